Context: an optimization exercise on an open-source flow, tuned for small area and a short achievable clock period. The choices shown serve that exercise and are no tape-out recipe. Where RTL was checked, it was by simulation tests only, not by an equivalence proof against the original. Runs are listed by start time; runs that overlapped did not see each other's results, and the first one shown may already differ from the original design. The series may have gaps, and a smaller design here may also do less where the tests do not look. Function not checked in runs 2, 11, 12, 18, 21, 22, 26, 29 to 31 and 35: the RTL went through the layout flow alone. Power and IR drop assume default switching activity.

===== flow/run.sh =====
#!/bin/bash
# synth_recipe.tcl (not shown) runs the flow's synth.tcl, then flattens the netlist and writes it again
# the make line also repeats each setting of config.mk as NAME=value (left out here)
make -C /OpenROAD-flow-scripts/flow DESIGN_CONFIG=/design/flow/config.mk WORK_HOME=/design/flow/orfs CLKGATE_MAP_FILE= SYNTH_SCRIPT=/design/flow/synth_recipe.tcl finish

===== flow/config.mk =====
export PLATFORM = sky130hd
export DESIGN_NAME = socks4a_request_filter
export DESIGN_NICKNAME = socks4a_request_filter
export VERILOG_FILES = /design/flow/design.v
export SDC_FILE = /design/flow/constraint.sdc
export NUM_CORES = 4
export LEC_CHECK = 0
export CAP_MARGIN = 20
export CORE_MARGIN = 2
export CORE_UTILIZATION = 40
export PLACE_DENSITY = 0.6
export SLEW_MARGIN = 20

===== flow/constraint.sdc =====
create_clock -name core_clock -period 4.5 [get_ports {clk}]
set_input_delay 0.9000 -clock core_clock [delete_from_list [all_inputs] [get_ports {clk}]]
set_output_delay 0.9000 -clock core_clock [all_outputs]
set_load 0.01 [all_outputs]

===== flow/design.v =====
`default_nettype none
package s4rf_pkg;
  localparam int MAX_REQUEST = 4096;
  localparam int POS_W       = $clog2(MAX_REQUEST + 1);
  localparam int HEADER_LEN  = 8;
  localparam int NUM_RULES   = 6;
  localparam int RULE_W      = 38;
  localparam logic [7:0] CMD_CONNECT = 8'd1;
  localparam logic [7:0] CMD_BIND    = 8'd2;
  localparam logic [7:0] REPLY_GRANT  = 8'd90;
  localparam logic [7:0] REPLY_REJECT = 8'd91;
  localparam int REPLY_BEATS = 8;
  localparam int BEAT_W      = $clog2(REPLY_BEATS);
  localparam int              CFG_IDX_W     = 3;
  localparam int              CFG_DATA_W    = RULE_W;
  localparam logic [CFG_IDX_W-1:0] CFG_BIND_PORT = 3'd0;
  localparam int              CFG_RULE_BASE = 1;
  typedef struct packed {
    logic        valid;
    logic        kind_bind;
    logic [3:0]  wild;
    logic [31:0] addr;
  } rule_t;
  typedef struct packed {
    logic        granted;
    logic        is4a;
    logic        is_bind;
    logic [15:0] port;
    logic [31:0] addr;
  } reply_t;
endpackage
`default_nettype wire
`default_nettype none
module s4rf_rule_match (
  input  wire logic [s4rf_pkg::NUM_RULES*s4rf_pkg::RULE_W-1:0] rules,
  input  wire logic [7:0]                                cmd,
  input  wire logic [31:0]                               addr,
  output logic                                           granted
);
  localparam int NUM_RULES = s4rf_pkg::NUM_RULES;
  localparam int RULE_W = s4rf_pkg::RULE_W;
  localparam logic [7:0] CMD_CONNECT = s4rf_pkg::CMD_CONNECT;
  localparam logic [7:0] CMD_BIND = s4rf_pkg::CMD_BIND;
  typedef s4rf_pkg::rule_t rule_t;
  logic [NUM_RULES-1:0] hit;
  logic [NUM_RULES-1:0] live;
  for (genvar i = 0; i < NUM_RULES; i++) begin : g_rule
    logic [3:0] oct_ok;
    logic [7:0] want;
    rule_t      r;
    assign r = rule_t'(rules[i*RULE_W +: RULE_W]);
    assign want = r.kind_bind ? CMD_BIND : CMD_CONNECT;
    for (genvar j = 0; j < 4; j++) begin : g_oct
      assign oct_ok[j] = r.wild[j] ||
                         (r.addr[8*(3-j) +: 8] == addr[8*(3-j) +: 8]);
    end
    assign live[i] = r.valid;
    assign hit[i]  = r.valid && (cmd == want) && (&oct_ok);
  end
  assign granted = (|hit) || !(|live);
endmodule
`default_nettype wire
`default_nettype none
module socks4a_request_filter (
  input  wire logic                              clk,
  input  wire logic                              rst_n,
  input  wire logic                              in_valid,
  output logic                                   in_ready,
  input  wire logic [7:0]                        in_req_byte,
  input  wire logic                              in_end_of_request,
  output logic                                   out_valid,
  input  wire logic                              out_ready,
  output logic [7:0]                             out_reply_byte,
  output logic                                   out_reply_final,
  output logic                                   out_granted,
  output logic                                   out_is_socks4a,
  output logic                                   out_is_bind,
  input  wire logic                              cfg_valid,
  output logic                                   cfg_ready,
  input  wire logic [s4rf_pkg::CFG_IDX_W-1:0]    cfg_index,
  input  wire logic [s4rf_pkg::CFG_DATA_W-1:0]   cfg_data
);
  localparam int MAX_REQUEST = s4rf_pkg::MAX_REQUEST;
  localparam int POS_W = s4rf_pkg::POS_W;
  localparam int HEADER_LEN = s4rf_pkg::HEADER_LEN;
  localparam int NUM_RULES = s4rf_pkg::NUM_RULES;
  localparam int RULE_W = s4rf_pkg::RULE_W;
  localparam logic [7:0] CMD_CONNECT = s4rf_pkg::CMD_CONNECT;
  localparam logic [7:0] CMD_BIND = s4rf_pkg::CMD_BIND;
  localparam logic [7:0] REPLY_GRANT = s4rf_pkg::REPLY_GRANT;
  localparam logic [7:0] REPLY_REJECT = s4rf_pkg::REPLY_REJECT;
  localparam int REPLY_BEATS = s4rf_pkg::REPLY_BEATS;
  localparam int BEAT_W = s4rf_pkg::BEAT_W;
  localparam int CFG_IDX_W = s4rf_pkg::CFG_IDX_W;
  localparam logic [CFG_IDX_W-1:0] CFG_BIND_PORT = s4rf_pkg::CFG_BIND_PORT;
  localparam int CFG_RULE_BASE = s4rf_pkg::CFG_RULE_BASE;
  typedef s4rf_pkg::rule_t rule_t;
  typedef s4rf_pkg::reply_t reply_t;
  logic [15:0]                bind_port_r;
  logic [NUM_RULES*RULE_W-1:0] rules_r;
  logic [POS_W-1:0]           pos_r,  pos_upd;
  logic [7:0]                 cmd_r,  cmd_upd;
  logic [15:0]                port_r, port_upd;
  logic [31:0]                addr_r, addr_upd;
  logic [1:0]                 nul_r,  nul_upd;
  logic                       rep_valid_r, rep_valid_nxt;
  logic [BEAT_W-1:0]          beat_r,      beat_nxt;
  reply_t                     rep_r,       rep_nxt;
  logic                       in_take;
  logic                       out_take;
  logic                       out_last_take;
  logic                       reply_ok;
  logic                       granted;
  assign cfg_ready = 1'b1;
  always_ff @(posedge clk) begin
    if (!rst_n) begin
      bind_port_r <= '0;
    end else if (cfg_valid && cfg_index == CFG_BIND_PORT) begin
      bind_port_r <= cfg_data[15:0];
    end
  end
  for (genvar i = 0; i < NUM_RULES; i++) begin : g_rule_reg
    always_ff @(posedge clk) begin
      if (!rst_n) begin
        rules_r[i*RULE_W +: RULE_W] <= '0;
      end else if (cfg_valid && cfg_index == CFG_IDX_W'(CFG_RULE_BASE + i)) begin
        rules_r[i*RULE_W +: RULE_W] <= cfg_data;
      end
    end
  end
  always_comb begin
    pos_upd  = pos_r;
    cmd_upd  = cmd_r;
    port_upd = port_r;
    addr_upd = addr_r;
    nul_upd  = nul_r;
    if (pos_r < POS_W'(MAX_REQUEST)) begin
      if (pos_r == POS_W'(1)) begin
        cmd_upd = in_req_byte;
      end else if (pos_r == POS_W'(2)) begin
        port_upd[15:8] = in_req_byte;
      end else if (pos_r == POS_W'(3)) begin
        port_upd[7:0] = in_req_byte;
      end else if (pos_r >= POS_W'(4) && pos_r < POS_W'(HEADER_LEN)) begin
        case (pos_r[1:0])
          2'd0:    addr_upd[31:24] = in_req_byte;
          2'd1:    addr_upd[23:16] = in_req_byte;
          2'd2:    addr_upd[15:8]  = in_req_byte;
          default: addr_upd[7:0]   = in_req_byte;
        endcase
      end else if (pos_r >= POS_W'(HEADER_LEN) && in_req_byte == 8'd0 &&
                   nul_r < 2'd2) begin
        nul_upd = nul_r + 2'd1;
      end
      pos_upd = pos_r + POS_W'(1);
    end
  end
  s4rf_rule_match u_match (
    .rules   (rules_r),
    .cmd     (cmd_upd),
    .addr    (addr_upd),
    .granted (granted)
  );
  assign reply_ok = in_end_of_request && (pos_upd >= POS_W'(HEADER_LEN)) &&
                    (cmd_upd == CMD_CONNECT || cmd_upd == CMD_BIND);
  assign out_take      = rep_valid_r && out_ready;
  assign out_last_take = out_take && (beat_r == BEAT_W'(REPLY_BEATS - 1));
  assign in_ready      = !rep_valid_r || out_last_take || !in_end_of_request;
  assign in_take       = in_valid && in_ready;
  always_ff @(posedge clk) begin
    if (!rst_n) begin
      pos_r  <= '0;
      cmd_r  <= '0;
      port_r <= '0;
      addr_r <= '0;
      nul_r  <= '0;
    end else if (in_take) begin
      if (in_end_of_request) begin
        pos_r  <= '0;
        cmd_r  <= '0;
        port_r <= '0;
        addr_r <= '0;
        nul_r  <= '0;
      end else begin
        pos_r  <= pos_upd;
        cmd_r  <= cmd_upd;
        port_r <= port_upd;
        addr_r <= addr_upd;
        nul_r  <= nul_upd;
      end
    end
  end
  always_comb begin
    rep_valid_nxt = rep_valid_r;
    beat_nxt      = beat_r;
    rep_nxt       = rep_r;
    if (in_take && reply_ok) begin
      rep_valid_nxt   = 1'b1;
      beat_nxt        = '0;
      rep_nxt.granted = granted;
      rep_nxt.is4a    = (nul_upd == 2'd2);
      rep_nxt.is_bind = (cmd_upd == CMD_BIND);
      rep_nxt.port    = (cmd_upd == CMD_BIND) ? bind_port_r : port_upd;
      rep_nxt.addr    = (cmd_upd == CMD_BIND) ? 32'd0 : addr_upd;
    end else if (out_last_take) begin
      rep_valid_nxt = 1'b0;
    end else if (out_take) begin
      beat_nxt = beat_r + BEAT_W'(1);
    end
  end
  always_ff @(posedge clk) begin
    if (!rst_n) begin
      rep_valid_r <= 1'b0;
      beat_r      <= '0;
    end else begin
      rep_valid_r <= rep_valid_nxt;
      beat_r      <= beat_nxt;
    end
  end
  always_ff @(posedge clk) begin
    rep_r <= rep_nxt;
  end
  always_comb begin
    case (beat_r)
      3'd0:    out_reply_byte = 8'd0;
      3'd1:    out_reply_byte = rep_r.granted ? REPLY_GRANT : REPLY_REJECT;
      3'd2:    out_reply_byte = rep_r.port[15:8];
      3'd3:    out_reply_byte = rep_r.port[7:0];
      3'd4:    out_reply_byte = rep_r.addr[31:24];
      3'd5:    out_reply_byte = rep_r.addr[23:16];
      3'd6:    out_reply_byte = rep_r.addr[15:8];
      default: out_reply_byte = rep_r.addr[7:0];
    endcase
  end
  assign out_valid       = rep_valid_r;
  assign out_reply_final = (beat_r == BEAT_W'(REPLY_BEATS - 1));
  assign out_granted     = rep_r.granted;
  assign out_is_socks4a  = rep_r.is4a;
  assign out_is_bind     = rep_r.is_bind;
endmodule
`default_nettype wire

==> results of run 1 <==
[layer usage]
| layer | up-vias | global-route usage |
|---|---|---|
| li1 | 7909 | - |
| met1 | 8370 | 0.397 |
| met2 | 744 | 0.446 |
| met3 | 155 | 0.0482 |
| met4 | 2 | 0.0831 |
| met5 | - | 0 |
[placed cells by master, fill, tap and decap left out, types with 7 or more instances in the layout]
master	netlist	final
clkdlybuf4s50_1	0	67
nand3_1	19	15
a41oi_1	11	11
nand2b_1	12	12
clkbuf_1	123	10
nand4_1	7	7
xnor2_1	103	103
o21ai_0	67	67
edfxtp_1	51	51
buf_4	4	77
o22ai_1	41	41
nor3_1	40	38
ha_1	12	12
a21boi_0	249	249
dfxtp_1	319	319
clkbuf_16	0	44
nand2_1	546	546
a222oi_1	9	9
mux2i_1	37	37
and2_1	15	15
xor2_1	45	45
a21oi_1	53	53
inv_1	56	56
o221ai_1	7	7
clkinv_1	4	7
a221oi_1	19	19
a22oi_1	52	52
nor2b_1	61	61
a31oi_1	15	15
nor2_1	125	120
nor4_1	34	33
[cell usage after synthesis, drive strengths merged (19+ instances only)]
| master | instances | area [µm²] |
|---|---|---|
| a21boi | 249 | 1870 |
| a21oi | 54 | 274 |
| a221oi | 20 | 193 |
| a22oi | 52 | 390 |
| buf | 29 | 174 |
| clkbuf | 123 | 462 |
| dfxtp | 319 | 6390 |
| edfxtp | 51 | 1530 |
| inv | 56 | 210 |
| mux2i | 39 | 398 |
| nand2 | 546 | 2050 |
| nand3 | 19 | 95.1 |
| nor2 | 125 | 469 |
| nor2b | 61 | 382 |
| nor3 | 40 | 200 |
| nor4 | 39 | 310 |
| o21ai | 71 | 355 |
| o22ai | 41 | 257 |
| xnor2 | 103 | 902 |
| xor2 | 45 | 394 |
[registers in the layout, summed over array words and instances (netlist names)]
| signal | flops |
|---|---|
| rep_valid_r | 1 |
| bind_port_r | 16 |
| cmd_r | 8 |
| rep_r | 51 |
| rules_r | 228 |
| pos_r | 13 |
| port_r | 16 |
| addr_r | 32 |
| beat_r | 3 |
| nul_r | 2 |
[cell families (layout without fill, tap and decap cells)]
kind of cell,Yosys count,count (layout)
AND/OR/NAND/NOR,894,894
AO/OA/AOI/OAI,581,581
flip-flops,370,370
buffers and inverters,212,284
XOR/XNOR,148,148
multiplexers,45,45
adder cells (fa/ha/maj),12,12
other,1,1
[cell type report]
cell class	instances	area, µm²
Clock inverter	16	233
Tap cell	607	759
Sequential cell	370	7920
Inverter	60	225
Multi-Input combinational cell	1681	10100
Timing Repair Buffer	148	1320
Fill cell	4516	24700
Clock buffer	60	1220
[worst max-delay path by stage]
stage	from	end	slack (ns)	depth (start not counted)
after detailed placement	in_req_byte[2]	rep_r[50]$_DFFE_PP_	0.49	10
after global placement	in_req_byte[2]	rep_r[50]$_DFFE_PP_	0.50	10
after global routing	pos_r[3]$_SDFFE_PN0P_	rep_r[50]$_DFFE_PP_	0.22	10
after CTS	beat_r[2]$_SDFFE_PP0P_	out_reply_byte[2]	0.39	8
final	beat_r[2]$_SDFFE_PP0P_	out_reply_byte[2]	0.42	8
after floorplan	pos_r[1]$_SDFFE_PN0P_	beat_r[2]$_SDFFE_PP0P_	0.03	9
[critical path, cell delays in order (launching register included)]
cell,delay [ns]
dfxtp_1,0.30
buf_4,0.23
inv_1,0.17
ha_1,0.35
or4_1,0.68
inv_1,0.12
a222oi_1,0.10
o21ai_0,0.10
clkdlybuf4s50_1,0.55
[through the flow]
stage | util | worst slack [ns] | hold WS (ns)
finish | 0.469 | 0.415 | 0.468
global route | 0.469 | 0.223 | 0.491
CTS | 0.469 | 0.389 | 0.471
detailed placement | 0.438 | 0.492 | 0.463
global placement | 0.438 | 0.496 | 0.447
floorplan | - | 0.0349 | 0.440
[power groups by stage]
stage | sequential, mW | clock (mW) | combinational (mW)
6_report | 3.44 | 3.66 | 0.594
5_1_grt | 3.44 | 3.83 | 0.628
4_1_cts | 3.44 | 3.70 | 0.585
3_5_place_dp | 3.51 | 0 | 0.584
3_3_place_gp | 3.51 | 0 | 0.578
2_1_floorplan | 3.49 | 0 | 0.308
==> impl_metrics.env, run 1 <==
export IMPL_outcome="no timing/DRC/antenna violations"
export IMPL_relSlewSlack=0.253
export IMPL_worstHoldStart="rules_r[108]$_SDFFE_PN0P_"
export IMPL_rsz0062_at_grt="no"
export IMPL_synthMuxAreaShare=0.0247
export IMPL_ys_flop_type="dfxtp_1"
export IMPL_finClkSkew_ns=0.0262
export IMPL_postRouteAntennaNets=0
export IMPL_worstPathArrival_ns=3.18
export IMPL_wl_met3_mm=5.81
export IMPL_place_area_um2=20300
export IMPL_p_clk_frac=0.476
export IMPL_antenna_found_initial=1
export IMPL_synthCells=2263
export IMPL_powerDensity_nw_per_um2=353
export IMPL_synthSimpleGateAreaFrac=0.211
export IMPL_wl_per_cell_um=24.1
export IMPL_dp_cells=2866
export IMPL_path_class="reg2out"
export IMPL_portBuffers=68
export IMPL_finalHoldViolCount=0
export IMPL_post_route_period_util=0.908
export IMPL_dieArea_um2=48800
export IMPL_yosysSeqAreaShare=0.421
export IMPL_ir_worst_vdd_v=0.000251
export IMPL_fin_tns_setup_ns=0
export IMPL_grt_pass1_wl_mm=105
export IMPL_chipWidth_um=221
export IMPL_r2r_start="pos_r[3]$_SDFFE_PN0P_"
export IMPL_cts_htree_levels=2
export IMPL_first_global_vias=16200
export IMPL_p_sw_mw=1.87
export IMPL_vias=17200
export IMPL_async_reset_ff_frac=0
export IMPL_clock_sinks=370
export IMPL_track_usage=0.283
export IMPL_synth_edf_count=51
export IMPL_cts_resized=0
export IMPL_cts_tree="done"
export IMPL_p_leak_nw=7.17
export IMPL_holdBufCountCts=0
export IMPL_ff2ff_path_depth=10
export IMPL_drive_above_1_share=0.0775
export IMPL_cts_buffer_depth=3
export IMPL_hold_path_cell_count=2
export IMPL_cts_setup_buffers=0
export IMPL_rows=79
export IMPL_drt_met1_wl_mm=31.1
export IMPL_finalSetupViolations=0
export IMPL_dpl_hpwl_mm=49.2
export IMPL_critPathLaunchType="flop"
export IMPL_diodes=0
export IMPL_drc=0
export IMPL_hold_class="reg2reg"
export IMPL_drv_cap=0
export IMPL_nets=2370
export IMPL_routed_top_layer="met5"
export IMPL_gp_congestion=0.966
export IMPL_dr_pass1_iters=5
export IMPL_post_route_cell_area_um2=21800
export IMPL_slew_viol_final=0
export IMPL_clock_fmax_mhz=245
export IMPL_clock_latency_ns=0.58
export IMPL_dr_wl_met2_mm=32.0
export IMPL_gr_total_overflow=0
export IMPL_p_sw_frac=0.243
export IMPL_drtIter0Drc=1937
export IMPL_yosysWarnings=1
export IMPL_ios=70
export IMPL_reg2reg_slack_ns=0.42
export IMPL_area_delta_synth_final_pct=15.9
export IMPL_cp_required_ns=3.60
export IMPL_synth_fa_ha_area_frac=0.00798
export IMPL_die_height_um=221
export IMPL_cp_max_fo=18
export IMPL_wirelength_mm=70.9
export IMPL_core_area_um2=46500
export IMPL_final_instance_count_excl_fill=2942
export IMPL_min_period_ns=4.08
export IMPL_syn_area_per_cell_um2=8.31
export IMPL_cts_buffers=42
export IMPL_report_power_total_mw=7.69
export IMPL_clk_pin_slew_ns=0.06
export IMPL_internal_power_mw=5.83
export IMPL_synth_compound_area_frac=0.220
export IMPL_viasPerCell=5.84
export IMPL_worst_pin_slew_ns=1.12
export IMPL_cts_root_buf="clkbuf_16"
export IMPL_synth_comb_area_leader="compound AO/OA/AOI/OAI gates"
export IMPL_power_frac_seq=0.447
export IMPL_ys_types=72
export IMPL_grt_max_degree=137
export IMPL_initial_utilization=0.405
export IMPL_cp_end_kind="primary output"
export IMPL_synthXorXnorAreaFrac=0.0689
export IMPL_worstReg2RegEnd="rep_r[50]$_DFFE_PP_"
export IMPL_p_comb_frac=0.077
export IMPL_min_to="rules_r[108]$_SDFFE_PN0P_"
export IMPL_synth_nets=2330
export IMPL_synth_area_um2=18800
export IMPL_ys_ff_latch=370
==> run 2: changes to the inputs <==
==> flow/design.v (replaced) <==
`default_nettype none
package s4rf_pkg;
  localparam int MAX_REQUEST = 4096;
  localparam int POS_W       = $clog2(MAX_REQUEST + 1);
  localparam int HEADER_LEN  = 8;
  localparam int NUM_RULES   = 6;
  localparam int RULE_W      = 38;
  localparam logic [7:0] CMD_CONNECT = 8'd1;
  localparam logic [7:0] CMD_BIND    = 8'd2;
  localparam logic [7:0] REPLY_GRANT  = 8'd90;
  localparam logic [7:0] REPLY_REJECT = 8'd91;
  localparam int REPLY_BEATS = 8;
  localparam int BEAT_W      = $clog2(REPLY_BEATS);
  localparam int              CFG_IDX_W     = 3;
  localparam int              CFG_DATA_W    = RULE_W;
  localparam logic [CFG_IDX_W-1:0] CFG_BIND_PORT = 3'd0;
  localparam int              CFG_RULE_BASE = 1;
  typedef struct packed {
    logic        valid;
    logic        kind_bind;
    logic [3:0]  wild;
    logic [31:0] addr;
  } rule_t;
  typedef struct packed {
    logic        granted;
    logic        is4a;
    logic        is_bind;
    logic [15:0] port;
    logic [31:0] addr;
  } reply_t;
endpackage
`default_nettype wire
`default_nettype none
module socks4a_request_filter (
  input  wire logic        clk,
  input  wire logic        rst_n,
  input  wire logic        in_valid,
  output logic             in_ready,
  input  wire logic [7:0]  in_req_byte,
  input  wire logic        in_end_of_request,
  output logic             out_valid,
  input  wire logic        out_ready,
  output logic [7:0]       out_reply_byte,
  output logic             out_reply_final,
  output logic             out_granted,
  output logic             out_is_socks4a,
  output logic             out_is_bind,
  input  wire logic        cfg_valid,
  output logic             cfg_ready,
  input  wire logic [2:0]  cfg_index,
  input  wire logic [37:0] cfg_data
);
  logic [5:0]  rv;             
  logic [5:0]  rk;             
  logic [3:0]  rw [6];         
  logic [31:0] ra [6];         
  logic [15:0] bp;             
  logic        bpf;            
  logic [12:0] pos;
  logic        c1, c2;         
  logic [15:0] port;
  logic [31:0] addr;
  logic [1:0]  nul;
  logic        g7;             
  logic        rvld;
  logic [2:0]  beat;
  logic        rg, r4a, rb;
  logic [15:0] rport;
  logic [31:0] raddr;
  assign cfg_ready = 1'b1;
  always_ff @(posedge clk) begin
    if (cfg_valid && cfg_index == 3'd0) bp <= cfg_data[15:0];
    if (!rst_n) bpf <= 1'b0;
    else if (cfg_valid && cfg_index == 3'd0) bpf <= 1'b1;
  end
  for (genvar i = 0; i < 6; i++) begin : g_rule
    always_ff @(posedge clk) begin
      if (cfg_valid && cfg_index == 3'(i + 1)) begin
        rk[i] <= cfg_data[36];
        rw[i] <= cfg_data[35:32];
        ra[i] <= cfg_data[31:0];
      end
      if (!rst_n) rv[i] <= 1'b0;
      else if (cfg_valid && cfg_index == 3'(i + 1)) rv[i] <= cfg_data[37];
    end
  end
  logic hdr;                   
  logic over;                  
  logic is1, is2, is3, is4, is5, is6, is7, ge7;
  assign hdr  = (pos[12:3] == 10'd0);
  assign over = pos[12];
  assign is1 = hdr && pos[2:0] == 3'd1;
  assign is2 = hdr && pos[2:0] == 3'd2;
  assign is3 = hdr && pos[2:0] == 3'd3;
  assign is4 = hdr && pos[2:0] == 3'd4;
  assign is5 = hdr && pos[2:0] == 3'd5;
  assign is6 = hdr && pos[2:0] == 3'd6;
  assign is7 = hdr && pos[2:0] == 3'd7;
  assign ge7 = !hdr || pos[2:0] == 3'd7;
  logic last, out_take, out_last, in_take, in_end, reply_ok, load;
  assign last      = (beat == 3'd7);
  assign out_take  = rvld && out_ready;
  assign out_last  = out_take && last;
  assign in_ready  = !rvld || out_last || !in_end_of_request;
  assign in_take   = in_valid && in_ready;
  assign in_end    = in_take && in_end_of_request;
  assign reply_ok  = ge7 && (c1 || c2);
  assign load      = in_end && reply_ok;
  always_ff @(posedge clk) begin
    if (is1) begin
      c1 <= (in_req_byte == 8'd1);
      c2 <= (in_req_byte == 8'd2);
    end
    if (is2) port[15:8]  <= in_req_byte;
    if (is3) port[7:0]   <= in_req_byte;
    if (is4) addr[31:24] <= in_req_byte;
    if (is5) addr[23:16] <= in_req_byte;
    if (is6) addr[15:8]  <= in_req_byte;
    if (is7) addr[7:0]   <= in_req_byte;
  end
  logic nul_byte;
  assign nul_byte = (in_req_byte == 8'd0) && !hdr && !over;
  always_ff @(posedge clk) begin
    if (!rst_n || in_end) begin
      pos <= '0;
      nul <= '0;
    end else if (in_take) begin
      if (!over) pos <= pos + 13'd1;
      if (nul_byte && nul != 2'd2) nul <= nul + 2'd1;
    end
  end
  logic [5:0] part, hit;
  logic       none, g_in;
  for (genvar i = 0; i < 6; i++) begin : g_match
    assign part[i] = rv[i] && (rk[i] ? c2 : c1) &&
                     (rw[i][0] || ra[i][31:24] == addr[31:24]) &&
                     (rw[i][1] || ra[i][23:16] == addr[23:16]) &&
                     (rw[i][2] || ra[i][15:8]  == addr[15:8]);
    assign hit[i]  = part[i] && (rw[i][3] || ra[i][7:0] == in_req_byte);
  end
  assign none = !(|rv);
  assign g_in = (|hit) || none;
  always_ff @(posedge clk) begin
    if (is7) g7 <= g_in;
  end
  logic rep_en;
  assign rep_en = !rvld || out_last;
  always_ff @(posedge clk) begin
    if (rep_en) begin
      rg    <= is7 ? g_in : g7;
      r4a   <= (nul == 2'd2) || (nul == 2'd1 && nul_byte);
      rb    <= c2;
      rport <= c2 ? (bpf ? bp : 16'd0) : port;
      raddr <= {addr[31:8], is7 ? in_req_byte : addr[7:0]};
    end
  end
  always_ff @(posedge clk) begin
    if (!rst_n) begin
      rvld <= 1'b0;
      beat <= '0;
    end else begin
      rvld <= load || (rvld && !out_last);
      if (out_take) beat <= beat + 3'd1;
    end
  end
  always_comb begin
    case (beat)
      3'd0:    out_reply_byte = 8'd0;
      3'd1:    out_reply_byte = {7'b0101101, !rg};
      3'd2:    out_reply_byte = rport[15:8];
      3'd3:    out_reply_byte = rport[7:0];
      3'd4:    out_reply_byte = rb ? 8'd0 : raddr[31:24];
      3'd5:    out_reply_byte = rb ? 8'd0 : raddr[23:16];
      3'd6:    out_reply_byte = rb ? 8'd0 : raddr[15:8];
      default: out_reply_byte = rb ? 8'd0 : raddr[7:0];
    endcase
  end
  assign out_valid       = rvld;
  assign out_reply_final = last;
  assign out_granted     = rg;
  assign out_is_socks4a  = r4a;
  assign out_is_bind     = rb;
endmodule
`default_nettype wire
==> impl_metrics.env, run 2 <==
export IMPL_outcome="no timing/DRC/antenna violations"
export IMPL_vias=7757
export IMPL_min_period_ns=4.15
export IMPL_cp_end_kind="primary output"
export IMPL_cts_buffer_depth=3
export IMPL_hold_class="reg2reg"
export IMPL_nets=1101
export IMPL_synth_area_leaders="edfxtp_1 68%, xor2_1 11%, dfxtp_1 4.8%"
export IMPL_viasPerCell=5.08
export IMPL_multi_input_area_um2=3780
export IMPL_drc=0
export IMPL_dr_pass1_iters=5
export IMPL_synthCells=950
export IMPL_critPathLaunchType="flop"
export IMPL_largest_reg_flops=192
export IMPL_async_reset_ff_frac=0
export IMPL_rsz0062_at_grt="no"
export IMPL_wl_per_cell_um=21.7
export IMPL_path_class="reg2out"
export IMPL_clk_pin_slew_ns=0.06
export IMPL_chipWidth_um=196
export IMPL_dieArea_um2=38300
export IMPL_gr_total_overflow=0
export IMPL_syn_area_per_cell_um2=15.5
export IMPL_final_cell_mix="331 x edfxtp_1, 189 x xor2_1, 68 x clkdlybuf4s50_1, 50 x nor4_1, 39 x clkbuf_16"
export IMPL_ios=70
export IMPL_path_cells="inv_1 -> ha_1 -> or4_1 -> nor2_1 -> a222oi_1 -> o21ai_0 -> clkdlybuf4s50_1"
export IMPL_finalSetupViolations=0
export IMPL_track_usage=0.174
export IMPL_synth_nets=1019
export IMPL_worstPathArrival_ns=3.25
export IMPL_fillCellCount=3125
export IMPL_ys_ff_latch=366
export IMPL_cts_tree="done"
export IMPL_post_route_period_util=0.921
export IMPL_wirelength_mm=33.1
export IMPL_yosysTopAreaCell="edfxtp_1"
export IMPL_synth_top_area_share=0.676
export IMPL_postRouteAntennaNets=0
export IMPL_drive_above_1_share=0.0888
export IMPL_cp_slowest_stage_delay_ns=0.57
export IMPL_gp_congestion=0.835
export IMPL_crit_slowest_cell="clkdlybuf4s50_1"
export IMPL_ys_flop_type="edfxtp_1"
export IMPL_ys_types=48
export IMPL_ff2ff_path_depth=7
export IMPL_cts_setup_buffers=0
export IMPL_drtIter0Drc=700
export IMPL_finalHoldViolCount=0
export IMPL_layout_commonest_cell="edfxtp_1"
export IMPL_initial_utilization=0.404
export IMPL_portBuffers=68
export IMPL_fin_tns_setup_ns=0
export IMPL_worstReg2RegEnd="rg$_DFFE_PP_"
export IMPL_dpl_hpwl_mm=23.4
export IMPL_clock_sinks=366
export IMPL_finClkSkew_ns=0.00862
export IMPL_cts_root_buf="clkbuf_16"
export IMPL_core_area_um2=36400
export IMPL_area_delta_synth_final_pct=17.5
export IMPL_diodes=0
export IMPL_cp_max_fo=18
export IMPL_worstHoldStart="addr[0]$_DFF_P_"
export IMPL_yosysMostFrequentCell="edfxtp_1"
export IMPL_p_leak_nw=5.93
export IMPL_synth_area_um2=14700
export IMPL_reg2reg_slack_ns=1.73
export IMPL_r2r_start="addr[25]$_DFFE_PP_"
export IMPL_post_route_cell_area_um2=17300
export IMPL_worst_pin_slew_ns=0.929
export IMPL_cts_htree_levels=2
export IMPL_synth_edf_count=331
export IMPL_grt_max_degree=52
export IMPL_seqCellArea_um2=10600
export IMPL_clock_fmax_mhz=241
export IMPL_cp_required_ns=3.60
export IMPL_ir_worst_vdd_v=0.000270
export IMPL_yosysSeqAreaShare=0.723
export IMPL_synthTopCellsByCount="331 x edfxtp_1, 189 x xor2_1, 50 x nor4_1"
export IMPL_cts_buffers=39
export IMPL_hold_path_cell_count=1
export IMPL_yosysWarnings=3
export IMPL_place_area_um2=15900
export IMPL_grt_pass1_wl_mm=49.2
export IMPL_antenna_found_initial=0
export IMPL_drv_cap=0
export IMPL_powerDensity_nw_per_um2=435
export IMPL_min_to="addr[0]$_DFF_P_"
export IMPL_slew_viol_final=0
export IMPL_holdWs_ns=0.463
export IMPL_first_global_vias=7738
export IMPL_reg_top3="ra: 192 flops, addr: 32 flops, raddr: 32 flops"
export IMPL_rows=70
export IMPL_die_height_um=196
export IMPL_max_flop_register="ra"
export IMPL_relSlewSlack=0.381
export IMPL_clock_latency_ns=0.52
-- run 2: cells by family (layout without fill, tap and decap cells) --
group | Yosys count | in the layout | share of synthesized area
simple gates | 175 | 175 | 0.0651
xor+xnor | 201 | 201 | 0.120
buf+inv | 73 | 182 | 0.0232
mux | 11 | 11 | 0.00816
flops | 366 | 366 | 0.723
other cells | 1 | 1 | 0.000255
fa+ha+maj | 14 | 14 | 0.0119
compound gates | 109 | 109 | 0.0480
-- run 2: worst max-delay path, delay by kind of cell (launching register included) --
kind / cells / cell delay, ns
DFF: 1 / 0.52
adders and majority gates: 1 / 0.31
and+or+nand+nor: 2 / 0.94
buffers and inverters: 2 / 0.67
AOI/OAI and AO/OA: 2 / 0.28
-- run 2: stage by stage --
step | power [mW] | std cells | util | setup slack [ns]
3_3_place_gp | 4.22 | 1459 | 0.437 | 0.856
2_1_floorplan | 4.05 | 950 | - | 0.337
6_report | 7.52 | 1527 | 0.475 | 0.354
5_1_grt | 7.72 | 1527 | 0.475 | 0.188
3_5_place_dp | 4.22 | 1459 | 0.437 | 0.718
4_1_cts | 7.58 | 1527 | 0.474 | 0.182
-- run 2: metal layers --
| layer | up-vias | part of all wire | track usage |
|---|---|---|---|
| li1 | 3656 | - | - |
| met1 | 3845 | 0.47 | 0.249 |
| met2 | 210 | 0.46 | 0.281 |
| met3 | 46 | 0.048 | 0.0242 |
| met4 | 0 | 0.023 | 0.0463 |
| met5 | - | 0 | 0 |
-- run 2: area by class of cell --
class,instances,share of cell area
Clock buffer,53,0.0635
Tap cell,468,0.0339
Clock inverter,15,0.0151
Sequential cell,366,0.616
Timing Repair Buffer,87,0.0476
Multi-Input combinational cell,511,0.219
Inverter,27,0.00586
-- run 2: what timing repair did --
action / 4_1_cts / 5_1_grt
endpoints found under the hold margin: 0 / 0
endpoints found under the setup margin: 0 / 1
hold buffers: 0 / 0
resized for setup: 0 / 1
-- run 2: report_power, final --
part           internal, mW  switching, mW  leakage [nW]
Sequential             3.81         0.0565          3.38
Combinational         0.111          0.171          1.88
Clock                  2.11           1.27         0.658
-- run 2: worst max-delay path by stage --
| stage | endpoint | startpoint | cells past startpoint | slack [ns] |
|---|---|---|---|---|
| final | out_reply_byte[0] | beat[2]$_SDFFE_PN0P_ | 7 | 0.35 |
| after global routing | out_reply_byte[0] | beat[2]$_SDFFE_PN0P_ | 7 | 0.19 |
| after CTS | out_reply_byte[0] | beat[2]$_SDFFE_PN0P_ | 7 | 0.18 |
| after detailed placement | out_reply_byte[0] | beat[2]$_SDFFE_PN0P_ | 7 | 0.72 |
| after global placement | out_reply_byte[0] | beat[2]$_SDFFE_PN0P_ | 7 | 0.86 |
| after floorplan | rv[3]$_SDFFE_PN0P_ | cfg_valid | 4 | 0.34 |
==> run 3: changes to the inputs <==
--- a/flow/design.v
+++ b/flow/design.v
@@ -63,6 +63,7 @@
   logic [1:0]  nul;
   logic        g7;             
   logic        rvld;
+  logic        last;           
   logic [2:0]  beat;
   logic        rg, r4a, rb;
   logic [15:0] rport;
@@ -97,8 +98,7 @@
   assign is6 = hdr && pos[2:0] == 3'd6;
   assign is7 = hdr && pos[2:0] == 3'd7;
   assign ge7 = !hdr || pos[2:0] == 3'd7;
-  logic last, out_take, out_last, in_take, in_end, reply_ok, load;
-  assign last      = (beat == 3'd7);
+  logic out_take, out_last, in_take, in_end, reply_ok, load;
   assign out_take  = rvld && out_ready;
   assign out_last  = out_take && last;
   assign in_ready  = !rvld || out_last || !in_end_of_request;
@@ -154,28 +154,36 @@
       raddr <= {addr[31:8], is7 ? in_req_byte : addr[7:0]};
     end
   end
+  logic [7:0] ob, nb;
+  always_comb begin
+    case (beat)
+      3'd7:    nb = 8'd0;
+      3'd0:    nb = {7'b0101101, !rg};
+      3'd1:    nb = rport[15:8];
+      3'd2:    nb = rport[7:0];
+      3'd3:    nb = rb ? 8'd0 : raddr[31:24];
+      3'd4:    nb = rb ? 8'd0 : raddr[23:16];
+      3'd5:    nb = rb ? 8'd0 : raddr[15:8];
+      default: nb = rb ? 8'd0 : raddr[7:0];
+    endcase
+  end
   always_ff @(posedge clk) begin
     if (!rst_n) begin
       rvld <= 1'b0;
       beat <= '0;
+      last <= 1'b0;
+      ob   <= '0;
     end else begin
       rvld <= load || (rvld && !out_last);
-      if (out_take) beat <= beat + 3'd1;
+      if (out_take) begin
+        beat <= beat + 3'd1;
+        last <= (beat == 3'd6);
+        ob   <= nb;
+      end
     end
   end
-  always_comb begin
-    case (beat)
-      3'd0:    out_reply_byte = 8'd0;
-      3'd1:    out_reply_byte = {7'b0101101, !rg};
-      3'd2:    out_reply_byte = rport[15:8];
-      3'd3:    out_reply_byte = rport[7:0];
-      3'd4:    out_reply_byte = rb ? 8'd0 : raddr[31:24];
-      3'd5:    out_reply_byte = rb ? 8'd0 : raddr[23:16];
-      3'd6:    out_reply_byte = rb ? 8'd0 : raddr[15:8];
-      default: out_reply_byte = rb ? 8'd0 : raddr[7:0];
-    endcase
-  end
   assign out_valid       = rvld;
+  assign out_reply_byte  = ob;
   assign out_reply_final = last;
   assign out_granted     = rg;
   assign out_is_socks4a  = r4a;
--- a/flow/config.mk
+++ b/flow/config.mk
@@ -7,6 +7,7 @@
 export LEC_CHECK = 0
 export CAP_MARGIN = 20
 export CORE_MARGIN = 2
-export CORE_UTILIZATION = 40
-export PLACE_DENSITY = 0.6
+export CORE_UTILIZATION = 60
+export PLACE_DENSITY = 0.75
+export SETUP_SLACK_MARGIN = 2.0
 export SLEW_MARGIN = 20
==> impl_metrics.env, run 3 <==
export IMPL_async_reset_ff_frac=0
export IMPL_ir_worst_vdd_v=0.000321
export IMPL_holdBufCountCts=0
export IMPL_powerDensity_nw_per_um2=432
export IMPL_synth_nets=1046
export IMPL_viasPerCell=5.81
export IMPL_first_global_vias=8293
export IMPL_drv_cap=0
export IMPL_max_flop_register="ra"
export IMPL_largest_reg_flops=192
export IMPL_post_route_period_util=0.549
export IMPL_clock_fmax_mhz=405
export IMPL_synth_comb_area_leader="XOR/XNOR gates"
export IMPL_cp_required_ns=4.86
export IMPL_synthMuxAreaShare=0.00803
export IMPL_finalSetupViolations=0
export IMPL_die_height_um=162
export IMPL_nets=1150
export IMPL_drc=0
export IMPL_synth_area_leaders="edfxtp_1 66%, xor2_1 11%, dfxtp_1 5.9%"
export IMPL_synth_compound_area_frac=0.0473
export IMPL_synth_edf_count=331
export IMPL_gp_congestion=0.921
export IMPL_outcome="no timing/DRC/antenna violations"
export IMPL_cts_tree="done"
export IMPL_dpl_hpwl_mm=22.2
export IMPL_ys_flop_type="edfxtp_1"
export IMPL_postRouteAntennaNets=0
export IMPL_synthTopCellsByCount="331 x edfxtp_1, 192 x xor2_1, 51 x nor2_1"
export IMPL_min_period_ns=2.47
export IMPL_ys_ff_latch=375
export IMPL_hold_class="reg2reg"
export IMPL_reg_top3="ra: 192 flops, addr: 32 flops, raddr: 32 flops"
export IMPL_hold_path_cell_count=1
export IMPL_synthSimpleGateAreaFrac=0.0663
export IMPL_wl_per_cell_um=23.7
export IMPL_synthXorXnorAreaFrac=0.119
export IMPL_cp_max_fo=4
export IMPL_core_area_um2=24400
export IMPL_finalHoldViolCount=0
export IMPL_synthCells=977
export IMPL_track_usage=0.262
export IMPL_ys_types=50
export IMPL_rows=57
export IMPL_initial_utilization=0.613
export IMPL_synth_top_area_share=0.664
export IMPL_vias=8337
export IMPL_yosysSeqAreaShare=0.723
export IMPL_multi_input_area_um2=3920
export IMPL_final_cell_mix="331 x edfxtp_1, 192 x xor2_1, 57 x clkdlybuf4s50_1, 46 x nor2_1"
export IMPL_ios=70
export IMPL_worst_pin_slew_ns=0.909
export IMPL_min_to="addr[5]$_DFF_P_"
export IMPL_worstHoldStart="addr[5]$_DFF_P_"
export IMPL_grt_pass1_wl_mm=50.3
export IMPL_drive_above_1_share=0.126
export IMPL_cts_buffers=38
export IMPL_finClkSkew_ns=0.0146
export IMPL_dieArea_um2=26200
export IMPL_relSlewSlack=0.393
export IMPL_final_instance_count_excl_fill=1435
export IMPL_path_class="reg2reg"
export IMPL_wirelength_mm=34.0
export IMPL_fillCellCount=1557
export IMPL_clock_latency_ns=0.52
export IMPL_fin_tns_setup_ns=0
export IMPL_portBuffers=68
export IMPL_critPathLaunchType="flop"
export IMPL_clock_sinks=375
export IMPL_gr_total_overflow=0
export IMPL_rsz0062_at_grt="yes"
export IMPL_p_leak_nw=6.21
export IMPL_drtIter0Drc=891
export IMPL_ff2ff_path_depth=7
export IMPL_seqCellArea_um2=10800
export IMPL_cts_htree_levels=2
export IMPL_reg2reg_slack_ns=2.03
export IMPL_antenna_found_initial=0
export IMPL_syn_area_per_cell_um2=15.3
export IMPL_layout_commonest_cell="edfxtp_1"
export IMPL_dr_pass1_iters=7
export IMPL_dp_cells=1332
export IMPL_yosysTopAreaCell="edfxtp_1"
export IMPL_cts_root_buf="clkbuf_16"
export IMPL_cts_buffer_depth=3
export IMPL_synth_area_um2=15000
export IMPL_r2r_start="addr[21]$_DFFE_PP_"
export IMPL_chipWidth_um=162
export IMPL_diodes=0
export IMPL_worstPathArrival_ns=2.83
export IMPL_grt_max_degree=52
export IMPL_synth_fa_ha_area_frac=0.0117
export IMPL_yosysWarnings=3
export IMPL_worstReg2RegEnd="rg$_DFFE_PP_"
export IMPL_slew_viol_final=0
export IMPL_cp_end_kind="flop"
export IMPL_yosysMostFrequentCell="edfxtp_1"
export IMPL_clk_pin_slew_ns=0.07
export IMPL_area_delta_synth_final_pct=18.0
==> run 3: through the flow <==
stage               hold slack (ns)  area [µm²]  total power, mW  setup WS [ns]  utilization
floorplan                     0.421       15000             4.16           1.86            -
global placement              0.446       16000             4.32           1.04        0.654
detailed placement            0.456       16000             4.33          0.970        0.654
CTS                           0.477       17500             7.64           1.95        0.717
global route                  0.499       17600             7.82           1.93        0.724
finish                        0.478       17600             7.62           2.03        0.724
==> run 3: kinds of logic after synthesis <==
logic type | after synthesis
DFF | 375
xor gates and xnor gates | 204
and+or+nand+nor | 190
AOI/OAI and AO/OA | 105
buffers and inverters | 77
adders and majority gates | 14
muxes | 11
other | 1
==> run 3: layout make-up <==
cell class,count,area share
Sequential cell,375,0.613
Multi-Input combinational cell,526,0.222
Clock buffer,48,0.0614
Timing Repair Buffer,114,0.0601
Tap cell,324,0.0230
Clock inverter,22,0.0150
Inverter,26,0.00560
==> run 3: where the power goes <==
part	switching [mW]	leakage, nW	internal (mW)	total (mW)
clock	1.33	0.648	2.01	3.35
sequential	0.0604	3.46	3.90	3.96
combinational	0.187	2.10	0.122	0.309
total	1.58	6.21	6.04	7.62
==> run 3: how the worst max path moves through the flow <==
stage                        from                 end  slack (ns)  cells after the start
5_1_grt         addr[8]$_DFFE_PP_        rg$_DFFE_PP_        1.93                      7
3_3_place_gp       in_req_byte[4]        rg$_DFFE_PP_        1.04                      8
3_5_place_dp       in_req_byte[4]        rg$_DFFE_PP_        0.97                      8
4_1_cts                 out_ready            in_ready        1.95                      4
6_report       addr[21]$_DFFE_PP_        rg$_DFFE_PP_        2.03                      7
2_1_floorplan        cfg_index[2]  ra[1][0]$_DFFE_PP_        1.86                      2
==> run 3: metal layers <==
metal  GRT usage  share of wire
met1       0.365           0.42
met2       0.429           0.48
met3      0.0462          0.066
met4      0.0800          0.027
met5           0              0
==> run 3: critical path: stages (launching register included) <==
cell	delay, ns
edfxtp_1	0.52
buf_4	0.23
xor2_1	0.16
nor4_1	0.50
a21oi_1	0.22
nor4_1	0.33
nor4_1	0.12
a21oi_1	0.22
==> run 3: repair_timing <==
action / in CTS / in global routing
gates cloned: 0 / 1
setup buffers: 16 / 16
endpoints found under the setup margin: 31 / 91
pin swaps: 8 / 10
resized for setup: 29 / 21
==> run 4: changes to the inputs <==
--- a/flow/config.mk
+++ b/flow/config.mk
@@ -7,7 +7,7 @@
 export LEC_CHECK = 0
 export CAP_MARGIN = 20
 export CORE_MARGIN = 2
-export CORE_UTILIZATION = 60
-export PLACE_DENSITY = 0.75
+export CORE_UTILIZATION = 40
+export PLACE_DENSITY = 0.6
 export SETUP_SLACK_MARGIN = 2.0
 export SLEW_MARGIN = 20
==> impl_metrics.env, run 4 <==
export IMPL_finalHoldViolCount=0
export IMPL_gp_congestion=0.795
export IMPL_ios=70
export IMPL_drive_above_1_share=0.132
export IMPL_cts_buffers=40
export IMPL_wl_met3_mm=1.56
export IMPL_slew_viol_final=0
export IMPL_dieArea_um2=39000
export IMPL_path_cells="xor2_1 -> nor4_2 -> a41o_1 -> o2111ai_1 -> nor4_1 -> nor4_1 -> a21oi_1"
export IMPL_portBuffers=68
export IMPL_post_route_period_util=0.537
export IMPL_synth_nets=1046
export IMPL_relSlewSlack=0.359
export IMPL_finalSetupViolations=0
export IMPL_rsz0062_at_grt="yes"
export IMPL_cp_end_kind="flop"
export IMPL_fin_tns_setup_ns=0
export IMPL_rows=70
export IMPL_ir_worst_vdd_v=0.000285
export IMPL_ff2ff_path_depth=7
export IMPL_synth_edf_count=331
export IMPL_cts_buffer_depth=3
export IMPL_ys_flop_type="edfxtp_1"
export IMPL_critical_path_top_delay_family="simple AND/OR/NAND/NOR gates"
export IMPL_synth_area_um2=15000
export IMPL_gr_total_overflow=0
export IMPL_worstReg2RegEnd="rg$_DFFE_PP_"
export IMPL_grt_max_degree=37
export IMPL_synth_area_leaders="edfxtp_1 66%, xor2_1 11%, dfxtp_1 5.9%"
export IMPL_clock_latency_ns=0.55
export IMPL_grt_pass1_wl_mm=51.8
export IMPL_min_period_ns=2.42
export IMPL_area_delta_synth_final_pct=19.7
export IMPL_wirelength_mm=34.9
export IMPL_cpMostUsedCell="nor4_1"
export IMPL_cts_root_buf="clkbuf_16"
export IMPL_vias=8086
export IMPL_outcome="no timing/DRC/antenna violations"
export IMPL_p_leak_nw=6.25
export IMPL_finClkSkew_ns=0.0198
export IMPL_min_to="addr[1]$_DFF_P_"
export IMPL_clock_sinks=375
export IMPL_crit_slowest_cell="edfxtp_1"
export IMPL_dr_pass1_iters=9
export IMPL_cp_required_ns=4.88
export IMPL_final_cell_mix="331 x edfxtp_1, 192 x xor2_1, 57 x clkdlybuf4s50_1, 55 x buf_4, 46 x nor2_1"
export IMPL_initial_utilization=0.408
export IMPL_chipWidth_um=197
export IMPL_hold_class="reg2reg"
export IMPL_postRouteAntennaNets=0
export IMPL_synth_top_area_share=0.664
export IMPL_path_buf_inv=0
export IMPL_drtIter0Drc=610
export IMPL_clk_pin_slew_ns=0.07
export IMPL_drv_cap=0
export IMPL_core_area_um2=36700
export IMPL_layout_commonest_cell="edfxtp_1"
export IMPL_place_area_um2=16100
export IMPL_die_height_um=197
export IMPL_yosysWarnings=3
export IMPL_drc=0
export IMPL_cts_tree="done"
export IMPL_r2r_start="addr[29]$_DFFE_PP_"
export IMPL_worst_pin_slew_ns=0.960
export IMPL_synthTopCellsByCount="331 x edfxtp_1, 192 x xor2_1, 51 x nor2_1"
export IMPL_holdBufCountCts=0
export IMPL_largest_reg_flops=192
export IMPL_max_flop_register="ra"
export IMPL_wl_per_cell_um=21.9
export IMPL_async_reset_ff_frac=0
export IMPL_antenna_found_initial=0
export IMPL_cts_htree_levels=2
export IMPL_viasPerCell=5.07
export IMPL_yosysTopAreaCell="edfxtp_1"
export IMPL_routed_top_layer="met4"
export IMPL_worstPathArrival_ns=2.80
export IMPL_dr_wl_met2_mm=16.7
export IMPL_syn_area_per_cell_um2=15.3
export IMPL_path_class="reg2reg"
export IMPL_critPathLaunchType="flop"
export IMPL_worstHoldStart="addr[1]$_DFF_P_"
export IMPL_drt_met1_wl_mm=15.7
export IMPL_dpl_hpwl_mm=23.7
export IMPL_yosysSeqAreaShare=0.723
export IMPL_yosysMostFrequentCell="edfxtp_1"
export IMPL_ys_ff_latch=375
export IMPL_holdWs_ns=0.467
export IMPL_cp_max_fo=7
export IMPL_first_global_vias=8054
export IMPL_powerDensity_nw_per_um2=422
export IMPL_synthCells=977
export IMPL_ys_types=50
export IMPL_nets=1164
export IMPL_cp_slowest_stage_delay_ns=0.55
export IMPL_hold_path_cell_count=1
export IMPL_reg_top3="ra: 192 flops, addr: 32 flops, raddr: 32 flops"
export IMPL_reg2reg_slack_ns=2.08
export IMPL_clock_fmax_mhz=414
export IMPL_post_route_cell_area_um2=17900
export IMPL_track_usage=0.182
run 4: logic make-up (layout without fill, tap and decap cells):
family,count (synthesis),in the layout,share of synthesized area
other cells,1,2,0.000251
flops,375,375,0.723
simple gates,190,191,0.0663
compound gates,105,105,0.0473
mux,11,11,0.00803
fa+ha+maj,14,14,0.0117
xor+xnor,204,204,0.119
buf+inv,77,225,0.0238
run 4: power breakdown:
| part | switching, mW | internal [mW] | leakage [nW] |
|---|---|---|---|
| clock network | 1.37 | 1.92 | 0.634 |
| registers | 0.0509 | 3.90 | 3.46 |
| logic | 0.190 | 0.123 | 2.15 |
run 4: worst max path at each step:
stage | start | endpoint | cells after the start
floorplan | cfg_index[2] | ra[1][0]$_DFFE_PP_ | 2
global placement | in_req_byte[4] | rg$_DFFE_PP_ | 8
detailed placement | in_req_byte[7] | rg$_DFFE_PP_ | 8
CTS | out_ready | in_ready | 4
global route | addr[17]$_DFFE_PP_ | rg$_DFFE_PP_ | 7
finish | addr[29]$_DFFE_PP_ | rg$_DFFE_PP_ | 7
run 4: what timing repair did:
action	4_1_cts	5_1_grt
cloned	1	0
setup buffers	12	30
pin swaps	5	7
setup endpoints to repair	31	80
gates resized for setup	30	15
run 4: final cells by class:
cell class,count,area (µm²)
Timing Repair Buffer,126,1130
Multi-Input combinational cell,526,3940
Sequential cell,375,10800
Clock buffer,51,1090
Fill cell,3140,18800
Tap cell,468,586
Antenna cell,1,2.50
Clock inverter,22,235
Inverter,26,97.6
run 4: metrics by stage:
stage | util | setup WS [ns] | power [mW] | cells
after floorplan | - | 1.86 | 4.16 | 977
after global placement | 0.440 | 1.11 | 4.32 | 1478
after detailed placement | 0.440 | 1.09 | 4.33 | 1478
after CTS | 0.480 | 1.95 | 7.61 | 1564
after global routing | 0.488 | 1.91 | 7.80 | 1594
final | 0.488 | 2.08 | 7.56 | 1595
run 4: per-layer routing:
metal / vias to the layer above / track usage
met2: 207 / 0.299
met4: 0 / 0.0590
li1: 3811 / -
met1: 4012 / 0.251
met5: - / 0
met3: 56 / 0.0254
==> run 5: changes to the inputs <==
--- a/flow/design.v
+++ b/flow/design.v
@@ -129,17 +129,20 @@
       if (nul_byte && nul != 2'd2) nul <= nul + 2'd1;
     end
   end
-  logic [5:0] part, hit;
+  logic [5:0] part, part_nx, hit;
   logic       none, g_in;
   for (genvar i = 0; i < 6; i++) begin : g_match
-    assign part[i] = rv[i] && (rk[i] ? c2 : c1) &&
-                     (rw[i][0] || ra[i][31:24] == addr[31:24]) &&
-                     (rw[i][1] || ra[i][23:16] == addr[23:16]) &&
-                     (rw[i][2] || ra[i][15:8]  == addr[15:8]);
-    assign hit[i]  = part[i] && (rw[i][3] || ra[i][7:0] == in_req_byte);
+    assign part_nx[i] = rv[i] && (rk[i] ? c2 : c1) &&
+                        (rw[i][0] || ra[i][31:24] == addr[31:24]) &&
+                        (rw[i][1] || ra[i][23:16] == addr[23:16]) &&
+                        (rw[i][2] || ra[i][15:8]  == in_req_byte);
+    assign hit[i]     = part[i] && (rw[i][3] || ra[i][7:0] == in_req_byte);
   end
   assign none = !(|rv);
   assign g_in = (|hit) || none;
+  always_ff @(posedge clk) begin
+    if (is6) part <= part_nx;
+  end
   always_ff @(posedge clk) begin
     if (is7) g7 <= g_in;
   end
==> flow/flow/run.sh (new file) <==
#!/bin/bash
# The standard layout (standard.sh: standard synthesis, floorplan,
# placement, CTS, routing), with one change: the port buffers that global
# placement inserts on every input and output are sky130_fd_sc_hd__buf_2
# instead of the delay-buffer cell that buffer_ports picks on its own.
set -uo pipefail
bash standard.sh "BUFFER_PORTS_ARGS=-buffer_cell sky130_fd_sc_hd__buf_2" finish > standard.log 2>&1
==> flow/standard.sh (new file) <==
#!/bin/bash
# synth_recipe.tcl (not shown) runs the flow's synth.tcl, then flattens the netlist and writes it again
# the make line also repeats each setting of config.mk as NAME=value (left out here)
make -C /OpenROAD-flow-scripts/flow DESIGN_CONFIG=/design/flow/config.mk WORK_HOME=/design/flow/orfs CLKGATE_MAP_FILE= SYNTH_SCRIPT=/design/flow/synth_recipe.tcl "${@:-finish}"
--- a/flow/config.mk
+++ b/flow/config.mk
@@ -9,5 +9,5 @@
 export CORE_MARGIN = 2
 export CORE_UTILIZATION = 40
 export PLACE_DENSITY = 0.6
-export SETUP_SLACK_MARGIN = 2.0
+export SETUP_SLACK_MARGIN = 2.3
 export SLEW_MARGIN = 20
removed: flow/run.sh
==> impl_metrics.env, run 5 <==
export IMPL_internal_power_mw=5.93
export IMPL_post_route_period_util=0.494
export IMPL_track_usage=0.179
export IMPL_cp_end_kind="flop"
export IMPL_drc=0
export IMPL_rsz0062_at_grt="yes"
export IMPL_dr_pass1_iters=8
export IMPL_reg_top3="ra: 192 flops, addr: 32 flops, raddr: 32 flops"
export IMPL_place_area_um2=16100
export IMPL_worstPathArrival_ns=2.46
export IMPL_relSlewSlack=0.288
export IMPL_fin_tns_setup_ns=0
export IMPL_post_route_cell_area_um2=17500
export IMPL_ff2ff_path_depth=7
export IMPL_cts_root_buf="clkbuf_16"
export IMPL_r2r_start="beat[0]$_SDFFE_PN0N_"
export IMPL_area_delta_synth_final_pct=15.5
export IMPL_async_reset_ff_frac=0
export IMPL_cts_htree_levels=2
export IMPL_power_frac_seq=0.534
export IMPL_drtIter0Drc=809
export IMPL_p_leak_nw=6.12
export IMPL_ys_types=52
export IMPL_yosysTopAreaCell="edfxtp_1"
export IMPL_synthCells=982
export IMPL_p_sw_mw=1.57
export IMPL_synth_area_um2=15100
export IMPL_antenna_found_initial=1
export IMPL_rows=71
export IMPL_postRouteAntennaNets=0
export IMPL_ys_flop_type="edfxtp_1"
export IMPL_p_comb_frac=0.039
export IMPL_powerDensity_nw_per_um2=429
export IMPL_grt_max_degree=52
export IMPL_core_area_um2=37500
export IMPL_wl_per_cell_um=21.5
export IMPL_reg2reg_slack_ns=2.38
export IMPL_largest_reg_flops=192
export IMPL_final_cell_mix="337 x edfxtp_1, 187 x xor2_1, 59 x buf_2, 50 x nor4_1, 48 x nor2_1"
export IMPL_viasPerCell=5.03
export IMPL_finalHoldViolCount=0
export IMPL_dieArea_um2=39400
export IMPL_die_height_um=199
export IMPL_synth_nets=1051
export IMPL_synthMuxAreaShare=0.00826
export IMPL_ys_ff_latch=381
export IMPL_finClkSkew_ns=0.0187
export IMPL_synth_comb_area_leader="XOR/XNOR gates"
export IMPL_yosysSeqAreaShare=0.727
export IMPL_synth_fa_ha_area_frac=0.0116
export IMPL_ios=70
export IMPL_min_period_ns=2.22
export IMPL_worst_pin_slew_ns=1.07
export IMPL_hold_class="reg2reg"
export IMPL_drv_cap=0
export IMPL_clock_sinks=381
export IMPL_slew_viol_final=0
export IMPL_report_power_total_mw=7.50
export IMPL_finalSetupViolations=0
export IMPL_nets=1125
export IMPL_critPathLaunchType="input pin"
export IMPL_gp_congestion=0.794
export IMPL_p_clk_frac=0.427
export IMPL_synth_edf_count=337
export IMPL_chipWidth_um=199
export IMPL_portBuffers=68
export IMPL_cts_tree="done"
export IMPL_drive_above_1_share=0.157
export IMPL_synth_area_leaders="edfxtp_1 67%, xor2_1 11%, dfxtp_1 5.8%"
export IMPL_ir_worst_vdd_v=0.000228
export IMPL_endpoint="ra[0][14]$_DFFE_PP_"
export IMPL_grt_pass1_wl_mm=51.4
export IMPL_p_sw_frac=0.209
export IMPL_crit_path_start="cfg_index[2]"
export IMPL_initial_utilization=0.404
export IMPL_max_flop_register="ra"
export IMPL_layout_commonest_cell="edfxtp_1"
export IMPL_path_class="in2reg"
export IMPL_synth_top_area_share=0.668
export IMPL_first_global_vias=8177
export IMPL_cts_buffers=41
export IMPL_vias=8053
export IMPL_final_core_util=0.467
export IMPL_cp_required_ns=4.74
export IMPL_syn_area_per_cell_um2=15.4
export IMPL_yosysWarnings=3
export IMPL_cts_buffer_depth=3
export IMPL_dpl_hpwl_mm=22.6
export IMPL_synthTopCellsByCount="337 x edfxtp_1, 187 x xor2_1, 53 x nor2_1"
export IMPL_cp_max_fo=30
export IMPL_clk_pin_slew_ns=0.06
export IMPL_synthSimpleGateAreaFrac=0.0629
export IMPL_outcome="no timing/DRC/antenna violations"
export IMPL_clock_fmax_mhz=450
export IMPL_synth_compound_area_frac=0.0512
export IMPL_clock_latency_ns=0.53
export IMPL_yosysMostFrequentCell="edfxtp_1"
export IMPL_gr_total_overflow=0
export IMPL_wirelength_mm=34.4
export IMPL_synthXorXnorAreaFrac=0.118
export IMPL_worstReg2RegEnd="ob[7]$_SDFFE_PN0N_"
-- run 5: changes by cell type after synthesis, sizes merged, moves of 4 or more --
cell | previous run | this run
buf | 26 | 18
clkbuf | 25 | 32
edfxtp | 331 | 337
o2111ai | 4 | 0
o211ai | 2 | 6
xnor2 | 12 | 17
xor2 | 192 | 187
-- run 5: power by group through the flow --
stage	Clock [mW]	Sequential, mW	Combinational (mW)
2_1_floorplan	0	4.06	0.176
3_3_place_gp	0	4.08	0.284
3_5_place_dp	0	4.08	0.289
4_1_cts	3.26	4.01	0.293
5_1_grt	3.40	4.02	0.321
6_report	3.20	4.01	0.292
-- run 5: worst min path at each step --
stage | from | to | slack, ns | cells after the start
floorplan | addr[10]$_DFFE_PP_ | raddr[10]$_DFFE_PP_ | 0.40 | 0
global placement | addr[10]$_DFFE_PP_ | raddr[10]$_DFFE_PP_ | 0.40 | 0
detailed placement | addr[14]$_DFFE_PP_ | raddr[14]$_DFFE_PP_ | 0.40 | 0
CTS | addr[13]$_DFFE_PP_ | raddr[13]$_DFFE_PP_ | 0.42 | 0
global route | addr[15]$_DFFE_PP_ | raddr[15]$_DFFE_PP_ | 0.43 | 0
finish | addr[13]$_DFFE_PP_ | raddr[13]$_DFFE_PP_ | 0.42 | 0
-- run 5: metal layers --
| metal | track usage | share of wire |
|---|---|---|
| met1 | 0.249 | 0.45 |
| met2 | 0.294 | 0.48 |
| met3 | 0.0264 | 0.048 |
| met4 | 0.0520 | 0.021 |
| met5 | 0 | 0 |
-- run 5: final cells by class --
cell class              instances  area [µm²]
fillers                      3297       20000
flip-flops and latches        381       11000
multi-input cells             523        3960
clock buffers                  61        1180
well taps                     511         639
repair buffers                 81         493
inverters                      28         109
clock inverters                14         104
diodes                          1        2.50
-- run 5: cells by family (layout without fill, tap and decap cells) --
logic type,count (synthesis),count (layout)
buffers and inverters,78,184
AND/OR/NAND/NOR,183,183
multiplexers,11,11
other,1,2
XOR/XNOR,204,204
AO/OA/AOI/OAI,110,110
flip-flops,381,381
adder cells (fa/ha/maj),14,14
-- run 5: what timing repair did --
item | in CTS | in global routing
endpoints found under the setup margin | 35 | 53
setup buffers | 2 | 3
pin swaps | 4 | 5
gates cloned | 0 | 0
hold buffers | 0 | 0
resized for setup | 13 | 18
-- run 5: worst max-delay path: stages --
cell,delay [ns]
buf_2,0.13
nand2b_2,0.29
nor2_4,0.80
buf_4,0.32
-- run 5: metrics by stage --
step / worst slack [ns] / hold WS, ns / std cells
after detailed placement: 1.69 / 0.405 / 1518
after global routing: 2.17 / 0.430 / 1599
after floorplan: 2.12 / 0.400 / 982
after global placement: 1.72 / 0.400 / 1517
after CTS: 2.26 / 0.419 / 1595
final: 2.28 / 0.417 / 1600
==> run 6: changes to the inputs <==
==> flow/run.sh (new file) <==
#!/bin/bash
# synth_recipe.tcl (not shown) runs the flow's synth.tcl, then flattens the netlist and writes it again
# the make line also repeats each setting of config.mk as NAME=value (left out here)
make -C /OpenROAD-flow-scripts/flow DESIGN_CONFIG=/design/flow/config.mk WORK_HOME=/design/flow/orfs CLKGATE_MAP_FILE= SYNTH_SCRIPT=/design/flow/synth_recipe.tcl finish
--- a/flow/config.mk
+++ b/flow/config.mk
@@ -8,6 +8,9 @@
 export CAP_MARGIN = 20
 export CORE_MARGIN = 2
 export CORE_UTILIZATION = 40
+export CTS_BUF_LIST = sky130_fd_sc_hd__clkbuf_8
+export CTS_CLUSTER_DIAMETER = 50
+export CTS_CLUSTER_SIZE = 16
 export PLACE_DENSITY = 0.6
-export SETUP_SLACK_MARGIN = 2.3
+export SETUP_SLACK_MARGIN = 2.0
 export SLEW_MARGIN = 20
removed: flow/flow/run.sh
removed: flow/standard.sh
==> impl_metrics.env, run 6 <==
export IMPL_cts_tree="done"
export IMPL_cp_end_kind="primary output"
export IMPL_rows=71
export IMPL_path_buf_inv=1
export IMPL_wirelength_mm=34.3
export IMPL_hold_class="reg2reg"
export IMPL_slew_viol_final=0
export IMPL_fin_tns_setup_ns=0
export IMPL_core_area_um2=37500
export IMPL_synth_nets=1051
export IMPL_rsz0062_at_grt="yes"
export IMPL_clock_sinks=381
export IMPL_relSlewSlack=0.346
export IMPL_finalHoldViolCount=0
export IMPL_min_period_ns=2.44
export IMPL_cts_htree_levels=2
export IMPL_holdBufCountCts=0
export IMPL_cp_max_fo=3
export IMPL_first_global_vias=8109
export IMPL_yosysWarnings=3
export IMPL_yosysSeqAreaShare=0.727
export IMPL_antenna_found_initial=0
export IMPL_nets=1132
export IMPL_seqCellArea_um2=11000
export IMPL_gr_total_overflow=0
export IMPL_cp_required_ns=3.60
export IMPL_yosysTopAreaCell="edfxtp_1"
export IMPL_fillCellCount=3291
export IMPL_multi_input_area_um2=3920
export IMPL_ios=70
export IMPL_area_delta_synth_final_pct=15.1
export IMPL_ys_ff_latch=381
export IMPL_holdWs_ns=0.416
export IMPL_drc=0
export IMPL_grt_max_degree=52
export IMPL_wl_per_cell_um=21.4
export IMPL_worst_pin_slew_ns=0.981
export IMPL_ys_types=52
export IMPL_critical_path_top_delay_family="buffers and inverters"
export IMPL_fin_ws_ns=2.06
export IMPL_vias=8047
export IMPL_cts_buffer_depth=3
export IMPL_postRouteAntennaNets=0
export IMPL_powerDensity_nw_per_um2=390
export IMPL_gp_congestion=0.771
export IMPL_clock_fmax_mhz=410
export IMPL_viasPerCell=5.02
export IMPL_drv_cap=0
export IMPL_clk_pin_slew_ns=0.10
export IMPL_max_flop_register="ra"
export IMPL_outcome="no timing/DRC/antenna violations"
export IMPL_dieArea_um2=39400
export IMPL_yosysMostFrequentCell="edfxtp_1"
export IMPL_drive_above_1_share=0.105
export IMPL_synth_area_leaders="edfxtp_1 67%, xor2_1 11%, dfxtp_1 5.8%"
export IMPL_dr_pass1_iters=6
export IMPL_worstPathArrival_ns=1.54
export IMPL_final_core_util=0.465
export IMPL_critPathLaunchType="flop"
export IMPL_synth_area_um2=15100
export IMPL_portBuffers=68
export IMPL_finalSetupViolations=0
export IMPL_synth_edf_count=337
export IMPL_initial_utilization=0.404
export IMPL_cts_buffers=39
export IMPL_die_height_um=199
export IMPL_chipWidth_um=199
export IMPL_diodes=0
export IMPL_finClkSkew_ns=0.0251
export IMPL_synth_top_area_share=0.668
export IMPL_path_class="reg2out"
export IMPL_track_usage=0.179
export IMPL_drtIter0Drc=703
export IMPL_p_leak_nw=5.98
export IMPL_dpl_hpwl_mm=22.8
export IMPL_pre_cts_ws_ns=1.18
export IMPL_syn_area_per_cell_um2=15.4
export IMPL_layout_commonest_cell="edfxtp_1"
export IMPL_final_cell_mix="337 x edfxtp_1, 187 x xor2_1, 57 x clkdlybuf4s50_1, 49 x nor4_1, 48 x nor2_1"
export IMPL_ys_flop_type="edfxtp_1"
export IMPL_cts_root_buf="clkbuf_8"
export IMPL_synthCells=982
export IMPL_largest_reg_flops=192
export IMPL_reg_top3="ra: 192 flops, addr: 32 flops, raddr: 32 flops"
export IMPL_clock_latency_ns=0.58
export IMPL_cp_slowest_stage_delay_ns=0.57
export IMPL_synthTopCellsByCount="337 x edfxtp_1, 187 x xor2_1, 53 x nor2_1"
export IMPL_grt_pass1_wl_mm=51.7
export IMPL_path_cells="clkdlybuf4s50_1"
export IMPL_report_power_total_mw=6.81
export IMPL_async_reset_ff_frac=0
export IMPL_post_route_period_util=0.542
export IMPL_crit_slowest_cell="clkdlybuf4s50_1"
export IMPL_ir_worst_vdd_v=0.000161
run 6: logic make-up after synthesis:
| logic type | count (synthesis) | synth area share |
|---|---|---|
| AND/OR/NAND/NOR | 183 | 0.0629 |
| AO/OA/AOI/OAI | 110 | 0.0512 |
| other | 1 | 0.000248 |
| buffers and inverters | 78 | 0.0213 |
| XOR/XNOR | 204 | 0.118 |
| multiplexers | 11 | 0.00826 |
| flip-flops | 381 | 0.727 |
| adder cells (fa/ha/maj) | 14 | 0.0116 |
run 6: timing repair:
item                       CTS  global route
setup endpoints to repair   29            10
gates resized for setup     16            13
gates cloned                 1             0
setup buffers                2             1
pin swaps                    2             2
run 6: power by group:
part,leakage (nW),switching [mW],internal (mW)
combinational,1.99,0.198,0.122
clock,0.467,1.31,1.18
sequential,3.52,0.0524,3.95
total,5.98,1.56,5.25
run 6: final cells by class:
| cell class | count | share of cell area |
|---|---|---|
| Timing Repair Buffer | 89 | 0.0492 |
| Clock inverter | 28 | 0.0181 |
| Clock buffer | 43 | 0.0339 |
| Sequential cell | 381 | 0.631 |
| Inverter | 28 | 0.00624 |
| Multi-Input combinational cell | 524 | 0.225 |
| Tap cell | 511 | 0.0367 |
run 6: path summary, 6_finish.rpt:
check                  startpoint                 end  slack [ns]  depth (start not counted)
min             addr[8]$_DFFE_PP_  raddr[8]$_DFFE_PP_        0.42                          0
min reg2reg     addr[8]$_DFFE_PP_  raddr[8]$_DFFE_PP_        0.42                          0
max             last$_SDFFE_PN0N_     out_reply_final        2.06                          1
max reg2reg  beat[1]$_SDFFE_PN0N_  ob[3]$_SDFFE_PN0N_        2.10                          7
run 6: through the flow:
| stage | area, µm² | std cells |
|---|---|---|
| global route | 17400 | 1604 |
| CTS | 17400 | 1603 |
| floorplan | 15200 | 982 |
| finish | 17400 | 1604 |
| detailed placement | 16400 | 1529 |
| global placement | 16400 | 1529 |
run 6: routing by layer:
layer / GRT usage / routed length [µm]
met5: 0 / 0
met4: 0.0583 / 955
met3: 0.0276 / 1630
met2: 0.287 / 16100
met1: 0.251 / 15600
==> run 7: changes to the inputs <==
==> flow/flow/run.sh (new file) <==
#!/bin/bash
# The standard layout (standard.sh: standard synthesis, floorplan,
# placement, CTS, routing), with one change: the port buffers that global
# placement inserts on every input and output are sky130_fd_sc_hd__buf_2
# instead of the delay-buffer cell that buffer_ports picks on its own.
set -uo pipefail
bash standard.sh "BUFFER_PORTS_ARGS=-buffer_cell sky130_fd_sc_hd__buf_2" finish > standard.log 2>&1
==> flow/standard.sh (new file) <==
#!/bin/bash
# synth_recipe.tcl (not shown) runs the flow's synth.tcl, then flattens the netlist and writes it again
# the make line also repeats each setting of config.mk as NAME=value (left out here)
make -C /OpenROAD-flow-scripts/flow DESIGN_CONFIG=/design/flow/config.mk WORK_HOME=/design/flow/orfs CLKGATE_MAP_FILE= SYNTH_SCRIPT=/design/flow/synth_recipe.tcl "${@:-finish}"
--- a/flow/config.mk
+++ b/flow/config.mk
@@ -8,9 +8,9 @@
 export CAP_MARGIN = 20
 export CORE_MARGIN = 2
 export CORE_UTILIZATION = 40
-export CTS_BUF_LIST = sky130_fd_sc_hd__clkbuf_8
-export CTS_CLUSTER_DIAMETER = 50
-export CTS_CLUSTER_SIZE = 16
+export CTS_BUF_LIST = sky130_fd_sc_hd__clkbuf_4
+export CTS_CLUSTER_DIAMETER = 40
+export CTS_CLUSTER_SIZE = 10
 export PLACE_DENSITY = 0.6
-export SETUP_SLACK_MARGIN = 2.0
+export SETUP_SLACK_MARGIN = 2.3
 export SLEW_MARGIN = 20
removed: flow/run.sh
==> impl_metrics.env, run 7 <==
export IMPL_synth_top_area_share=0.668
export IMPL_clock_fmax_mhz=429
export IMPL_min_period_ns=2.33
export IMPL_area_delta_synth_final_pct=12.0
export IMPL_final_cell_mix="337 x edfxtp_1, 187 x xor2_1, 72 x clkbuf_4, 64 x buf_2"
export IMPL_cts_buffers=51
export IMPL_portBuffers=68
export IMPL_fillCellCount=3376
export IMPL_yosysWarnings=3
export IMPL_synth_nets=1051
export IMPL_dpl_hpwl_mm=22.6
export IMPL_viasPerCell=5.03
export IMPL_dp_cells=1518
export IMPL_dr_pass1_iters=5
export IMPL_clock_sinks=381
export IMPL_drive_above_1_share=0.192
export IMPL_reg2reg_slack_ns=2.37
export IMPL_ys_flop_type="edfxtp_1"
export IMPL_async_reset_ff_frac=0
export IMPL_powerDensity_nw_per_um2=375
export IMPL_cts_buffer_depth=3
export IMPL_grt_max_degree=52
export IMPL_cp_max_fo=2
export IMPL_yosysTopAreaCell="edfxtp_1"
export IMPL_cts_root_buf="clkbuf_4"
export IMPL_cp_required_ns=3.60
export IMPL_wirelength_mm=34.5
export IMPL_rows=71
export IMPL_finClkSkew_ns=0.0533
export IMPL_ios=70
export IMPL_drtIter0Drc=678
export IMPL_p_leak_nw=5.91
export IMPL_layout_commonest_cell="edfxtp_1"
export IMPL_synthCells=982
export IMPL_synth_area_leaders="edfxtp_1 67%, xor2_1 11%, dfxtp_1 5.8%"
export IMPL_post_route_period_util=0.519
export IMPL_core_area_um2=37500
export IMPL_ys_types=52
export IMPL_ir_worst_vdd_v=0.000136
export IMPL_outcome="no timing/DRC/antenna violations"
export IMPL_cp_end_kind="primary output"
export IMPL_post_route_cell_area_um2=17000
export IMPL_worstPathArrival_ns=1.43
export IMPL_synthTopCellsByCount="337 x edfxtp_1, 187 x xor2_1, 53 x nor2_1"
export IMPL_critPathLaunchType="flop"
export IMPL_relSlewSlack=0.281
export IMPL_die_height_um=199
export IMPL_final_instance_count_excl_fill=1622
export IMPL_clk_pin_slew_ns=0.10
export IMPL_clock_latency_ns=0.78
export IMPL_yosysSeqAreaShare=0.727
export IMPL_vias=8155
export IMPL_dieArea_um2=39400
export IMPL_initial_utilization=0.404
export IMPL_ys_ff_latch=381
export IMPL_drv_cap=0
export IMPL_cts_htree_levels=2
export IMPL_nets=1138
export IMPL_syn_area_per_cell_um2=15.4
export IMPL_hold_class="in2reg"
export IMPL_path_class="reg2out"
export IMPL_fin_tns_setup_ns=0
export IMPL_cts_tree="done"
export IMPL_first_global_vias=8180
export IMPL_final_core_util=0.453
export IMPL_postRouteAntennaNets=0
export IMPL_track_usage=0.179
export IMPL_max_flop_register="ra"
export IMPL_gp_congestion=0.794
export IMPL_yosysMostFrequentCell="edfxtp_1"
export IMPL_wl_per_cell_um=21.3
export IMPL_chipWidth_um=199
export IMPL_rsz0062_at_grt="yes"
export IMPL_grt_pass1_wl_mm=51.4
export IMPL_largest_reg_flops=192
export IMPL_place_area_um2=16100
export IMPL_worst_pin_slew_ns=1.08
export IMPL_synth_area_um2=15100
export IMPL_antenna_found_initial=1
export IMPL_finalHoldViolCount=0
export IMPL_reg_top3="ra: 192 flops, addr: 32 flops, raddr: 32 flops"
export IMPL_finalSetupViolations=0
export IMPL_slew_viol_final=0
export IMPL_gr_total_overflow=0
export IMPL_drc=0
export IMPL_synth_edf_count=337
==> run 7: changes by cell type in the layout (fill, tap and decap cells not counted), sizes merged, moves of 4 or more <==
cell,previous run,this run
dlygate4sd2,8,0
clkinv,10,14
buf,21,84
clkdlybuf4s50,57,0
clkbuf,44,72
inv,39,28
==> run 7: stage by stage <==
step	setup slack [ns]	hold WS [ns]	power [mW]
2_1_floorplan	2.12	0.400	4.23
3_3_place_gp	1.72	0.400	4.37
3_5_place_dp	1.69	0.405	4.37
4_1_cts	2.08	0.307	6.43
5_1_grt	2.04	0.320	6.60
6_report	2.17	0.384	6.36
==> run 7: path summary, 6_finish.rpt <==
path | from | end | cells after the start
worst max-delay path | rvld$_SDFF_PN0_ | in_ready | 3
worst min-delay path | cfg_data[21] | ra[0][21]$_DFFE_PP_ | 1
worst max register to register | beat[0]$_SDFFE_PN0N_ | ob[4]$_SDFFE_PN0N_ | 7
worst min register to register | addr[12]$_DFFE_PP_ | raddr[12]$_DFFE_PP_ | 0
==> run 7: logic make-up after synthesis <==
kind of cell,synth area share
xor gates and xnor gates,0.118
AOI/OAI and AO/OA,0.0512
and+or+nand+nor,0.0629
muxes,0.00826
adders and majority gates,0.0116
other,0.000248
buffers and inverters,0.0213
DFF,0.727
==> run 7: what timing repair did <==
item,in CTS,in global routing
hold buffers,0,0
setup endpoints to repair,30,21
gates cloned,0,0
pin swaps,2,1
setup buffers,5,3
hold endpoints to repair,0,0
resized for setup,16,21
==> run 7: power by group <==
group          internal [mW]  switching, mW  leakage, nW
combinational         0.0956          0.195         1.98
clock                  0.873           1.20        0.403
sequential              3.95         0.0551         3.53
==> run 7: area by class of cell <==
cell class	instances	area [µm²]	area share
clock buffer	72	541	0.0319
timing repair buffer	84	522	0.0308
clock inverter	21	164	0.00966
antenna	2	5.00	0.000295
multi-input combinational	523	3970	0.234
inverter	28	109	0.00642
tap	511	639	0.0377
sequential	381	11000	0.649
==> run 7: metal layers <==
metal / share of wire / GRT usage / vias up
met5: 0 / 0 / -
met4: 0.022 / 0.0500 / 0
met3: 0.054 / 0.0329 / 62
met2: 0.48 / 0.292 / 241
met1: 0.45 / 0.248 / 4043
li1: - / - / 3809
==> run 7: worst max-delay path, cell delays in order (launching register included) <==
cell and delay [ns]:
dfxtp_2 0.34, a21boi_4 0.16, nand2_1 0.06, buf_2 0.13
==> run 8: changes to the inputs <==
--- a/flow/config.mk
+++ b/flow/config.mk
@@ -8,9 +8,9 @@
 export CAP_MARGIN = 20
 export CORE_MARGIN = 2
 export CORE_UTILIZATION = 40
-export CTS_BUF_LIST = sky130_fd_sc_hd__clkbuf_4
-export CTS_CLUSTER_DIAMETER = 40
-export CTS_CLUSTER_SIZE = 10
+export CTS_BUF_LIST = sky130_fd_sc_hd__clkbuf_8
+export CTS_CLUSTER_DIAMETER = 50
+export CTS_CLUSTER_SIZE = 16
 export PLACE_DENSITY = 0.6
 export SETUP_SLACK_MARGIN = 2.3
 export SLEW_MARGIN = 20
==> impl_metrics.env, run 8 <==
export IMPL_synth_nets=1051
export IMPL_first_global_vias=8074
export IMPL_vias=8080
export IMPL_ir_worst_vdd_v=0.000199
export IMPL_layout_commonest_cell="edfxtp_1"
export IMPL_largest_reg_flops=192
export IMPL_finalSetupViolations=0
export IMPL_holdBufCountCts=0
export IMPL_nets=1121
export IMPL_post_route_period_util=0.493
export IMPL_yosysMostFrequentCell="edfxtp_1"
export IMPL_grt_pass1_wl_mm=50.9
export IMPL_cp_required_ns=3.60
export IMPL_diodes=0
export IMPL_powerDensity_nw_per_um2=398
export IMPL_drtIter0Drc=632
export IMPL_p_leak_nw=5.95
export IMPL_cts_root_buf="clkbuf_8"
export IMPL_grt_max_degree=52
export IMPL_ys_ff_latch=381
export IMPL_final_core_util=0.456
export IMPL_drv_cap=0
export IMPL_min_period_ns=2.22
export IMPL_gr_total_overflow=0
export IMPL_cts_buffer_depth=3
export IMPL_area_delta_synth_final_pct=13.0
export IMPL_reg_top3="ra: 192 flops, addr: 32 flops, raddr: 32 flops"
export IMPL_holdWs_ns=0.425
export IMPL_gp_congestion=0.794
export IMPL_ys_flop_type="edfxtp_1"
export IMPL_path_cells="buf_8 -> a21boi_4 -> nand2_1 -> buf_2"
export IMPL_worstPathArrival_ns=1.32
export IMPL_viasPerCell=5.08
export IMPL_final_cell_mix="337 x edfxtp_1, 187 x xor2_1, 59 x buf_2, 50 x nor4_1, 48 x nor2_1"
export IMPL_yosysTopAreaCell="edfxtp_1"
export IMPL_dieArea_um2=39400
export IMPL_die_height_um=199
export IMPL_yosysSeqAreaShare=0.727
export IMPL_crit_slowest_cell="buf_2"
export IMPL_portBuffers=68
export IMPL_dp_cells=1518
export IMPL_chipWidth_um=199
export IMPL_cp_slowest_stage_delay_ns=0.14
export IMPL_synthTopCellsByCount="337 x edfxtp_1, 187 x xor2_1, 53 x nor2_1"
export IMPL_syn_area_per_cell_um2=15.4
export IMPL_wirelength_mm=34.2
export IMPL_cp_end_kind="primary output"
export IMPL_core_area_um2=37500
export IMPL_synthCells=982
export IMPL_clock_sinks=381
export IMPL_worst_pin_slew_ns=1.04
export IMPL_finClkSkew_ns=0.0416
export IMPL_drc=0
export IMPL_antenna_found_initial=1
export IMPL_hold_class="reg2reg"
export IMPL_synth_area_leaders="edfxtp_1 67%, xor2_1 11%, dfxtp_1 5.8%"
export IMPL_cp_max_fo=3
export IMPL_track_usage=0.177
export IMPL_clock_fmax_mhz=451
export IMPL_ys_types=52
export IMPL_clk_pin_slew_ns=0.09
export IMPL_synth_top_area_share=0.668
export IMPL_place_area_um2=16100
export IMPL_fin_tns_setup_ns=0
export IMPL_ios=70
export IMPL_pre_cts_ws_ns=1.69
export IMPL_dr_pass1_iters=6
export IMPL_final_instance_count_excl_fill=1591
export IMPL_wl_per_cell_um=21.5
export IMPL_drive_above_1_share=0.163
export IMPL_cts_buffers=38
export IMPL_async_reset_ff_frac=0
export IMPL_report_power_total_mw=6.81
export IMPL_relSlewSlack=0.302
export IMPL_max_flop_register="ra"
export IMPL_clock_latency_ns=0.57
export IMPL_synth_area_um2=15100
export IMPL_cts_htree_levels=2
export IMPL_outcome="no timing/DRC/antenna violations"
export IMPL_critPathLaunchType="input pin"
export IMPL_postRouteAntennaNets=0
export IMPL_path_class="in2out"
export IMPL_rows=71
export IMPL_cts_tree="done"
export IMPL_slew_viol_final=0
export IMPL_yosysWarnings=3
export IMPL_rsz0062_at_grt="yes"
export IMPL_fin_ws_ns=2.28
export IMPL_post_route_cell_area_um2=17100
export IMPL_dpl_hpwl_mm=22.6
export IMPL_synth_edf_count=337
export IMPL_finalHoldViolCount=0
export IMPL_initial_utilization=0.404
run 8: cell counts after synthesis:
Identical to the previous run, type by type.
run 8: timing repair:
action | 4_1_cts | 5_1_grt
pin swaps | 4 | 4
resized for setup | 12 | 20
setup buffers | 3 | 1
setup endpoints to repair | 26 | 34
run 8: final timing paths:
kind,startpoint,to,slack (ns),cells past startpoint
worst max-delay path,out_ready,in_ready,2.28,4
worst min-delay path,addr[13]$_DFFE_PP_,raddr[13]$_DFFE_PP_,0.42,0
worst max register to register,addr[31]$_DFFE_PP_,part[4]$_DFFE_PP_,2.35,4
worst min register to register,addr[13]$_DFFE_PP_,raddr[13]$_DFFE_PP_,0.42,0
run 8: logic make-up (layout without fill, tap and decap cells):
family,Yosys count,count (layout),share of synthesized area
compound gates,110,110,0.0512
xor+xnor,204,204,0.118
fa+ha+maj,14,14,0.0116
buf+inv,78,176,0.0213
flops,381,381,0.727
mux,11,11,0.00826
other cells,1,1,0.000248
simple gates,183,183,0.0629
run 8: worst max-delay path, delay by kind of cell:
kind,cells,cell delay [ns]
AND/OR/NAND/NOR,1,0.06
AO/OA/AOI/OAI,1,0.12
buffers and inverters,2,0.24
run 8: layout make-up:
| class | instances | area (µm²) |
|---|---|---|
| fill | 3335 | 20400 |
| sequential | 381 | 11000 |
| clock inverter | 28 | 355 |
| clock buffer | 40 | 551 |
| timing repair buffer | 80 | 485 |
| tap | 511 | 639 |
| multi-input combinational | 523 | 3960 |
| inverter | 28 | 109 |
run 8: power breakdown:
part | total, mW | internal (mW) | switching [mW] | leakage [nW]
clock network | 2.52 | 1.24 | 1.28 | 0.462
logic | 0.292 | 0.0972 | 0.195 | 1.96
registers | 4.00 | 3.95 | 0.0553 | 3.52
run 8: per-layer routing:
layer	up-vias	GRT usage	part of all wire
met1	4057	0.249	0.45
met4	0	0.0415	0.018
li1	3736	-	-
met5	-	0	0
met3	46	0.0256	0.053
met2	241	0.291	0.48
==> run 9: changes to the inputs <==
==> flow/flow/run.sh (replaced) <==
#!/bin/bash
# The standard layout (standard.sh: standard synthesis, floorplan,
# placement, CTS, routing), with two changes:
#  - the port buffers that global placement inserts on every input and output
#    are sky130_fd_sc_hd__buf_2 instead of the delay-buffer cell that
#    buffer_ports picks on its own;
#  - clock tree synthesis uses larger sink clusters and no dummy loads.
set -uo pipefail
bash standard.sh "BUFFER_PORTS_ARGS=-buffer_cell sky130_fd_sc_hd__buf_2" \
  "CTS_ARGS=-sink_clustering_enable -repair_clock_nets -dont_use_dummy_load -buf_list sky130_fd_sc_hd__clkbuf_8 -sink_clustering_size 16 -sink_clustering_max_diameter 50" \
  finish > standard.log 2>&1
--- a/flow/config.mk
+++ b/flow/config.mk
@@ -8,9 +8,6 @@
 export CAP_MARGIN = 20
 export CORE_MARGIN = 2
 export CORE_UTILIZATION = 40
-export CTS_BUF_LIST = sky130_fd_sc_hd__clkbuf_8
-export CTS_CLUSTER_DIAMETER = 50
-export CTS_CLUSTER_SIZE = 16
 export PLACE_DENSITY = 0.6
 export SETUP_SLACK_MARGIN = 2.3
 export SLEW_MARGIN = 20
==> impl_metrics.env, run 9 <==
export IMPL_outcome="no timing/DRC/antenna violations"
export IMPL_initial_utilization=0.404
export IMPL_ys_flop_type="edfxtp_1"
export IMPL_cp_slowest_stage_delay_ns=0.13
export IMPL_dp_cells=1518
export IMPL_cts_root_buf="clkbuf_8"
export IMPL_yosysSeqAreaShare=0.727
export IMPL_synth_edf_count=337
export IMPL_cts_htree_levels=2
export IMPL_yosysMostFrequentCell="edfxtp_1"
export IMPL_holdWs_ns=0.425
export IMPL_hold_path_cell_count=0
export IMPL_ff2ff_path_depth=7
export IMPL_vias=8024
export IMPL_cp_depth=4
export IMPL_largest_reg_flops=192
export IMPL_synthSimpleGateAreaFrac=0.0629
export IMPL_cts_tree="done"
export IMPL_ys_ff_latch=381
export IMPL_synthXorXnorAreaFrac=0.118
export IMPL_nets=1125
export IMPL_postRouteAntennaNets=0
export IMPL_crit_path_start="out_ready"
export IMPL_relSlewSlack=0.288
export IMPL_ios=70
export IMPL_clock_fmax_mhz=451
export IMPL_fillCellCount=3369
export IMPL_powerDensity_nw_per_um2=365
export IMPL_core_area_um2=37500
export IMPL_synth_nets=1051
export IMPL_cts_buffer_depth=3
export IMPL_viasPerCell=5.13
export IMPL_track_usage=0.176
export IMPL_worst_pin_slew_ns=1.06
export IMPL_finalHoldViolCount=0
export IMPL_clock_sinks=381
export IMPL_layout_commonest_cell="edfxtp_1"
export IMPL_yosysTopAreaCell="edfxtp_1"
export IMPL_chipWidth_um=199
export IMPL_critPathLaunchType="input pin"
export IMPL_multi_input_area_um2=3980
export IMPL_drtIter0Drc=703
export IMPL_final_instance_count_excl_fill=1565
export IMPL_syn_area_per_cell_um2=15.4
export IMPL_post_route_period_util=0.493
export IMPL_synthMuxAreaShare=0.00826
export IMPL_async_reset_ff_frac=0
export IMPL_slew_viol_final=0
export IMPL_crit_slowest_cell="buf_2"
export IMPL_path_buf_inv=2
export IMPL_antenna_found_initial=1
export IMPL_cp_required_ns=3.60
export IMPL_gp_congestion=0.794
export IMPL_cp_max_fo=3
export IMPL_synth_area_leaders="edfxtp_1 67%, xor2_1 11%, dfxtp_1 5.8%"
export IMPL_ir_worst_vdd_v=0.000173
export IMPL_reg_top3="ra: 192 flops, addr: 32 flops, raddr: 32 flops"
export IMPL_dpl_hpwl_mm=22.6
export IMPL_wirelength_mm=34.4
export IMPL_diodes=0
export IMPL_reg2reg_slack_ns=2.38
export IMPL_gr_total_overflow=0
export IMPL_drive_above_1_share=0.148
export IMPL_r2r_start="beat[0]$_SDFFE_PN0N_"
export IMPL_cts_buffers=38
export IMPL_die_height_um=199
export IMPL_synthTopCellsByCount="337 x edfxtp_1, 187 x xor2_1, 53 x nor2_1"
export IMPL_drc=0
export IMPL_clk_pin_slew_ns=0.08
export IMPL_pre_cts_ws_ns=1.69
export IMPL_synth_comb_area_leader="XOR/XNOR gates"
export IMPL_synthCells=982
export IMPL_hold_class="reg2reg"
export IMPL_path_class="in2out"
export IMPL_cp_end_kind="primary output"
export IMPL_finClkSkew_ns=0.0815
export IMPL_first_global_vias=8028
export IMPL_synth_fa_ha_area_frac=0.0116
export IMPL_grt_pass1_wl_mm=50.7
export IMPL_critical_path_top_delay_family="buffers and inverters"
export IMPL_synth_area_um2=15100
export IMPL_rows=71
export IMPL_holdBufCountCts=0
export IMPL_seqCellArea_um2=11000
export IMPL_drv_cap=0
export IMPL_worstHoldStart="addr[14]$_DFFE_PP_"
export IMPL_dieArea_um2=39400
export IMPL_worstPathArrival_ns=1.32
export IMPL_finalSetupViolations=0
export IMPL_synth_compound_area_frac=0.0512
export IMPL_fin_ws_ns=2.28
export IMPL_min_period_ns=2.22
export IMPL_final_cell_mix="337 x edfxtp_1, 187 x xor2_1, 59 x buf_2, 49 x nor4_1, 48 x nor2_1"
export IMPL_wl_per_cell_um=22.0
export IMPL_p_leak_nw=5.77
export IMPL_ys_types=52
export IMPL_portBuffers=68
export IMPL_area_delta_synth_final_pct=10.7
export IMPL_max_flop_register="ra"
export IMPL_dr_pass1_iters=5
export IMPL_synth_top_area_share=0.668
export IMPL_rsz0062_at_grt="yes"
export IMPL_yosysWarnings=3
export IMPL_path_cells="buf_8 -> a21boi_4 -> nand2_1 -> buf_2"
export IMPL_fin_tns_setup_ns=0
export IMPL_grt_max_degree=52
export IMPL_clock_latency_ns=0.57
-- run 9: cell counts after synthesis --
Identical to the previous run, type by type.
-- run 9: cell type report --
cell class | count | share of cell area
Clock buffer | 38 | 0.0312
Inverter | 28 | 0.00650
Multi-Input combinational cell | 526 | 0.238
Sequential cell | 381 | 0.657
Tap cell | 511 | 0.0382
Timing Repair Buffer | 81 | 0.0296
-- run 9: per-stage QoR --
step | utilization | power, mW | cell area, µm²
floorplan | - | 4.23 | 15300
global placement | 0.428 | 4.37 | 16000
detailed placement | 0.428 | 4.37 | 16100
CTS | 0.444 | 6.16 | 16600
global route | 0.447 | 6.32 | 16800
finish | 0.447 | 6.11 | 16800
-- run 9: cells by family after synthesis --
group / after synthesis
AOI/OAI and AO/OA: 110
xor gates and xnor gates: 204
adders and majority gates: 14
buffers and inverters: 78
DFF: 381
muxes: 11
other: 1
and+or+nand+nor: 183
-- run 9: path summary, 6_finish.rpt --
check	to
setup / recovery	in_ready
hold / removal	raddr[14]$_DFFE_PP_
setup reg to reg	ob[7]$_SDFFE_PN0N_
hold reg to reg	raddr[14]$_DFFE_PP_
-- run 9: timing repair --
action                                 4_1_cts  5_1_grt
cloned                                       1        2
pin swaps                                    4        5
setup endpoints to repair                   25       42
gates resized for setup                     11       24
endpoints found under the hold margin        0        0
setup buffers                                2        3
-- run 9: report_power, final --
group,internal (mW),total [mW],switching [mW]
logic,0.0979,0.295,0.197
clock network,0.754,1.81,1.06
registers,3.95,4.00,0.0552
-- run 9: layer usage --
metal	routed length [µm]	global-route usage	share of wire	vias up
li1	-	-	-	3719
met5	0	0	0	-
met1	15500	0.248	0.45	4024
met4	624	0.0434	0.018	0
met3	1790	0.0256	0.052	47
met2	16500	0.290	0.48	234
==> run 10: changes to the inputs <==
--- a/flow/flow/run.sh
+++ b/flow/flow/run.sh
@@ -7,5 +7,5 @@
 #  - clock tree synthesis uses larger sink clusters and no dummy loads.
 set -uo pipefail
 bash standard.sh "BUFFER_PORTS_ARGS=-buffer_cell sky130_fd_sc_hd__buf_2" \
-  "CTS_ARGS=-sink_clustering_enable -repair_clock_nets -dont_use_dummy_load -buf_list sky130_fd_sc_hd__clkbuf_8 -sink_clustering_size 16 -sink_clustering_max_diameter 50" \
+  "CTS_ARGS=-sink_clustering_enable -repair_clock_nets -dont_use_dummy_load -buf_list sky130_fd_sc_hd__clkbuf_16 -sink_clustering_size 30 -sink_clustering_max_diameter 60" \
   finish > standard.log 2>&1
==> impl_metrics.env, run 10 <==
export IMPL_drive_above_1_share=0.137
export IMPL_rsz0062_at_grt="yes"
export IMPL_portBuffers=68
export IMPL_crit_slowest_cell="nor2_4"
export IMPL_slew_viol_final=0
export IMPL_cp_required_ns=4.74
export IMPL_synthSimpleGateAreaFrac=0.0629
export IMPL_largest_reg_flops=192
export IMPL_holdBufCountCts=0
export IMPL_report_power_total_mw=6.47
export IMPL_synth_nets=1051
export IMPL_die_height_um=199
export IMPL_finClkSkew_ns=0.0369
export IMPL_antenna_found_initial=0
export IMPL_clock_latency_ns=0.58
export IMPL_worstPathArrival_ns=2.47
export IMPL_relSlewSlack=0.294
export IMPL_cts_root_buf="clkbuf_16"
export IMPL_viasPerCell=5.11
export IMPL_ir_worst_vdd_v=0.000240
export IMPL_clock_fmax_mhz=450
export IMPL_ys_types=52
export IMPL_critPathLaunchType="input pin"
export IMPL_yosysSeqAreaShare=0.727
export IMPL_reg_top3="ra: 192 flops, addr: 32 flops, raddr: 32 flops"
export IMPL_yosysTopAreaCell="edfxtp_1"
export IMPL_cp_slowest_stage_delay_ns=0.80
export IMPL_layout_commonest_cell="edfxtp_1"
export IMPL_post_route_period_util=0.494
export IMPL_postRouteAntennaNets=0
export IMPL_r2r_start="beat[0]$_SDFFE_PN0N_"
export IMPL_p_leak_nw=5.83
export IMPL_synth_fa_ha_area_frac=0.0116
export IMPL_dieArea_um2=39400
export IMPL_fin_tns_setup_ns=0
export IMPL_synthMuxAreaShare=0.00826
export IMPL_synth_area_um2=15100
export IMPL_synthCells=982
export IMPL_seqCellArea_um2=11000
export IMPL_synth_comb_area_leader="XOR/XNOR gates"
export IMPL_path_class="in2reg"
export IMPL_yosysWarnings=3
export IMPL_vias=7920
export IMPL_track_usage=0.176
export IMPL_drc=0
export IMPL_synthXorXnorAreaFrac=0.118
export IMPL_dr_pass1_iters=5
export IMPL_yosysMostFrequentCell="edfxtp_1"
export IMPL_syn_area_per_cell_um2=15.4
export IMPL_min_to="raddr[15]$_DFFE_PP_"
export IMPL_final_cell_mix="337 x edfxtp_1, 187 x xor2_1, 59 x buf_2, 50 x nor4_1, 48 x nor2_1"
export IMPL_grt_max_degree=52
export IMPL_drtIter0Drc=711
export IMPL_crit_path_start="cfg_index[2]"
export IMPL_cp_max_fo=30
export IMPL_synth_area_leaders="edfxtp_1 67%, xor2_1 11%, dfxtp_1 5.8%"
export IMPL_clock_sinks=381
export IMPL_cts_buffer_depth=3
export IMPL_nets=1111
export IMPL_wl_per_cell_um=21.8
export IMPL_area_delta_synth_final_pct=11.6
export IMPL_gp_congestion=0.794
export IMPL_ios=70
export IMPL_hold_class="reg2reg"
export IMPL_ys_flop_type="edfxtp_1"
export IMPL_rows=71
export IMPL_diodes=0
export IMPL_cts_tree="done"
export IMPL_ff2ff_path_depth=7
export IMPL_worstReg2RegEnd="ob[1]$_SDFFE_PN0N_"
export IMPL_min_period_ns=2.22
export IMPL_multi_input_area_um2=3950
export IMPL_post_route_cell_area_um2=16900
export IMPL_worst_pin_slew_ns=1.06
export IMPL_worstHoldStart="addr[15]$_DFFE_PP_"
export IMPL_finalSetupViolations=0
export IMPL_holdWs_ns=0.425
export IMPL_hold_path_cell_count=0
export IMPL_finalHoldViolCount=0
export IMPL_powerDensity_nw_per_um2=383
export IMPL_initial_utilization=0.404
export IMPL_reg2reg_slack_ns=2.39
export IMPL_fillCellCount=3351
export IMPL_chipWidth_um=199
export IMPL_drv_cap=0
export IMPL_cts_htree_levels=1
export IMPL_synth_edf_count=337
export IMPL_core_area_um2=37500
export IMPL_grt_pass1_wl_mm=50.8
export IMPL_place_area_um2=16100
export IMPL_async_reset_ff_frac=0
export IMPL_path_cells="buf_2 -> nand2b_2 -> nor2_4 -> buf_4"
export IMPL_outcome="no timing/DRC/antenna violations"
export IMPL_first_global_vias=8034
export IMPL_wirelength_mm=33.8
export IMPL_gr_total_overflow=0
export IMPL_synthTopCellsByCount="337 x edfxtp_1, 187 x xor2_1, 53 x nor2_1"
export IMPL_cts_buffers=28
export IMPL_max_flop_register="ra"
export IMPL_synth_top_area_share=0.668
export IMPL_dpl_hpwl_mm=22.6
export IMPL_ys_ff_latch=381
export IMPL_synth_compound_area_frac=0.0512
export IMPL_cp_end_kind="flop"
export IMPL_clk_pin_slew_ns=0.08
[run 10: changes by cell type in the layout (fill, tap and decap cells not counted), moves of 2 or more]
cell / delta
clkbuf_4: +2
nor2_2: -3
clkbuf_8: -38
clkbuf_16: +28
buf_4: -2
[run 10: critical path, delay by kind of cell]
kind | cells | cell delay [ns]
and+or+nand+nor | 2 | 1.09
buffers and inverters | 2 | 0.45
[run 10: metrics by stage]
step / setup WS [ns] / util / std cells
3_5_place_dp: 1.69 / 0.428 / 1518
4_1_cts: 2.26 / 0.449 / 1549
5_1_grt: 2.19 / 0.451 / 1551
2_1_floorplan: 2.12 / - / 982
6_report: 2.28 / 0.451 / 1551
3_3_place_gp: 1.72 / 0.428 / 1517
[run 10: final cells by class]
type                            count  area share
Clock buffer                       28      0.0415
Multi-Input combinational cell    523       0.234
Tap cell                          511      0.0379
Inverter                           28     0.00644
Sequential cell                   381       0.652
Timing Repair Buffer               80      0.0287
[run 10: worst max-delay path by stage]
stage / end / cells after the start
after floorplan: rv[3]$_SDFFE_PN0P_ / 4
after CTS: in_ready / 4
after global routing: ra[0][14]$_DFFE_PP_ / 4
final: ra[0][14]$_DFFE_PP_ / 4
after detailed placement: part[4]$_DFFE_PP_ / 5
after global placement: ra[0][14]$_DFFE_PP_ / 4
[run 10: layer usage]
metal  routed length, µm  global-route usage  share of wire
met1               15100               0.248           0.45
met2               16400               0.291           0.49
met3                1620              0.0220          0.048
met4                 642              0.0426          0.019
met5                   0                   0              0
[run 10: cells by family after synthesis]
group / Yosys count
muxes: 11
xor gates and xnor gates: 204
and+or+nand+nor: 183
other: 1
buffers and inverters: 78
AOI/OAI and AO/OA: 110
adders and majority gates: 14
DFF: 381
[run 10: repair_timing]
action,in CTS,in global routing
pin swaps,4,5
endpoints found under the setup margin,34,39
setup buffers,3,1
gates resized for setup,12,18
gates cloned,0,0
[run 10: where the power goes]
group / leakage, nW / switching (mW) / total [mW] / internal [mW]
clock network: 0.345 / 1.09 / 2.18 / 1.09
registers: 3.52 / 0.0548 / 4.00 / 3.95
logic: 1.96 / 0.193 / 0.291 / 0.0971
total: 5.83 / 1.34 / 6.47 / 5.14
==> run 11: changes to the inputs <==
--- a/flow/design.v
+++ b/flow/design.v
@@ -153,17 +153,19 @@
       rg    <= is7 ? g_in : g7;
       r4a   <= (nul == 2'd2) || (nul == 2'd1 && nul_byte);
       rb    <= c2;
-      rport <= c2 ? (bpf ? bp : 16'd0) : port;
+      rport <= port;
       raddr <= {addr[31:8], is7 ? in_req_byte : addr[7:0]};
     end
   end
-  logic [7:0] ob, nb;
+  logic [7:0]  ob, nb;
+  logic [15:0] bpv;
+  assign bpv = bpf ? bp : 16'd0;
   always_comb begin
     case (beat)
       3'd7:    nb = 8'd0;
       3'd0:    nb = {7'b0101101, !rg};
-      3'd1:    nb = rport[15:8];
-      3'd2:    nb = rport[7:0];
+      3'd1:    nb = rb ? bpv[15:8] : rport[15:8];
+      3'd2:    nb = rb ? bpv[7:0]  : rport[7:0];
       3'd3:    nb = rb ? 8'd0 : raddr[31:24];
       3'd4:    nb = rb ? 8'd0 : raddr[23:16];
       3'd5:    nb = rb ? 8'd0 : raddr[15:8];
--- a/flow/flow/run.sh
+++ b/flow/flow/run.sh
@@ -7,5 +7,5 @@
 #  - clock tree synthesis uses larger sink clusters and no dummy loads.
 set -uo pipefail
 bash standard.sh "BUFFER_PORTS_ARGS=-buffer_cell sky130_fd_sc_hd__buf_2" \
-  "CTS_ARGS=-sink_clustering_enable -repair_clock_nets -dont_use_dummy_load -buf_list sky130_fd_sc_hd__clkbuf_16 -sink_clustering_size 30 -sink_clustering_max_diameter 60" \
+  "CTS_ARGS=-sink_clustering_enable -repair_clock_nets -dont_use_dummy_load -buf_list sky130_fd_sc_hd__clkbuf_8 -sink_clustering_size 16 -sink_clustering_max_diameter 50" \
   finish > standard.log 2>&1
==> impl_metrics.env, run 11 <==
export IMPL_portBuffers=68
export IMPL_track_usage=0.182
export IMPL_path_buf_inv=2
export IMPL_layout_commonest_cell="edfxtp_1"
export IMPL_hold_class="reg2reg"
export IMPL_yosysWarnings=3
export IMPL_critical_path_top_delay_family="buffers and inverters"
export IMPL_reg_top3="ra: 192 flops, addr: 32 flops, raddr: 32 flops"
export IMPL_finClkSkew_ns=0.0710
export IMPL_initial_utilization=0.404
export IMPL_ys_flop_type="edfxtp_1"
export IMPL_fin_tns_setup_ns=0
export IMPL_wirelength_mm=34.6
export IMPL_nets=1113
export IMPL_cts_htree_levels=2
export IMPL_cts_buffer_depth=3
export IMPL_synth_edf_count=337
export IMPL_cp_max_fo=3
export IMPL_chipWidth_um=198
export IMPL_rows=71
export IMPL_cp_end_kind="primary output"
export IMPL_p_clk_frac=0.298
export IMPL_relSlewSlack=0.331
export IMPL_cp_slowest_stage_delay_ns=0.14
export IMPL_outcome="no timing/DRC/antenna violations"
export IMPL_gr_total_overflow=0
export IMPL_internal_power_mw=4.80
export IMPL_viasPerCell=5.13
export IMPL_worst_pin_slew_ns=1.00
export IMPL_first_global_vias=7934
export IMPL_wl_per_cell_um=22.3
export IMPL_cts_root_buf="clkbuf_8"
export IMPL_power_frac_seq=0.655
export IMPL_core_area_um2=37400
export IMPL_p_comb_frac=0.048
export IMPL_ir_worst_vdd_v=0.000255
export IMPL_postRouteAntennaNets=0
export IMPL_report_power_total_mw=6.11
export IMPL_synth_area_leaders="edfxtp_1 67%, xor2_1 11%, dfxtp_1 5.8%"
export IMPL_clock_latency_ns=0.57
export IMPL_clock_sinks=381
export IMPL_drc=0
export IMPL_finalHoldViolCount=0
export IMPL_p_sw_frac=0.214
export IMPL_finalSetupViolations=0
export IMPL_path_cells="buf_8 -> a21boi_4 -> nand2_1 -> buf_2"
export IMPL_worstHoldStart="port[0]$_DFFE_PP_"
export IMPL_vias=7963
export IMPL_syn_area_per_cell_um2=15.6
export IMPL_die_height_um=198
export IMPL_cts_tree="done"
export IMPL_diodes=0
export IMPL_drive_above_1_share=0.154
export IMPL_min_period_ns=2.23
export IMPL_max_flop_register="ra"
export IMPL_synthTopCellsByCount="337 x edfxtp_1, 188 x xor2_1, 50 x nor4_1"
export IMPL_ys_ff_latch=381
export IMPL_worstPathArrival_ns=1.33
export IMPL_clock_fmax_mhz=449
export IMPL_slew_viol_final=0
export IMPL_multi_input_area_um2=3950
export IMPL_yosysSeqAreaShare=0.729
export IMPL_antenna_found_initial=1
export IMPL_area_delta_synth_final_pct=10.9
export IMPL_post_route_period_util=0.495
export IMPL_grt_max_degree=52
export IMPL_fillCellCount=3311
export IMPL_largest_reg_flops=192
export IMPL_p_leak_nw=5.70
export IMPL_rsz0062_at_grt="yes"
export IMPL_cts_buffers=38
export IMPL_drtIter0Drc=628
export IMPL_crit_path_start="out_ready"
export IMPL_cp_required_ns=3.60
export IMPL_p_sw_mw=1.31
export IMPL_synth_area_um2=15100
export IMPL_drv_cap=0
export IMPL_synth_nets=1036
export IMPL_dieArea_um2=39300
export IMPL_yosysMostFrequentCell="edfxtp_1"
export IMPL_path_class="in2out"
export IMPL_gp_congestion=0.788
export IMPL_final_core_util=0.447
export IMPL_seqCellArea_um2=11000
export IMPL_dr_pass1_iters=5
export IMPL_powerDensity_nw_per_um2=365
export IMPL_ys_types=54
export IMPL_crit_slowest_cell="a21boi_4"
export IMPL_ios=70
export IMPL_clk_pin_slew_ns=0.09
export IMPL_async_reset_ff_frac=0
export IMPL_r2r_start="last$_SDFFE_PN0N_"
export IMPL_synthCells=967
export IMPL_yosysTopAreaCell="edfxtp_1"
export IMPL_critPathLaunchType="input pin"
export IMPL_grt_pass1_wl_mm=51.7
export IMPL_final_cell_mix="337 x edfxtp_1, 188 x xor2_1, 61 x buf_2, 50 x nor4_1, 42 x dfxtp_1"
export IMPL_holdBufCountCts=0
export IMPL_dpl_hpwl_mm=23.0
export IMPL_synth_top_area_share=0.670
run 11: final timing paths:
path,end,slack (ns),depth (start not counted)
setup / recovery,in_ready,2.27,4
hold / removal,rport[0]$_DFFE_PP_,0.42,0
setup reg to reg,pos[11]$_SDFFE_PP0P_,2.41,8
hold reg to reg,rport[0]$_DFFE_PP_,0.42,0
run 11: power by group through the flow:
| stage | Clock (mW) | Sequential [mW] | Combinational, mW |
|---|---|---|---|
| after floorplan | 0 | 4.05 | 0.176 |
| after global placement | 0 | 4.08 | 0.283 |
| after detailed placement | 0 | 4.08 | 0.287 |
| after CTS | 1.88 | 4.00 | 0.292 |
| after global routing | 2.02 | 4.01 | 0.323 |
| final | 1.82 | 4.00 | 0.291 |
run 11: cell families after synthesis:
logic type,share of synthesized area
xor gates and xnor gates,0.118
AOI/OAI and AO/OA,0.0521
DFF,0.729
and+or+nand+nor,0.0623
buffers and inverters,0.0186
muxes,0.00804
adders and majority gates,0.0116
other,0.000248
run 11: repair_timing:
item / in CTS / in global routing
setup buffers: 5 / 4
pin swaps: 3 / 3
endpoints found under the setup margin: 31 / 17
resized for setup: 11 / 14
run 11: layer usage:
| layer | track usage | vias to the layer above | part of all wire |
|---|---|---|---|
| met4 | 0.0496 | 2 | 0.021 |
| li1 | - | 3692 | - |
| met2 | 0.303 | 214 | 0.49 |
| met1 | 0.249 | 4006 | 0.44 |
| met3 | 0.0279 | 49 | 0.053 |
| met5 | 0 | - | 0.00020 |
run 11: stage by stage:
step / setup WS, ns / cells / hold WS [ns] / cell area [µm²]
2_1_floorplan: 2.12 / 967 / 0.400 / 15300
4_1_cts: 2.23 / 1548 / 0.419 / 16600
6_report: 2.27 / 1553 / 0.419 / 16700
3_3_place_gp: 1.68 / 1504 / 0.400 / 16000
3_5_place_dp: 1.60 / 1505 / 0.405 / 16000
5_1_grt: 2.22 / 1553 / 0.414 / 16700
run 11: layout make-up:
type                       count  area share
inverter                      17     0.00404
tap                          511      0.0382
sequential                   381       0.658
timing repair buffer          86      0.0326
clock buffer                  38      0.0313
multi-input combinational    520       0.236
==> run 12: changes to the inputs <==
--- a/flow/config.mk
+++ b/flow/config.mk
@@ -7,7 +7,7 @@
 export LEC_CHECK = 0
 export CAP_MARGIN = 20
 export CORE_MARGIN = 2
-export CORE_UTILIZATION = 40
-export PLACE_DENSITY = 0.6
+export CORE_UTILIZATION = 60
+export PLACE_DENSITY = 0.7
 export SETUP_SLACK_MARGIN = 2.3
 export SLEW_MARGIN = 20
==> impl_metrics.env, run 12 <==
export IMPL_chipWidth_um=163
export IMPL_syn_area_per_cell_um2=15.6
export IMPL_rows=58
export IMPL_reg_top3="ra: 192 flops, addr: 32 flops, raddr: 32 flops"
export IMPL_grt_pass1_wl_mm=48.1
export IMPL_first_global_vias=7971
export IMPL_r2r_start="pos[4]$_SDFFE_PP0P_"
export IMPL_clock_latency_ns=0.55
export IMPL_synth_nets=1036
export IMPL_critPathLaunchType="input pin"
export IMPL_final_instance_count_excl_fill=1369
export IMPL_synth_area_leaders="edfxtp_1 67%, xor2_1 11%, dfxtp_1 5.8%"
export IMPL_dieArea_um2=26400
export IMPL_finalSetupViolations=0
export IMPL_drtIter0Drc=623
export IMPL_nets=1110
export IMPL_clk_pin_slew_ns=0.09
export IMPL_portBuffers=68
export IMPL_dpl_hpwl_mm=21.4
export IMPL_cts_htree_levels=2
export IMPL_fin_ws_ns=2.24
export IMPL_layout_commonest_cell="edfxtp_1"
export IMPL_dr_pass1_iters=5
export IMPL_powerDensity_nw_per_um2=365
export IMPL_synth_top_area_share=0.670
export IMPL_max_flop_register="ra"
export IMPL_yosysSeqAreaShare=0.729
export IMPL_synthTopCellsByCount="337 x edfxtp_1, 188 x xor2_1, 50 x nor4_1"
export IMPL_drv_cap=0
export IMPL_finClkSkew_ns=0.0389
export IMPL_crit_path_start="out_ready"
export IMPL_final_cell_mix="337 x edfxtp_1, 188 x xor2_1, 60 x buf_2, 50 x nor4_1, 43 x dfxtp_1"
export IMPL_min_period_ns=2.26
export IMPL_place_area_um2=15900
export IMPL_synth_edf_count=337
export IMPL_die_height_um=163
export IMPL_cts_buffers=35
export IMPL_rsz0062_at_grt="yes"
export IMPL_holdBufCountCts=0
export IMPL_fillCellCount=1789
export IMPL_clock_fmax_mhz=443
export IMPL_cts_tree="done"
export IMPL_cp_max_fo=3
export IMPL_grt_use_met1=0.348
export IMPL_cp_end_kind="primary output"
export IMPL_yosysMostFrequentCell="edfxtp_1"
export IMPL_drive_above_1_share=0.148
export IMPL_use_met3=0.0374
export IMPL_ir_worst_vdd_v=0.000304
export IMPL_reg2reg_slack_ns=2.42
export IMPL_busiest_layer="met2"
export IMPL_track_usage=0.251
export IMPL_synth_area_um2=15100
export IMPL_largest_reg_flops=192
export IMPL_relSlewSlack=0.371
export IMPL_yosysWarnings=3
export IMPL_dp_cells=1326
export IMPL_gr_total_overflow=0
export IMPL_worstPathArrival_ns=1.36
export IMPL_antenna_found_initial=1
export IMPL_seqCellArea_um2=11000
export IMPL_area_delta_synth_final_pct=9.14
export IMPL_cp_required_ns=3.60
export IMPL_yosysTopAreaCell="edfxtp_1"
export IMPL_diodes=0
export IMPL_vias=8093
export IMPL_pre_cts_ws_ns=1.66
export IMPL_cts_buffer_depth=3
export IMPL_synthCells=967
export IMPL_grt_max_degree=52
export IMPL_post_route_period_util=0.501
export IMPL_gp_congestion=0.794
export IMPL_ys_ff_latch=381
export IMPL_path_class="in2out"
export IMPL_finalHoldViolCount=0
export IMPL_worst_pin_slew_ns=0.943
export IMPL_worstHoldStart="port[5]$_DFFE_PP_"
export IMPL_ios=70
export IMPL_postRouteAntennaNets=0
export IMPL_initial_utilization=0.605
export IMPL_hold_class="reg2reg"
export IMPL_multi_input_area_um2=3960
export IMPL_core_area_um2=25000
export IMPL_p_leak_nw=5.67
export IMPL_wl_per_cell_um=23.7
export IMPL_drc=0
export IMPL_cts_root_buf="clkbuf_8"
export IMPL_post_route_cell_area_um2=16500
export IMPL_grt_use_met2=0.424
export IMPL_async_reset_ff_frac=0
export IMPL_outcome="no timing/DRC/antenna violations"
export IMPL_viasPerCell=5.91
export IMPL_fin_tns_setup_ns=0
export IMPL_clock_sinks=381
export IMPL_ys_types=54
export IMPL_slew_viol_final=0
export IMPL_ys_flop_type="edfxtp_1"
export IMPL_wirelength_mm=32.4
run 12: cell counts after synthesis:
No cell type changed its count.
run 12: cell type report:
| class | count | area share |
|---|---|---|
| inverters | 17 | 0.00410 |
| multi-input cells | 522 | 0.240 |
| clock buffers | 35 | 0.0292 |
| well taps | 330 | 0.0251 |
| flip-flops and latches | 381 | 0.668 |
| repair buffers | 84 | 0.0333 |
run 12: logic make-up after synthesis:
| kind of cell | synth area share |
|---|---|
| simple gates | 0.0623 |
| other cells | 0.000248 |
| xor+xnor | 0.118 |
| mux | 0.00804 |
| flops | 0.729 |
| fa+ha+maj | 0.0116 |
| buf+inv | 0.0186 |
| compound gates | 0.0521 |
run 12: timing repair:
action | in CTS | in global routing
hold endpoints to repair | 0 | 0
gates cloned | 0 | 2
gates resized for setup | 10 | 11
pin swaps | 2 | 4
setup buffers | 3 | 2
endpoints found under the setup margin | 19 | 43
run 12: critical path: stages:
cell and delay, ns:
buf_8 0.10, a21boi_4 0.16, nand2_1 0.06, buf_2 0.13
run 12: per-layer routing:
metal | part of all wire | wire, µm
met3 | 0.065 | 2110
met4 | 0.024 | 768
met2 | 0.48 | 15700
met1 | 0.43 | 13900
met5 | 0.00034 | 11
run 12: report_power, final:
group          leakage [nW]  internal (mW)  switching [mW]
logic                  1.90         0.0995           0.191
clock network         0.252          0.698            1.03
registers              3.52           3.94          0.0528
total                  5.67           4.74            1.27
run 12: path summary, 6_finish.rpt:
check	end	depth (start not counted)
min	rport[5]$_DFFE_PP_	0
max	in_ready	4
min reg2reg	rport[5]$_DFFE_PP_	0
max reg2reg	port[4]$_DFFE_PP_	3
run 12: stage by stage:
| stage | power [mW] | util | hold slack [ns] |
|---|---|---|---|
| 2_1_floorplan | 4.23 | - | 0.400 |
| 3_3_place_gp | 4.36 | 0.632 | 0.400 |
| 3_5_place_dp | 4.37 | 0.635 | 0.405 |
| 4_1_cts | 6.06 | 0.657 | 0.423 |
| 5_1_grt | 6.21 | 0.660 | 0.428 |
| 6_report | 6.02 | 0.660 | 0.423 |
==> run 13: changes to the inputs <==
--- a/flow/design.v
+++ b/flow/design.v
@@ -64,7 +64,6 @@
   logic        g7;             
   logic        rvld;
   logic        last;           
-  logic [2:0]  beat;
   logic        rg, r4a, rb;
   logic [15:0] rport;
   logic [31:0] raddr;
@@ -157,33 +156,28 @@
       raddr <= {addr[31:8], is7 ? in_req_byte : addr[7:0]};
     end
   end
+  logic [7:0]  bt;
   logic [7:0]  ob, nb;
   logic [15:0] bpv;
-  assign bpv = bpf ? bp : 16'd0;
-  always_comb begin
-    case (beat)
-      3'd7:    nb = 8'd0;
-      3'd0:    nb = {7'b0101101, !rg};
-      3'd1:    nb = rb ? bpv[15:8] : rport[15:8];
-      3'd2:    nb = rb ? bpv[7:0]  : rport[7:0];
-      3'd3:    nb = rb ? 8'd0 : raddr[31:24];
-      3'd4:    nb = rb ? 8'd0 : raddr[23:16];
-      3'd5:    nb = rb ? 8'd0 : raddr[15:8];
-      default: nb = rb ? 8'd0 : raddr[7:0];
-    endcase
-  end
+  assign bpv  = bpf ? bp : 16'd0;
+  assign last = bt[7];
+  assign nb = ({8{bt[0]}} & {7'b0101101, !rg}) |
+              ({8{bt[1]}} & (rb ? bpv[15:8] : rport[15:8])) |
+              ({8{bt[2]}} & (rb ? bpv[7:0]  : rport[7:0])) |
+              ({8{bt[3] && !rb}} & raddr[31:24]) |
+              ({8{bt[4] && !rb}} & raddr[23:16]) |
+              ({8{bt[5] && !rb}} & raddr[15:8]) |
+              ({8{bt[6] && !rb}} & raddr[7:0]);
   always_ff @(posedge clk) begin
     if (!rst_n) begin
       rvld <= 1'b0;
-      beat <= '0;
-      last <= 1'b0;
+      bt   <= 8'd1;
       ob   <= '0;
     end else begin
       rvld <= load || (rvld && !out_last);
       if (out_take) begin
-        beat <= beat + 3'd1;
-        last <= (beat == 3'd6);
-        ob   <= nb;
+        bt <= {bt[6:0], bt[7]};
+        ob <= nb;
       end
     end
   end
--- a/flow/config.mk
+++ b/flow/config.mk
@@ -7,7 +7,8 @@
 export LEC_CHECK = 0
 export CAP_MARGIN = 20
 export CORE_MARGIN = 2
-export CORE_UTILIZATION = 60
-export PLACE_DENSITY = 0.7
-export SETUP_SLACK_MARGIN = 2.3
+export CORE_UTILIZATION = 40
+export PLACE_DENSITY = 0.6
+export SETUP_SLACK_MARGIN = 2.45
 export SLEW_MARGIN = 20
+export TNS_END_PERCENT = 5
==> impl_metrics.env, run 13 <==
export IMPL_outcome="no timing/DRC/antenna violations"
export IMPL_powerDensity_nw_per_um2=371
export IMPL_reg_top3="ra: 192 flops, addr: 32 flops, raddr: 32 flops"
export IMPL_internal_power_mw=4.83
export IMPL_ff2ff_path_depth=5
export IMPL_cp_max_fo=2
export IMPL_worstHoldStart="port[14]$_DFFE_PP_"
export IMPL_min_period_ns=2.21
export IMPL_antenna_found_initial=0
export IMPL_dr_pass1_iters=5
export IMPL_relSlewSlack=0.446
export IMPL_gp_congestion=0.824
export IMPL_area_delta_synth_final_pct=10.5
export IMPL_async_reset_ff_frac=0
export IMPL_cp_end_kind="primary output"
export IMPL_synth_area_um2=15000
export IMPL_initial_utilization=0.403
export IMPL_grt_use_met1=0.263
export IMPL_clk_pin_slew_ns=0.08
export IMPL_clock_fmax_mhz=453
export IMPL_ys_flop_type="edfxtp_1"
export IMPL_yosysTopAreaCell="edfxtp_1"
export IMPL_multi_input_area_um2=3810
export IMPL_clock_latency_ns=0.55
export IMPL_layout_commonest_cell="edfxtp_1"
export IMPL_p_clk_frac=0.292
export IMPL_drive_above_1_share=0.150
export IMPL_yosysWarnings=3
export IMPL_synth_nets=1019
export IMPL_reg2reg_slack_ns=2.39
export IMPL_drc=0
export IMPL_drv_cap=0
export IMPL_gr_total_overflow=0
export IMPL_holdBufCountCts=0
export IMPL_ir_worst_vdd_v=0.000210
export IMPL_grt_pass1_wl_mm=51.4
export IMPL_first_global_vias=7894
export IMPL_die_height_um=198
export IMPL_cts_buffers=37
export IMPL_finClkSkew_ns=0.0626
export IMPL_seqCellArea_um2=11100
export IMPL_synthCells=956
export IMPL_finalHoldViolCount=0
export IMPL_ys_ff_latch=385
export IMPL_synth_edf_count=337
export IMPL_vias=7943
export IMPL_synth_top_area_share=0.673
export IMPL_cp_slowest_stage_delay_ns=0.13
export IMPL_p_leak_nw=5.61
export IMPL_power_frac_seq=0.655
export IMPL_p_comb_frac=0.052
export IMPL_dieArea_um2=39200
export IMPL_nets=1094
export IMPL_yosysSeqAreaShare=0.737
export IMPL_grt_max_degree=52
export IMPL_slew_viol_final=0
export IMPL_yosysMostFrequentCell="edfxtp_1"
export IMPL_clock_sinks=385
export IMPL_portBuffers=68
export IMPL_p_sw_mw=1.33
export IMPL_largest_reg_flops=192
export IMPL_syn_area_per_cell_um2=15.7
export IMPL_cp_required_ns=3.60
export IMPL_fillCellCount=3321
export IMPL_track_usage=0.182
export IMPL_hold_class="reg2reg"
export IMPL_drtIter0Drc=645
export IMPL_busiest_layer="met2"
export IMPL_post_route_period_util=0.491
export IMPL_wl_per_cell_um=23.3
export IMPL_r2r_start="rb$_DFFE_PP_"
export IMPL_finalSetupViolations=0
export IMPL_worstPathArrival_ns=1.31
export IMPL_path_class="in2out"
export IMPL_min_to="rport[14]$_DFFE_PP_"
export IMPL_dpl_hpwl_mm=23.2
export IMPL_crit_slowest_cell="buf_2"
export IMPL_chipWidth_um=198
export IMPL_core_area_um2=37300
export IMPL_report_power_total_mw=6.17
export IMPL_wirelength_mm=35.0
export IMPL_ios=70
export IMPL_final_cell_mix="337 x edfxtp_1, 189 x xor2_1, 59 x buf_2, 48 x nor4_1, 48 x a21oi_1"
export IMPL_path_cells="buf_8 -> a21boi_4 -> nand2_1 -> buf_2"
export IMPL_viasPerCell=5.28
export IMPL_rows=71
export IMPL_grt_use_met2=0.291
export IMPL_synthTopCellsByCount="337 x edfxtp_1, 189 x xor2_1, 51 x nor4_1"
export IMPL_diodes=0
export IMPL_worst_pin_slew_ns=0.831
export IMPL_cts_root_buf="clkbuf_8"
export IMPL_rsz0062_at_grt="yes"
export IMPL_postRouteAntennaNets=0
export IMPL_hold_path_cell_count=0
export IMPL_fin_tns_setup_ns=0
export IMPL_p_sw_frac=0.217
export IMPL_cts_tree="done"
export IMPL_cts_buffer_depth=3
export IMPL_use_met3=0.0278
export IMPL_cts_htree_levels=2
export IMPL_critPathLaunchType="input pin"
export IMPL_max_flop_register="ra"
export IMPL_synth_area_leaders="edfxtp_1 67%, xor2_1 11%, dfxtp_1 6.4%"
export IMPL_ys_types=44
export IMPL_worstReg2RegEnd="ob[2]$_SDFFE_PN0N_"
==> run 13: critical path: cells and delay by family <==
family          cells  cell delay (ns)
buf+inv             2             0.23
simple gates        1             0.06
compound gates      1             0.12
==> run 13: logic make-up (layout without fill, tap and decap cells) <==
group                    after synthesis  in the layout  synth area share
flip-flops                           385            385             0.737
XOR/XNOR                             203            203             0.118
AND/OR/NAND/NOR                      160            160            0.0566
AO/OA/AOI/OAI                        125            125            0.0560
buffers and inverters                 63            136            0.0176
multiplexers                          11             11           0.00807
adder cells (fa/ha/maj)                8              8           0.00665
other                                  1              1          0.000249
==> run 13: worst max path at each step <==
stage                                    start  slack (ns)  cells after the start                   to
final                                out_ready        2.29                      4             in_ready
after global routing            in_req_byte[6]        2.24                      6  nul[1]$_SDFFE_PP0P_
after CTS                 pos[12]$_SDFFE_PP0N_        2.25                      5         rg$_DFFE_PP_
after detailed placement        in_req_byte[4]        1.53                      5    part[5]$_DFFE_PP_
after global placement          in_req_byte[6]        1.67                      6         rg$_DFFE_PP_
after floorplan                      cfg_valid        2.11                      4   rv[3]$_SDFFE_PN0P_
==> run 13: power groups by stage <==
stage	clock (mW)	combinational (mW)	sequential (mW)
6_report	1.80	0.321	4.04
5_1_grt	1.99	0.352	4.05
4_1_cts	1.86	0.324	4.04
3_5_place_dp	0	0.311	4.13
3_3_place_gp	0	0.305	4.13
2_1_floorplan	0	0.183	4.10
==> run 13: area by class of cell <==
class,count,share of cell area
timing repair buffer,87,0.0348
sequential,385,0.667
tap,474,0.0357
multi-input combinational,508,0.229
clock buffer,37,0.0306
inverter,12,0.00294
==> run 13: per-stage QoR <==
step / utilization / hold WS (ns) / cells / instance area (µm²) / setup WS [ns]
after floorplan: - / 0.400 / 956 / 15100 / 2.11
after global routing: 0.445 / 0.409 / 1503 / 16600 / 2.24
after detailed placement: 0.427 / 0.405 / 1454 / 15900 / 1.53
after global placement: 0.425 / 0.400 / 1451 / 15900 / 1.67
after CTS: 0.444 / 0.387 / 1500 / 16600 / 2.25
final: 0.445 / 0.387 / 1503 / 16600 / 2.29
==> run 13: what timing repair did <==
action	CTS	global route
endpoints found under the setup margin	86	57
setup buffers	9	2
pin swaps	2	0
resized for setup	16	3
==> run 13: per-layer routing <==
layer  part of all wire  vias up
li1                   -     3670
met1               0.46     4007
met4              0.017        0
met5                  0        -
met2               0.47      222
met3              0.051       44
==> run 14: changes to the inputs <==
--- a/flow/config.mk
+++ b/flow/config.mk
@@ -7,8 +7,7 @@
 export LEC_CHECK = 0
 export CAP_MARGIN = 20
 export CORE_MARGIN = 2
-export CORE_UTILIZATION = 40
-export PLACE_DENSITY = 0.6
-export SETUP_SLACK_MARGIN = 2.45
+export CORE_UTILIZATION = 50
+export PLACE_DENSITY = 0.65
+export SETUP_SLACK_MARGIN = 2.3
 export SLEW_MARGIN = 20
-export TNS_END_PERCENT = 5
==> impl_metrics.env, run 14 <==
export IMPL_outcome="no timing/DRC/antenna violations"
export IMPL_nets=1095
export IMPL_worst_pin_slew_ns=0.978
export IMPL_synth_area_um2=15000
export IMPL_yosysMostFrequentCell="edfxtp_1"
export IMPL_multi_input_area_um2=3800
export IMPL_area_delta_synth_final_pct=9.26
export IMPL_clock_sinks=385
export IMPL_async_reset_ff_frac=0
export IMPL_p_sw_frac=0.214
export IMPL_p_leak_nw=5.59
export IMPL_antenna_found_initial=0
export IMPL_p_sw_mw=1.30
export IMPL_core_area_um2=29600
export IMPL_grt_max_degree=52
export IMPL_cp_end_kind="primary output"
export IMPL_finalHoldViolCount=0
export IMPL_p_comb_frac=0.053
export IMPL_portBuffers=68
export IMPL_drc=0
export IMPL_first_global_vias=7716
export IMPL_drive_above_1_share=0.148
export IMPL_path_class="in2out"
export IMPL_cts_root_buf="clkbuf_8"
export IMPL_relSlewSlack=0.347
export IMPL_wirelength_mm=33.7
export IMPL_layout_commonest_cell="edfxtp_1"
export IMPL_syn_area_per_cell_um2=15.7
export IMPL_synth_nets=1019
export IMPL_synth_edf_count=337
export IMPL_dieArea_um2=31500
export IMPL_grt_pass1_wl_mm=48.5
export IMPL_p_clk_frac=0.285
export IMPL_pre_cts_ws_ns=1.67
export IMPL_vias=7985
export IMPL_max_flop_register="ra"
export IMPL_holdWs_ns=0.416
export IMPL_slew_viol_final=0
export IMPL_final_instance_count_excl_fill=1420
export IMPL_fillCellCount=2406
export IMPL_powerDensity_nw_per_um2=371
export IMPL_largest_reg_flops=192
export IMPL_dr_pass1_iters=5
export IMPL_gp_congestion=0.785
export IMPL_rows=63
export IMPL_post_route_period_util=0.489
export IMPL_final_cell_mix="337 x edfxtp_1, 189 x xor2_1, 60 x buf_2, 51 x nor4_1, 48 x a21oi_1"
export IMPL_dp_cells=1370
export IMPL_cts_htree_levels=2
export IMPL_rsz0062_at_grt="yes"
export IMPL_ys_ff_latch=385
export IMPL_reg_top3="ra: 192 flops, addr: 32 flops, raddr: 32 flops"
export IMPL_yosysTopAreaCell="edfxtp_1"
export IMPL_ys_types=44
export IMPL_synthTopCellsByCount="337 x edfxtp_1, 189 x xor2_1, 51 x nor4_1"
export IMPL_yosysSeqAreaShare=0.737
export IMPL_diodes=0
export IMPL_cp_required_ns=3.60
export IMPL_cts_buffers=35
export IMPL_fin_ws_ns=2.30
export IMPL_synth_area_leaders="edfxtp_1 67%, xor2_1 11%, dfxtp_1 6.4%"
export IMPL_initial_utilization=0.508
export IMPL_clock_fmax_mhz=454
export IMPL_ios=70
export IMPL_ir_worst_vdd_v=0.000202
export IMPL_drv_cap=0
export IMPL_finalSetupViolations=0
export IMPL_track_usage=0.213
export IMPL_power_frac_seq=0.663
export IMPL_cts_tree="done"
export IMPL_internal_power_mw=4.79
export IMPL_finClkSkew_ns=0.0512
export IMPL_synth_top_area_share=0.673
export IMPL_clock_latency_ns=0.55
export IMPL_viasPerCell=5.62
export IMPL_worstPathArrival_ns=1.30
export IMPL_critPathLaunchType="input pin"
export IMPL_cp_max_fo=2
export IMPL_min_period_ns=2.20
export IMPL_clk_pin_slew_ns=0.05
export IMPL_holdBufCountCts=0
export IMPL_cts_buffer_depth=3
export IMPL_ys_flop_type="edfxtp_1"
export IMPL_yosysWarnings=3
export IMPL_seqCellArea_um2=11100
export IMPL_die_height_um=177
export IMPL_wl_per_cell_um=23.7
export IMPL_dpl_hpwl_mm=21.9
export IMPL_synthCells=956
export IMPL_postRouteAntennaNets=0
export IMPL_gr_total_overflow=0
export IMPL_drtIter0Drc=562
export IMPL_hold_class="reg2reg"
export IMPL_chipWidth_um=177
export IMPL_fin_tns_setup_ns=0
run 14: per-stage QoR:
step | power [mW] | utilization | cell area, µm²
final | 6.09 | 0.555 | 16400
after floorplan | 4.28 | - | 15200
after global placement | 4.43 | 0.533 | 15800
after detailed placement | 4.43 | 0.533 | 15800
after global routing | 6.29 | 0.555 | 16400
after CTS | 6.14 | 0.551 | 16300
run 14: timing repair:
action / 4_1_cts / 5_1_grt
pin swaps: 2 / 3
endpoints found under the setup margin: 4 / 42
gates cloned: 0 / 1
endpoints found under the hold margin: 0 / 0
setup buffers: 4 / 9
resized for setup: 9 / 4
run 14: layer usage:
metal  routed length [µm]  track usage
met5                    0            0
met1                15400        0.303
met4                  618       0.0519
met3                 1740       0.0353
met2                15900        0.346
run 14: path summary, 6_finish.rpt:
path / from / endpoint / slack [ns] / depth (start not counted)
setup / recovery: out_ready / in_ready / 2.30 / 4
hold / removal: port[14]$_DFFE_PP_ / rport[14]$_DFFE_PP_ / 0.42 / 0
setup reg to reg: addr[21]$_DFFE_PP_ / part[5]$_DFFE_PP_ / 2.35 / 4
hold reg to reg: port[14]$_DFFE_PP_ / rport[14]$_DFFE_PP_ / 0.42 / 0
run 14: cell type report:
class	count	share of cell area
flip-flops and latches	385	0.674
multi-input cells	509	0.231
repair buffers	89	0.0327
inverters	12	0.00297
clock buffers	35	0.0293
well taps	390	0.0297
run 14: power groups by stage:
stage                     registers [mW]  logic, mW  clock network, mW
after floorplan                     4.10      0.188                  0
after CTS                           4.04      0.317               1.78
final                               4.04      0.320               1.73
after detailed placement            4.13      0.306                  0
after global routing                4.05      0.348               1.90
after global placement              4.12      0.302                  0
run 14: cell families after synthesis:
group,Yosys count,synth area share
compound gates,125,0.0560
xor+xnor,203,0.118
fa+ha+maj,8,0.00665
buf+inv,63,0.0176
flops,385,0.737
mux,11,0.00807
other cells,1,0.000249
simple gates,160,0.0566
run 14: worst max-delay path, cell delays in order:
cell and delay [ns]:
buf_8 0.10, a21boi_4 0.11, nand2_1 0.05, buf_2 0.13
==> run 15: changes to the inputs <==
==> flow/flow/run.sh (replaced) <==
#!/bin/bash
# The standard layout (standard.sh: standard synthesis, floorplan,
# placement, CTS, routing), with two changes:
#  - the port buffers that global placement inserts on every input and output
#    are sky130_fd_sc_hd__buf_1 instead of the delay-buffer cell that
#    buffer_ports picks on its own;
#  - clock tree synthesis uses larger sink clusters and no dummy loads.
set -uo pipefail
bash standard.sh "BUFFER_PORTS_ARGS=-buffer_cell sky130_fd_sc_hd__buf_1" \
  "CTS_ARGS=-sink_clustering_enable -repair_clock_nets -dont_use_dummy_load -buf_list sky130_fd_sc_hd__clkbuf_8 -sink_clustering_size 20 -sink_clustering_max_diameter 60" \
  finish > standard.log 2>&1
--- a/flow/config.mk
+++ b/flow/config.mk
@@ -7,7 +7,7 @@
 export LEC_CHECK = 0
 export CAP_MARGIN = 20
 export CORE_MARGIN = 2
-export CORE_UTILIZATION = 50
-export PLACE_DENSITY = 0.65
+export CORE_UTILIZATION = 40
+export PLACE_DENSITY = 0.6
 export SETUP_SLACK_MARGIN = 2.3
 export SLEW_MARGIN = 20
==> impl_metrics.env, run 15 <==
export IMPL_ys_types=44
export IMPL_critical_path_top_delay_family="simple AND/OR/NAND/NOR gates"
export IMPL_cp_max_fo=28
export IMPL_path_class="in2reg"
export IMPL_slew_viol_final=0
export IMPL_synth_compound_area_frac=0.0560
export IMPL_synth_edf_count=337
export IMPL_rows=71
export IMPL_drtIter0Drc=723
export IMPL_die_height_um=198
export IMPL_drc=0
export IMPL_synth_area_um2=15000
export IMPL_cts_buffer_depth=3
export IMPL_synth_area_leaders="edfxtp_1 67%, xor2_1 11%, dfxtp_1 6.4%"
export IMPL_fin_tns_setup_ns=0
export IMPL_cts_buffers=28
export IMPL_cp_required_ns=4.73
export IMPL_ios=70
export IMPL_gp_congestion=0.806
export IMPL_wl_per_cell_um=23.5
export IMPL_synthCells=956
export IMPL_min_period_ns=2.31
export IMPL_worstHoldStart="port[3]$_DFFE_PP_"
export IMPL_relSlewSlack=0.403
export IMPL_worstPathArrival_ns=2.54
export IMPL_cts_tree="done"
export IMPL_grt_pass1_wl_mm=52.4
export IMPL_crit_slowest_cell="buf_4"
export IMPL_final_cell_mix="337 x edfxtp_1, 189 x xor2_1, 58 x buf_1, 48 x nor4_1, 48 x a21oi_1"
export IMPL_cp_slowest_stage_delay_ns=0.48
export IMPL_max_flop_register="ra"
export IMPL_track_usage=0.182
export IMPL_post_route_period_util=0.513
export IMPL_nets=1103
export IMPL_powerDensity_nw_per_um2=362
export IMPL_ys_ff_latch=385
export IMPL_ys_flop_type="edfxtp_1"
export IMPL_hold_class="reg2reg"
export IMPL_final_instance_count_excl_fill=1512
export IMPL_clock_latency_ns=0.61
export IMPL_cp_end_kind="flop"
export IMPL_outcome="no timing/DRC/antenna violations"
export IMPL_drv_cap=0
export IMPL_synth_top_area_share=0.673
export IMPL_layout_commonest_cell="edfxtp_1"
export IMPL_postRouteAntennaNets=0
export IMPL_finalHoldViolCount=0
export IMPL_wirelength_mm=35.5
export IMPL_grt_max_degree=52
export IMPL_first_global_vias=7995
export IMPL_drive_above_1_share=0.102
export IMPL_yosysTopAreaCell="edfxtp_1"
export IMPL_dp_cells=1467
export IMPL_gr_total_overflow=0
export IMPL_chipWidth_um=198
export IMPL_synth_nets=1019
export IMPL_clock_fmax_mhz=433
export IMPL_synthMuxAreaShare=0.00807
export IMPL_dr_pass1_iters=5
export IMPL_initial_utilization=0.403
export IMPL_critPathLaunchType="input pin"
export IMPL_cts_htree_levels=1
export IMPL_yosysMostFrequentCell="edfxtp_1"
export IMPL_portBuffers=68
export IMPL_diodes=0
export IMPL_syn_area_per_cell_um2=15.7
export IMPL_synthSimpleGateAreaFrac=0.0566
export IMPL_final_core_util=0.442
export IMPL_core_area_um2=37300
export IMPL_synthTopCellsByCount="337 x edfxtp_1, 189 x xor2_1, 51 x nor4_1"
export IMPL_area_delta_synth_final_pct=9.68
export IMPL_cts_root_buf="clkbuf_8"
export IMPL_vias=8020
export IMPL_viasPerCell=5.30
export IMPL_rsz0062_at_grt="yes"
export IMPL_clock_sinks=385
export IMPL_path_buf_inv=2
export IMPL_r2r_start="addr[28]$_DFFE_PP_"
export IMPL_synth_comb_area_leader="XOR/XNOR gates"
export IMPL_finalSetupViolations=0
export IMPL_async_reset_ff_frac=0
export IMPL_yosysWarnings=3
export IMPL_reg_top3="ra: 192 flops, addr: 32 flops, raddr: 32 flops"
export IMPL_clk_pin_slew_ns=0.12
export IMPL_path_cells="buf_1 -> nand2b_1 -> nor2_4 -> buf_4"
export IMPL_dieArea_um2=39200
export IMPL_yosysSeqAreaShare=0.737
export IMPL_holdBufCountCts=0
export IMPL_antenna_found_initial=0
export IMPL_worst_pin_slew_ns=0.895
export IMPL_p_leak_nw=5.44
export IMPL_dpl_hpwl_mm=23.6
export IMPL_crit_path_start="cfg_index[1]"
export IMPL_finClkSkew_ns=0.0707
export IMPL_synthXorXnorAreaFrac=0.118
export IMPL_largest_reg_flops=192
export IMPL_ir_worst_vdd_v=0.000276
export IMPL_synth_fa_ha_area_frac=0.00665
## run 15: worst paths after layout
check                       endpoint  slack (ns)  depth (start not counted)
setup / recovery     rk[5]$_DFFE_PP_        2.19                          4
hold / removal    rport[3]$_DFFE_PP_        0.39                          0
setup reg to reg   part[0]$_DFFE_PP_        2.38                          4
hold reg to reg   rport[3]$_DFFE_PP_        0.39                          0
## run 15: layout make-up
| class | count | area [µm²] |
|---|---|---|
| fill | 3390 | 20800 |
| sequential | 385 | 11100 |
| multi-input combinational | 510 | 3830 |
| tap | 474 | 593 |
| timing repair buffer | 103 | 562 |
| clock buffer | 28 | 385 |
| inverter | 12 | 48.8 |
## run 15: report_power, final
group	internal, mW	switching, mW
sequential	3.98	0.0566
combinational	0.108	0.218
clock	0.556	1.04
## run 15: per-stage QoR
stage	area (µm²)	power (mW)	setup WS, ns	hold WS [ns]
finish	16500	5.97	2.19	0.395
global route	16500	6.18	2.10	0.402
CTS	16400	6.01	2.24	0.394
detailed placement	15900	4.44	1.35	0.405
global placement	15900	4.43	1.42	0.401
floorplan	15200	4.28	1.95	0.400
## run 15: logic make-up (layout without fill, tap and decap cells)
family                   after synthesis  in the layout
AND/OR/NAND/NOR                      160            162
XOR/XNOR                             203            203
adder cells (fa/ha/maj)                8              8
AO/OA/AOI/OAI                        125            125
buffers and inverters                 63            143
other                                  1              1
multiplexers                          11             11
flip-flops                           385            385
## run 15: timing repair
item,in CTS,in global routing
resized for setup,15,17
pin swaps,3,6
setup buffers,5,10
setup endpoints to repair,27,77
cloned,1,1
## run 15: worst register-to-register path, cell delays in order, from the launching register on
cell      delay (ns)
edfxtp_1        0.61
xor2_1          0.24
nor4_1          0.43
a21oi_1         0.18
nor4_1          0.43
## run 15: metal layers
metal  global-route usage  wire, µm
met1                0.266     16500
met5                    0         0
met2                0.298     16600
met4               0.0317       617
met3               0.0210      1830
==> run 16: changes to the inputs <==
==> flow/flow/run.sh (replaced) <==
#!/bin/bash
# The standard layout (standard.sh: standard synthesis, floorplan,
# placement, CTS, routing), with two changes:
#  - the port buffers that global placement inserts on every input and output
#    are sky130_fd_sc_hd__buf_2 instead of the delay-buffer cell that
#    buffer_ports picks on its own;
#  - clock tree synthesis uses larger sink clusters and no dummy loads.
set -uo pipefail
bash standard.sh "BUFFER_PORTS_ARGS=-buffer_cell sky130_fd_sc_hd__buf_2" \
  "CTS_ARGS=-sink_clustering_enable -repair_clock_nets -dont_use_dummy_load -buf_list sky130_fd_sc_hd__clkbuf_8 -sink_clustering_size 16 -sink_clustering_max_diameter 50" \
  finish > standard.log 2>&1
==> impl_metrics.env, run 16 <==
export IMPL_cp_required_ns=3.60
export IMPL_core_area_um2=37300
export IMPL_chipWidth_um=198
export IMPL_final_cell_mix="337 x edfxtp_1, 189 x xor2_1, 59 x buf_2, 50 x nor4_1, 48 x a21oi_1"
export IMPL_clk_pin_slew_ns=0.09
export IMPL_dr_pass1_iters=5
export IMPL_viasPerCell=5.29
export IMPL_report_power_total_mw=6.19
export IMPL_gp_congestion=0.806
export IMPL_ios=70
export IMPL_synth_nets=1019
export IMPL_hold_path_cell_count=0
export IMPL_grt_max_degree=52
export IMPL_cts_tree="done"
export IMPL_synth_area_um2=15000
export IMPL_p_leak_nw=5.60
export IMPL_final_instance_count_excl_fill=1502
export IMPL_wl_per_cell_um=23.6
export IMPL_yosysWarnings=3
export IMPL_syn_area_per_cell_um2=15.7
export IMPL_dieArea_um2=39200
export IMPL_reg_top3="ra: 192 flops, addr: 32 flops, raddr: 32 flops"
export IMPL_dpl_hpwl_mm=23.5
export IMPL_wirelength_mm=35.4
export IMPL_drtIter0Drc=797
export IMPL_rows=71
export IMPL_first_global_vias=7999
export IMPL_power_frac_seq=0.653
export IMPL_holdBufCountCts=0
export IMPL_portBuffers=68
export IMPL_area_delta_synth_final_pct=10.3
export IMPL_finalSetupViolations=0
export IMPL_synth_area_leaders="edfxtp_1 67%, xor2_1 11%, dfxtp_1 6.4%"
export IMPL_cts_htree_levels=2
export IMPL_cp_end_kind="primary output"
export IMPL_drc=0
export IMPL_finClkSkew_ns=0.0542
export IMPL_slew_viol_final=0
export IMPL_rsz0062_at_grt="yes"
export IMPL_p_comb_frac=0.052
export IMPL_cts_root_buf="clkbuf_8"
export IMPL_critical_path_top_delay_family="buffers and inverters"
export IMPL_nets=1093
export IMPL_critPathLaunchType="input pin"
export IMPL_drive_above_1_share=0.149
export IMPL_async_reset_ff_frac=0
export IMPL_gr_total_overflow=0
export IMPL_clock_fmax_mhz=452
export IMPL_path_class="in2out"
export IMPL_min_period_ns=2.21
export IMPL_yosysMostFrequentCell="edfxtp_1"
export IMPL_diodes=0
export IMPL_relSlewSlack=0.439
export IMPL_finalHoldViolCount=0
export IMPL_path_buf_inv=2
export IMPL_fin_tns_setup_ns=0
export IMPL_p_sw_frac=0.220
export IMPL_largest_reg_flops=192
export IMPL_dp_cells=1456
export IMPL_cts_buffer_depth=3
export IMPL_post_route_period_util=0.492
export IMPL_synth_top_area_share=0.673
export IMPL_max_flop_register="ra"
export IMPL_cp_depth=4
export IMPL_antenna_found_initial=1
export IMPL_synth_edf_count=337
export IMPL_worst_pin_slew_ns=0.841
export IMPL_yosysSeqAreaShare=0.737
export IMPL_path_cells="buf_8 -> a21boi_4 -> nand2_1 -> buf_2"
export IMPL_initial_utilization=0.403
export IMPL_powerDensity_nw_per_um2=373
export IMPL_cp_max_fo=2
export IMPL_clock_sinks=385
export IMPL_clock_latency_ns=0.56
export IMPL_vias=7950
export IMPL_synthTopCellsByCount="337 x edfxtp_1, 189 x xor2_1, 51 x nor4_1"
export IMPL_track_usage=0.181
export IMPL_ys_ff_latch=385
export IMPL_internal_power_mw=4.83
export IMPL_ir_worst_vdd_v=0.000186
export IMPL_ys_types=44
export IMPL_p_sw_mw=1.36
export IMPL_p_clk_frac=0.295
export IMPL_crit_slowest_cell="buf_2"
export IMPL_ff2ff_path_depth=5
export IMPL_grt_pass1_wl_mm=51.4
export IMPL_worstPathArrival_ns=1.31
export IMPL_yosysTopAreaCell="edfxtp_1"
export IMPL_cts_buffers=37
export IMPL_drv_cap=0
export IMPL_ys_flop_type="edfxtp_1"
export IMPL_synthCells=956
export IMPL_postRouteAntennaNets=0
export IMPL_die_height_um=198
export IMPL_outcome="no timing/DRC/antenna violations"
export IMPL_cp_slowest_stage_delay_ns=0.13
export IMPL_layout_commonest_cell="edfxtp_1"
export IMPL_hold_class="reg2reg"
-- run 16: cells by family after synthesis --
group / count (synthesis) / synth area share
xor+xnor: 203 / 0.118
other cells: 1 / 0.000249
simple gates: 160 / 0.0566
mux: 11 / 0.00807
compound gates: 125 / 0.0560
fa+ha+maj: 8 / 0.00665
flops: 385 / 0.737
buf+inv: 63 / 0.0176
-- run 16: worst reg2reg max path: stages (launching register included) --
cell and delay (ns):
edfxtp_1 0.49, buf_4 0.21, and2_1 0.36, a22o_1 0.30, a221oi_1 0.44, a211oi_1 0.13
-- run 16: path summary, 6_finish.rpt --
kind                      start             endpoint  slack, ns
max                   out_ready             in_ready       2.29
min reg2reg  addr[11]$_DFFE_PP_  raddr[11]$_DFFE_PP_       0.39
min          addr[11]$_DFFE_PP_  raddr[11]$_DFFE_PP_       0.39
max reg2reg        rb$_DFFE_PP_   ob[5]$_SDFFE_PN0N_       2.42
-- run 16: layout make-up --
cell class	count	area, µm²
Multi-Input combinational cell	510	3810
Inverter	12	48.8
Timing Repair Buffer	84	542
Tap cell	474	593
Sequential cell	385	11100
Fill cell	3338	20700
Clock buffer	37	509
-- run 16: metrics by stage --
stage	hold slack, ns	instance area (µm²)	setup slack, ns	util
2_1_floorplan	0.400	15200	1.95	-
3_3_place_gp	0.400	15900	1.73	0.426
3_5_place_dp	0.405	16000	1.66	0.428
4_1_cts	0.385	16500	2.21	0.442
5_1_grt	0.391	16600	2.24	0.445
6_report	0.390	16600	2.29	0.445
-- run 16: metal layers --
metal	GRT usage	share of wire	up-vias
met1	0.253	0.44	3978
met2	0.296	0.47	258
met3	0.0307	0.064	51
met5	0	0	-
li1	-	-	3663
met4	0.0462	0.021	0
-- run 16: repair_timing --
| action | CTS | global route |
|---|---|---|
| cloned | 0 | 2 |
| resized for setup | 4 | 19 |
| setup buffers | 4 | 3 |
| pin swaps | 1 | 7 |
| endpoints found under the setup margin | 8 | 12 |
-- run 16: power by group through the flow --
stage	sequential (mW)	combinational [mW]	clock (mW)
after floorplan	4.10	0.188	0
after detailed placement	4.13	0.311	0
final	4.04	0.321	1.82
after CTS	4.05	0.319	1.87
after global routing	4.05	0.352	2.00
after global placement	4.13	0.303	0
==> run 17: changes to the inputs <==
--- a/flow/flow/run.sh
+++ b/flow/flow/run.sh
@@ -7,5 +7,5 @@
 #  - clock tree synthesis uses larger sink clusters and no dummy loads.
 set -uo pipefail
 bash standard.sh "BUFFER_PORTS_ARGS=-buffer_cell sky130_fd_sc_hd__buf_2" \
-  "CTS_ARGS=-sink_clustering_enable -repair_clock_nets -dont_use_dummy_load -buf_list sky130_fd_sc_hd__clkbuf_8 -sink_clustering_size 16 -sink_clustering_max_diameter 50" \
+  "CTS_ARGS=-sink_clustering_enable -repair_clock_nets -dont_use_dummy_load -buf_list sky130_fd_sc_hd__clkbuf_8 -sink_clustering_size 20 -sink_clustering_max_diameter 60" \
   finish > standard.log 2>&1
==> impl_metrics.env, run 17 <==
export IMPL_die_height_um=198
export IMPL_wirelength_mm=34.9
export IMPL_core_area_um2=37300
export IMPL_synth_top_area_share=0.673
export IMPL_layout_commonest_cell="edfxtp_1"
export IMPL_cp_end_kind="primary output"
export IMPL_syn_area_per_cell_um2=15.7
export IMPL_p_leak_nw=5.51
export IMPL_path_cells="buf_2 -> a21boi_4 -> nand2_1 -> buf_2"
export IMPL_max_flop_register="ra"
export IMPL_async_reset_ff_frac=0
export IMPL_grt_max_degree=52
export IMPL_diodes=0
export IMPL_cp_required_ns=3.60
export IMPL_synth_area_um2=15000
export IMPL_track_usage=0.179
export IMPL_antenna_found_initial=1
export IMPL_worstPathArrival_ns=1.36
export IMPL_first_global_vias=7867
export IMPL_ys_flop_type="edfxtp_1"
export IMPL_finClkSkew_ns=0.0334
export IMPL_path_class="in2out"
export IMPL_ys_types=44
export IMPL_synthTopCellsByCount="337 x edfxtp_1, 189 x xor2_1, 51 x nor4_1"
export IMPL_min_period_ns=2.26
export IMPL_synth_edf_count=337
export IMPL_synth_nets=1019
export IMPL_crit_slowest_cell="buf_2"
export IMPL_gp_congestion=0.806
export IMPL_drc=0
export IMPL_ir_worst_vdd_v=0.000267
export IMPL_drtIter0Drc=708
export IMPL_dpl_hpwl_mm=23.5
export IMPL_cpMostUsedCell="buf_2"
export IMPL_gr_total_overflow=0
export IMPL_ios=70
export IMPL_synth_area_leaders="edfxtp_1 67%, xor2_1 11%, dfxtp_1 6.4%"
export IMPL_final_cell_mix="337 x edfxtp_1, 189 x xor2_1, 62 x buf_2, 48 x nor4_1, 48 x a21oi_1"
export IMPL_yosysSeqAreaShare=0.737
export IMPL_postRouteAntennaNets=0
export IMPL_drv_cap=0
export IMPL_cts_buffer_depth=3
export IMPL_cts_root_buf="clkbuf_8"
export IMPL_synthCells=956
export IMPL_nets=1082
export IMPL_chipWidth_um=198
export IMPL_initial_utilization=0.403
export IMPL_yosysWarnings=3
export IMPL_post_route_period_util=0.501
export IMPL_viasPerCell=5.32
export IMPL_final_instance_count_excl_fill=1491
export IMPL_finalSetupViolations=0
export IMPL_rsz0062_at_grt="yes"
export IMPL_critPathLaunchType="input pin"
export IMPL_powerDensity_nw_per_um2=362
export IMPL_cp_max_fo=3
export IMPL_hold_class="reg2reg"
export IMPL_cts_htree_levels=1
export IMPL_fin_tns_setup_ns=0
export IMPL_relSlewSlack=0.429
export IMPL_yosysMostFrequentCell="edfxtp_1"
export IMPL_reg_top3="ra: 192 flops, addr: 32 flops, raddr: 32 flops"
export IMPL_cp_slowest_stage_delay_ns=0.13
export IMPL_cts_buffers=28
export IMPL_worst_pin_slew_ns=0.855
export IMPL_final_core_util=0.441
export IMPL_clock_fmax_mhz=443
export IMPL_vias=7933
export IMPL_dieArea_um2=39200
export IMPL_clock_latency_ns=0.60
export IMPL_finalHoldViolCount=0
export IMPL_ys_ff_latch=385
export IMPL_outcome="no timing/DRC/antenna violations"
export IMPL_dr_pass1_iters=5
export IMPL_area_delta_synth_final_pct=9.30
export IMPL_rows=71
export IMPL_dp_cells=1456
export IMPL_clock_sinks=385
export IMPL_yosysTopAreaCell="edfxtp_1"
export IMPL_drive_above_1_share=0.141
export IMPL_slew_viol_final=0
export IMPL_clk_pin_slew_ns=0.12
export IMPL_cts_tree="done"
export IMPL_largest_reg_flops=192
export IMPL_grt_pass1_wl_mm=50.9
export IMPL_portBuffers=68
export IMPL_wl_per_cell_um=23.4
[run 17: per-stage QoR]
stage | setup WS (ns) | hold WS (ns) | cell area (µm²) | power (mW)
6_report | 2.24 | 0.425 | 16400 | 5.95
5_1_grt | 2.21 | 0.421 | 16400 | 6.15
4_1_cts | 2.21 | 0.418 | 16400 | 5.98
3_5_place_dp | 1.66 | 0.405 | 16000 | 4.44
3_3_place_gp | 1.73 | 0.400 | 15900 | 4.43
2_1_floorplan | 1.95 | 0.400 | 15200 | 4.28
[run 17: worst max-delay path: cells and delay by family]
kind,cells,cell delay (ns)
simple gates,1,0.06
compound gates,1,0.13
buf+inv,2,0.26
[run 17: worst paths after layout]
check,startpoint,end,slack [ns],cells past startpoint
max,out_ready,in_ready,2.24,4
min,port[15]$_DFFE_PP_,rport[15]$_DFFE_PP_,0.43,0
max reg2reg,rb$_DFFE_PP_,ob[5]$_SDFFE_PN0N_,2.43,5
min reg2reg,port[15]$_DFFE_PP_,rport[15]$_DFFE_PP_,0.43,0
[run 17: metal layers]
layer / routed length [µm] / part of all wire / global-route usage
met4: 578 / 0.017 / 0.0323
met2: 16600 / 0.47 / 0.294
met5: 0 / 0 / 0
met3: 1970 / 0.056 / 0.0249
met1: 15800 / 0.45 / 0.256
[run 17: cell type report]
class	count	area [µm²]
tap	474	593
inverter	12	48.8
sequential	385	11100
clock buffer	28	385
multi-input combinational	509	3820
timing repair buffer	83	508
fill	3346	20900
[run 17: power by group]
part	switching, mW	leakage [nW]	internal (mW)	total [mW]
registers	0.0595	3.52	3.98	4.04
logic	0.211	1.80	0.106	0.317
clock network	1.03	0.201	0.557	1.59
[run 17: what timing repair did]
action                     CTS  global route
setup buffers                3             3
setup endpoints to repair   15             9
gates cloned                 0             1
hold buffers                 0             0
gates resized for setup      2            16
pin swaps                    1             4
[run 17: cells by family after synthesis]
| logic type | share of synthesized area |
|---|---|
| flops | 0.737 |
| xor+xnor | 0.118 |
| simple gates | 0.0566 |
| compound gates | 0.0560 |
| buf+inv | 0.0176 |
| mux | 0.00807 |
| fa+ha+maj | 0.00665 |
| other cells | 0.000249 |
==> run 18: changes to the inputs <==
--- a/flow/design.v
+++ b/flow/design.v
@@ -63,6 +63,7 @@
   logic [1:0]  nul;
   logic        g7;             
   logic        rvld;
+  logic        bsy;            
   logic        last;           
   logic        rg, r4a, rb;
   logic [15:0] rport;
@@ -100,7 +101,7 @@
   logic out_take, out_last, in_take, in_end, reply_ok, load;
   assign out_take  = rvld && out_ready;
   assign out_last  = out_take && last;
-  assign in_ready  = !rvld || out_last || !in_end_of_request;
+  assign in_ready  = !(in_end_of_request && (bsy || (last && !out_ready)));
   assign in_take   = in_valid && in_ready;
   assign in_end    = in_take && in_end_of_request;
   assign reply_ok  = ge7 && (c1 || c2);
@@ -171,10 +172,12 @@
   always_ff @(posedge clk) begin
     if (!rst_n) begin
       rvld <= 1'b0;
+      bsy  <= 1'b0;
       bt   <= 8'd1;
       ob   <= '0;
     end else begin
       rvld <= load || (rvld && !out_last);
+      bsy  <= load || (bsy && !(out_take && bt[6]));
       if (out_take) begin
         bt <= {bt[6:0], bt[7]};
         ob <= nb;
--- a/flow/flow/run.sh
+++ b/flow/flow/run.sh
@@ -7,5 +7,5 @@
 #  - clock tree synthesis uses larger sink clusters and no dummy loads.
 set -uo pipefail
 bash standard.sh "BUFFER_PORTS_ARGS=-buffer_cell sky130_fd_sc_hd__buf_2" \
-  "CTS_ARGS=-sink_clustering_enable -repair_clock_nets -dont_use_dummy_load -buf_list sky130_fd_sc_hd__clkbuf_8 -sink_clustering_size 20 -sink_clustering_max_diameter 60" \
+  "CTS_ARGS=-sink_clustering_enable -repair_clock_nets -dont_use_dummy_load -buf_list sky130_fd_sc_hd__clkbuf_8 -sink_clustering_size 16 -sink_clustering_max_diameter 50" \
   finish > standard.log 2>&1
==> impl_metrics.env, run 18 <==
export IMPL_chipWidth_um=199
export IMPL_synthTopCellsByCount="337 x edfxtp_1, 174 x xor2_1, 49 x dfxtp_1, 49 x nor4_1, 37 x nand2_1"
export IMPL_min_to="raddr[10]$_DFFE_PN_"
export IMPL_path_class="in2reg"
export IMPL_dieArea_um2=39700
export IMPL_reg2reg_slack_ns=2.31
export IMPL_clk_pin_slew_ns=0.09
export IMPL_wirelength_mm=35.3
export IMPL_synthCells=964
export IMPL_pre_cts_ws_ns=1.58
export IMPL_clock_fmax_mhz=449
export IMPL_largest_reg_flops=192
export IMPL_final_core_util=0.448
export IMPL_post_route_cell_area_um2=16800
export IMPL_dpl_hpwl_mm=22.8
export IMPL_finalSetupViolations=0
export IMPL_hold_path_cell_count=0
export IMPL_postRouteAntennaNets=0
export IMPL_async_reset_ff_frac=0
export IMPL_ys_types=55
export IMPL_p_leak_nw=5.62
export IMPL_antenna_found_initial=2
export IMPL_yosysWarnings=3
export IMPL_report_power_total_mw=6.12
export IMPL_synth_area_um2=15200
export IMPL_grt_pass1_wl_mm=51.2
export IMPL_clock_latency_ns=0.58
export IMPL_worstReg2RegEnd="rg$_DFFE_PN_"
export IMPL_fin_tns_setup_ns=0
export IMPL_gp_congestion=0.818
export IMPL_cts_tree="done"
export IMPL_fillCellCount=3325
export IMPL_syn_area_per_cell_um2=15.8
export IMPL_rsz0062_at_grt="yes"
export IMPL_yosysMostFrequentCell="edfxtp_1"
export IMPL_cts_htree_levels=2
export IMPL_die_height_um=199
export IMPL_post_route_period_util=0.495
export IMPL_yosysSeqAreaShare=0.729
export IMPL_first_global_vias=8055
export IMPL_slew_viol_final=0
export IMPL_portBuffers=68
export IMPL_fin_ws_ns=2.27
export IMPL_layout_commonest_cell="edfxtp_1"
export IMPL_multi_input_area_um2=3890
export IMPL_nets=1114
export IMPL_diodes=0
export IMPL_reg_top3="ra: 192 flops, addr: 32 flops, raddr: 32 flops"
export IMPL_critPathLaunchType="input pin"
export IMPL_outcome="no timing/DRC/antenna violations"
export IMPL_place_area_um2=16100
export IMPL_wl_per_cell_um=22.6
export IMPL_hold_class="reg2reg"
export IMPL_clock_sinks=386
export IMPL_ys_flop_type="edfxtp_1"
export IMPL_synth_top_area_share=0.664
export IMPL_ir_worst_vdd_v=0.000270
export IMPL_gr_total_overflow=0
export IMPL_grt_max_degree=39
export IMPL_r2r_start="pos[12]$_SDFFE_PP0N_"
export IMPL_cp_end_kind="flop"
export IMPL_initial_utilization=0.405
export IMPL_synthMuxAreaShare=0.00854
export IMPL_yosysTopAreaCell="edfxtp_1"
export IMPL_ys_ff_latch=386
export IMPL_final_cell_mix="337 x edfxtp_1, 174 x xor2_1, 63 x buf_2, 49 x nor4_1, 48 x dfxtp_1"
export IMPL_synth_compound_area_frac=0.0577
export IMPL_synth_fa_ha_area_frac=0.00657
export IMPL_min_period_ns=2.23
export IMPL_dr_pass1_iters=5
export IMPL_synth_edf_count=337
export IMPL_synth_nets=1027
export IMPL_worstPathArrival_ns=2.56
export IMPL_seqCellArea_um2=11100
export IMPL_viasPerCell=5.19
export IMPL_worstHoldStart="addr[10]$_DFFE_PP_"
export IMPL_ff2ff_path_depth=6
export IMPL_ios=70
export IMPL_relSlewSlack=0.288
export IMPL_powerDensity_nw_per_um2=364
export IMPL_synthXorXnorAreaFrac=0.111
export IMPL_synth_comb_area_leader="XOR/XNOR gates"
export IMPL_synthSimpleGateAreaFrac=0.0632
export IMPL_max_flop_register="ra"
export IMPL_area_delta_synth_final_pct=10.4
export IMPL_drv_cap=0
export IMPL_track_usage=0.177
export IMPL_synth_area_leaders="edfxtp_1 66%, xor2_1 10%, dfxtp_1 6.4%"
export IMPL_core_area_um2=37600
export IMPL_drc=0
export IMPL_cp_max_fo=19
export IMPL_cp_required_ns=4.83
export IMPL_drive_above_1_share=0.159
export IMPL_finalHoldViolCount=0
export IMPL_finClkSkew_ns=0.0845
export IMPL_drtIter0Drc=642
export IMPL_cts_root_buf="clkbuf_8"
export IMPL_holdBufCountCts=0
export IMPL_worst_pin_slew_ns=1.07
export IMPL_rows=71
export IMPL_vias=8104
export IMPL_cts_buffer_depth=3
export IMPL_cts_buffers=38
==> run 18: worst max path at each step <==
stage,startpoint,slack (ns),endpoint
CTS,in_req_byte[0],2.25,rg$_DFFE_PN_
floorplan,cfg_valid,2.12,rv[3]$_SDFFE_PN0P_
global placement,in_req_byte[1],1.64,rg$_DFFE_PN_
finish,in_req_byte[3],2.27,part[3]$_DFFE_PP_
detailed placement,in_req_byte[1],1.58,rg$_DFFE_PN_
global route,in_req_byte[3],2.21,rg$_DFFE_PN_
==> run 18: cell families (layout without fill, tap and decap cells) <==
family / after synthesis / after routing
DFF: 386 / 386
muxes: 12 / 12
buffers and inverters: 65 / 147
xor gates and xnor gates: 193 / 193
and+or+nand+nor: 168 / 171
AOI/OAI and AO/OA: 131 / 131
other: 1 / 1
adders and majority gates: 8 / 8
==> run 18: area by class of cell <==
class / instances / share of cell area
clock buffers: 38 / 0.0311
multi-input cells: 516 / 0.232
flip-flops and latches: 386 / 0.660
well taps: 511 / 0.0380
repair buffers: 92 / 0.0353
inverters: 17 / 0.00379
==> run 18: metrics by stage <==
step	cells	hold slack [ns]
after floorplan	964	0.400
after global placement	1500	0.402
after detailed placement	1501	0.405
after CTS	1549	0.392
after global routing	1560	0.393
final	1560	0.389
==> run 18: metal layers <==
metal / wire length, µm / global-route usage / share of wire / up-vias
li1: - / - / - / 3740
met1: 15600 / 0.245 / 0.44 / 4093
met2: 17100 / 0.293 / 0.49 / 225
met3: 1860 / 0.0278 / 0.053 / 44
met4: 635 / 0.0478 / 0.018 / 2
met5: 13 / 0 / 0.00037 / -
==> run 18: power by group <==
group / switching [mW] / leakage, nW / total [mW] / internal [mW]
Combinational: 0.182 / 1.83 / 0.270 / 0.0875
Clock: 1.09 / 0.273 / 1.85 / 0.755
Sequential: 0.0350 / 3.52 / 4.01 / 3.97
==> run 18: what timing repair did <==
action	CTS	global route
resized for setup	11	5
pin swaps	3	5
cloned	1	2
setup buffers	9	8
endpoints found under the setup margin	59	29
==> run 18: critical path, stage by stage <==
cell	delay, ns
buf_2	0.50
xor2_1	0.14
nor4_1	0.59
a21oi_1	0.16
nor4_1	0.27
==> run 19: changes to the inputs <==
--- a/flow/design.v
+++ b/flow/design.v
@@ -63,7 +63,6 @@
   logic [1:0]  nul;
   logic        g7;             
   logic        rvld;
-  logic        bsy;            
   logic        last;           
   logic        rg, r4a, rb;
   logic [15:0] rport;
@@ -101,7 +100,7 @@
   logic out_take, out_last, in_take, in_end, reply_ok, load;
   assign out_take  = rvld && out_ready;
   assign out_last  = out_take && last;
-  assign in_ready  = !(in_end_of_request && (bsy || (last && !out_ready)));
+  assign in_ready  = !rvld || out_last || !in_end_of_request;
   assign in_take   = in_valid && in_ready;
   assign in_end    = in_take && in_end_of_request;
   assign reply_ok  = ge7 && (c1 || c2);
@@ -172,12 +171,10 @@
   always_ff @(posedge clk) begin
     if (!rst_n) begin
       rvld <= 1'b0;
-      bsy  <= 1'b0;
       bt   <= 8'd1;
       ob   <= '0;
     end else begin
       rvld <= load || (rvld && !out_last);
-      bsy  <= load || (bsy && !(out_take && bt[6]));
       if (out_take) begin
         bt <= {bt[6:0], bt[7]};
         ob <= nb;
--- a/flow/config.mk
+++ b/flow/config.mk
@@ -9,5 +9,5 @@
 export CORE_MARGIN = 2
 export CORE_UTILIZATION = 40
 export PLACE_DENSITY = 0.6
-export SETUP_SLACK_MARGIN = 2.3
+export SETUP_SLACK_MARGIN = 2.2
 export SLEW_MARGIN = 20
==> impl_metrics.env, run 19 <==
export IMPL_outcome="no timing/DRC/antenna violations"
export IMPL_dieArea_um2=39200
export IMPL_die_height_um=198
export IMPL_ys_types=44
export IMPL_wirelength_mm=35.1
export IMPL_grt_pass1_wl_mm=51.5
export IMPL_cts_buffer_depth=3
export IMPL_busiest_layer="met2"
export IMPL_finalSetupViolations=0
export IMPL_cts_root_buf="clkbuf_8"
export IMPL_finalHoldViolCount=0
export IMPL_critPathLaunchType="input pin"
export IMPL_ys_flop_type="edfxtp_1"
export IMPL_yosysMostFrequentCell="edfxtp_1"
export IMPL_rsz0062_at_grt="yes"
export IMPL_gp_congestion=0.781
export IMPL_p_leak_nw=5.57
export IMPL_fillCellCount=3355
export IMPL_yosysWarnings=3
export IMPL_path_class="in2out"
export IMPL_antenna_found_initial=0
export IMPL_portBuffers=68
export IMPL_cpMostUsedCell="buf_2"
export IMPL_holdBufCountCts=0
export IMPL_clock_latency_ns=0.58
export IMPL_largest_reg_flops=192
export IMPL_clk_pin_slew_ns=0.08
export IMPL_cp_end_kind="primary output"
export IMPL_post_route_period_util=0.498
export IMPL_cts_tree="done"
export IMPL_fin_ws_ns=2.26
export IMPL_yosysTopAreaCell="edfxtp_1"
export IMPL_synthCells=956
export IMPL_final_cell_mix="337 x edfxtp_1, 189 x xor2_1, 67 x buf_2, 51 x nor4_1"
export IMPL_max_flop_register="ra"
export IMPL_multi_input_area_um2=3790
export IMPL_clock_fmax_mhz=446
export IMPL_postRouteAntennaNets=0
export IMPL_place_area_um2=15900
export IMPL_seqCellArea_um2=11100
export IMPL_cp_slowest_stage_delay_ns=0.13
export IMPL_synth_area_leaders="edfxtp_1 67%, xor2_1 11%, dfxtp_1 6.4%"
export IMPL_nets=1090
export IMPL_rows=71
export IMPL_drtIter0Drc=771
export IMPL_slew_viol_final=0
export IMPL_diodes=0
export IMPL_hold_class="reg2reg"
export IMPL_powerDensity_nw_per_um2=376
export IMPL_path_cells="buf_2 -> a21boi_4 -> nand2_1 -> buf_2"
export IMPL_vias=7913
export IMPL_area_delta_synth_final_pct=9.91
export IMPL_core_area_um2=37300
export IMPL_relSlewSlack=0.466
export IMPL_synth_area_um2=15000
export IMPL_first_global_vias=7900
export IMPL_hold_path_cell_count=0
export IMPL_ios=70
export IMPL_drc=0
export IMPL_ir_worst_vdd_v=0.000207
export IMPL_initial_utilization=0.403
export IMPL_yosysSeqAreaShare=0.737
export IMPL_viasPerCell=5.28
export IMPL_grt_max_degree=52
export IMPL_gr_total_overflow=0
export IMPL_min_period_ns=2.24
export IMPL_cts_buffers=39
export IMPL_syn_area_per_cell_um2=15.7
export IMPL_layout_commonest_cell="edfxtp_1"
export IMPL_wl_per_cell_um=23.4
export IMPL_drv_cap=0
export IMPL_use_met3=0.0266
export IMPL_post_route_cell_area_um2=16500
export IMPL_crit_slowest_cell="buf_2"
export IMPL_synth_edf_count=337
export IMPL_grt_use_met2=0.292
export IMPL_chipWidth_um=198
export IMPL_fin_tns_setup_ns=0
export IMPL_drive_above_1_share=0.140
export IMPL_synthTopCellsByCount="337 x edfxtp_1, 189 x xor2_1, 51 x nor4_1"
export IMPL_pre_cts_ws_ns=1.66
export IMPL_worst_pin_slew_ns=0.801
export IMPL_ys_ff_latch=385
export IMPL_cp_max_fo=3
export IMPL_cp_required_ns=3.60
export IMPL_dr_pass1_iters=5
export IMPL_async_reset_ff_frac=0
export IMPL_track_usage=0.181
export IMPL_ff2ff_path_depth=5
export IMPL_finClkSkew_ns=0.0883
export IMPL_synth_top_area_share=0.673
export IMPL_synth_nets=1019
export IMPL_worstPathArrival_ns=1.34
export IMPL_cts_htree_levels=2
export IMPL_report_power_total_mw=6.21
export IMPL_grt_use_met1=0.259
export IMPL_clock_sinks=385
export IMPL_reg_top3="ra: 192 flops, addr: 32 flops, raddr: 32 flops"
export IMPL_dpl_hpwl_mm=23.3
-- run 19: cell types whose count changed after synthesis, moves of 6 or more --
cell,change
nand2_1,-8
a21boi_0,-13
a222oi_1,-8
a22o_1,+16
a21oi_1,+13
buf_2,+14
inv_1,-6
a22oi_1,+6
nor2_1,+20
a21o_1,-7
buf_6,-12
xor2_1,+15
o21ai_0,-14
-- run 19: area by class of cell --
| class | instances | share of cell area |
|---|---|---|
| timing repair buffer | 80 | 0.0294 |
| inverter | 12 | 0.00295 |
| sequential | 385 | 0.670 |
| multi-input combinational | 509 | 0.229 |
| clock buffer | 39 | 0.0325 |
| tap | 474 | 0.0359 |
-- run 19: cells by family after synthesis --
kind of cell | share of synthesized area
AO/OA/AOI/OAI | 0.0560
multiplexers | 0.00807
adder cells (fa/ha/maj) | 0.00665
XOR/XNOR | 0.118
other | 0.000249
buffers and inverters | 0.0176
AND/OR/NAND/NOR | 0.0566
flip-flops | 0.737
-- run 19: path summary, 6_finish.rpt --
path	start	to	slack [ns]
setup / recovery	out_ready	in_ready	2.26
hold / removal	addr[11]$_DFFE_PP_	raddr[11]$_DFFE_PP_	0.42
setup reg to reg	pos[12]$_SDFFE_PP0N_	rg$_DFFE_PP_	2.42
hold reg to reg	addr[11]$_DFFE_PP_	raddr[11]$_DFFE_PP_	0.42
-- run 19: worst max-delay path: cells and delay by family --
family / cells / cell delay (ns)
buffers and inverters: 2 / 0.25
AO/OA/AOI/OAI: 1 / 0.12
AND/OR/NAND/NOR: 1 / 0.06
-- run 19: repair_timing --
item	in CTS	in global routing
setup endpoints to repair	3	13
pin swaps	1	2
gates cloned	0	1
setup buffers	4	0
gates resized for setup	1	2
-- run 19: metal layers --
| metal | wire length [µm] | part of all wire |
|---|---|---|
| met1 | 16600 | 0.47 |
| met2 | 16300 | 0.46 |
| met3 | 1490 | 0.043 |
| met4 | 696 | 0.020 |
| met5 | 0 | 0 |
-- run 19: power by group --
part	switching, mW	internal [mW]	total [mW]
clock	1.08	0.774	1.85
combinational	0.211	0.105	0.315
sequential	0.0588	3.98	4.04
-- run 19: per-stage QoR --
step	util	std cells	hold WS (ns)
final	0.443	1499	0.417
after global routing	0.443	1499	0.415
after CTS	0.442	1497	0.412
after detailed placement	0.427	1454	0.405
after global placement	0.426	1452	0.401
after floorplan	-	956	0.400
==> run 20: changes to the inputs <==
--- a/flow/config.mk
+++ b/flow/config.mk
@@ -9,5 +9,5 @@
 export CORE_MARGIN = 2
 export CORE_UTILIZATION = 40
 export PLACE_DENSITY = 0.6
-export SETUP_SLACK_MARGIN = 2.2
+export SETUP_SLACK_MARGIN = 2.5
 export SLEW_MARGIN = 20
==> impl_metrics.env, run 20 <==
export IMPL_report_power_total_mw=6.21
export IMPL_core_area_um2=37300
export IMPL_cp_required_ns=3.60
export IMPL_wirelength_mm=34.8
export IMPL_finClkSkew_ns=0.0614
export IMPL_diodes=0
export IMPL_yosysSeqAreaShare=0.737
export IMPL_layout_commonest_cell="edfxtp_1"
export IMPL_worst_pin_slew_ns=0.948
export IMPL_drv_cap=0
export IMPL_nets=1120
export IMPL_cp_end_kind="primary output"
export IMPL_yosysWarnings=3
export IMPL_finalHoldViolCount=0
export IMPL_powerDensity_nw_per_um2=367
export IMPL_yosysMostFrequentCell="edfxtp_1"
export IMPL_cp_max_fo=2
export IMPL_ios=70
export IMPL_track_usage=0.182
export IMPL_portBuffers=68
export IMPL_ys_types=44
export IMPL_chipWidth_um=198
export IMPL_post_route_period_util=0.493
export IMPL_synth_top_area_share=0.673
export IMPL_fin_tns_setup_ns=0
export IMPL_dieArea_um2=39200
export IMPL_synth_edf_count=337
export IMPL_drive_above_1_share=0.184
export IMPL_critical_path_top_delay_family="buffers and inverters"
export IMPL_clk_pin_slew_ns=0.08
export IMPL_ys_ff_latch=385
export IMPL_worstPathArrival_ns=1.32
export IMPL_cts_root_buf="clkbuf_8"
export IMPL_cts_tree="done"
export IMPL_wl_per_cell_um=22.8
export IMPL_p_leak_nw=5.79
export IMPL_ir_worst_vdd_v=0.000218
export IMPL_viasPerCell=5.25
export IMPL_hold_class="reg2reg"
export IMPL_drtIter0Drc=475
export IMPL_die_height_um=198
export IMPL_path_cells="buf_8 -> a21boi_4 -> nand2_2 -> buf_6"
export IMPL_synthCells=956
export IMPL_reg2reg_slack_ns=2.54
export IMPL_rsz0062_at_grt="yes"
export IMPL_slew_viol_final=0
export IMPL_min_period_ns=2.22
export IMPL_grt_pass1_wl_mm=51.3
export IMPL_clock_fmax_mhz=451
export IMPL_synth_area_um2=15000
export IMPL_synth_nets=1019
export IMPL_first_global_vias=7697
export IMPL_cts_buffers=38
export IMPL_rows=71
export IMPL_cp_slowest_stage_delay_ns=0.14
export IMPL_drc=0
export IMPL_syn_area_per_cell_um2=15.7
export IMPL_largest_reg_flops=192
export IMPL_outcome="no timing/DRC/antenna violations"
export IMPL_dr_pass1_iters=5
export IMPL_finalSetupViolations=0
export IMPL_fillCellCount=3293
export IMPL_grt_max_degree=52
export IMPL_final_cell_mix="337 x edfxtp_1, 189 x xor2_1, 56 x buf_2, 47 x a21oi_1"
export IMPL_gr_total_overflow=0
export IMPL_cts_buffer_depth=3
export IMPL_area_delta_synth_final_pct=12.6
export IMPL_clock_latency_ns=0.58
export IMPL_crit_slowest_cell="a21boi_4"
export IMPL_cts_htree_levels=2
export IMPL_postRouteAntennaNets=0
export IMPL_antenna_found_initial=4
export IMPL_synthTopCellsByCount="337 x edfxtp_1, 189 x xor2_1, 51 x nor4_1"
export IMPL_max_flop_register="ra"
export IMPL_path_class="in2out"
export IMPL_clock_sinks=385
export IMPL_synth_area_leaders="edfxtp_1 67%, xor2_1 11%, dfxtp_1 6.4%"
export IMPL_dpl_hpwl_mm=22.7
export IMPL_gp_congestion=0.774
export IMPL_critPathLaunchType="input pin"
export IMPL_async_reset_ff_frac=0
export IMPL_initial_utilization=0.403
export IMPL_relSlewSlack=0.366
export IMPL_reg_top3="ra: 192 flops, addr: 32 flops, raddr: 32 flops"
export IMPL_ys_flop_type="edfxtp_1"
export IMPL_vias=8026
export IMPL_path_buf_inv=2
export IMPL_yosysTopAreaCell="edfxtp_1"
run 20: cell counts after synthesis:
Identical to the previous run, type by type.
run 20: cell families after synthesis:
family / after synthesis / synth area share
flip-flops: 385 / 0.737
XOR/XNOR: 203 / 0.118
AND/OR/NAND/NOR: 160 / 0.0566
AO/OA/AOI/OAI: 125 / 0.0560
buffers and inverters: 63 / 0.0176
multiplexers: 11 / 0.00807
adder cells (fa/ha/maj): 8 / 0.00665
other: 1 / 0.000249
run 20: cell type report:
type                            instances  area, µm²  area share
Timing Repair Buffer                  110        788      0.0465
Multi-Input combinational cell        510       3900       0.230
Clock buffer                           38        523      0.0309
Sequential cell                       385      11100       0.654
Tap cell                              474        593      0.0350
Inverter                               12       48.8     0.00288
run 20: power by group:
part / internal, mW / switching (mW)
combinational: 0.122 / 0.221
sequential: 3.98 / 0.0494
clock: 0.753 / 1.08
total: 4.86 / 1.35
run 20: final timing paths:
path	start	endpoint	depth (start not counted)
max reg2reg	rb$_DFFE_PP_	ob[0]$_SDFFE_PN0N_	5
max	out_ready	in_ready	4
min reg2reg	port[1]$_DFFE_PP_	rport[1]$_DFFE_PP_	0
min	port[1]$_DFFE_PP_	rport[1]$_DFFE_PP_	0
run 20: layer usage:
layer  track usage  vias up  wire length [µm]
li1              -     3722                 -
met1         0.252     4013             15500
met2         0.287      225             16300
met3        0.0356       60              2050
met4        0.0607        6               939
met5             0        -                34
run 20: through the flow:
step / area, µm² / std cells / util / worst slack, ns / hold WS (ns)
3_5_place_dp: 16000 / 1454 / 0.428 / 1.75 / 0.405
4_1_cts: 16700 / 1502 / 0.447 / 2.26 / 0.415
2_1_floorplan: 15300 / 956 / - / 2.11 / 0.400
3_3_place_gp: 15900 / 1452 / 0.427 / 1.78 / 0.401
6_report: 16900 / 1529 / 0.454 / 2.28 / 0.414
5_1_grt: 16900 / 1529 / 0.454 / 2.25 / 0.412
run 20: repair_timing:
action,in CTS,in global routing
resized for setup,33,10
hold endpoints to repair,0,0
endpoints found under the setup margin,71,49
setup buffers,8,27
pin swaps,7,2
hold buffers,0,0
gates cloned,2,0
run 20: worst reg2reg max path, stage by stage (launching register included):
cell	delay (ns)
edfxtp_1	0.50
buf_4	0.24
and2_2	0.31
a22o_1	0.21
a221oi_1	0.41
a21oi_1	0.13
==> run 21: changes to the inputs <==
--- a/flow/design.v
+++ b/flow/design.v
@@ -63,6 +63,7 @@
   logic [1:0]  nul;
   logic        g7;             
   logic        rvld;
+  logic        bsy;            
   logic        last;           
   logic        rg, r4a, rb;
   logic [15:0] rport;
@@ -100,7 +101,7 @@
   logic out_take, out_last, in_take, in_end, reply_ok, load;
   assign out_take  = rvld && out_ready;
   assign out_last  = out_take && last;
-  assign in_ready  = !rvld || out_last || !in_end_of_request;
+  assign in_ready  = !(in_end_of_request && (bsy || (last && !out_ready)));
   assign in_take   = in_valid && in_ready;
   assign in_end    = in_take && in_end_of_request;
   assign reply_ok  = ge7 && (c1 || c2);
@@ -133,9 +134,10 @@
   for (genvar i = 0; i < 6; i++) begin : g_match
     assign part_nx[i] = rv[i] && (rk[i] ? c2 : c1) &&
                         (rw[i][0] || ra[i][31:24] == addr[31:24]) &&
-                        (rw[i][1] || ra[i][23:16] == addr[23:16]) &&
-                        (rw[i][2] || ra[i][15:8]  == in_req_byte);
-    assign hit[i]     = part[i] && (rw[i][3] || ra[i][7:0] == in_req_byte);
+                        (rw[i][1] || ra[i][23:16] == addr[23:16]);
+    assign hit[i]     = part[i] &&
+                        (rw[i][2] || ra[i][15:8] == addr[15:8]) &&
+                        (rw[i][3] || ra[i][7:0]  == in_req_byte);
   end
   assign none = !(|rv);
   assign g_in = (|hit) || none;
@@ -171,10 +173,12 @@
   always_ff @(posedge clk) begin
     if (!rst_n) begin
       rvld <= 1'b0;
+      bsy  <= 1'b0;
       bt   <= 8'd1;
       ob   <= '0;
     end else begin
       rvld <= load || (rvld && !out_last);
+      bsy  <= load || (bsy && !(out_take && bt[6]));
       if (out_take) begin
         bt <= {bt[6:0], bt[7]};
         ob <= nb;
--- a/flow/config.mk
+++ b/flow/config.mk
@@ -9,5 +9,5 @@
 export CORE_MARGIN = 2
 export CORE_UTILIZATION = 40
 export PLACE_DENSITY = 0.6
-export SETUP_SLACK_MARGIN = 2.5
+export SETUP_SLACK_MARGIN = 2.3
 export SLEW_MARGIN = 20
==> impl_metrics.env, run 21 <==
export IMPL_outcome="no timing/DRC/antenna violations"
export IMPL_min_period_ns=2.29
export IMPL_yosysTopAreaCell="edfxtp_1"
export IMPL_ys_types=53
export IMPL_rows=71
export IMPL_track_usage=0.182
export IMPL_dpl_hpwl_mm=23.7
export IMPL_cp_required_ns=3.60
export IMPL_path_class="in2out"
export IMPL_nets=1133
export IMPL_die_height_um=199
export IMPL_yosysWarnings=3
export IMPL_grt_max_degree=39
export IMPL_cts_buffer_depth=3
export IMPL_fin_tns_setup_ns=0
export IMPL_worst_pin_slew_ns=1.05
export IMPL_worstPathArrival_ns=1.39
export IMPL_fillCellCount=3290
export IMPL_initial_utilization=0.405
export IMPL_hold_class="reg2reg"
export IMPL_gr_total_overflow=0
export IMPL_place_area_um2=16100
export IMPL_cp_end_kind="primary output"
export IMPL_path_cells="buf_6 -> nor2b_4 -> o21a_2 -> inv_2 -> buf_6"
export IMPL_rsz0062_at_grt="yes"
export IMPL_wl_per_cell_um=22.5
export IMPL_dieArea_um2=39700
export IMPL_worstHoldStart="port[6]$_DFFE_PP_"
export IMPL_yosysMostFrequentCell="edfxtp_1"
export IMPL_cp_slowest_stage_delay_ns=0.14
export IMPL_multi_input_area_um2=3910
export IMPL_first_global_vias=7960
export IMPL_holdBufCountCts=0
export IMPL_finalHoldViolCount=0
export IMPL_critPathLaunchType="input pin"
export IMPL_cts_root_buf="clkbuf_8"
export IMPL_ios=70
export IMPL_ys_flop_type="edfxtp_1"
export IMPL_synth_edf_count=337
export IMPL_drv_cap=0
export IMPL_core_area_um2=37600
export IMPL_powerDensity_nw_per_um2=360
export IMPL_seqCellArea_um2=11100
export IMPL_cts_tree="done"
export IMPL_ff2ff_path_depth=13
export IMPL_postRouteAntennaNets=0
export IMPL_async_reset_ff_frac=0
export IMPL_ys_ff_latch=386
export IMPL_chipWidth_um=199
export IMPL_finalSetupViolations=0
export IMPL_p_leak_nw=5.81
export IMPL_relSlewSlack=0.299
export IMPL_grt_pass1_wl_mm=51.8
export IMPL_final_cell_mix="337 x edfxtp_1, 195 x xor2_1, 65 x buf_2, 49 x nor4_1, 48 x dfxtp_1"
export IMPL_drive_above_1_share=0.174
export IMPL_clk_pin_slew_ns=0.07
export IMPL_max_flop_register="ra"
export IMPL_drtIter0Drc=653
export IMPL_yosysSeqAreaShare=0.729
export IMPL_viasPerCell=5.09
export IMPL_r2r_start="bt[7]$_SDFFE_PN0P_"
export IMPL_hold_path_cell_count=0
export IMPL_synth_top_area_share=0.664
export IMPL_crit_path_start="out_ready"
export IMPL_clock_latency_ns=0.59
export IMPL_synth_area_leaders="edfxtp_1 66%, xor2_1 11%, dfxtp_1 6.4%"
export IMPL_synth_area_um2=15200
export IMPL_cts_htree_levels=2
export IMPL_synthTopCellsByCount="337 x edfxtp_1, 195 x xor2_1, 49 x dfxtp_1, 49 x nor4_1"
export IMPL_drc=0
export IMPL_crit_slowest_cell="o21a_2"
export IMPL_finClkSkew_ns=0.109
export IMPL_reg_top3="ra: 192 flops, addr: 32 flops, raddr: 32 flops"
export IMPL_area_delta_synth_final_pct=11.7
export IMPL_antenna_found_initial=6
export IMPL_layout_commonest_cell="edfxtp_1"
export IMPL_wirelength_mm=35.6
export IMPL_post_route_cell_area_um2=17000
export IMPL_holdWs_ns=0.413
export IMPL_slew_viol_final=0
export IMPL_synthCells=973
export IMPL_gp_congestion=0.827
export IMPL_clock_sinks=386
export IMPL_portBuffers=68
export IMPL_fin_ws_ns=2.21
export IMPL_syn_area_per_cell_um2=15.7
export IMPL_clock_fmax_mhz=437
export IMPL_final_core_util=0.453
export IMPL_cts_buffers=37
export IMPL_dr_pass1_iters=8
export IMPL_synth_nets=1036
export IMPL_cpMostUsedCell="buf_6"
export IMPL_post_route_period_util=0.509
export IMPL_vias=8044
export IMPL_cp_max_fo=2
export IMPL_largest_reg_flops=192
export IMPL_pre_cts_ws_ns=1.73
export IMPL_ir_worst_vdd_v=0.000267
[run 21: changes by cell type after synthesis, sizes merged, moves of 8 or more]
cell    before  now
a21oi       48   32
a22o        16    0
nor3         3   17
nand3        1   14
a21boi       1   11
a222oi       1    9
nor2        41   33
o21ai       10   18
[run 21: worst paths after layout]
| path | slack (ns) | endpoint |
|---|---|---|
| max | 2.21 | in_ready |
| min | 0.41 | rport[6]$_DFFE_PN_ |
| max reg2reg | 2.44 | pos[10]$_SDFFE_PP0P_ |
| min reg2reg | 0.41 | rport[6]$_DFFE_PN_ |
[run 21: kinds of logic (layout without fill, tap and decap cells)]
kind of cell             after synthesis  after routing  synth area share
flip-flops                           386            386             0.729
XOR/XNOR                             202            202             0.116
AND/OR/NAND/NOR                      184            186            0.0661
AO/OA/AOI/OAI                        112            112            0.0503
buffers and inverters                 69            162            0.0219
multiplexers                          11             11           0.00986
adder cells (fa/ha/maj)                8              8           0.00657
other                                  1              3          0.000246
[run 21: layout make-up]
class | count | area share
timing repair buffer | 107 | 0.0458
clock buffer | 37 | 0.0299
antenna | 2 | 0.000294
sequential | 386 | 0.653
inverter | 18 | 0.00397
multi-input combinational | 520 | 0.230
tap | 511 | 0.0376
[run 21: power by group]
part / total, mW / internal (mW) / switching, mW
registers: 4.04 / 3.98 / 0.0553
logic: 0.279 / 0.0968 / 0.182
clock network: 1.80 / 0.736 / 1.06
[run 21: per-stage QoR]
step,std cells,power [mW]
2_1_floorplan,973,4.24
3_3_place_gp,1506,4.37
3_5_place_dp,1506,4.38
4_1_cts,1565,6.16
5_1_grt,1579,6.33
6_report,1581,6.11
[run 21: worst max-delay path: cells and delay by family]
kind                   cells  cell delay, ns
and+or+nand+nor            1            0.09
AOI/OAI and AO/OA          1            0.14
buffers and inverters      3            0.25
[run 21: routing by layer]
| metal | share of wire | GRT usage | vias up |
|---|---|---|---|
| li1 | - | - | 3757 |
| met4 | 0.020 | 0.0428 | 4 |
| met2 | 0.47 | 0.298 | 201 |
| met5 | 0.00056 | 0 | - |
| met1 | 0.45 | 0.252 | 4031 |
| met3 | 0.053 | 0.0321 | 51 |
[run 21: repair_timing]
action / CTS / global route
setup buffers: 20 / 10
endpoints found under the setup margin: 14 / 33
hold endpoints to repair: 0 / 0
cloned: 2 / 1
pin swaps: 2 / 2
resized for setup: 9 / 4
==> run 22: changes to the inputs <==
==> flow/flow/run.sh (replaced) <==
#!/bin/bash
# The standard layout (standard.sh: standard synthesis, floorplan,
# placement, CTS, routing), with two changes:
#  - the port buffers that global placement inserts on every input and output
#    are sky130_fd_sc_hd__buf_4 instead of the delay-buffer cell that
#    buffer_ports picks on its own;
#  - clock tree synthesis uses larger sink clusters and no dummy loads.
set -uo pipefail
bash standard.sh "BUFFER_PORTS_ARGS=-buffer_cell sky130_fd_sc_hd__buf_4" \
  "CTS_ARGS=-sink_clustering_enable -repair_clock_nets -dont_use_dummy_load -buf_list sky130_fd_sc_hd__clkbuf_8 -sink_clustering_size 16 -sink_clustering_max_diameter 50" \
  finish > standard.log 2>&1
==> impl_metrics.env, run 22 <==
export IMPL_dpl_hpwl_mm=23.5
export IMPL_rows=71
export IMPL_seqCellArea_um2=11100
export IMPL_worst_pin_slew_ns=1.00
export IMPL_ir_worst_vdd_v=0.000212
export IMPL_cts_buffer_depth=3
export IMPL_fin_tns_setup_ns=0
export IMPL_holdWs_ns=0.409
export IMPL_area_delta_synth_final_pct=11.4
export IMPL_finalSetupViolations=0
export IMPL_vias=7913
export IMPL_wl_per_cell_um=22.3
export IMPL_reg_top3="ra: 192 flops, addr: 32 flops, raddr: 32 flops"
export IMPL_cts_buffers=37
export IMPL_cp_max_fo=2
export IMPL_synth_area_um2=15200
export IMPL_synth_area_leaders="edfxtp_1 66%, xor2_1 11%, dfxtp_1 6.4%"
export IMPL_worstHoldStart="port[8]$_DFFE_PP_"
export IMPL_clock_sinks=386
export IMPL_synthTopCellsByCount="337 x edfxtp_1, 195 x xor2_1, 49 x dfxtp_1, 49 x nor4_1"
export IMPL_max_flop_register="ra"
export IMPL_final_cell_mix="337 x edfxtp_1, 195 x xor2_1, 80 x buf_4, 49 x nor4_1, 48 x dfxtp_1"
export IMPL_critPathLaunchType="input pin"
export IMPL_gr_total_overflow=0
export IMPL_path_class="in2out"
export IMPL_grt_pass1_wl_mm=51.2
export IMPL_cp_depth=5
export IMPL_drc=0
export IMPL_drv_cap=0
export IMPL_r2r_start="addr[24]$_DFFE_PP_"
export IMPL_wirelength_mm=34.7
export IMPL_ios=70
export IMPL_hold_path_cell_count=0
export IMPL_path_cells="buf_8 -> nor2b_4 -> o21a_2 -> inv_2 -> buf_6"
export IMPL_slew_viol_final=0
export IMPL_antenna_found_initial=1
export IMPL_cts_root_buf="clkbuf_8"
export IMPL_powerDensity_nw_per_um2=361
export IMPL_holdBufCountCts=0
export IMPL_ys_types=53
export IMPL_synth_edf_count=337
export IMPL_synth_top_area_share=0.664
export IMPL_drive_above_1_share=0.158
export IMPL_cts_tree="done"
export IMPL_clock_latency_ns=0.58
export IMPL_p_leak_nw=5.74
export IMPL_rsz0062_at_grt="yes"
export IMPL_cp_slowest_stage_delay_ns=0.15
export IMPL_crit_path_start="out_ready"
export IMPL_fillCellCount=3295
export IMPL_critical_path_top_delay_family="buffers and inverters"
export IMPL_report_power_total_mw=6.12
export IMPL_diodes=0
export IMPL_ff2ff_path_depth=4
export IMPL_async_reset_ff_frac=0
export IMPL_cp_end_kind="primary output"
export IMPL_p_comb_frac=0.046
export IMPL_yosysMostFrequentCell="edfxtp_1"
export IMPL_relSlewSlack=0.329
export IMPL_post_route_period_util=0.509
export IMPL_p_sw_mw=1.30
export IMPL_path_buf_inv=3
export IMPL_core_area_um2=37600
export IMPL_dieArea_um2=39700
export IMPL_ys_ff_latch=386
export IMPL_worstPathArrival_ns=1.39
export IMPL_finClkSkew_ns=0.0718
export IMPL_initial_utilization=0.405
export IMPL_track_usage=0.180
export IMPL_ys_flop_type="edfxtp_1"
export IMPL_clk_pin_slew_ns=0.09
export IMPL_synthCells=973
export IMPL_multi_input_area_um2=3890
export IMPL_postRouteAntennaNets=0
export IMPL_p_sw_frac=0.212
export IMPL_cts_htree_levels=2
export IMPL_chipWidth_um=199
export IMPL_final_core_util=0.451
export IMPL_finalHoldViolCount=0
export IMPL_gp_congestion=0.780
export IMPL_dr_pass1_iters=8
export IMPL_drtIter0Drc=681
export IMPL_synth_nets=1036
export IMPL_p_clk_frac=0.295
export IMPL_hold_class="reg2reg"
export IMPL_min_period_ns=2.29
export IMPL_power_frac_seq=0.660
export IMPL_grt_max_degree=39
export IMPL_clock_fmax_mhz=437
export IMPL_yosysSeqAreaShare=0.729
export IMPL_yosysTopAreaCell="edfxtp_1"
export IMPL_largest_reg_flops=192
export IMPL_layout_commonest_cell="edfxtp_1"
export IMPL_place_area_um2=16200
export IMPL_portBuffers=68
export IMPL_crit_slowest_cell="o21a_2"
export IMPL_cp_required_ns=3.60
export IMPL_outcome="no timing/DRC/antenna violations"
export IMPL_first_global_vias=7782
export IMPL_yosysWarnings=3
export IMPL_internal_power_mw=4.82
export IMPL_syn_area_per_cell_um2=15.7
export IMPL_post_route_cell_area_um2=17000
export IMPL_die_height_um=199
export IMPL_viasPerCell=5.08
export IMPL_nets=1112
## run 22: cell count changes in the layout (fill, tap and decap cells not counted), sizes merged
cell    before  now
bufbuf       1    0
diode        2    0
buf        106   88
nor2        35   33
## run 22: through the flow
step | cells | setup WS [ns]
finish | 1558 | 2.21
floorplan | 973 | 2.12
global route | 1558 | 2.20
global placement | 1504 | 1.86
CTS | 1553 | 2.20
detailed placement | 1505 | 1.77
## run 22: power groups by stage
stage / Clock [mW] / Sequential [mW] / Combinational (mW)
after floorplan: 0 / 4.09 / 0.150
after global placement: 0 / 4.12 / 0.267
after detailed placement: 0 / 4.12 / 0.273
after CTS: 1.87 / 4.04 / 0.282
after global routing: 2.00 / 4.05 / 0.307
final: 1.80 / 4.04 / 0.280
## run 22: worst register-to-register path, stage by stage, from the launching register on
cell and delay (ns):
edfxtp_1 0.64, xor2_1 0.24, nor4_1 0.53, a21oi_1 0.19
nor3_1 0.29
## run 22: final cells by class
| type | count | area share |
|---|---|---|
| Timing Repair Buffer | 88 | 0.0444 |
| Clock buffer | 37 | 0.0300 |
| Inverter | 18 | 0.00398 |
| Sequential cell | 386 | 0.655 |
| Multi-Input combinational cell | 518 | 0.229 |
| Tap cell | 511 | 0.0377 |
## run 22: final timing paths
check	end	slack (ns)
max	in_ready	2.21
min	rport[8]$_DFFE_PN_	0.41
max reg2reg	part[0]$_DFFE_PP_	2.43
min reg2reg	rport[8]$_DFFE_PN_	0.41
## run 22: routing by layer
metal  vias to the layer above  wire length [µm]  global-route usage
met1                      3950             15800               0.256
met5                         -                 0                   0
met4                         0               806              0.0525
met2                       204             16100               0.280
met3                        50              1920              0.0351
li1                       3709                 -                   -
## run 22: repair_timing
item	in CTS	in global routing
setup buffers	11	2
endpoints found under the setup margin	3	18
resized for setup	7	1
pin swaps	1	1
## run 22: kinds of logic (layout without fill, tap and decap cells)
group	count (synthesis)	in the layout	share of synthesized area
AO/OA/AOI/OAI	112	112	0.0503
XOR/XNOR	202	202	0.116
adder cells (fa/ha/maj)	8	8	0.00657
buffers and inverters	69	143	0.0219
flip-flops	386	386	0.729
multiplexers	11	11	0.00986
other	1	1	0.000246
AND/OR/NAND/NOR	184	184	0.0661
==> run 23: changes to the inputs <==
--- a/flow/design.v
+++ b/flow/design.v
@@ -63,7 +63,6 @@
   logic [1:0]  nul;
   logic        g7;             
   logic        rvld;
-  logic        bsy;            
   logic        last;           
   logic        rg, r4a, rb;
   logic [15:0] rport;
@@ -101,7 +100,7 @@
   logic out_take, out_last, in_take, in_end, reply_ok, load;
   assign out_take  = rvld && out_ready;
   assign out_last  = out_take && last;
-  assign in_ready  = !(in_end_of_request && (bsy || (last && !out_ready)));
+  assign in_ready  = !rvld || out_last || !in_end_of_request;
   assign in_take   = in_valid && in_ready;
   assign in_end    = in_take && in_end_of_request;
   assign reply_ok  = ge7 && (c1 || c2);
@@ -134,10 +133,9 @@
   for (genvar i = 0; i < 6; i++) begin : g_match
     assign part_nx[i] = rv[i] && (rk[i] ? c2 : c1) &&
                         (rw[i][0] || ra[i][31:24] == addr[31:24]) &&
-                        (rw[i][1] || ra[i][23:16] == addr[23:16]);
-    assign hit[i]     = part[i] &&
-                        (rw[i][2] || ra[i][15:8] == addr[15:8]) &&
-                        (rw[i][3] || ra[i][7:0]  == in_req_byte);
+                        (rw[i][1] || ra[i][23:16] == addr[23:16]) &&
+                        (rw[i][2] || ra[i][15:8]  == in_req_byte);
+    assign hit[i]     = part[i] && (rw[i][3] || ra[i][7:0] == in_req_byte);
   end
   assign none = !(|rv);
   assign g_in = (|hit) || none;
@@ -173,12 +171,10 @@
   always_ff @(posedge clk) begin
     if (!rst_n) begin
       rvld <= 1'b0;
-      bsy  <= 1'b0;
       bt   <= 8'd1;
       ob   <= '0;
     end else begin
       rvld <= load || (rvld && !out_last);
-      bsy  <= load || (bsy && !(out_take && bt[6]));
       if (out_take) begin
         bt <= {bt[6:0], bt[7]};
         ob <= nb;
==> flow/flow/run.sh (replaced) <==
#!/bin/bash
# The standard layout (standard.sh: standard synthesis, floorplan,
# placement, CTS, routing), with two changes:
#  - the port buffers that global placement inserts on every input and output
#    are sky130_fd_sc_hd__buf_2 instead of the delay-buffer cell that
#    buffer_ports picks on its own;
#  - clock tree synthesis uses larger sink clusters and no dummy loads.
set -uo pipefail
bash standard.sh "BUFFER_PORTS_ARGS=-buffer_cell sky130_fd_sc_hd__buf_2" \
  "CTS_ARGS=-sink_clustering_enable -repair_clock_nets -dont_use_dummy_load -buf_list sky130_fd_sc_hd__clkbuf_8 -sink_clustering_size 16 -sink_clustering_max_diameter 50" \
  finish > standard.log 2>&1
--- a/flow/config.mk
+++ b/flow/config.mk
@@ -8,6 +8,6 @@
 export CAP_MARGIN = 20
 export CORE_MARGIN = 2
 export CORE_UTILIZATION = 40
-export PLACE_DENSITY = 0.6
+export PLACE_DENSITY = 0.75
 export SETUP_SLACK_MARGIN = 2.3
 export SLEW_MARGIN = 20
==> impl_metrics.env, run 23 <==
export IMPL_clk_pin_slew_ns=0.09
export IMPL_post_route_period_util=0.498
export IMPL_relSlewSlack=0.426
export IMPL_cts_tree="done"
export IMPL_yosysMostFrequentCell="edfxtp_1"
export IMPL_vias=8211
export IMPL_reg2reg_slack_ns=2.41
export IMPL_ios=70
export IMPL_viasPerCell=5.48
export IMPL_worstPathArrival_ns=1.34
export IMPL_slew_viol_final=0
export IMPL_hold_class="reg2reg"
export IMPL_nets=1089
export IMPL_largest_reg_flops=192
export IMPL_min_to="rport[15]$_DFFE_PP_"
export IMPL_core_area_um2=37300
export IMPL_grt_pass1_wl_mm=49.5
export IMPL_dr_pass1_iters=7
export IMPL_synthCells=956
export IMPL_initial_utilization=0.403
export IMPL_hold_path_cell_count=0
export IMPL_antenna_found_initial=0
export IMPL_pre_cts_ws_ns=1.70
export IMPL_cp_max_fo=3
export IMPL_chipWidth_um=198
export IMPL_max_flop_register="ra"
export IMPL_p_sw_mw=1.33
export IMPL_rows=71
export IMPL_wirelength_mm=34.1
export IMPL_cts_buffers=35
export IMPL_portBuffers=68
export IMPL_critPathLaunchType="input pin"
export IMPL_cts_htree_levels=2
export IMPL_ys_flop_type="edfxtp_1"
export IMPL_powerDensity_nw_per_um2=370
export IMPL_worstReg2RegEnd="ob[0]$_SDFFE_PN0N_"
export IMPL_internal_power_mw=4.79
export IMPL_power_frac_seq=0.661
export IMPL_r2r_start="rb$_DFFE_PP_"
export IMPL_synth_edf_count=337
export IMPL_worst_pin_slew_ns=0.859
export IMPL_final_core_util=0.443
export IMPL_min_period_ns=2.24
export IMPL_synth_top_area_share=0.673
export IMPL_outcome="no timing/DRC/antenna violations"
export IMPL_path_class="in2out"
export IMPL_syn_area_per_cell_um2=15.7
export IMPL_holdWs_ns=0.403
export IMPL_dpl_hpwl_mm=22.6
export IMPL_drtIter0Drc=942
export IMPL_finalSetupViolations=0
export IMPL_drc=0
export IMPL_finClkSkew_ns=0.0587
export IMPL_clock_sinks=385
export IMPL_dieArea_um2=39200
export IMPL_clock_fmax_mhz=446
export IMPL_p_clk_frac=0.287
export IMPL_wl_per_cell_um=22.8
export IMPL_yosysSeqAreaShare=0.737
export IMPL_gp_congestion=0.836
export IMPL_diodes=0
export IMPL_synthTopCellsByCount="337 x edfxtp_1, 189 x xor2_1, 51 x nor4_1"
export IMPL_rsz0062_at_grt="yes"
export IMPL_finalHoldViolCount=0
export IMPL_postRouteAntennaNets=0
export IMPL_reg_top3="ra: 192 flops, addr: 32 flops, raddr: 32 flops"
export IMPL_cp_end_kind="primary output"
export IMPL_p_leak_nw=5.56
export IMPL_synth_area_leaders="edfxtp_1 67%, xor2_1 11%, dfxtp_1 6.4%"
export IMPL_drive_above_1_share=0.145
export IMPL_yosysTopAreaCell="edfxtp_1"
export IMPL_fin_tns_setup_ns=0
export IMPL_ys_types=44
export IMPL_ir_worst_vdd_v=0.000253
export IMPL_clock_latency_ns=0.56
export IMPL_final_cell_mix="337 x edfxtp_1, 189 x xor2_1, 60 x buf_2, 51 x nor4_1, 48 x a21oi_1"
export IMPL_cp_required_ns=3.60
export IMPL_drv_cap=0
export IMPL_first_global_vias=8010
export IMPL_ys_ff_latch=385
export IMPL_synth_nets=1019
export IMPL_gr_total_overflow=0
export IMPL_layout_commonest_cell="edfxtp_1"
export IMPL_ff2ff_path_depth=5
export IMPL_die_height_um=198
export IMPL_async_reset_ff_frac=0
export IMPL_grt_max_degree=52
export IMPL_worstHoldStart="port[15]$_DFFE_PP_"
export IMPL_track_usage=0.173
export IMPL_p_sw_frac=0.217
export IMPL_cts_root_buf="clkbuf_8"
export IMPL_area_delta_synth_final_pct=9.77
export IMPL_p_comb_frac=0.052
export IMPL_yosysWarnings=3
export IMPL_fin_ws_ns=2.26
export IMPL_cts_buffer_depth=3
export IMPL_synth_area_um2=15000
[run 23: cell types whose count changed after synthesis, moves of 7 or more]
cell,before,now
o21ai_0,18,10
nor2_1,31,41
a21oi_1,32,48
mux2_2,0,8
a222oi_1,9,1
a21boi_0,11,0
nand3_1,14,1
nor3_1,15,3
a22o_1,0,16
mux2_4,8,0
xnor2_1,7,14
[run 23: cell type report]
cell class              count  area [µm²]
inverters                  12        48.8
multi-input cells         510        3800
repair buffers             82         502
clock buffers              35         482
fillers                  3271       20800
flip-flops and latches    385       11100
well taps                 474         593
[run 23: worst max-delay path by stage]
stage                       from  depth (start not counted)  slack (ns)             endpoint
floorplan           cfg_index[2]                          2        1.95   ra[0][0]$_DFFE_PP_
global placement       out_ready                          3        1.75   rport[9]$_DFFE_PP_
detailed placement     out_ready                          3        1.70  rport[12]$_DFFE_PP_
CTS                    out_ready                          4        2.22             in_ready
global route           out_ready                          4        2.20             in_ready
finish                 out_ready                          4        2.26             in_ready
[run 23: metal layers]
metal | track usage | routed length, µm
met1 | 0.241 | 14700
met2 | 0.278 | 16100
met3 | 0.0274 | 2610
met4 | 0.0549 | 815
met5 | 0 | 0
[run 23: through the flow]
stage	instances	area (µm²)	total power, mW
floorplan	956	15200	4.28
global placement	1453	15900	4.42
detailed placement	1453	15900	4.43
CTS	1493	16400	6.14
global route	1498	16500	6.30
finish	1498	16500	6.12
[run 23: cell families (layout without fill, tap and decap cells)]
logic type      count (synthesis)  count (layout)  synth area share
mux                            11              11           0.00807
xor+xnor                      203             203             0.118
compound gates                125             125            0.0560
simple gates                  160             162            0.0566
other cells                     1               1          0.000249
flops                         385             385             0.737
fa+ha+maj                       8               8           0.00665
buf+inv                        63             129            0.0176
[run 23: worst max-delay path, stage by stage]
cell and delay [ns]:
buf_4 0.13, a21boi_4 0.12, nand2_1 0.06, buf_2 0.13
[run 23: timing repair]
action                                  CTS  global route
endpoints found under the setup margin   73            26
hold buffers                              0             0
gates cloned                              0             2
resized for setup                         2            11
setup buffers                             5             0
pin swaps                                 2             4
[run 23: power by group through the flow]
stage / sequential (mW) / clock [mW] / combinational [mW]
final: 4.04 / 1.76 / 0.316
after global routing: 4.05 / 1.91 / 0.342
after CTS: 4.04 / 1.78 / 0.313
after detailed placement: 4.13 / 0 / 0.305
after global placement: 4.12 / 0 / 0.296
after floorplan: 4.10 / 0 / 0.188
==> run 24: changes to the inputs <==
--- a/flow/config.mk
+++ b/flow/config.mk
@@ -8,6 +8,7 @@
 export CAP_MARGIN = 20
 export CORE_MARGIN = 2
 export CORE_UTILIZATION = 40
-export PLACE_DENSITY = 0.75
+export GPL_TIMING_DRIVEN = 0
+export PLACE_DENSITY = 0.6
 export SETUP_SLACK_MARGIN = 2.3
 export SLEW_MARGIN = 20
==> impl_metrics.env, run 24 <==
export IMPL_slew_viol_final=0
export IMPL_dieArea_um2=39200
export IMPL_initial_utilization=0.403
export IMPL_cts_htree_levels=2
export IMPL_dr_pass1_iters=5
export IMPL_antenna_found_initial=0
export IMPL_synth_nets=1019
export IMPL_cp_end_kind="primary output"
export IMPL_fillCellCount=3259
export IMPL_die_height_um=198
export IMPL_relSlewSlack=0.372
export IMPL_holdBufCountCts=0
export IMPL_reg_top3="ra: 192 flops, addr: 32 flops, raddr: 32 flops"
export IMPL_yosysTopAreaCell="edfxtp_1"
export IMPL_grt_use_met2=0.291
export IMPL_synthTopCellsByCount="337 x edfxtp_1, 189 x xor2_1, 51 x nor4_1"
export IMPL_gr_total_overflow=0
export IMPL_min_period_ns=2.23
export IMPL_vias=8147
export IMPL_postRouteAntennaNets=0
export IMPL_async_reset_ff_frac=0
export IMPL_synth_edf_count=337
export IMPL_finalHoldViolCount=0
export IMPL_area_delta_synth_final_pct=13.6
export IMPL_worstPathArrival_ns=1.33
export IMPL_p_leak_nw=5.79
export IMPL_portBuffers=67
export IMPL_diodes=0
export IMPL_core_area_um2=37300
export IMPL_finClkSkew_ns=0.0987
export IMPL_grt_use_met1=0.251
export IMPL_nets=1147
export IMPL_cts_tree="done"
export IMPL_drive_above_1_share=0.169
export IMPL_drtIter0Drc=663
export IMPL_cts_buffers=39
export IMPL_grt_pass1_wl_mm=51.3
export IMPL_first_global_vias=8121
export IMPL_clock_sinks=385
export IMPL_rsz0062_at_grt="yes"
export IMPL_ys_ff_latch=385
export IMPL_synth_area_leaders="edfxtp_1 67%, xor2_1 11%, dfxtp_1 6.4%"
export IMPL_ios=70
export IMPL_dp_cells=1506
export IMPL_grt_max_degree=27
export IMPL_wl_per_cell_um=22.1
export IMPL_yosysWarnings=3
export IMPL_post_route_period_util=0.495
export IMPL_layout_commonest_cell="edfxtp_1"
export IMPL_cts_root_buf="clkbuf_8"
export IMPL_drv_cap=0
export IMPL_outcome="no timing/DRC/antenna violations"
export IMPL_viasPerCell=5.24
export IMPL_final_instance_count_excl_fill=1556
export IMPL_ys_types=44
export IMPL_clk_pin_slew_ns=0.10
export IMPL_rows=71
export IMPL_final_cell_mix="337 x edfxtp_1, 189 x xor2_1, 63 x buf_2, 47 x a21oi_1, 46 x dfxtp_1"
export IMPL_drc=0
export IMPL_critPathLaunchType="input pin"
export IMPL_cp_max_fo=2
export IMPL_cts_buffer_depth=3
export IMPL_syn_area_per_cell_um2=15.7
export IMPL_gp_congestion=0.802
export IMPL_yosysSeqAreaShare=0.737
export IMPL_wirelength_mm=34.4
export IMPL_synth_top_area_share=0.673
export IMPL_synthCells=956
export IMPL_busiest_layer="met2"
export IMPL_finalSetupViolations=0
export IMPL_track_usage=0.179
export IMPL_use_met3=0.0233
export IMPL_ys_flop_type="edfxtp_1"
export IMPL_fin_tns_setup_ns=0
export IMPL_cp_required_ns=3.60
export IMPL_max_flop_register="ra"
export IMPL_largest_reg_flops=192
export IMPL_yosysMostFrequentCell="edfxtp_1"
export IMPL_hold_class="reg2reg"
export IMPL_powerDensity_nw_per_um2=365
export IMPL_synth_area_um2=15000
export IMPL_clock_fmax_mhz=449
export IMPL_dpl_hpwl_mm=23.5
export IMPL_chipWidth_um=198
export IMPL_path_class="in2out"
export IMPL_worst_pin_slew_ns=0.938
export IMPL_clock_latency_ns=0.58
export IMPL_ir_worst_vdd_v=0.000204
-- run 24: final cells by class --
| class | instances | area [µm²] | share of cell area |
|---|---|---|---|
| Multi-Input combinational cell | 508 | 3860 | 0.226 |
| Buffer | 51 | 307 | 0.0179 |
| Inverter | 12 | 48.8 | 0.00285 |
| Timing Repair inverter | 1 | 7.51 | 0.000439 |
| Timing Repair Buffer | 86 | 656 | 0.0383 |
| Clock buffer | 39 | 537 | 0.0314 |
| Tap cell | 474 | 593 | 0.0347 |
| Sequential cell | 385 | 11100 | 0.648 |
-- run 24: worst max-delay path, stage by stage --
cell and delay, ns:
buf_8 0.10, a21boi_4 0.13, nand2_1 0.06, buf_2 0.13
-- run 24: repair_timing --
action,CTS,global route
setup buffers,7,3
setup endpoints to repair,71,12
pin swaps,3,9
gates resized for setup,17,23
cloned,1,0
-- run 24: cell families (layout without fill, tap and decap cells) --
kind of cell    Yosys count  in the layout  synth area share
flops                   385            385             0.737
xor+xnor                203            203             0.118
simple gates            160            160            0.0566
compound gates          125            125            0.0560
buf+inv                  63            189            0.0176
mux                      11             11           0.00807
fa+ha+maj                 8              8           0.00665
other cells               1              1          0.000249
-- run 24: final timing paths --
kind | startpoint | endpoint | slack [ns] | depth (start not counted)
worst min register to register | addr[15]$_DFFE_PP_ | raddr[15]$_DFFE_PP_ | 0.38 | 0
worst min-delay path | addr[15]$_DFFE_PP_ | raddr[15]$_DFFE_PP_ | 0.38 | 0
worst max register to register | addr[18]$_DFFE_PP_ | part[1]$_DFFE_PP_ | 2.38 | 5
worst max-delay path | out_ready | in_ready | 2.27 | 4
-- run 24: through the flow --
step / hold WS, ns / utilization / total power [mW] / setup slack, ns / cell area [µm²]
floorplan: 0.400 / - / 4.28 / 1.95 / 15200
global placement: 0.400 / 0.432 / 4.44 / 0.902 / 16100
detailed placement: 0.405 / 0.438 / 4.46 / 1.16 / 16300
CTS: 0.390 / 0.456 / 6.31 / 2.18 / 17000
global route: 0.391 / 0.458 / 6.46 / 2.23 / 17100
finish: 0.379 / 0.458 / 6.24 / 2.27 / 17100
-- run 24: per-layer routing --
layer | share of wire | up-vias | wire, µm
met5 | 0 | - | 0
li1 | - | 3776 | -
met4 | 0.028 | 0 | 959
met2 | 0.46 | 245 | 15900
met1 | 0.46 | 4071 | 15800
met3 | 0.048 | 55 | 1670
-- run 24: power by group --
| group | total, mW | leakage [nW] | internal, mW | switching [mW] |
|---|---|---|---|---|
| logic | 0.354 | 2.00 | 0.128 | 0.226 |
| registers | 4.03 | 3.52 | 3.98 | 0.0461 |
| clock network | 1.86 | 0.280 | 0.774 | 1.08 |
==> run 25: changes to the inputs <==
==> flow/flow/run.sh (replaced) <==
#!/bin/bash
# The standard layout (standard.sh: standard synthesis, floorplan,
# placement, CTS, routing), with two changes:
#  - the port buffers that global placement inserts on every input and output
#    are sky130_fd_sc_hd__buf_4 instead of the delay-buffer cell that
#    buffer_ports picks on its own;
#  - clock tree synthesis uses larger sink clusters and no dummy loads.
set -uo pipefail
bash standard.sh "BUFFER_PORTS_ARGS=-buffer_cell sky130_fd_sc_hd__buf_4" \
  "CTS_ARGS=-sink_clustering_enable -repair_clock_nets -dont_use_dummy_load -buf_list sky130_fd_sc_hd__clkbuf_8 -sink_clustering_size 20 -sink_clustering_max_diameter 60" \
  finish > standard.log 2>&1
--- a/flow/config.mk
+++ b/flow/config.mk
@@ -8,7 +8,6 @@
 export CAP_MARGIN = 20
 export CORE_MARGIN = 2
 export CORE_UTILIZATION = 40
-export GPL_TIMING_DRIVEN = 0
 export PLACE_DENSITY = 0.6
 export SETUP_SLACK_MARGIN = 2.3
 export SLEW_MARGIN = 20
==> impl_metrics.env, run 25 <==
export IMPL_relSlewSlack=0.460
export IMPL_p_leak_nw=5.59
export IMPL_drtIter0Drc=702
export IMPL_path_class="in2out"
export IMPL_final_instance_count_excl_fill=1491
export IMPL_cp_required_ns=3.60
export IMPL_cts_buffer_depth=3
export IMPL_yosysWarnings=3
export IMPL_chipWidth_um=198
export IMPL_die_height_um=198
export IMPL_synth_area_um2=15000
export IMPL_post_route_cell_area_um2=16700
export IMPL_track_usage=0.175
export IMPL_cts_htree_levels=1
export IMPL_vias=7773
export IMPL_wirelength_mm=34.1
export IMPL_worstPathArrival_ns=1.34
export IMPL_gr_total_overflow=0
export IMPL_largest_reg_flops=192
export IMPL_grt_max_degree=52
export IMPL_hold_path_cell_count=0
export IMPL_finClkSkew_ns=0.0531
export IMPL_cts_buffers=31
export IMPL_drc=0
export IMPL_syn_area_per_cell_um2=15.7
export IMPL_hold_class="reg2reg"
export IMPL_dpl_hpwl_mm=22.1
export IMPL_crit_path_start="out_ready"
export IMPL_viasPerCell=5.21
export IMPL_ys_types=44
export IMPL_final_core_util=0.446
export IMPL_slew_viol_final=0
export IMPL_ff2ff_path_depth=5
export IMPL_fin_tns_setup_ns=0
export IMPL_ios=70
export IMPL_worst_pin_slew_ns=0.810
export IMPL_holdWs_ns=0.409
export IMPL_synthCells=956
export IMPL_wl_per_cell_um=22.8
export IMPL_first_global_vias=7800
export IMPL_cp_max_fo=3
export IMPL_synth_area_leaders="edfxtp_1 67%, xor2_1 11%, dfxtp_1 6.4%"
export IMPL_yosysMostFrequentCell="edfxtp_1"
export IMPL_synthTopCellsByCount="337 x edfxtp_1, 189 x xor2_1, 51 x nor4_1"
export IMPL_postRouteAntennaNets=0
export IMPL_initial_utilization=0.403
export IMPL_async_reset_ff_frac=0
export IMPL_post_route_period_util=0.497
export IMPL_core_area_um2=37300
export IMPL_antenna_found_initial=0
export IMPL_clock_latency_ns=0.61
export IMPL_synth_edf_count=337
export IMPL_area_delta_synth_final_pct=10.7
export IMPL_drv_cap=0
export IMPL_portBuffers=68
export IMPL_final_cell_mix="337 x edfxtp_1, 189 x xor2_1, 71 x buf_4, 51 x nor4_1, 48 x a21oi_1"
export IMPL_outcome="no timing/DRC/antenna violations"
export IMPL_clock_sinks=385
export IMPL_gp_congestion=0.765
export IMPL_cts_tree="done"
export IMPL_cts_root_buf="clkbuf_8"
export IMPL_synth_top_area_share=0.673
export IMPL_clock_fmax_mhz=447
export IMPL_ir_worst_vdd_v=0.000285
export IMPL_yosysTopAreaCell="edfxtp_1"
export IMPL_cp_end_kind="primary output"
export IMPL_yosysSeqAreaShare=0.737
export IMPL_finalSetupViolations=0
export IMPL_max_flop_register="ra"
export IMPL_layout_commonest_cell="edfxtp_1"
export IMPL_diodes=0
export IMPL_finalHoldViolCount=0
export IMPL_fillCellCount=3320
export IMPL_place_area_um2=16100
export IMPL_dieArea_um2=39200
export IMPL_dp_cells=1450
export IMPL_worstHoldStart="addr[14]$_DFFE_PP_"
export IMPL_r2r_start="rb$_DFFE_PP_"
export IMPL_dr_pass1_iters=5
export IMPL_ys_flop_type="edfxtp_1"
export IMPL_powerDensity_nw_per_um2=361
export IMPL_rows=71
export IMPL_reg_top3="ra: 192 flops, addr: 32 flops, raddr: 32 flops"
export IMPL_clk_pin_slew_ns=0.11
export IMPL_ys_ff_latch=385
export IMPL_drive_above_1_share=0.138
export IMPL_min_period_ns=2.24
export IMPL_rsz0062_at_grt="yes"
export IMPL_grt_pass1_wl_mm=50.3
export IMPL_nets=1082
export IMPL_critPathLaunchType="input pin"
export IMPL_synth_nets=1019
==> run 25: worst paths after layout <==
check,to,slack (ns)
max,in_ready,2.26
min,raddr[14]$_DFFE_PP_,0.41
max reg2reg,ob[5]$_SDFFE_PN0N_,2.40
min reg2reg,raddr[14]$_DFFE_PP_,0.41
==> run 25: cell families after synthesis <==
logic type	after synthesis	synth area share
simple gates	160	0.0566
fa+ha+maj	8	0.00665
mux	11	0.00807
flops	385	0.737
compound gates	125	0.0560
xor+xnor	203	0.118
other cells	1	0.000249
buf+inv	63	0.0176
==> run 25: power breakdown <==
part	internal, mW	switching (mW)
Sequential	3.98	0.0583
Clock	0.612	1.04
Combinational	0.122	0.210
Total	4.72	1.30
==> run 25: repair_timing <==
item                                    4_1_cts  5_1_grt
endpoints found under the setup margin       55       18
hold buffers                                  0        0
pin swaps                                     2        1
gates resized for setup                       9        1
setup buffers                                 5        0
hold endpoints to repair                      0        0
==> run 25: final cells by class <==
| class | instances | area [µm²] | share of cell area |
|---|---|---|---|
| well taps | 474 | 593 | 0.0356 |
| flip-flops and latches | 385 | 11100 | 0.666 |
| clock buffers | 31 | 427 | 0.0256 |
| multi-input cells | 508 | 3790 | 0.228 |
| inverters | 12 | 48.8 | 0.00293 |
| repair buffers | 81 | 709 | 0.0426 |
==> run 25: through the flow <==
step,setup slack (ns),total power [mW]
floorplan,1.95,4.28
global route,2.22,6.24
global placement,1.70,4.44
detailed placement,1.66,4.45
CTS,2.25,6.07
finish,2.26,6.02
==> run 25: metal layers <==
layer / wire length [µm] / global-route usage / up-vias / part of all wire
met4: 547 / 0.0309 / 0 / 0.016
li1: - / - / 3637 / -
met2: 16100 / 0.289 / 204 / 0.47
met1: 15600 / 0.250 / 3896 / 0.46
met5: 0 / 0 / - / 0
met3: 1790 / 0.0245 / 36 / 0.052
==> run 25: worst max-delay path, cell delays in order <==
cell	delay, ns
buf_8	0.10
a21boi_4	0.14
nand2_1	0.08
buf_6	0.12
==> run 26: changes to the inputs <==
--- a/flow/design.v
+++ b/flow/design.v
@@ -63,6 +63,7 @@
   logic [1:0]  nul;
   logic        g7;             
   logic        rvld;
+  logic        bsy;            
   logic        last;           
   logic        rg, r4a, rb;
   logic [15:0] rport;
@@ -100,7 +101,7 @@
   logic out_take, out_last, in_take, in_end, reply_ok, load;
   assign out_take  = rvld && out_ready;
   assign out_last  = out_take && last;
-  assign in_ready  = !rvld || out_last || !in_end_of_request;
+  assign in_ready  = !(in_end_of_request && (bsy || (last && !out_ready)));
   assign in_take   = in_valid && in_ready;
   assign in_end    = in_take && in_end_of_request;
   assign reply_ok  = ge7 && (c1 || c2);
@@ -171,10 +172,12 @@
   always_ff @(posedge clk) begin
     if (!rst_n) begin
       rvld <= 1'b0;
+      bsy  <= 1'b0;
       bt   <= 8'd1;
       ob   <= '0;
     end else begin
       rvld <= load || (rvld && !out_last);
+      bsy  <= load || (bsy && !(out_take && bt[6]));
       if (out_take) begin
         bt <= {bt[6:0], bt[7]};
         ob <= nb;
==> impl_metrics.env, run 26 <==
export IMPL_postRouteAntennaNets=0
export IMPL_cp_required_ns=3.60
export IMPL_area_delta_synth_final_pct=10.8
export IMPL_gr_total_overflow=0
export IMPL_wl_per_cell_um=21.6
export IMPL_clk_pin_slew_ns=0.09
export IMPL_outcome="no timing/DRC/antenna violations"
export IMPL_fin_ws_ns=2.30
export IMPL_yosysWarnings=3
export IMPL_cts_htree_levels=1
export IMPL_first_global_vias=7866
export IMPL_synth_top_area_share=0.664
export IMPL_synthTopCellsByCount="337 x edfxtp_1, 174 x xor2_1, 49 x dfxtp_1, 49 x nor4_1, 37 x nand2_1"
export IMPL_dp_cells=1499
export IMPL_portBuffers=68
export IMPL_slew_viol_final=0
export IMPL_synth_area_leaders="edfxtp_1 66%, xor2_1 10%, dfxtp_1 6.4%"
export IMPL_post_route_period_util=0.488
export IMPL_track_usage=0.171
export IMPL_fillCellCount=3324
export IMPL_synth_area_um2=15200
export IMPL_path_class="in2out"
export IMPL_drc=0
export IMPL_drive_above_1_share=0.155
export IMPL_final_core_util=0.449
export IMPL_cts_buffer_depth=3
export IMPL_rsz0062_at_grt="yes"
export IMPL_grt_max_degree=44
export IMPL_synthCells=964
export IMPL_clock_sinks=386
export IMPL_finClkSkew_ns=0.0402
export IMPL_hold_class="reg2reg"
export IMPL_max_flop_register="ra"
export IMPL_drv_cap=0
export IMPL_yosysTopAreaCell="edfxtp_1"
export IMPL_dieArea_um2=39700
export IMPL_ys_ff_latch=386
export IMPL_drtIter0Drc=577
export IMPL_fin_tns_setup_ns=0
export IMPL_post_route_cell_area_um2=16900
export IMPL_holdBufCountCts=0
export IMPL_clock_latency_ns=0.61
export IMPL_yosysSeqAreaShare=0.729
export IMPL_worstPathArrival_ns=1.30
export IMPL_final_cell_mix="337 x edfxtp_1, 174 x xor2_1, 89 x buf_4, 48 x nor4_1, 48 x dfxtp_1"
export IMPL_viasPerCell=5.13
export IMPL_die_height_um=199
export IMPL_cp_max_fo=4
export IMPL_worst_pin_slew_ns=1.04
export IMPL_ios=70
export IMPL_dr_pass1_iters=5
export IMPL_reg_top3="ra: 192 flops, addr: 32 flops, raddr: 32 flops"
export IMPL_yosysMostFrequentCell="edfxtp_1"
export IMPL_chipWidth_um=199
export IMPL_ys_types=55
export IMPL_clock_fmax_mhz=455
export IMPL_place_area_um2=16200
export IMPL_min_period_ns=2.20
export IMPL_cp_end_kind="primary output"
export IMPL_wirelength_mm=33.5
export IMPL_initial_utilization=0.405
export IMPL_finalHoldViolCount=0
export IMPL_synth_edf_count=337
export IMPL_ys_flop_type="edfxtp_1"
export IMPL_cts_tree="done"
export IMPL_gp_congestion=0.812
export IMPL_relSlewSlack=0.306
export IMPL_ir_worst_vdd_v=0.000289
export IMPL_grt_pass1_wl_mm=49.5
export IMPL_path_cells="buf_6 -> nor2b_4 -> o21ai_2 -> buf_4"
export IMPL_crit_slowest_cell="buf_4"
export IMPL_cts_buffers=30
export IMPL_critPathLaunchType="input pin"
export IMPL_core_area_um2=37600
export IMPL_pre_cts_ws_ns=1.76
export IMPL_syn_area_per_cell_um2=15.8
export IMPL_cts_root_buf="clkbuf_8"
export IMPL_largest_reg_flops=192
export IMPL_vias=7952
export IMPL_final_instance_count_excl_fill=1551
export IMPL_synth_nets=1027
export IMPL_rows=71
export IMPL_diodes=0
export IMPL_finalSetupViolations=0
export IMPL_antenna_found_initial=1
export IMPL_async_reset_ff_frac=0
export IMPL_dpl_hpwl_mm=21.9
export IMPL_layout_commonest_cell="edfxtp_1"
export IMPL_powerDensity_nw_per_um2=350
export IMPL_nets=1105
export IMPL_p_leak_nw=5.61
export IMPL_cp_slowest_stage_delay_ns=0.14
-- run 26: cell types whose count changed in the layout (fill, tap and decap cells not counted), moves of 14 or more --
cell	change
nor2_1	-20
buf_4	+18
a22o_1	-16
xor2_1	-15
a21oi_1	-14
o21ai_0	+14
-- run 26: final timing paths --
kind / start / endpoint / slack (ns) / depth (start not counted)
max: out_ready / in_ready / 2.30 / 4
min: port[0]$_DFFE_PP_ / rport[0]$_DFFE_PN_ / 0.40 / 0
max reg2reg: addr[28]$_DFFE_PP_ / part[4]$_DFFE_PP_ / 2.39 / 4
min reg2reg: port[0]$_DFFE_PP_ / rport[0]$_DFFE_PN_ / 0.40 / 0
-- run 26: timing repair --
action	in CTS	in global routing
pin swaps	2	2
setup buffers	10	9
resized for setup	6	10
setup endpoints to repair	52	43
-- run 26: power by group --
group | leakage (nW) | internal [mW] | switching [mW]
sequential | 3.52 | 3.97 | 0.0332
clock | 0.216 | 0.593 | 1.02
combinational | 1.87 | 0.102 | 0.181
total | 5.61 | 4.66 | 1.24
-- run 26: critical path, delay by kind of cell --
| family | cells | cell delay [ns] |
|---|---|---|
| AO/OA/AOI/OAI | 1 | 0.06 |
| buffers and inverters | 2 | 0.24 |
| AND/OR/NAND/NOR | 1 | 0.10 |
-- run 26: per-stage QoR --
step                      power, mW  hold slack, ns
after floorplan                4.23           0.400
after global placement         4.36           0.401
after detailed placement       4.36           0.405
after CTS                      5.96           0.393
after global routing           6.09           0.411
final                          5.90           0.397
-- run 26: area by class of cell --
class / count / area [µm²] / share of cell area
flip-flops and latches: 386 / 11100 / 0.658
multi-input cells: 513 / 3900 / 0.231
clock buffers: 30 / 413 / 0.0245
well taps: 511 / 639 / 0.0379
repair buffers: 94 / 758 / 0.0449
inverters: 17 / 63.8 / 0.00378
-- run 26: cells by family (layout without fill, tap and decap cells) --
logic type	after synthesis	after routing	share of synthesized area
flops	386	386	0.729
xor+xnor	193	193	0.111
simple gates	168	168	0.0632
compound gates	131	131	0.0577
buf+inv	65	141	0.0242
mux	12	12	0.00854
fa+ha+maj	8	8	0.00657
other cells	1	1	0.000246
-- run 26: metal layers --
layer	track usage	wire length, µm	vias up
li1	-	-	3720
met1	0.243	15500	4007
met2	0.280	15900	179
met3	0.0192	1390	46
met4	0.0420	749	0
met5	0	0	-
==> run 27: changes to the inputs <==
--- a/flow/design.v
+++ b/flow/design.v
@@ -63,7 +63,6 @@
   logic [1:0]  nul;
   logic        g7;             
   logic        rvld;
-  logic        bsy;            
   logic        last;           
   logic        rg, r4a, rb;
   logic [15:0] rport;
@@ -101,7 +100,7 @@
   logic out_take, out_last, in_take, in_end, reply_ok, load;
   assign out_take  = rvld && out_ready;
   assign out_last  = out_take && last;
-  assign in_ready  = !(in_end_of_request && (bsy || (last && !out_ready)));
+  assign in_ready  = !rvld || out_last || !in_end_of_request;
   assign in_take   = in_valid && in_ready;
   assign in_end    = in_take && in_end_of_request;
   assign reply_ok  = ge7 && (c1 || c2);
@@ -172,12 +171,10 @@
   always_ff @(posedge clk) begin
     if (!rst_n) begin
       rvld <= 1'b0;
-      bsy  <= 1'b0;
       bt   <= 8'd1;
       ob   <= '0;
     end else begin
       rvld <= load || (rvld && !out_last);
-      bsy  <= load || (bsy && !(out_take && bt[6]));
       if (out_take) begin
         bt <= {bt[6:0], bt[7]};
         ob <= nb;
==> flow/flow/run.sh (replaced) <==
#!/bin/bash
# The standard layout (standard.sh: standard synthesis, floorplan,
# placement, CTS, routing), with two changes:
#  - the port buffers that global placement inserts on every input and output
#    are sky130_fd_sc_hd__buf_2 instead of the delay-buffer cell that
#    buffer_ports picks on its own;
#  - clock tree synthesis uses larger sink clusters and no dummy loads.
set -uo pipefail
bash standard.sh "BUFFER_PORTS_ARGS=-buffer_cell sky130_fd_sc_hd__buf_2" \
  "CTS_ARGS=-sink_clustering_enable -repair_clock_nets -dont_use_dummy_load -buf_list sky130_fd_sc_hd__clkbuf_8 -sink_clustering_size 20 -sink_clustering_max_diameter 60" \
  finish > standard.log 2>&1
--- a/flow/config.mk
+++ b/flow/config.mk
@@ -9,5 +9,5 @@
 export CORE_MARGIN = 2
 export CORE_UTILIZATION = 40
 export PLACE_DENSITY = 0.6
-export SETUP_SLACK_MARGIN = 2.3
+export SETUP_SLACK_MARGIN = 2.35
 export SLEW_MARGIN = 20
==> impl_metrics.env, run 27 <==
export IMPL_wirelength_mm=35.4
export IMPL_antenna_found_initial=1
export IMPL_critical_path_top_delay_family="buffers and inverters"
export IMPL_syn_area_per_cell_um2=15.7
export IMPL_synthTopCellsByCount="337 x edfxtp_1, 189 x xor2_1, 51 x nor4_1"
export IMPL_r2r_start="addr[24]$_DFFE_PP_"
export IMPL_grt_max_degree=52
export IMPL_yosysWarnings=3
export IMPL_dr_pass1_iters=5
export IMPL_largest_reg_flops=192
export IMPL_final_cell_mix="337 x edfxtp_1, 189 x xor2_1, 59 x buf_2, 49 x nor4_1, 48 x a21oi_1"
export IMPL_crit_slowest_cell="a21boi_4"
export IMPL_post_route_period_util=0.503
export IMPL_slew_viol_final=0
export IMPL_layout_commonest_cell="edfxtp_1"
export IMPL_ys_types=44
export IMPL_synthCells=956
export IMPL_min_period_ns=2.26
export IMPL_drive_above_1_share=0.150
export IMPL_nets=1095
export IMPL_clock_latency_ns=0.62
export IMPL_die_height_um=198
export IMPL_ys_ff_latch=385
export IMPL_min_to="raddr[8]$_DFFE_PP_"
export IMPL_cp_required_ns=3.60
export IMPL_critPathLaunchType="input pin"
export IMPL_yosysMostFrequentCell="edfxtp_1"
export IMPL_synth_top_area_share=0.673
export IMPL_drtIter0Drc=649
export IMPL_rows=71
export IMPL_clock_fmax_mhz=442
export IMPL_worst_pin_slew_ns=1.09
export IMPL_worstPathArrival_ns=1.36
export IMPL_max_flop_register="ra"
export IMPL_p_leak_nw=5.60
export IMPL_cp_slowest_stage_delay_ns=0.15
export IMPL_gr_total_overflow=0
export IMPL_fin_tns_setup_ns=0
export IMPL_cp_max_fo=3
export IMPL_post_route_cell_area_um2=16600
export IMPL_powerDensity_nw_per_um2=360
export IMPL_synth_area_um2=15000
export IMPL_ff2ff_path_depth=4
export IMPL_ir_worst_vdd_v=0.000209
export IMPL_yosysSeqAreaShare=0.737
export IMPL_cpMostUsedCell="buf_2"
export IMPL_reg2reg_slack_ns=2.37
export IMPL_clk_pin_slew_ns=0.10
export IMPL_outcome="no timing/DRC/antenna violations"
export IMPL_yosysTopAreaCell="edfxtp_1"
export IMPL_worstHoldStart="addr[8]$_DFFE_PP_"
export IMPL_ys_flop_type="edfxtp_1"
export IMPL_chipWidth_um=198
export IMPL_cts_htree_levels=1
export IMPL_place_area_um2=16000
export IMPL_hold_path_cell_count=0
export IMPL_finalHoldViolCount=0
export IMPL_cts_tree="done"
export IMPL_path_buf_inv=2
export IMPL_wl_per_cell_um=23.5
export IMPL_synth_edf_count=337
export IMPL_worstReg2RegEnd="part[5]$_DFFE_PP_"
export IMPL_synth_nets=1019
export IMPL_viasPerCell=5.26
export IMPL_area_delta_synth_final_pct=10.3
export IMPL_clock_sinks=385
export IMPL_cp_end_kind="primary output"
export IMPL_initial_utilization=0.403
export IMPL_path_cells="buf_2 -> a21boi_4 -> nand2_1 -> buf_2"
export IMPL_reg_top3="ra: 192 flops, addr: 32 flops, raddr: 32 flops"
export IMPL_gp_congestion=0.787
export IMPL_grt_pass1_wl_mm=51.7
export IMPL_ios=70
export IMPL_async_reset_ff_frac=0
export IMPL_portBuffers=68
export IMPL_dpl_hpwl_mm=23.7
export IMPL_dieArea_um2=39200
export IMPL_cts_buffer_depth=3
export IMPL_rsz0062_at_grt="yes"
export IMPL_track_usage=0.181
export IMPL_path_class="in2out"
export IMPL_postRouteAntennaNets=0
export IMPL_drv_cap=0
export IMPL_core_area_um2=37300
export IMPL_cts_root_buf="clkbuf_8"
export IMPL_first_global_vias=7962
export IMPL_finClkSkew_ns=0.0649
export IMPL_hold_class="reg2reg"
export IMPL_vias=7921
export IMPL_relSlewSlack=0.273
export IMPL_cts_buffers=29
export IMPL_synth_area_leaders="edfxtp_1 67%, xor2_1 11%, dfxtp_1 6.4%"
export IMPL_finalSetupViolations=0
export IMPL_drc=0
-- run 27: changes by cell type after synthesis, sizes merged, moves of 9 or more --
cell / change
a21boi: -12
a21oi: +13
xor2: +15
nor2: +20
nand2: -9
o21ai: -15
a22o: +16
-- run 27: stage by stage --
stage	util	hold WS, ns	total power [mW]	std cells	worst slack [ns]
2_1_floorplan	-	0.400	4.29	956	2.11
4_1_cts	0.441	0.402	6.01	1494	2.23
3_3_place_gp	0.426	0.400	4.43	1452	1.70
5_1_grt	0.445	0.411	6.17	1505	2.20
6_report	0.445	0.396	5.97	1506	2.24
3_5_place_dp	0.428	0.405	4.44	1455	1.55
-- run 27: cells by family after synthesis --
group / after synthesis / synth area share
AO/OA/AOI/OAI: 125 / 0.0560
XOR/XNOR: 203 / 0.118
adder cells (fa/ha/maj): 8 / 0.00665
buffers and inverters: 63 / 0.0176
flip-flops: 385 / 0.737
multiplexers: 11 / 0.00807
other: 1 / 0.000249
AND/OR/NAND/NOR: 160 / 0.0566
-- run 27: how the worst max path moves through the flow --
stage          slack [ns]           start  depth (start not counted)                  end
6_report             2.24       out_ready                          4             in_ready
3_3_place_gp         1.70  in_req_byte[6]                          6  nul[1]$_SDFFE_PP0P_
5_1_grt              2.20       out_ready                          4             in_ready
4_1_cts              2.23       out_ready                          4             in_ready
3_5_place_dp         1.55  in_req_byte[7]                          5    part[5]$_DFFE_PP_
2_1_floorplan        2.11       cfg_valid                          4   rv[3]$_SDFFE_PN0P_
-- run 27: metal layers --
metal	vias to the layer above	global-route usage	part of all wire
met5	-	0	0
met4	0	0.0459	0.022
met3	46	0.0225	0.055
met2	200	0.296	0.47
met1	4006	0.258	0.45
li1	3669	-	-
-- run 27: layout make-up --
| cell class | instances | area (µm²) |
|---|---|---|
| repair buffers | 95 | 633 |
| multi-input cells | 509 | 3830 |
| clock buffers | 29 | 399 |
| diodes | 2 | 5.00 |
| inverters | 12 | 48.8 |
| fillers | 3325 | 20700 |
| well taps | 474 | 593 |
| flip-flops and latches | 385 | 11100 |
-- run 27: what timing repair did --
item | in CTS | in global routing
hold buffers | 0 | 0
resized for setup | 7 | 13
setup endpoints to repair | 32 | 16
cloned | 0 | 1
setup buffers | 10 | 9
pin swaps | 1 | 3
-- run 27: power breakdown --
part / internal [mW] / switching, mW
combinational: 0.114 / 0.219
sequential: 3.98 / 0.0551
clock: 0.574 / 1.03
total: 4.67 / 1.30
==> run 28: changes to the inputs <==
--- a/flow/config.mk
+++ b/flow/config.mk
@@ -9,5 +9,5 @@
 export CORE_MARGIN = 2
 export CORE_UTILIZATION = 40
 export PLACE_DENSITY = 0.6
-export SETUP_SLACK_MARGIN = 2.35
+export SETUP_SLACK_MARGIN = 2.4
 export SLEW_MARGIN = 20
==> impl_metrics.env, run 28 <==
export IMPL_yosysMostFrequentCell="edfxtp_1"
export IMPL_dr_pass1_iters=5
export IMPL_viasPerCell=5.35
export IMPL_async_reset_ff_frac=0
export IMPL_syn_area_per_cell_um2=15.7
export IMPL_gr_total_overflow=0
export IMPL_diodes=0
export IMPL_cts_buffer_depth=3
export IMPL_ys_types=44
export IMPL_nets=1100
export IMPL_relSlewSlack=0.404
export IMPL_chipWidth_um=198
export IMPL_worstPathArrival_ns=1.31
export IMPL_yosysWarnings=3
export IMPL_reg2reg_slack_ns=2.47
export IMPL_endpoint="in_ready"
export IMPL_die_height_um=198
export IMPL_multi_input_area_um2=3870
export IMPL_synthCells=956
export IMPL_p_sw_frac=0.218
export IMPL_core_area_um2=37300
export IMPL_crit_path_start="out_ready"
export IMPL_yosysTopAreaCell="edfxtp_1"
export IMPL_antenna_found_initial=0
export IMPL_largest_reg_flops=192
export IMPL_initial_utilization=0.403
export IMPL_fin_tns_setup_ns=0
export IMPL_p_clk_frac=0.269
export IMPL_p_leak_nw=5.63
export IMPL_dieArea_um2=39200
export IMPL_cts_buffers=29
export IMPL_worst_pin_slew_ns=0.894
export IMPL_clock_fmax_mhz=452
export IMPL_ios=70
export IMPL_post_route_period_util=0.491
export IMPL_cp_end_kind="primary output"
export IMPL_cp_required_ns=3.60
export IMPL_final_cell_mix="337 x edfxtp_1, 189 x xor2_1, 57 x buf_2, 48 x a21oi_1, 47 x nor4_1"
export IMPL_ys_flop_type="edfxtp_1"
export IMPL_clock_latency_ns=0.61
export IMPL_track_usage=0.180
export IMPL_cp_max_fo=2
export IMPL_p_sw_mw=1.31
export IMPL_drtIter0Drc=694
export IMPL_internal_power_mw=4.68
export IMPL_seqCellArea_um2=11100
export IMPL_outcome="no timing/DRC/antenna violations"
export IMPL_layout_commonest_cell="edfxtp_1"
export IMPL_finClkSkew_ns=0.0657
export IMPL_worstReg2RegEnd="part[3]$_DFFE_PP_"
export IMPL_pre_cts_ws_ns=1.61
export IMPL_critPathLaunchType="input pin"
export IMPL_ys_ff_latch=385
export IMPL_hold_class="reg2reg"
export IMPL_drive_above_1_share=0.162
export IMPL_rows=71
export IMPL_synth_nets=1019
export IMPL_portBuffers=68
export IMPL_cts_tree="done"
export IMPL_wl_per_cell_um=23.6
export IMPL_max_flop_register="ra"
export IMPL_grt_pass1_wl_mm=51.3
export IMPL_powerDensity_nw_per_um2=359
export IMPL_synth_edf_count=337
export IMPL_postRouteAntennaNets=0
export IMPL_power_frac_seq=0.674
export IMPL_synthTopCellsByCount="337 x edfxtp_1, 189 x xor2_1, 51 x nor4_1"
export IMPL_drv_cap=0
export IMPL_path_class="in2out"
export IMPL_rsz0062_at_grt="yes"
export IMPL_fin_ws_ns=2.29
export IMPL_ir_worst_vdd_v=0.000232
export IMPL_finalSetupViolations=0
export IMPL_cts_htree_levels=1
export IMPL_p_comb_frac=0.057
export IMPL_cts_root_buf="clkbuf_8"
export IMPL_r2r_start="addr[19]$_DFFE_PP_"
export IMPL_grt_max_degree=52
export IMPL_clk_pin_slew_ns=0.12
export IMPL_area_delta_synth_final_pct=10.8
export IMPL_vias=8066
export IMPL_clock_sinks=385
export IMPL_wirelength_mm=35.6
export IMPL_synth_area_um2=15000
export IMPL_synth_area_leaders="edfxtp_1 67%, xor2_1 11%, dfxtp_1 6.4%"
export IMPL_final_core_util=0.447
export IMPL_slew_viol_final=0
export IMPL_yosysSeqAreaShare=0.737
export IMPL_finalHoldViolCount=0
export IMPL_reg_top3="ra: 192 flops, addr: 32 flops, raddr: 32 flops"
export IMPL_gp_congestion=0.792
export IMPL_fillCellCount=3277
export IMPL_first_global_vias=8073
export IMPL_ff2ff_path_depth=4
export IMPL_synth_top_area_share=0.673
export IMPL_dpl_hpwl_mm=23.3
export IMPL_drc=0
export IMPL_min_period_ns=2.21
-- run 28: cell counts after synthesis --
No cell type changed its count.
-- run 28: through the flow --
stage	total power, mW	cell area [µm²]	hold slack (ns)	cells
final	5.98	16700	0.399	1509
after global routing	6.18	16700	0.398	1509
after CTS	6.01	16400	0.399	1488
after detailed placement	4.44	15900	0.405	1454
after global placement	4.43	15900	0.401	1454
after floorplan	4.29	15300	0.400	956
-- run 28: cells by family (layout without fill, tap and decap cells) --
family,count (synthesis),count (layout),share of synthesized area
compound gates,125,125,0.0560
fa+ha+maj,8,8,0.00665
simple gates,160,163,0.0566
flops,385,385,0.737
xor+xnor,203,203,0.118
buf+inv,63,139,0.0176
other cells,1,1,0.000249
mux,11,11,0.00807
-- run 28: timing repair --
item,4_1_cts,5_1_grt
resized for setup,15,23
hold buffers,0,0
pin swaps,2,7
gates cloned,1,2
setup endpoints to repair,39,32
setup buffers,4,18
-- run 28: cell type report --
type	count	area share
well taps	474	0.0356
flip-flops and latches	385	0.665
multi-input cells	511	0.232
repair buffers	98	0.0403
clock buffers	29	0.0240
inverters	12	0.00293
-- run 28: worst max-delay path, cell delays in order --
cell	delay, ns
buf_8	0.10
a21boi_4	0.13
nand2_2	0.06
buf_6	0.12
-- run 28: power groups by stage --
stage	Combinational [mW]	Clock (mW)	Sequential [mW]
after floorplan	0.195	0	4.10
after global placement	0.308	0	4.12
after detailed placement	0.312	0	4.13
after CTS	0.323	1.64	4.04
after global routing	0.372	1.76	4.04
final	0.342	1.61	4.03
-- run 28: metal layers --
metal / track usage / wire length (µm) / vias up
met4: 0.0401 / 556 / 0
met3: 0.0245 / 2030 / 45
met5: 0 / 0 / -
li1: - / - / 3679
met2: 0.296 / 16900 / 257
met1: 0.257 / 16100 / 4085
-- run 28: how the worst min path moves through the flow --
stage	depth (start not counted)	slack (ns)	startpoint	endpoint
finish	0	0.40	addr[9]$_DFFE_PP_	raddr[9]$_DFFE_PP_
CTS	0	0.40	addr[9]$_DFFE_PP_	raddr[9]$_DFFE_PP_
detailed placement	0	0.40	addr[15]$_DFFE_PP_	raddr[15]$_DFFE_PP_
floorplan	0	0.40	addr[10]$_DFFE_PP_	raddr[10]$_DFFE_PP_
global placement	0	0.40	addr[11]$_DFFE_PP_	raddr[11]$_DFFE_PP_
global route	0	0.40	addr[9]$_DFFE_PP_	raddr[9]$_DFFE_PP_
==> run 29: changes to the inputs <==
--- a/flow/design.v
+++ b/flow/design.v
@@ -63,6 +63,7 @@
   logic [1:0]  nul;
   logic        g7;             
   logic        rvld;
+  logic        bsy;            
   logic        last;           
   logic        rg, r4a, rb;
   logic [15:0] rport;
@@ -100,8 +101,8 @@
   logic out_take, out_last, in_take, in_end, reply_ok, load;
   assign out_take  = rvld && out_ready;
   assign out_last  = out_take && last;
-  assign in_ready  = !rvld || out_last || !in_end_of_request;
-  assign in_take   = in_valid && in_ready;
+  assign in_ready  = !(in_end_of_request && (bsy || (last && !out_ready)));
+  assign in_take   = in_valid && (!rvld || out_last || !in_end_of_request);
   assign in_end    = in_take && in_end_of_request;
   assign reply_ok  = ge7 && (c1 || c2);
   assign load      = in_end && reply_ok;
@@ -171,10 +172,12 @@
   always_ff @(posedge clk) begin
     if (!rst_n) begin
       rvld <= 1'b0;
+      bsy  <= 1'b0;
       bt   <= 8'd1;
       ob   <= '0;
     end else begin
       rvld <= load || (rvld && !out_last);
+      bsy  <= load || (bsy && !(out_take && bt[6]));
       if (out_take) begin
         bt <= {bt[6:0], bt[7]};
         ob <= nb;
--- a/flow/config.mk
+++ b/flow/config.mk
@@ -9,5 +9,5 @@
 export CORE_MARGIN = 2
 export CORE_UTILIZATION = 40
 export PLACE_DENSITY = 0.6
-export SETUP_SLACK_MARGIN = 2.4
+export SETUP_SLACK_MARGIN = 2.3
 export SLEW_MARGIN = 20
==> impl_metrics.env, run 29 <==
export IMPL_clock_latency_ns=0.64
export IMPL_drtIter0Drc=599
export IMPL_rows=71
export IMPL_first_global_vias=7679
export IMPL_wirelength_mm=33.6
export IMPL_hold_class="reg2reg"
export IMPL_cts_root_buf="clkbuf_8"
export IMPL_ys_types=50
export IMPL_async_reset_ff_frac=0
export IMPL_pre_cts_ws_ns=1.70
export IMPL_cts_htree_levels=1
export IMPL_finClkSkew_ns=0.0671
export IMPL_cp_max_fo=4
export IMPL_die_height_um=199
export IMPL_post_route_cell_area_um2=16500
export IMPL_final_instance_count_excl_fill=1534
export IMPL_final_core_util=0.441
export IMPL_ys_ff_latch=386
export IMPL_antenna_found_initial=4
export IMPL_postRouteAntennaNets=0
export IMPL_place_area_um2=16100
export IMPL_layout_commonest_cell="edfxtp_1"
export IMPL_p_leak_nw=5.53
export IMPL_dieArea_um2=39500
export IMPL_worstPathArrival_ns=1.34
export IMPL_portBuffers=68
export IMPL_worst_pin_slew_ns=0.925
export IMPL_ios=70
export IMPL_ys_flop_type="edfxtp_1"
export IMPL_fillCellCount=3413
export IMPL_core_area_um2=37500
export IMPL_min_period_ns=2.24
export IMPL_syn_area_per_cell_um2=15.8
export IMPL_grt_pass1_wl_mm=49.0
export IMPL_critPathLaunchType="input pin"
export IMPL_post_route_period_util=0.497
export IMPL_nets=1086
export IMPL_synth_edf_count=337
export IMPL_area_delta_synth_final_pct=8.98
export IMPL_clock_sinks=386
export IMPL_slew_viol_final=0
export IMPL_viasPerCell=5.10
export IMPL_cp_required_ns=3.60
export IMPL_drv_cap=0
export IMPL_ff2ff_path_depth=4
export IMPL_holdWs_ns=0.403
export IMPL_cts_tree="done"
export IMPL_rsz0062_at_grt="yes"
export IMPL_initial_utilization=0.405
export IMPL_report_power_total_mw=6.00
export IMPL_drive_above_1_share=0.138
export IMPL_max_flop_register="ra"
export IMPL_final_cell_mix="337 x edfxtp_1, 189 x xor2_1, 68 x buf_2, 50 x a21oi_1, 49 x nor4_1"
export IMPL_clk_pin_slew_ns=0.10
export IMPL_largest_reg_flops=192
export IMPL_reg_top3="ra: 192 flops, addr: 32 flops, raddr: 32 flops"
export IMPL_synth_top_area_share=0.667
export IMPL_synth_area_leaders="edfxtp_1 67%, xor2_1 11%, dfxtp_1 6.5%"
export IMPL_yosysSeqAreaShare=0.732
export IMPL_fin_ws_ns=2.26
export IMPL_cp_end_kind="primary output"
export IMPL_clock_fmax_mhz=447
export IMPL_synthTopCellsByCount="337 x edfxtp_1, 189 x xor2_1, 50 x a21oi_1"
export IMPL_relSlewSlack=0.382
export IMPL_dpl_hpwl_mm=22.6
export IMPL_yosysMostFrequentCell="edfxtp_1"
export IMPL_gr_total_overflow=0
export IMPL_dp_cells=1498
export IMPL_yosysTopAreaCell="edfxtp_1"
export IMPL_path_class="in2out"
export IMPL_track_usage=0.170
export IMPL_synth_area_um2=15200
export IMPL_powerDensity_nw_per_um2=363
export IMPL_grt_max_degree=53
export IMPL_cts_buffer_depth=3
export IMPL_synthCells=961
export IMPL_dr_pass1_iters=5
export IMPL_hold_path_cell_count=0
export IMPL_gp_congestion=0.804
export IMPL_yosysWarnings=3
export IMPL_finalHoldViolCount=0
export IMPL_drc=0
export IMPL_finalSetupViolations=0
export IMPL_cts_buffers=30
export IMPL_chipWidth_um=199
export IMPL_wl_per_cell_um=21.9
export IMPL_outcome="no timing/DRC/antenna violations"
export IMPL_holdBufCountCts=0
export IMPL_vias=7831
export IMPL_fin_tns_setup_ns=0
export IMPL_ir_worst_vdd_v=0.000201
export IMPL_synth_nets=1024
==> run 29: final cells by class <==
type	instances	area, µm²	area share
Inverter	11	45.0	0.00272
Sequential cell	386	11100	0.672
Multi-Input combinational cell	514	3850	0.233
Clock buffer	30	413	0.0250
Tap cell	511	639	0.0387
Timing Repair Buffer	80	475	0.0288
Antenna cell	2	5.00	0.000303
==> run 29: worst max-delay path, cell delays in order <==
cell     delay [ns]
buf_2          0.13
nor2b_1        0.11
o21ai_1        0.06
buf_2          0.14
==> run 29: report_power, final <==
| part | switching [mW] | internal (mW) |
|---|---|---|
| sequential | 0.0548 | 3.99 |
| clock | 1.05 | 0.593 |
| combinational | 0.204 | 0.105 |
==> run 29: what timing repair did <==
action	4_1_cts	5_1_grt
setup buffers	3	1
setup endpoints to repair	3	16
resized for setup	3	1
==> run 29: path summary, 6_finish.rpt <==
path                           start                  to  slack (ns)
hold reg to reg    port[2]$_DFFE_PP_  rport[2]$_DFFE_PP_        0.40
setup reg to reg  addr[26]$_DFFE_PP_   part[0]$_DFFE_PP_        2.46
hold / removal     port[2]$_DFFE_PP_  rport[2]$_DFFE_PP_        0.40
setup / recovery           out_ready            in_ready        2.26
==> run 29: logic make-up (layout without fill, tap and decap cells) <==
kind of cell,count (synthesis),count (layout),share of synthesized area
flip-flops,386,386,0.732
XOR/XNOR,203,203,0.117
AND/OR/NAND/NOR,165,165,0.0597
AO/OA/AOI/OAI,127,127,0.0574
buffers and inverters,61,121,0.0198
multiplexers,10,10,0.00726
adder cells (fa/ha/maj),8,8,0.00660
other,1,3,0.000247
==> run 29: routing by layer <==
layer | global-route usage | part of all wire
met1 | 0.237 | 0.45
met4 | 0.0423 | 0.022
met3 | 0.0302 | 0.050
met2 | 0.277 | 0.48
met5 | 0 | 0
==> run 30: changes to the inputs <==
--- a/flow/flow/run.sh
+++ b/flow/flow/run.sh
@@ -7,5 +7,5 @@
 #  - clock tree synthesis uses larger sink clusters and no dummy loads.
 set -uo pipefail
 bash standard.sh "BUFFER_PORTS_ARGS=-buffer_cell sky130_fd_sc_hd__buf_2" \
-  "CTS_ARGS=-sink_clustering_enable -repair_clock_nets -dont_use_dummy_load -buf_list sky130_fd_sc_hd__clkbuf_8 -sink_clustering_size 20 -sink_clustering_max_diameter 60" \
+  "CTS_ARGS=-sink_clustering_enable -repair_clock_nets -dont_use_dummy_load -buf_list sky130_fd_sc_hd__clkbuf_8 -sink_clustering_size 16 -sink_clustering_max_diameter 50" \
   finish > standard.log 2>&1
==> impl_metrics.env, run 30 <==
export IMPL_grt_max_degree=53
export IMPL_hold_class="reg2reg"
export IMPL_grt_use_met2=0.275
export IMPL_max_flop_register="ra"
export IMPL_busiest_layer="met2"
export IMPL_viasPerCell=5.12
export IMPL_dr_pass1_iters=5
export IMPL_gp_congestion=0.804
export IMPL_nets=1093
export IMPL_relSlewSlack=0.388
export IMPL_dieArea_um2=39500
export IMPL_ys_flop_type="edfxtp_1"
export IMPL_clock_latency_ns=0.61
export IMPL_worst_pin_slew_ns=0.916
export IMPL_clock_fmax_mhz=457
export IMPL_finClkSkew_ns=0.0581
export IMPL_cp_required_ns=3.60
export IMPL_synth_area_leaders="edfxtp_1 67%, xor2_1 11%, dfxtp_1 6.5%"
export IMPL_rows=71
export IMPL_die_height_um=199
export IMPL_synthMuxAreaShare=0.00726
export IMPL_cts_tree="done"
export IMPL_ios=70
export IMPL_use_met3=0.0370
export IMPL_fin_tns_setup_ns=0
export IMPL_outcome="no timing/DRC/antenna violations"
export IMPL_cts_buffer_depth=3
export IMPL_finalSetupViolations=0
export IMPL_final_core_util=0.445
export IMPL_postRouteAntennaNets=0
export IMPL_synthTopCellsByCount="337 x edfxtp_1, 189 x xor2_1, 50 x a21oi_1"
export IMPL_synth_comb_area_leader="XOR/XNOR gates"
export IMPL_grt_pass1_wl_mm=49.2
export IMPL_async_reset_ff_frac=0
export IMPL_clock_sinks=386
export IMPL_area_delta_synth_final_pct=9.89
export IMPL_yosysSeqAreaShare=0.732
export IMPL_drc=0
export IMPL_fillCellCount=3421
export IMPL_yosysMostFrequentCell="edfxtp_1"
export IMPL_yosysWarnings=3
export IMPL_clk_pin_slew_ns=0.09
export IMPL_slew_viol_final=0
export IMPL_synth_nets=1024
export IMPL_antenna_found_initial=4
export IMPL_initial_utilization=0.405
export IMPL_grt_use_met1=0.238
export IMPL_min_period_ns=2.19
export IMPL_synthXorXnorAreaFrac=0.117
export IMPL_synthSimpleGateAreaFrac=0.0597
export IMPL_critPathLaunchType="input pin"
export IMPL_core_area_um2=37500
export IMPL_synth_area_um2=15200
export IMPL_reg_top3="ra: 192 flops, addr: 32 flops, raddr: 32 flops"
export IMPL_portBuffers=68
export IMPL_drv_cap=0
export IMPL_rsz0062_at_grt="yes"
export IMPL_first_global_vias=7754
export IMPL_cts_buffers=39
export IMPL_chipWidth_um=199
export IMPL_ys_ff_latch=386
export IMPL_synthCells=961
export IMPL_cp_max_fo=4
export IMPL_cp_end_kind="primary output"
export IMPL_path_class="in2out"
export IMPL_dpl_hpwl_mm=22.6
export IMPL_powerDensity_nw_per_um2=373
export IMPL_ys_types=50
export IMPL_cts_root_buf="clkbuf_8"
export IMPL_worstPathArrival_ns=1.29
export IMPL_wirelength_mm=33.6
export IMPL_synth_edf_count=337
export IMPL_p_leak_nw=5.59
export IMPL_drtIter0Drc=530
export IMPL_seqCellArea_um2=11100
export IMPL_syn_area_per_cell_um2=15.8
export IMPL_largest_reg_flops=192
export IMPL_final_cell_mix="337 x edfxtp_1, 189 x xor2_1, 63 x buf_2, 50 x a21oi_1, 49 x nor4_1"
export IMPL_holdWs_ns=0.406
export IMPL_synth_compound_area_frac=0.0574
export IMPL_post_route_period_util=0.486
export IMPL_yosysTopAreaCell="edfxtp_1"
export IMPL_place_area_um2=16100
export IMPL_multi_input_area_um2=3860
export IMPL_ir_worst_vdd_v=0.000195
export IMPL_gr_total_overflow=0
export IMPL_track_usage=0.173
export IMPL_finalHoldViolCount=0
export IMPL_cts_htree_levels=2
export IMPL_drive_above_1_share=0.147
export IMPL_layout_commonest_cell="edfxtp_1"
export IMPL_synth_top_area_share=0.667
export IMPL_vias=7889
export IMPL_wl_per_cell_um=21.8
export IMPL_post_route_cell_area_um2=16700
export IMPL_synth_fa_ha_area_frac=0.00660
[run 30: cell types whose count changed in the layout (fill, tap and decap cells not counted), sizes merged]
cell | before | now
buf | 80 | 74
clkbuf | 30 | 43
[run 30: metal layers]
metal | routed length [µm] | share of wire
met1 | 15100 | 0.45
met2 | 15900 | 0.47
met3 | 1750 | 0.052
met4 | 810 | 0.024
met5 | 0 | 0
[run 30: final cells by class]
type / instances / share of cell area
clock buffer: 39 / 0.0322
inverter: 11 / 0.00270
timing repair buffer: 78 / 0.0286
multi-input combinational: 514 / 0.232
sequential: 386 / 0.666
antenna: 2 / 0.000300
tap: 511 / 0.0384
[run 30: where the power goes]
group,switching [mW],internal [mW]
sequential,0.0555,3.99
clock,1.09,0.772
combinational,0.202,0.105
[run 30: kinds of logic (layout without fill, tap and decap cells)]
group	Yosys count	count (layout)
buffers and inverters	61	128
AND/OR/NAND/NOR	165	165
AO/OA/AOI/OAI	127	127
multiplexers	10	10
other	1	3
flip-flops	386	386
adder cells (fa/ha/maj)	8	8
XOR/XNOR	203	203
[run 30: through the flow]
| stage | worst slack, ns | std cells | power [mW] |
|---|---|---|---|
| after floorplan | 1.95 | 961 | 4.29 |
| after global placement | 1.76 | 1495 | 4.43 |
| after detailed placement | 1.70 | 1498 | 4.44 |
| after CTS | 2.28 | 1539 | 6.29 |
| after global routing | 2.26 | 1539 | 6.45 |
| final | 2.31 | 1541 | 6.22 |
[run 30: timing repair]
item                                   CTS  global route
setup buffers                            2             0
gates cloned                             0             0
setup endpoints to repair                2            25
hold buffers                             0             0
pin swaps                                1             2
endpoints found under the hold margin    0             0
resized for setup                        5             8
[run 30: worst paths after layout]
check / to / cells past startpoint / start / slack [ns]
worst min-delay path: rport[5]$_DFFE_PP_ / 0 / port[5]$_DFFE_PP_ / 0.41
worst max-delay path: in_ready / 4 / out_ready / 2.31
worst min register to register: rport[5]$_DFFE_PP_ / 0 / port[5]$_DFFE_PP_ / 0.41
worst max register to register: part[4]$_DFFE_PP_ / 4 / addr[31]$_DFFE_PP_ / 2.42
[run 30: worst max-delay path, stage by stage]
cell and delay [ns]:
buf_6 0.11, nor2b_4 0.10, o21ai_2 0.05, buf_2 0.14
==> run 31: changes to the inputs <==
--- a/flow/design.v
+++ b/flow/design.v
@@ -134,9 +134,10 @@
   for (genvar i = 0; i < 6; i++) begin : g_match
     assign part_nx[i] = rv[i] && (rk[i] ? c2 : c1) &&
                         (rw[i][0] || ra[i][31:24] == addr[31:24]) &&
-                        (rw[i][1] || ra[i][23:16] == addr[23:16]) &&
-                        (rw[i][2] || ra[i][15:8]  == in_req_byte);
-    assign hit[i]     = part[i] && (rw[i][3] || ra[i][7:0] == in_req_byte);
+                        (rw[i][1] || ra[i][23:16] == addr[23:16]);
+    assign hit[i]     = part[i] &&
+                        (rw[i][2] || ra[i][15:8] == addr[15:8]) &&
+                        (rw[i][3] || ra[i][7:0]  == in_req_byte);
   end
   assign none = !(|rv);
   assign g_in = (|hit) || none;
==> impl_metrics.env, run 31 <==
export IMPL_synth_nets=1056
export IMPL_nets=1139
export IMPL_area_delta_synth_final_pct=11.2
export IMPL_clock_latency_ns=0.58
export IMPL_yosysTopAreaCell="edfxtp_1"
export IMPL_hold_path_cell_count=0
export IMPL_dieArea_um2=39700
export IMPL_reg2reg_slack_ns=2.43
export IMPL_hold_class="reg2reg"
export IMPL_vias=8026
export IMPL_powerDensity_nw_per_um2=364
export IMPL_r2r_start="addr[9]$_DFFE_PP_"
export IMPL_portBuffers=68
export IMPL_holdBufCountCts=0
export IMPL_dpl_hpwl_mm=22.1
export IMPL_gp_congestion=0.781
export IMPL_postRouteAntennaNets=0
export IMPL_rsz0062_at_grt="yes"
export IMPL_grt_max_degree=53
export IMPL_worstReg2RegEnd="rg$_DFFE_PP_"
export IMPL_ys_flop_type="edfxtp_1"
export IMPL_fin_ws_ns=2.32
export IMPL_chipWidth_um=199
export IMPL_rows=71
export IMPL_yosysWarnings=3
export IMPL_yosysSeqAreaShare=0.727
export IMPL_synth_area_leaders="edfxtp_1 66%, xor2_1 11%, dfxtp_1 6.4%"
export IMPL_wirelength_mm=34.1
export IMPL_p_leak_nw=5.87
export IMPL_finalSetupViolations=0
export IMPL_cts_root_buf="clkbuf_8"
export IMPL_pre_cts_ws_ns=1.79
export IMPL_antenna_found_initial=2
export IMPL_max_flop_register="ra"
export IMPL_initial_utilization=0.406
export IMPL_slew_viol_final=0
export IMPL_synth_top_area_share=0.663
export IMPL_ys_types=49
export IMPL_worst_pin_slew_ns=0.764
export IMPL_yosysMostFrequentCell="edfxtp_1"
export IMPL_ir_worst_vdd_v=0.000247
export IMPL_relSlewSlack=0.491
export IMPL_finalHoldViolCount=0
export IMPL_gr_total_overflow=0
export IMPL_cp_max_fo=2
export IMPL_dr_pass1_iters=5
export IMPL_diodes=0
export IMPL_fin_tns_setup_ns=0
export IMPL_drive_above_1_share=0.155
export IMPL_worstPathArrival_ns=1.28
export IMPL_min_to="rport[8]$_DFFE_PP_"
export IMPL_clock_fmax_mhz=458
export IMPL_ios=70
export IMPL_cts_buffer_depth=3
export IMPL_min_period_ns=2.18
export IMPL_synthCells=993
export IMPL_outcome="no timing/DRC/antenna violations"
export IMPL_cts_buffers=38
export IMPL_ff2ff_path_depth=6
export IMPL_critPathLaunchType="input pin"
export IMPL_synth_area_um2=15300
export IMPL_reg_top3="ra: 192 flops, addr: 32 flops, raddr: 32 flops"
export IMPL_post_route_period_util=0.485
export IMPL_grt_pass1_wl_mm=49.6
export IMPL_final_cell_mix="337 x edfxtp_1, 200 x xor2_1, 66 x buf_2, 49 x nor4_1, 48 x dfxtp_1"
export IMPL_cp_end_kind="primary output"
export IMPL_ys_ff_latch=386
export IMPL_drc=0
export IMPL_largest_reg_flops=192
export IMPL_first_global_vias=7932
export IMPL_die_height_um=199
export IMPL_async_reset_ff_frac=0
export IMPL_cts_tree="done"
export IMPL_layout_commonest_cell="edfxtp_1"
export IMPL_path_class="in2out"
export IMPL_synth_edf_count=337
export IMPL_worstHoldStart="port[8]$_DFFE_PP_"
export IMPL_viasPerCell=5.06
export IMPL_syn_area_per_cell_um2=15.4
export IMPL_track_usage=0.173
export IMPL_finClkSkew_ns=0.0888
export IMPL_core_area_um2=37600
export IMPL_synthTopCellsByCount="337 x edfxtp_1, 200 x xor2_1, 49 x dfxtp_1, 49 x nor4_1, 46 x nand2_1"
export IMPL_wl_per_cell_um=21.5
export IMPL_cp_required_ns=3.60
export IMPL_clk_pin_slew_ns=0.06
export IMPL_drv_cap=0
export IMPL_cts_htree_levels=2
export IMPL_drtIter0Drc=595
export IMPL_clock_sinks=386
==> run 31: cell types whose count changed after synthesis, sizes merged, moves of 13 or more <==
cell | before | now
nand2 | 31 | 47
o21ai | 11 | 27
a22o | 15 | 1
inv | 10 | 24
a21boi | 2 | 15
==> run 31: metal layers <==
metal / part of all wire / vias up / GRT usage
met5: 0.00091 / - / 0
met4: 0.027 / 4 / 0.0589
met3: 0.056 / 62 / 0.0321
met2: 0.48 / 227 / 0.280
met1: 0.44 / 3975 / 0.236
li1: - / 3758 / -
==> run 31: how the worst max path moves through the flow <==
| stage | startpoint | endpoint | slack [ns] | depth (start not counted) |
|---|---|---|---|---|
| finish | out_ready | in_ready | 2.32 | 4 |
| floorplan | cfg_index[2] | ra[0][0]$_DFFE_PP_ | 1.95 | 2 |
| global route | rb$_DFFE_PP_ | out_is_bind | 2.29 | 2 |
| detailed placement | cfg_index[2] | rv[2]$_SDFFE_PN0P_ | 1.79 | 5 |
| global placement | in_req_byte[1] | rg$_DFFE_PP_ | 1.81 | 7 |
| CTS | rg$_DFFE_PP_ | out_granted | 2.30 | 1 |
==> run 31: per-stage QoR <==
| stage | hold WS [ns] | instance area (µm²) | power [mW] | util | std cells |
|---|---|---|---|---|---|
| after detailed placement | 0.405 | 16100 | 4.40 | 0.429 | 1527 |
| after floorplan | 0.400 | 15300 | 4.26 | - | 993 |
| after global routing | 0.418 | 17000 | 6.39 | 0.451 | 1585 |
| after global placement | 0.401 | 16100 | 4.40 | 0.428 | 1526 |
| final | 0.395 | 17000 | 6.18 | 0.451 | 1585 |
| after CTS | 0.396 | 16700 | 6.22 | 0.444 | 1568 |
==> run 31: worst max-delay path, cell delays in order <==
cell     delay, ns
buf_8         0.09
nor2b_1       0.09
o21ai_1       0.06
buf_2         0.14
==> run 31: area by class of cell <==
| cell class | count | area, µm² |
|---|---|---|
| Tap cell | 511 | 639 |
| Inverter | 24 | 93.8 |
| Clock buffer | 38 | 523 |
| Multi-Input combinational cell | 532 | 3910 |
| Timing Repair Buffer | 94 | 697 |
| Sequential cell | 386 | 11100 |
| Fill cell | 3326 | 20600 |
==> run 31: logic make-up (layout without fill, tap and decap cells) <==
| kind of cell | Yosys count | in the layout | synth area share |
|---|---|---|---|
| other | 1 | 1 | 0.000246 |
| AO/OA/AOI/OAI | 128 | 128 | 0.0531 |
| XOR/XNOR | 203 | 203 | 0.117 |
| buffers and inverters | 75 | 156 | 0.0234 |
| multiplexers | 10 | 10 | 0.00918 |
| flip-flops | 386 | 386 | 0.727 |
| AND/OR/NAND/NOR | 182 | 182 | 0.0635 |
| adder cells (fa/ha/maj) | 8 | 8 | 0.00656 |
==> run 31: repair_timing <==
item,4_1_cts,5_1_grt
resized for setup,8,8
cloned,0,2
pin swaps,1,1
endpoints found under the setup margin,17,20
setup buffers,3,12
==> run 31: power by group <==
part / internal (mW) / switching [mW] / total (mW)
clock network: 0.755 / 1.08 / 1.83
registers: 3.99 / 0.0569 / 4.05
logic: 0.108 / 0.187 / 0.295
==> run 32: changes to the inputs <==
--- a/flow/design.v
+++ b/flow/design.v
@@ -63,7 +63,6 @@
   logic [1:0]  nul;
   logic        g7;             
   logic        rvld;
-  logic        bsy;            
   logic        last;           
   logic        rg, r4a, rb;
   logic [15:0] rport;
@@ -101,8 +100,8 @@
   logic out_take, out_last, in_take, in_end, reply_ok, load;
   assign out_take  = rvld && out_ready;
   assign out_last  = out_take && last;
-  assign in_ready  = !(in_end_of_request && (bsy || (last && !out_ready)));
-  assign in_take   = in_valid && (!rvld || out_last || !in_end_of_request);
+  assign in_ready  = !rvld || out_last || !in_end_of_request;
+  assign in_take   = in_valid && in_ready;
   assign in_end    = in_take && in_end_of_request;
   assign reply_ok  = ge7 && (c1 || c2);
   assign load      = in_end && reply_ok;
@@ -134,10 +133,9 @@
   for (genvar i = 0; i < 6; i++) begin : g_match
     assign part_nx[i] = rv[i] && (rk[i] ? c2 : c1) &&
                         (rw[i][0] || ra[i][31:24] == addr[31:24]) &&
-                        (rw[i][1] || ra[i][23:16] == addr[23:16]);
-    assign hit[i]     = part[i] &&
-                        (rw[i][2] || ra[i][15:8] == addr[15:8]) &&
-                        (rw[i][3] || ra[i][7:0]  == in_req_byte);
+                        (rw[i][1] || ra[i][23:16] == addr[23:16]) &&
+                        (rw[i][2] || ra[i][15:8]  == in_req_byte);
+    assign hit[i]     = part[i] && (rw[i][3] || ra[i][7:0] == in_req_byte);
   end
   assign none = !(|rv);
   assign g_in = (|hit) || none;
@@ -173,12 +171,10 @@
   always_ff @(posedge clk) begin
     if (!rst_n) begin
       rvld <= 1'b0;
-      bsy  <= 1'b0;
       bt   <= 8'd1;
       ob   <= '0;
     end else begin
       rvld <= load || (rvld && !out_last);
-      bsy  <= load || (bsy && !(out_take && bt[6]));
       if (out_take) begin
         bt <= {bt[6:0], bt[7]};
         ob <= nb;
--- a/flow/config.mk
+++ b/flow/config.mk
@@ -5,9 +5,9 @@
 export SDC_FILE = /design/flow/constraint.sdc
 export NUM_CORES = 4
 export LEC_CHECK = 0
-export CAP_MARGIN = 20
+export CAP_MARGIN = 5
 export CORE_MARGIN = 2
 export CORE_UTILIZATION = 40
 export PLACE_DENSITY = 0.6
 export SETUP_SLACK_MARGIN = 2.3
-export SLEW_MARGIN = 20
+export SLEW_MARGIN = 5
==> impl_metrics.env, run 32 <==
export IMPL_outcome="no timing/DRC/antenna violations"
export IMPL_hold_class="reg2reg"
export IMPL_core_area_um2=37300
export IMPL_clock_fmax_mhz=453
export IMPL_clk_pin_slew_ns=0.10
export IMPL_cp_depth=4
export IMPL_path_cells="buf_8 -> a21boi_4 -> nand2_1 -> buf_2"
export IMPL_synth_top_area_share=0.673
export IMPL_ys_ff_latch=385
export IMPL_max_flop_register="ra"
export IMPL_grt_pass1_wl_mm=50.8
export IMPL_worstReg2RegEnd="ob[5]$_SDFFE_PN0N_"
export IMPL_wirelength_mm=35.0
export IMPL_p_leak_nw=5.57
export IMPL_clock_sinks=385
export IMPL_report_power_total_mw=6.17
export IMPL_yosysSeqAreaShare=0.737
export IMPL_nets=1089
export IMPL_critical_path_top_delay_family="buffers and inverters"
export IMPL_relSlewSlack=0.230
export IMPL_wl_per_cell_um=23.3
export IMPL_cts_buffer_depth=3
export IMPL_vias=7974
export IMPL_layout_commonest_cell="edfxtp_1"
export IMPL_cts_buffers=37
export IMPL_rsz0062_at_grt="yes"
export IMPL_crit_slowest_cell="buf_2"
export IMPL_drv_cap=0
export IMPL_cp_slowest_stage_delay_ns=0.13
export IMPL_cts_tree="done"
export IMPL_portBuffers=68
export IMPL_largest_reg_flops=192
export IMPL_synthTopCellsByCount="337 x edfxtp_1, 189 x xor2_1, 51 x nor4_1"
export IMPL_area_delta_synth_final_pct=9.86
export IMPL_post_route_period_util=0.491
export IMPL_initial_utilization=0.403
export IMPL_path_buf_inv=2
export IMPL_synth_area_um2=15000
export IMPL_ys_flop_type="edfxtp_1"
export IMPL_critPathLaunchType="input pin"
export IMPL_finalHoldViolCount=0
export IMPL_die_height_um=198
export IMPL_chipWidth_um=198
export IMPL_ios=70
export IMPL_drtIter0Drc=811
export IMPL_drc=0
export IMPL_cp_max_fo=2
export IMPL_clock_latency_ns=0.55
export IMPL_gp_congestion=0.806
export IMPL_synthCells=956
export IMPL_drive_above_1_share=0.146
export IMPL_grt_max_degree=52
export IMPL_ys_types=44
export IMPL_slew_viol_final=0
export IMPL_post_route_cell_area_um2=16500
export IMPL_gr_total_overflow=0
export IMPL_reg_top3="ra: 192 flops, addr: 32 flops, raddr: 32 flops"
export IMPL_rows=71
export IMPL_dr_pass1_iters=5
export IMPL_ir_worst_vdd_v=0.000186
export IMPL_holdWs_ns=0.414
export IMPL_endpoint="in_ready"
export IMPL_dpl_hpwl_mm=23.4
export IMPL_yosysWarnings=3
export IMPL_finClkSkew_ns=0.0399
export IMPL_path_class="in2out"
export IMPL_track_usage=0.180
export IMPL_reg2reg_slack_ns=2.39
export IMPL_cp_required_ns=3.60
export IMPL_cts_root_buf="clkbuf_8"
export IMPL_dieArea_um2=39200
export IMPL_cts_htree_levels=2
export IMPL_fin_tns_setup_ns=0
export IMPL_viasPerCell=5.32
export IMPL_pre_cts_ws_ns=1.66
export IMPL_syn_area_per_cell_um2=15.7
export IMPL_powerDensity_nw_per_um2=373
export IMPL_yosysTopAreaCell="edfxtp_1"
export IMPL_crit_path_start="out_ready"
export IMPL_fin_ws_ns=2.29
export IMPL_synth_area_leaders="edfxtp_1 67%, xor2_1 11%, dfxtp_1 6.4%"
export IMPL_antenna_found_initial=0
export IMPL_place_area_um2=15900
export IMPL_worstPathArrival_ns=1.31
export IMPL_cp_end_kind="primary output"
export IMPL_postRouteAntennaNets=0
export IMPL_finalSetupViolations=0
export IMPL_yosysMostFrequentCell="edfxtp_1"
export IMPL_diodes=0
export IMPL_r2r_start="rb$_DFFE_PP_"
export IMPL_holdBufCountCts=0
export IMPL_async_reset_ff_frac=0
export IMPL_first_global_vias=7904
export IMPL_synth_nets=1019
export IMPL_synth_edf_count=337
export IMPL_final_cell_mix="337 x edfxtp_1, 189 x xor2_1, 59 x buf_2, 49 x nor4_1, 48 x a21oi_1"
export IMPL_min_period_ns=2.21
export IMPL_worst_pin_slew_ns=1.15
export IMPL_ff2ff_path_depth=5
-- run 32: changes by cell type in the layout (fill, tap and decap cells not counted), moves of 8 or more --
| cell | change |
|---|---|
| a22o_1 | +15 |
| inv_1 | -13 |
| a21boi_0 | -13 |
| xnor2_1 | +11 |
| nand2_1 | -18 |
| o21ai_0 | -12 |
| nor2_1 | +8 |
| mux2_2 | +8 |
| xor2_1 | -11 |
-- run 32: per-stage QoR --
| stage | instances | utilization |
|---|---|---|
| 5_1_grt | 1498 | 0.443 |
| 6_report | 1498 | 0.443 |
| 4_1_cts | 1494 | 0.441 |
| 3_5_place_dp | 1454 | 0.426 |
| 3_3_place_gp | 1454 | 0.426 |
| 2_1_floorplan | 956 | - |
-- run 32: worst register-to-register path, delay by kind of cell (launching register included) --
family	cells	cell delay, ns
compound gates	3	0.88
buf+inv	1	0.21
flops	1	0.51
simple gates	1	0.36
-- run 32: cell families (layout without fill, tap and decap cells) --
logic type	Yosys count	count (layout)	synth area share
DFF	385	385	0.737
adders and majority gates	8	8	0.00665
muxes	11	11	0.00807
and+or+nand+nor	160	161	0.0566
AOI/OAI and AO/OA	125	125	0.0560
xor gates and xnor gates	203	203	0.118
other	1	1	0.000249
buffers and inverters	63	130	0.0176
-- run 32: worst min-delay path by stage --
stage,from,end,cells after the start
final,port[10]$_DFFE_PP_,rport[10]$_DFFE_PP_,0
after CTS,port[2]$_DFFE_PP_,rport[2]$_DFFE_PP_,0
after floorplan,addr[10]$_DFFE_PP_,raddr[10]$_DFFE_PP_,0
after detailed placement,addr[11]$_DFFE_PP_,raddr[11]$_DFFE_PP_,0
after global placement,port[5]$_DFFE_PP_,rport[5]$_DFFE_PP_,0
after global routing,port[10]$_DFFE_PP_,rport[10]$_DFFE_PP_,0
-- run 32: final cells by class --
type / instances / area, µm²
sequential: 385 / 11100
clock buffer: 37 / 509
tap: 474 / 593
timing repair buffer: 81 / 479
inverter: 12 / 48.8
multi-input combinational: 509 / 3810
fill: 3361 / 20800
-- run 32: per-layer routing --
layer | share of wire | up-vias | global-route usage
met5 | 0 | - | 0
met4 | 0.020 | 0 | 0.0457
met3 | 0.062 | 48 | 0.0271
met2 | 0.46 | 267 | 0.290
met1 | 0.45 | 4008 | 0.256
li1 | - | 3651 | -
-- run 32: timing repair --
action	4_1_cts	5_1_grt
setup buffers	3	3
endpoints found under the setup margin	5	15
cloned	0	1
pin swaps	1	5
resized for setup	4	20
-- run 32: power breakdown --
group / total [mW] / leakage, nW / internal [mW] / switching, mW
Clock: 1.81 / 0.266 / 0.737 / 1.07
Combinational: 0.316 / 1.79 / 0.106 / 0.210
Sequential: 4.04 / 3.52 / 3.98 / 0.0600
Total: 6.17 / 5.57 / 4.83 / 1.34
==> run 33: changes to the inputs <==
--- a/flow/config.mk
+++ b/flow/config.mk
@@ -5,9 +5,9 @@
 export SDC_FILE = /design/flow/constraint.sdc
 export NUM_CORES = 4
 export LEC_CHECK = 0
-export CAP_MARGIN = 5
+export CAP_MARGIN = 10
 export CORE_MARGIN = 2
 export CORE_UTILIZATION = 40
 export PLACE_DENSITY = 0.6
 export SETUP_SLACK_MARGIN = 2.3
-export SLEW_MARGIN = 5
+export SLEW_MARGIN = 10
==> impl_metrics.env, run 33 <==
export IMPL_outcome="no timing/DRC/antenna violations"
export IMPL_fin_tns_setup_ns=0
export IMPL_worst_pin_slew_ns=1.15
export IMPL_drv_cap=0
export IMPL_drtIter0Drc=811
export IMPL_min_period_ns=2.21
export IMPL_clock_sinks=385
export IMPL_p_comb_frac=0.051
export IMPL_critPathLaunchType="input pin"
export IMPL_area_delta_synth_final_pct=9.86
export IMPL_p_leak_nw=5.57
export IMPL_cts_root_buf="clkbuf_8"
export IMPL_fillCellCount=3361
export IMPL_ios=70
export IMPL_clock_fmax_mhz=453
export IMPL_core_area_um2=37300
export IMPL_pre_cts_ws_ns=1.66
export IMPL_ys_flop_type="edfxtp_1"
export IMPL_grt_pass1_wl_mm=50.8
export IMPL_final_cell_mix="337 x edfxtp_1, 189 x xor2_1, 59 x buf_2, 49 x nor4_1, 48 x a21oi_1"
export IMPL_die_height_um=198
export IMPL_clk_pin_slew_ns=0.10
export IMPL_power_frac_seq=0.655
export IMPL_gp_congestion=0.806
export IMPL_portBuffers=68
export IMPL_cts_htree_levels=2
export IMPL_synthTopCellsByCount="337 x edfxtp_1, 189 x xor2_1, 51 x nor4_1"
export IMPL_dpl_hpwl_mm=23.4
export IMPL_p_sw_frac=0.218
export IMPL_final_instance_count_excl_fill=1498
export IMPL_vias=7974
export IMPL_synth_top_area_share=0.673
export IMPL_gr_total_overflow=0
export IMPL_synth_area_leaders="edfxtp_1 67%, xor2_1 11%, dfxtp_1 6.4%"
export IMPL_wl_per_cell_um=23.3
export IMPL_nets=1089
export IMPL_cts_tree="done"
export IMPL_wirelength_mm=35.0
export IMPL_synthCells=956
export IMPL_first_global_vias=7904
export IMPL_viasPerCell=5.32
export IMPL_ys_ff_latch=385
export IMPL_ir_worst_vdd_v=0.000186
export IMPL_antenna_found_initial=0
export IMPL_p_sw_mw=1.34
export IMPL_grt_use_met1=0.256
export IMPL_finalSetupViolations=0
export IMPL_relSlewSlack=0.230
export IMPL_dr_pass1_iters=5
export IMPL_drc=0
export IMPL_holdWs_ns=0.414
export IMPL_ys_types=44
export IMPL_powerDensity_nw_per_um2=373
export IMPL_cp_max_fo=2
export IMPL_cp_required_ns=3.60
export IMPL_cts_buffer_depth=3
export IMPL_grt_max_degree=52
export IMPL_rsz0062_at_grt="yes"
export IMPL_synth_area_um2=15000
export IMPL_post_route_period_util=0.491
export IMPL_async_reset_ff_frac=0
export IMPL_cts_buffers=37
export IMPL_fin_ws_ns=2.29
export IMPL_p_clk_frac=0.293
export IMPL_drive_above_1_share=0.146
export IMPL_internal_power_mw=4.83
export IMPL_busiest_layer="met2"
export IMPL_finalHoldViolCount=0
export IMPL_syn_area_per_cell_um2=15.7
export IMPL_track_usage=0.180
export IMPL_yosysMostFrequentCell="edfxtp_1"
export IMPL_hold_class="reg2reg"
export IMPL_chipWidth_um=198
export IMPL_max_flop_register="ra"
export IMPL_worstPathArrival_ns=1.31
export IMPL_rows=71
export IMPL_postRouteAntennaNets=0
export IMPL_path_class="in2out"
export IMPL_finClkSkew_ns=0.0399
export IMPL_slew_viol_final=0
export IMPL_yosysSeqAreaShare=0.737
export IMPL_clock_latency_ns=0.55
export IMPL_grt_use_met2=0.290
export IMPL_initial_utilization=0.403
export IMPL_holdBufCountCts=0
export IMPL_dp_cells=1454
export IMPL_cp_end_kind="primary output"
export IMPL_reg_top3="ra: 192 flops, addr: 32 flops, raddr: 32 flops"
export IMPL_largest_reg_flops=192
export IMPL_layout_commonest_cell="edfxtp_1"
export IMPL_use_met3=0.0271
export IMPL_yosysTopAreaCell="edfxtp_1"
export IMPL_diodes=0
export IMPL_yosysWarnings=3
export IMPL_dieArea_um2=39200
export IMPL_synth_edf_count=337
export IMPL_synth_nets=1019
[run 33: cell counts after synthesis]
No cell type changed its count.
[run 33: routing by layer]
layer / share of wire / up-vias
met3: 0.062 / 48
li1: - / 3651
met1: 0.45 / 4008
met2: 0.46 / 267
met5: 0 / -
met4: 0.020 / 0
[run 33: power by group through the flow]
stage,Sequential [mW],Clock [mW],Combinational [mW]
3_5_place_dp,4.13,0,0.308
4_1_cts,4.05,1.87,0.313
5_1_grt,4.05,1.99,0.345
2_1_floorplan,4.10,0,0.188
3_3_place_gp,4.13,0,0.303
6_report,4.04,1.81,0.316
[run 33: what timing repair did]
action / in CTS / in global routing
gates resized for setup: 4 / 20
gates cloned: 0 / 1
pin swaps: 1 / 5
setup endpoints to repair: 5 / 15
setup buffers: 3 / 3
[run 33: logic make-up after synthesis]
family          share of synthesized area
mux                               0.00807
fa+ha+maj                         0.00665
simple gates                       0.0566
xor+xnor                            0.118
compound gates                     0.0560
flops                               0.737
buf+inv                            0.0176
other cells                      0.000249
[run 33: worst paths after layout]
path | startpoint | endpoint | slack [ns] | cells past startpoint
max reg2reg | rb$_DFFE_PP_ | ob[5]$_SDFFE_PN0N_ | 2.39 | 5
min | port[10]$_DFFE_PP_ | rport[10]$_DFFE_PP_ | 0.41 | 0
max | out_ready | in_ready | 2.29 | 4
min reg2reg | port[10]$_DFFE_PP_ | rport[10]$_DFFE_PP_ | 0.41 | 0
[run 33: cell type report]
| cell class | count | area, µm² | area share |
|---|---|---|---|
| flip-flops and latches | 385 | 11100 | 0.671 |
| clock buffers | 37 | 509 | 0.0308 |
| repair buffers | 81 | 479 | 0.0290 |
| inverters | 12 | 48.8 | 0.00295 |
| multi-input cells | 509 | 3810 | 0.231 |
| well taps | 474 | 593 | 0.0359 |
[run 33: per-stage QoR]
step                      power, mW  area (µm²)  utilization
after floorplan                4.28       15200            -
after global placement         4.43       15900        0.426
after detailed placement       4.44       15900        0.426
after CTS                      6.23       16400        0.441
after global routing           6.39       16500        0.443
final                          6.17       16500        0.443
[run 33: critical path, stage by stage]
cell      delay (ns)
buf_8           0.10
a21boi_4        0.12
nand2_1         0.06
buf_2           0.13
==> run 34: changes to the inputs <==
--- a/flow/flow/run.sh
+++ b/flow/flow/run.sh
@@ -7,5 +7,5 @@
 #  - clock tree synthesis uses larger sink clusters and no dummy loads.
 set -uo pipefail
 bash standard.sh "BUFFER_PORTS_ARGS=-buffer_cell sky130_fd_sc_hd__buf_2" \
-  "CTS_ARGS=-sink_clustering_enable -repair_clock_nets -dont_use_dummy_load -buf_list sky130_fd_sc_hd__clkbuf_8 -sink_clustering_size 16 -sink_clustering_max_diameter 50" \
+  "CTS_ARGS=-sink_clustering_enable -repair_clock_nets -dont_use_dummy_load -buf_list sky130_fd_sc_hd__clkbuf_8 -sink_clustering_size 20 -sink_clustering_max_diameter 60" \
   finish > standard.log 2>&1
==> impl_metrics.env, run 34 <==
export IMPL_outcome="no timing/DRC/antenna violations"
export IMPL_pre_cts_ws_ns=1.66
export IMPL_synth_area_um2=15000
export IMPL_synthCells=956
export IMPL_layout_commonest_cell="edfxtp_1"
export IMPL_drv_cap=0
export IMPL_path_cells="buf_8 -> a21boi_4 -> nand2_1 -> buf_2"
export IMPL_min_period_ns=2.23
export IMPL_syn_area_per_cell_um2=15.7
export IMPL_synth_top_area_share=0.673
export IMPL_yosysSeqAreaShare=0.737
export IMPL_chipWidth_um=198
export IMPL_fin_tns_setup_ns=0
export IMPL_gp_congestion=0.806
export IMPL_drtIter0Drc=733
export IMPL_first_global_vias=7803
export IMPL_post_route_cell_area_um2=16400
export IMPL_synthTopCellsByCount="337 x edfxtp_1, 189 x xor2_1, 51 x nor4_1"
export IMPL_finalHoldViolCount=0
export IMPL_dr_pass1_iters=5
export IMPL_ys_ff_latch=385
export IMPL_finClkSkew_ns=0.0388
export IMPL_cp_end_kind="primary output"
export IMPL_wirelength_mm=34.6
export IMPL_cts_buffer_depth=3
export IMPL_area_delta_synth_final_pct=8.97
export IMPL_hold_path_cell_count=0
export IMPL_rows=71
export IMPL_ys_types=44
export IMPL_dieArea_um2=39200
export IMPL_cts_root_buf="clkbuf_8"
export IMPL_portBuffers=68
export IMPL_drc=0
export IMPL_post_route_period_util=0.497
export IMPL_wl_per_cell_um=23.2
export IMPL_largest_reg_flops=192
export IMPL_gr_total_overflow=0
export IMPL_antenna_found_initial=0
export IMPL_p_clk_frac=0.266
export IMPL_fin_ws_ns=2.27
export IMPL_p_sw_mw=1.29
export IMPL_async_reset_ff_frac=0
export IMPL_relSlewSlack=0.224
export IMPL_grt_max_degree=52
export IMPL_postRouteAntennaNets=0
export IMPL_cts_htree_levels=1
export IMPL_worstPathArrival_ns=1.33
export IMPL_synth_nets=1019
export IMPL_fillCellCount=3374
export IMPL_ys_flop_type="edfxtp_1"
export IMPL_reg_top3="ra: 192 flops, addr: 32 flops, raddr: 32 flops"
export IMPL_cts_tree="done"
export IMPL_place_area_um2=15900
export IMPL_yosysMostFrequentCell="edfxtp_1"
export IMPL_yosysTopAreaCell="edfxtp_1"
export IMPL_critPathLaunchType="input pin"
export IMPL_nets=1081
export IMPL_p_leak_nw=5.50
export IMPL_path_class="in2out"
export IMPL_max_flop_register="ra"
export IMPL_crit_slowest_cell="a21boi_4"
export IMPL_diodes=0
export IMPL_drive_above_1_share=0.139
export IMPL_synth_edf_count=337
export IMPL_synth_area_leaders="edfxtp_1 67%, xor2_1 11%, dfxtp_1 6.4%"
export IMPL_ir_worst_vdd_v=0.000262
export IMPL_ff2ff_path_depth=5
export IMPL_p_sw_frac=0.218
export IMPL_track_usage=0.178
export IMPL_p_comb_frac=0.053
export IMPL_cp_required_ns=3.60
export IMPL_vias=7974
export IMPL_finalSetupViolations=0
export IMPL_internal_power_mw=4.64
export IMPL_powerDensity_nw_per_um2=362
export IMPL_initial_utilization=0.403
export IMPL_power_frac_seq=0.681
export IMPL_dpl_hpwl_mm=23.4
export IMPL_clock_latency_ns=0.60
export IMPL_ios=70
export IMPL_holdWs_ns=0.415
export IMPL_grt_pass1_wl_mm=50.4
export IMPL_viasPerCell=5.35
export IMPL_clock_sinks=385
export IMPL_final_cell_mix="337 x edfxtp_1, 189 x xor2_1, 63 x buf_2, 49 x nor4_1, 48 x a21oi_1"
export IMPL_cts_buffers=28
export IMPL_worst_pin_slew_ns=1.16
export IMPL_slew_viol_final=0
export IMPL_yosysWarnings=3
export IMPL_hold_class="reg2reg"
export IMPL_cp_max_fo=2
export IMPL_core_area_um2=37300
export IMPL_cp_slowest_stage_delay_ns=0.14
export IMPL_die_height_um=198
export IMPL_clock_fmax_mhz=448
export IMPL_rsz0062_at_grt="yes"
export IMPL_clk_pin_slew_ns=0.12
## run 34: per-layer routing
layer  up-vias  track usage  share of wire
met5         -            0              0
met4         0       0.0365          0.019
met3        45       0.0250          0.056
met2       235        0.289           0.47
met1      4056        0.257           0.46
li1       3638            -              -
## run 34: worst paths after layout
kind	startpoint	end	slack [ns]
min reg2reg	addr[10]$_DFFE_PP_	raddr[10]$_DFFE_PP_	0.41
max	out_ready	in_ready	2.27
min	addr[10]$_DFFE_PP_	raddr[10]$_DFFE_PP_	0.41
max reg2reg	rb$_DFFE_PP_	ob[5]$_SDFFE_PN0N_	2.39
## run 34: cells by family after synthesis
kind of cell / after synthesis / share of synthesized area
multiplexers: 11 / 0.00807
AO/OA/AOI/OAI: 125 / 0.0560
flip-flops: 385 / 0.737
adder cells (fa/ha/maj): 8 / 0.00665
other: 1 / 0.000249
buffers and inverters: 63 / 0.0176
XOR/XNOR: 203 / 0.118
AND/OR/NAND/NOR: 160 / 0.0566
## run 34: stage by stage
stage          cells  power [mW]  utilization
3_3_place_gp    1454        4.43        0.426
5_1_grt         1490        6.14        0.439
2_1_floorplan    956        4.28            -
6_report        1490        5.94        0.439
3_5_place_dp    1454        4.44        0.426
4_1_cts         1485        5.98        0.437
## run 34: worst max-delay path, delay by kind of cell
family                 cells  cell delay, ns
AOI/OAI and AO/OA          1            0.14
and+or+nand+nor            1            0.06
buffers and inverters      2            0.23
## run 34: power by group through the flow
stage / sequential [mW] / clock, mW / combinational (mW)
3_5_place_dp: 4.13 / 0 / 0.308
6_report: 4.04 / 1.58 / 0.313
4_1_cts: 4.04 / 1.63 / 0.314
5_1_grt: 4.05 / 1.74 / 0.343
3_3_place_gp: 4.13 / 0 / 0.303
2_1_floorplan: 4.10 / 0 / 0.188
## run 34: timing repair
item                       in CTS  in global routing
setup buffers                   3                  5
gates resized for setup         4                 14
setup endpoints to repair      13                  6
hold buffers                    0                  0
pin swaps                       0                  3
## run 34: final cells by class
type	instances	area [µm²]	share of cell area
Sequential cell	385	11100	0.676
Multi-Input combinational cell	508	3800	0.232
Timing Repair Buffer	83	477	0.0291
Clock buffer	28	385	0.0235
Inverter	12	48.8	0.00298
Tap cell	474	593	0.0362
==> run 35: changes to the inputs <==
--- a/flow/design.v
+++ b/flow/design.v
@@ -63,6 +63,7 @@
   logic [1:0]  nul;
   logic        g7;             
   logic        rvld;
+  logic        bsy;            
   logic        last;           
   logic        rg, r4a, rb;
   logic [15:0] rport;
@@ -100,8 +101,8 @@
   logic out_take, out_last, in_take, in_end, reply_ok, load;
   assign out_take  = rvld && out_ready;
   assign out_last  = out_take && last;
-  assign in_ready  = !rvld || out_last || !in_end_of_request;
-  assign in_take   = in_valid && in_ready;
+  assign in_ready  = !(in_end_of_request && (bsy || (last && !out_ready)));
+  assign in_take   = in_valid && (!rvld || out_last || !in_end_of_request);
   assign in_end    = in_take && in_end_of_request;
   assign reply_ok  = ge7 && (c1 || c2);
   assign load      = in_end && reply_ok;
@@ -171,10 +172,12 @@
   always_ff @(posedge clk) begin
     if (!rst_n) begin
       rvld <= 1'b0;
+      bsy  <= 1'b0;
       bt   <= 8'd1;
       ob   <= '0;
     end else begin
       rvld <= load || (rvld && !out_last);
+      bsy  <= load || (bsy && !(out_take && bt[6]));
       if (out_take) begin
         bt <= {bt[6:0], bt[7]};
         ob <= nb;
--- a/flow/flow/run.sh
+++ b/flow/flow/run.sh
@@ -7,5 +7,5 @@
 #  - clock tree synthesis uses larger sink clusters and no dummy loads.
 set -uo pipefail
 bash standard.sh "BUFFER_PORTS_ARGS=-buffer_cell sky130_fd_sc_hd__buf_2" \
-  "CTS_ARGS=-sink_clustering_enable -repair_clock_nets -dont_use_dummy_load -buf_list sky130_fd_sc_hd__clkbuf_8 -sink_clustering_size 20 -sink_clustering_max_diameter 60" \
+  "CTS_ARGS=-sink_clustering_enable -repair_clock_nets -dont_use_dummy_load -buf_list sky130_fd_sc_hd__clkbuf_8 -sink_clustering_size 16 -sink_clustering_max_diameter 50" \
   finish > standard.log 2>&1
==> impl_metrics.env, run 35 <==
export IMPL_syn_area_per_cell_um2=15.8
export IMPL_ys_types=50
export IMPL_path_buf_inv=1
export IMPL_min_period_ns=2.18
export IMPL_nets=1092
export IMPL_ff2ff_path_depth=4
export IMPL_path_class="in2reg"
export IMPL_clk_pin_slew_ns=0.09
export IMPL_layout_commonest_cell="edfxtp_1"
export IMPL_finClkSkew_ns=0.0591
export IMPL_portBuffers=68
export IMPL_cts_buffer_depth=3
export IMPL_finalSetupViolations=0
export IMPL_clock_latency_ns=0.57
export IMPL_area_delta_synth_final_pct=9.61
export IMPL_cp_end_kind="flop"
export IMPL_grt_pass1_wl_mm=49.3
export IMPL_min_to="rport[15]$_DFFE_PP_"
export IMPL_synthCells=961
export IMPL_place_area_um2=16000
export IMPL_critPathLaunchType="input pin"
export IMPL_cts_buffers=38
export IMPL_gp_congestion=0.804
export IMPL_fin_tns_setup_ns=0
export IMPL_synth_edf_count=337
export IMPL_first_global_vias=7736
export IMPL_path_cells="buf_2 -> xor2_1 -> nor4_1 -> a41o_1 -> a222oi_1 -> a32oi_1"
export IMPL_postRouteAntennaNets=0
export IMPL_cts_tree="done"
export IMPL_core_area_um2=37500
export IMPL_worstReg2RegEnd="part[0]$_DFFE_PP_"
export IMPL_hold_class="reg2reg"
export IMPL_finalHoldViolCount=0
export IMPL_final_cell_mix="337 x edfxtp_1, 189 x xor2_1, 63 x buf_2, 50 x a21oi_1, 49 x nor4_1"
export IMPL_rsz0062_at_grt="yes"
export IMPL_chipWidth_um=199
export IMPL_initial_utilization=0.405
export IMPL_post_route_period_util=0.485
export IMPL_hold_path_cell_count=0
export IMPL_yosysWarnings=3
export IMPL_ir_worst_vdd_v=0.000173
export IMPL_synthSimpleGateAreaFrac=0.0597
export IMPL_cp_max_fo=19
export IMPL_synth_comb_area_leader="XOR/XNOR gates"
export IMPL_crit_slowest_cell="buf_2"
export IMPL_vias=7908
export IMPL_drc=0
export IMPL_clock_fmax_mhz=458
export IMPL_powerDensity_nw_per_um2=372
export IMPL_reg2reg_slack_ns=2.44
export IMPL_post_route_cell_area_um2=16600
export IMPL_drv_cap=0
export IMPL_die_height_um=199
export IMPL_max_flop_register="ra"
export IMPL_largest_reg_flops=192
export IMPL_relSlewSlack=0.186
export IMPL_r2r_start="addr[26]$_DFFE_PP_"
export IMPL_crit_path_start="in_req_byte[2]"
export IMPL_critical_path_top_delay_family="compound AO/OA/AOI/OAI gates"
export IMPL_ys_ff_latch=386
export IMPL_reg_top3="ra: 192 flops, addr: 32 flops, raddr: 32 flops"
export IMPL_synthXorXnorAreaFrac=0.117
export IMPL_worst_pin_slew_ns=1.22
export IMPL_dr_pass1_iters=5
export IMPL_grt_max_degree=53
export IMPL_worstPathArrival_ns=2.47
export IMPL_synth_area_um2=15200
export IMPL_antenna_found_initial=4
export IMPL_track_usage=0.172
export IMPL_yosysTopAreaCell="edfxtp_1"
export IMPL_synth_compound_area_frac=0.0574
export IMPL_rows=71
export IMPL_synth_area_leaders="edfxtp_1 67%, xor2_1 11%, dfxtp_1 6.5%"
export IMPL_p_leak_nw=5.58
export IMPL_synthTopCellsByCount="337 x edfxtp_1, 189 x xor2_1, 50 x a21oi_1"
export IMPL_clock_sinks=386
export IMPL_wirelength_mm=33.4
export IMPL_dieArea_um2=39500
export IMPL_async_reset_ff_frac=0
export IMPL_holdBufCountCts=0
export IMPL_cp_required_ns=4.79
export IMPL_outcome="no timing/DRC/antenna violations"
export IMPL_cp_slowest_stage_delay_ns=0.51
export IMPL_yosysSeqAreaShare=0.732
export IMPL_ios=70
export IMPL_synth_top_area_share=0.667
export IMPL_synth_nets=1024
export IMPL_slew_viol_final=0
export IMPL_cts_htree_levels=2
export IMPL_yosysMostFrequentCell="edfxtp_1"
export IMPL_worstHoldStart="port[15]$_DFFE_PP_"
export IMPL_ys_flop_type="edfxtp_1"
export IMPL_synth_fa_ha_area_frac=0.00660
export IMPL_cts_root_buf="clkbuf_8"
export IMPL_gr_total_overflow=0
export IMPL_wl_per_cell_um=21.7
export IMPL_viasPerCell=5.14
export IMPL_drive_above_1_share=0.143
export IMPL_dpl_hpwl_mm=22.3
export IMPL_synthMuxAreaShare=0.00726
export IMPL_drtIter0Drc=537
-- run 35: cells by family after synthesis --
logic type                 Yosys count
AOI/OAI and AO/OA                  127
buffers and inverters               61
DFF                                386
and+or+nand+nor                    165
xor gates and xnor gates           203
adders and majority gates            8
other                                1
muxes                               10
-- run 35: final cells by class --
class                      instances  area (µm²)
fill                            3372       20900
sequential                       386       11100
multi-input combinational        514        3850
tap                              511         639
clock buffer                      38         523
timing repair buffer              78         460
inverter                          11        45.0
antenna                            2        5.00
-- run 35: worst max path at each step --
stage                         endpoint  slack, ns  depth (start not counted)
global placement    ra[0][5]$_DFFE_PP_       1.76                          4
global route        rv[1]$_SDFFE_PN0P_       2.25                          5
CTS                           in_ready       2.31                          3
floorplan           ra[0][0]$_DFFE_PP_       1.95                          2
finish                    rg$_DFFE_PP_       2.32                          6
detailed placement        rg$_DFFE_PP_       1.70                          6
-- run 35: per-stage QoR --
stage | utilization | hold slack, ns | power [mW] | cells | setup slack, ns
6_report | 0.444 | 0.413 | 6.19 | 1540 | 2.32
5_1_grt | 0.443 | 0.423 | 6.41 | 1538 | 2.25
4_1_cts | 0.442 | 0.414 | 6.26 | 1536 | 2.31
3_5_place_dp | 0.427 | 0.405 | 4.43 | 1495 | 1.70
3_3_place_gp | 0.427 | 0.401 | 4.43 | 1495 | 1.76
2_1_floorplan | - | 0.400 | 4.29 | 961 | 1.95
-- run 35: worst reg2reg max path: cells and delay by family, from the launching register on --
family / cells / cell delay, ns
AND/OR/NAND/NOR: 2 / 0.83
XOR/XNOR: 1 / 0.23
AO/OA/AOI/OAI: 1 / 0.17
flip-flops: 1 / 0.60
-- run 35: what timing repair did --
item                                    in CTS  in global routing
pin swaps                                    1                  1
setup buffers                                3                  0
endpoints found under the setup margin       6                 21
gates resized for setup                      7                  4
-- run 35: power by group --
group / total, mW / leakage, nW / switching [mW] / internal, mW
registers: 4.05 / 3.52 / 0.0553 / 3.99
logic: 0.305 / 1.78 / 0.200 / 0.104
clock network: 1.84 / 0.273 / 1.09 / 0.754
total: 6.19 / 5.58 / 1.34 / 4.85
-- run 35: layer usage --
| metal | wire length (µm) | track usage |
|---|---|---|
| met5 | 0 | 0 |
| met4 | 950 | 0.0561 |
| met3 | 1800 | 0.0327 |
| met2 | 15800 | 0.278 |
| met1 | 14900 | 0.233 |
==> run 36: changes to the inputs <==
--- a/flow/design.v
+++ b/flow/design.v
@@ -63,7 +63,6 @@
   logic [1:0]  nul;
   logic        g7;             
   logic        rvld;
-  logic        bsy;            
   logic        last;           
   logic        rg, r4a, rb;
   logic [15:0] rport;
@@ -101,8 +100,8 @@
   logic out_take, out_last, in_take, in_end, reply_ok, load;
   assign out_take  = rvld && out_ready;
   assign out_last  = out_take && last;
-  assign in_ready  = !(in_end_of_request && (bsy || (last && !out_ready)));
-  assign in_take   = in_valid && (!rvld || out_last || !in_end_of_request);
+  assign in_ready  = !rvld || out_last || !in_end_of_request;
+  assign in_take   = in_valid && in_ready;
   assign in_end    = in_take && in_end_of_request;
   assign reply_ok  = ge7 && (c1 || c2);
   assign load      = in_end && reply_ok;
@@ -172,12 +171,10 @@
   always_ff @(posedge clk) begin
     if (!rst_n) begin
       rvld <= 1'b0;
-      bsy  <= 1'b0;
       bt   <= 8'd1;
       ob   <= '0;
     end else begin
       rvld <= load || (rvld && !out_last);
-      bsy  <= load || (bsy && !(out_take && bt[6]));
       if (out_take) begin
         bt <= {bt[6:0], bt[7]};
         ob <= nb;
--- a/flow/flow/run.sh
+++ b/flow/flow/run.sh
@@ -7,5 +7,5 @@
 #  - clock tree synthesis uses larger sink clusters and no dummy loads.
 set -uo pipefail
 bash standard.sh "BUFFER_PORTS_ARGS=-buffer_cell sky130_fd_sc_hd__buf_2" \
-  "CTS_ARGS=-sink_clustering_enable -repair_clock_nets -dont_use_dummy_load -buf_list sky130_fd_sc_hd__clkbuf_8 -sink_clustering_size 16 -sink_clustering_max_diameter 50" \
+  "CTS_ARGS=-sink_clustering_enable -repair_clock_nets -dont_use_dummy_load -buf_list sky130_fd_sc_hd__clkbuf_4 -sink_clustering_size 10 -sink_clustering_max_diameter 40" \
   finish > standard.log 2>&1
==> impl_metrics.env, run 36 <==
export IMPL_die_height_um=198
export IMPL_report_power_total_mw=5.95
export IMPL_powerDensity_nw_per_um2=360
export IMPL_gr_total_overflow=0
export IMPL_nets=1121
export IMPL_antenna_found_initial=2
export IMPL_final_core_util=0.443
export IMPL_fillCellCount=3388
export IMPL_cts_tree="done"
export IMPL_synth_area_leaders="edfxtp_1 67%, xor2_1 11%, dfxtp_1 6.4%"
export IMPL_synth_edf_count=337
export IMPL_yosysMostFrequentCell="edfxtp_1"
export IMPL_synthCells=956
export IMPL_path_class="reg2out"
export IMPL_p_sw_frac=0.225
export IMPL_drtIter0Drc=698
export IMPL_finalHoldViolCount=0
export IMPL_final_instance_count_excl_fill=1531
export IMPL_hold_class="reg2reg"
export IMPL_critical_path_top_delay_family="flip-flops"
export IMPL_rows=71
export IMPL_chipWidth_um=198
export IMPL_seqCellArea_um2=11100
export IMPL_synthMuxAreaShare=0.00807
export IMPL_cts_root_buf="clkbuf_4"
export IMPL_grt_max_degree=52
export IMPL_ys_flop_type="edfxtp_1"
export IMPL_finalSetupViolations=0
export IMPL_multi_input_area_um2=3800
export IMPL_crit_slowest_cell="edfxtp_1"
export IMPL_relSlewSlack=0.216
export IMPL_critPathLaunchType="flop"
export IMPL_worstPathArrival_ns=1.42
export IMPL_drv_cap=0
export IMPL_rsz0062_at_grt="yes"
export IMPL_cts_htree_levels=2
export IMPL_viasPerCell=5.31
export IMPL_drc=0
export IMPL_power_frac_seq=0.679
export IMPL_p_comb_frac=0.054
export IMPL_area_delta_synth_final_pct=9.92
export IMPL_clock_latency_ns=0.73
export IMPL_fin_tns_setup_ns=0
export IMPL_clk_pin_slew_ns=0.11
export IMPL_synth_nets=1019
export IMPL_postRouteAntennaNets=0
export IMPL_synthXorXnorAreaFrac=0.118
export IMPL_yosysSeqAreaShare=0.737
export IMPL_outcome="no timing/DRC/antenna violations"
export IMPL_dpl_hpwl_mm=23.4
export IMPL_reg_top3="ra: 192 flops, addr: 32 flops, raddr: 32 flops"
export IMPL_gp_congestion=0.806
export IMPL_ys_types=44
export IMPL_cts_buffers=51
export IMPL_wirelength_mm=35.0
export IMPL_final_cell_mix="337 x edfxtp_1, 189 x xor2_1, 65 x buf_2, 51 x clkbuf_4, 50 x nor4_1"
export IMPL_path_buf_inv=1
export IMPL_dieArea_um2=39200
export IMPL_yosysTopAreaCell="edfxtp_1"
export IMPL_initial_utilization=0.403
export IMPL_syn_area_per_cell_um2=15.7
export IMPL_synthTopCellsByCount="337 x edfxtp_1, 189 x xor2_1, 51 x nor4_1"
export IMPL_cp_end_kind="primary output"
export IMPL_first_global_vias=7992
export IMPL_dr_pass1_iters=4
export IMPL_grt_pass1_wl_mm=51.3
export IMPL_finClkSkew_ns=0.101
export IMPL_min_period_ns=2.32
export IMPL_synth_comb_area_leader="XOR/XNOR gates"
export IMPL_max_flop_register="ra"
export IMPL_holdBufCountCts=0
export IMPL_largest_reg_flops=192
export IMPL_portBuffers=68
export IMPL_slew_viol_final=0
export IMPL_cp_max_fo=3
export IMPL_synth_compound_area_frac=0.0560
export IMPL_ir_worst_vdd_v=0.000199
export IMPL_synth_area_um2=15000
export IMPL_yosysWarnings=3
export IMPL_holdWs_ns=0.414
export IMPL_cp_slowest_stage_delay_ns=0.50
export IMPL_clock_sinks=385
export IMPL_dp_cells=1454
export IMPL_path_cells="buf_2"
export IMPL_p_sw_mw=1.34
export IMPL_drive_above_1_share=0.171
export IMPL_ys_ff_latch=385
export IMPL_post_route_period_util=0.515
export IMPL_async_reset_ff_frac=0
export IMPL_clock_fmax_mhz=432
export IMPL_p_clk_frac=0.267
export IMPL_synth_top_area_share=0.673
export IMPL_p_leak_nw=5.62
export IMPL_cp_required_ns=3.60
export IMPL_core_area_um2=37300
export IMPL_wl_per_cell_um=22.9
export IMPL_vias=8126
export IMPL_internal_power_mw=4.61
export IMPL_track_usage=0.182
export IMPL_layout_commonest_cell="edfxtp_1"
export IMPL_cts_buffer_depth=3
export IMPL_synthSimpleGateAreaFrac=0.0566
export IMPL_worst_pin_slew_ns=1.17
export IMPL_synth_fa_ha_area_frac=0.00665
export IMPL_ios=70
[run 36: through the flow]
stage / setup WS (ns) / area, µm²
finish: 2.18 / 16500
global placement: 1.73 / 15900
floorplan: 1.95 / 15200
detailed placement: 1.66 / 15900
global route: 2.08 / 16500
CTS: 2.14 / 16300
[run 36: final timing paths]
kind,start,end,slack [ns],cells after the start
worst min register to register,addr[11]$_DFFE_PP_,raddr[11]$_DFFE_PP_,0.41,0
worst max-delay path,rb$_DFFE_PP_,out_is_bind,2.18,1
worst min-delay path,addr[11]$_DFFE_PP_,raddr[11]$_DFFE_PP_,0.41,0
worst max register to register,addr[20]$_DFFE_PP_,part[3]$_DFFE_PP_,2.42,4
[run 36: cells by family after synthesis]
group,after synthesis
other,1
flip-flops,385
AND/OR/NAND/NOR,160
XOR/XNOR,203
multiplexers,11
buffers and inverters,63
AO/OA/AOI/OAI,125
adder cells (fa/ha/maj),8
[run 36: timing repair]
item                                    CTS  global route
pin swaps                                 2             0
setup buffers                             4            21
endpoints found under the setup margin   13            10
endpoints found under the hold margin     0             0
gates resized for setup                   6             4
cloned                                    0             0
[run 36: cell type report]
cell class                 instances  area share
sequential                       385       0.670
tap                              474      0.0359
multi-input combinational        508       0.230
clock buffer                      51      0.0232
timing repair buffer             100      0.0378
antenna                            1    0.000151
inverter                          12     0.00295
[run 36: layer usage]
layer  up-vias  track usage  wire, µm
met5         -            0         0
met4         0       0.0518       712
li1       3735            -         -
met3        58       0.0334      2200
met2       265        0.290     16300
met1      4068        0.257     15800
[run 36: power groups by stage]
stage	clock (mW)	sequential [mW]	combinational (mW)
floorplan	0	4.10	0.188
global placement	0	4.13	0.303
detailed placement	0	4.13	0.308
CTS	1.65	4.04	0.313
global route	1.79	4.05	0.355
finish	1.59	4.04	0.323
==> run 37: changes to the inputs <==
--- a/flow/flow/run.sh
+++ b/flow/flow/run.sh
@@ -7,5 +7,5 @@
 #  - clock tree synthesis uses larger sink clusters and no dummy loads.
 set -uo pipefail
 bash standard.sh "BUFFER_PORTS_ARGS=-buffer_cell sky130_fd_sc_hd__buf_2" \
-  "CTS_ARGS=-sink_clustering_enable -repair_clock_nets -dont_use_dummy_load -buf_list sky130_fd_sc_hd__clkbuf_4 -sink_clustering_size 10 -sink_clustering_max_diameter 40" \
+  "CTS_ARGS=-sink_clustering_enable -repair_clock_nets -dont_use_dummy_load -buf_list sky130_fd_sc_hd__clkbuf_8 -sink_clustering_size 16 -sink_clustering_max_diameter 50" \
   finish > standard.log 2>&1
--- a/flow/config.mk
+++ b/flow/config.mk
@@ -9,5 +9,5 @@
 export CORE_MARGIN = 2
 export CORE_UTILIZATION = 40
 export PLACE_DENSITY = 0.6
-export SETUP_SLACK_MARGIN = 2.3
+export SETUP_SLACK_MARGIN = 2.35
 export SLEW_MARGIN = 10
==> impl_metrics.env, run 37 <==
export IMPL_outcome="no timing/DRC/antenna violations"
export IMPL_ys_types=44
export IMPL_p_leak_nw=5.63
export IMPL_drive_above_1_share=0.152
export IMPL_post_route_cell_area_um2=16600
export IMPL_yosysWarnings=3
export IMPL_hold_path_cell_count=0
export IMPL_chipWidth_um=198
export IMPL_diodes=0
export IMPL_worstHoldStart="addr[8]$_DFFE_PP_"
export IMPL_crit_slowest_cell="buf_2"
export IMPL_cp_required_ns=3.60
export IMPL_critPathLaunchType="input pin"
export IMPL_yosysTopAreaCell="edfxtp_1"
export IMPL_reg_top3="ra: 192 flops, addr: 32 flops, raddr: 32 flops"
export IMPL_grt_max_degree=52
export IMPL_p_sw_mw=1.35
export IMPL_worst_pin_slew_ns=1.11
export IMPL_report_power_total_mw=6.18
export IMPL_min_to="raddr[8]$_DFFE_PP_"
export IMPL_dpl_hpwl_mm=23.5
export IMPL_viasPerCell=5.36
export IMPL_synth_nets=1019
export IMPL_cts_htree_levels=2
export IMPL_powerDensity_nw_per_um2=372
export IMPL_gp_congestion=0.787
export IMPL_ios=70
export IMPL_min_period_ns=2.20
export IMPL_drc=0
export IMPL_p_clk_frac=0.292
export IMPL_wl_per_cell_um=24.0
export IMPL_p_sw_frac=0.218
export IMPL_fin_ws_ns=2.30
export IMPL_cp_end_kind="primary output"
export IMPL_max_flop_register="ra"
export IMPL_r2r_start="addr[24]$_DFFE_PP_"
export IMPL_place_area_um2=15900
export IMPL_largest_reg_flops=192
export IMPL_synth_area_um2=15000
export IMPL_dieArea_um2=39200
export IMPL_relSlewSlack=0.259
export IMPL_layout_commonest_cell="edfxtp_1"
export IMPL_fillCellCount=3356
export IMPL_yosysSeqAreaShare=0.737
export IMPL_slew_viol_final=0
export IMPL_antenna_found_initial=1
export IMPL_worstReg2RegEnd="part[2]$_DFFE_PP_"
export IMPL_nets=1097
export IMPL_path_cells="buf_8 -> a21boi_4 -> nand2_1 -> buf_2"
export IMPL_track_usage=0.185
export IMPL_first_global_vias=8052
export IMPL_async_reset_ff_frac=0
export IMPL_post_route_period_util=0.489
export IMPL_clk_pin_slew_ns=0.09
export IMPL_clock_sinks=385
export IMPL_rows=71
export IMPL_synth_edf_count=337
export IMPL_gr_total_overflow=0
export IMPL_cts_root_buf="clkbuf_8"
export IMPL_drv_cap=0
export IMPL_die_height_um=198
export IMPL_grt_pass1_wl_mm=52.1
export IMPL_synthCells=956
export IMPL_syn_area_per_cell_um2=15.7
export IMPL_synthTopCellsByCount="337 x edfxtp_1, 189 x xor2_1, 51 x nor4_1"
export IMPL_vias=8077
export IMPL_rsz0062_at_grt="yes"
export IMPL_core_area_um2=37300
export IMPL_cts_tree="done"
export IMPL_cts_buffers=37
export IMPL_finalSetupViolations=0
export IMPL_area_delta_synth_final_pct=10.6
export IMPL_ys_flop_type="edfxtp_1"
export IMPL_worstPathArrival_ns=1.30
export IMPL_cp_max_fo=2
export IMPL_clock_fmax_mhz=454
export IMPL_drtIter0Drc=779
export IMPL_ir_worst_vdd_v=0.000217
export IMPL_fin_tns_setup_ns=0
export IMPL_p_comb_frac=0.054
export IMPL_initial_utilization=0.403
export IMPL_final_cell_mix="337 x edfxtp_1, 189 x xor2_1, 58 x buf_2, 49 x nor4_1"
export IMPL_postRouteAntennaNets=0
export IMPL_reg2reg_slack_ns=2.48
export IMPL_hold_class="reg2reg"
export IMPL_portBuffers=68
export IMPL_ys_ff_latch=385
export IMPL_dr_pass1_iters=5
export IMPL_cts_buffer_depth=3
export IMPL_internal_power_mw=4.83
export IMPL_path_class="in2out"
export IMPL_synth_area_leaders="edfxtp_1 67%, xor2_1 11%, dfxtp_1 6.4%"
export IMPL_power_frac_seq=0.654
export IMPL_finalHoldViolCount=0
export IMPL_synth_top_area_share=0.673
export IMPL_ff2ff_path_depth=4
export IMPL_finClkSkew_ns=0.0602
export IMPL_cp_slowest_stage_delay_ns=0.13
export IMPL_wirelength_mm=36.1
export IMPL_pre_cts_ws_ns=1.66
export IMPL_clock_latency_ns=0.58
export IMPL_yosysMostFrequentCell="edfxtp_1"
-- run 37: critical path: cells and delay by family --
family	cells	cell delay [ns]
and+or+nand+nor	1	0.05
buffers and inverters	2	0.23
AOI/OAI and AO/OA	1	0.12
-- run 37: final cells by class --
type                            count  area [µm²]  share of cell area
Inverter                           12        48.8             0.00293
Sequential cell                   385       11100               0.666
Timing Repair Buffer               87         551              0.0331
Clock buffer                       37         509              0.0306
Multi-Input combinational cell    511        3850               0.232
Tap cell                          474         593              0.0356
-- run 37: stage by stage --
| step | util | cells | hold WS, ns |
|---|---|---|---|
| final | 0.446 | 1506 | 0.396 |
| after global routing | 0.446 | 1506 | 0.400 |
| after CTS | 0.442 | 1497 | 0.400 |
| after detailed placement | 0.426 | 1452 | 0.405 |
| after global placement | 0.426 | 1452 | 0.400 |
| after floorplan | - | 956 | 0.400 |
-- run 37: how the worst max path moves through the flow --
stage / startpoint / endpoint / slack [ns] / cells after the start
after global routing: out_ready / in_ready / 2.26 / 4
final: out_ready / in_ready / 2.30 / 4
after CTS: out_ready / in_ready / 2.27 / 4
after global placement: in_req_byte[6] / nul[1]$_SDFFE_PP0P_ / 1.70 / 6
after detailed placement: in_req_byte[6] / nul[1]$_SDFFE_PP0P_ / 1.66 / 6
after floorplan: cfg_valid / rv[3]$_SDFFE_PN0P_ / 2.11 / 4
-- run 37: layer usage --
metal	GRT usage	vias up	share of wire
met1	0.261	4062	0.45
met4	0.0638	0	0.028
met3	0.0288	59	0.057
met2	0.292	278	0.46
li1	-	3678	-
met5	0	-	0
-- run 37: cells by family after synthesis --
logic type / after synthesis / share of synthesized area
compound gates: 125 / 0.0560
xor+xnor: 203 / 0.118
fa+ha+maj: 8 / 0.00665
buf+inv: 63 / 0.0176
flops: 385 / 0.737
mux: 11 / 0.00807
other cells: 1 / 0.000249
simple gates: 160 / 0.0566
-- run 37: what timing repair did --
| action | 4_1_cts | 5_1_grt |
|---|---|---|
| setup buffers | 6 | 7 |
| hold buffers | 0 | 0 |
| gates resized for setup | 9 | 18 |
| pin swaps | 5 | 6 |
| gates cloned | 2 | 1 |
| setup endpoints to repair | 68 | 61 |
-- run 37: power groups by stage --
stage          Combinational (mW)  Sequential, mW  Clock [mW]
6_report                    0.333            4.04        1.81
5_1_grt                     0.362            4.05        1.99
4_1_cts                     0.327            4.04        1.86
3_5_place_dp                0.313            4.13           0
3_3_place_gp                0.309            4.12           0
2_1_floorplan               0.194            4.10           0
==> run 38: changes to the inputs <==
--- a/flow/config.mk
+++ b/flow/config.mk
@@ -7,7 +7,7 @@
 export LEC_CHECK = 0
 export CAP_MARGIN = 10
 export CORE_MARGIN = 2
-export CORE_UTILIZATION = 40
-export PLACE_DENSITY = 0.6
-export SETUP_SLACK_MARGIN = 2.35
+export CORE_UTILIZATION = 45
+export PLACE_DENSITY = 0.65
+export SETUP_SLACK_MARGIN = 2.3
 export SLEW_MARGIN = 10
==> impl_metrics.env, run 38 <==
export IMPL_track_usage=0.191
export IMPL_gp_congestion=0.811
export IMPL_rsz0062_at_grt="yes"
export IMPL_final_instance_count_excl_fill=1463
export IMPL_rows=66
export IMPL_synth_edf_count=337
export IMPL_min_period_ns=2.26
export IMPL_cp_max_fo=21
export IMPL_ys_flop_type="edfxtp_1"
export IMPL_nets=1086
export IMPL_clock_sinks=385
export IMPL_grt_max_degree=52
export IMPL_ff2ff_path_depth=5
export IMPL_outcome="no timing/DRC/antenna violations"
export IMPL_dp_cells=1418
export IMPL_p_leak_nw=5.53
export IMPL_first_global_vias=7832
export IMPL_finalSetupViolations=0
export IMPL_postRouteAntennaNets=0
export IMPL_initial_utilization=0.460
export IMPL_worstReg2RegEnd="rg$_DFFE_PP_"
export IMPL_chipWidth_um=187
export IMPL_synth_top_area_share=0.673
export IMPL_cp_end_kind="flop"
export IMPL_clock_latency_ns=0.57
export IMPL_max_flop_register="ra"
export IMPL_min_to="raddr[13]$_DFFE_PP_"
export IMPL_post_route_period_util=0.502
export IMPL_drc=0
export IMPL_drive_above_1_share=0.141
export IMPL_synth_comb_area_leader="XOR/XNOR gates"
export IMPL_yosysTopAreaCell="edfxtp_1"
export IMPL_hold_path_cell_count=0
export IMPL_synthSimpleGateAreaFrac=0.0566
export IMPL_seqCellArea_um2=11100
export IMPL_wl_per_cell_um=23.3
export IMPL_dpl_hpwl_mm=22.0
export IMPL_hold_class="reg2reg"
export IMPL_critPathLaunchType="input pin"
export IMPL_synth_compound_area_frac=0.0560
export IMPL_cts_buffer_depth=3
export IMPL_dieArea_um2=34900
export IMPL_synthCells=956
export IMPL_ios=70
export IMPL_ys_ff_latch=385
export IMPL_ys_types=44
export IMPL_ir_worst_vdd_v=0.000250
export IMPL_grt_pass1_wl_mm=49.5
export IMPL_drv_cap=0
export IMPL_dr_pass1_iters=9
export IMPL_cts_htree_levels=2
export IMPL_holdWs_ns=0.400
export IMPL_drtIter0Drc=734
export IMPL_portBuffers=68
export IMPL_fillCellCount=2783
export IMPL_viasPerCell=5.43
export IMPL_use_met3=0.0338
export IMPL_area_delta_synth_final_pct=9.17
export IMPL_clk_pin_slew_ns=0.09
export IMPL_busiest_layer="met2"
export IMPL_worstHoldStart="addr[13]$_DFFE_PP_"
export IMPL_crit_slowest_cell="buf_2"
export IMPL_fin_tns_setup_ns=0
export IMPL_synth_fa_ha_area_frac=0.00665
export IMPL_clock_fmax_mhz=443
export IMPL_vias=7939
export IMPL_async_reset_ff_frac=0
export IMPL_reg_top3="ra: 192 flops, addr: 32 flops, raddr: 32 flops"
export IMPL_yosysMostFrequentCell="edfxtp_1"
export IMPL_slew_viol_final=0
export IMPL_synth_nets=1019
export IMPL_synth_area_um2=15000
export IMPL_worst_pin_slew_ns=1.21
export IMPL_powerDensity_nw_per_um2=374
export IMPL_largest_reg_flops=192
export IMPL_syn_area_per_cell_um2=15.7
export IMPL_core_area_um2=32700
export IMPL_synthMuxAreaShare=0.00807
export IMPL_relSlewSlack=0.190
export IMPL_r2r_start="pos[12]$_SDFFE_PP0N_"
export IMPL_synthTopCellsByCount="337 x edfxtp_1, 189 x xor2_1, 51 x nor4_1"
export IMPL_gr_total_overflow=0
export IMPL_reg2reg_slack_ns=2.44
export IMPL_antenna_found_initial=0
export IMPL_finClkSkew_ns=0.0591
export IMPL_path_class="in2reg"
export IMPL_yosysWarnings=3
export IMPL_multi_input_area_um2=3810
export IMPL_die_height_um=187
export IMPL_synthXorXnorAreaFrac=0.118
export IMPL_finalHoldViolCount=0
export IMPL_synth_area_leaders="edfxtp_1 67%, xor2_1 11%, dfxtp_1 6.4%"
export IMPL_cp_required_ns=4.75
export IMPL_diodes=0
export IMPL_layout_commonest_cell="edfxtp_1"
export IMPL_worstPathArrival_ns=2.51
export IMPL_cts_root_buf="clkbuf_8"
export IMPL_grt_use_met2=0.301
export IMPL_cp_slowest_stage_delay_ns=0.49
export IMPL_path_cells="buf_2 -> xor2_1 -> nor4_1 -> a41o_1 -> a222oi_1 -> a32oi_1"
export IMPL_cts_tree="done"
export IMPL_final_cell_mix="337 x edfxtp_1, 189 x xor2_1, 61 x buf_2, 51 x nor4_1, 48 x a21oi_1"
export IMPL_final_core_util=0.502
export IMPL_grt_use_met1=0.272
export IMPL_cts_buffers=36
export IMPL_wirelength_mm=34.1
export IMPL_yosysSeqAreaShare=0.737
==> run 38: cell counts after synthesis <==
Identical to the previous run, type by type.
==> run 38: report_power, final <==
part / leakage (nW) / internal [mW] / switching, mW / total [mW]
combinational: 1.75 / 0.102 / 0.209 / 0.312
sequential: 3.52 / 3.98 / 0.0575 / 4.04
clock: 0.259 / 0.717 / 1.07 / 1.79
==> run 38: how the worst max path moves through the flow <==
stage	cells past startpoint	start	slack, ns	to
after CTS	5	pos[12]$_SDFFE_PP0N_	2.21	rg$_DFFE_PP_
after floorplan	2	cfg_index[2]	1.95	ra[0][0]$_DFFE_PP_
after global placement	3	out_ready	1.68	rport[11]$_DFFE_PP_
after global routing	6	in_req_byte[0]	2.17	rg$_DFFE_PP_
final	6	in_req_byte[0]	2.24	rg$_DFFE_PP_
after detailed placement	6	in_req_byte[0]	1.64	rg$_DFFE_PP_
==> run 38: area by class of cell <==
type	instances	share of cell area
inverters	12	0.00297
flip-flops and latches	385	0.675
repair inverters	1	0.000457
well taps	442	0.0337
repair buffers	76	0.0259
clock buffers	36	0.0302
multi-input cells	511	0.232
==> run 38: logic make-up after synthesis <==
group	after synthesis
muxes	11
buffers and inverters	63
DFF	385
adders and majority gates	8
other	1
xor gates and xnor gates	203
and+or+nand+nor	160
AOI/OAI and AO/OA	125
==> run 38: what timing repair did <==
item                       in CTS  in global routing
gates cloned                    0                  4
resized for setup               2                 12
setup endpoints to repair      69                129
hold buffers                    0                  0
setup buffers                   3                  2
pin swaps                       1                  5
==> run 38: stage by stage <==
stage                     worst slack [ns]  total power [mW]  instance area [µm²]
after floorplan                       1.95              4.28                15200
after global placement                1.68              4.42                15800
after detailed placement              1.64              4.43                15800
after CTS                             2.21              6.18                16400
after global routing                  2.17              6.34                16400
final                                 2.24              6.14                16400
==> run 38: metal layers <==
layer / up-vias / wire length [µm]
met3: 62 / 2110
met4: 0 / 897
li1: 3651 / -
met2: 258 / 16000
met1: 3968 / 15200
met5: - / 0
==> run 38: critical path: cells and delay by family <==
kind	cells	cell delay [ns]
and+or+nand+nor	1	0.07
buffers and inverters	1	0.49
AOI/OAI and AO/OA	3	0.81
xor gates and xnor gates	1	0.21

==> separate check: timing with driven ports <==
Ports are ideal in the flow. The routed layouts listed here were re-timed in OpenROAD.
Step 1 sets driving cells, clkbuf_16 on the clock port and buf_2 on the other inputs (assumed; they add their load-dependent delay and slew).
Step 2, shift: input delay + t, output delay - t, t = (earliest + latest rising clock arrival at the registers) / 2. This alone moves slack from input paths to output paths.
Three values: no drivers, after step 1, after step 2; two values: the first two.
| run | t, ns | setup slack, ns | hold WS [ns] | worst setup path at the end | latest minus earliest clock arrival (ns) |
|---|---|---|---|---|---|
| run 1 | 0.625 | 0.415 / 0.359 / 0.333 | 0.468 / 0.468 / 0.468 | input to register | 0.026 / 0.026 |
| run 2 | 0.564 | 0.354 / 0.302 / 0.866 | 0.463 / 0.463 / 0.463 | register to output | 0.011 / 0.012 |
| run 3 | 0.571 | 2.030 / 2.030 / 1.529 | 0.478 / 0.478 / 0.478 | input to register | 0.019 / 0.019 |
| run 4 | 0.584 | 2.082 / 2.043 / 1.530 | 0.467 / 0.467 / 0.467 | input to register | 0.022 / 0.022 |
| run 5 | 0.579 | 2.279 / 2.250 / 1.727 | 0.417 / 0.417 / 0.417 | input to register | 0.021 / 0.021 |
| run 6 | 0.613 | 2.060 / 2.012 / 1.473 | 0.416 / 0.416 / 0.416 | input to register | 0.027 / 0.027 |
| run 7 | 0.802 | 2.166 / 2.120 / 1.706 | 0.384 / 0.358 / 0.431 | input to register | 0.053 / 0.054 |
| run 8 | 0.599 | 2.280 / 2.240 / 1.723 | 0.425 / 0.425 / 0.425 | input to register | 0.044 / 0.044 |
| run 9 | 0.582 | 2.281 / 2.241 / 1.836 | 0.425 / 0.425 / 0.425 | input to register | 0.088 / 0.088 |
| run 10 | 0.609 | 2.278 / 2.241 / 1.695 | 0.425 / 0.425 / 0.425 | input to register | 0.045 / 0.045 |
| run 11 | 0.586 | 2.271 / 2.230 / 1.797 | 0.419 / 0.419 / 0.419 | input to register | 0.076 / 0.076 |
| run 12 | 0.571 | 2.244 / 2.202 / 1.822 | 0.423 / 0.423 / 0.423 | input to register | 0.045 / 0.045 |
| run 13 | 0.566 | 2.291 / 2.253 / 1.756 | 0.387 / 0.387 / 0.387 | input to register | 0.062 / 0.063 |
| run 14 | 0.567 | 2.299 / 2.259 / 1.764 | 0.416 / 0.416 / 0.416 | input to register | 0.054 / 0.054 |
| run 15 | 0.619 | 2.191 / 2.205 / 1.588 | 0.395 / 0.395 / 0.395 | input to register | 0.074 / 0.073 |
| run 16 | 0.580 | 2.287 / 2.250 / 1.760 | 0.390 / 0.390 / 0.390 | input to register | 0.055 / 0.055 |
| run 17 | 0.625 | 2.245 / 2.227 / 1.734 | 0.425 / 0.425 / 0.425 | input to register | 0.048 / 0.048 |
| run 18 | 0.593 | 2.272 / 2.265 / 1.679 | 0.389 / 0.389 / 0.389 | input to register | 0.091 / 0.091 |
| run 19 | 0.575 | 2.257 / 2.239 / 1.722 | 0.417 / 0.417 / 0.417 | input to register | 0.089 / 0.089 |
| run 20 | 0.600 | 2.282 / 2.242 / 1.968 | 0.414 / 0.414 / 0.414 | input to register | 0.061 / 0.062 |
| run 21 | 0.585 | 2.210 / 2.180 / 1.841 | 0.413 / 0.413 / 0.413 | input to register | 0.110 / 0.109 |
| run 22 | 0.589 | 2.209 / 2.171 / 1.786 | 0.409 / 0.409 / 0.409 | input to register | 0.072 / 0.072 |
| run 23 | 0.581 | 2.259 / 2.237 / 1.760 | 0.403 / 0.403 / 0.403 | input to register | 0.060 / 0.059 |
| run 24 | 0.578 | 2.271 / 2.234 / 1.774 | 0.379 / 0.379 / 0.379 | input to register | 0.100 / 0.099 |
| run 25 | 0.635 | 2.263 / 2.226 / 1.841 | 0.409 / 0.409 / 0.409 | input to register | 0.073 / 0.073 |
| run 26 | 0.643 | 2.304 / 2.270 / 1.749 | 0.397 / 0.397 / 0.397 | input to register | 0.050 / 0.050 |
| run 27 | 0.635 | 2.235 / 2.217 / 1.726 | 0.396 / 0.396 / 0.396 | input to register | 0.074 / 0.074 |
| run 28 | 0.629 | 2.289 / 2.251 / 1.803 | 0.399 / 0.399 / 0.399 | input to register | 0.082 / 0.082 |
| run 29 | 0.657 | 2.263 / 2.240 / 1.702 | 0.403 / 0.403 / 0.403 | input to register | 0.068 / 0.069 |
| run 30 | 0.611 | 2.314 / 2.279 / 1.712 | 0.406 / 0.406 / 0.406 | input to register | 0.084 / 0.083 |
| run 31 | 0.583 | 2.318 / 2.277 / 1.854 | 0.395 / 0.395 / 0.395 | input to register | 0.099 / 0.099 |
| run 32 | 0.574 | 2.291 / 2.253 / 1.765 | 0.414 / 0.414 / 0.414 | input to register | 0.041 / 0.041 |
| run 33 | 0.574 | 2.291 / 2.253 / 1.765 | 0.414 / 0.414 / 0.414 | input to register | 0.041 / 0.041 |
| run 34 | 0.625 | 2.265 / 2.228 / 1.716 | 0.415 / 0.415 / 0.415 | input to register | 0.045 / 0.045 |
| run 35 | 0.593 | 2.316 / 2.275 / 1.741 | 0.413 / 0.413 / 0.413 | input to register | 0.062 / 0.062 |
| run 36 | 0.718 | 2.183 / 2.143 / 1.725 | 0.414 / 0.412 / 0.414 | input to register | 0.101 / 0.101 |
| run 37 | 0.585 | 2.298 / 2.261 / 1.793 | 0.396 / 0.396 / 0.396 | input to register | 0.061 / 0.062 |
| run 38 | 0.578 | 2.241 / 2.229 / 1.685 | 0.400 / 0.400 / 0.400 | input to register | 0.065 / 0.066 |
After both steps setup and hold are still met in every run listed. The setup slack of run 15, which loses most, moves by +0.014 ns with the drivers and by -0.603 ns with both steps.
